What follows belongs to an exercise in optimizing a design on an open flow for small area, a short achievable clock period and few clock cycles per item; a production flow would make more cautious choices. RTL that was checked went through simulation tests only; none was proved equivalent to the original. Order is by start time. A run may have started before the one above it ended, and the first run may already hold edits. The series may have gaps, and a smaller design here may also do less where the tests do not look. No functional check of the RTL was part of runs 8, 9, 12 to 18, 25 to 28, 31, 32, 40 and 41.

===== config.mk =====
export PLATFORM = sky130hd
export DESIGN_NAME = mont_redc_ws
export DESIGN_NICKNAME = mont_redc_ws
export VERILOG_FILES = /design/flow/design.v
export SDC_FILE = /design/flow/constraint.sdc
export NUM_CORES = 4
export LEC_CHECK = 0
export CAP_MARGIN = 20
export CORE_MARGIN = 2
export CORE_UTILIZATION = 40
export SLEW_MARGIN = 20

===== constraint.sdc =====
create_clock -name core_clock -period 16.0 [get_ports {clk}]
set_input_delay 3.2000 -clock core_clock [delete_from_list [all_inputs] [get_ports {clk}]]
set_output_delay 3.2000 -clock core_clock [all_outputs]
set_load 0.01 [all_outputs]

===== design.v =====
module mont_redc_ws #(
    parameter int P_WIDTH  = 64,
    parameter int W_WIDTH  = 32,
    parameter int PD_WIDTH = 2 * P_WIDTH,
    parameter int NUM_W    = P_WIDTH / W_WIDTH
) (
    input  logic                clk,
    input  logic                rst_n,
    input  logic                in_valid,
    output logic                in_ready,
    input  logic [PD_WIDTH-1:0] Mul_in,
    input  logic [P_WIDTH-1:0]  N_in,
    input  logic [W_WIDTH-1:0]  Nprime_in,
    output logic                out_valid,
    input  logic                out_ready,
    output logic [P_WIDTH-1:0]  res_out,
    output logic [P_WIDTH:0]    res_raw_out
);
    localparam int CNT_W = $clog2(NUM_W + 1);
    localparam int ACC_W = PD_WIDTH + 1;
    localparam int MN_W  = W_WIDTH + P_WIDTH;
    typedef enum logic [1:0] {IDLE, RED, SUB, DONE} state_t;
    state_t             state, state_nxt;
    logic [ACC_W-1:0]   acc;
    logic [P_WIDTH-1:0] n_reg;
    logic [W_WIDTH-1:0] np_reg;
    logic [CNT_W-1:0]   cnt;
    logic               accept;
    logic               last_iter;
    logic [P_WIDTH-1:0] res_q;
    logic [P_WIDTH:0]   raw_q;
    logic [W_WIDTH-1:0] m;
    logic [MN_W-1:0]    m_n;
    logic [ACC_W-1:0]   sum;
    logic [P_WIDTH:0]   raw;
    logic [P_WIDTH-1:0] diff;
    logic               raw_ge_n;
    assign m         = acc[W_WIDTH-1:0] * np_reg;
    assign m_n       = MN_W'(m) * MN_W'(n_reg);
    assign sum       = acc + ACC_W'(m_n);
    assign raw       = acc[P_WIDTH:0];
    assign raw_ge_n  = raw >= {1'b0, n_reg};
    assign diff      = raw[P_WIDTH-1:0] - n_reg;
    assign last_iter = (cnt == CNT_W'(NUM_W - 1));
    assign accept    = in_valid && in_ready;
    assign res_out     = res_q;
    assign res_raw_out = raw_q;
    always_ff @(posedge clk) begin
        if (!rst_n) state <= IDLE;
        else        state <= state_nxt;
    end
    always_comb begin
        state_nxt = state;
        in_ready  = 1'b0;
        unique case (state)
            IDLE: begin
                in_ready = 1'b1;
                if (in_valid) state_nxt = RED;
            end
            RED:  if (last_iter) state_nxt = SUB;
            SUB:  state_nxt = DONE;
            DONE: begin
                in_ready = out_ready;
                if (out_ready) state_nxt = in_valid ? RED : IDLE;
            end
            default: state_nxt = IDLE;
        endcase
    end
    always_ff @(posedge clk) begin
        if (!rst_n) begin
            acc       <= '0;
            n_reg     <= '0;
            np_reg    <= '0;
            cnt       <= '0;
            out_valid <= 1'b0;
            res_q     <= '0;
            raw_q     <= '0;
        end else begin
            if (accept) begin
                acc    <= {1'b0, Mul_in};
                n_reg  <= N_in;
                np_reg <= Nprime_in;
                cnt    <= '0;
            end else if (state == RED) begin
                acc <= sum >> W_WIDTH;
                cnt <= cnt + 1'b1;
            end
            if (state == SUB) begin
                res_q     <= raw_ge_n ? diff : raw[P_WIDTH-1:0];
                raw_q     <= raw;
                out_valid <= 1'b1;
            end else if (state == DONE && out_ready) begin
                out_valid <= 1'b0;
            end
        end
    end
endmodule

===== run.sh =====
#!/bin/bash
# synth_recipe.tcl (not shown) runs the flow's synth.tcl, then flattens the netlist and writes it again
# the make line also repeats each setting of config.mk as NAME=value (left out here)
make -C /OpenROAD-flow-scripts/flow DESIGN_CONFIG=/design/flow/config.mk WORK_HOME=/design/flow/orfs CLKGATE_MAP_FILE= SYNTH_SCRIPT=/design/flow/synth_recipe.tcl finish

==> summary.md, run 1 <==
| Metric | Value |
|---|---|
| Routed wire length | 373.8 mm |
| CP Data Required Time | 16.56 ns |
| Net count after synthesis | 14620 |
| Wire length of the first global-routing pass | 561.1 mm |
| Clock-pin slew on the worst setup and hold paths | 0.07 ns |
| Routed wirelength normalized by instance count | 25.38 um |
| Maximum clock rate | 0.06496 GHz |
| Dominant combinational cell family by area after synthesis | adder cells |
| Number of search-and-repair iterations in the first detailed-routing pass | 8 |
| Antenna violation net count after detailed routing | 0 |
| Most frequent standard cell in the layout excluding fill and tap cells | sky130_fd_sc_hd__inv_1 |
| IO buf count | 358 |
| Count of final hold-check violations | 0 |
| Combined flip-flop and latch cell area | 0.007181 mm2 |
| Number of placement rows | 182 |
| Final critical delay including setup and external delays | 15.39 ns |
| Category of the most critical setup path | flop to flop |
| Largest net degree at the start of global routing | 95 |
| Slew margin rel. | 18.41% |
| Routability Congestion | 0.9856 |
| Number of endpoints failing setup at the final stage | 0 |
| Commonest non-fill, non-tap cells in the layout | 2393 x sky130_fd_sc_hd__inv_1, 2387 x sky130_fd_sc_hd__nand2_1, 2361 x sky130_fd_sc_hd__fa_1, 598 x sky130_fd_sc_hd__and2_1, 475 x sky130_fd_sc_hd__ha_1 |
| Largest stage delay, worst path | 0.70 ns |
| Total via count after detailed routing | 81060 |
| Hold Buf Count CTS | 0 |
| Initial Util | 40.21% |
| Most used flip-flop cell after synthesis | sky130_fd_sc_hd__dfxtp_1 |
| Count of flip-flops with a built-in enable after synthesis | 0 |
| Crit path launch type | flop |
| Post-synthesis share of cell area spent on full adders, half adders and majority gates | 53.89% |
| Final clock skew | 0.04542 ns |
| Antenna violations before repair | 16 |
| Overall die area | 0.2512 mm2 |
| Register name with the most flops | acc |
| Share of the yosys chip area belonging to registers | 7.247% |
| Largest driver fanout on the critical path | 65 |
| Cell occurring most often along the worst timing path | sky130_fd_sc_hd__fa_1 |
| Detailed Place HPWL | 291.5 mm |
| Flip-flop count of the largest register, all copies and words added | 128 |
| Via count of the first global-routing pass | 88350 |
| Area of the multi-input gates | 0.08025 mm2 |
| Synthesized-area fraction occupied by ao, oa, aoi and oai cells | 6.984% |
| Area of the placeable core | 0.2459 mm2 |
| Met3 routed WL | 28.54 mm |
| Min-Delay Path Class | flop to flop |
| Cell area after synthesis | 0.09889 mm2 |
| Root Buffer | sky130_fd_sc_hd__clkbuf_16 |
| Synth Register Bits | 358 |
| Clock H-tree levels | 2 |
| Area delta synth->final | 9.255% |
| Routed length on met1 | 139.1 mm |
| Number of nets in the layout | 14530 |
| # IOs | 359 |
| Total grt overflow | 0 |
| Max Cap Viol | 0 |
| Fraction of registers with async set/reset | 0% |
| Slew of the pin with the lowest slew margin | 1.211 ns |
| Number of buffers created by CTS | 47 |
| Met2 wirelength from detailed routing | 177.2 mm |
| Die extent in x | 501.2 um |
| Largest registers | acc: 128 flops, raw_q: 65 flops |
| Die extent in y | 501.2 um |
| CTS tree | built |
| Clock sink count | 358 |
| Highest signal layer in the routed design | met5 |
| Element type at the critical path end | flop |
| Fillcell total | 24340 |
| Cell with the largest stage delay on the worst path | sky130_fd_sc_hd__o21ai_0 |
| Via/cell ratio | 5.504 |
| Outcome | no timing/DRC/antenna violations |
| Post-Route Hold Slack | 0.4550 ns |
| Kind of cell with the highest combined delay on the critical path | adder cells |
| Mean instance size in the synthesized netlist | 8.561 um2 |
| DRC violation count after routing | 0 |
| Warnings, synthesis | 1 |
| Multiplexer area fraction after synthesis | 1.198% |
| Clock insertion delay at the later pin of the skew report | 0.72 ns |
| Post-synthesis cell type count | 85 |
| Buffering stage count on the worst path with inverters included | 9 |
| Share of the cycle needed by the critical path after routing | 96.21% |
| Count of routing violations after the opening detailed-route iteration | 6421 |
| Maximum clock insertion buffer count | 3 |
| Arrival time at the worst endpoint | 15.95 ns |
| Share of cells above drive strength 1 | 3.819% |
| Tot GR Track Use | 30.09% |
| Share of synthesized cell area in and, or, nand and nor gates | 16.85% |
| Post-synthesis share of cell area spent on xor and xnor gates | 1.798% |
| Cells after Synth | 11550 |
| Count of pins over their slew limit | 0 |
cell usage after synthesis (all sizes together), types with 6 or more instances:
master	n	share of area (%)
a41oi	6	0.053
nand2b	83	0.53
mux2i	115	1.2
a21o	93	0.71
o211ai	35	0.27
or3	21	0.13
or2	12	0.076
a311oi	18	0.18
a2111oi	10	0.13
nor3b	7	0.053
nor4	22	0.14
nor3	44	0.23
nor4b	9	0.080
fa	2362	48
o31ai	14	0.11
ha	480	6.1
buf	44	0.23
xor2	51	0.45
o21a	19	0.14
xnor2	152	1.3
nand4	81	0.51
a21boi	13	0.099
nor2	275	1.0
and3	42	0.27
a21oi	471	2.4
dfxtp	358	7.2
nand3	107	0.55
o2111ai	6	0.053
and2	601	3.8
o21bai	49	0.37
inv	2394	9.1
o211a	7	0.071
clkbuf	714	2.7
nand2	2388	9.1
nor2b	23	0.15
and4	8	0.071
o22ai	14	0.089
nand3b	8	0.061
a211oi	53	0.41
o21ai	226	1.2
a31oi	56	0.35
cell families after synthesis:
| family | count (synthesis) |
|---|---|
| simple gates | 3744 |
| mux | 118 |
| buf+inv | 3153 |
| compound gates | 1133 |
| xor+xnor | 203 |
| fa+ha+maj | 2842 |
| flops | 358 |
per-stage QoR:
stage / std cells / worst slack (ns) / TNS, ns / utilization, % / instance area, um2
final: 14730 / 0.6059 / 0 / 43.93 / 108000
after floorplan: 11550 / 2.291 / 0 / - / 98890
after detailed placement: 14630 / 0.07044 / 0 / 43.20 / 106200
after CTS: 14710 / 0.03361 / 0 / 43.88 / 107900
after global routing: 14720 / -0.0005453 / -0.0005453 / 43.92 / 108000
after global placement: 14630 / 0.2402 / 0 / 43.20 / 106200
what timing repair did:
action,4_1_cts,5_1_grt
setup buffers,0,1
setup endpoints to repair,0,50
resized for setup,0,20
metal layers:
layer / track usage [%] / vias to the layer above
li1: - / 34060
met2: 49.87 / 3891
met4: 19.10 / 2
met1: 36.62 / 42020
met5: 0 / -
met3: 4.647 / 1081
worst register-to-register path, delay by kind of cell (launching register included):
kind	cells	cell delay (ns)
adders and majority gates	18	8.62
AOI/OAI and AO/OA	13	3.10
xor gates and xnor gates	1	0.22
and+or+nand+nor	7	1.65
DFF	1	0.60
buffers and inverters	9	1.06
worst paths after layout:
check                           depth (start not counted)   endpoint       from  slack [ns]
worst max-delay path                                   48    acc[63]    acc[12]        0.61
worst min-delay path                                    2  n_reg[55]  n_reg[55]        0.45
worst max register to register                         48    acc[63]    acc[12]        0.61
worst min register to register                          2  n_reg[55]  n_reg[55]        0.45
layout make-up:
type / instances / area share, %
Sequential cell: 358 / 6.646
Inverter: 2395 / 8.328
Antenna cell: 12 / 0.02779
Timing Repair Buffer: 617 / 5.438
Tap cell: 3220 / 3.729
Clock inverter: 22 / 0.2976
Multi-Input combinational cell: 8040 / 74.28
Clock buffer: 63 / 1.255
Testbench counts, summed over its fixed seeds: cycles 19,208, items 4,800.
Power of run 1 is not shown: default switching activity piles up to over one toggle a cycle in this logic, so the estimate is an artifact.
## Run 2: large edit since run 1, in outline
design.v: 97 -> 922 lines; modules unchanged: 0
  mont_redc_ws: edited, 97 -> 922 lines, shown in part
==> module mont_redc_ws, changes in run 2, first 51 of 973 lines <==
@@ -16,82 +16,907 @@
     output logic [P_WIDTH-1:0]  res_out,
     output logic [P_WIDTH:0]    res_raw_out
 );
-    localparam int CNT_W = $clog2(NUM_W + 1);
-    localparam int ACC_W = PD_WIDTH + 1;
-    localparam int MN_W  = W_WIDTH + P_WIDTH;
-    typedef enum logic [1:0] {IDLE, RED, SUB, DONE} state_t;
-    state_t             state, state_nxt;
-    logic [ACC_W-1:0]   acc;
-    logic [P_WIDTH-1:0] n_reg;
-    logic [W_WIDTH-1:0] np_reg;
-    logic [CNT_W-1:0]   cnt;
-    logic               accept;
-    logic               last_iter;
-    logic [P_WIDTH-1:0] res_q;
-    logic [P_WIDTH:0]   raw_q;
-    logic [W_WIDTH-1:0] m;
-    logic [MN_W-1:0]    m_n;
-    logic [ACC_W-1:0]   sum;
-    logic [P_WIDTH:0]   raw;
-    logic [P_WIDTH-1:0] diff;
-    logic               raw_ge_n;
-    assign m         = acc[W_WIDTH-1:0] * np_reg;
-    assign m_n       = MN_W'(m) * MN_W'(n_reg);
-    assign sum       = acc + ACC_W'(m_n);
-    assign raw       = acc[P_WIDTH:0];
-    assign raw_ge_n  = raw >= {1'b0, n_reg};
-    assign diff      = raw[P_WIDTH-1:0] - n_reg;
-    assign last_iter = (cnt == CNT_W'(NUM_W - 1));
-    assign accept    = in_valid && in_ready;
-    assign res_out     = res_q;
-    assign res_raw_out = raw_q;
+    localparam logic [65:0] KCONST = 66'h2aaaaaaaaaaaaaaac;
+    logic        st_load, st_step, st_fin;
+    logic [2:0]  cnt;
+    logic        free;
+    logic [65:0] ws, wc;
+    logic        cin, qtop;
+    logic [63:0] n_q, thi_q;
+    logic [7:0]  np_q;
     always_ff @(posedge clk) begin
-        if (!rst_n) state <= IDLE;
-        else        state <= state_nxt;
+        n_q   <= N_in;
+        thi_q <= Mul_in[127:64];
+        np_q  <= Nprime_in[7:0];
     end
-    always_comb begin
-        state_nxt = state;
-        in_ready  = 1'b0;
==> summary.md, run 2 <==
| Metric | Value |
|---|---|
| Initial Util | 40.51% (+0.30 points) |
| Element type at the critical path end | flop |
| Number of endpoints failing setup at the final stage | 0 (unchanged) |
| Min-Delay Path Class | flop to flop |
| Final critical delay including setup and external delays | 10.82 ns (-4.570 ns) |
| Fraction of registers with async set/reset | 0% (unchanged) |
| Die extent in y | 301.1 um (-40%) |
| Antenna violations before repair | 0 (-16) |
| Area of the placeable core | 0.08716 mm2 (-65%) |
| Largest area contributor in the synthesized netlist | sky130_fd_sc_hd__fa_1 |
| Slew of the pin with the lowest slew margin | 1.229 ns (+0.01793 ns) |
| Hold Buf Count CTS | 0 (unchanged) |
| Synth Register Bits | 275 (-23%) |
| # Post-CTS Setup Buffers | 0 (unchanged) |
| Clock sink count | 275 (-23%) |
| Warnings, synthesis | 2 (+1) |
| Largest driver fanout on the critical path | 62 (-4.6%) |
| Number of buffers created by CTS | 41 (-13%) |
| Share of cells above drive strength 1 | 3.427% (-0.39 points) |
| Die extent in x | 301.1 um (-40%) |
| Count of routing violations after the opening detailed-route iteration | 2653 (-59%) |
| Count of flip-flops with a built-in enable after synthesis | 131 (+131) |
| Clock H-tree levels | 2 (unchanged) |
| Maximum clock insertion buffer count | 3 (unchanged) |
| Slew margin rel. | 18.07% (-0.34 points) |
| Commonest non-fill, non-tap cells in the layout | 618 x sky130_fd_sc_hd__inv_1, 407 x sky130_fd_sc_hd__fa_1, 334 x sky130_fd_sc_hd__clkdlybuf4s50_1, 313 x sky130_fd_sc_hd__nand2_1, 289 x sky130_fd_sc_hd__ha_1 |
| Number of nets in the layout | 4951 (-66%) |
| Wire length of the first global-routing pass | 183.6 mm (-67%) |
| Total via count after detailed routing | 29940 (-63%) |
| Largest stage delay, worst path | 0.67 ns (-0.03 ns) |
| List of most frequent post-synthesis cells | 619 x sky130_fd_sc_hd__inv_1, 407 x sky130_fd_sc_hd__fa_1, 314 x sky130_fd_sc_hd__nand2_1, 293 x sky130_fd_sc_hd__ha_1, 270 x sky130_fd_sc_hd__xnor2_1 |
| IO buf count | 334 (-6.7%) |
| CTS tree | built |
| Share of the cycle needed by the critical path after routing | 67.65% (-29 points) |
| Via/cell ratio | 5.746 (+4.4%) |
| Routed wirelength normalized by instance count | 23.24 um (-8.5%) |
| Cells after Synth | 3899 (-66%) |
| Mean instance size in the synthesized netlist | 9.055 um2 (+5.8%) |
| DRC violation count after routing | 0 (unchanged) |
| Total grt overflow | 0 (unchanged) |
| Clock-pin slew on the worst setup and hold paths | 0.05 ns (-0.02 ns) |
| Max Cap Viol | 0 (unchanged) |
| Post-Route Hold Slack | 0.5470 ns (+0.09200 ns) |
| Final TNS setup | 0 ns (unchanged) |
| Largest net degree at the start of global routing | 73 (-23%) |
| Most frequent standard cell in the layout excluding fill and tap cells | sky130_fd_sc_hd__inv_1 |
| Area delta synth->final | 15.48% |
| Final design utilization | 46.78% (+2.8 points) |
| Flip-flop count of the largest register, all copies and words added | 65 (-49%) |
| Root Buffer | sky130_fd_sc_hd__clkbuf_16 |
| Count of final hold-check violations | 0 (unchanged) |
| Hold Path Cell Cnt | 2 (unchanged) |
| Logic depth of the worst register-to-register path | 31 (-35%) |
| Overall die area | 0.09066 mm2 (-64%) |
| Via count of the first global-routing pass | 29970 (-66%) |
| ANT cells | 0 (-12) |
| Routed wire length | 121.1 mm (-68%) |
| Tot GR Track Use | 26.50% (-3.6 points) |
| # IOs | 359 (unchanged) |
| CP Data Required Time | 16.31 ns (-0.25 ns) |
| Category of the most critical setup path | flop to flop |
| Count of pins over their slew limit | 0 (unchanged) |
| Most frequent cell after synthesis | sky130_fd_sc_hd__inv_1 |
| Share of the yosys chip area belonging to registers | 19.31% (+12 points) |
| Leading post-synthesis cells by cell area | sky130_fd_sc_hd__fa_1 23%, sky130_fd_sc_hd__edfxtp_1 11%, sky130_fd_sc_hd__ha_1 10%, sky130_fd_sc_hd__dfxtp_1 8.2%, sky130_fd_sc_hd__xnor2_1 6.7% |
| Net count after synthesis | 4827 (-67%) |
| Gates resized, CTS repair | 0 (unchanged) |
| Maximum clock rate | 0.09239 GHz (+42%) |
| Cell area after synthesis | 0.03531 mm2 (-64%) |
| Register name with the most flops | ws |
| Arrival time at the worst endpoint | 11.13 ns (-4.82 ns) |
| Number of search-and-repair iterations in the first detailed-routing pass | 5 (-3) |
| Share of the synthesized area in the top cell type | 23.08% (-25 points) |
| Number of placement rows | 108 (-41%) |
| Setup repair after global routing missed its margin | false |
| Crit path launch type | flop |
| Outcome | no timing/DRC/antenna violations |
| Clock insertion delay at the later pin of the skew report | 0.61 ns (-0.11 ns) |
| Final clock skew | 0.02533 ns (-0.02009 ns) |
| Antenna violation net count after detailed routing | 0 (unchanged) |
| Routability Congestion | 0.9203 (-6.6%) |
| Post-synthesis cell type count | 84 (-1.2%) |
| Most used flip-flop cell after synthesis | sky130_fd_sc_hd__dfxtp_1 |
| Cell with the largest stage delay on the worst path | sky130_fd_sc_hd__buf_4 |
| Detailed Place HPWL | 91.65 mm (-69%) |
==> run 2: cell types whose count changed after synthesis, moves of 131 or more <==
cell                       change
sky130_fd_sc_hd__inv_1      -1775
sky130_fd_sc_hd__ha_1        -187
sky130_fd_sc_hd__nand2_1    -2074
sky130_fd_sc_hd__a21oi_1     -223
sky130_fd_sc_hd__and2_1      -584
sky130_fd_sc_hd__dfxtp_1     -214
sky130_fd_sc_hd__fa_1       -1955
sky130_fd_sc_hd__edfxtp_1    +131
sky130_fd_sc_hd__a22oi_1     +190
sky130_fd_sc_hd__clkbuf_1    -464
sky130_fd_sc_hd__nor2_1      -174
==> run 2: worst max-delay path: cells and delay by family, from the launching register on <==
family	cells	cell delay, ns
compound gates	14	4.59
xor+xnor	2	0.52
fa+ha+maj	6	2.39
buf+inv	3	1.26
flops	1	0.66
mux	1	0.28
simple gates	5	0.72
==> run 2: final timing paths <==
check,startpoint,to,slack (ns)
worst max-delay path,n_q[1],wc[40],5.18
worst max register to register,n_q[1],wc[40],5.18
worst min-delay path,out_valid,out_valid,0.55
worst min register to register,out_valid,out_valid,0.55
==> run 2: metrics by stage <==
| stage | setup slack (ns) | instance area, um2 | cells |
|---|---|---|---|
| after floorplan | 7.422 | 35310 | 3899 |
| after global placement | 5.517 | 39280 | 5134 |
| after detailed placement | 5.463 | 39280 | 5134 |
| after CTS | 5.413 | 40740 | 5210 |
| after global routing | 4.845 | 40770 | 5211 |
| final | 5.176 | 40770 | 5211 |
==> run 2: cell type report <==
class / count / area [um2]
timing repair buffer: 358 / 3543
clock buffer: 58 / 1300
clock inverter: 18 / 160.2
sequential: 275 / 6824
fill: 8402 / 46390
multi-input combinational: 2727 / 25170
tap: 1155 / 1445
inverter: 620 / 2330
==> run 2: cell families after synthesis <==
logic type,Yosys count,synth area share (%)
compound gates,973,18.77
xor+xnor,336,8.388
fa+ha+maj,700,33.46
buf+inv,897,9.707
flops,275,19.31
mux,75,2.144
simple gates,643,8.225
==> run 2: metal layers <==
layer  global-route usage [%]  share of wire, %  vias up
li1                         -                 -    13480
met1                    36.43                42    14880
met2                    42.60                46     1363
met3                    3.890               7.8      216
met4                    9.168               3.6        0
met5                        0                 0        -
Testbench counts for the RTL of run 2, summed over its fixed seeds: cycles 48,008, items 4,800.
Power of run 2 is left out for the same reason.
==> run 3: changes to the inputs <==
--- a/design.v
+++ b/design.v
@@ -19,31 +19,43 @@
     localparam logic [65:0] KCONST = 66'h2aaaaaaaaaaaaaaac;
     logic        st_load, st_step, st_fin;
     logic [2:0]  cnt;
-    logic        free;
+    logic        free, pv, go;
     logic [65:0] ws, wc;
     logic        cin, qtop;
+    logic [7:0]  q_q, nt_q;
     logic [63:0] n_q, thi_q;
-    logic [7:0]  np_q;
+    logic [7:0]  np_q, tl_q;
     always_ff @(posedge clk) begin
         n_q   <= N_in;
         thi_q <= Mul_in[127:64];
+        tl_q  <= Mul_in[7:0];
         np_q  <= Nprime_in[7:0];
     end
-    logic [7:0] wl, q;
-    assign wl = ws[7:0] + wc[7:0] + 8'(cin);
-    assign q  = 8'(wl * np_q) - 8'(qtop);
     logic [2:0] bd [4];
-    logic [3:0] one, two, neg, nneg;
-    assign bd[0] = {q[1], q[0], qtop};
-    assign bd[1] = {q[3], q[2], q[1]};
-    assign bd[2] = {q[5], q[4], q[3]};
-    assign bd[3] = {q[7], q[6], q[5]};
+    logic [2:0] bn [4];
+    logic [3:0] one, two, neg, nneg, onen, twon, negn, one_a, two_a, neg_a;
+    logic q7_a;
+    assign bd[0] = {q_q[1], q_q[0], qtop};
+    assign bn[0] = {np_q[1], np_q[0], 1'b0};
+    assign bd[1] = {q_q[3], q_q[2], q_q[1]};
+    assign bn[1] = {np_q[3], np_q[2], np_q[1]};
+    assign bd[2] = {q_q[5], q_q[4], q_q[3]};
+    assign bn[2] = {np_q[5], np_q[4], np_q[3]};
+    assign bd[3] = {q_q[7], q_q[6], q_q[5]};
+    assign bn[3] = {np_q[7], np_q[6], np_q[5]};
     for (genvar j = 0; j < 4; j++) begin : g_enc
         assign one[j]  = bd[j][1] ^ bd[j][0];
         assign two[j]  = (bd[j] == 3'b011) || (bd[j] == 3'b100);
         assign neg[j]  = bd[j][2];
         assign nneg[j] = ~bd[j][2];
+        assign onen[j] = bn[j][1] ^ bn[j][0];
+        assign twon[j] = (bn[j] == 3'b011) || (bn[j] == 3'b100);
+        assign negn[j] = bn[j][2];
+        assign one_a[j] = one[j] & st_step;
+        assign two_a[j] = two[j] & st_step;
+        assign neg_a[j] = neg[j] & st_step;
     end
+    assign q7_a = q_q[7] & st_step;
     logic [64:0] e0, e1, e2, e3;
     assign e0 = (({65{one[0]}} & {1'b0, n_q}) | ({65{two[0]}} & {n_q, 1'b0})) ^ {65{neg[0]}};
     assign e1 = (({65{one[1]}} & {1'b0, n_q}) | ({65{two[1]}} & {n_q, 1'b0})) ^ {65{neg[1]}};
@@ -864,10 +876,38 @@
     assign ws_step  = ts[73:8];
     assign wc_step  = tc[73:8];
     assign cin_step = |(ts[7:0] | tc[7:0]);
-    logic [65:0] raw, dif;
-    assign raw = ws + wc + 66'(cin) + 66'(thi_q) + (qtop ? 66'(n_q) : 66'(0)) + KCONST;
-    assign dif = raw - 66'(n_q);
+    logic [15:0] w16, nt16, la_sum;
+    assign w16  = st_step ? (ws[15:0] + wc[15:0] + 16'(cin)) : n_q[15:0];
+    assign nt16 = {nt_q, 8'hFF};
+    wire [15:0] la_w0 = (((({16{onen[0]}} & w16) | ({16{twon[0]}} & {w16[14:0], 1'b0})) ^ {16{negn[0]}}) << 0) + (16'(negn[0]) << 0);
+    wire [15:0] la_q0 = (((({16{one_a[0]}} & nt16) | ({16{two_a[0]}} & {nt16[14:0], 1'b0})) ^ {16{neg_a[0]}}) << 0) + (16'(neg_a[0]) << 0);
+    wire [15:0] la_w1 = (((({16{onen[1]}} & w16) | ({16{twon[1]}} & {w16[14:0], 1'b0})) ^ {16{negn[1]}}) << 2) + (16'(negn[1]) << 2);
+    wire [15:0] la_q1 = (((({16{one_a[1]}} & nt16) | ({16{two_a[1]}} & {nt16[14:0], 1'b0})) ^ {16{neg_a[1]}}) << 2) + (16'(neg_a[1]) << 2);
+    wire [15:0] la_w2 = (((({16{onen[2]}} & w16) | ({16{twon[2]}} & {w16[14:0], 1'b0})) ^ {16{negn[2]}}) << 4) + (16'(negn[2]) << 4);
+    wire [15:0] la_q2 = (((({16{one_a[2]}} & nt16) | ({16{two_a[2]}} & {nt16[14:0], 1'b0})) ^ {16{neg_a[2]}}) << 4) + (16'(neg_a[2]) << 4);
+    wire [15:0] la_w3 = (((({16{onen[3]}} & w16) | ({16{twon[3]}} & {w16[14:0], 1'b0})) ^ {16{negn[3]}}) << 6) + (16'(negn[3]) << 6);
+    wire [15:0] la_q3 = (((({16{one_a[3]}} & nt16) | ({16{two_a[3]}} & {nt16[14:0], 1'b0})) ^ {16{neg_a[3]}}) << 6) + (16'(neg_a[3]) << 6);
+    wire [15:0] la_w4 = np_q[7] ? {w16[7:0], 8'd0} : 16'd0;
+    wire [15:0] la_q4 = q7_a ? 16'hFF00 : 16'd0;
+    assign la_sum = la_w0 + la_q0 + la_w1 + la_q1 + la_w2 + la_q2 + la_w3 + la_q3 + la_w4 + la_q4;
+    logic [7:0] q0;
+    assign q0 = 8'(tl_q * np_q);
+    logic [65:0] thi_x, nsel, s_fin, e_fin, r_fin, d_fin;
+    assign thi_x = 66'(thi_q);
+    assign nsel  = qtop ? {2'b0, n_q} : ~{2'b0, n_q};
+    logic [65:0] a1, b1, a2, b2, a3, b3;
+    assign a1 = ws ^ wc ^ thi_x;
+    assign b1 = {((ws & wc) | (ws & thi_x) | (wc & thi_x)), cin} ;
+    assign a2 = a1 ^ b1 ^ KCONST;
+    assign b2 = {((a1 & b1) | (a1 & KCONST) | (b1 & KCONST)), 1'b0};
+    assign a3 = a2 ^ b2 ^ nsel;
+    assign b3 = {((a2 & b2) | (a2 & nsel) | (b2 & nsel)), ~qtop};
+    assign s_fin = a2 + b2;
+    assign e_fin = a3 + b3;
+    assign r_fin = qtop ? e_fin : s_fin;    
+    assign d_fin = qtop ? s_fin : e_fin;    
     assign free        = ~out_valid | out_ready;
+    assign go          = free & in_valid & pv;
     assign res_raw_out = ws[64:0];
     assign res_out     = wc[63:0];
     always_ff @(posedge clk) begin
@@ -877,23 +917,25 @@
             st_fin    <= 1'b0;
             in_ready  <= 1'b0;
             out_valid <= 1'b0;
+            pv        <= 1'b0;
             cnt       <= '0;
         end else begin
+            pv       <= in_valid & ~(in_ready);
             in_ready <= 1'b0;
             if (st_load) begin
                 if (free) out_valid <= 1'b0;
                 cnt <= '0;
-                if (free && in_valid) begin
+                if (go) begin
                     st_load <= 1'b0;
                     st_step <= 1'b1;
                 end
             end
             if (st_step) begin
                 cnt <= cnt + 1'b1;
-                if (cnt == 3'(7)) begin
-                    st_step  <= 1'b0;
-                    st_fin   <= 1'b1;
-                    in_ready <= 1'b1;
+                if (cnt == 3'd6) in_ready <= 1'b1;
+                if (cnt == 3'd7) begin
+                    st_step <= 1'b0;
+                    st_fin  <= 1'b1;
                 end
             end
             if (st_fin) begin
@@ -908,15 +950,20 @@
             ws   <= ws_step;
             wc   <= wc_step;
             cin  <= cin_step;
-            qtop <= q[7];
+            qtop <= q_q[7];
+            q_q  <= la_sum[15:8];
         end else if (st_fin) begin
-            ws <= {1'b0, raw[64:0]};
-            wc <= {2'b0, dif[65] ? raw[63:0] : dif[63:0]};
-        end else if (free) begin
-            ws   <= {2'b0, Mul_in[63:0]};
-            wc   <= '0;
-            cin  <= 1'b0;
+            ws <= {1'b0, r_fin[64:0]};
+            wc <= {2'b0, d_fin[65] ? r_fin[63:0] : d_fin[63:0]};
+        end else begin
+            q_q  <= q0;
+            nt_q <= la_sum[15:8];
             qtop <= 1'b0;
+            if (free) begin
+                ws   <= {2'b0, Mul_in[63:0]};
+                wc   <= '0;
+                cin  <= 1'b0;
+            end
         end
     end
 endmodule
==> summary.md, run 3 <==
| Metric | Value |
|---|---|
| Max Cap Viol | 0 (unchanged) |
| Share of cells above drive strength 1 | 3.798% (+0.37 points) |
| Share of the synthesized area in the top cell type | 23.52% (+0.44 points) |
| Area delta synth->final | 13.42% |
| Count of pins over their slew limit | 0 (unchanged) |
| Count of flip-flops with a built-in enable after synthesis | 147 (+12%) |
| Buffering stage count on the worst path with inverters included | 6 (+3) |
| Detailed Place HPWL | 112.7 mm (+23%) |
| Clock-pin slew on the worst setup and hold paths | 0.06 ns (about the same) |
| Worst Setup Slack, final | 7.500 ns (+2.324 ns) |
| Clock H-tree levels | 2 (unchanged) |
| Met1 track demand over resource | 36.46% (about the same) |
| Gates resized, CTS repair | 0 (unchanged) |
| Via/cell ratio | 5.672 (-1.3%) |
| Tot GR Track Use | 27.13% (+0.63 points) |
| Synthesized-area fraction occupied by ao, oa, aoi and oai cells | 17.64% (-1.1 points) |
| Cell Count Post-Placement | 5990 (+17%) |
| # IOs | 359 (unchanged) |
| Cells after Synth | 4546 (+17%) |
| Net count after synthesis | 5587 (+16%) |
| Routed wire length | 145.5 mm (+20%) |
| Flip-flop count of the largest register, all copies and words added | 65 (unchanged) |
| Most used flip-flop cell after synthesis | sky130_fd_sc_hd__dfxtp_1 |
| Post-synthesis cell type count | 100 (+19%) |
| Cell occurring most often along the worst timing path | sky130_fd_sc_hd__fa_1 |
| Largest stage delay, worst path | 1.16 ns (+0.49 ns) |
| Most frequent standard cell in the layout excluding fill and tap cells | sky130_fd_sc_hd__inv_1 |
| Clock insertion delay at the later pin of the skew report | 0.64 ns (+0.03 ns) |
| Setup repair after global routing missed its margin | false |
| Antenna violation net count after detailed routing | 0 (unchanged) |
| Number of buffers created by CTS | 42 (+2.4%) |
| Share of the yosys chip area belonging to registers | 17.92% (-1.4 points) |
| Die extent in y | 326.9 um (+8.6%) |
| Post-Layout Cell Count | 6067 (+16%) |
| Final clock skew | 0.03068 ns (+0.005354 ns) |
| CTS tree | built |
| List of most frequent post-synthesis cells | 729 x sky130_fd_sc_hd__inv_1, 490 x sky130_fd_sc_hd__fa_1, 429 x sky130_fd_sc_hd__xnor2_1, 323 x sky130_fd_sc_hd__ha_1, 313 x sky130_fd_sc_hd__a22oi_1 |
| Dpl ws | 7.639 ns (+2.176 ns) |
| Cell area after synthesis | 0.04171 mm2 (+18%) |
| Count of final hold-check violations | 0 (unchanged) |
| Hold Buf Count CTS | 0 (unchanged) |
| Final design utilization | 45.71% (-1.1 points) |
| Maximum clock insertion buffer count | 3 (unchanged) |
| Largest net degree at the start of global routing | 125 (+71%) |
| Most congested layer reported by global routing | met2 |
| Met2 Usage GRT | 43.81% (+1.2 points) |
| Clock sink count | 300 (+9.1%) |
| Largest area contributor in the synthesized netlist | sky130_fd_sc_hd__fa_1 |
| ANT cells | 0 (unchanged) |
| Maximum clock rate | 0.1177 GHz (+27%) |
| Commonest non-fill, non-tap cells in the layout | 727 x sky130_fd_sc_hd__inv_1, 490 x sky130_fd_sc_hd__fa_1, 429 x sky130_fd_sc_hd__xnor2_1, 334 x sky130_fd_sc_hd__clkdlybuf4s50_1, 319 x sky130_fd_sc_hd__ha_1 |
| Crit path launch type | flop |
| Arrival time at the worst endpoint | 8.87 ns (-2.26 ns) |
| Share of synthesized cell area in and, or, nand and nor gates | 7.292% (-0.93 points) |
| Die extent in x | 326.9 um (+8.6%) |
| Largest driver fanout on the critical path | 35 (-44%) |
| IO buf count | 334 (unchanged) |
| Number of search-and-repair iterations in the first detailed-routing pass | 6 (+1) |
| CP Data Required Time | 16.37 ns (+0.06 ns) |
| Outcome | no timing/DRC/antenna violations |
| DRC violation count after routing | 0 (unchanged) |
| Post-synthesis share of cell area spent on xor and xnor gates | 11.55% (+3.2 points) |
| Number of endpoints failing setup at the final stage | 0 (unchanged) |
| Element type at the critical path end | flop |
| Via count of the first global-routing pass | 35140 (+17%) |
| Final critical delay including setup and external delays | 8.500 ns (-2.324 ns) |
| Category of the most critical setup path | flop to flop |
| Dominant combinational cell family by area after synthesis | adder cells |
| Total grt overflow | 0 (unchanged) |
| Fillcell total | 9887 (+18%) |
| Multiplexer area fraction after synthesis | 2.865% (+0.72 points) |
| Kind of cell with the highest combined delay on the critical path | adder cells |
| Cells along the critical path | buf_4 -> clkinv_2 -> ha_2 -> o21ai_0 -> o311a_1 -> inv_1 -> fa_1 -> fa_1 -> inv_1 -> fa_1 -> inv_1 -> fa_1 -> fa_1 -> inv_1 -> ha_1 -> or3_1 -> o221a_2 -> o31a_1 -> o21ai_0 -> nand2b_1 -> a21oi_1 -> o21ai_0 -> xnor2_1 -> mux2_2 |
| Count of routing violations after the opening detailed-route iteration | 3103 (+17%) |
| Root Buffer | sky130_fd_sc_hd__clkbuf_16 |
| Antenna violations before repair | 2 (+2) |
| Routed wirelength normalized by instance count | 23.99 um (+3.2%) |
| Overall die area | 0.1069 mm2 (+18%) |
| Initial Util | 40.30% (-0.20 points) |
| Slew margin rel. | 25.59% (+7.5 points) |
| Min-Delay Path Class | flop to flop |
| Cell with the largest stage delay on the worst path | sky130_fd_sc_hd__ha_2 |
| Fraction of registers with async set/reset | 0% (unchanged) |
| Final TNS setup | 0 ns (unchanged) |
| Post-synthesis share of cell area spent on full adders, half adders and majority gates | 33.20% (-0.26 points) |
| Area of the placeable core | 0.1035 mm2 (+19%) |
| Register name with the most flops | ws |
| Total via count after detailed routing | 34410 (+15%) |
| Number of nets in the layout | 5695 (+15%) |
| # Post-CTS Setup Buffers | 0 (unchanged) |
| Share of the cycle needed by the critical path after routing | 53.12% (-15 points) |
| Number of placement rows | 118 (+9.3%) |
| Warnings, synthesis | 3 (+1) |
| Most frequent cell after synthesis | sky130_fd_sc_hd__inv_1 |
| Leading post-synthesis cells by cell area | sky130_fd_sc_hd__fa_1 24%, sky130_fd_sc_hd__edfxtp_1 11%, sky130_fd_sc_hd__ha_1 9.7%, sky130_fd_sc_hd__xnor2_1 9.0%, sky130_fd_sc_hd__dfxtp_1 7.3% |
| Wire length of the first global-routing pass | 221.1 mm (+20%) |
| Synth Register Bits | 300 (+9.1%) |
| Mean instance size in the synthesized netlist | 9.176 um2 (+1.3%) |
| Routability Congestion | 0.9680 (+5.2%) |
| Slew of the pin with the lowest slew margin | 1.116 ns (-0.1129 ns) |
| Global-route track usage on met3 | 4.669% (+0.78 points) |
-- run 3: metal layers --
metal | share of wire, % | vias up
met2 | 46 | 1541
met1 | 42 | 17140
met5 | 0.012 | -
met4 | 3.8 | 2
li1 | - | 15450
met3 | 8.1 | 275
-- run 3: final timing paths --
kind / cells after the start / slack, ns / start / endpoint
setup / recovery: 24 / 7.50 / q_q[1] / q_q[7]
hold / removal: 2 / 0.53 / out_valid / out_valid
setup reg to reg: 24 / 7.50 / q_q[1] / q_q[7]
hold reg to reg: 2 / 0.53 / out_valid / out_valid
-- run 3: logic make-up (layout without fill, tap and decap cells) --
group | Yosys count | count (layout)
and+or+nand+nor | 654 | 654
xor gates and xnor gates | 543 | 543
AOI/OAI and AO/OA | 1079 | 1079
buffers and inverters | 1042 | 1183
adders and majority gates | 813 | 813
muxes | 115 | 115
DFF | 300 | 300
-- run 3: area by class of cell --
type                    count  area [um2]  area share (%)
repair buffers            370        3626           7.664
clock buffers              61        1267           2.679
multi-input cells        3204       30280           64.01
well taps                1380        1727           3.650
flip-flops and latches    300        7482           15.81
clock inverters            16       161.4          0.3412
inverters                 736        2764           5.842
-- run 3: metrics by stage --
| step | cell area (um2) | hold WS, ns |
|---|---|---|
| 5_1_grt | 47310 | 0.5760 |
| 6_report | 47310 | 0.5343 |
| 3_3_place_gp | 45880 | 0.5120 |
| 4_1_cts | 47310 | 0.5355 |
| 2_1_floorplan | 41710 | 0.4784 |
| 3_5_place_dp | 45880 | 0.5181 |
-- run 3: worst register-to-register path, cell delays in order, from the launching register on --
cell                       delay, ns
sky130_fd_sc_hd__edfxtp_1       0.31
sky130_fd_sc_hd__buf_4          0.33
sky130_fd_sc_hd__clkinv_2       0.88
sky130_fd_sc_hd__ha_2           1.17
sky130_fd_sc_hd__o21ai_0        0.21
sky130_fd_sc_hd__o311a_1        0.28
sky130_fd_sc_hd__inv_1          0.19
sky130_fd_sc_hd__fa_1           0.46
sky130_fd_sc_hd__fa_1           0.50
sky130_fd_sc_hd__inv_1          0.05
sky130_fd_sc_hd__fa_1           0.48
sky130_fd_sc_hd__inv_1          0.05
sky130_fd_sc_hd__fa_1           0.47
sky130_fd_sc_hd__fa_1           0.51
sky130_fd_sc_hd__inv_1          0.05
sky130_fd_sc_hd__ha_1           0.18
sky130_fd_sc_hd__or3_1          0.37
sky130_fd_sc_hd__o221a_2        0.29
sky130_fd_sc_hd__o31a_1         0.28
sky130_fd_sc_hd__o21ai_0        0.17
sky130_fd_sc_hd__nand2b_1       0.11
sky130_fd_sc_hd__a21oi_1        0.31
sky130_fd_sc_hd__o21ai_0        0.17
sky130_fd_sc_hd__xnor2_1        0.16
sky130_fd_sc_hd__mux2_2         0.28
Testbench counts for the RTL of run 3, summed over its fixed seeds: cycles 48,016, items 4,800.
Power of run 3 is left out for the same reason.
--- run 4: outline of the changes from run 3 ---
design.v: 969 -> 1274 lines; modules unchanged: 0
  mont_redc_ws: edited, 969 -> 1274 lines, shown in part
==> module mont_redc_ws, changes in run 4, first 4 of 382 lines <==
@@ -62,7 +62,7 @@
     assign e2 = (({65{one[2]}} & {1'b0, n_q}) | ({65{two[2]}} & {n_q, 1'b0})) ^ {65{neg[2]}};
     assign e3 = (({65{one[3]}} & {1'b0, n_q}) | ({65{two[3]}} & {n_q, 1'b0})) ^ {65{neg[3]}};
     logic [73:0] ts, tc;
==> summary.md, run 4 <==
| Metric | Value |
|---|---|
| Routed wirelength normalized by instance count | 24.30 um (+1.3%) |
| Count of flip-flops with a built-in enable after synthesis | 147 (unchanged) |
| Global-route track usage on met3 | 4.239% (-0.43 points) |
| Start point of the critical path | np_q[3] |
| Setup repair after global routing missed its margin | false |
| CTS tree | built |
| Number of search-and-repair iterations in the first detailed-routing pass | 6 (unchanged) |
| Most congested layer reported by global routing | met2 |
| Max Cap Viol | 0 (unchanged) |
| Critical register-to-register path endpoint | q_q[7] |
| Clock H-tree levels | 2 (unchanged) |
| Via count of the first global-routing pass | 36310 (+3.3%) |
| Warnings, synthesis | 3 (unchanged) |
| Root Buffer | sky130_fd_sc_hd__clkbuf_16 |
| Final critical delay including setup and external delays | 7.708 ns (-0.7915 ns) |
| Largest area contributor in the synthesized netlist | sky130_fd_sc_hd__fa_1 |
| Most frequent standard cell in the layout excluding fill and tap cells | sky130_fd_sc_hd__inv_1 |
| Net count after synthesis | 5783 (+3.5%) |
| Number of endpoints failing setup at the final stage | 0 (unchanged) |
| Crit path launch type | flop |
| Wire length of the first global-routing pass | 229.9 mm (+4.0%) |
| Share of the yosys chip area belonging to registers | 17.38% (-0.54 points) |
| # Post-CTS Setup Buffers | 0 (unchanged) |
| Register name with the most flops | ws |
| Final TNS setup | 0 ns (unchanged) |
| CP Data Required Time | 16.34 ns (-0.03 ns) |
| Overall die area | 0.1102 mm2 (+3.1%) |
| Most used flip-flop cell after synthesis | sky130_fd_sc_hd__dfxtp_1 |
| Outcome | no timing/DRC/antenna violations |
| Min-Delay Path Class | flop to flop |
| Clock insertion delay at the later pin of the skew report | 0.62 ns (-0.02 ns) |
| Maximum clock insertion buffer count | 3 (unchanged) |
| Die extent in y | 332.0 um (+1.5%) |
| Largest net degree at the start of global routing | 107 (-14%) |
| Count of final hold-check violations | 0 (unchanged) |
| Final clock skew | 0.02343 ns (-0.007254 ns) |
| Die extent in x | 332.0 um (+1.5%) |
| Synthesized-area fraction occupied by ao, oa, aoi and oai cells | 17.65% (about the same) |
| DRC violation count after routing | 0 (unchanged) |
| Flip-flop count of the largest register, all copies and words added | 65 (unchanged) |
| Share of synthesized cell area in and, or, nand and nor gates | 8.431% (+1.1 points) |
| Fraction of registers with async set/reset | 0% (unchanged) |
| Area delta synth->final | 12.85% |
| Share of the cycle needed by the critical path after routing | 48.18% (-4.9 points) |
| Number of nets in the layout | 5869 (+3.1%) |
| Hold Buf Count CTS | 0 (unchanged) |
| Area of the placeable core | 0.1069 mm2 (+3.3%) |
| Most frequent cell after synthesis | sky130_fd_sc_hd__inv_1 |
| Post-synthesis cell type count | 87 (-13%) |
| Gates resized, CTS repair | 0 (unchanged) |
| Fillcell total | 10400 (+5.2%) |
| Total via count after detailed routing | 35880 (+4.3%) |
| Cells after Synth | 4723 (+3.9%) |
| Clock-pin slew on the worst setup and hold paths | 0.06 ns (about the same) |
| Post-synthesis share of cell area spent on xor and xnor gates | 12.03% (+0.48 points) |
| Slack of the worst reg-to-reg path | 8.29 ns (+0.79 ns) |
| # IOs | 359 (unchanged) |
| Maximum clock rate | 0.1297 GHz (+10%) |
| Number of placement rows | 120 (+1.7%) |
| IO buf count | 334 (unchanged) |
| Number of buffers created by CTS | 40 (-4.8%) |
| Initial Util | 40.24% (-0.062 points) |
| Slew margin rel. | 25.87% (+0.27 points) |
| Total grt overflow | 0 (unchanged) |
| Synth Register Bits | 300 (unchanged) |
| Mean instance size in the synthesized netlist | 9.109 um2 (-0.73%) |
| Multiplexer area fraction after synthesis | 2.626% (-0.24 points) |
| Dominant combinational cell family by area after synthesis | adder cells |
| List of most frequent post-synthesis cells | 635 x sky130_fd_sc_hd__inv_1, 511 x sky130_fd_sc_hd__fa_1, 496 x sky130_fd_sc_hd__xnor2_1, 350 x sky130_fd_sc_hd__nand2_1, 321 x sky130_fd_sc_hd__ha_1 |
| Commonest non-fill, non-tap cells in the layout | 635 x sky130_fd_sc_hd__inv_1, 511 x sky130_fd_sc_hd__fa_1, 496 x sky130_fd_sc_hd__xnor2_1, 349 x sky130_fd_sc_hd__nand2_1, 334 x sky130_fd_sc_hd__clkdlybuf4s50_1 |
| Cell area after synthesis | 0.04302 mm2 (+3.1%) |
| Met2 Usage GRT | 44.17% (+0.36 points) |
| Leading post-synthesis cells by cell area | sky130_fd_sc_hd__fa_1 24%, sky130_fd_sc_hd__edfxtp_1 10%, sky130_fd_sc_hd__xnor2_1 10%, sky130_fd_sc_hd__ha_1 9.3%, sky130_fd_sc_hd__dfxtp_1 7.1% |
| Largest driver fanout on the critical path | 24 (-31%) |
| Antenna violations before repair | 2 (unchanged) |
| Element type at the critical path end | flop |
| Count of pins over their slew limit | 0 (unchanged) |
| Category of the most critical setup path | flop to flop |
| Share of the synthesized area in the top cell type | 23.78% (+0.26 points) |
| R2r startpoint | np_q[3] |
| Clock sink count | 300 (unchanged) |
| Arrival time at the worst endpoint | 8.05 ns (-0.82 ns) |
| Share of cells above drive strength 1 | 3.657% (-0.14 points) |
| Routability Congestion | 0.9996 (+3.3%) |
| Slew of the pin with the lowest slew margin | 1.112 ns (-0.004080 ns) |
| Detailed Place HPWL | 114.2 mm (+1.3%) |
| Routed wire length | 151.7 mm (+4.3%) |
| Met1 track demand over resource | 36.78% (+0.33 points) |
| Post-synthesis share of cell area spent on full adders, half adders and majority gates | 33.12% (-0.089 points) |
| Count of routing violations after the opening detailed-route iteration | 3534 (+14%) |
| Via/cell ratio | 5.745 (+1.3%) |
| Tot GR Track Use | 27.21% (+0.081 points) |
| Logic depth of the worst register-to-register path | 24 (unchanged) |
| Endpoint of the most critical setup path | q_q[7] |
| Antenna violation net count after detailed routing | 0 (unchanged) |
[run 4: cell count changes in the layout (fill, tap and decap cells not counted), sizes merged, moves of 14 or more]
cell	before	now
nand4	41	27
xor2	111	95
a22o	9	41
inv	737	645
o21ai	185	213
xnor2	429	496
nand3	44	62
mux2i	93	78
and3	15	31
fa	490	511
nand2	267	351
[run 4: how the worst min path moves through the flow]
stage / startpoint / slack, ns / end / depth (start not counted)
after floorplan: cnt[2] / 0.48 / in_ready / 1
after detailed placement: cnt[2] / 0.50 / in_ready / 1
after global routing: cnt[2] / 0.52 / in_ready / 1
after CTS: cnt[2] / 0.50 / in_ready / 1
after global placement: cnt[2] / 0.49 / in_ready / 1
final: cnt[2] / 0.50 / in_ready / 1
[run 4: worst max-delay path, cell delays in order, from the launching register on]
cell and delay [ns]:
sky130_fd_sc_hd__dfxtp_1 0.30, sky130_fd_sc_hd__buf_4 0.38, sky130_fd_sc_hd__clkinv_1 0.68, sky130_fd_sc_hd__ha_1 1.23, sky130_fd_sc_hd__a22o_1 0.27, sky130_fd_sc_hd__nand2_1 0.06, sky130_fd_sc_hd__xnor2_1 0.20, sky130_fd_sc_hd__fa_1 0.48
sky130_fd_sc_hd__fa_1 0.50, sky130_fd_sc_hd__inv_1 0.05, sky130_fd_sc_hd__fa_1 0.52, sky130_fd_sc_hd__fa_1 0.42, sky130_fd_sc_hd__nor4_1 0.21, sky130_fd_sc_hd__nand4_1 0.24, sky130_fd_sc_hd__fa_1 0.44, sky130_fd_sc_hd__a21o_1 0.17
sky130_fd_sc_hd__a21oi_1 0.22, sky130_fd_sc_hd__o21bai_1 0.09, sky130_fd_sc_hd__a21oi_1 0.24, sky130_fd_sc_hd__o21bai_1 0.10, sky130_fd_sc_hd__a21oi_1 0.18, sky130_fd_sc_hd__xnor2_1 0.17, sky130_fd_sc_hd__xnor2_1 0.12, sky130_fd_sc_hd__nor2_1 0.10
sky130_fd_sc_hd__a21oi_1 0.05
[run 4: routing by layer]
| layer | vias up | wire length (um) |
|---|---|---|
| li1 | 16060 | - |
| met4 | 0 | 5975 |
| met5 | - | 0 |
| met1 | 17830 | 63780 |
| met2 | 1701 | 70190 |
| met3 | 286 | 11790 |
[run 4: cell type report]
| class | instances | area (um2) | share of cell area (%) |
|---|---|---|---|
| Clock buffer | 59 | 1250 | 2.575 |
| Sequential cell | 300 | 7486 | 15.42 |
| Clock inverter | 14 | 97.59 | 0.2010 |
| Multi-Input combinational cell | 3446 | 31810 | 65.52 |
| Antenna cell | 2 | 5.005 | 0.01031 |
| Tap cell | 1403 | 1755 | 3.616 |
| Inverter | 641 | 2406 | 4.956 |
| Timing Repair Buffer | 380 | 3741 | 7.706 |
[run 4: per-stage QoR]
step	hold WS (ns)	area [um2]	std cells	utilization, %	worst slack [ns]
after global routing	0.5177	48540	6243	45.41	7.828
after floorplan	0.4784	43020	4723	-	9.406
final	0.5046	48550	6245	45.41	8.292
after CTS	0.5038	48500	6241	45.37	8.341
after global placement	0.4924	47150	6168	44.11	8.405
after detailed placement	0.4967	47150	6168	44.11	8.390
[run 4: cell families (layout without fill, tap and decap cells)]
group           Yosys count  after routing
compound gates         1124           1124
buf+inv                 977           1094
fa+ha+maj               832            832
simple gates            790            790
xor+xnor                591            591
flops                   300            300
mux                     109            109
other cells               0              2
Testbench counts for the RTL of run 4, summed over its fixed seeds: cycles 48,016, items 4,800.
Power of run 4 is left out for the same reason.
--- run 5: outline of the changes from run 4 ---
design.v: 1274 -> 1772 lines; modules unchanged: 0
  mont_redc_ws: edited, 1274 -> 1772 lines, shown in part
==> module mont_redc_ws, changes in run 5, first 37 of 518 lines <==
@@ -1197,7 +1197,7 @@
     assign la_next = la_s[15:8] + la_c[15:8] + 8'(|(la_s[7:0] | la_c[7:0]));
     logic [7:0] q0;
     assign q0 = 8'(tl_q * np_q);
-    logic [65:0] thi_x, nsel, s_fin, e_fin, r_fin, d_fin;
+    logic [65:0] thi_x, nsel, r_fin, d_fin;
     assign thi_x = 66'(thi_q);
     assign nsel  = qtop ? {2'b0, n_q} : ~{2'b0, n_q};
     logic [65:0] a1, b1, a2, b2, a3, b3;
@@ -1207,8 +1207,506 @@
     assign b2 = {((a1 & b1) | (a1 & KCONST) | (b1 & KCONST)), 1'b0};
     assign a3 = a2 ^ b2 ^ nsel;
     assign b3 = {((a2 & b2) | (a2 & nsel) | (b2 & nsel)), ~qtop};
-    assign s_fin = a2 + b2;
-    assign e_fin = a3 + b3;
+    logic [65:0] s_fin_p, s_fin_g, s_fin;
+    assign s_fin_p = a2 ^ b2;
+    assign s_fin_g = a2 & b2;
+    wire s_fin_G1 = s_fin_g[1] | (s_fin_p[1] & s_fin_g[0]);
+    wire s_fin_P1 = s_fin_p[1] & s_fin_p[0];
+    wire s_fin_G2 = s_fin_g[3] | (s_fin_p[3] & s_fin_g[2]);
+    wire s_fin_P2 = s_fin_p[3] & s_fin_p[2];
+    wire s_fin_G3 = s_fin_g[5] | (s_fin_p[5] & s_fin_g[4]);
+    wire s_fin_P3 = s_fin_p[5] & s_fin_p[4];
+    wire s_fin_G4 = s_fin_g[7] | (s_fin_p[7] & s_fin_g[6]);
+    wire s_fin_P4 = s_fin_p[7] & s_fin_p[6];
+    wire s_fin_G5 = s_fin_g[9] | (s_fin_p[9] & s_fin_g[8]);
+    wire s_fin_P5 = s_fin_p[9] & s_fin_p[8];
+    wire s_fin_G6 = s_fin_g[11] | (s_fin_p[11] & s_fin_g[10]);
+    wire s_fin_P6 = s_fin_p[11] & s_fin_p[10];
+    wire s_fin_G7 = s_fin_g[13] | (s_fin_p[13] & s_fin_g[12]);
+    wire s_fin_P7 = s_fin_p[13] & s_fin_p[12];
+    wire s_fin_G8 = s_fin_g[15] | (s_fin_p[15] & s_fin_g[14]);
+    wire s_fin_P8 = s_fin_p[15] & s_fin_p[14];
+    wire s_fin_G9 = s_fin_g[17] | (s_fin_p[17] & s_fin_g[16]);
+    wire s_fin_P9 = s_fin_p[17] & s_fin_p[16];
+    wire s_fin_G10 = s_fin_g[19] | (s_fin_p[19] & s_fin_g[18]);
==> summary.md, run 5 <==
| Metric | Value |
|---|---|
| Final non-filler cell area | 0.04612 mm2 (-5.0%) |
| Final TNS setup | 0 ns (unchanged) |
| Mean instance size in the synthesized netlist | 9.538 um2 (+4.7%) |
| Total grt overflow | 0 (unchanged) |
| Cell area after synthesis | 0.04038 mm2 (-6.1%) |
| Detailed Place HPWL | 98.09 mm (-14%) |
| Via/cell ratio | 5.511 (-4.1%) |
| Gates resized, CTS repair | 0 (unchanged) |
| Antenna violation net count after detailed routing | 0 (unchanged) |
| Final critical delay including setup and external delays | 8.439 ns (+0.7306 ns) |
| Die extent in x | 321.7 um (-3.1%) |
| Count of pins over their slew limit | 0 (unchanged) |
| Clock insertion delay at the later pin of the skew report | 0.61 ns (about the same) |
| Setup repair after global routing missed its margin | false |
| List of most frequent post-synthesis cells | 674 x sky130_fd_sc_hd__inv_1, 562 x sky130_fd_sc_hd__fa_1, 417 x sky130_fd_sc_hd__xnor2_1, 316 x sky130_fd_sc_hd__ha_1, 313 x sky130_fd_sc_hd__a22oi_1 |
| Share of the synthesized area in the top cell type | 27.86% (+4.1 points) |
| Cell with the largest stage delay on the worst path | sky130_fd_sc_hd__edfxtp_1 |
| Outcome | no timing/DRC/antenna violations |
| Min-Delay Path Class | flop to flop |
| Endpoint of the most critical setup path | wc[35] |
| Number of search-and-repair iterations in the first detailed-routing pass | 8 (+2) |
| Category of the most critical setup path | flop to flop |
| Buffering stage count on the worst path with inverters included | 4 (+1) |
| Fraction of registers with async set/reset | 0% (unchanged) |
| Warnings, synthesis | 3 (unchanged) |
| Clock sink count | 300 (unchanged) |
| Clock H-tree levels | 2 (unchanged) |
| Synth Register Bits | 300 (unchanged) |
| Share of the yosys chip area belonging to registers | 18.52% (+1.1 points) |
| Commonest non-fill, non-tap cells in the layout | 672 x sky130_fd_sc_hd__inv_1, 562 x sky130_fd_sc_hd__fa_1, 416 x sky130_fd_sc_hd__xnor2_1, 334 x sky130_fd_sc_hd__clkdlybuf4s50_1, 313 x sky130_fd_sc_hd__a22oi_1 |
| Number of placement rows | 116 (-3.3%) |
| Placed cell area | 0.04468 mm2 (-5.2%) |
| Crit path launch type | flop |
| Wire length of the first global-routing pass | 199.7 mm (-13%) |
| Count of final hold-check violations | 0 (unchanged) |
| Clock-pin slew on the worst setup and hold paths | 0.07 ns (about the same) |
| Largest area contributor in the synthesized netlist | sky130_fd_sc_hd__fa_1 |
| Die extent in y | 321.7 um (-3.1%) |
| Element type at the critical path end | flop |
| Final clock skew | 0.02069 ns (-0.002737 ns) |
| Post-synthesis cell type count | 68 (-22%) |
| Largest net degree at the start of global routing | 138 (+29%) |
| Cells after Synth | 4234 (-10%) |
| # Post-CTS Setup Buffers | 0 (unchanged) |
| Maximum clock rate | 0.1185 GHz (-8.7%) |
| Slew of the pin with the lowest slew margin | 1.059 ns (-0.05274 ns) |
| Slack of the worst reg-to-reg path | 7.56 ns (-0.73 ns) |
| Fillcell total | 9578 (-7.9%) |
| Tot GR Track Use | 25.29% (-1.9 points) |
| Critical register-to-register path endpoint | wc[35] |
| # IOs | 359 (unchanged) |
| Routed wire length | 129.4 mm (-15%) |
| Kind of cell with the highest combined delay on the critical path | compound AO/OA/AOI/OAI gates |
| Count of flip-flops with a built-in enable after synthesis | 147 (unchanged) |
| R2r startpoint | wc[2] |
| CTS tree | built |
| IO buf count | 334 (unchanged) |
| Levels on crit path | 25 (+4.2%) |
| Via count of the first global-routing pass | 32390 (-11%) |
| Hold Buf Count CTS | 0 (unchanged) |
| Count of routing violations after the opening detailed-route iteration | 2711 (-23%) |
| Flip-flop count of the largest register, all copies and words added | 65 (unchanged) |
| Routability Congestion | 0.9103 (-8.9%) |
| Largest driver fanout on the critical path | 47 (+96%) |
| Routed wirelength normalized by instance count | 22.70 um (-6.6%) |
| Register name with the most flops | ws |
| Initial Util | 40.32% (+0.081 points) |
| Max Cap Viol | 0 (unchanged) |
| Start point of the critical path | wc[2] |
| Net count after synthesis | 5340 (-7.7%) |
| Total via count after detailed routing | 31420 (-12%) |
| Root Buffer | sky130_fd_sc_hd__clkbuf_16 |
| Share of cells above drive strength 1 | 3.840% (+0.18 points) |
| Number of endpoints failing setup at the final stage | 0 (unchanged) |
| Share of the cycle needed by the critical path after routing | 52.74% (+4.6 points) |
| Area delta synth->final | 14.20% |
| Logic depth of the worst register-to-register path | 25 (+4.2%) |
| Arrival time at the worst endpoint | 8.76 ns (+0.71 ns) |
| Slew margin rel. | 29.38% (+3.5 points) |
| Leading post-synthesis cells by cell area | sky130_fd_sc_hd__fa_1 28%, sky130_fd_sc_hd__edfxtp_1 11%, sky130_fd_sc_hd__ha_1 9.8%, sky130_fd_sc_hd__xnor2_1 9.0%, sky130_fd_sc_hd__dfxtp_1 7.6% |
| Area of the placeable core | 0.1001 mm2 (-6.3%) |
| CP Data Required Time | 16.32 ns (-0.02 ns) |
| Most used flip-flop cell after synthesis | sky130_fd_sc_hd__dfxtp_1 |
| Number of nets in the layout | 5474 (-6.7%) |
| Number of buffers created by CTS | 41 (+2.5%) |
| Largest stage delay, worst path | 0.72 ns (-0.51 ns) |
| Most frequent cell after synthesis | sky130_fd_sc_hd__inv_1 |
| Most frequent standard cell in the layout excluding fill and tap cells | sky130_fd_sc_hd__inv_1 |
| Maximum clock insertion buffer count | 3 (unchanged) |
| Antenna violations before repair | 13 (+11) |
| Overall die area | 0.1035 mm2 (-6.1%) |
| DRC violation count after routing | 0 (unchanged) |
[run 5: kinds of logic (layout without fill, tap and decap cells)]
| kind of cell | Yosys count | after routing | synth area share, % |
|---|---|---|---|
| other | 0 | 2 | 0 |
| adder cells (fa/ha/maj) | 880 | 880 | 37.70 |
| multiplexers | 90 | 90 | 2.358 |
| AO/OA/AOI/OAI | 872 | 872 | 14.35 |
| AND/OR/NAND/NOR | 595 | 595 | 6.497 |
| buffers and inverters | 966 | 1133 | 9.029 |
| flip-flops | 300 | 300 | 18.52 |
| XOR/XNOR | 531 | 531 | 11.55 |
[run 5: worst min path at each step]
stage          startpoint  endpoint  slack (ns)  depth (start not counted)
6_report           cnt[2]  in_ready        0.50                          1
3_3_place_gp       cnt[2]  in_ready        0.49                          1
4_1_cts            cnt[2]  in_ready        0.51                          1
3_5_place_dp       cnt[2]  in_ready        0.50                          1
2_1_floorplan      cnt[2]  in_ready        0.48                          1
5_1_grt            cnt[2]  in_ready        0.52                          1
[run 5: metal layers]
metal | vias up | global-route usage, % | wire [um]
li1 | 14130 | - | -
met3 | 244 | 5.747 | 11030
met4 | 20 | 8.214 | 4330
met2 | 1292 | 41.81 | 62060
met5 | - | 0 | 137
met1 | 15730 | 32.69 | 51830
[run 5: final cells by class]
type	instances	area, um2	area share [%]
Antenna cell	2	5.005	0.01085
Clock buffer	60	1286	2.789
Clock inverter	16	145.1	0.3147
Inverter	675	2534	5.494
Multi-Input combinational cell	2968	29310	63.54
Sequential cell	300	7486	16.23
Tap cell	1298	1624	3.522
Timing Repair Buffer	382	3732	8.093
[run 5: per-stage QoR]
stage                     util [%]  setup slack (ns)  std cells  hold slack (ns)
after global routing         46.05             7.222       5699           0.5163
after detailed placement     44.61             7.702       5623           0.5015
after global placement       44.61             7.729       5623           0.4949
after CTS                    46.04             7.658       5699           0.5081
final                        46.05             7.561       5701           0.5005
after floorplan                  -             9.109       4234           0.4784
Testbench counts for the RTL of run 5, summed over its fixed seeds: cycles 48,016, items 4,800.
Power of run 5 is left out for the same reason.
==> run 6: changes to the inputs <==
==> design.v: back to that of run 4 <==
--- a/config.mk
+++ b/config.mk
@@ -8,4 +8,4 @@
 export CAP_MARGIN = 20
 export CORE_MARGIN = 2
 export CORE_UTILIZATION = 40
-export SLEW_MARGIN = 20
+export SLEW_MARGIN = 60
==> summary.md, run 6 <==
| Metric | Value |
|---|---|
| Warnings, synthesis | 3 (unchanged) |
| Outcome | no timing/DRC/antenna violations |
| Slack of the worst reg-to-reg path | 8.69 ns (+1.13 ns) |
| Post-synthesis cell type count | 87 (+28%) |
| Routed length on met1 | 63.22 mm (+22%) |
| Antenna violation net count after detailed routing | 0 (unchanged) |
| Initial Util | 40.24% (-0.081 points) |
| Share of the yosys chip area belonging to registers | 17.38% (-1.1 points) |
| Buffering stage count on the worst path with inverters included | 5 (+1) |
| Count of final hold-check violations | 0 (unchanged) |
| Gates resized, CTS repair | 0 (unchanged) |
| Via count of the first global-routing pass | 36500 (+13%) |
| Maximum clock rate | 0.1368 GHz (+15%) |
| Register name with the most flops | ws |
| Antenna violations before repair | 3 (-10) |
| Count of routing violations after the opening detailed-route iteration | 3375 (+24%) |
| Met3 routed WL | 12.59 mm (+14%) |
| Final clock skew | 0.02089 ns (+0.0002000 ns) |
| IO buf count | 334 (unchanged) |
| Clock H-tree levels | 2 (unchanged) |
| Count of flip-flops with a built-in enable after synthesis | 147 (unchanged) |
| Setup repair after global routing missed its margin | false |
| Fillcell total | 10300 (+7.6%) |
| Logic depth of the worst register-to-register path | 26 (+4.0%) |
| Most frequent standard cell in the layout excluding fill and tap cells | sky130_fd_sc_hd__inv_1 |
| Number of nets in the layout | 5900 (+7.8%) |
| Cell with the largest stage delay on the worst path | sky130_fd_sc_hd__buf_4 |
| R2r startpoint | st_step |
| Hold Buf Count CTS | 0 (unchanged) |
| Min-Delay Path Class | flop to flop |
| Die extent in x | 332.0 um (+3.2%) |
| Mean instance size in the synthesized netlist | 9.109 um2 (-4.5%) |
| Most used flip-flop cell after synthesis | sky130_fd_sc_hd__dfxtp_1 |
| Met2 wirelength from detailed routing | 70.03 mm (+13%) |
| Routability Congestion | 0.9996 (+9.8%) |
| Count of pins over their slew limit | 0 (unchanged) |
| Area of the placeable core | 0.1069 mm2 (+6.7%) |
| CTS tree | built |
| Clock-pin slew on the worst setup and hold paths | 0.06 ns (about the same) |
| Total via count after detailed routing | 36120 (+15%) |
| Commonest non-fill, non-tap cells in the layout | 633 x sky130_fd_sc_hd__inv_1, 511 x sky130_fd_sc_hd__fa_1, 495 x sky130_fd_sc_hd__xnor2_1, 349 x sky130_fd_sc_hd__nand2_1, 334 x sky130_fd_sc_hd__clkdlybuf4s50_1 |
| Area delta synth->final | 14.38% |
| DRC violation count after routing | 0 (unchanged) |
| Element type at the critical path end | flop |
| Arrival time at the worst endpoint | 7.65 ns (-1.11 ns) |
| Final TNS setup | 0 ns (unchanged) |
| Flip-flop count of the largest register, all copies and words added | 65 (unchanged) |
| Levels on crit path | 26 (+4.0%) |
| # IOs | 359 (unchanged) |
| Net count after synthesis | 5783 (+8.3%) |
| Endpoint of the worst hold path | in_ready |
| Highest signal layer in the routed design | met5 |
| Slew margin rel. | 56.64% (+27 points) |
| Routed wire length | 152.2 mm (+18%) |
| # Post-CTS Setup Buffers | 0 (unchanged) |
| Root Buffer | sky130_fd_sc_hd__clkbuf_16 |
| Clock insertion delay at the later pin of the skew report | 0.63 ns (+0.02 ns) |
| Leading post-synthesis cells by cell area | sky130_fd_sc_hd__fa_1 24%, sky130_fd_sc_hd__edfxtp_1 10%, sky130_fd_sc_hd__xnor2_1 10%, sky130_fd_sc_hd__ha_1 9.3%, sky130_fd_sc_hd__dfxtp_1 7.1% |
| Kind of cell with the highest combined delay on the critical path | adder cells |
| Routed wirelength normalized by instance count | 24.26 um (+6.9%) |
| Number of endpoints failing setup at the final stage | 0 (unchanged) |
| Cell area after synthesis | 0.04302 mm2 (+6.5%) |
| Synth Register Bits | 300 (unchanged) |
| Hold Path Cell Cnt | 1 (unchanged) |
| Clock sink count | 300 (unchanged) |
| Startpoint of the worst hold path | cnt[2] |
| List of most frequent post-synthesis cells | 635 x sky130_fd_sc_hd__inv_1, 511 x sky130_fd_sc_hd__fa_1, 496 x sky130_fd_sc_hd__xnor2_1, 350 x sky130_fd_sc_hd__nand2_1, 321 x sky130_fd_sc_hd__ha_1 |
| CP Data Required Time | 16.34 ns (+0.02 ns) |
| Fraction of registers with async set/reset | 0% (unchanged) |
| Max Cap Viol | 0 (unchanged) |
| Number of placement rows | 120 (+3.4%) |
| Maximum clock insertion buffer count | 3 (unchanged) |
| Number of search-and-repair iterations in the first detailed-routing pass | 13 (+5) |
| Category of the most critical setup path | flop to flop |
| ANT cells | 0 (-2) |
| Total grt overflow | 0 (unchanged) |
| Final critical delay including setup and external delays | 7.308 ns (-1.131 ns) |
| Share of the synthesized area in the top cell type | 23.78% (-4.1 points) |
| Detailed Place HPWL | 115.9 mm (+18%) |
| Critical register-to-register path endpoint | q_q[7] |
| Via/cell ratio | 5.756 (+4.4%) |
| Cells after Synth | 4723 (+12%) |
| Wire length of the first global-routing pass | 231.0 mm (+16%) |
| Most frequent cell after synthesis | sky130_fd_sc_hd__inv_1 |
| Cell occurring most often along the worst timing path | sky130_fd_sc_hd__fa_1 |
| Share of cells above drive strength 1 | 4.844% (+1.0 points) |
| Crit path launch type | flop |
| Largest stage delay, worst path | 0.55 ns (-0.17 ns) |
| Largest area contributor in the synthesized netlist | sky130_fd_sc_hd__fa_1 |
| Die extent in y | 332.0 um (+3.2%) |
| Share of the cycle needed by the critical path after routing | 45.68% (-7.1 points) |
| Tot GR Track Use | 27.32% (+2.0 points) |
| Slew of the pin with the lowest slew margin | 0.6435 ns (-0.4157 ns) |
| Overall die area | 0.1102 mm2 (+6.5%) |
| Largest driver fanout on the critical path | 49 (+4.3%) |
| Number of buffers created by CTS | 41 (unchanged) |
| Largest net degree at the start of global routing | 97 (-30%) |
## run 6: cell count changes in the layout (fill, tap and decap cells not counted), moves of 22 or more
cell	delta
sky130_fd_sc_hd__fa_1	-51
sky130_fd_sc_hd__xnor2_1	+79
sky130_fd_sc_hd__o211ai_1	-26
sky130_fd_sc_hd__a21oi_1	+72
sky130_fd_sc_hd__o21ai_1	+50
sky130_fd_sc_hd__nor3_1	+23
sky130_fd_sc_hd__nand2_1	+38
sky130_fd_sc_hd__a211oi_1	+22
sky130_fd_sc_hd__o21ai_0	-42
sky130_fd_sc_hd__a21o_1	+46
sky130_fd_sc_hd__nand3_1	+48
sky130_fd_sc_hd__inv_1	-39
## run 6: cell type report
class                   count  area, um2  area share, %
inverters                 641       2407          4.892
multi-input cells        3446      31910          64.86
clock buffers              55       1152          2.342
repair buffers            410       4247          8.630
clock inverters            20      229.0         0.4653
flip-flops and latches    300       7502          15.25
well taps                1403       1755          3.567
## run 6: metrics by stage
| stage | hold slack (ns) | std cells | utilization [%] | worst slack (ns) | cell area (um2) |
|---|---|---|---|---|---|
| after floorplan | 0.4784 | 4723 | - | 9.406 | 43020 |
| final | 0.5072 | 6275 | 46.03 | 8.692 | 49210 |
| after global routing | 0.5161 | 6275 | 46.03 | 8.184 | 49210 |
| after detailed placement | 0.4939 | 6189 | 44.53 | 8.647 | 47610 |
| after global placement | 0.4924 | 6168 | 44.11 | 8.405 | 47150 |
| after CTS | 0.5023 | 6264 | 45.83 | 8.637 | 48990 |
## run 6: per-layer routing
| layer | vias to the layer above | GRT usage [%] |
|---|---|---|
| met1 | 17930 | 36.20 |
| met4 | 2 | 11.41 |
| met5 | - | 0 |
| met3 | 313 | 5.103 |
| met2 | 1737 | 43.81 |
| li1 | 16130 | - |
## run 6: how the worst max path moves through the flow
stage | from | endpoint | slack, ns
2_1_floorplan | out_ready | wc[0] | 9.41
3_3_place_gp | np_q[3] | q_q[7] | 8.40
3_5_place_dp | st_step | q_q[7] | 8.65
4_1_cts | st_step | q_q[7] | 8.64
5_1_grt | st_step | q_q[7] | 8.18
6_report | st_step | q_q[7] | 8.69
## run 6: kinds of logic (layout without fill, tap and decap cells)
logic type,after synthesis,count (layout),share of synthesized area [%]
compound gates,1124,1124,17.65
buf+inv,977,1126,8.766
fa+ha+maj,832,832,33.12
simple gates,790,790,8.432
xor+xnor,591,591,12.03
flops,300,300,17.38
mux,109,109,2.626
Testbench counts for the RTL of run 6, summed over its fixed seeds: cycles 48,016, items 4,800.
Power of run 6 is left out for the same reason.
==> run 7: changes to the inputs <==
--- a/config.mk
+++ b/config.mk
@@ -5,7 +5,7 @@
 export SDC_FILE = /design/flow/constraint.sdc
 export NUM_CORES = 4
 export LEC_CHECK = 0
-export CAP_MARGIN = 20
+export CAP_MARGIN = 60
 export CORE_MARGIN = 2
 export CORE_UTILIZATION = 40
-export SLEW_MARGIN = 60
+export SLEW_MARGIN = 80
==> summary.md, run 7 <==
| Metric | Value |
|---|---|
| Die extent in x | 332.0 um (unchanged) |
| Mean instance size in the synthesized netlist | 9.109 um2 (unchanged) |
| Share of synthesized cell area in and, or, nand and nor gates | 8.431% (unchanged) |
| Antenna violation net count after detailed routing | 0 (unchanged) |
| Share of cells above drive strength 1 | 14.09% (+9.2 points) |
| # IOs | 359 (unchanged) |
| Min-Delay Path Class | flop to flop |
| Met2 wirelength from detailed routing | 71.55 mm (+2.2%) |
| ANT cells | 0 (unchanged) |
| Synth Register Bits | 300 (unchanged) |
| Category of the most critical setup path | flop to flop |
| Logic depth of the worst register-to-register path | 28 (+7.7%) |
| Area delta synth->final | 24.09% |
| List of most frequent post-synthesis cells | 635 x sky130_fd_sc_hd__inv_1, 511 x sky130_fd_sc_hd__fa_1, 496 x sky130_fd_sc_hd__xnor2_1, 350 x sky130_fd_sc_hd__nand2_1, 321 x sky130_fd_sc_hd__ha_1 |
| Register name with the most flops | ws |
| Hold Buf Count CTS | 0 (unchanged) |
| Maximum clock rate | 0.1333 GHz (-2.6%) |
| Flip-flop count of the largest register, all copies and words added | 65 (unchanged) |
| Dominant combinational cell family by area after synthesis | adder cells |
| Element type at the critical path end | flop |
| Most frequent standard cell in the layout excluding fill and tap cells | sky130_fd_sc_hd__inv_1 |
| Most used flip-flop cell after synthesis | sky130_fd_sc_hd__dfxtp_1 |
| Number of buffers created by CTS | 42 (+2.4%) |
| Met3 routed WL | 12.13 mm (-3.7%) |
| Detailed Place HPWL | 124.8 mm (+7.7%) |
| Largest stage delay, worst path | 0.56 ns (about the same) |
| Cell occurring most often along the worst timing path | sky130_fd_sc_hd__buf_1 |
| Share of the cycle needed by the critical path after routing | 46.89% (+1.2 points) |
| Root Buffer | sky130_fd_sc_hd__clkbuf_16 |
| Number of search-and-repair iterations in the first detailed-routing pass | 6 (-7) |
| Routability Congestion | 0.9996 (unchanged) |
| Total via count after detailed routing | 36990 (+2.4%) |
| Post-synthesis share of cell area spent on xor and xnor gates | 12.03% (unchanged) |
| Wire length of the first global-routing pass | 236.4 mm (+2.3%) |
| Clock sink count | 300 (unchanged) |
| Final clock skew | 0.03399 ns (+0.01309 ns) |
| CTS tree | built |
| Largest area contributor in the synthesized netlist | sky130_fd_sc_hd__fa_1 |
| Overall die area | 0.1102 mm2 (unchanged) |
| DRC violation count after routing | 0 (unchanged) |
| # Post-CTS Setup Buffers | 0 (unchanged) |
| Largest driver fanout on the critical path | 16 (-67%) |
| Routed length on met1 | 64.27 mm (+1.7%) |
| Final critical delay including setup and external delays | 7.502 ns (+0.1941 ns) |
| Highest signal layer in the routed design | met5 |
| Share of the yosys chip area belonging to registers | 17.38% (unchanged) |
| Count of final hold-check violations | 0 (unchanged) |
| Share of the synthesized area in the top cell type | 23.78% (unchanged) |
| Slew of the pin with the lowest slew margin | 0.3518 ns (-0.2917 ns) |
| Routed wirelength normalized by instance count | 24.03 um (-0.95%) |
| IO buf count | 334 (unchanged) |
| Commonest non-fill, non-tap cells in the layout | 631 x sky130_fd_sc_hd__inv_1, 511 x sky130_fd_sc_hd__fa_1, 446 x sky130_fd_sc_hd__xnor2_1, 342 x sky130_fd_sc_hd__nand2_1, 340 x sky130_fd_sc_hd__clkdlybuf4s50_1 |
| Slew margin rel. | 76.30% (+20 points) |
| Most frequent cell after synthesis | sky130_fd_sc_hd__inv_1 |
| Synthesized-area fraction occupied by ao, oa, aoi and oai cells | 17.65% (unchanged) |
| Setup repair after global routing missed its margin | false |
| Count of routing violations after the opening detailed-route iteration | 3637 (+7.8%) |
| Warnings, synthesis | 3 (unchanged) |
| Post-Layout Cell Count | 6450 (+2.8%) |
| Outcome | no timing/DRC/antenna violations |
| Clock insertion delay at the later pin of the skew report | 0.64 ns (about the same) |
| Number of nets in the layout | 6073 (+2.9%) |
| Clock-pin slew on the worst setup and hold paths | 0.06 ns (about the same) |
| CP Data Required Time | 16.36 ns (+0.02 ns) |
| Fraction of registers with async set/reset | 0% (unchanged) |
| Cell with the largest stage delay on the worst path | sky130_fd_sc_hd__clkdlybuf4s50_1 |
| Net count after synthesis | 5783 (unchanged) |
| Gates resized, CTS repair | 0 (unchanged) |
| Multiplexer area fraction after synthesis | 2.626% (unchanged) |
| Slack of the worst reg-to-reg path | 8.50 ns (-0.19 ns) |
| Hold Path Cell Cnt | 1 (unchanged) |
| Routed wire length | 155.0 mm (+1.8%) |
| Clock H-tree levels | 2 (unchanged) |
| Number of placement rows | 120 (unchanged) |
| Via/cell ratio | 5.734 (-0.38%) |
| Area of the placeable core | 0.1069 mm2 (unchanged) |
| Cell area after synthesis | 0.04302 mm2 (unchanged) |
| Count of flip-flops with a built-in enable after synthesis | 147 (unchanged) |
| Post-synthesis share of cell area spent on full adders, half adders and majority gates | 33.12% (unchanged) |
| Largest net degree at the start of global routing | 43 (-56%) |
| Die extent in y | 332.0 um (unchanged) |
| Total grt overflow | 0 (unchanged) |
| Antenna violations before repair | 4 (+1) |
| Maximum clock insertion buffer count | 3 (unchanged) |
| Crit path launch type | flop |
| Via count of the first global-routing pass | 37880 (+3.8%) |
| Cells after Synth | 4723 (unchanged) |
| Initial Util | 40.24% (unchanged) |
| Number of endpoints failing setup at the final stage | 0 (unchanged) |
| Post-synthesis cell type count | 87 (unchanged) |
| Max Cap Viol | 0 (unchanged) |
| Leading post-synthesis cells by cell area | sky130_fd_sc_hd__fa_1 24%, sky130_fd_sc_hd__edfxtp_1 10%, sky130_fd_sc_hd__xnor2_1 10%, sky130_fd_sc_hd__ha_1 9.3%, sky130_fd_sc_hd__dfxtp_1 7.1% |
| Count of pins over their slew limit | 0 (unchanged) |
| Final TNS setup | 0 ns (unchanged) |
| Cell Count Post-Placement | 6352 (+2.6%) |
| Tot GR Track Use | 27.83% (+0.51 points) |
| Arrival time at the worst endpoint | 7.86 ns (+0.21 ns) |
run 7: cell families after synthesis:
| kind of cell | count (synthesis) |
|---|---|
| fa+ha+maj | 832 |
| mux | 109 |
| simple gates | 790 |
| compound gates | 1124 |
| flops | 300 |
| buf+inv | 977 |
| xor+xnor | 591 |
run 7: metal layers:
layer,global-route usage [%],up-vias
li1,-,16460
met1,37.43,18380
met2,44.84,1789
met3,4.139,354
met4,11.53,2
met5,0,-
run 7: stage by stage:
| stage | setup WS [ns] | cell area [um2] | hold slack, ns | util [%] |
|---|---|---|---|---|
| after global routing | 8.244 | 53390 | 0.5146 | 49.94 |
| after global placement | 8.405 | 47150 | 0.4924 | 44.11 |
| final | 8.498 | 53390 | 0.5025 | 49.94 |
| after detailed placement | 9.253 | 50970 | 0.4930 | 47.67 |
| after floorplan | 9.406 | 43020 | 0.4784 | - |
| after CTS | 9.159 | 52450 | 0.5004 | 49.06 |
run 7: path summary, 6_finish.rpt:
| path | start | end |
|---|---|---|
| max | wc[1] | wc[33] |
| min | cnt[2] | in_ready |
| max reg2reg | wc[1] | wc[33] |
| min reg2reg | cnt[2] | in_ready |
run 7: area by class of cell:
class	instances	area, um2
clock buffers	57	1265
clock inverters	21	221.5
fillers	9936	53520
inverters	641	2419
multi-input cells	3446	33780
flip-flops and latches	300	7631
well taps	1403	1755
repair buffers	582	6315
run 7: worst max-delay path: cells and delay by family (launching register included):
kind	cells	cell delay (ns)
AO/OA/AOI/OAI	8	1.65
AND/OR/NAND/NOR	2	0.25
buffers and inverters	13	3.00
adder cells (fa/ha/maj)	4	1.55
flip-flops	1	0.46
multiplexers	1	0.29
Power of run 7 is left out for the same reason.
==> run 8: too many edits to list; what changed since run 7 <==
design.v: 1274 -> 1276 lines; modules unchanged: 0
  mont_redc_ws: edited, 1274 -> 1276 lines, shown in part
==> module mont_redc_ws, changes in run 8, first 45 of 177 lines <==
@@ -19,12 +19,22 @@
     localparam logic [65:0] KCONST = 66'h2aaaaaaaaaaaaaaac;
     logic        st_load, st_step, st_fin;
     logic [2:0]  cnt;
-    logic        free, pv, go;
+    logic        free, pv, go, la_on;
+    assign la_on = ~st_load;
     logic [65:0] ws, wc;
     logic        cin, qtop;
     logic [7:0]  q_q, nt_q;
     logic [63:0] n_q, thi_q;
     logic [7:0]  np_q, tl_q;
+    logic [2:0] bnp [4];
+    for (genvar j = 0; j < 4; j++) begin : g_npenc
+        assign bnp[j] = {Nprime_in[2*j+1], Nprime_in[2*j], (j == 0) ? 1'b0 : Nprime_in[2*j-1]};
+        always_ff @(posedge clk) begin
+            onen[j] <= bnp[j][1] ^ bnp[j][0];
+            twon[j] <= (bnp[j] == 3'b011) || (bnp[j] == 3'b100);
+            negn[j] <= bnp[j][2];
+        end
+    end
     always_ff @(posedge clk) begin
         n_q   <= N_in;
         thi_q <= Mul_in[127:64];
@@ -32,30 +42,22 @@
         np_q  <= Nprime_in[7:0];
     end
     logic [2:0] bd [4];
-    logic [2:0] bn [4];
     logic [3:0] one, two, neg, nneg, onen, twon, negn, one_a, two_a, neg_a;
     logic q7_a;
     assign bd[0] = {q_q[1], q_q[0], qtop};
-    assign bn[0] = {np_q[1], np_q[0], 1'b0};
     assign bd[1] = {q_q[3], q_q[2], q_q[1]};
-    assign bn[1] = {np_q[3], np_q[2], np_q[1]};
     assign bd[2] = {q_q[5], q_q[4], q_q[3]};
-    assign bn[2] = {np_q[5], np_q[4], np_q[3]};
     assign bd[3] = {q_q[7], q_q[6], q_q[5]};
-    assign bn[3] = {np_q[7], np_q[6], np_q[5]};
     for (genvar j = 0; j < 4; j++) begin : g_enc
         assign one[j]  = bd[j][1] ^ bd[j][0];
         assign two[j]  = (bd[j] == 3'b011) || (bd[j] == 3'b100);
         assign neg[j]  = bd[j][2];
         assign nneg[j] = ~bd[j][2];
-        assign onen[j] = bn[j][1] ^ bn[j][0];
--- a/config.mk
+++ b/config.mk
@@ -5,7 +5,7 @@
 export SDC_FILE = /design/flow/constraint.sdc
 export NUM_CORES = 4
 export LEC_CHECK = 0
-export CAP_MARGIN = 60
+export CAP_MARGIN = 20
 export CORE_MARGIN = 2
 export CORE_UTILIZATION = 40
-export SLEW_MARGIN = 80
+export SLEW_MARGIN = 20
==> summary.md, run 8 <==
| Metric | Value |
|---|---|
| Outcome | no timing/DRC/antenna violations |
| Most used flip-flop cell after synthesis | sky130_fd_sc_hd__dfxtp_1 |
| Leading post-synthesis cells by cell area | sky130_fd_sc_hd__fa_1 24%, sky130_fd_sc_hd__edfxtp_1 10%, sky130_fd_sc_hd__xnor2_1 9.7%, sky130_fd_sc_hd__ha_1 9.4%, sky130_fd_sc_hd__dfxtp_1 7.5% |
| Wire length of the first global-routing pass | 228.3 mm (-3.4%) |
| Largest stage delay, worst path | 0.79 ns (+0.23 ns) |
| Fraction of registers with async set/reset | 0% (unchanged) |
| Largest area contributor in the synthesized netlist | sky130_fd_sc_hd__fa_1 |
| Overall die area | 0.1092 mm2 (-0.93%) |
| Clock sink count | 307 (+2.3%) |
| Share of cells above drive strength 1 | 3.945% (-10 points) |
| Min-Delay Path Class | flop to flop |
| Mean instance size in the synthesized netlist | 9.106 um2 (about the same) |
| Number of endpoints failing setup at the final stage | 0 (unchanged) |
| Final design utilization | 45.90% (-4.0 points) |
| Tot GR Track Use | 27.62% (-0.22 points) |
| Most frequent standard cell in the layout excluding fill and tap cells | sky130_fd_sc_hd__inv_1 |
| Register name with the most flops | ws |
| Final TNS setup | 0 ns (unchanged) |
| Maximum clock rate | 0.1381 GHz (+3.6%) |
| Setup repair after global routing missed its margin | false |
| Routability Congestion | 0.9349 (-6.5%) |
| Gates resized, CTS repair | 0 (unchanged) |
| CTS tree | built |
| Initial Util | 40.43% (+0.18 points) |
| Number of buffers created by CTS | 44 (+4.8%) |
| Largest net degree at the start of global routing | 112 (+160%) |
| Share of the synthesized area in the top cell type | 24.00% (+0.23 points) |
| Element type at the critical path end | flop |
| Most frequent cell after synthesis | sky130_fd_sc_hd__inv_1 |
| Slew of the pin with the lowest slew margin | 1.157 ns (+0.8051 ns) |
| Category of the most critical setup path | flop to flop |
| Flip-flop count of the largest register, all copies and words added | 65 (unchanged) |
| Root Buffer | sky130_fd_sc_hd__clkbuf_16 |
| Share of the yosys chip area belonging to registers | 17.87% (+0.49 points) |
| Die extent in x | 330.4 um (-0.47%) |
| Number of placement rows | 119 (-0.83%) |
| Final clock skew | 0.04636 ns (+0.01238 ns) |
| Area of the placeable core | 0.1054 mm2 (-1.4%) |
| Synth Register Bits | 307 (+2.3%) |
| Final non-filler cell area | 0.04839 mm2 (-9.4%) |
| Via count of the first global-routing pass | 36370 (-4.0%) |
| # IOs | 359 (unchanged) |
| Commonest non-fill, non-tap cells in the layout | 663 x sky130_fd_sc_hd__inv_1, 511 x sky130_fd_sc_hd__fa_1, 473 x sky130_fd_sc_hd__xnor2_1, 371 x sky130_fd_sc_hd__a22oi_1, 334 x sky130_fd_sc_hd__clkdlybuf4s50_1 |
| Net count after synthesis | 5738 (-0.78%) |
| Count of pins over their slew limit | 0 (unchanged) |
| IO buf count | 334 (unchanged) |
| Total grt overflow | 0 (unchanged) |
| Cell area after synthesis | 0.04262 mm2 (-0.94%) |
| Die extent in y | 330.4 um (-0.47%) |
| Area delta synth->final | 13.55% |
| CP Data Required Time | 16.38 ns (+0.02 ns) |
| Clock insertion delay at the later pin of the skew report | 0.65 ns (about the same) |
| Total via count after detailed routing | 35340 (-4.4%) |
| Post-synthesis cell type count | 79 (-9.2%) |
| # Post-CTS Setup Buffers | 0 (unchanged) |
| Cells after Synth | 4680 (-0.91%) |
| DRC violation count after routing | 0 (unchanged) |
| Slew margin rel. | 22.87% (-53 points) |
| Max Cap Viol | 0 (unchanged) |
| Largest driver fanout on the critical path | 65 (+49) |
| Clock H-tree levels | 2 (unchanged) |
| Detailed Place HPWL | 114.2 mm (-8.5%) |
| List of most frequent post-synthesis cells | 664 x sky130_fd_sc_hd__inv_1, 511 x sky130_fd_sc_hd__fa_1, 473 x sky130_fd_sc_hd__xnor2_1, 371 x sky130_fd_sc_hd__a22oi_1, 321 x sky130_fd_sc_hd__nand2_1 |
| Cell occurring most often along the worst timing path | sky130_fd_sc_hd__xnor2_1 |
| Warnings, synthesis | 3 (unchanged) |
| Cells along the critical path | buf_4 -> buf_4 -> ha_1 -> mux2_2 -> buf_4 -> a22oi_1 -> xnor2_1 -> nand2_1 -> fa_1 -> fa_1 -> inv_1 -> fa_1 -> inv_1 -> fa_1 -> xnor2_1 -> xnor2_1 -> xnor2_1 -> xnor2_1 -> xnor2_1 -> xnor2_1 -> xnor2_1 -> xnor2_1 -> nor2_1 -> a21oi_1 |
| Maximum clock insertion buffer count | 3 (unchanged) |
| Via/cell ratio | 5.693 (-0.72%) |
| Routed wirelength normalized by instance count | 24.32 um (+1.2%) |
| Routed wire length | 151.0 mm (-2.6%) |
| Number of nets in the layout | 5838 (-3.9%) |
| Cell Count Post-Placement | 6125 (-3.6%) |
| Clock-pin slew on the worst setup and hold paths | 0.06 ns (about the same) |
| Number of search-and-repair iterations in the first detailed-routing pass | 6 (unchanged) |
| Antenna violation net count after detailed routing | 0 (unchanged) |
| Share of the cycle needed by the critical path after routing | 45.27% (-1.6 points) |
| Cell with the largest stage delay on the worst path | sky130_fd_sc_hd__buf_4 |
| Final critical delay including setup and external delays | 7.243 ns (-0.2595 ns) |
| Arrival time at the worst endpoint | 7.63 ns (-0.23 ns) |
| Count of flip-flops with a built-in enable after synthesis | 147 (unchanged) |
| Crit path launch type | flop |
| Hold Buf Count CTS | 0 (unchanged) |
| Antenna violations before repair | 1 (-3) |
| Placed cell area | 0.04688 mm2 (-8.0%) |
| Count of routing violations after the opening detailed-route iteration | 3650 (+0.36%) |
| Post-Layout Cell Count | 6208 (-3.8%) |
| Count of final hold-check violations | 0 (unchanged) |
run 8: cell count changes after synthesis, sizes merged, moves of 13 or more:
cell / before / now
xnor2: 496 / 474
nand2: 351 / 321
a22oi: 320 / 371
xor2: 95 / 133
a211oi: 30 / 17
and3: 31 / 18
a22o: 41 / 6
inv: 637 / 666
nor2: 151 / 199
nand3: 62 / 29
a21oi: 216 / 192
run 8: path summary, 6_finish.rpt:
check               from        to  slack (ns)  cells past startpoint
setup / recovery  q_q[3]    q_q[7]        8.76                     24
hold / removal    cnt[2]  in_ready        0.50                      1
setup reg to reg  q_q[3]    q_q[7]        8.76                     24
hold reg to reg   cnt[2]  in_ready        0.50                      1
run 8: final cells by class:
class | count | area [um2]
diodes | 1 | 2.502
clock buffers | 60 | 1299
clock inverters | 22 | 200.2
fillers | 10250 | 57030
inverters | 669 | 2511
multi-input cells | 3374 | 31280
flip-flops and latches | 307 | 7631
well taps | 1391 | 1740
repair buffers | 384 | 3731
run 8: worst max-delay path, delay by kind of cell (launching register included):
kind,cells,cell delay (ns)
flops,1,0.35
compound gates,2,0.24
fa+ha+maj,5,2.20
xor+xnor,9,1.48
simple gates,2,0.22
mux,1,0.19
buf+inv,5,2.24
run 8: kinds of logic after synthesis:
group | after synthesis | share of synthesized area, %
AO/OA/AOI/OAI | 1073 | 16.85
XOR/XNOR | 607 | 12.49
buffers and inverters | 999 | 8.867
multiplexers | 109 | 2.628
adder cells (fa/ha/maj) | 830 | 33.37
AND/OR/NAND/NOR | 755 | 7.921
flip-flops | 307 | 17.87
run 8: per-stage QoR:
| stage | hold WS [ns] | setup slack (ns) |
|---|---|---|
| 5_1_grt | 0.5283 | 8.398 |
| 4_1_cts | 0.5057 | 8.837 |
| 6_report | 0.5014 | 8.757 |
| 2_1_floorplan | 0.4788 | 9.406 |
| 3_5_place_dp | 0.4971 | 8.855 |
| 3_3_place_gp | 0.4939 | 8.911 |
run 8: metal layers:
layer | track usage, % | share of wire [%]
met1 | 36.86 | 41
met2 | 45.10 | 47
met3 | 4.252 | 7.7
met4 | 10.59 | 4.3
met5 | 0 | 0
Power of run 8 is left out for the same reason.
==> run 9: changes to the inputs <==
--- a/config.mk
+++ b/config.mk
@@ -8,4 +8,4 @@
 export CAP_MARGIN = 20
 export CORE_MARGIN = 2
 export CORE_UTILIZATION = 40
-export SLEW_MARGIN = 20
+export SLEW_MARGIN = 60
==> summary.md, run 9 <==
| Metric | Value |
|---|---|
| Outcome | no timing/DRC/antenna violations |
| Most frequent cell after synthesis | sky130_fd_sc_hd__inv_1 |
| Cells after Synth | 4680 (unchanged) |
| Maximum clock rate | 0.1510 GHz (+9.3%) |
| Mean instance size in the synthesized netlist | 9.106 um2 (unchanged) |
| Fillcell total | 10160 (-0.87%) |
| List of most frequent post-synthesis cells | 664 x sky130_fd_sc_hd__inv_1, 511 x sky130_fd_sc_hd__fa_1, 473 x sky130_fd_sc_hd__xnor2_1, 371 x sky130_fd_sc_hd__a22oi_1, 321 x sky130_fd_sc_hd__nand2_1 |
| Largest net degree at the start of global routing | 69 (-38%) |
| Synthesized-area fraction occupied by ao, oa, aoi and oai cells | 16.85% (unchanged) |
| Min-Delay Path Class | flop to flop |
| Dominant combinational cell family by area after synthesis | adder cells |
| Maximum clock insertion buffer count | 3 (unchanged) |
| IO buf count | 334 (unchanged) |
| Number of buffers created by CTS | 43 (-2.3%) |
| Post-synthesis cell type count | 79 (unchanged) |
| Total via count after detailed routing | 35440 (+0.28%) |
| Tot GR Track Use | 27.76% (+0.14 points) |
| Warnings, synthesis | 3 (unchanged) |
| Number of endpoints failing setup at the final stage | 0 (unchanged) |
| Wire length of the first global-routing pass | 229.5 mm (+0.51%) |
| CP Data Required Time | 16.35 ns (-0.03 ns) |
| Largest driver fanout on the critical path | 26 (-60%) |
| Final TNS setup | 0 ns (unchanged) |
| Crit path launch type | flop |
| # IOs | 359 (unchanged) |
| Gates resized, CTS repair | 0 (unchanged) |
| Max Cap Viol | 0 (unchanged) |
| Post-synthesis share of cell area spent on xor and xnor gates | 12.49% (unchanged) |
| Hold Buf Count CTS | 0 (unchanged) |
| Number of search-and-repair iterations in the first detailed-routing pass | 6 (unchanged) |
| Clock insertion delay at the later pin of the skew report | 0.65 ns (about the same) |
| Leading post-synthesis cells by cell area | sky130_fd_sc_hd__fa_1 24%, sky130_fd_sc_hd__edfxtp_1 10%, sky130_fd_sc_hd__xnor2_1 9.7%, sky130_fd_sc_hd__ha_1 9.4%, sky130_fd_sc_hd__dfxtp_1 7.5% |
| Category of the most critical setup path | flop to flop |
| Count of final hold-check violations | 0 (unchanged) |
| Share of the synthesized area in the top cell type | 24.00% (unchanged) |
| Antenna violation net count after detailed routing | 0 (unchanged) |
| Number of placement rows | 119 (unchanged) |
| Share of cells above drive strength 1 | 4.825% (+0.88 points) |
| Via count of the first global-routing pass | 36410 (+0.096%) |
| Detailed Place HPWL | 115.0 mm (+0.71%) |
| Final critical delay including setup and external delays | 6.623 ns (-0.6192 ns) |
| Slew margin rel. | 57.70% (+35 points) |
| Root Buffer | sky130_fd_sc_hd__clkbuf_16 |
| Routability Congestion | 0.9349 (unchanged) |
| Routed wirelength normalized by instance count | 24.31 um (about the same) |
| Register name with the most flops | ws |
| Count of flip-flops with a built-in enable after synthesis | 147 (unchanged) |
| Total grt overflow | 0 (unchanged) |
| Share of the cycle needed by the critical path after routing | 41.40% (-3.9 points) |
| Initial Util | 40.43% (unchanged) |
| Share of the yosys chip area belonging to registers | 17.87% (unchanged) |
| Net count after synthesis | 5738 (unchanged) |
| Largest area contributor in the synthesized netlist | sky130_fd_sc_hd__fa_1 |
| Met2 Usage GRT | 45.50% (+0.40 points) |
| Routed wire length | 151.3 mm (+0.17%) |
| Count of pins over their slew limit | 0 (unchanged) |
| Setup repair after global routing missed its margin | false |
| Number of nets in the layout | 5852 (+0.24%) |
| Area of the placeable core | 0.1054 mm2 (unchanged) |
| Post-synthesis share of cell area spent on full adders, half adders and majority gates | 33.37% (unchanged) |
| Die extent in y | 330.4 um (unchanged) |
| Fraction of registers with async set/reset | 0% (unchanged) |
| Flip-flop count of the largest register, all copies and words added | 65 (unchanged) |
| Most congested layer reported by global routing | met2 |
| Final clock skew | 0.04464 ns (-0.001725 ns) |
| Multiplexer area fraction after synthesis | 2.628% (unchanged) |
| Clock H-tree levels | 2 (unchanged) |
| Endpoint of the most critical setup path | wc[34] |
| Overall die area | 0.1092 mm2 (unchanged) |
| Arrival time at the worst endpoint | 6.98 ns (-0.65 ns) |
| Global-route track usage on met3 | 4.791% (+0.54 points) |
| Most used flip-flop cell after synthesis | sky130_fd_sc_hd__dfxtp_1 |
| DRC violation count after routing | 0 (unchanged) |
| Via/cell ratio | 5.695 (about the same) |
| R2r startpoint | wc[6] |
| Clock-pin slew on the worst setup and hold paths | 0.06 ns (about the same) |
| Slack of the worst reg-to-reg path | 9.38 ns (+0.62 ns) |
| CTS tree | built |
| Count of routing violations after the opening detailed-route iteration | 3498 (-4.2%) |
| Area delta synth->final | 14.75% |
| Logic depth of the worst register-to-register path | 22 (-8.3%) |
| Commonest non-fill, non-tap cells in the layout | 662 x sky130_fd_sc_hd__inv_1, 511 x sky130_fd_sc_hd__fa_1, 473 x sky130_fd_sc_hd__xnor2_1, 371 x sky130_fd_sc_hd__a22oi_1, 334 x sky130_fd_sc_hd__clkdlybuf4s50_1 |
| # Post-CTS Setup Buffers | 0 (unchanged) |
| Met1 track demand over resource | 36.76% (-0.11 points) |
| Share of synthesized cell area in and, or, nand and nor gates | 7.921% (unchanged) |
| Critical register-to-register path endpoint | wc[34] |
| Antenna violations before repair | 0 (-1) |
| Element type at the critical path end | flop |
| Die extent in x | 330.4 um (unchanged) |
| Cell area after synthesis | 0.04262 mm2 (unchanged) |
| Start point of the critical path | wc[6] |
| Clock sink count | 307 (unchanged) |
| Synth Register Bits | 307 (unchanged) |
| Most frequent standard cell in the layout excluding fill and tap cells | sky130_fd_sc_hd__inv_1 |
| Slew of the pin with the lowest slew margin | 0.6345 ns (-0.5224 ns) |
==> run 9: cell counts after synthesis <==
Identical to the previous run, type by type.
==> run 9: per-layer routing <==
metal  wire length (um)  part of all wire [%]  up-vias
met5                  0                     0        -
met4               6125                   4.0        0
met3              12160                   8.0      319
met2              70920                    47     1689
met1              62040                    41    17600
li1                   -                     -    15840
==> run 9: cells by family after synthesis <==
| logic type | after synthesis |
|---|---|
| AO/OA/AOI/OAI | 1073 |
| flip-flops | 307 |
| buffers and inverters | 999 |
| AND/OR/NAND/NOR | 755 |
| multiplexers | 109 |
| XOR/XNOR | 607 |
| adder cells (fa/ha/maj) | 830 |
==> run 9: final cells by class <==
class                           instances  area [um2]  area share (%)
Sequential cell                       307        7659           15.66
Clock inverter                         23       210.2          0.4299
Clock buffer                           57        1286           2.630
Timing Repair Buffer                  399        4120           8.426
Inverter                              669        2521           5.156
Antenna cell                            3       7.507         0.01535
Multi-Input combinational cell       3374       31360           64.12
Tap cell                             1391        1740           3.559
==> run 9: worst min-delay path by stage <==
stage,from,to,slack [ns],cells past startpoint
after floorplan,cnt[2],in_ready,0.48,1
final,cnt[2],in_ready,0.51,1
after global placement,cnt[2],in_ready,0.49,1
after global routing,cnt[2],in_ready,0.53,1
after detailed placement,cnt[2],in_ready,0.50,1
after CTS,cnt[2],in_ready,0.51,1
==> run 9: critical path: stages, from the launching register on <==
cell	delay [ns]
sky130_fd_sc_hd__edfxtp_1	0.71
sky130_fd_sc_hd__inv_1	0.20
sky130_fd_sc_hd__fa_1	0.59
sky130_fd_sc_hd__inv_1	0.05
sky130_fd_sc_hd__ha_1	0.31
sky130_fd_sc_hd__inv_1	0.06
sky130_fd_sc_hd__fa_1	0.52
sky130_fd_sc_hd__inv_1	0.05
sky130_fd_sc_hd__ha_1	0.32
sky130_fd_sc_hd__a21oi_1	0.19
sky130_fd_sc_hd__o21ai_0	0.11
sky130_fd_sc_hd__a32o_1	0.26
sky130_fd_sc_hd__or4_1	0.56
sky130_fd_sc_hd__nand3_1	0.14
sky130_fd_sc_hd__a21oi_1	0.15
sky130_fd_sc_hd__nor4_1	0.36
sky130_fd_sc_hd__a311oi_2	0.12
sky130_fd_sc_hd__a221oi_2	0.46
sky130_fd_sc_hd__xnor2_4	0.17
sky130_fd_sc_hd__buf_4	0.29
sky130_fd_sc_hd__buf_12	0.23
sky130_fd_sc_hd__mux2i_1	0.28
sky130_fd_sc_hd__o21ai_0	0.15
==> run 9: stage by stage <==
step | area, um2 | hold slack (ns) | setup WS (ns) | util [%] | cells
2_1_floorplan | 42620 | 0.4788 | 9.406 | - | 4680
3_3_place_gp | 46880 | 0.4939 | 8.911 | 44.47 | 6125
3_5_place_dp | 47240 | 0.4971 | 9.372 | 44.81 | 6134
4_1_cts | 48730 | 0.5055 | 9.328 | 46.23 | 6214
5_1_grt | 48890 | 0.5291 | 8.955 | 46.38 | 6220
6_report | 48900 | 0.5062 | 9.377 | 46.39 | 6223
Power of run 9 is left out for the same reason.
==> run 10: too many edits to list; what changed since run 9 <==
design.v: 1276 -> 1112 lines; modules unchanged: 0
  mont_redc_ws: edited, 1276 -> 1112 lines, shown in part
==> module mont_redc_ws, changes in run 10, first 50 of 2267 lines <==
@@ -16,16 +16,22 @@
     output logic [P_WIDTH-1:0]  res_out,
     output logic [P_WIDTH:0]    res_raw_out
 );
-    localparam logic [65:0] KCONST = 66'h2aaaaaaaaaaaaaaac;
-    logic        st_load, st_step, st_fin;
+    logic        st_load, st_step, st_fin1, st_fin2;
     logic [2:0]  cnt;
     logic        free, pv, go, la_on;
     assign la_on = ~st_load;
-    logic [65:0] ws, wc;
-    logic        cin, qtop;
+    logic [65:0] w;
+    logic [63:0] r;
+    logic        qtop;
     logic [7:0]  q_q, nt_q;
-    logic [63:0] n_q, thi_q;
+    logic [63:0] n_q;
     logic [7:0]  np_q, tl_q;
+    logic [3:0] onen, twon, negn;
+    always_ff @(posedge clk) begin
+        n_q   <= N_in;
+        tl_q  <= Mul_in[7:0];
+        np_q  <= Nprime_in[7:0];
+    end
     logic [2:0] bnp [4];
     for (genvar j = 0; j < 4; j++) begin : g_npenc
         assign bnp[j] = {Nprime_in[2*j+1], Nprime_in[2*j], (j == 0) ? 1'b0 : Nprime_in[2*j-1]};
@@ -35,20 +41,10 @@
             negn[j] <= bnp[j][2];
         end
     end
-    always_ff @(posedge clk) begin
-        n_q   <= N_in;
-        thi_q <= Mul_in[127:64];
-        tl_q  <= Mul_in[7:0];
-        np_q  <= Nprime_in[7:0];
-    end
     logic [2:0] bd [4];
-    logic [3:0] one, two, neg, nneg, onen, twon, negn, one_a, two_a, neg_a;
-    logic q7_a;
-    assign bd[0] = {q_q[1], q_q[0], qtop};
-    assign bd[1] = {q_q[3], q_q[2], q_q[1]};
-    assign bd[2] = {q_q[5], q_q[4], q_q[3]};
-    assign bd[3] = {q_q[7], q_q[6], q_q[5]};
+    logic [3:0] one, two, neg, nneg, one_a, two_a, neg_a;
     for (genvar j = 0; j < 4; j++) begin : g_enc
+        assign bd[j] = {q_q[2*j+1], q_q[2*j], (j == 0) ? qtop : q_q[2*j-1]};
         assign one[j]  = bd[j][1] ^ bd[j][0];
         assign two[j]  = (bd[j] == 3'b011) || (bd[j] == 3'b100);
--- a/config.mk
+++ b/config.mk
@@ -8,4 +8,4 @@
 export CAP_MARGIN = 20
 export CORE_MARGIN = 2
 export CORE_UTILIZATION = 40
-export SLEW_MARGIN = 60
+export SLEW_MARGIN = 20
==> summary.md, run 10 <==
| Metric | Value |
|---|---|
| Detailed Place HPWL | 80.60 mm (-30%) |
| Endpoint of the worst hold path | out_valid |
| Count of flip-flops with a built-in enable after synthesis | 147 (unchanged) |
| CTS tree | built |
| Element type at the critical path end | flop |
| # IOs | 359 (unchanged) |
| Flip-flop count of the largest register, all copies and words added | 66 (+1.5%) |
| Clock sink count | 244 (-21%) |
| Most frequent cell after synthesis | sky130_fd_sc_hd__inv_1 |
| CP Data Required Time | 16.40 ns (+0.05 ns) |
| Net count after synthesis | 4383 (-24%) |
| Total grt overflow | 0 (unchanged) |
| Clock H-tree levels | 1 (-1) |
| Routability Congestion | 0.8979 (-4.0%) |
| Post-synthesis share of cell area spent on full adders, half adders and majority gates | 27.32% (-6.1 points) |
| Max Cap Viol | 0 (unchanged) |
| Root Buffer | sky130_fd_sc_hd__clkbuf_16 |
| Share of the cycle needed by the critical path after routing | 51.91% (+11 points) |
| Cells after Synth | 3642 (-22%) |
| Tot GR Track Use | 25.29% (-2.5 points) |
| Register name with the most flops | w |
| Overall die area | 0.08344 mm2 (-24%) |
| Met2 Usage GRT | 40.21% (-5.3 points) |
| Global-route track usage on met3 | 5.669% (+0.88 points) |
| Clock insertion delay at the later pin of the skew report | 0.61 ns (-0.04 ns) |
| Initial Util | 40.36% (-0.065 points) |
| # Post-CTS Setup Buffers | 0 (unchanged) |
| Cell area after synthesis | 0.03246 mm2 (-24%) |
| Die extent in y | 288.9 um (-13%) |
| Final TNS setup | 0 ns (unchanged) |
| Area of the placeable core | 0.08042 mm2 (-24%) |
| Via count of the first global-routing pass | 26670 (-27%) |
| Most congested layer reported by global routing | met2 |
| Clock-pin slew on the worst setup and hold paths | 0.06 ns (about the same) |
| Maximum clock insertion buffer count | 3 (unchanged) |
| IO buf count | 334 (unchanged) |
| Logic depth of the worst register-to-register path | 21 (-4.5%) |
| Startpoint of the worst hold path | out_valid |
| Area delta synth->final | 13.62% |
| Synthesized-area fraction occupied by ao, oa, aoi and oai cells | 16.68% (-0.17 points) |
| Die extent in x | 288.9 um (-13%) |
| Dominant combinational cell family by area after synthesis | adder cells |
| Total via count after detailed routing | 26120 (-26%) |
| Combined flip-flop and latch cell area | 0.006367 mm2 (-17%) |
| Number of placement rows | 104 (-13%) |
| Antenna violations before repair | 9 (+9) |
| R2r startpoint | q_q[3] |
| Number of search-and-repair iterations in the first detailed-routing pass | 6 (unchanged) |
| Share of the yosys chip area belonging to registers | 19.58% (+1.7 points) |
| Fillcell total | 7929 (-22%) |
| DRC violation count after routing | 0 (unchanged) |
| Number of nets in the layout | 4443 (-24%) |
| Warnings, synthesis | 3 (unchanged) |
| Number of buffers created by CTS | 30 (-30%) |
| Final critical delay including setup and external delays | 8.305 ns (+1.682 ns) |
| Category of the most critical setup path | flop to flop |
| Commonest non-fill, non-tap cells in the layout | 563 x sky130_fd_sc_hd__inv_1, 334 x sky130_fd_sc_hd__clkdlybuf4s50_1, 326 x sky130_fd_sc_hd__xnor2_1, 326 x sky130_fd_sc_hd__fa_1, 318 x sky130_fd_sc_hd__a22oi_1 |
| Wire length of the first global-routing pass | 161.5 mm (-30%) |
| Crit path launch type | flop |
| Count of routing violations after the opening detailed-route iteration | 2228 (-36%) |
| Largest registers | w: 66 flops, n_q: 64 flops, r: 64 flops |
| Met1 track demand over resource | 34.22% (-2.5 points) |
| Largest net degree at the start of global routing | 80 (+16%) |
| Count of pins over their slew limit | 0 (unchanged) |
| Leading post-synthesis cells by cell area | sky130_fd_sc_hd__fa_1 20%, sky130_fd_sc_hd__edfxtp_1 14%, sky130_fd_sc_hd__xnor2_1 8.8%, sky130_fd_sc_hd__a22oi_1 7.4%, sky130_fd_sc_hd__ha_1 7.2% |
| Antenna violation net count after detailed routing | 0 (unchanged) |
| Maximum clock rate | 0.1204 GHz (-20%) |
| Area of the multi-input gates | 0.02238 mm2 (-29%) |
| Hold Path Cell Cnt | 2 (+1) |
| Routed wire length | 107.0 mm (-29%) |
| Gates resized, CTS repair | 0 (unchanged) |
| Min-Delay Path Class | flop to flop |
| Share of synthesized cell area in and, or, nand and nor gates | 8.169% (+0.25 points) |
| Number of endpoints failing setup at the final stage | 0 (unchanged) |
| Most frequent standard cell in the layout excluding fill and tap cells | sky130_fd_sc_hd__inv_1 |
| Synth Register Bits | 244 (-21%) |
| Arrival time at the worst endpoint | 8.71 ns (+1.73 ns) |
| Slew of the pin with the lowest slew margin | 1.107 ns (+0.4721 ns) |
| Fraction of registers with async set/reset | 0% (unchanged) |
| Post-synthesis share of cell area spent on xor and xnor gates | 12.52% (+0.024 points) |
| Share of cells above drive strength 1 | 3.784% (-1.0 points) |
| Routed wirelength normalized by instance count | 22.33 um (-8.1%) |
| Count of final hold-check violations | 0 (unchanged) |
| Largest driver fanout on the critical path | 40 (+54%) |
| Setup repair after global routing missed its margin | false |
| Outcome | no timing/DRC/antenna violations |
| Slew margin rel. | 25.66% (-32 points) |
| Mean instance size in the synthesized netlist | 8.912 um2 (-2.1%) |
| Hold Buf Count CTS | 0 (unchanged) |
| Critical register-to-register path endpoint | w[62] |
| Slack of the worst reg-to-reg path | 7.69 ns (-1.68 ns) |
| Share of the synthesized area in the top cell type | 20.11% (-3.9 points) |
| Final clock skew | 0.01486 ns (-0.02978 ns) |
| List of most frequent post-synthesis cells | 563 x sky130_fd_sc_hd__inv_1, 326 x sky130_fd_sc_hd__fa_1, 326 x sky130_fd_sc_hd__xnor2_1, 318 x sky130_fd_sc_hd__a22oi_1, 222 x sky130_fd_sc_hd__nand2_1 |
| Via/cell ratio | 5.455 (-4.2%) |
| Largest area contributor in the synthesized netlist | sky130_fd_sc_hd__fa_1 |
| Most used flip-flop cell after synthesis | sky130_fd_sc_hd__edfxtp_1 |
| Multiplexer area fraction after synthesis | 4.036% (+1.4 points) |
| Post-synthesis cell type count | 82 (+3.8%) |
[run 10: cell count changes after synthesis, sizes merged, moves of 25 or more]
| cell | delta |
|---|---|
| fa | -185 |
| o21ai | -91 |
| xnor2 | -147 |
| and2 | +25 |
| a21o | -27 |
| buf | +65 |
| nor2 | -70 |
| nand2 | -99 |
| a22oi | -53 |
| inv | -100 |
| clkbuf | -52 |
| dfxtp | -63 |
| ha | -132 |
[run 10: worst max-delay path: stages (launching register included)]
cell and delay (ns):
sky130_fd_sc_hd__edfxtp_1 0.40, sky130_fd_sc_hd__inv_2 0.06, sky130_fd_sc_hd__buf_4 0.48, sky130_fd_sc_hd__ha_2 0.77, sky130_fd_sc_hd__buf_4 0.63, sky130_fd_sc_hd__a22oi_1 0.20
sky130_fd_sc_hd__xnor2_1 0.19, sky130_fd_sc_hd__fa_1 0.46, sky130_fd_sc_hd__fa_1 0.52, sky130_fd_sc_hd__fa_1 0.56, sky130_fd_sc_hd__inv_1 0.04, sky130_fd_sc_hd__ha_1 0.47
sky130_fd_sc_hd__nand4_1 0.29, sky130_fd_sc_hd__a211oi_1 0.29, sky130_fd_sc_hd__o211ai_1 0.17, sky130_fd_sc_hd__o211ai_1 0.23, sky130_fd_sc_hd__nand3_1 0.32, sky130_fd_sc_hd__a32oi_1 0.62
sky130_fd_sc_hd__a41o_1 0.36, sky130_fd_sc_hd__o21ai_0 0.36, sky130_fd_sc_hd__o211ai_1 0.30, sky130_fd_sc_hd__nor3b_1 0.32
[run 10: layer usage]
layer | vias up | share of wire, %
met4 | 4 | 3.1
met1 | 12770 | 42
met5 | - | 0.024
met2 | 1083 | 45
met3 | 175 | 9.2
li1 | 12090 | -
[run 10: kinds of logic (layout without fill, tap and decap cells)]
group,Yosys count,in the layout
XOR/XNOR,463,463
buffers and inverters,912,996
AO/OA/AOI/OAI,813,813
AND/OR/NAND/NOR,569,569
other,0,3
multiplexers,128,128
adder cells (fa/ha/maj),513,513
flip-flops,244,244
[run 10: area by class of cell]
type	instances	area share [%]
multi-input cells	2486	60.68
flip-flops and latches	244	17.27
repair buffers	372	9.873
inverters	568	5.782
well taps	1060	3.597
clock buffers	34	2.277
clock inverters	22	0.5055
diodes	3	0.02036
[run 10: how the worst max path moves through the flow]
stage	startpoint	endpoint	slack [ns]
floorplan	out_ready	r[0]	7.50
finish	q_q[3]	w[62]	7.69
detailed placement	q_q[3]	w[62]	7.79
global placement	st_fin1	w[62]	7.79
CTS	st_fin1	w[62]	7.72
global route	st_fin1	w[62]	7.34
[run 10: through the flow]
stage                     util, %  setup slack (ns)  std cells  instance area, um2  hold slack (ns)
after CTS                   45.85             7.719       4786               36870           0.5395
after floorplan                 -             7.501       3642               32460           0.5030
after detailed placement    44.57             7.790       4730               35840           0.5266
after global placement      44.57             7.789       4730               35840           0.5275
final                       45.86             7.695       4789               36880           0.5421
after global routing        45.85             7.341       4788               36870           0.5511
Testbench counts for the RTL of run 10, summed over its fixed seeds: cycles 52,816, items 4,800.
Power of run 10 is left out for the same reason.
==> run 11: changes to the inputs <==
--- a/config.mk
+++ b/config.mk
@@ -8,4 +8,4 @@
 export CAP_MARGIN = 20
 export CORE_MARGIN = 2
 export CORE_UTILIZATION = 40
-export SLEW_MARGIN = 20
+export SLEW_MARGIN = 60
==> summary.md, run 11 <==
| Metric | Value |
|---|---|
| Outcome | no timing/DRC/antenna violations |
| Clock sink count | 244 (unchanged) |
| Count of final hold-check violations | 0 (unchanged) |
| Clock H-tree levels | 2 (+1) |
| Largest area contributor in the synthesized netlist | sky130_fd_sc_hd__fa_1 |
| Die extent in y | 288.9 um (unchanged) |
| Clock insertion delay at the later pin of the skew report | 0.57 ns (-0.04 ns) |
| Routed wire length | 107.0 mm (about the same) |
| Final clock skew | 0.02785 ns (+0.01298 ns) |
| Most used flip-flop cell after synthesis | sky130_fd_sc_hd__edfxtp_1 |
| Most frequent standard cell in the layout excluding fill and tap cells | sky130_fd_sc_hd__inv_1 |
| Count of pins over their slew limit | 0 (unchanged) |
| Most congested layer reported by global routing | met2 |
| Cell Count Post-Placement | 4736 (+0.13%) |
| Via/cell ratio | 5.478 (+0.42%) |
| Hold Path Cell Cnt | 2 (unchanged) |
| Met2 Usage GRT | 40.44% (+0.23 points) |
| Category of the most critical setup path | flop to flop |
| Initial Util | 40.36% (unchanged) |
| Placed cell area | 0.03625 mm2 (+1.1%) |
| Critical register-to-register path endpoint | r[3] |
| Mean instance size in the synthesized netlist | 8.912 um2 (unchanged) |
| Final critical delay including setup and external delays | 7.632 ns (-0.6733 ns) |
| Setup repair after global routing missed its margin | false |
| Largest stage delay, worst path | 0.56 ns (-0.21 ns) |
| Slew of the pin with the lowest slew margin | 0.6338 ns (-0.4727 ns) |
| Area of the placeable core | 0.08042 mm2 (unchanged) |
| Routability Congestion | 0.8979 (unchanged) |
| Hold Buf Count CTS | 0 (unchanged) |
| Max Cap Viol | 0 (unchanged) |
| DRC violation count after routing | 0 (unchanged) |
| Kind of cell with the highest combined delay on the critical path | adder cells |
| Total grt overflow | 0 (unchanged) |
| Arrival time at the worst endpoint | 7.90 ns (-0.81 ns) |
| Gates resized, CTS repair | 0 (unchanged) |
| Post-synthesis cell type count | 82 (unchanged) |
| Count of routing violations after the opening detailed-route iteration | 2210 (-0.81%) |
| Most frequent cell after synthesis | sky130_fd_sc_hd__inv_1 |
| Flip-flop count of the largest register, all copies and words added | 66 (unchanged) |
| Startpoint of the worst hold path | out_valid |
| Number of nets in the layout | 4458 (+0.34%) |
| Largest net degree at the start of global routing | 80 (unchanged) |
| Share of the yosys chip area belonging to registers | 19.58% (unchanged) |
| Slew margin rel. | 57.44% (+32 points) |
| Count of flip-flops with a built-in enable after synthesis | 147 (unchanged) |
| Wire length of the first global-routing pass | 161.9 mm (+0.20%) |
| Fraction of registers with async set/reset | 0% (unchanged) |
| Register name with the most flops | w |
| Share of the synthesized area in the top cell type | 20.11% (unchanged) |
| # Post-CTS Setup Buffers | 0 (unchanged) |
| CP Data Required Time | 16.27 ns (-0.13 ns) |
| Logic depth of the worst register-to-register path | 25 (+19%) |
| Number of search-and-repair iterations in the first detailed-routing pass | 5 (-1) |
| Routed wirelength normalized by instance count | 22.25 um (-0.38%) |
| Number of endpoints failing setup at the final stage | 0 (unchanged) |
| Endpoint of the worst hold path | out_valid |
| Net count after synthesis | 4383 (unchanged) |
| List of most frequent post-synthesis cells | 563 x sky130_fd_sc_hd__inv_1, 326 x sky130_fd_sc_hd__fa_1, 326 x sky130_fd_sc_hd__xnor2_1, 318 x sky130_fd_sc_hd__a22oi_1, 222 x sky130_fd_sc_hd__nand2_1 |
| # IOs | 359 (unchanged) |
| Clock-pin slew on the worst setup and hold paths | 0.06 ns (about the same) |
| Commonest non-fill, non-tap cells in the layout | 561 x sky130_fd_sc_hd__inv_1, 334 x sky130_fd_sc_hd__clkdlybuf4s50_1, 326 x sky130_fd_sc_hd__fa_1, 318 x sky130_fd_sc_hd__a22oi_1, 310 x sky130_fd_sc_hd__xnor2_1 |
| Maximum clock insertion buffer count | 3 (unchanged) |
| Final non-filler cell area | 0.03759 mm2 (+1.9%) |
| Global-route track usage on met3 | 6.252% (+0.58 points) |
| Element type at the critical path end | flop |
| Cell occurring most often along the worst timing path | sky130_fd_sc_hd__inv_1 |
| Slack of the worst reg-to-reg path | 8.37 ns (+0.67 ns) |
| Die extent in x | 288.9 um (unchanged) |
| R2r startpoint | qtop |
| Root Buffer | sky130_fd_sc_hd__clkbuf_16 |
| Tot GR Track Use | 25.47% (+0.18 points) |
| Antenna violations before repair | 10 (+1) |
| Area delta synth->final | 15.81% |
| Cell with the largest stage delay on the worst path | sky130_fd_sc_hd__fa_1 |
| Post-Layout Cell Count | 4808 (+0.40%) |
| Largest registers | w: 66 flops, n_q: 64 flops, r: 64 flops |
| Total via count after detailed routing | 26340 (+0.82%) |
| Final TNS setup | 0 ns (unchanged) |
| Number of buffers created by CTS | 35 (+17%) |
| Share of cells above drive strength 1 | 5.317% (+1.5 points) |
| Met1 track demand over resource | 34.23% (about the same) |
| Antenna violation net count after detailed routing | 0 (unchanged) |
| Via count of the first global-routing pass | 26640 (-0.090%) |
| CTS tree | built |
| Number of placement rows | 104 (unchanged) |
| Leading post-synthesis cells by cell area | sky130_fd_sc_hd__fa_1 20%, sky130_fd_sc_hd__edfxtp_1 14%, sky130_fd_sc_hd__xnor2_1 8.8%, sky130_fd_sc_hd__a22oi_1 7.4%, sky130_fd_sc_hd__ha_1 7.2% |
| Min-Delay Path Class | flop to flop |
| Maximum clock rate | 0.1310 GHz (+8.8%) |
| Largest driver fanout on the critical path | 36 (-10%) |
| IO buf count | 334 (unchanged) |
| Overall die area | 0.08344 mm2 (unchanged) |
| Cells after Synth | 3642 (unchanged) |
| Buffering stage count on the worst path with inverters included | 7 (+3) |
| Cell area after synthesis | 0.03246 mm2 (unchanged) |
| Crit path launch type | flop |
| Share of the cycle needed by the critical path after routing | 47.70% (-4.2 points) |
| Warnings, synthesis | 3 (unchanged) |
| Detailed Place HPWL | 80.82 mm (+0.28%) |
| Synth Register Bits | 244 (unchanged) |
-- run 11: metrics by stage --
step / setup WS, ns / utilization, % / hold WS (ns)
3_3_place_gp: 7.789 / 44.57 / 0.5275
3_5_place_dp: 8.250 / 45.07 / 0.5249
5_1_grt: 7.986 / 46.74 / 0.5541
4_1_cts: 8.228 / 46.56 / 0.5387
6_report: 8.368 / 46.74 / 0.5407
2_1_floorplan: 7.501 / - / 0.5030
-- run 11: worst reg2reg max path, stage by stage, from the launching register on --
cell	delay, ns
sky130_fd_sc_hd__edfxtp_1	0.43
sky130_fd_sc_hd__inv_1	0.09
sky130_fd_sc_hd__ha_2	0.17
sky130_fd_sc_hd__mux2_2	0.14
sky130_fd_sc_hd__buf_4	0.42
sky130_fd_sc_hd__buf_4	0.55
sky130_fd_sc_hd__a22oi_1	0.19
sky130_fd_sc_hd__xnor2_1	0.18
sky130_fd_sc_hd__fa_1	0.56
sky130_fd_sc_hd__inv_1	0.07
sky130_fd_sc_hd__fa_1	0.55
sky130_fd_sc_hd__inv_1	0.06
sky130_fd_sc_hd__fa_1	0.53
sky130_fd_sc_hd__inv_1	0.04
sky130_fd_sc_hd__ha_1	0.42
sky130_fd_sc_hd__and3_1	0.25
sky130_fd_sc_hd__nand2_1	0.10
sky130_fd_sc_hd__nor3_2	0.35
sky130_fd_sc_hd__o211ai_1	0.21
sky130_fd_sc_hd__o311ai_2	0.19
sky130_fd_sc_hd__a221oi_4	0.18
sky130_fd_sc_hd__o31ai_4	0.48
sky130_fd_sc_hd__xnor2_4	0.17
sky130_fd_sc_hd__buf_4	0.45
sky130_fd_sc_hd__mux2i_2	0.44
sky130_fd_sc_hd__a21oi_1	0.12
-- run 11: how the worst max path moves through the flow --
stage | end | slack, ns | cells after the start | from
CTS | r[3] | 8.23 | 23 | q_q[1]
floorplan | r[0] | 7.50 | 2 | out_ready
global route | r[3] | 7.99 | 25 | qtop
detailed placement | r[3] | 8.25 | 24 | qtop
global placement | w[62] | 7.79 | 21 | st_fin1
finish | r[3] | 8.37 | 25 | qtop
-- run 11: cell families (layout without fill, tap and decap cells) --
| group | after synthesis | count (layout) | synth area share [%] |
|---|---|---|---|
| buffers and inverters | 912 | 1013 | 11.70 |
| AO/OA/AOI/OAI | 813 | 813 | 16.68 |
| AND/OR/NAND/NOR | 569 | 569 | 8.169 |
| adder cells (fa/ha/maj) | 513 | 513 | 27.32 |
| XOR/XNOR | 463 | 463 | 12.52 |
| flip-flops | 244 | 244 | 19.58 |
| multiplexers | 128 | 128 | 4.036 |
| other | 0 | 5 | 0 |
-- run 11: area by class of cell --
class / instances / area (um2)
Antenna cell: 5 / 12.51
Clock buffer: 42 / 997.2
Sequential cell: 244 / 6375
Timing Repair Buffer: 382 / 3874
Multi-Input combinational cell: 2486 / 22670
Tap cell: 1060 / 1326
Inverter: 568 / 2132
Fill cell: 7768 / 42830
Clock inverter: 21 / 200.2
-- run 11: routing by layer --
layer	vias to the layer above	routed length [um]
li1	12130	-
met1	13020	45660
met2	1032	48850
met3	150	9386
met4	6	3042
met5	-	40
Power of run 11 is left out for the same reason.
==> run 12: changes to the inputs <==
--- a/design.v
+++ b/design.v
@@ -42,13 +42,15 @@
         end
     end
     logic [2:0] bd [4];
-    logic [3:0] one, two, neg, nneg, one_a, two_a, neg_a;
+    logic [3:0] one, two, neg, nneg, one_a, two_a, neg_a, one_d, two_d, neg_d;
+    logic [7:0] q_d;
+    logic       qtop_d;
     for (genvar j = 0; j < 4; j++) begin : g_enc
-        assign bd[j] = {q_q[2*j+1], q_q[2*j], (j == 0) ? qtop : q_q[2*j-1]};
-        assign one[j]  = bd[j][1] ^ bd[j][0];
-        assign two[j]  = (bd[j] == 3'b011) || (bd[j] == 3'b100);
-        assign neg[j]  = bd[j][2];
-        assign nneg[j] = ~bd[j][2];
+        assign bd[j] = {q_d[2*j+1], q_d[2*j], (j == 0) ? qtop_d : q_d[2*j-1]};
+        assign one_d[j] = bd[j][1] ^ bd[j][0];
+        assign two_d[j] = (bd[j] == 3'b011) || (bd[j] == 3'b100);
+        assign neg_d[j] = bd[j][2];
+        assign nneg[j]  = ~neg[j];
         assign one_a[j] = one[j] & la_on;
         assign two_a[j] = two[j] & la_on;
         assign neg_a[j] = neg[j] & la_on;
@@ -1088,21 +1090,36 @@
             end
         end
     end
+    always_comb begin
+        if (st_step) begin
+            q_d    = (cnt == 3'd7) ? 8'h00 : la_next;
+            qtop_d = q_q[7];
+        end else if (st_fin1) begin
+            q_d    = 8'hFF;
+            qtop_d = 1'b0;
+        end else begin
+            q_d    = q0;
+            qtop_d = 1'b0;
+        end
+    end
+    always_ff @(posedge clk) begin
+        if (!st_fin2) begin
+            q_q  <= q_d;
+            qtop <= qtop_d;
+            one  <= one_d;
+            two  <= two_d;
+            neg  <= neg_d;
+        end
+    end
     always_ff @(posedge clk) begin
         if (st_step) begin
             w    <= x[73:8];
-            qtop <= q_q[7];
-            q_q  <= (cnt == 3'd7) ? 8'h00 : la_next;
         end else if (st_fin1) begin
             w    <= x[65:0];
-            q_q  <= 8'hFF;
-            qtop <= 1'b0;
         end else if (st_fin2) begin
             r    <= x[65] ? w[63:0] : x[63:0];
         end else begin
-            q_q  <= q0;
             nt_q <= la_next;
-            qtop <= 1'b0;
             if (free) begin
                 w <= {2'b0, Mul_in[63:0]};
                 r <= Mul_in[127:64];
==> summary.md, run 12 <==
| Metric | Value |
|---|---|
| Min-Delay Path Class | flop to flop |
| Endpoint of the most critical setup path | r[45] |
| Routed wire length | 103.3 mm (-3.5%) |
| Max Cap Viol | 0 (unchanged) |
| Register name with the most flops | w |
| Logic depth of the worst register-to-register path | 24 (-4.0%) |
| Antenna violation net count after detailed routing | 0 (unchanged) |
| Gates resized, CTS repair | 0 (unchanged) |
| Routability Congestion | 0.8933 (-0.51%) |
| Count of pins over their slew limit | 0 (unchanged) |
| Most frequent cell after synthesis | sky130_fd_sc_hd__inv_1 |
| Clock-pin slew on the worst setup and hold paths | 0.06 ns (about the same) |
| Largest net degree at the start of global routing | 70 (-13%) |
| Share of the yosys chip area belonging to registers | 20.27% (+0.69 points) |
| Count of routing violations after the opening detailed-route iteration | 1945 (-12%) |
| Clock sink count | 252 (+3.3%) |
| Largest driver fanout on the critical path | 28 (-22%) |
| Element type at the critical path end | flop |
| Area of the placeable core | 0.08055 mm2 (+0.16%) |
| Arrival time at the worst endpoint | 7.58 ns (-0.32 ns) |
| Commonest non-fill, non-tap cells in the layout | 557 x sky130_fd_sc_hd__inv_1, 334 x sky130_fd_sc_hd__clkdlybuf4s50_1, 326 x sky130_fd_sc_hd__fa_1, 317 x sky130_fd_sc_hd__a22oi_1, 314 x sky130_fd_sc_hd__xnor2_1 |
| Fraction of registers with async set/reset | 0% (unchanged) |
| Initial Util | 40.40% (about the same) |
| Slew of the pin with the lowest slew margin | 0.6378 ns (+0.004006 ns) |
| CP Data Required Time | 16.33 ns (+0.06 ns) |
| Clock insertion delay at the later pin of the skew report | 0.58 ns (about the same) |
| Cell with the largest stage delay on the worst path | sky130_fd_sc_hd__edfxtp_1 |
| Number of buffers created by CTS | 35 (unchanged) |
| Post-synthesis cell type count | 80 (-2.4%) |
| Most frequent standard cell in the layout excluding fill and tap cells | sky130_fd_sc_hd__inv_1 |
| Area delta synth->final | 15.93% |
| Mean instance size in the synthesized netlist | 8.979 um2 (+0.75%) |
| Total grt overflow | 0 (unchanged) |
| Wire length of the first global-routing pass | 158.4 mm (-2.1%) |
| Share of the cycle needed by the critical path after routing | 45.35% (-2.4 points) |
| Die extent in x | 289.2 um (+0.13%) |
| Tot GR Track Use | 24.54% (-0.93 points) |
| Synth Register Bits | 252 (+3.3%) |
| Root Buffer | sky130_fd_sc_hd__clkbuf_16 |
| IO buf count | 334 (unchanged) |
| Slack of the worst reg-to-reg path | 8.74 ns (+0.38 ns) |
| # Post-CTS Setup Buffers | 0 (unchanged) |
| Number of search-and-repair iterations in the first detailed-routing pass | 6 (+1) |
| Cells along the critical path | buf_4 -> inv_2 -> buf_8 -> buf_12 -> xnor2_1 -> fa_1 -> inv_1 -> fa_1 -> inv_1 -> fa_1 -> inv_1 -> ha_1 -> a21oi_1 -> o21ai_1 -> a21oi_1 -> o21bai_1 -> nor4b_1 -> o31a_1 -> nand3_1 -> nand3_4 -> buf_6 -> buf_12 -> mux2i_1 -> mux2_2 |
| # IOs | 359 (unchanged) |
| Share of the synthesized area in the top cell type | 20.06% (-0.051 points) |
| Net count after synthesis | 4365 (-0.41%) |
| Start point of the critical path | neg[0] |
| Detailed Place HPWL | 78.98 mm (-2.3%) |
| Routed wirelength normalized by instance count | 21.52 um (-3.3%) |
| Die extent in y | 289.2 um (+0.13%) |
| Number of endpoints failing setup at the final stage | 0 (unchanged) |
| Number of placement rows | 104 (unchanged) |
| Fillcell total | 7773 (+0.064%) |
| Count of final hold-check violations | 0 (unchanged) |
| Slew margin rel. | 57.34% (-0.11 points) |
| Most used flip-flop cell after synthesis | sky130_fd_sc_hd__edfxtp_1 |
| Crit path launch type | flop |
| Share of cells above drive strength 1 | 5.486% (+0.17 points) |
| Final TNS setup | 0 ns (unchanged) |
| R2r startpoint | neg[0] |
| Flip-flop count of the largest register, all copies and words added | 66 (unchanged) |
| Count of flip-flops with a built-in enable after synthesis | 155 (+5.4%) |
| Maximum clock insertion buffer count | 3 (unchanged) |
| Overall die area | 0.08365 mm2 (+0.25%) |
| Final critical delay including setup and external delays | 7.255 ns (-0.3766 ns) |
| Antenna violations before repair | 7 (-3) |
| Total via count after detailed routing | 26210 (-0.49%) |
| Critical register-to-register path endpoint | r[45] |
| Clock H-tree levels | 2 (unchanged) |
| Outcome | no timing/DRC/antenna violations |
| Setup repair after global routing missed its margin | false |
| Largest area contributor in the synthesized netlist | sky130_fd_sc_hd__fa_1 |
| Cells after Synth | 3624 (-0.49%) |
| Warnings, synthesis | 3 (unchanged) |
| Number of nets in the layout | 4451 (-0.16%) |
| Largest stage delay, worst path | 0.55 ns (about the same) |
| Category of the most critical setup path | flop to flop |
| Leading post-synthesis cells by cell area | sky130_fd_sc_hd__fa_1 20%, sky130_fd_sc_hd__edfxtp_1 14%, sky130_fd_sc_hd__xnor2_1 9.1%, sky130_fd_sc_hd__a22oi_1 7.3%, sky130_fd_sc_hd__ha_1 7.2% |
| Final clock skew | 0.03862 ns (+0.01077 ns) |
| Hold Buf Count CTS | 0 (unchanged) |
| Largest registers | w: 66 flops, n_q: 64 flops, r: 64 flops |
| DRC violation count after routing | 0 (unchanged) |
| Via count of the first global-routing pass | 26370 (-1.0%) |
| Maximum clock rate | 0.1378 GHz (+5.2%) |
| CTS tree | built |
| Via/cell ratio | 5.460 (-0.33%) |
| Cell area after synthesis | 0.03254 mm2 (+0.25%) |
| List of most frequent post-synthesis cells | 557 x sky130_fd_sc_hd__inv_1, 338 x sky130_fd_sc_hd__xnor2_1, 326 x sky130_fd_sc_hd__fa_1, 317 x sky130_fd_sc_hd__a22oi_1, 251 x sky130_fd_sc_hd__nand2_1 |
-- run 12: changes by cell type after synthesis, moves of 9 or more --
cell | previous run | this run
sky130_fd_sc_hd__nand3_1 | 37 | 14
sky130_fd_sc_hd__o21ai_0 | 110 | 101
sky130_fd_sc_hd__xnor2_1 | 326 | 338
sky130_fd_sc_hd__xor2_1 | 136 | 127
sky130_fd_sc_hd__clkbuf_2 | 49 | 26
sky130_fd_sc_hd__a21o_1 | 50 | 38
sky130_fd_sc_hd__nor2b_1 | 22 | 12
sky130_fd_sc_hd__clkbuf_1 | 156 | 167
sky130_fd_sc_hd__buf_1 | 46 | 57
sky130_fd_sc_hd__nand2_1 | 222 | 251
-- run 12: per-layer routing --
layer	track usage (%)	share of wire, %	up-vias
met5	0	0.024	-
met4	6.534	2.4	4
met3	3.984	7.2	130
met2	40.07	47	980
met1	33.75	43	13000
li1	-	-	12090
-- run 12: critical path, delay by kind of cell (launching register included) --
kind / cells / cell delay [ns]
AO/OA/AOI/OAI: 5 / 1.11
flip-flops: 1 / 0.55
buffers and inverters: 9 / 1.81
multiplexers: 2 / 0.38
AND/OR/NAND/NOR: 3 / 0.85
adder cells (fa/ha/maj): 4 / 2.05
XOR/XNOR: 1 / 0.14
-- run 12: worst min-delay path by stage --
stage / startpoint / to / slack (ns) / cells after the start
finish: cnt[1] / cnt[1] / 0.53 / 2
global route: in_ready / pv / 0.57 / 1
CTS: cnt[1] / cnt[1] / 0.54 / 2
detailed placement: cnt[1] / cnt[1] / 0.52 / 2
global placement: cnt[1] / cnt[1] / 0.51 / 2
floorplan: cnt[1] / cnt[1] / 0.49 / 2
-- run 12: cells by family after synthesis --
kind of cell	after synthesis	synth area share (%)
buffers and inverters	899	11.42
muxes	126	3.964
and+or+nand+nor	565	8.021
DFF	252	20.27
xor gates and xnor gates	465	12.52
adders and majority gates	513	27.25
AOI/OAI and AO/OA	804	16.56
-- run 12: layout make-up --
class / count / area [um2] / share of cell area [%]
clock inverter: 23 / 230.2 / 0.6103
antenna: 3 / 7.507 / 0.01990
multi-input combinational: 2473 / 22570 / 59.82
tap: 1060 / 1326 / 3.516
inverter: 561 / 2110 / 5.592
clock buffer: 41 / 908.4 / 2.408
timing repair buffer: 387 / 3964 / 10.51
sequential: 252 / 6611 / 17.53
-- run 12: per-stage QoR --
stage	hold slack (ns)	setup WS [ns]	area, um2	util (%)	std cells
floorplan	0.4889	9.259	32540	-	3624
global placement	0.5080	7.642	35950	44.63	4720
detailed placement	0.5250	8.771	36510	45.32	4732
CTS	0.5416	8.719	37640	46.74	4796
global route	0.5727	8.306	37720	46.83	4799
finish	0.5330	8.745	37720	46.84	4800
Power of run 12 is left out for the same reason.
==> run 13: too many edits to list; what changed since run 12 <==
design.v: 1129 -> 1261 lines; modules unchanged: 0
  mont_redc_ws: edited, 1129 -> 1261 lines, shown in part
==> module mont_redc_ws, changes in run 13, first 19 of 2170 lines <==
@@ -16,7 +16,7 @@
     output logic [P_WIDTH-1:0]  res_out,
     output logic [P_WIDTH:0]    res_raw_out
 );
-    logic        st_load, st_step, st_fin1, st_fin2;
+    logic        st_load, st_step, st_fin2, last, m63l;
     logic [2:0]  cnt;
     logic        free, pv, go, la_on;
     assign la_on = ~st_load;
@@ -60,989 +60,1122 @@
     assign e1 = (({65{one[1]}} & {1'b0, n_q}) | ({65{two[1]}} & {n_q, 1'b0})) ^ {65{neg[1]}};
     assign e2 = (({65{one[2]}} & {1'b0, n_q}) | ({65{two[2]}} & {n_q, 1'b0})) ^ {65{neg[2]}};
     assign e3 = (({65{one[3]}} & {1'b0, n_q}) | ({65{two[3]}} & {n_q, 1'b0})) ^ {65{neg[3]}};
-    logic [63:0] thi_f;
-    assign thi_f = r & {64{st_fin1}};
+    logic [63:0] thi_f, nm_f;
+    assign thi_f = r & {64{last}};
+    assign nm_f  = n_q & {64{m63l}};
     logic [73:0] ts, tc, x;
==> summary.md, run 13 <==
| Metric | Value |
|---|---|
| Outcome | no timing/DRC/antenna violations |
| Slew of the pin with the lowest slew margin | 0.6191 ns (-0.01863 ns) |
| Warnings, synthesis | 3 (unchanged) |
| Arrival time at the worst endpoint | 7.77 ns (+0.19 ns) |
| Final TNS setup | 0 ns (unchanged) |
| Gates resized, CTS repair | 0 (unchanged) |
| Placed cell area | 0.03723 mm2 (+2.0%) |
| Cells after Synth | 3645 (+0.58%) |
| Antenna violation net count after detailed routing | 0 (unchanged) |
| Total grt overflow | 0 (unchanged) |
| Detailed Place HPWL | 87.32 mm (+11%) |
| Fraction of registers with async set/reset | 0% (unchanged) |
| Number of nets in the layout | 4544 (+2.1%) |
| Wire length of the first global-routing pass | 171.5 mm (+8.3%) |
| Clock sink count | 253 (+0.40%) |
| Largest registers | w: 66 flops, n_q: 64 flops, r: 64 flops |
| Commonest non-fill, non-tap cells in the layout | 549 x sky130_fd_sc_hd__inv_1, 389 x sky130_fd_sc_hd__fa_1, 334 x sky130_fd_sc_hd__clkdlybuf4s50_1, 326 x sky130_fd_sc_hd__nand2_1, 317 x sky130_fd_sc_hd__a22oi_1 |
| Number of placement rows | 105 (+0.96%) |
| Largest area contributor in the synthesized netlist | sky130_fd_sc_hd__fa_1 |
| Count of flip-flops with a built-in enable after synthesis | 155 (unchanged) |
| Share of the cycle needed by the critical path after routing | 46.38% (+1.0 points) |
| Cell area after synthesis | 0.03333 mm2 (+2.4%) |
| Die extent in x | 292.6 um (+1.2%) |
| Number of endpoints failing setup at the final stage | 0 (unchanged) |
| Clock-pin slew on the worst setup and hold paths | 0.06 ns (about the same) |
| Share of the synthesized area in the top cell type | 23.37% (+3.3 points) |
| List of most frequent post-synthesis cells | 551 x sky130_fd_sc_hd__inv_1, 389 x sky130_fd_sc_hd__fa_1, 326 x sky130_fd_sc_hd__nand2_1, 322 x sky130_fd_sc_hd__xnor2_1, 317 x sky130_fd_sc_hd__a22oi_1 |
| Maximum clock rate | 0.1348 GHz (-2.2%) |
| Fillcell total | 8107 (+4.3%) |
| Leading post-synthesis cells by cell area | sky130_fd_sc_hd__fa_1 23%, sky130_fd_sc_hd__edfxtp_1 14%, sky130_fd_sc_hd__xnor2_1 8.5%, sky130_fd_sc_hd__a22oi_1 7.1%, sky130_fd_sc_hd__ha_1 7.1% |
| Post-synthesis cell type count | 79 (-1.3%) |
| Crit path launch type | flop |
| Logic depth of the worst register-to-register path | 19 (-21%) |
| Initial Util | 40.52% (+0.12 points) |
| Hold Path Cell Cnt | 1 (-1) |
| Post-Route Hold Slack | 0.5211 ns (-0.01186 ns) |
| Category of the most critical setup path | flop to flop |
| Final design utilization | 46.65% (-0.19 points) |
| Most frequent standard cell in the layout excluding fill and tap cells | sky130_fd_sc_hd__inv_1 |
| Share of cells above drive strength 1 | 6.566% (+1.1 points) |
| Antenna violations before repair | 14 (+7) |
| Count of pins over their slew limit | 0 (unchanged) |
| Register name with the most flops | w |
| Area delta synth->final | 15.12% |
| Max Cap Viol | 0 (unchanged) |
| Final clock skew | 0.02056 ns (-0.01806 ns) |
| Number of buffers created by CTS | 31 (-11%) |
| Routed wire length | 113.1 mm (+9.5%) |
| Mean instance size in the synthesized netlist | 9.143 um2 (+1.8%) |
| Root Buffer | sky130_fd_sc_hd__clkbuf_16 |
| CP Data Required Time | 16.35 ns (+0.02 ns) |
| Slew margin rel. | 58.43% (+1.1 points) |
| Routability Congestion | 0.9226 (+3.3%) |
| Largest net degree at the start of global routing | 58 (-17%) |
| Via/cell ratio | 5.526 (+1.2%) |
| Count of final hold-check violations | 0 (unchanged) |
| IO buf count | 334 (unchanged) |
| Share of the yosys chip area belonging to registers | 19.85% (-0.42 points) |
| Final critical delay including setup and external delays | 7.421 ns (+0.1652 ns) |
| Via count of the first global-routing pass | 27380 (+3.8%) |
| Net count after synthesis | 4452 (+2.0%) |
| Setup repair after global routing missed its margin | false |
| Count of routing violations after the opening detailed-route iteration | 2255 (+16%) |
| CTS tree | built |
| Area of the placeable core | 0.08224 mm2 (+2.1%) |
| Maximum clock insertion buffer count | 3 (unchanged) |
| Element type at the critical path end | flop |
| Largest driver fanout on the critical path | 37 (+32%) |
| Clock insertion delay at the later pin of the skew report | 0.62 ns (+0.04 ns) |
| Overall die area | 0.08564 mm2 (+2.4%) |
| # Post-CTS Setup Buffers | 0 (unchanged) |
| Tot GR Track Use | 26.24% (+1.7 points) |
| Most frequent cell after synthesis | sky130_fd_sc_hd__inv_1 |
| Hold Buf Count CTS | 0 (unchanged) |
| Clock H-tree levels | 1 (-1) |
| Number of search-and-repair iterations in the first detailed-routing pass | 7 (+1) |
| DRC violation count after routing | 0 (unchanged) |
| Synth Register Bits | 253 (+0.40%) |
| Final non-filler cell area | 0.03837 mm2 (+1.7%) |
| Total via count after detailed routing | 26710 (+1.9%) |
| Most used flip-flop cell after synthesis | sky130_fd_sc_hd__edfxtp_1 |
| # IOs | 359 (unchanged) |
| Routed wirelength normalized by instance count | 23.39 um (+8.7%) |
| Die extent in y | 292.6 um (+1.2%) |
| Flip-flop count of the largest register, all copies and words added | 66 (unchanged) |
| Min-Delay Path Class | flop to flop |
run 13: cell types whose count changed in the layout (fill, tap and decap cells not counted), moves of 18 or more:
cell | before | now
sky130_fd_sc_hd__nand2_1 | 251 | 326
sky130_fd_sc_hd__fa_1 | 326 | 389
sky130_fd_sc_hd__o21ai_0 | 100 | 48
sky130_fd_sc_hd__a211oi_1 | 22 | 4
sky130_fd_sc_hd__a31oi_1 | 22 | 61
sky130_fd_sc_hd__mux2_2 | 23 | 76
sky130_fd_sc_hd__mux2i_1 | 103 | 1
sky130_fd_sc_hd__a21oi_1 | 185 | 140
run 13: layout make-up:
| cell class | instances | area (um2) | area share (%) |
|---|---|---|---|
| tap | 1070 | 1339 | 3.490 |
| multi-input combinational | 2508 | 23360 | 60.89 |
| sequential | 253 | 6646 | 17.32 |
| clock inverter | 21 | 152.6 | 0.3979 |
| antenna | 1 | 2.502 | 0.006523 |
| timing repair buffer | 387 | 3894 | 10.15 |
| clock buffer | 37 | 880.8 | 2.296 |
| inverter | 556 | 2091 | 5.450 |
run 13: critical path: stages (launching register included):
cell and delay (ns):
sky130_fd_sc_hd__edfxtp_1 0.33, sky130_fd_sc_hd__buf_4 0.43, sky130_fd_sc_hd__buf_4 0.50, sky130_fd_sc_hd__a22oi_1 0.19
sky130_fd_sc_hd__xnor2_1 0.22, sky130_fd_sc_hd__fa_1 0.47, sky130_fd_sc_hd__fa_1 0.44, sky130_fd_sc_hd__inv_1 0.09
sky130_fd_sc_hd__fa_1 0.42, sky130_fd_sc_hd__fa_1 0.55, sky130_fd_sc_hd__ha_1 0.43, sky130_fd_sc_hd__a21oi_1 0.30
sky130_fd_sc_hd__o21ai_0 0.22, sky130_fd_sc_hd__a221oi_1 0.33, sky130_fd_sc_hd__o211ai_1 0.22, sky130_fd_sc_hd__nor4_4 0.56
sky130_fd_sc_hd__nor4_4 0.13, sky130_fd_sc_hd__nor2_4 0.20, sky130_fd_sc_hd__mux2_8 0.51, sky130_fd_sc_hd__o311ai_1 0.54
run 13: worst paths after layout:
path | slack, ns | endpoint | startpoint
worst max-delay path | 8.58 | r[19] | one[0]
worst min-delay path | 0.52 | in_ready | cnt[2]
worst max register to register | 8.58 | r[19] | one[0]
worst min register to register | 0.52 | in_ready | cnt[2]
run 13: per-stage QoR:
step	instances	worst slack, ns
CTS	4827	8.460
global placement	4762	7.399
floorplan	3645	7.525
global route	4832	8.278
detailed placement	4769	8.464
finish	4833	8.579
run 13: per-layer routing:
| layer | up-vias | track usage, % | routed length (um) |
|---|---|---|---|
| met5 | - | 0 | 135 |
| met2 | 1075 | 42.96 | 53330 |
| met1 | 13340 | 35.10 | 46900 |
| li1 | 12100 | - | - |
| met4 | 22 | 7.755 | 3562 |
| met3 | 175 | 5.182 | 9123 |
run 13: kinds of logic (layout without fill, tap and decap cells):
| logic type | count (synthesis) | count (layout) | share of synthesized area (%) |
|---|---|---|---|
| AOI/OAI and AO/OA | 723 | 723 | 14.80 |
| xor gates and xnor gates | 467 | 467 | 12.36 |
| adders and majority gates | 579 | 579 | 30.50 |
| buffers and inverters | 884 | 1001 | 10.78 |
| DFF | 253 | 253 | 19.85 |
| muxes | 79 | 79 | 2.711 |
| other | 0 | 1 | 0 |
| and+or+nand+nor | 660 | 660 | 9.007 |
Power of run 13 is left out for the same reason.
==> run 14: changes to the inputs <==
--- a/design.v
+++ b/design.v
@@ -22,6 +22,7 @@
     assign la_on = ~st_load;
     logic [65:0] w;
     logic [63:0] r;
+    logic        rneg;
     logic        qtop;
     logic [7:0]  q_q, nt_q;
     logic [63:0] n_q;
@@ -1182,7 +1183,7 @@
     assign free        = ~out_valid | out_ready;
     assign go          = free & in_valid & pv;
     assign res_raw_out = w[64:0];
-    assign res_out     = r;
+    assign res_out     = rneg ? w[63:0] : r;
     always_ff @(posedge clk) begin
         if (!rst_n) begin
             st_load   <= 1'b1;
@@ -1228,13 +1229,11 @@
         end
     end
     always_ff @(posedge clk) begin
-        if (!st_fin2) begin
-            q_q  <= q_d;
-            qtop <= qtop_d;
-            one  <= one_d;
-            two  <= two_d;
-            neg  <= neg_d;
-        end
+        q_q  <= q_d;
+        qtop <= qtop_d;
+        one  <= one_d;
+        two  <= two_d;
+        neg  <= neg_d;
     end
     always_ff @(posedge clk) begin
         if (!rst_n) begin
@@ -1249,7 +1248,8 @@
         if (st_step) begin
             w    <= x[73:8];
         end else if (st_fin2) begin
-            r    <= x[65] ? w[63:0] : x[63:0];
+            r    <= x[63:0];
+            rneg <= x[65];
         end else begin
             nt_q <= la_next;
             if (free) begin
==> summary.md, run 14 <==
| Metric | Value |
|---|---|
| Outcome | no timing/DRC/antenna violations |
| Arrival time at the worst endpoint | 7.71 ns (-0.06 ns) |
| Number of nets in the layout | 4361 (-4.0%) |
| Die extent in y | 292.6 um (about the same) |
| Clock-pin slew on the worst setup and hold paths | 0.06 ns (about the same) |
| Most used flip-flop cell after synthesis | sky130_fd_sc_hd__edfxtp_1 |
| Antenna violations before repair | 6 (-8) |
| Final critical delay including setup and external delays | 7.365 ns (-0.05527 ns) |
| Area delta synth->final | 14.72% |
| Initial Util | 40.50% (about the same) |
| Clock insertion delay at the later pin of the skew report | 0.62 ns (about the same) |
| Post-synthesis cell type count | 88 (+11%) |
| Final TNS setup | 0 ns (unchanged) |
| Clock H-tree levels | 1 (unchanged) |
| Commonest non-fill, non-tap cells in the layout | 565 x sky130_fd_sc_hd__inv_1, 389 x sky130_fd_sc_hd__fa_1, 334 x sky130_fd_sc_hd__clkdlybuf4s50_1, 320 x sky130_fd_sc_hd__xnor2_1, 314 x sky130_fd_sc_hd__a22oi_1 |
| Count of routing violations after the opening detailed-route iteration | 1866 (-17%) |
| Leading post-synthesis cells by cell area | sky130_fd_sc_hd__fa_1 23%, sky130_fd_sc_hd__edfxtp_1 13%, sky130_fd_sc_hd__xnor2_1 8.5%, sky130_fd_sc_hd__ha_1 7.1%, sky130_fd_sc_hd__a22oi_1 7.1% |
| Synth Register Bits | 254 (+0.40%) |
| Share of the synthesized area in the top cell type | 23.38% (about the same) |
| Maximum clock insertion buffer count | 3 (unchanged) |
| # Post-CTS Setup Buffers | 0 (unchanged) |
| Post-Route Hold Slack | 0.5057 ns (-0.01545 ns) |
| List of most frequent post-synthesis cells | 566 x sky130_fd_sc_hd__inv_1, 389 x sky130_fd_sc_hd__fa_1, 322 x sky130_fd_sc_hd__xnor2_1, 314 x sky130_fd_sc_hd__a22oi_1, 196 x sky130_fd_sc_hd__mux2_2 |
| Met2 wirelength from detailed routing | 50.33 mm (-5.6%) |
| Slew of the pin with the lowest slew margin | 0.6028 ns (-0.01633 ns) |
| Share of the yosys chip area belonging to registers | 19.44% (-0.41 points) |
| Number of placement rows | 105 (unchanged) |
| Element type at the critical path end | flop |
| Largest registers | w: 66 flops, n_q: 64 flops, r: 64 flops |
| Overall die area | 0.08559 mm2 (about the same) |
| IO buf count | 334 (unchanged) |
| Cell area after synthesis | 0.03331 mm2 (about the same) |
| Count of pins over their slew limit | 0 (unchanged) |
| Total via count after detailed routing | 24960 (-6.6%) |
| CP Data Required Time | 16.35 ns (about the same) |
| Antenna violation net count after detailed routing | 0 (unchanged) |
| Crit path launch type | flop |
| Routed length on met1 | 44.99 mm (-4.1%) |
| Via count of the first global-routing pass | 25610 (-6.5%) |
| Routed wire length | 104.5 mm (-7.5%) |
| Wire length of the first global-routing pass | 159.3 mm (-7.1%) |
| Max Cap Viol | 0 (unchanged) |
| Setup repair after global routing missed its margin | false |
| Final clock skew | 0.03143 ns (+0.01087 ns) |
| Detailed Place HPWL | 81.29 mm (-6.9%) |
| Die extent in x | 292.6 um (about the same) |
| Slew margin rel. | 59.52% (+1.1 points) |
| Number of buffers created by CTS | 30 (-3.2%) |
| Multiplexer area fraction after synthesis | 6.822% (+4.1 points) |
| Gates resized, CTS repair | 0 (unchanged) |
| Net count after synthesis | 4266 (-4.2%) |
| DRC violation count after routing | 0 (unchanged) |
| Met3 routed WL | 6.938 mm (-24%) |
| Root Buffer | sky130_fd_sc_hd__clkbuf_16 |
| Number of search-and-repair iterations in the first detailed-routing pass | 6 (-1) |
| Cell Count Post-Placement | 4589 (-3.8%) |
| Post-synthesis share of cell area spent on xor and xnor gates | 12.25% (-0.10 points) |
| Cells after Synth | 3459 (-5.1%) |
| # IOs | 359 (unchanged) |
| Dominant combinational cell family by area after synthesis | adder cells |
| Largest driver fanout on the critical path | 39 (+5.4%) |
| Total grt overflow | 0 (unchanged) |
| Routability Congestion | 0.9318 (+1.0%) |
| Post-Layout Cell Count | 4650 (-3.8%) |
| Post-synthesis share of cell area spent on full adders, half adders and majority gates | 30.52% (about the same) |
| Warnings, synthesis | 3 (unchanged) |
| Category of the most critical setup path | flop to flop |
| Tot GR Track Use | 24.28% (-2.0 points) |
| Most frequent cell after synthesis | sky130_fd_sc_hd__inv_1 |
| Fraction of registers with async set/reset | 0% (unchanged) |
| Share of synthesized cell area in and, or, nand and nor gates | 6.709% (-2.3 points) |
| Register name with the most flops | w |
| Synthesized-area fraction occupied by ao, oa, aoi and oai cells | 13.37% (-1.4 points) |
| Share of the cycle needed by the critical path after routing | 46.03% (-0.35 points) |
| Flip-flop count of the largest register, all copies and words added | 66 (unchanged) |
| Largest area contributor in the synthesized netlist | sky130_fd_sc_hd__fa_1 |
| Logic depth of the worst register-to-register path | 20 (+1) |
| Hold Buf Count CTS | 0 (unchanged) |
| Clock sink count | 254 (+0.40%) |
| Number of endpoints failing setup at the final stage | 0 (unchanged) |
| Most frequent standard cell in the layout excluding fill and tap cells | sky130_fd_sc_hd__inv_1 |
| Maximum clock rate | 0.1358 GHz (+0.75%) |
| Via/cell ratio | 5.367 (-2.9%) |
| Hold Path Cell Cnt | 1 (unchanged) |
| Mean instance size in the synthesized netlist | 9.629 um2 (+5.3%) |
| Routed wirelength normalized by instance count | 22.48 um (-3.9%) |
| Highest signal layer in the routed design | met5 |
| Min-Delay Path Class | flop to flop |
| Share of cells above drive strength 1 | 10.29% (+3.7 points) |
| Fillcell total | 7941 (-2.0%) |
| Count of flip-flops with a built-in enable after synthesis | 139 (-10%) |
| CTS tree | built |
| Area of the placeable core | 0.08224 mm2 (unchanged) |
| Count of final hold-check violations | 0 (unchanged) |
| Largest net degree at the start of global routing | 68 (+17%) |
run 14: cell type report:
class                      instances  area (um2)  share of cell area, %
sequential                       254        6533                  17.10
timing repair buffer             374        3869                  10.12
clock inverter                     9       122.6                 0.3209
inverter                         570        2141                  5.603
tap                             1070        1339                  3.504
clock buffer                      47       938.4                  2.456
multi-input combinational       2324       23260                  60.88
antenna                            2       5.005                0.01310
run 14: cell families (layout without fill, tap and decap cells):
kind of cell	after synthesis	in the layout
muxes	201	201
buffers and inverters	881	1000
adders and majority gates	579	579
and+or+nand+nor	453	453
xor gates and xnor gates	466	466
DFF	254	254
AOI/OAI and AO/OA	625	625
other	0	2
run 14: final timing paths:
kind,startpoint,endpoint,slack (ns)
max,neg[1],w[61],8.63
min,cnt[2],last,0.51
max reg2reg,neg[1],w[61],8.63
min reg2reg,cnt[2],last,0.51
run 14: critical path: stages (launching register included):
cell and delay (ns):
sky130_fd_sc_hd__dfxtp_2 0.32, sky130_fd_sc_hd__buf_6 0.44, sky130_fd_sc_hd__inv_2 0.38, sky130_fd_sc_hd__buf_4 0.40, sky130_fd_sc_hd__xnor2_1 0.22, sky130_fd_sc_hd__fa_1 0.55
sky130_fd_sc_hd__inv_1 0.06, sky130_fd_sc_hd__fa_1 0.46, sky130_fd_sc_hd__fa_1 0.53, sky130_fd_sc_hd__fa_1 0.51, sky130_fd_sc_hd__ha_1 0.41, sky130_fd_sc_hd__a21oi_1 0.42
sky130_fd_sc_hd__o21ai_0 0.18, sky130_fd_sc_hd__a221oi_1 0.29, sky130_fd_sc_hd__o211ai_1 0.23, sky130_fd_sc_hd__a221oi_1 0.48, sky130_fd_sc_hd__o21ai_0 0.22, sky130_fd_sc_hd__nor3_2 0.35
sky130_fd_sc_hd__o21ai_0 0.18, sky130_fd_sc_hd__xor2_1 0.16, sky130_fd_sc_hd__mux2_2 0.27
run 14: metal layers:
metal / up-vias / track usage [%]
li1: 11450 / -
met1: 12580 / 33.37
met2: 826 / 40.71
met3: 104 / 3.301
met4: 6 / 5.291
met5: - / 0
run 14: stage by stage:
stage / cell area (um2) / util (%) / setup WS, ns
after floorplan: 33310 / - / 9.462
after CTS: 38130 / 46.36 / 8.642
after global routing: 38210 / 46.46 / 8.260
final: 38210 / 46.46 / 8.635
after detailed placement: 37070 / 45.07 / 8.708
after global placement: 36750 / 44.69 / 8.451
Power of run 14 is left out for the same reason.
==> run 15: changes to the inputs <==
==> flow/run.sh (new file) <==
#!/bin/bash
cat standard.sh > standard_sh_copy.log
cat config.mk > config_copy.log
export SETUP_SLACK_MARGIN=9
bash standard.sh > standard.log 2>&1
==> standard.sh (new file) <==
#!/bin/bash
# synth_recipe.tcl (not shown) runs the flow's synth.tcl, then flattens the netlist and writes it again
# the make line also repeats each setting of config.mk as NAME=value (left out here)
make -C /OpenROAD-flow-scripts/flow DESIGN_CONFIG=/design/flow/config.mk WORK_HOME=/design/flow/orfs CLKGATE_MAP_FILE= SYNTH_SCRIPT=/design/flow/synth_recipe.tcl "${@:-finish}"
removed: run.sh
==> summary.md, run 15 <==
| Metric | Value |
|---|---|
| Total via count after detailed routing | 25090 (+0.54%) |
| Combined flip-flop and latch cell area | 0.006533 mm2 (unchanged) |
| Most frequent standard cell in the layout excluding fill and tap cells | sky130_fd_sc_hd__inv_1 |
| CP Data Required Time | 16.35 ns (about the same) |
| Cells after Synth | 3459 (unchanged) |
| Clock-pin slew on the worst setup and hold paths | 0.06 ns (about the same) |
| Detailed Place HPWL | 81.29 mm (unchanged) |
| Final critical delay including setup and external delays | 6.774 ns (-0.5915 ns) |
| Count of flip-flops with a built-in enable after synthesis | 139 (unchanged) |
| Antenna violation net count after detailed routing | 0 (unchanged) |
| Leading post-synthesis cells by cell area | sky130_fd_sc_hd__fa_1 23%, sky130_fd_sc_hd__edfxtp_1 13%, sky130_fd_sc_hd__xnor2_1 8.5%, sky130_fd_sc_hd__ha_1 7.1%, sky130_fd_sc_hd__a22oi_1 7.1% |
| Arrival time at the worst endpoint | 7.12 ns (-0.59 ns) |
| Outcome | no timing/DRC/antenna violations |
| Max Cap Viol | 0 (unchanged) |
| IO buf count | 334 (unchanged) |
| Routed wirelength normalized by instance count | 22.63 um (+0.65%) |
| Area of the placeable core | 0.08224 mm2 (unchanged) |
| Number of search-and-repair iterations in the first detailed-routing pass | 5 (-1) |
| Clock sink count | 254 (unchanged) |
| Maximum clock insertion buffer count | 3 (unchanged) |
| Largest registers | w: 66 flops, n_q: 64 flops, r: 64 flops |
| Routability Congestion | 0.9318 (unchanged) |
| Share of the yosys chip area belonging to registers | 19.44% (unchanged) |
| List of most frequent post-synthesis cells | 566 x sky130_fd_sc_hd__inv_1, 389 x sky130_fd_sc_hd__fa_1, 322 x sky130_fd_sc_hd__xnor2_1, 314 x sky130_fd_sc_hd__a22oi_1, 196 x sky130_fd_sc_hd__mux2_2 |
| Number of placement rows | 105 (unchanged) |
| Most frequent cell after synthesis | sky130_fd_sc_hd__inv_1 |
| Cell area after synthesis | 0.03331 mm2 (unchanged) |
| Min-Delay Path Class | flop to flop |
| Slew margin rel. | 58.14% (-1.4 points) |
| Tot GR Track Use | 24.28% (about the same) |
| Slew of the pin with the lowest slew margin | 0.6234 ns (+0.02061 ns) |
| Clock insertion delay at the later pin of the skew report | 0.61 ns (about the same) |
| Category of the most critical setup path | flop to flop |
| Largest driver fanout on the critical path | 28 (-28%) |
| Number of nets in the layout | 4364 (+0.069%) |
| Final clock skew | 0.03052 ns (-0.0009135 ns) |
| Overall die area | 0.08559 mm2 (unchanged) |
| Area of the multi-input gates | 0.02330 mm2 (+0.14%) |
| Fraction of registers with async set/reset | 0% (unchanged) |
| Commonest non-fill, non-tap cells in the layout | 565 x sky130_fd_sc_hd__inv_1, 389 x sky130_fd_sc_hd__fa_1, 334 x sky130_fd_sc_hd__clkdlybuf4s50_1, 319 x sky130_fd_sc_hd__xnor2_1, 314 x sky130_fd_sc_hd__a22oi_1 |
| Final TNS setup | 0 ns (unchanged) |
| Root Buffer | sky130_fd_sc_hd__clkbuf_16 |
| DRC violation count after routing | 0 (unchanged) |
| Share of cells above drive strength 1 | 10.56% (+0.27 points) |
| Crit path launch type | flop |
| Mean instance size in the synthesized netlist | 9.629 um2 (unchanged) |
| Count of pins over their slew limit | 0 (unchanged) |
| Largest net degree at the start of global routing | 68 (unchanged) |
| Initial Util | 40.50% (unchanged) |
| Die extent in x | 292.6 um (unchanged) |
| Warnings, synthesis | 3 (unchanged) |
| Via count of the first global-routing pass | 25610 (+0.016%) |
| Fillcell total | 7922 (-0.24%) |
| Area delta synth->final | 15.16% |
| Most used flip-flop cell after synthesis | sky130_fd_sc_hd__edfxtp_1 |
| Net count after synthesis | 4266 (unchanged) |
| Antenna violations before repair | 6 (unchanged) |
| Count of final hold-check violations | 0 (unchanged) |
| Die extent in y | 292.6 um (unchanged) |
| Share of the synthesized area in the top cell type | 23.38% (unchanged) |
| Post-synthesis cell type count | 88 (unchanged) |
| Total grt overflow | 0 (unchanged) |
| # IOs | 359 (unchanged) |
| Largest area contributor in the synthesized netlist | sky130_fd_sc_hd__fa_1 |
| Maximum clock rate | 0.1476 GHz (+8.7%) |
| Share of the cycle needed by the critical path after routing | 42.34% (-3.7 points) |
| Register name with the most flops | w |
| Element type at the critical path end | flop |
| Hold Buf Count CTS | 0 (unchanged) |
| Synth Register Bits | 254 (unchanged) |
| Count of routing violations after the opening detailed-route iteration | 1940 (+4.0%) |
| Clock H-tree levels | 1 (unchanged) |
| Number of buffers created by CTS | 30 (unchanged) |
| Setup repair after global routing missed its margin | false |
| Number of endpoints failing setup at the final stage | 0 (unchanged) |
| CTS tree | built |
| Routed wire length | 105.3 mm (+0.70%) |
| Via/cell ratio | 5.393 (+0.49%) |
| Flip-flop count of the largest register, all copies and words added | 66 (unchanged) |
| Wire length of the first global-routing pass | 159.3 mm (about the same) |
[run 15: cell type report]
type / instances / area share, %
repair buffers: 377 / 10.37
inverters: 570 / 5.591
flip-flops and latches: 254 / 17.03
multi-input cells: 2324 / 60.74
clock buffers: 47 / 2.447
diodes: 1 / 0.006524
clock inverters: 9 / 0.3197
well taps: 1070 / 3.490
[run 15: worst max-delay path: stages, from the launching register on]
cell,delay [ns]
sky130_fd_sc_hd__dfxtp_2,0.41
sky130_fd_sc_hd__buf_16,0.21
sky130_fd_sc_hd__inv_2,0.05
sky130_fd_sc_hd__buf_6,0.17
sky130_fd_sc_hd__buf_12,0.19
sky130_fd_sc_hd__xnor2_1,0.18
sky130_fd_sc_hd__fa_1,0.52
sky130_fd_sc_hd__inv_1,0.06
sky130_fd_sc_hd__fa_1,0.46
sky130_fd_sc_hd__fa_1,0.54
sky130_fd_sc_hd__inv_1,0.05
sky130_fd_sc_hd__fa_1,0.53
sky130_fd_sc_hd__inv_1,0.05
sky130_fd_sc_hd__ha_1,0.35
sky130_fd_sc_hd__nand3_1,0.11
sky130_fd_sc_hd__nor2_2,0.07
sky130_fd_sc_hd__o211ai_1,0.22
sky130_fd_sc_hd__a311oi_2,0.19
sky130_fd_sc_hd__buf_4,0.21
sky130_fd_sc_hd__o2111ai_2,0.39
sky130_fd_sc_hd__nand2_2,0.19
sky130_fd_sc_hd__a211oi_2,0.41
sky130_fd_sc_hd__a21oi_2,0.16
sky130_fd_sc_hd__a211oi_2,0.22
sky130_fd_sc_hd__xnor2_1,0.19
sky130_fd_sc_hd__mux2_2,0.31
[run 15: timing repair]
action / in CTS / in global routing
gates cloned: 0 / 1
endpoints found under the hold margin: 0 / 0
endpoints found under the setup margin: 18 / 34
setup buffers: 0 / 2
resized for setup: 5 / 20
[run 15: cell families (layout without fill, tap and decap cells)]
kind of cell | after synthesis | after routing | synth area share, %
compound gates | 625 | 625 | 13.37
xor+xnor | 466 | 466 | 12.25
fa+ha+maj | 579 | 579 | 30.52
buf+inv | 881 | 1003 | 10.88
flops | 254 | 254 | 19.44
mux | 201 | 201 | 6.822
other cells | 0 | 1 | 0
simple gates | 453 | 453 | 6.709
[run 15: per-stage QoR]
step,instance area [um2],instances,util [%],hold WS [ns],setup WS (ns)
after detailed placement,37070,4589,45.07,0.4953,8.708
after floorplan,33310,3459,-,0.4873,9.462
after CTS,38140,4645,46.38,0.5045,9.016
after global placement,36750,4579,44.69,0.4917,8.451
final,38360,4652,46.64,0.5028,9.226
after global routing,38350,4651,46.63,0.5334,8.980
[run 15: worst paths after layout]
kind,start,to,slack (ns),depth (start not counted)
hold / removal,cnt[2],last,0.50,1
setup reg to reg,neg[0],w[57],9.23,25
hold reg to reg,cnt[2],last,0.50,1
setup / recovery,neg[0],w[57],9.23,25
[run 15: routing by layer]
layer	vias to the layer above	global-route usage, %	wire length, um
met5	-	0	40
met4	6	5.291	2295
met3	102	3.301	6670
met2	852	40.70	50730
met1	12690	33.39	45520
li1	11440	-	-
Power of run 15 is left out for the same reason.
==> run 16: changes to the inputs <==
--- a/design.v
+++ b/design.v
@@ -43,7 +43,8 @@
         end
     end
     logic [2:0] bd [4];
-    logic [3:0] one, two, neg, nneg, one_a, two_a, neg_a, one_d, two_d, neg_d;
+    logic [3:0] one, two, neg, one_a, two_a, neg_a, one_d, two_d, neg_d;
+    logic [3:0] one_x, two_x, neg_x;
     logic [7:0] q_d;
     logic       qtop_d;
     for (genvar j = 0; j < 4; j++) begin : g_enc
@@ -51,16 +52,19 @@
         assign one_d[j] = bd[j][1] ^ bd[j][0];
         assign two_d[j] = (bd[j] == 3'b011) || (bd[j] == 3'b100);
         assign neg_d[j] = bd[j][2];
-        assign nneg[j]  = ~neg[j];
-        assign one_a[j] = one[j] & la_on;
-        assign two_a[j] = two[j] & la_on;
-        assign neg_a[j] = neg[j] & la_on;
+        assign one_a[j] = ~one_x[j] & la_on;
+        assign two_a[j] = ~two_x[j] & la_on;
+        assign neg_a[j] = ~neg_x[j] & la_on;
     end
     logic [64:0] e0, e1, e2, e3;
-    assign e0 = (({65{one[0]}} & {1'b0, n_q}) | ({65{two[0]}} & {n_q, 1'b0})) ^ {65{neg[0]}};
-    assign e1 = (({65{one[1]}} & {1'b0, n_q}) | ({65{two[1]}} & {n_q, 1'b0})) ^ {65{neg[1]}};
-    assign e2 = (({65{one[2]}} & {1'b0, n_q}) | ({65{two[2]}} & {n_q, 1'b0})) ^ {65{neg[2]}};
-    assign e3 = (({65{one[3]}} & {1'b0, n_q}) | ({65{two[3]}} & {n_q, 1'b0})) ^ {65{neg[3]}};
+    assign e0[32:0] = (({33{one[0]}} & n_q[32:0]) | ({33{two[0]}} & {n_q[31:0], 1'b0})) ^ {33{neg[0]}};
+    assign e0[64:33] = (({32{~one_x[0]}} & {1'b0, n_q[63:33]}) | ({32{~two_x[0]}} & n_q[63:32])) ^ {32{~neg_x[0]}};
+    assign e1[32:0] = (({33{one[1]}} & n_q[32:0]) | ({33{two[1]}} & {n_q[31:0], 1'b0})) ^ {33{neg[1]}};
+    assign e1[64:33] = (({32{~one_x[1]}} & {1'b0, n_q[63:33]}) | ({32{~two_x[1]}} & n_q[63:32])) ^ {32{~neg_x[1]}};
+    assign e2[32:0] = (({33{one[2]}} & n_q[32:0]) | ({33{two[2]}} & {n_q[31:0], 1'b0})) ^ {33{neg[2]}};
+    assign e2[64:33] = (({32{~one_x[2]}} & {1'b0, n_q[63:33]}) | ({32{~two_x[2]}} & n_q[63:32])) ^ {32{~neg_x[2]}};
+    assign e3[32:0] = (({33{one[3]}} & n_q[32:0]) | ({33{two[3]}} & {n_q[31:0], 1'b0})) ^ {33{neg[3]}};
+    assign e3[64:33] = (({32{~one_x[3]}} & {1'b0, n_q[63:33]}) | ({32{~two_x[3]}} & n_q[63:32])) ^ {32{~neg_x[3]}};
     logic [63:0] thi_f, nm_f;
     assign thi_f = r & {64{last}};
     assign nm_f  = n_q & {64{m63l}};
@@ -294,8 +298,8 @@
     assign t226 = (w[65] & last) | (w[65] & thi_f[57]) | (last & thi_f[57]);
     assign t227 = nm_f[57] ^ neg[0] ^ e1[63];
     assign t228 = (nm_f[57] & neg[0]) | (nm_f[57] & e1[63]) | (neg[0] & e1[63]);
-    assign t229 = thi_f[58] ^ nm_f[58] ^ nneg[0];
-    assign t230 = (thi_f[58] & nm_f[58]) | (thi_f[58] & nneg[0]) | (nm_f[58] & nneg[0]);
+    assign t229 = thi_f[58] ^ nm_f[58] ^ neg_x[0];
+    assign t230 = (thi_f[58] & nm_f[58]) | (thi_f[58] & neg_x[0]) | (nm_f[58] & neg_x[0]);
     assign t231 = last ^ thi_f[59];
     assign t232 = last & thi_f[59];
     assign t233 = w[4] ^ neg[2];
@@ -550,16 +554,16 @@
     assign t482 = (nm_f[59] & neg[1]) | (nm_f[59] & t231) | (neg[1] & t231);
     assign t483 = t230 ^ e2[63] ^ e3[61];
     assign t484 = (t230 & e2[63]) | (t230 & e3[61]) | (e2[63] & e3[61]);
-    assign t485 = thi_f[60] ^ nm_f[60] ^ nneg[1];
-    assign t486 = (thi_f[60] & nm_f[60]) | (thi_f[60] & nneg[1]) | (nm_f[60] & nneg[1]);
+    assign t485 = thi_f[60] ^ nm_f[60] ^ neg_x[1];
+    assign t486 = (thi_f[60] & nm_f[60]) | (thi_f[60] & neg_x[1]) | (nm_f[60] & neg_x[1]);
     assign t487 = t232 ^ e2[64] ^ e3[62];
     assign t488 = (t232 & e2[64]) | (t232 & e3[62]) | (e2[64] & e3[62]);
     assign t489 = last ^ thi_f[61] ^ nm_f[61];
     assign t490 = (last & thi_f[61]) | (last & nm_f[61]) | (thi_f[61] & nm_f[61]);
     assign t491 = neg[2] ^ e3[63];
     assign t492 = neg[2] & e3[63];
-    assign t493 = thi_f[62] ^ nm_f[62] ^ nneg[2];
-    assign t494 = (thi_f[62] & nm_f[62]) | (thi_f[62] & nneg[2]) | (nm_f[62] & nneg[2]);
+    assign t493 = thi_f[62] ^ nm_f[62] ^ neg_x[2];
+    assign t494 = (thi_f[62] & nm_f[62]) | (thi_f[62] & neg_x[2]) | (nm_f[62] & neg_x[2]);
     assign t495 = last ^ thi_f[63];
     assign t496 = last & thi_f[63];
     assign t497 = w[2] ^ neg[1];
@@ -846,8 +850,8 @@
     assign t778 = (t492 & t633) | (t492 & t632) | (t633 & t632);
     assign t779 = t494 ^ t635 ^ t634;
     assign t780 = (t494 & t635) | (t494 & t634) | (t635 & t634);
-    assign t781 = nneg[3] ^ t496 ^ t636;
-    assign t782 = (nneg[3] & t496) | (nneg[3] & t636) | (t496 & t636);
+    assign t781 = neg_x[3] ^ t496 ^ t636;
+    assign t782 = (neg_x[3] & t496) | (neg_x[3] & t636) | (t496 & t636);
     assign t783 = la_on ^ neg_a[2];
     assign t784 = la_on & neg_a[2];
     assign t785 = la_on ^ (((onen[0] & wx[13]) | (twon[0] & wx[12])) ^ negn[0]);
@@ -1234,6 +1238,9 @@
         one  <= one_d;
         two  <= two_d;
         neg  <= neg_d;
+        one_x <= ~one_d;
+        two_x <= ~two_d;
+        neg_x <= ~neg_d;
     end
     always_ff @(posedge clk) begin
         if (!rst_n) begin
==> run.sh (new file) <==
#!/bin/bash
# synth_recipe.tcl (not shown) runs the flow's synth.tcl, then flattens the netlist and writes it again
# the make line also repeats each setting of config.mk as NAME=value (left out here)
make -C /OpenROAD-flow-scripts/flow DESIGN_CONFIG=/design/flow/config.mk WORK_HOME=/design/flow/orfs CLKGATE_MAP_FILE= SYNTH_SCRIPT=/design/flow/synth_recipe.tcl finish
removed: flow/run.sh
removed: standard.sh
==> summary.md, run 16 <==
| Metric | Value |
|---|---|
| Largest driver fanout on the critical path | 56 (+100%) |
| Via count of the first global-routing pass | 26180 (+2.2%) |
| Detailed Place HPWL | 83.70 mm (+3.0%) |
| Number of endpoints failing setup at the final stage | 0 (unchanged) |
| Fraction of registers with async set/reset | 0% (unchanged) |
| Crit path launch type | flop |
| Register name with the most flops | w |
| Slew of the pin with the lowest slew margin | 0.6499 ns (+0.02645 ns) |
| Area delta synth->final | 15.37% |
| Synth Register Bits | 266 (+4.7%) |
| Number of buffers created by CTS | 35 (+17%) |
| Antenna violation net count after detailed routing | 0 (unchanged) |
| Share of cells above drive strength 1 | 9.914% (-0.64 points) |
| Flip-flop count of the largest register, all copies and words added | 66 (unchanged) |
| Largest registers | w: 66 flops, n_q: 64 flops, r: 64 flops |
| Routability Congestion | 0.9399 (+0.87%) |
| Routed wire length | 108.2 mm (+2.8%) |
| Most frequent standard cell in the layout excluding fill and tap cells | sky130_fd_sc_hd__inv_1 |
| Element type at the critical path end | flop |
| Mean instance size in the synthesized netlist | 9.477 um2 (-1.6%) |
| Count of final hold-check violations | 0 (unchanged) |
| Tot GR Track Use | 24.86% (+0.58 points) |
| Share of the yosys chip area belonging to registers | 19.96% (+0.52 points) |
| # Post-CTS Setup Buffers | 0 (unchanged) |
| CTS tree | built |
| Count of pins over their slew limit | 0 (unchanged) |
| Via/cell ratio | 5.396 (about the same) |
| Clock H-tree levels | 2 (+1) |
| Cells after Synth | 3550 (+2.6%) |
| Clock sink count | 266 (+4.7%) |
| Slew margin rel. | 56.36% (-1.8 points) |
| Clock insertion delay at the later pin of the skew report | 0.56 ns (-0.05 ns) |
| Most frequent cell after synthesis | sky130_fd_sc_hd__inv_1 |
| Largest area contributor in the synthesized netlist | sky130_fd_sc_hd__fa_1 |
| Final TNS setup | 0 ns (unchanged) |
| Leading post-synthesis cells by cell area | sky130_fd_sc_hd__fa_1 23%, sky130_fd_sc_hd__edfxtp_1 12%, sky130_fd_sc_hd__xnor2_1 7.7%, sky130_fd_sc_hd__dfxtp_1 7.6%, sky130_fd_sc_hd__ha_1 7.1% |
| DRC violation count after routing | 0 (unchanged) |
| Gates resized, CTS repair | 0 (-5) |
| Max Cap Viol | 0 (unchanged) |
| Cell area after synthesis | 0.03364 mm2 (+1.0%) |
| Initial Util | 40.33% (-0.17 points) |
| Outcome | no timing/DRC/antenna violations |
| Most used flip-flop cell after synthesis | sky130_fd_sc_hd__edfxtp_1 |
| Number of placement rows | 106 (+0.95%) |
| Final clock skew | 0.01814 ns (-0.01238 ns) |
| Largest net degree at the start of global routing | 91 (+34%) |
| Die extent in y | 294.0 um (+0.50%) |
| Share of the cycle needed by the critical path after routing | 44.15% (+1.8 points) |
| CP Data Required Time | 16.31 ns (-0.04 ns) |
| Count of flip-flops with a built-in enable after synthesis | 139 (unchanged) |
| Maximum clock rate | 0.1416 GHz (-4.1%) |
| Post-Route Hold Slack | 0.5107 ns (+0.007951 ns) |
| Total via count after detailed routing | 25810 (+2.9%) |
| Die extent in x | 294.0 um (+0.50%) |
| Cell with the largest stage delay on the worst path | sky130_fd_sc_hd__dfxtp_4 |
| Net count after synthesis | 4357 (+2.1%) |
| Overall die area | 0.08644 mm2 (+1.0%) |
| Maximum clock insertion buffer count | 3 (unchanged) |
| Antenna violations before repair | 2 (-4) |
| Share of the synthesized area in the top cell type | 23.15% (-0.23 points) |
| Final critical delay including setup and external delays | 7.063 ns (+0.2896 ns) |
| Clock-pin slew on the worst setup and hold paths | 0.06 ns (about the same) |
| Min-Delay Path Class | flop to flop |
| # IOs | 359 (unchanged) |
| Wire length of the first global-routing pass | 162.1 mm (+1.7%) |
| Number of nets in the layout | 4483 (+2.7%) |
| Number of search-and-repair iterations in the first detailed-routing pass | 5 (unchanged) |
| Cell occurring most often along the worst timing path | sky130_fd_sc_hd__fa_1 |
| Commonest non-fill, non-tap cells in the layout | 621 x sky130_fd_sc_hd__inv_1, 389 x sky130_fd_sc_hd__fa_1, 334 x sky130_fd_sc_hd__clkdlybuf4s50_1, 294 x sky130_fd_sc_hd__xnor2_1, 193 x sky130_fd_sc_hd__mux2_2 |
| List of most frequent post-synthesis cells | 622 x sky130_fd_sc_hd__inv_1, 389 x sky130_fd_sc_hd__fa_1, 297 x sky130_fd_sc_hd__xnor2_1, 193 x sky130_fd_sc_hd__mux2_2, 190 x sky130_fd_sc_hd__ha_1 |
| Largest stage delay, worst path | 0.68 ns (+0.14 ns) |
| Routed wirelength normalized by instance count | 22.63 um (about the same) |
| Cells along the critical path | buf_8 -> buf_12 -> and2_1 -> fa_1 -> inv_1 -> fa_1 -> inv_1 -> fa_1 -> fa_1 -> ha_1 -> inv_2 -> nor4_4 -> nand2_1 -> o211ai_1 -> o21ai_2 -> a211oi_2 -> a21oi_1 -> o41ai_2 -> xnor2_1 -> mux2_2 |
| Arrival time at the worst endpoint | 7.37 ns (+0.25 ns) |
| Count of routing violations after the opening detailed-route iteration | 1942 (+0.10%) |
| IO buf count | 334 (unchanged) |
| Root Buffer | sky130_fd_sc_hd__clkbuf_16 |
| Setup repair after global routing missed its margin | false |
| Warnings, synthesis | 3 (unchanged) |
| Post-synthesis cell type count | 79 (-10%) |
| Category of the most critical setup path | flop to flop |
| Area of the placeable core | 0.08342 mm2 (+1.4%) |
| Total grt overflow | 0 (unchanged) |
| Hold Buf Count CTS | 0 (unchanged) |
run 16: changes by cell type in the layout (fill, tap and decap cells not counted), moves of 14 or more:
cell	change
sky130_fd_sc_hd__a21oi_1	+24
sky130_fd_sc_hd__a22oi_1	-138
sky130_fd_sc_hd__buf_4	+22
sky130_fd_sc_hd__dfxtp_1	+14
sky130_fd_sc_hd__inv_1	+56
sky130_fd_sc_hd__o21bai_1	+15
sky130_fd_sc_hd__o22ai_1	+141
sky130_fd_sc_hd__xnor2_1	-25
sky130_fd_sc_hd__xor2_1	+23
run 16: kinds of logic (layout without fill, tap and decap cells):
logic type	after synthesis	in the layout	synth area share [%]
buffers and inverters	923	1075	11.12
AOI/OAI and AO/OA	651	651	12.98
adders and majority gates	579	579	30.21
xor gates and xnor gates	467	467	12.24
and+or+nand+nor	462	462	6.724
DFF	266	266	19.96
muxes	202	202	6.761
other	0	1	0
run 16: layer usage:
| metal | up-vias | part of all wire, % | routed length (um) | global-route usage, % |
|---|---|---|---|---|
| li1 | 11800 | - | - | - |
| met1 | 12900 | 42 | 45310 | 32.82 |
| met2 | 961 | 48 | 51790 | 41.69 |
| met3 | 150 | 7.2 | 7820 | 4.282 |
| met4 | 0 | 3.0 | 3295 | 7.255 |
| met5 | - | 0 | 0 | 0 |
run 16: metrics by stage:
| step | setup WS, ns | area, um2 | utilization [%] | instances |
|---|---|---|---|---|
| after floorplan | 7.525 | 33640 | - | 3550 |
| after global placement | 8.326 | 37290 | 44.70 | 4711 |
| after detailed placement | 8.870 | 37540 | 45.00 | 4717 |
| after CTS | 8.859 | 38770 | 46.47 | 4780 |
| after global routing | 8.602 | 38810 | 46.53 | 4782 |
| final | 8.937 | 38820 | 46.53 | 4783 |
run 16: path summary, 6_finish.rpt:
| path | start | endpoint | slack [ns] | cells after the start |
|---|---|---|---|---|
| max | last | w[63] | 8.94 | 20 |
| min | cnt[2] | last | 0.51 | 1 |
| max reg2reg | last | w[63] | 8.94 | 20 |
| min reg2reg | cnt[2] | last | 0.51 | 1 |
run 16: layout make-up:
type | instances | area [um2]
flip-flops and latches | 266 | 6768
repair buffers | 378 | 3779
well taps | 1080 | 1351
multi-input cells | 2361 | 23300
fillers | 7976 | 44610
clock buffers | 47 | 1015
inverters | 634 | 2389
diodes | 1 | 2.502
clock inverters | 16 | 209.0
run 16: critical path: cells and delay by family (launching register included):
family                   cells  cell delay, ns
AO/OA/AOI/OAI                5            1.81
flip-flops                   1            0.68
XOR/XNOR                     1            0.11
AND/OR/NAND/NOR              3            0.77
adder cells (fa/ha/maj)      5            2.27
multiplexers                 1            0.26
buffers and inverters        5            0.84
Power of run 16 is left out for the same reason.
==> run 17: changes to the inputs <==
--- a/config.mk
+++ b/config.mk
@@ -7,5 +7,5 @@
 export LEC_CHECK = 0
 export CAP_MARGIN = 20
 export CORE_MARGIN = 2
-export CORE_UTILIZATION = 40
+export CORE_UTILIZATION = 60
 export SLEW_MARGIN = 60
==> summary.md, run 17 <==
| Metric | Value |
|---|---|
| Outcome | no timing/DRC/antenna violations |
| Min-Delay Path Class | flop to flop |
| Warnings, synthesis | 3 (unchanged) |
| Count of final hold-check violations | 0 (unchanged) |
| Cells along the critical path | buf_4 -> and2_1 -> fa_1 -> inv_1 -> fa_1 -> inv_1 -> fa_1 -> fa_1 -> ha_1 -> nand4_1 -> nor4_4 -> o2111ai_1 -> a21oi_1 -> o21ai_1 -> a211oi_2 -> a21oi_1 -> o41ai_2 -> xnor2_1 -> mux2_2 |
| Final non-filler cell area | 0.03821 mm2 (-1.6%) |
| Maximum clock rate | 0.1380 GHz (-2.5%) |
| Largest registers | w: 66 flops, n_q: 64 flops, r: 64 flops |
| Count of flip-flops with a built-in enable after synthesis | 139 (unchanged) |
| Share of the yosys chip area belonging to registers | 19.96% (unchanged) |
| # IOs | 359 (unchanged) |
| Via/cell ratio | 5.989 (+11%) |
| Largest area contributor in the synthesized netlist | sky130_fd_sc_hd__fa_1 |
| Via count of the first global-routing pass | 27910 (+6.6%) |
| Kind of cell with the highest combined delay on the critical path | adder cells |
| Arrival time at the worst endpoint | 7.59 ns (+0.22 ns) |
| List of most frequent post-synthesis cells | 622 x sky130_fd_sc_hd__inv_1, 389 x sky130_fd_sc_hd__fa_1, 297 x sky130_fd_sc_hd__xnor2_1, 193 x sky130_fd_sc_hd__mux2_2, 190 x sky130_fd_sc_hd__ha_1 |
| Routed wirelength normalized by instance count | 23.34 um (+3.2%) |
| Area of the placeable core | 0.05531 mm2 (-34%) |
| Total via count after detailed routing | 26630 (+3.2%) |
| Clock H-tree levels | 1 (-1) |
| Count of routing violations after the opening detailed-route iteration | 2460 (+27%) |
| Initial Util | 60.83% (+21 points) |
| Register name with the most flops | w |
| Final design utilization | 69.08% (+23 points) |
| Crit path launch type | flop |
| Mean instance size in the synthesized netlist | 9.477 um2 (unchanged) |
| # Post-CTS Setup Buffers | 0 (unchanged) |
| Largest net degree at the start of global routing | 57 (-37%) |
| Overall die area | 0.05798 mm2 (-33%) |
| Flip-flop count of the largest register, all copies and words added | 66 (unchanged) |
| Routed wire length | 103.8 mm (-4.1%) |
| Max Cap Viol | 0 (unchanged) |
| Placed cell area | 0.03717 mm2 (-1.0%) |
| Combined flip-flop and latch cell area | 0.006744 mm2 (-0.35%) |
| Share of the synthesized area in the top cell type | 23.15% (unchanged) |
| Die extent in y | 240.8 um (-18%) |
| Slew margin rel. | 57.63% (+1.3 points) |
| Most used flip-flop cell after synthesis | sky130_fd_sc_hd__edfxtp_1 |
| Wire length of the first global-routing pass | 158.9 mm (-2.0%) |
| Share of the cycle needed by the critical path after routing | 45.30% (+1.2 points) |
| Cells after Synth | 3550 (unchanged) |
| Number of nets in the layout | 4479 (-0.089%) |
| Hold Buf Count CTS | 0 (unchanged) |
| Die extent in x | 240.8 um (-18%) |
| Post-synthesis cell type count | 79 (unchanged) |
| Cell Count Post-Placement | 4387 (-7.0%) |
| Final clock skew | 0.05040 ns (+0.03227 ns) |
| Leading post-synthesis cells by cell area | sky130_fd_sc_hd__fa_1 23%, sky130_fd_sc_hd__edfxtp_1 12%, sky130_fd_sc_hd__xnor2_1 7.7%, sky130_fd_sc_hd__dfxtp_1 7.6%, sky130_fd_sc_hd__ha_1 7.1% |
| Buffering stage count on the worst path with inverters included | 3 (-2) |
| Levels on crit path | 19 (-5.0%) |
| Cell occurring most often along the worst timing path | sky130_fd_sc_hd__fa_1 |
| Net count after synthesis | 4357 (unchanged) |
| Number of endpoints failing setup at the final stage | 0 (unchanged) |
| Fraction of registers with async set/reset | 0% (unchanged) |
| Most frequent standard cell in the layout excluding fill and tap cells | sky130_fd_sc_hd__inv_1 |
| Clock insertion delay at the later pin of the skew report | 0.64 ns (+0.08 ns) |
| Fillcell total | 4471 (-44%) |
| Clock-pin slew on the worst setup and hold paths | 0.06 ns (about the same) |
| Tot GR Track Use | 36.11% (+11 points) |
| Clock sink count | 266 (unchanged) |
| CTS tree | built |
| Slew of the pin with the lowest slew margin | 0.6348 ns (-0.01512 ns) |
| Most frequent cell after synthesis | sky130_fd_sc_hd__inv_1 |
| Root Buffer | sky130_fd_sc_hd__clkbuf_16 |
| IO buf count | 334 (unchanged) |
| Synth Register Bits | 266 (unchanged) |
| Cell area after synthesis | 0.03364 mm2 (unchanged) |
| Number of buffers created by CTS | 30 (-14%) |
| Number of search-and-repair iterations in the first detailed-routing pass | 6 (+1) |
| Cell with the largest stage delay on the worst path | sky130_fd_sc_hd__dfxtp_4 |
| DRC violation count after routing | 0 (unchanged) |
| Routability Congestion | 1.002 (+6.6%) |
| Setup repair after global routing missed its margin | false |
| CP Data Required Time | 16.35 ns (+0.04 ns) |
| Commonest non-fill, non-tap cells in the layout | 620 x sky130_fd_sc_hd__inv_1, 389 x sky130_fd_sc_hd__fa_1, 334 x sky130_fd_sc_hd__clkdlybuf4s50_1, 292 x sky130_fd_sc_hd__xnor2_1, 193 x sky130_fd_sc_hd__mux2_2 |
| Most congested layer reported by global routing | met2 |
| Post-Layout Cell Count | 4446 (-7.0%) |
| Largest driver fanout on the critical path | 40 (-29%) |
| Number of placement rows | 86 (-19%) |
| Final TNS setup | 0 ns (unchanged) |
| Logic depth of the worst register-to-register path | 19 (-5.0%) |
| Total grt overflow | 0 (unchanged) |
| Met1 track demand over resource | 47.13% (+14 points) |
| Hold Path Cell Cnt | 1 (unchanged) |
| Antenna violation net count after detailed routing | 0 (unchanged) |
| Largest stage delay, worst path | 0.59 ns (-0.09 ns) |
| Area delta synth->final | 13.56% |
| Category of the most critical setup path | flop to flop |
| Element type at the critical path end | flop |
| Area of the multi-input gates | 0.02330 mm2 (about the same) |
| Gates resized, CTS repair | 0 (unchanged) |
| Count of pins over their slew limit | 0 (unchanged) |
| Global-route track usage on met3 | 6.920% (+2.6 points) |
| Final critical delay including setup and external delays | 7.248 ns (+0.1844 ns) |
| Share of cells above drive strength 1 | 9.578% (-0.34 points) |
| Antenna violations before repair | 2 (unchanged) |
| Detailed Place HPWL | 80.40 mm (-3.9%) |
| Met2 Usage GRT | 58.62% (+17 points) |
| Maximum clock insertion buffer count | 3 (unchanged) |
-- run 17: cell types whose count changed in the layout (fill, tap and decap cells not counted), sizes merged --
cell / delta
diode: +1
clkinv: +7
inv: -1
clkinvlp: +2
bufinv: -3
clkbuf: -11
-- run 17: final timing paths --
check | slack, ns | start | to
worst min-delay path | 0.52 | cnt[2] | last
worst max-delay path | 8.75 | m63l | w[63]
worst max register to register | 8.75 | m63l | w[63]
worst min register to register | 0.52 | cnt[2] | last
-- run 17: metrics by stage --
stage	worst slack, ns	hold slack (ns)
2_1_floorplan	7.525	0.4876
3_3_place_gp	8.789	0.4874
5_1_grt	8.547	0.5389
3_5_place_dp	8.876	0.5117
4_1_cts	8.837	0.5217
6_report	8.752	0.5237
-- run 17: routing by layer --
layer | vias up | wire, um
li1 | 11800 | -
met1 | 13250 | 41120
met2 | 1315 | 48300
met3 | 262 | 9178
met4 | 0 | 5181
met5 | - | 0
-- run 17: logic make-up after synthesis --
group	after synthesis	share of synthesized area (%)
AOI/OAI and AO/OA	651	12.98
xor gates and xnor gates	467	12.24
adders and majority gates	579	30.21
buffers and inverters	923	11.12
DFF	266	19.96
muxes	202	6.761
and+or+nand+nor	462	6.724
-- run 17: cell type report --
class / count / area share [%]
inverters: 634 / 6.255
flip-flops and latches: 266 / 17.65
repair buffers: 379 / 10.02
clock inverters: 21 / 0.4388
well taps: 748 / 2.450
multi-input cells: 2361 / 60.99
clock buffers: 35 / 2.181
diodes: 2 / 0.01310
Power of run 17 is left out for the same reason.
==> run 18: changes to the inputs <==
--- a/config.mk
+++ b/config.mk
@@ -7,5 +7,5 @@
 export LEC_CHECK = 0
 export CAP_MARGIN = 20
 export CORE_MARGIN = 2
-export CORE_UTILIZATION = 60
-export SLEW_MARGIN = 60
+export CORE_UTILIZATION = 40
+export SLEW_MARGIN = 80
==> summary.md, run 18 <==
| Metric | Value |
|---|---|
| Number of buffers created by CTS | 36 (+20%) |
| Fillcell total | 7725 (+73%) |
| Fraction of registers with async set/reset | 0% (unchanged) |
| Clock-pin slew on the worst setup and hold paths | 0.06 ns (about the same) |
| Synth Register Bits | 266 (unchanged) |
| Routed wire length | 109.5 mm (+5.5%) |
| Count of flip-flops with a built-in enable after synthesis | 139 (unchanged) |
| Final critical delay including setup and external delays | 7.509 ns (+0.2609 ns) |
| Clock H-tree levels | 2 (+1) |
| Outcome | no timing/DRC/antenna violations |
| Cell with the largest stage delay on the worst path | sky130_fd_sc_hd__fa_1 |
| Count of final hold-check violations | 0 (unchanged) |
| Highest signal layer in the routed design | met4 |
| Warnings, synthesis | 3 (unchanged) |
| Post-synthesis share of cell area spent on full adders, half adders and majority gates | 30.21% (unchanged) |
| Share of synthesized cell area in and, or, nand and nor gates | 6.724% (unchanged) |
| Largest net degree at the start of global routing | 40 (-30%) |
| Most frequent cell after synthesis | sky130_fd_sc_hd__inv_1 |
| Antenna violation net count after detailed routing | 0 (unchanged) |
| Post-synthesis share of cell area spent on xor and xnor gates | 12.24% (unchanged) |
| Post-synthesis cell type count | 79 (unchanged) |
| Placed cell area | 0.03959 mm2 (+6.5%) |
| Share of the yosys chip area belonging to registers | 19.96% (unchanged) |
| Count of routing violations after the opening detailed-route iteration | 2006 (-18%) |
| # IOs | 359 (unchanged) |
| Routed wirelength normalized by instance count | 22.34 um (-4.3%) |
| Max Cap Viol | 0 (unchanged) |
| Initial Util | 40.33% (-21 points) |
| List of most frequent post-synthesis cells | 622 x sky130_fd_sc_hd__inv_1, 389 x sky130_fd_sc_hd__fa_1, 297 x sky130_fd_sc_hd__xnor2_1, 193 x sky130_fd_sc_hd__mux2_2, 190 x sky130_fd_sc_hd__ha_1 |
| DRC violation count after routing | 0 (unchanged) |
| Gates resized, CTS repair | 0 (unchanged) |
| Cell occurring most often along the worst timing path | sky130_fd_sc_hd__buf_1 |
| Category of the most critical setup path | flop to flop |
| Most used flip-flop cell after synthesis | sky130_fd_sc_hd__edfxtp_1 |
| Area delta synth->final | 22.63% |
| Total via count after detailed routing | 26390 (-0.89%) |
| # Post-CTS Setup Buffers | 0 (unchanged) |
| Crit path launch type | flop |
| Setup repair after global routing missed its margin | false |
| Met2 wirelength from detailed routing | 51.97 mm (+7.6%) |
| Cells after Synth | 3550 (unchanged) |
| Die extent in x | 294.0 um (+22%) |
| Tot GR Track Use | 25.17% (-11 points) |
| Most frequent standard cell in the layout excluding fill and tap cells | sky130_fd_sc_hd__inv_1 |
| Antenna violations before repair | 3 (+1) |
| Via count of the first global-routing pass | 26790 (-4.0%) |
| Hold Buf Count CTS | 0 (unchanged) |
| Area of the multi-input gates | 0.02436 mm2 (+4.6%) |
| Slew margin rel. | 78.51% (+21 points) |
| Multiplexer area fraction after synthesis | 6.761% (unchanged) |
| Final clock skew | 0.05092 ns (+0.0005176 ns) |
| Maximum clock rate | 0.1332 GHz (-3.5%) |
| Combined flip-flop and latch cell area | 0.006859 mm2 (+1.7%) |
| Count of pins over their slew limit | 0 (unchanged) |
| Largest area contributor in the synthesized netlist | sky130_fd_sc_hd__fa_1 |
| Flip-flop count of the largest register, all copies and words added | 66 (unchanged) |
| Final TNS setup | 0 ns (unchanged) |
| Net count after synthesis | 4357 (unchanged) |
| Share of the synthesized area in the top cell type | 23.15% (unchanged) |
| Routability Congestion | 0.9399 (-6.2%) |
| Post-Layout Cell Count | 4901 (+10%) |
| Met3 routed WL | 7.797 mm (-15%) |
| CTS tree | built |
| CP Data Required Time | 16.45 ns (+0.10 ns) |
| Arrival time at the worst endpoint | 7.96 ns (+0.37 ns) |
| Cell area after synthesis | 0.03364 mm2 (unchanged) |
| Register name with the most flops | w |
| Largest driver fanout on the critical path | 19 (-53%) |
| Maximum clock insertion buffer count | 3 (unchanged) |
| Detailed Place HPWL | 87.36 mm (+8.7%) |
| Dominant combinational cell family by area after synthesis | adder cells |
| Cell Count Post-Placement | 4820 (+9.9%) |
| Number of nets in the layout | 4599 (+2.7%) |
| Total grt overflow | 0 (unchanged) |
| Wire length of the first global-routing pass | 165.3 mm (+4.0%) |
| Min-Delay Path Class | flop to flop |
| Routed length on met1 | 46.11 mm (+12%) |
| Via/cell ratio | 5.384 (-10%) |
| Root Buffer | sky130_fd_sc_hd__clkbuf_16 |
| Number of placement rows | 106 (+23%) |
| Synthesized-area fraction occupied by ao, oa, aoi and oai cells | 12.98% (unchanged) |
| Share of the cycle needed by the critical path after routing | 46.93% (+1.6 points) |
| Number of endpoints failing setup at the final stage | 0 (unchanged) |
| Slew of the pin with the lowest slew margin | 0.3224 ns (-0.3124 ns) |
| Largest stage delay, worst path | 0.54 ns (-0.05 ns) |
| Clock sink count | 266 (unchanged) |
| Number of search-and-repair iterations in the first detailed-routing pass | 8 (+2) |
| Overall die area | 0.08644 mm2 (+49%) |
| Final non-filler cell area | 0.04126 mm2 (+8.0%) |
| Clock insertion delay at the later pin of the skew report | 0.59 ns (-0.05 ns) |
| Die extent in y | 294.0 um (+22%) |
| Leading post-synthesis cells by cell area | sky130_fd_sc_hd__fa_1 23%, sky130_fd_sc_hd__edfxtp_1 12%, sky130_fd_sc_hd__xnor2_1 7.7%, sky130_fd_sc_hd__dfxtp_1 7.6%, sky130_fd_sc_hd__ha_1 7.1% |
| Mean instance size in the synthesized netlist | 9.477 um2 (unchanged) |
| Area of the placeable core | 0.08342 mm2 (+51%) |
| IO buf count | 334 (unchanged) |
| Commonest non-fill, non-tap cells in the layout | 603 x sky130_fd_sc_hd__inv_1, 389 x sky130_fd_sc_hd__fa_1, 336 x sky130_fd_sc_hd__clkdlybuf4s50_1, 261 x sky130_fd_sc_hd__xnor2_1, 193 x sky130_fd_sc_hd__mux2_2 |
| Element type at the critical path end | flop |
| Share of cells above drive strength 1 | 17.62% (+8.0 points) |
| Largest registers | w: 66 flops, n_q: 64 flops, r: 64 flops |
run 18: layer usage:
| metal | up-vias | track usage, % |
|---|---|---|
| li1 | 12010 | - |
| met1 | 13160 | 33.89 |
| met2 | 1050 | 41.69 |
| met3 | 170 | 3.731 |
| met4 | 0 | 7.778 |
| met5 | - | 0 |
run 18: worst max-delay path, delay by kind of cell, from the launching register on:
family | cells | cell delay [ns]
adders and majority gates | 5 | 2.51
DFF | 1 | 0.32
buffers and inverters | 16 | 2.39
and+or+nand+nor | 7 | 1.36
AOI/OAI and AO/OA | 4 | 0.74
run 18: cell families (layout without fill, tap and decap cells):
family	Yosys count	in the layout
buffers and inverters	923	1193
AO/OA/AOI/OAI	651	651
adder cells (fa/ha/maj)	579	579
XOR/XNOR	467	467
AND/OR/NAND/NOR	462	462
flip-flops	266	266
multiplexers	202	202
other	0	1
run 18: path summary, 6_finish.rpt:
check                           depth (start not counted)     to    from  slack (ns)
worst max-delay path                                   32  w[62]    m63l        8.49
worst min-delay path                                    1   last  cnt[2]        0.51
worst max register to register                         32  w[62]    m63l        8.49
worst min register to register                          1   last  cnt[2]        0.51
run 18: layout make-up:
type | instances | area share (%)
antenna | 1 | 0.006066
clock inverter | 23 | 0.5884
clock buffer | 43 | 2.450
tap | 1080 | 3.275
inverter | 634 | 5.847
sequential | 266 | 16.63
timing repair buffer | 493 | 12.15
multi-input combinational | 2361 | 59.05
run 18: per-stage QoR:
step	util [%]	worst slack, ns	hold WS [ns]
6_report	49.45	8.491	0.5146
3_3_place_gp	44.70	8.326	0.5025
5_1_grt	49.45	8.182	0.5396
4_1_cts	48.96	8.666	0.5127
2_1_floorplan	-	7.525	0.4876
3_5_place_dp	47.45	8.676	0.4990
Power of run 18 is left out for the same reason.
==> run 19: changes to the inputs <==
--- a/design.v
+++ b/design.v
@@ -16,7 +16,7 @@
     output logic [P_WIDTH-1:0]  res_out,
     output logic [P_WIDTH:0]    res_raw_out
 );
-    logic        st_load, st_step, st_fin2, last, m63l;
+    logic        st_load, st_step, st_fin2, last, m63l, m63l_x;
     logic [2:0]  cnt;
     logic        free, pv, go, la_on;
     assign la_on = ~st_load;
@@ -66,8 +66,8 @@
     assign e3[32:0] = (({33{one[3]}} & n_q[32:0]) | ({33{two[3]}} & {n_q[31:0], 1'b0})) ^ {33{neg[3]}};
     assign e3[64:33] = (({32{~one_x[3]}} & {1'b0, n_q[63:33]}) | ({32{~two_x[3]}} & n_q[63:32])) ^ {32{~neg_x[3]}};
     logic [63:0] thi_f, nm_f;
-    assign thi_f = r & {64{last}};
-    assign nm_f  = n_q & {64{m63l}};
+    assign thi_f = r;
+    assign nm_f  = {n_q[63:32] & {32{~m63l_x}}, n_q[31:0] & {32{m63l}}};
     logic [73:0] ts, tc, x;
     wire t1, t2, t3, t4, t5, t6, t7, t8, t9, t10, t11, t12, t13, t14, t15, t16, t17, t18, t19, t20, t21, t22, t23, t24, t25, t26, t27, t28, t29, t30, t31, t32, t33, t34, t35, t36, t37, t38, t39, t40, t41, t42, t43, t44, t45, t46, t47, t48, t49, t50, t51, t52, t53, t54, t55, t56, t57, t58, t59, t60, t61, t62, t63, t64, t65, t66, t67, t68, t69, t70, t71, t72, t73, t74, t75, t76, t77, t78, t79, t80, t81, t82, t83, t84, t85, t86, t87, t88, t89, t90, t91, t92, t93, t94, t95, t96, t97, t98, t99, t100, t101, t102, t103, t104, t105, t106, t107, t108, t109, t110, t111, t112, t113, t114, t115, t116, t117, t118, t119, t120, t121, t122, t123, t124, t125, t126, t127, t128, t129, t130, t131, t132, t133, t134, t135, t136, t137, t138, t139, t140, t141, t142, t143, t144, t145, t146, t147, t148, t149, t150, t151, t152, t153, t154, t155, t156, t157, t158, t159, t160, t161, t162, t163, t164, t165, t166, t167, t168, t169, t170, t171, t172, t173, t174, t175, t176, t177, t178, t179, t180, t181, t182, t183, t184, t185, t186, t187, t188, t189, t190, t191, t192, t193, t194, t195, t196, t197, t198, t199, t200, t201, t202, t203, t204, t205, t206, t207, t208, t209, t210, t211, t212, t213, t214, t215, t216, t217, t218, t219, t220, t221, t222, t223, t224, t225, t226, t227, t228, t229, t230, t231, t232, t233, t234, t235, t236, t237, t238, t239, t240, t241, t242, t243, t244, t245, t246, t247, t248, t249, t250, t251, t252, t253, t254, t255, t256, t257, t258, t259, t260, t261, t262, t263, t264, t265, t266, t267, t268, t269, t270, t271, t272, t273, t274, t275, t276, t277, t278, t279, t280, t281, t282, t283, t284, t285, t286, t287, t288, t289, t290, t291, t292, t293, t294, t295, t296, t297, t298, t299, t300, t301, t302, t303, t304, t305, t306, t307, t308, t309, t310, t311, t312, t313, t314, t315, t316, t317, t318, t319, t320, t321, t322, t323, t324, t325, t326, t327, t328, t329, t330, t331, t332, t333, t334, t335, t336, t337, t338, t339, t340, t341, t342, t343, t344, t345, t346, t347, t348, t349, t350, t351, t352, t353, t354, t355, t356, t357, t358, t359, t360, t361, t362, t363, t364, t365, t366, t367, t368, t369, t370, t371, t372, t373, t374, t375, t376, t377, t378, t379, t380, t381, t382, t383, t384, t385, t386, t387, t388, t389, t390, t391, t392, t393, t394, t395, t396, t397, t398, t399, t400, t401, t402, t403, t404, t405, t406, t407, t408, t409, t410, t411, t412, t413, t414, t415, t416, t417, t418, t419, t420, t421, t422, t423, t424, t425, t426, t427, t428, t429, t430, t431, t432, t433, t434, t435, t436, t437, t438, t439, t440, t441, t442, t443, t444, t445, t446, t447, t448, t449, t450, t451, t452, t453, t454, t455, t456, t457, t458, t459, t460, t461, t462, t463, t464, t465, t466, t467, t468, t469, t470, t471, t472, t473, t474, t475, t476, t477, t478, t479, t480, t481, t482, t483, t484, t485, t486, t487, t488, t489, t490, t491, t492, t493, t494, t495, t496, t497, t498, t499, t500, t501, t502, t503, t504, t505, t506, t507, t508, t509, t510, t511, t512, t513, t514, t515, t516, t517, t518, t519, t520, t521, t522, t523, t524, t525, t526, t527, t528, t529, t530, t531, t532, t533, t534, t535, t536, t537, t538, t539, t540, t541, t542, t543, t544, t545, t546, t547, t548, t549, t550, t551, t552, t553, t554, t555, t556, t557, t558, t559, t560, t561, t562, t563, t564, t565, t566, t567, t568, t569, t570, t571, t572, t573, t574, t575, t576, t577, t578, t579, t580, t581, t582, t583, t584, t585, t586, t587, t588, t589, t590, t591, t592, t593, t594, t595, t596, t597, t598, t599, t600, t601, t602, t603, t604, t605, t606, t607, t608, t609, t610, t611, t612, t613, t614, t615, t616, t617, t618, t619, t620, t621, t622, t623, t624, t625, t626, t627, t628, t629, t630, t631, t632, t633, t634, t635, t636, t637, t638, t639, t640, t641, t642, t643, t644, t645, t646, t647, t648, t649, t650, t651, t652, t653, t654, t655, t656, t657, t658, t659, t660, t661, t662, t663, t664, t665, t666, t667, t668, t669, t670, t671, t672, t673, t674, t675, t676, t677, t678, t679, t680, t681, t682, t683, t684, t685, t686, t687, t688, t689, t690, t691, t692, t693, t694, t695, t696, t697, t698, t699, t700, t701, t702, t703, t704, t705, t706, t707, t708, t709, t710, t711, t712, t713, t714, t715, t716, t717, t718, t719, t720, t721, t722, t723, t724, t725, t726, t727, t728, t729, t730, t731, t732, t733, t734, t735, t736, t737, t738, t739, t740, t741, t742, t743, t744, t745, t746, t747, t748, t749, t750, t751, t752, t753, t754, t755, t756, t757, t758, t759, t760, t761, t762, t763, t764, t765, t766, t767, t768, t769, t770, t771, t772, t773, t774, t775, t776, t777, t778, t779, t780, t781, t782, t783, t784, t785, t786, t787, t788, t789, t790, t791, t792, t793, t794, t795, t796, t797, t798, t799, t800, t801, t802, t803, t804, t805, t806, t807, t808, t809, t810, t811, t812, t813, t814, t815, t816, t817, t818, t819, t820, t821, t822, t823, t824, t825, t826, t827, t828, t829, t830, t831, t832, t833, t834, t835, t836, t837, t838, t839, t840, t841, t842, t843, t844, t845, t846, t847, t848, t849, t850, t851, t852, t853, t854, t855, t856, t857, t858, t859, t860, t861, t862, t863, t864, t865, t866, t867, t868, t869, t870, t871, t872, t873, t874, t875, t876, t877, t878, t879, t880, t881, t882, t883, t884, t885, t886, t887, t888, t889, t890, t891, t892, t893, t894, t895, t896, t897, t898, t899, t900, t901, t902, t903, t904, t905, t906, t907, t908, t909, t910, t911, t912, t913, t914, t915, t916, t917, t918, t919, t920, t921, t922, t923, t924, t925, t926, t927;
     assign t1 = w[8] ^ thi_f[0];
@@ -1244,16 +1244,20 @@
     end
     always_ff @(posedge clk) begin
         if (!rst_n) begin
-            last <= 1'b0;
-            m63l <= 1'b0;
+            last   <= 1'b0;
+            m63l   <= 1'b0;
+            m63l_x <= 1'b1;
         end else begin
-            last <= st_step && (cnt == 3'd6);
-            m63l <= st_step && (cnt == 3'd6) && la_next[7];
+            last   <= st_step && (cnt == 3'd6);
+            m63l   <= st_step && (cnt == 3'd6) && la_next[7];
+            m63l_x <= ~(st_step && (cnt == 3'd6) && la_next[7]);
         end
     end
     always_ff @(posedge clk) begin
         if (st_step) begin
             w    <= x[73:8];
+            if (cnt == 3'd6)      r <= Mul_in[127:64];
+            else if (cnt == 3'd7) r <= '0;
         end else if (st_fin2) begin
             r    <= x[63:0];
             rneg <= x[65];
@@ -1261,7 +1265,7 @@
             nt_q <= la_next;
             if (free) begin
                 w <= {2'b0, Mul_in[63:0]};
-                r <= Mul_in[127:64];
+                r <= '0;
             end
         end
     end
--- a/config.mk
+++ b/config.mk
@@ -8,4 +8,4 @@
 export CAP_MARGIN = 20
 export CORE_MARGIN = 2
 export CORE_UTILIZATION = 40
-export SLEW_MARGIN = 80
+export SLEW_MARGIN = 60
==> summary.md, run 19 <==
| Metric | Value |
|---|---|
| Outcome | no timing/DRC/antenna violations |
| Warnings, synthesis | 3 (unchanged) |
| Share of the cycle needed by the critical path after routing | 43.85% (-3.1 points) |
| Most frequent standard cell in the layout excluding fill and tap cells | sky130_fd_sc_hd__inv_1 |
| Max Cap Viol | 0 (unchanged) |
| Logic depth of the worst register-to-register path | 21 (-34%) |
| Count of flip-flops with a built-in enable after synthesis | 139 (unchanged) |
| Largest registers | w: 66 flops, n_q: 64 flops, r: 64 flops |
| Largest net degree at the start of global routing | 65 (+63%) |
| R2r startpoint | last |
| Synth Register Bits | 267 (+0.38%) |
| Dominant combinational cell family by area after synthesis | adder cells |
| Kind of cell with the highest combined delay on the critical path | adder cells |
| Number of placement rows | 105 (-0.94%) |
| Total grt overflow | 0 (unchanged) |
| Cells along the critical path | inv_2 -> buf_4 -> buf_16 -> fa_1 -> fa_1 -> inv_1 -> fa_1 -> inv_1 -> fa_1 -> inv_1 -> ha_1 -> nand2_1 -> or4_1 -> or2_0 -> o221ai_1 -> nor2_1 -> a21oi_2 -> a31oi_1 -> o21bai_1 -> xor2_1 -> mux2_2 |
| Cells after Synth | 3577 (+0.76%) |
| Antenna violations before repair | 2 (-1) |
| Share of synthesized cell area in and, or, nand and nor gates | 6.922% (+0.20 points) |
| Die extent in x | 292.7 um (-0.46%) |
| Maximum clock rate | 0.1425 GHz (+7.0%) |
| Final TNS setup | 0 ns (unchanged) |
| Element type at the critical path end | flop |
| Number of search-and-repair iterations in the first detailed-routing pass | 5 (-3) |
| Fraction of registers with async set/reset | 0% (unchanged) |
| Slew of the pin with the lowest slew margin | 0.6334 ns (+0.3110 ns) |
| Initial Util | 40.53% (+0.20 points) |
| Mean instance size in the synthesized netlist | 9.319 um2 (-1.7%) |
| Commonest non-fill, non-tap cells in the layout | 671 x sky130_fd_sc_hd__inv_1, 419 x sky130_fd_sc_hd__fa_1, 334 x sky130_fd_sc_hd__clkdlybuf4s50_1, 279 x sky130_fd_sc_hd__xnor2_1, 185 x sky130_fd_sc_hd__nand2_1 |
| Clock-pin slew on the worst setup and hold paths | 0.06 ns (about the same) |
| Share of cells above drive strength 1 | 7.035% (-11 points) |
| Gates resized, CTS repair | 0 (unchanged) |
| Tot GR Track Use | 26.57% (+1.4 points) |
| Maximum clock insertion buffer count | 3 (unchanged) |
| Post-synthesis share of cell area spent on xor and xnor gates | 11.53% (-0.71 points) |
| Via count of the first global-routing pass | 26830 (+0.16%) |
| Count of routing violations after the opening detailed-route iteration | 2362 (+18%) |
| Clock sink count | 267 (+0.38%) |
| Root Buffer | sky130_fd_sc_hd__clkbuf_16 |
| Critical register-to-register path endpoint | w[56] |
| Clock insertion delay at the later pin of the skew report | 0.57 ns (-0.02 ns) |
| Post-Layout Cell Count | 4795 (-2.2%) |
| Share of the synthesized area in the top cell type | 25.16% (+2.0 points) |
| Number of nets in the layout | 4511 (-1.9%) |
| Overall die area | 0.08566 mm2 (-0.91%) |
| Total via count after detailed routing | 26380 (-0.042%) |
| Count of pins over their slew limit | 0 (unchanged) |
| CP Data Required Time | 16.31 ns (-0.14 ns) |
| Post-synthesis share of cell area spent on full adders, half adders and majority gates | 31.28% (+1.1 points) |
| Cell occurring most often along the worst timing path | sky130_fd_sc_hd__fa_1 |
| CTS tree | built |
| Cell with the largest stage delay on the worst path | sky130_fd_sc_hd__or4_1 |
| Area of the placeable core | 0.08224 mm2 (-1.4%) |
| Clock H-tree levels | 2 (unchanged) |
| Wire length of the first global-routing pass | 171.4 mm (+3.7%) |
| Via/cell ratio | 5.501 (+2.2%) |
| Routed wirelength normalized by instance count | 23.69 um (+6.0%) |
| DRC violation count after routing | 0 (unchanged) |
| Arrival time at the worst endpoint | 7.32 ns (-0.64 ns) |
| Buffering stage count on the worst path with inverters included | 6 (-10) |
| Number of buffers created by CTS | 34 (-5.6%) |
| Routability Congestion | 0.9380 (-0.20%) |
| Die extent in y | 292.7 um (-0.46%) |
| Startpoint of the worst hold path | in_ready |
| Net count after synthesis | 4387 (+0.69%) |
| List of most frequent post-synthesis cells | 674 x sky130_fd_sc_hd__inv_1, 419 x sky130_fd_sc_hd__fa_1, 282 x sky130_fd_sc_hd__xnor2_1, 185 x sky130_fd_sc_hd__nand2_1, 177 x sky130_fd_sc_hd__a22oi_1 |
| Area delta synth->final | 15.16% |
| Hold Path Cell Cnt | 1 (unchanged) |
| Slack of the worst reg-to-reg path | 8.98 ns (+0.49 ns) |
| Hold Buf Count CTS | 0 (unchanged) |
| Cell Count Post-Placement | 4734 (-1.8%) |
| Cell area after synthesis | 0.03333 mm2 (-0.92%) |
| Register name with the most flops | w |
| # IOs | 359 (unchanged) |
| Final clock skew | 0.02347 ns (-0.02745 ns) |
| Setup repair after global routing missed its margin | false |
| Detailed Place HPWL | 87.04 mm (-0.37%) |
| Most used flip-flop cell after synthesis | sky130_fd_sc_hd__edfxtp_1 |
| Category of the most critical setup path | flop to flop |
| Final critical delay including setup and external delays | 7.015 ns (-0.4933 ns) |
| Routed wire length | 113.6 mm (+3.7%) |
| Largest driver fanout on the critical path | 11 (-8) |
| Synthesized-area fraction occupied by ao, oa, aoi and oai cells | 14.36% (+1.4 points) |
| Share of the yosys chip area belonging to registers | 20.21% (+0.25 points) |
| Largest stage delay, worst path | 0.56 ns (+0.02 ns) |
| Leading post-synthesis cells by cell area | sky130_fd_sc_hd__fa_1 25%, sky130_fd_sc_hd__edfxtp_1 13%, sky130_fd_sc_hd__dfxtp_1 7.7%, sky130_fd_sc_hd__inv_1 7.6%, sky130_fd_sc_hd__xnor2_1 7.4% |
| Post-synthesis cell type count | 77 (-2.5%) |
| Multiplexer area fraction after synthesis | 3.772% (-3.0 points) |
| Flip-flop count of the largest register, all copies and words added | 66 (unchanged) |
| Min-Delay Path Class | flop to flop |
| Largest area contributor in the synthesized netlist | sky130_fd_sc_hd__fa_1 |
| IO buf count | 334 (unchanged) |
| Count of final hold-check violations | 0 (unchanged) |
| Antenna violation net count after detailed routing | 0 (unchanged) |
| Most frequent cell after synthesis | sky130_fd_sc_hd__inv_1 |
| Slew margin rel. | 57.47% (-21 points) |
| Crit path launch type | flop |
| # Post-CTS Setup Buffers | 0 (unchanged) |
| Number of endpoints failing setup at the final stage | 0 (unchanged) |
| Endpoint of the worst hold path | pv |
-- run 19: logic make-up after synthesis --
group / after synthesis
flip-flops: 267
multiplexers: 111
buffers and inverters: 984
XOR/XNOR: 438
AND/OR/NAND/NOR: 480
AO/OA/AOI/OAI: 715
adder cells (fa/ha/maj): 582
-- run 19: cell type report --
| class | count | area [um2] |
|---|---|---|
| antenna | 1 | 2.502 |
| clock buffer | 45 | 953.4 |
| clock inverter | 14 | 146.4 |
| fill | 7924 | 43860 |
| inverter | 695 | 2616 |
| multi-input combinational | 2326 | 22720 |
| sequential | 267 | 6790 |
| tap | 1070 | 1339 |
| timing repair buffer | 377 | 3822 |
-- run 19: through the flow --
stage                     instance area [um2]  hold WS [ns]  util [%]  setup WS (ns)
after floorplan                         33330        0.4750         -          7.525
after global routing                    38380        0.5648     46.67          8.660
after CTS                               38340        0.5371     46.62          8.995
after global placement                  36950        0.5149     44.92          8.599
after detailed placement                37240        0.5196     45.28          9.036
final                                   38390        0.5300     46.67          8.985
-- run 19: routing by layer --
metal / wire (um) / GRT usage (%) / share of wire [%]
met1: 48290 / 36.97 / 43
met3: 10880 / 5.729 / 9.6
met5: 0 / 0 / 0
met4: 4761 / 10.16 / 4.2
met2: 49640 / 40.39 / 44
-- run 19: worst max path at each step --
stage               from     to  slack (ns)  cells past startpoint
2_1_floorplan  out_ready   w[0]        7.52                      2
3_3_place_gp        last  w[58]        8.60                     19
3_5_place_dp        last  w[56]        9.04                     21
4_1_cts             last  w[56]        9.00                     21
6_report            last  w[56]        8.98                     21
5_1_grt             last  w[56]        8.66                     21
-- run 19: worst register-to-register path, cell delays in order (launching register included) --
cell,delay [ns]
sky130_fd_sc_hd__dfxtp_1,0.45
sky130_fd_sc_hd__inv_2,0.48
sky130_fd_sc_hd__buf_4,0.42
sky130_fd_sc_hd__buf_16,0.22
sky130_fd_sc_hd__fa_1,0.47
sky130_fd_sc_hd__fa_1,0.52
sky130_fd_sc_hd__inv_1,0.05
sky130_fd_sc_hd__fa_1,0.51
sky130_fd_sc_hd__inv_1,0.06
sky130_fd_sc_hd__fa_1,0.54
sky130_fd_sc_hd__inv_1,0.05
sky130_fd_sc_hd__ha_1,0.43
sky130_fd_sc_hd__nand2_1,0.11
sky130_fd_sc_hd__or4_1,0.56
sky130_fd_sc_hd__or2_0,0.25
sky130_fd_sc_hd__o221ai_1,0.32
sky130_fd_sc_hd__nor2_1,0.12
sky130_fd_sc_hd__a21oi_2,0.26
sky130_fd_sc_hd__a31oi_1,0.27
sky130_fd_sc_hd__o21bai_1,0.23
sky130_fd_sc_hd__xor2_1,0.15
sky130_fd_sc_hd__mux2_2,0.29
Testbench counts for the RTL of run 19, summed over its fixed seeds: cycles 48,016, items 4,800.
Power of run 19 is left out for the same reason.
==> run 20: changes to the inputs <==
==> flow/run.sh (new file) <==
#!/bin/bash
# The standard layout (standard.sh: ORFS synth .. finish) with two changes:
#  - port buffers use the smallest buffer cell (every port still gets its own buffer)
#  - the setup repair over-fixes: repair_timing aims at 9 ns of setup slack instead of 0
export BUFFER_PORTS_ARGS="-buffer_cell sky130_fd_sc_hd__buf_1"
export SETUP_SLACK_MARGIN=9
bash standard.sh > standard.log 2>&1
==> standard.sh (new file) <==
#!/bin/bash
# synth_recipe.tcl (not shown) runs the flow's synth.tcl, then flattens the netlist and writes it again
# the make line also repeats each setting of config.mk as NAME=value (left out here)
make -C /OpenROAD-flow-scripts/flow DESIGN_CONFIG=/design/flow/config.mk WORK_HOME=/design/flow/orfs CLKGATE_MAP_FILE= SYNTH_SCRIPT=/design/flow/synth_recipe.tcl "${@:-finish}"
removed: run.sh
==> summary.md, run 20 <==
| Metric | Value |
|---|---|
| Crit path launch type | flop |
| List of most frequent post-synthesis cells | 674 x sky130_fd_sc_hd__inv_1, 419 x sky130_fd_sc_hd__fa_1, 282 x sky130_fd_sc_hd__xnor2_1, 185 x sky130_fd_sc_hd__nand2_1, 177 x sky130_fd_sc_hd__a22oi_1 |
| Hold Buf Count CTS | 0 (unchanged) |
| Start point of the critical path | neg[1] |
| CP Data Required Time | 16.35 ns (+0.04 ns) |
| Outcome | no timing/DRC/antenna violations |
| Post-synthesis cell type count | 77 (unchanged) |
| Commonest non-fill, non-tap cells in the layout | 672 x sky130_fd_sc_hd__inv_1, 419 x sky130_fd_sc_hd__fa_1, 334 x sky130_fd_sc_hd__buf_1, 274 x sky130_fd_sc_hd__xnor2_1, 185 x sky130_fd_sc_hd__nand2_1 |
| Via/cell ratio | 5.483 (-0.33%) |
| Category of the most critical setup path | flop to flop |
| Most frequent standard cell in the layout excluding fill and tap cells | sky130_fd_sc_hd__inv_1 |
| Count of routing violations after the opening detailed-route iteration | 2365 (+0.13%) |
| CTS tree | built |
| Root Buffer | sky130_fd_sc_hd__clkbuf_16 |
| Warnings, synthesis | 3 (unchanged) |
| Total via count after detailed routing | 26330 (-0.20%) |
| Flip-flop count of the largest register, all copies and words added | 66 (unchanged) |
| Cell occurring most often along the worst timing path | sky130_fd_sc_hd__fa_1 |
| Final clock skew | 0.04661 ns (+0.02314 ns) |
| Slack of the worst reg-to-reg path | 9.14 ns (+0.16 ns) |
| Antenna violation net count after detailed routing | 0 (unchanged) |
| Share of the synthesized area in the top cell type | 25.16% (unchanged) |
| Initial Util | 40.53% (unchanged) |
| Endpoint of the most critical setup path | w[56] |
| Number of placement rows | 105 (unchanged) |
| Area of the placeable core | 0.08224 mm2 (unchanged) |
| Number of endpoints failing setup at the final stage | 0 (unchanged) |
| Via count of the first global-routing pass | 26480 (-1.3%) |
| Cell with the largest stage delay on the worst path | sky130_fd_sc_hd__fa_1 |
| Largest area contributor in the synthesized netlist | sky130_fd_sc_hd__fa_1 |
| Share of cells above drive strength 1 | 7.218% (+0.18 points) |
| Max Cap Viol | 0 (unchanged) |
| Placed cell area | 0.03509 mm2 (-5.8%) |
| Maximum clock rate | 0.1458 GHz (+2.3%) |
| Critical register-to-register path endpoint | w[56] |
| Number of search-and-repair iterations in the first detailed-routing pass | 6 (+1) |
| Clock sink count | 267 (unchanged) |
| Antenna violations before repair | 4 (+2) |
| Total grt overflow | 0 (unchanged) |
| R2r startpoint | neg[1] |
| Clock insertion delay at the later pin of the skew report | 0.60 ns (+0.03 ns) |
| # IOs | 359 (unchanged) |
| Clock H-tree levels | 2 (unchanged) |
| Kind of cell with the highest combined delay on the critical path | adder cells |
| Gates resized, CTS repair | 0 (unchanged) |
| Levels on crit path | 21 (unchanged) |
| Logic depth of the worst register-to-register path | 21 (unchanged) |
| Largest driver fanout on the critical path | 19 (+8) |
| Overall die area | 0.08566 mm2 (unchanged) |
| Register name with the most flops | w |
| Detailed Place HPWL | 87.59 mm (+0.63%) |
| Element type at the critical path end | flop |
| Final critical delay including setup and external delays | 6.860 ns (-0.1554 ns) |
| DRC violation count after routing | 0 (unchanged) |
| Slew of the pin with the lowest slew margin | 0.6302 ns (-0.003197 ns) |
| Maximum clock insertion buffer count | 3 (unchanged) |
| Wire length of the first global-routing pass | 168.5 mm (-1.7%) |
| Most frequent cell after synthesis | sky130_fd_sc_hd__inv_1 |
| Largest net degree at the start of global routing | 67 (+3.1%) |
| Clock-pin slew on the worst setup and hold paths | 0.06 ns (about the same) |
| Largest registers | w: 66 flops, n_q: 64 flops, r: 64 flops |
| Slew margin rel. | 57.69% (+0.21 points) |
| Final non-filler cell area | 0.03633 mm2 (-5.4%) |
| Largest stage delay, worst path | 0.55 ns (about the same) |
| Fraction of registers with async set/reset | 0% (unchanged) |
| IO buf count | 334 (unchanged) |
| Count of flip-flops with a built-in enable after synthesis | 139 (unchanged) |
| Routed wirelength normalized by instance count | 23.51 um (-0.73%) |
| Number of nets in the layout | 4512 (+0.022%) |
| Share of the yosys chip area belonging to registers | 20.21% (unchanged) |
| Final TNS setup | 0 ns (unchanged) |
| Most used flip-flop cell after synthesis | sky130_fd_sc_hd__edfxtp_1 |
| Cell area after synthesis | 0.03333 mm2 (unchanged) |
| Routability Congestion | 0.9523 (+1.5%) |
| Share of the cycle needed by the critical path after routing | 42.87% (-0.97 points) |
| Cell Count Post-Placement | 4734 (unchanged) |
| Die extent in y | 292.7 um (unchanged) |
| # Post-CTS Setup Buffers | 0 (unchanged) |
| Leading post-synthesis cells by cell area | sky130_fd_sc_hd__fa_1 25%, sky130_fd_sc_hd__edfxtp_1 13%, sky130_fd_sc_hd__dfxtp_1 7.7%, sky130_fd_sc_hd__inv_1 7.6%, sky130_fd_sc_hd__xnor2_1 7.4% |
| Post-Layout Cell Count | 4801 (+0.13%) |
| Mean instance size in the synthesized netlist | 9.319 um2 (unchanged) |
| Count of final hold-check violations | 0 (unchanged) |
| Number of buffers created by CTS | 34 (unchanged) |
| Cells after Synth | 3577 (unchanged) |
| Routed wire length | 112.9 mm (-0.60%) |
| Cells along the critical path | buf_4 -> inv_4 -> xnor2_1 -> fa_1 -> inv_1 -> fa_1 -> fa_1 -> inv_1 -> fa_1 -> inv_1 -> ha_1 -> nand3_1 -> a211o_1 -> a311o_1 -> a211oi_2 -> o21ai_1 -> a21oi_2 -> a31oi_1 -> o21bai_1 -> xor2_1 -> mux2_2 |
| Area delta synth->final | 8.982% |
| Synth Register Bits | 267 (unchanged) |
| Arrival time at the worst endpoint | 7.21 ns (-0.11 ns) |
| Setup repair after global routing missed its margin | false |
| Tot GR Track Use | 26.22% (-0.34 points) |
| Buffering stage count on the worst path with inverters included | 5 (-1) |
| Count of pins over their slew limit | 0 (unchanged) |
| Min-Delay Path Class | flop to flop |
| Net count after synthesis | 4387 (unchanged) |
| Die extent in x | 292.7 um (unchanged) |
run 20: cell count changes in the layout (fill, tap and decap cells not counted), moves of 4 or more:
cell / before / now
sky130_fd_sc_hd__buf_1: 0 / 334
sky130_fd_sc_hd__clkdlybuf4s50_1: 334 / 0
sky130_fd_sc_hd__buf_6: 3 / 9
sky130_fd_sc_hd__dfxtp_4: 10 / 5
sky130_fd_sc_hd__xnor2_1: 279 / 274
sky130_fd_sc_hd__xnor2_2: 4 / 9
sky130_fd_sc_hd__buf_8: 5 / 1
sky130_fd_sc_hd__dfxtp_2: 13 / 17
run 20: stage by stage:
stage | util, % | setup WS (ns) | hold WS, ns
5_1_grt | 44.16 | 9.000 | 0.5625
3_3_place_gp | 42.40 | 8.685 | 0.5023
6_report | 44.17 | 9.140 | 0.5207
4_1_cts | 44.04 | 9.044 | 0.5220
3_5_place_dp | 42.67 | 9.089 | 0.5078
2_1_floorplan | - | 9.104 | 0.4750
run 20: cell families after synthesis:
logic type                 count (synthesis)  share of synthesized area, %
muxes                                    111                         3.772
DFF                                      267                         20.21
and+or+nand+nor                          480                         6.922
xor gates and xnor gates                 438                         11.53
buffers and inverters                    984                         11.93
AOI/OAI and AO/OA                        715                         14.36
adders and majority gates                582                         31.28
run 20: worst min-delay path by stage:
| stage | from | to | slack, ns | depth (start not counted) |
|---|---|---|---|---|
| after global routing | in_ready | pv | 0.56 | 1 |
| after detailed placement | pv | st_load | 0.51 | 3 |
| after CTS | pv | st_load | 0.52 | 3 |
| after floorplan | pv | st_load | 0.48 | 3 |
| final | pv | st_load | 0.52 | 3 |
| after global placement | in_ready | pv | 0.50 | 1 |
run 20: area by class of cell:
cell class | count | area, um2
Timing Repair Buffer | 378 | 1682
Clock buffer | 45 | 922.1
Tap cell | 1070 | 1339
Antenna cell | 4 | 10.01
Inverter | 695 | 2620
Multi-Input combinational cell | 2326 | 22770
Sequential cell | 267 | 6777
Fill cell | 8101 | 45910
Clock inverter | 16 | 211.5
run 20: layer usage:
| metal | routed length [um] | global-route usage (%) | vias up | share of wire, % |
|---|---|---|---|---|
| li1 | - | - | 11820 | - |
| met1 | 48070 | 36.38 | 12990 | 43 |
| met2 | 49410 | 39.84 | 1292 | 44 |
| met3 | 10630 | 5.600 | 221 | 9.4 |
| met4 | 4762 | 10.46 | 2 | 4.2 |
| met5 | 17 | 0 | - | 0.015 |
run 20: worst reg2reg max path, cell delays in order (launching register included):
cell	delay, ns
sky130_fd_sc_hd__dfxtp_1	0.30
sky130_fd_sc_hd__buf_4	0.38
sky130_fd_sc_hd__inv_4	0.34
sky130_fd_sc_hd__xnor2_1	0.25
sky130_fd_sc_hd__fa_1	0.55
sky130_fd_sc_hd__inv_1	0.05
sky130_fd_sc_hd__fa_1	0.45
sky130_fd_sc_hd__fa_1	0.55
sky130_fd_sc_hd__inv_1	0.05
sky130_fd_sc_hd__fa_1	0.53
sky130_fd_sc_hd__inv_1	0.04
sky130_fd_sc_hd__ha_1	0.41
sky130_fd_sc_hd__nand3_1	0.14
sky130_fd_sc_hd__a211o_1	0.28
sky130_fd_sc_hd__a311o_1	0.36
sky130_fd_sc_hd__a211oi_2	0.47
sky130_fd_sc_hd__o21ai_1	0.25
sky130_fd_sc_hd__a21oi_2	0.31
sky130_fd_sc_hd__a31oi_1	0.28
sky130_fd_sc_hd__o21bai_1	0.26
sky130_fd_sc_hd__xor2_1	0.14
sky130_fd_sc_hd__mux2_2	0.28
Power of run 20 is left out for the same reason.
--- run 21: outline of the changes from run 20 ---
design.v: 1272 -> 1026 lines; modules unchanged: 0
  mont_redc_ws: edited, 1272 -> 1026 lines, shown in part
==> module mont_redc_ws, changes in run 21, first 28 of 2079 lines <==
@@ -16,13 +16,13 @@
     output logic [P_WIDTH-1:0]  res_out,
     output logic [P_WIDTH:0]    res_raw_out
 );
-    logic        st_load, st_step, st_fin2, last, m63l, m63l_x;
+    logic        st_load, st_step, st_fin2;
     logic [2:0]  cnt;
-    logic        free, pv, go, la_on;
-    assign la_on = ~st_load;
+    logic        free, pv, go;
+    logic        la_on;    
     logic [65:0] w;
-    logic [63:0] r;
-    logic        rneg;
+    logic [64:0] r;
+    logic        m63, sel_r;
     logic        qtop;
     logic [7:0]  q_q, nt_q;
     logic [63:0] n_q;
@@ -65,1132 +65,894 @@
     assign e2[64:33] = (({32{~one_x[2]}} & {1'b0, n_q[63:33]}) | ({32{~two_x[2]}} & n_q[63:32])) ^ {32{~neg_x[2]}};
     assign e3[32:0] = (({33{one[3]}} & n_q[32:0]) | ({33{two[3]}} & {n_q[31:0], 1'b0})) ^ {33{neg[3]}};
     assign e3[64:33] = (({32{~one_x[3]}} & {1'b0, n_q[63:33]}) | ({32{~two_x[3]}} & n_q[63:32])) ^ {32{~neg_x[3]}};
-    logic [63:0] thi_f, nm_f;
+    logic [63:0] thi_f;
     assign thi_f = r;
-    assign nm_f  = {n_q[63:32] & {32{~m63l_x}}, n_q[31:0] & {32{m63l}}};
     logic [73:0] ts, tc, x;
==> summary.md, run 21 <==
| Metric | Value |
|---|---|
| Number of placement rows | 101 (-3.8%) |
| Largest driver fanout on the critical path | 27 (+8) |
| Met1 track demand over resource | 34.91% (-1.5 points) |
| Warnings, synthesis | 3 (unchanged) |
| Net count after synthesis | 3857 (-12%) |
| Share of the synthesized area in the top cell type | 21.29% (-3.9 points) |
| Placed cell area | 0.03277 mm2 (-6.6%) |
| Tot GR Track Use | 25.21% (-1.0 points) |
| Largest net degree at the start of global routing | 64 (-4.5%) |
| Clock H-tree levels | 1 (-1) |
| Flip-flop count of the largest register, all copies and words added | 66 (unchanged) |
| Arrival time at the worst endpoint | 7.13 ns (-0.08 ns) |
| Die extent in y | 280.8 um (-4.0%) |
| Logic depth of the worst register-to-register path | 19 (-9.5%) |
| Count of pins over their slew limit | 0 (unchanged) |
| Initial Util | 40.36% (-0.17 points) |
| Antenna violation net count after detailed routing | 0 (unchanged) |
| Hold Buf Count CTS | 0 (unchanged) |
| CTS tree | built |
| Total grt overflow | 0 (unchanged) |
| Post-synthesis cell type count | 90 (+17%) |
| Clock-pin slew on the worst setup and hold paths | 0.07 ns (about the same) |
| Final non-filler cell area | 0.03388 mm2 (-6.7%) |
| Area delta synth->final | 10.53% |
| Die extent in x | 280.8 um (-4.0%) |
| Most frequent standard cell in the layout excluding fill and tap cells | sky130_fd_sc_hd__inv_1 |
| Setup repair after global routing missed its margin | false |
| Count of routing violations after the opening detailed-route iteration | 2152 (-9.0%) |
| Final design utilization | 44.61% (+0.44 points) |
| # Post-CTS Setup Buffers | 0 (unchanged) |
| Root Buffer | sky130_fd_sc_hd__clkbuf_16 |
| Clock insertion delay at the later pin of the skew report | 0.61 ns (about the same) |
| Post-Route Hold Slack | 0.5250 ns (+0.004325 ns) |
| Cell occurring most often along the worst timing path | sky130_fd_sc_hd__fa_1 |
| IO buf count | 334 (unchanged) |
| Number of search-and-repair iterations in the first detailed-routing pass | 6 (unchanged) |
| Gates resized, CTS repair | 0 (unchanged) |
| Via count of the first global-routing pass | 24330 (-8.1%) |
| Share of the yosys chip area belonging to registers | 22.04% (+1.8 points) |
| Total via count after detailed routing | 24550 (-6.7%) |
| Crit path launch type | flop |
| Cell area after synthesis | 0.03065 mm2 (-8.0%) |
| # IOs | 359 (unchanged) |
| Cells along the critical path | buf_4 -> o22ai_1 -> xnor2_1 -> fa_1 -> fa_1 -> inv_1 -> fa_1 -> inv_1 -> ha_1 -> nand4_1 -> nor3_1 -> o31ai_1 -> o211a_1 -> or3_2 -> a2111oi_4 -> nor2_1 -> o31a_1 -> xnor2_1 -> mux2i_1 |
| Levels on crit path | 19 (-9.5%) |
| Fillcell total | 7367 (-9.1%) |
| Buffering stage count on the worst path with inverters included | 3 (-2) |
| Most congested layer reported by global routing | met2 |
| Outcome | no timing/DRC/antenna violations |
| Final clock skew | 0.01375 ns (-0.03285 ns) |
| Slew of the pin with the lowest slew margin | 0.6053 ns (-0.02484 ns) |
| Count of flip-flops with a built-in enable after synthesis | 141 (+1.4%) |
| Area of the placeable core | 0.07595 mm2 (-7.7%) |
| Largest stage delay, worst path | 0.65 ns (+0.10 ns) |
| Met2 Usage GRT | 39.85% (about the same) |
| Final TNS setup | 0 ns (unchanged) |
| Share of cells above drive strength 1 | 10.83% (+3.6 points) |
| ANT cells | 0 (-4) |
| Hold Path Cell Cnt | 3 (unchanged) |
| Number of buffers created by CTS | 31 (-8.8%) |
| Maximum clock insertion buffer count | 3 (unchanged) |
| DRC violation count after routing | 0 (unchanged) |
| Routed wire length | 100.6 mm (-11%) |
| Start point of the critical path | one_x[0] |
| Cell with the largest stage delay on the worst path | sky130_fd_sc_hd__dfxtp_1 |
| List of most frequent post-synthesis cells | 532 x sky130_fd_sc_hd__inv_1, 326 x sky130_fd_sc_hd__fa_1, 320 x sky130_fd_sc_hd__xnor2_1, 199 x sky130_fd_sc_hd__mux2_2, 175 x sky130_fd_sc_hd__a22oi_1 |
| R2r startpoint | one_x[0] |
| Fraction of registers with async set/reset | 0% (unchanged) |
| Commonest non-fill, non-tap cells in the layout | 531 x sky130_fd_sc_hd__inv_1, 334 x sky130_fd_sc_hd__buf_1, 326 x sky130_fd_sc_hd__fa_1, 315 x sky130_fd_sc_hd__xnor2_1, 199 x sky130_fd_sc_hd__mux2_2 |
| Largest registers | w: 66 flops, r: 65 flops, n_q: 64 flops |
| Routability Congestion | 0.9271 (-2.6%) |
| Leading post-synthesis cells by cell area | sky130_fd_sc_hd__fa_1 21%, sky130_fd_sc_hd__edfxtp_1 14%, sky130_fd_sc_hd__xnor2_1 9.1%, sky130_fd_sc_hd__dfxtp_1 8.2%, sky130_fd_sc_hd__mux2_2 7.3% |
| Min-Delay Path Class | flop to flop |
| Detailed Place HPWL | 77.71 mm (-11%) |
| Startpoint of the worst hold path | pv |
| Slew margin rel. | 59.36% (+1.7 points) |
| Maximum clock rate | 0.1470 GHz (+0.85%) |
| Most frequent cell after synthesis | sky130_fd_sc_hd__inv_1 |
| Count of final hold-check violations | 0 (unchanged) |
| Largest area contributor in the synthesized netlist | sky130_fd_sc_hd__fa_1 |
| Cells after Synth | 3167 (-11%) |
| Wire length of the first global-routing pass | 151.4 mm (-10%) |
| Number of nets in the layout | 4054 (-10%) |
| Via/cell ratio | 5.556 (+1.3%) |
| Register name with the most flops | w |
| Most used flip-flop cell after synthesis | sky130_fd_sc_hd__edfxtp_1 |
| Final critical delay including setup and external delays | 6.802 ns (-0.05751 ns) |
| Element type at the critical path end | flop |
| Number of endpoints failing setup at the final stage | 0 (unchanged) |
| Overall die area | 0.07886 mm2 (-7.9%) |
| Share of the cycle needed by the critical path after routing | 42.52% (-0.36 points) |
| Kind of cell with the highest combined delay on the critical path | adder cells |
| Synth Register Bits | 267 (unchanged) |
| Max Cap Viol | 0 (unchanged) |
| Antenna violations before repair | 0 (-4) |
| Category of the most critical setup path | flop to flop |
| CP Data Required Time | 16.33 ns (-0.02 ns) |
| Clock sink count | 267 (unchanged) |
| Mean instance size in the synthesized netlist | 9.679 um2 (+3.9%) |
| Routed wirelength normalized by instance count | 22.76 um (-3.2%) |
| Global-route track usage on met3 | 4.057% (-1.5 points) |
-- run 21: final timing paths --
| kind | endpoint | slack [ns] |
|---|---|---|
| setup reg to reg | sel_r | 9.20 |
| hold / removal | st_load | 0.53 |
| setup / recovery | sel_r | 9.20 |
| hold reg to reg | st_load | 0.53 |
-- run 21: final cells by class --
| cell class | count | area (um2) | area share (%) |
|---|---|---|---|
| multi-input cells | 2152 | 21060 | 62.16 |
| clock buffers | 35 | 843.3 | 2.489 |
| repair buffers | 374 | 1632 | 4.816 |
| clock inverters | 23 | 237.7 | 0.7017 |
| well taps | 1030 | 1289 | 3.804 |
| inverters | 538 | 2022 | 5.968 |
| flip-flops and latches | 267 | 6799 | 20.07 |
-- run 21: metal layers --
layer / wire length, um / vias up
met3: 7651 / 185
li1: - / 11040
met4: 3861 / 0
met5: 0 / -
met2: 46490 / 1092
met1: 42570 / 12240
-- run 21: cells by family (layout without fill, tap and decap cells) --
kind of cell	after synthesis	count (layout)	share of synthesized area (%)
xor+xnor	434	434	12.45
buf+inv	748	970	9.670
compound gates	699	699	15.85
mux	207	207	7.584
fa+ha+maj	462	462	26.84
flops	267	267	22.04
simple gates	350	350	5.568
-- run 21: stage by stage --
stage | instances | setup slack, ns
6_report | 4419 | 9.198
3_5_place_dp | 4361 | 9.298
5_1_grt | 4419 | 9.029
2_1_floorplan | 3167 | 9.921
3_3_place_gp | 4357 | 9.031
4_1_cts | 4419 | 9.266
-- run 21: worst reg2reg max path, cell delays in order, from the launching register on --
cell	delay (ns)
sky130_fd_sc_hd__dfxtp_1	0.65
sky130_fd_sc_hd__buf_4	0.41
sky130_fd_sc_hd__o22ai_1	0.16
sky130_fd_sc_hd__xnor2_1	0.30
sky130_fd_sc_hd__fa_1	0.52
sky130_fd_sc_hd__fa_1	0.55
sky130_fd_sc_hd__inv_1	0.06
sky130_fd_sc_hd__fa_1	0.53
sky130_fd_sc_hd__inv_1	0.05
sky130_fd_sc_hd__ha_1	0.43
sky130_fd_sc_hd__nand4_1	0.19
sky130_fd_sc_hd__nor3_1	0.16
sky130_fd_sc_hd__o31ai_1	0.09
sky130_fd_sc_hd__o211a_1	0.19
sky130_fd_sc_hd__or3_2	0.55
sky130_fd_sc_hd__a2111oi_4	0.49
sky130_fd_sc_hd__nor2_1	0.16
sky130_fd_sc_hd__o31a_1	0.37
sky130_fd_sc_hd__xnor2_1	0.52
sky130_fd_sc_hd__mux2i_1	0.15
Testbench counts for the RTL of run 21, summed over its fixed seeds: cycles 48,016, items 4,800.
Power of run 21 is left out for the same reason.
==> run 22: changes to the inputs <==
==> run.sh (new file) <==
#!/bin/bash
# synth_recipe.tcl (not shown) runs the flow's synth.tcl, then flattens the netlist and writes it again
# the make line also repeats each setting of config.mk as NAME=value (left out here)
make -C /OpenROAD-flow-scripts/flow DESIGN_CONFIG=/design/flow/config.mk WORK_HOME=/design/flow/orfs CLKGATE_MAP_FILE= SYNTH_SCRIPT=/design/flow/synth_recipe.tcl finish
removed: flow/run.sh
removed: standard.sh
==> summary.md, run 22 <==
| Metric | Value |
|---|---|
| Largest area contributor in the synthesized netlist | sky130_fd_sc_hd__fa_1 |
| Cells along the critical path | buf_4 -> a22oi_1 -> xnor2_1 -> fa_1 -> inv_1 -> fa_1 -> fa_1 -> inv_1 -> ha_1 -> and4_1 -> and4_1 -> o211ai_2 -> a2111oi_4 -> o2111ai_2 -> a2111oi_4 -> nor2_1 -> o31a_1 -> xnor2_1 -> mux2i_1 |
| Commonest non-fill, non-tap cells in the layout | 531 x sky130_fd_sc_hd__inv_1, 334 x sky130_fd_sc_hd__clkdlybuf4s50_1, 326 x sky130_fd_sc_hd__fa_1, 316 x sky130_fd_sc_hd__xnor2_1, 199 x sky130_fd_sc_hd__mux2_2 |
| Min-Delay Path Class | flop to flop |
| Dpl ws | 9.380 ns (+0.08196 ns) |
| Area delta synth->final | 17.63% |
| Flip-flop count of the largest register, all copies and words added | 66 (unchanged) |
| Via/cell ratio | 5.478 (-1.4%) |
| Total via count after detailed routing | 24250 (-1.2%) |
| Max Cap Viol | 0 (unchanged) |
| Clock-pin slew on the worst setup and hold paths | 0.07 ns (about the same) |
| Tot GR Track Use | 25.78% (+0.57 points) |
| Mean instance size in the synthesized netlist | 9.679 um2 (unchanged) |
| Kind of cell with the highest combined delay on the critical path | compound AO/OA/AOI/OAI gates |
| Share of the yosys chip area belonging to registers | 22.04% (unchanged) |
| Wire length of the first global-routing pass | 152.7 mm (+0.89%) |
| Fraction of registers with async set/reset | 0% (unchanged) |
| Post-Route Hold Slack | 0.5180 ns (-0.007012 ns) |
| Fillcell total | 7175 (-2.6%) |
| Via count of the first global-routing pass | 24330 (+0.0041%) |
| Routability Congestion | 0.9120 (-1.6%) |
| Slew of the pin with the lowest slew margin | 0.5914 ns (-0.01395 ns) |
| Antenna violations before repair | 3 (+3) |
| Buffering stage count on the worst path with inverters included | 3 (unchanged) |
| Critical register-to-register path endpoint | sel_r |
| Cell occurring most often along the worst timing path | sky130_fd_sc_hd__fa_1 |
| Hold Buf Count CTS | 0 (unchanged) |
| Routed wire length | 102.0 mm (+1.4%) |
| CP Data Required Time | 16.30 ns (-0.03 ns) |
| Number of buffers created by CTS | 34 (+9.7%) |
| Largest stage delay, worst path | 0.66 ns (about the same) |
| Maximum clock insertion buffer count | 3 (unchanged) |
| Most frequent cell after synthesis | sky130_fd_sc_hd__inv_1 |
| Routed wirelength normalized by instance count | 23.04 um (+1.3%) |
| Clock H-tree levels | 2 (+1) |
| DRC violation count after routing | 0 (unchanged) |
| Warnings, synthesis | 3 (unchanged) |
| Leading post-synthesis cells by cell area | sky130_fd_sc_hd__fa_1 21%, sky130_fd_sc_hd__edfxtp_1 14%, sky130_fd_sc_hd__xnor2_1 9.1%, sky130_fd_sc_hd__dfxtp_1 8.2%, sky130_fd_sc_hd__mux2_2 7.3% |
| Dominant combinational cell family by area after synthesis | adder cells |
| Final TNS setup | 0 ns (unchanged) |
| Startpoint of the worst hold path | pv |
| Multiplexer area fraction after synthesis | 7.584% (unchanged) |
| Endpoint of the worst hold path | st_load |
| Post-synthesis cell type count | 90 (unchanged) |
| Clock sink count | 267 (unchanged) |
| Number of nets in the layout | 4059 (+0.12%) |
| Number of placement rows | 101 (unchanged) |
| Setup repair after global routing missed its margin | false |
| Gates resized, CTS repair | 0 (unchanged) |
| Register name with the most flops | w |
| Worst Setup Slack, final | 9.284 ns (+0.08668 ns) |
| Category of the most critical setup path | flop to flop |
| Overall die area | 0.07886 mm2 (unchanged) |
| Crit path launch type | flop |
| Count of routing violations after the opening detailed-route iteration | 2142 (-0.46%) |
| Synth Register Bits | 267 (unchanged) |
| Share of cells above drive strength 1 | 10.96% (+0.13 points) |
| Element type at the critical path end | flop |
| List of most frequent post-synthesis cells | 532 x sky130_fd_sc_hd__inv_1, 326 x sky130_fd_sc_hd__fa_1, 320 x sky130_fd_sc_hd__xnor2_1, 199 x sky130_fd_sc_hd__mux2_2, 175 x sky130_fd_sc_hd__a22oi_1 |
| Synthesized-area fraction occupied by ao, oa, aoi and oai cells | 15.85% (unchanged) |
| Final design utilization | 47.48% (+2.9 points) |
| Antenna violation net count after detailed routing | 0 (unchanged) |
| Detailed Place HPWL | 78.06 mm (+0.44%) |
| IO buf count | 334 (unchanged) |
| Count of flip-flops with a built-in enable after synthesis | 141 (unchanged) |
| Slew margin rel. | 60.29% (+0.94 points) |
| Maximum clock rate | 0.1489 GHz (+1.3%) |
| Number of search-and-repair iterations in the first detailed-routing pass | 6 (unchanged) |
| CTS tree | built |
| Arrival time at the worst endpoint | 7.02 ns (-0.11 ns) |
| Largest net degree at the start of global routing | 57 (-11%) |
| Share of the synthesized area in the top cell type | 21.29% (unchanged) |
| Logic depth of the worst register-to-register path | 19 (unchanged) |
| Most used flip-flop cell after synthesis | sky130_fd_sc_hd__edfxtp_1 |
| Number of endpoints failing setup at the final stage | 0 (unchanged) |
| # Post-CTS Setup Buffers | 0 (unchanged) |
| Initial Util | 40.36% (unchanged) |
| Slack of the worst reg-to-reg path | 9.28 ns (+0.09 ns) |
| # IOs | 359 (unchanged) |
| Outcome | no timing/DRC/antenna violations |
| Share of synthesized cell area in and, or, nand and nor gates | 5.568% (unchanged) |
| Most frequent standard cell in the layout excluding fill and tap cells | sky130_fd_sc_hd__inv_1 |
| Die extent in x | 280.8 um (unchanged) |
| Share of the cycle needed by the critical path after routing | 41.97% (-0.54 points) |
| Count of pins over their slew limit | 0 (unchanged) |
| R2r startpoint | one[0] |
| Net count after synthesis | 3857 (unchanged) |
| Final critical delay including setup and external delays | 6.716 ns (-0.08668 ns) |
| Cell with the largest stage delay on the worst path | sky130_fd_sc_hd__a2111oi_4 |
| Post-synthesis share of cell area spent on xor and xnor gates | 12.45% (unchanged) |
| Area of the placeable core | 0.07595 mm2 (unchanged) |
| Post-synthesis share of cell area spent on full adders, half adders and majority gates | 26.84% (unchanged) |
| Largest driver fanout on the critical path | 33 (+22%) |
| Cell area after synthesis | 0.03065 mm2 (unchanged) |
| Root Buffer | sky130_fd_sc_hd__clkbuf_16 |
| Cells after Synth | 3167 (unchanged) |
| Clock insertion delay at the later pin of the skew report | 0.58 ns (-0.03 ns) |
| Total grt overflow | 0 (unchanged) |
| Die extent in y | 280.8 um (unchanged) |
| Hold Path Cell Cnt | 3 (unchanged) |
| Count of final hold-check violations | 0 (unchanged) |
| Final clock skew | 0.03672 ns (+0.02297 ns) |
| Largest registers | w: 66 flops, r: 65 flops, n_q: 64 flops |
==> run 22: per-layer routing <==
layer  global-route usage, %  share of wire (%)
met1                   35.57                 43
met2                   40.35                 46
met3                   4.730                8.1
met5                       0              0.012
met4                   9.310                3.6
==> run 22: cell families after synthesis <==
kind of cell | count (synthesis)
multiplexers | 207
XOR/XNOR | 434
flip-flops | 267
buffers and inverters | 748
AO/OA/AOI/OAI | 699
adder cells (fa/ha/maj) | 462
AND/OR/NAND/NOR | 350
==> run 22: worst register-to-register path, cell delays in order (launching register included) <==
cell	delay [ns]
sky130_fd_sc_hd__dfxtp_1	0.31
sky130_fd_sc_hd__buf_4	0.43
sky130_fd_sc_hd__a22oi_1	0.21
sky130_fd_sc_hd__xnor2_1	0.17
sky130_fd_sc_hd__fa_1	0.50
sky130_fd_sc_hd__inv_1	0.08
sky130_fd_sc_hd__fa_1	0.51
sky130_fd_sc_hd__fa_1	0.54
sky130_fd_sc_hd__inv_1	0.04
sky130_fd_sc_hd__ha_1	0.39
sky130_fd_sc_hd__and4_1	0.27
sky130_fd_sc_hd__and4_1	0.22
sky130_fd_sc_hd__o211ai_2	0.17
sky130_fd_sc_hd__a2111oi_4	0.45
sky130_fd_sc_hd__o2111ai_2	0.35
sky130_fd_sc_hd__a2111oi_4	0.67
sky130_fd_sc_hd__nor2_1	0.18
sky130_fd_sc_hd__o31a_1	0.37
sky130_fd_sc_hd__xnor2_1	0.47
sky130_fd_sc_hd__mux2i_1	0.14
==> run 22: cell type report <==
class	instances	area (um2)	share of cell area (%)
Sequential cell	267	6798	18.85
Multi-Input combinational cell	2152	21050	58.38
Tap cell	1030	1289	3.574
Clock inverter	19	133.9	0.3713
Antenna cell	2	5.005	0.01388
Clock buffer	43	988.4	2.741
Timing Repair Buffer	376	3774	10.47
Inverter	538	2019	5.600
==> run 22: worst max path at each step <==
stage / start / to / slack (ns) / cells after the start
final: one[0] / sel_r / 9.28 / 19
after global routing: one[0] / sel_r / 9.08 / 19
after CTS: one[0] / sel_r / 9.35 / 19
after detailed placement: one[0] / sel_r / 9.38 / 19
after global placement: neg[0] / sel_r / 9.18 / 18
after floorplan: out_ready / r[0] / 8.92 / 3
==> run 22: metrics by stage <==
step	cell area [um2]	instances
2_1_floorplan	30650	3167
3_3_place_gp	34650	4356
3_5_place_dp	34880	4361
4_1_cts	36000	4423
5_1_grt	36050	4425
6_report	36060	4427
Power of run 22 is left out for the same reason.
==> run 23: changes to the inputs <==
==> flow/run.sh (new file) <==
#!/bin/bash
# The standard layout (standard.sh: ORFS synth .. finish), except that the port
# buffers use the smallest plain buffer cell (every port still gets its own buffer).
export BUFFER_PORTS_ARGS="-buffer_cell sky130_fd_sc_hd__buf_1"
bash standard.sh > standard.log 2>&1
==> standard.sh (new file) <==
#!/bin/bash
# synth_recipe.tcl (not shown) runs the flow's synth.tcl, then flattens the netlist and writes it again
# the make line also repeats each setting of config.mk as NAME=value (left out here)
make -C /OpenROAD-flow-scripts/flow DESIGN_CONFIG=/design/flow/config.mk WORK_HOME=/design/flow/orfs CLKGATE_MAP_FILE= SYNTH_SCRIPT=/design/flow/synth_recipe.tcl "${@:-finish}"
removed: run.sh
==> summary.md, run 23 <==
| Metric | Value |
|---|---|
| Routed wire length | 101.2 mm (-0.81%) |
| Total grt overflow | 0 (unchanged) |
| Root Buffer | sky130_fd_sc_hd__clkbuf_16 |
| Number of placement rows | 101 (unchanged) |
| Cell area after synthesis | 0.03065 mm2 (unchanged) |
| Final critical delay including setup and external delays | 6.662 ns (-0.05373 ns) |
| Slew margin rel. | 58.63% (-1.7 points) |
| Via/cell ratio | 5.535 (+1.0%) |
| Synthesized-area fraction occupied by ao, oa, aoi and oai cells | 15.85% (unchanged) |
| Area of the placeable core | 0.07595 mm2 (unchanged) |
| Wire length of the first global-routing pass | 153.0 mm (+0.21%) |
| Synth Register Bits | 267 (unchanged) |
| Tot GR Track Use | 25.56% (-0.23 points) |
| Clock sink count | 267 (unchanged) |
| Post-synthesis cell type count | 90 (unchanged) |
| Detailed Place HPWL | 76.58 mm (-1.9%) |
| Cells after Synth | 3167 (unchanged) |
| Post-synthesis share of cell area spent on full adders, half adders and majority gates | 26.84% (unchanged) |
| Number of endpoints failing setup at the final stage | 0 (unchanged) |
| Slew of the pin with the lowest slew margin | 0.6161 ns (+0.02475 ns) |
| Die extent in x | 280.8 um (unchanged) |
| Total via count after detailed routing | 24480 (+0.92%) |
| Category of the most critical setup path | flop to flop |
| Count of final hold-check violations | 0 (unchanged) |
| Clock insertion delay at the later pin of the skew report | 0.58 ns (about the same) |
| Share of the yosys chip area belonging to registers | 22.04% (unchanged) |
| Post-synthesis share of cell area spent on xor and xnor gates | 12.45% (unchanged) |
| Share of synthesized cell area in and, or, nand and nor gates | 5.568% (unchanged) |
| Number of search-and-repair iterations in the first detailed-routing pass | 6 (unchanged) |
| Net count after synthesis | 3857 (unchanged) |
| Crit path launch type | flop |
| Largest driver fanout on the critical path | 33 (unchanged) |
| Most used flip-flop cell after synthesis | sky130_fd_sc_hd__edfxtp_1 |
| Count of flip-flops with a built-in enable after synthesis | 141 (unchanged) |
| Dominant combinational cell family by area after synthesis | adder cells |
| Share of cells above drive strength 1 | 10.94% (-0.020 points) |
| # Post-CTS Setup Buffers | 0 (unchanged) |
| Most frequent standard cell in the layout excluding fill and tap cells | sky130_fd_sc_hd__inv_1 |
| Die extent in y | 280.8 um (unchanged) |
| Cell Count Post-Placement | 4359 (-0.046%) |
| Area delta synth->final | 10.82% |
| Share of the synthesized area in the top cell type | 21.29% (unchanged) |
| Count of pins over their slew limit | 0 (unchanged) |
| Largest registers | w: 66 flops, r: 65 flops, n_q: 64 flops |
| Number of nets in the layout | 4057 (-0.049%) |
| List of most frequent post-synthesis cells | 532 x sky130_fd_sc_hd__inv_1, 326 x sky130_fd_sc_hd__fa_1, 320 x sky130_fd_sc_hd__xnor2_1, 199 x sky130_fd_sc_hd__mux2_2, 175 x sky130_fd_sc_hd__a22oi_1 |
| Multiplexer area fraction after synthesis | 7.584% (unchanged) |
| Mean instance size in the synthesized netlist | 9.679 um2 (unchanged) |
| Clock-pin slew on the worst setup and hold paths | 0.06 ns (about the same) |
| # IOs | 359 (unchanged) |
| Maximum clock insertion buffer count | 3 (unchanged) |
| DRC violation count after routing | 0 (unchanged) |
| Most frequent cell after synthesis | sky130_fd_sc_hd__inv_1 |
| Fillcell total | 7478 (+4.2%) |
| Register name with the most flops | w |
| Min-Delay Path Class | flop to flop |
| Antenna violations before repair | 2 (-1) |
| Clock H-tree levels | 2 (unchanged) |
| CTS tree | built |
| Arrival time at the worst endpoint | 6.97 ns (-0.05 ns) |
| Warnings, synthesis | 3 (unchanged) |
| Antenna violation net count after detailed routing | 0 (unchanged) |
| Final clock skew | 0.03242 ns (-0.004302 ns) |
| Fraction of registers with async set/reset | 0% (unchanged) |
| Routability Congestion | 0.9248 (+1.4%) |
| CP Data Required Time | 16.31 ns (about the same) |
| Flip-flop count of the largest register, all copies and words added | 66 (unchanged) |
| Commonest non-fill, non-tap cells in the layout | 531 x sky130_fd_sc_hd__inv_1, 334 x sky130_fd_sc_hd__buf_1, 326 x sky130_fd_sc_hd__fa_1, 313 x sky130_fd_sc_hd__xnor2_1, 199 x sky130_fd_sc_hd__mux2_2 |
| Post-Layout Cell Count | 4422 (-0.11%) |
| Routed wirelength normalized by instance count | 22.88 um (-0.70%) |
| Largest net degree at the start of global routing | 65 (+14%) |
| Share of the cycle needed by the critical path after routing | 41.64% (-0.34 points) |
| Hold Buf Count CTS | 0 (unchanged) |
| Gates resized, CTS repair | 0 (unchanged) |
| Element type at the critical path end | flop |
| Final TNS setup | 0 ns (unchanged) |
| Overall die area | 0.07886 mm2 (unchanged) |
| IO buf count | 334 (unchanged) |
| Maximum clock rate | 0.1501 GHz (+0.81%) |
| Max Cap Viol | 0 (unchanged) |
| ANT cells | 0 (-2) |
| Outcome | no timing/DRC/antenna violations |
| Number of buffers created by CTS | 34 (unchanged) |
| Count of routing violations after the opening detailed-route iteration | 2000 (-6.6%) |
| Leading post-synthesis cells by cell area | sky130_fd_sc_hd__fa_1 21%, sky130_fd_sc_hd__edfxtp_1 14%, sky130_fd_sc_hd__xnor2_1 9.1%, sky130_fd_sc_hd__dfxtp_1 8.2%, sky130_fd_sc_hd__mux2_2 7.3% |
| Largest area contributor in the synthesized netlist | sky130_fd_sc_hd__fa_1 |
| Initial Util | 40.36% (unchanged) |
| Setup repair after global routing missed its margin | false |
| Via count of the first global-routing pass | 24520 (+0.75%) |
[run 23: final timing paths]
kind | from | end | slack, ns | depth (start not counted)
min reg2reg | pv | st_load | 0.51 | 3
max | one[0] | sel_r | 9.34 | 19
max reg2reg | one[0] | sel_r | 9.34 | 19
min | pv | st_load | 0.51 | 3
[run 23: area by class of cell]
class / instances / area (um2) / share of cell area [%]
clock inverter: 17 / 191.4 / 0.5636
clock buffer: 44 / 948.4 / 2.792
sequential: 267 / 6797 / 20.01
inverter: 538 / 2019 / 5.945
multi-input combinational: 2152 / 21070 / 62.04
timing repair buffer: 374 / 1650 / 4.858
tap: 1030 / 1289 / 3.794
[run 23: worst max-delay path, cell delays in order (launching register included)]
cell and delay [ns]:
sky130_fd_sc_hd__dfxtp_1 0.31, sky130_fd_sc_hd__buf_4 0.44, sky130_fd_sc_hd__a22oi_1 0.22, sky130_fd_sc_hd__xnor2_1 0.18, sky130_fd_sc_hd__fa_1 0.49, sky130_fd_sc_hd__inv_1 0.06, sky130_fd_sc_hd__fa_1 0.53, sky130_fd_sc_hd__fa_1 0.55
sky130_fd_sc_hd__inv_1 0.04, sky130_fd_sc_hd__ha_1 0.39, sky130_fd_sc_hd__and4_1 0.27, sky130_fd_sc_hd__and4_1 0.22, sky130_fd_sc_hd__o211ai_2 0.16, sky130_fd_sc_hd__a2111oi_4 0.44, sky130_fd_sc_hd__o2111ai_2 0.35, sky130_fd_sc_hd__a2111oi_4 0.62
sky130_fd_sc_hd__nor2_1 0.17, sky130_fd_sc_hd__o31a_1 0.36, sky130_fd_sc_hd__xnor2_1 0.40, sky130_fd_sc_hd__mux2i_1 0.13
[run 23: logic make-up (layout without fill, tap and decap cells)]
family,Yosys count,in the layout
flip-flops,267,267
adder cells (fa/ha/maj),462,462
AO/OA/AOI/OAI,699,699
buffers and inverters,748,973
multiplexers,207,207
AND/OR/NAND/NOR,350,350
XOR/XNOR,434,434
[run 23: layer usage]
metal  vias up  GRT usage (%)  routed length, um
li1      11040              -                  -
met1     12290          35.80              44120
met2       996          40.46              46780
met3       145          4.248               7329
met4         0          7.555               2963
met5         -              0                  0
[run 23: through the flow]
| stage | hold slack [ns] | utilization [%] | worst slack, ns | cell area [um2] |
|---|---|---|---|---|
| 4_1_cts | 0.5159 | 44.61 | 9.379 | 33880 |
| 6_report | 0.5107 | 44.73 | 9.338 | 33970 |
| 2_1_floorplan | 0.4528 | - | 8.917 | 30650 |
| 5_1_grt | 0.5469 | 44.73 | 8.991 | 33970 |
| 3_3_place_gp | 0.5000 | 42.88 | 9.139 | 32570 |
| 3_5_place_dp | 0.4961 | 43.11 | 9.427 | 32740 |
Power of run 23 is left out for the same reason.
==> run 24: changes to the inputs <==
--- a/config.mk
+++ b/config.mk
@@ -8,4 +8,5 @@
 export CAP_MARGIN = 20
 export CORE_MARGIN = 2
 export CORE_UTILIZATION = 40
+export CTS_BUF_LIST = sky130_fd_sc_hd__clkbuf_8
 export SLEW_MARGIN = 60
==> summary.md, run 24 <==
| Metric | Value |
|---|---|
| Largest stage delay, worst path | 0.62 ns (about the same) |
| Number of search-and-repair iterations in the first detailed-routing pass | 6 (unchanged) |
| Mean instance size in the synthesized netlist | 9.679 um2 (unchanged) |
| Start point of the critical path | one[0] |
| Slew margin rel. | 59.30% (+0.67 points) |
| Slew of the pin with the lowest slew margin | 0.6041 ns (-0.01203 ns) |
| Met1 track demand over resource | 35.73% (-0.071 points) |
| Final TNS setup | 0 ns (unchanged) |
| Share of synthesized cell area in and, or, nand and nor gates | 5.568% (unchanged) |
| Die extent in y | 280.8 um (unchanged) |
| Share of the yosys chip area belonging to registers | 22.04% (unchanged) |
| Post-Route Hold Slack | 0.5066 ns (-0.004065 ns) |
| Min-Delay Path Class | flop to flop |
| Most congested layer reported by global routing | met2 |
| Antenna violations before repair | 3 (+1) |
| Wire length of the first global-routing pass | 153.1 mm (about the same) |
| Share of the synthesized area in the top cell type | 21.29% (unchanged) |
| Placed cell area | 0.03274 mm2 (unchanged) |
| Leading post-synthesis cells by cell area | sky130_fd_sc_hd__fa_1 21%, sky130_fd_sc_hd__edfxtp_1 14%, sky130_fd_sc_hd__xnor2_1 9.1%, sky130_fd_sc_hd__dfxtp_1 8.2%, sky130_fd_sc_hd__mux2_2 7.3% |
| Number of endpoints failing setup at the final stage | 0 (unchanged) |
| Cell Count Post-Placement | 4359 (unchanged) |
| CP Data Required Time | 16.42 ns (+0.11 ns) |
| Warnings, synthesis | 3 (unchanged) |
| Clock-pin slew on the worst setup and hold paths | 0.07 ns (about the same) |
| Largest registers | w: 66 flops, r: 65 flops, n_q: 64 flops |
| Number of placement rows | 101 (unchanged) |
| Buffering stage count on the worst path with inverters included | 3 (unchanged) |
| Post-Layout Cell Count | 4454 (+0.72%) |
| Count of final hold-check violations | 0 (unchanged) |
| Multiplexer area fraction after synthesis | 7.584% (unchanged) |
| Cells along the critical path | buf_4 -> a22oi_1 -> xnor2_1 -> fa_1 -> inv_1 -> fa_1 -> fa_1 -> inv_1 -> ha_1 -> and4_1 -> and4_1 -> o211ai_2 -> a2111oi_4 -> o2111ai_2 -> a2111oi_4 -> o21ai_2 -> a2111oi_4 -> mux2i_1 -> o311ai_1 |
| Area delta synth->final | 10.71% (about the same) |
| Largest area contributor in the synthesized netlist | sky130_fd_sc_hd__fa_1 |
| Routed wirelength normalized by instance count | 22.68 um (-0.89%) |
| Synthesized-area fraction occupied by ao, oa, aoi and oai cells | 15.85% (unchanged) |
| Most used flip-flop cell after synthesis | sky130_fd_sc_hd__edfxtp_1 |
| Count of routing violations after the opening detailed-route iteration | 2079 (+4.0%) |
| # Post-CTS Setup Buffers | 0 (unchanged) |
| Commonest non-fill, non-tap cells in the layout | 543 x sky130_fd_sc_hd__inv_1, 334 x sky130_fd_sc_hd__buf_1, 326 x sky130_fd_sc_hd__fa_1, 314 x sky130_fd_sc_hd__xnor2_1, 199 x sky130_fd_sc_hd__mux2_2 |
| Routability Congestion | 0.9248 (unchanged) |
| Largest net degree at the start of global routing | 65 (unchanged) |
| Post-synthesis share of cell area spent on xor and xnor gates | 12.45% (unchanged) |
| Element type at the critical path end | flop |
| Most frequent cell after synthesis | sky130_fd_sc_hd__inv_1 |
| Final critical delay including setup and external delays | 6.589 ns (-0.07292 ns) |
| Via/cell ratio | 5.515 (-0.36%) |
| Most frequent standard cell in the layout excluding fill and tap cells | sky130_fd_sc_hd__inv_1 |
| Largest driver fanout on the critical path | 33 (unchanged) |
| Post-synthesis share of cell area spent on full adders, half adders and majority gates | 26.84% (unchanged) |
| Final clock skew | 0.08431 ns (+0.05189 ns) |
| Detailed Place HPWL | 76.58 mm (unchanged) |
| Cell with the largest stage delay on the worst path | sky130_fd_sc_hd__a2111oi_4 |
| Setup repair after global routing missed its margin | false |
| Net count after synthesis | 3857 (unchanged) |
| Root Buffer | sky130_fd_sc_hd__clkbuf_8 |
| Startpoint of the worst hold path | qtop |
| Via count of the first global-routing pass | 24640 (+0.51%) |
| Tot GR Track Use | 25.52% (-0.031 points) |
| Kind of cell with the highest combined delay on the critical path | compound AO/OA/AOI/OAI gates |
| # IOs | 359 (unchanged) |
| Maximum clock insertion buffer count | 3 (unchanged) |
| Hold Path Cell Cnt | 0 (-3) |
| Clock H-tree levels | 2 (unchanged) |
| Routed wire length | 101.0 mm (-0.17%) |
| Clock sink count | 267 (unchanged) |
| Hold Buf Count CTS | 0 (unchanged) |
| Category of the most critical setup path | flop to flop |
| Global-route track usage on met3 | 3.990% (-0.26 points) |
| Arrival time at the worst endpoint | 7.01 ns (+0.04 ns) |
| Maximum clock rate | 0.1518 GHz (+1.1%) |
| Endpoint of the worst hold path | m63 |
| CTS tree | built |
| R2r startpoint | one[0] |
| Synth Register Bits | 267 (unchanged) |
| List of most frequent post-synthesis cells | 532 x sky130_fd_sc_hd__inv_1, 326 x sky130_fd_sc_hd__fa_1, 320 x sky130_fd_sc_hd__xnor2_1, 199 x sky130_fd_sc_hd__mux2_2, 175 x sky130_fd_sc_hd__a22oi_1 |
| Cells after Synth | 3167 (unchanged) |
| Overall die area | 0.07886 mm2 (unchanged) |
| Max Cap Viol | 0 (unchanged) |
| Total grt overflow | 0 (unchanged) |
| Number of nets in the layout | 4073 (+0.39%) |
| Clock insertion delay at the later pin of the skew report | 0.70 ns (+0.12 ns) |
| DRC violation count after routing | 0 (unchanged) |
| Final non-filler cell area | 0.03394 mm2 (about the same) |
| Gates resized, CTS repair | 0 (unchanged) |
| IO buf count | 334 (unchanged) |
| Outcome | no timing/DRC/antenna violations |
| Crit path launch type | flop |
| Cell area after synthesis | 0.03065 mm2 (unchanged) |
| Critical register-to-register path endpoint | w[63] |
| Count of flip-flops with a built-in enable after synthesis | 141 (unchanged) |
| Number of buffers created by CTS | 50 (+47%) |
| Slack of the worst reg-to-reg path | 9.41 ns (+0.07 ns) |
| Register name with the most flops | w |
| Antenna violation net count after detailed routing | 0 (unchanged) |
| Area of the placeable core | 0.07595 mm2 (unchanged) |
| Count of pins over their slew limit | 0 (unchanged) |
| Die extent in x | 280.8 um (unchanged) |
| Total via count after detailed routing | 24560 (+0.36%) |
| Met2 Usage GRT | 40.52% (+0.063 points) |
| Fraction of registers with async set/reset | 0% (unchanged) |
| Dominant combinational cell family by area after synthesis | adder cells |
| Flip-flop count of the largest register, all copies and words added | 66 (unchanged) |
| Share of cells above drive strength 1 | 11.39% (+0.46 points) |
| Initial Util | 40.36% (unchanged) |
| Logic depth of the worst register-to-register path | 19 (unchanged) |
| Post-synthesis cell type count | 90 (unchanged) |
| Share of the cycle needed by the critical path after routing | 41.18% (-0.46 points) |
## run 24: how the worst max path moves through the flow
stage / end / cells past startpoint
3_5_place_dp: sel_r / 19
3_3_place_gp: w[56] / 18
6_report: w[63] / 19
5_1_grt: two_x[3] / 23
4_1_cts: sel_r / 19
2_1_floorplan: r[0] / 3
## run 24: cell type report
| cell class | count | area, um2 |
|---|---|---|
| Fill cell | 7508 | 42010 |
| Multi-Input combinational cell | 2152 | 21070 |
| Sequential cell | 267 | 6797 |
| Inverter | 538 | 2019 |
| Timing Repair Buffer | 374 | 1650 |
| Tap cell | 1030 | 1289 |
| Clock buffer | 57 | 784.5 |
| Clock inverter | 35 | 329.1 |
| Antenna cell | 1 | 2.502 |
## run 24: kinds of logic (layout without fill, tap and decap cells)
kind of cell    count (synthesis)  count (layout)
xor+xnor                      434             434
mux                           207             207
buf+inv                       748            1004
compound gates                699             699
fa+ha+maj                     462             462
flops                         267             267
other cells                     0               1
simple gates                  350             350
## run 24: stage by stage
stage | setup WS [ns] | utilization (%)
2_1_floorplan | 8.917 | -
6_report | 9.411 | 44.68
5_1_grt | 8.994 | 44.68
3_3_place_gp | 9.139 | 42.88
3_5_place_dp | 9.427 | 43.11
4_1_cts | 9.452 | 44.58
## run 24: per-layer routing
metal / vias up / share of wire (%)
met2: 1042 / 46
met1: 12280 / 44
met3: 163 / 7.1
met5: - / 0
met4: 0 / 2.9
li1: 11080 / -
Power of run 24 is left out for the same reason.
--- run 25: outline of the changes from run 24 ---
design.v: 1026 -> 1773 lines; modules unchanged: 0
  mont_redc_ws: edited, 1026 -> 1773 lines, not shown
removed: flow/run.sh
removed: standard.sh
==> run.sh (new file) <==
#!/bin/bash
# synth_recipe.tcl (not shown) runs the flow's synth.tcl, then flattens the netlist and writes it again
# the make line also repeats each setting of config.mk as NAME=value (left out here)
make -C /OpenROAD-flow-scripts/flow DESIGN_CONFIG=/design/flow/config.mk WORK_HOME=/design/flow/orfs CLKGATE_MAP_FILE= SYNTH_SCRIPT=/design/flow/synth_recipe.tcl finish
--- a/config.mk
+++ b/config.mk
@@ -8,5 +8,4 @@
 export CAP_MARGIN = 20
 export CORE_MARGIN = 2
 export CORE_UTILIZATION = 40
-export CTS_BUF_LIST = sky130_fd_sc_hd__clkbuf_8
 export SLEW_MARGIN = 60
==> summary.md, run 25 <==
| Metric | Value |
|---|---|
| Die extent in x | 274.8 um (-2.1%) |
| Post-synthesis share of cell area spent on full adders, half adders and majority gates | 28.05% (+1.2 points) |
| Post-synthesis share of cell area spent on xor and xnor gates | 13.02% (+0.57 points) |
| Element type at the critical path end | flop |
| Routability Congestion | 0.9060 (-2.0%) |
| Max Cap Viol | 0 (unchanged) |
| # Post-CTS Setup Buffers | 0 (unchanged) |
| Critical register-to-register path endpoint | w[34] |
| Slack of the worst reg-to-reg path | 9.13 ns (-0.28 ns) |
| Share of the yosys chip area belonging to registers | 23.04% (+0.99 points) |
| Number of search-and-repair iterations in the first detailed-routing pass | 5 (-1) |
| Maximum clock rate | 0.1456 GHz (-4.0%) |
| Slew of the pin with the lowest slew margin | 0.5972 ns (-0.006844 ns) |
| Warnings, synthesis | 3 (unchanged) |
| Routed wire length | 101.5 mm (+0.47%) |
| Wire length of the first global-routing pass | 153.9 mm (+0.55%) |
| Number of endpoints failing setup at the final stage | 0 (unchanged) |
| Most used flip-flop cell after synthesis | sky130_fd_sc_hd__edfxtp_1 |
| Die extent in y | 274.8 um (-2.1%) |
| DRC violation count after routing | 0 (unchanged) |
| Routed wirelength normalized by instance count | 25.08 um (+11%) |
| Detailed Place HPWL | 78.06 mm (+1.9%) |
| Placed cell area | 0.03350 mm2 (+2.3%) |
| Count of routing violations after the opening detailed-route iteration | 2313 (+11%) |
| Total via count after detailed routing | 23740 (-3.4%) |
| Outcome | no timing/DRC/antenna violations |
| Arrival time at the worst endpoint | 7.23 ns (+0.22 ns) |
| Share of synthesized cell area in and, or, nand and nor gates | 6.040% (+0.47 points) |
| Share of the synthesized area in the top cell type | 22.25% (+0.96 points) |
| Largest area contributor in the synthesized netlist | sky130_fd_sc_hd__fa_1 |
| Crit path launch type | flop |
| Clock H-tree levels | 1 (-1) |
| Via count of the first global-routing pass | 24380 (-1.1%) |
| Cell with the largest stage delay on the worst path | sky130_fd_sc_hd__fa_1 |
| Gates resized, CTS repair | 0 (unchanged) |
| Cell area after synthesis | 0.02933 mm2 (-4.3%) |
| ANT cells | 0 (-1) |
| Final TNS setup | 0 ns (unchanged) |
| Dominant combinational cell family by area after synthesis | adder cells |
| Maximum clock insertion buffer count | 3 (unchanged) |
| # IOs | 359 (unchanged) |
| Final non-filler cell area | 0.03460 mm2 (+2.0%) |
| Synth Register Bits | 267 (unchanged) |
| Area of the placeable core | 0.07283 mm2 (-4.1%) |
| Min-Delay Path Class | flop to flop |
| Root Buffer | sky130_fd_sc_hd__clkbuf_16 |
| Most frequent standard cell in the layout excluding fill and tap cells | sky130_fd_sc_hd__xnor2_1 |
| Slew margin rel. | 60.18% (+0.88 points) |
| Clock-pin slew on the worst setup and hold paths | 0.07 ns (about the same) |
| Via/cell ratio | 5.866 (+6.4%) |
| Number of buffers created by CTS | 31 (-38%) |
| CTS tree | built |
| Share of cells above drive strength 1 | 11.40% (about the same) |
| Share of the cycle needed by the critical path after routing | 42.91% (+1.7 points) |
| Fillcell total | 6735 (-10%) |
| Overall die area | 0.07551 mm2 (-4.3%) |
| Setup repair after global routing missed its margin | false |
| Fraction of registers with async set/reset | 0% (unchanged) |
| Synthesized-area fraction occupied by ao, oa, aoi and oai cells | 16.04% (+0.19 points) |
| Number of placement rows | 99 (-2.0%) |
| Flip-flop count of the largest register, all copies and words added | 66 (unchanged) |
| Area delta synth->final | 17.97% |
| Antenna violations before repair | 1 (-2) |
| Clock insertion delay at the later pin of the skew report | 0.61 ns (-0.09 ns) |
| Post-synthesis cell type count | 69 (-23%) |
| Final clock skew | 0.02316 ns (-0.06115 ns) |
| Count of pins over their slew limit | 0 (unchanged) |
| Largest stage delay, worst path | 0.55 ns (-0.07 ns) |
| Clock sink count | 267 (unchanged) |
| Final critical delay including setup and external delays | 6.866 ns (+0.2772 ns) |
| Largest driver fanout on the critical path | 32 (-3.0%) |
| Cells along the critical path | buf_6 -> clkinv_1 -> xnor2_1 -> fa_1 -> inv_1 -> fa_1 -> inv_1 -> fa_1 -> inv_1 -> ha_1 -> a21o_1 -> o311a_2 -> a31oi_4 -> o211ai_1 -> a21boi_0 -> o21ai_0 -> a21oi_1 -> o221ai_1 -> xor2_1 -> mux2_2 |
| Antenna violation net count after detailed routing | 0 (unchanged) |
| Commonest non-fill, non-tap cells in the layout | 378 x sky130_fd_sc_hd__xnor2_1, 334 x sky130_fd_sc_hd__clkdlybuf4s50_1, 326 x sky130_fd_sc_hd__fa_1, 220 x sky130_fd_sc_hd__inv_1, 205 x sky130_fd_sc_hd__mux2_2 |
| Net count after synthesis | 3557 (-7.8%) |
| Register name with the most flops | w |
| Largest registers | w: 66 flops, r: 65 flops, n_q: 64 flops |
| Hold Buf Count CTS | 0 (unchanged) |
| Cells after Synth | 2867 (-9.5%) |
| Endpoint of the most critical setup path | w[34] |
| Count of final hold-check violations | 0 (unchanged) |
| Most frequent cell after synthesis | sky130_fd_sc_hd__xnor2_1 |
| R2r startpoint | neg[0] |
| Start point of the critical path | neg[0] |
| Total grt overflow | 0 (unchanged) |
| Count of flip-flops with a built-in enable after synthesis | 141 (unchanged) |
| Initial Util | 40.27% (-0.090 points) |
| CP Data Required Time | 16.37 ns (-0.05 ns) |
| Tot GR Track Use | 26.71% (+1.2 points) |
| Number of nets in the layout | 3754 (-7.8%) |
| Largest net degree at the start of global routing | 68 (+4.6%) |
| Multiplexer area fraction after synthesis | 8.144% (+0.56 points) |
| Mean instance size in the synthesized netlist | 10.23 um2 (+5.7%) |
| Category of the most critical setup path | flop to flop |
| List of most frequent post-synthesis cells | 381 x sky130_fd_sc_hd__xnor2_1, 326 x sky130_fd_sc_hd__fa_1, 223 x sky130_fd_sc_hd__inv_1, 205 x sky130_fd_sc_hd__mux2_2, 176 x sky130_fd_sc_hd__a22oi_1 |
| Logic depth of the worst register-to-register path | 20 (+1) |
| IO buf count | 334 (unchanged) |
| Leading post-synthesis cells by cell area | sky130_fd_sc_hd__fa_1 22%, sky130_fd_sc_hd__edfxtp_1 14%, sky130_fd_sc_hd__xnor2_1 11%, sky130_fd_sc_hd__dfxtp_1 8.6%, sky130_fd_sc_hd__mux2_2 7.9% |
run 25: changes by cell type in the layout (fill, tap and decap cells not counted), moves of 6 or more:
cell                              change
sky130_fd_sc_hd__buf_1              -334
sky130_fd_sc_hd__clkdlybuf4s50_1    +334
sky130_fd_sc_hd__inv_1              -323
sky130_fd_sc_hd__xnor2_1             +64
sky130_fd_sc_hd__xor2_1              -56
sky130_fd_sc_hd__clkbuf_8            -53
sky130_fd_sc_hd__clkbuf_16           +33
sky130_fd_sc_hd__a21oi_1             -13
sky130_fd_sc_hd__nand2_1              +7
sky130_fd_sc_hd__a22o_1               +6
sky130_fd_sc_hd__bufinv_16            -6
sky130_fd_sc_hd__mux2_2               +6
sky130_fd_sc_hd__o21ai_0              +6
run 25: through the flow:
step	instances	setup slack [ns]	hold slack, ns	utilization (%)
after floorplan	2867	8.918	0.4528	-
after global placement	3984	9.149	0.4695	45.81
after detailed placement	3987	9.247	0.4926	46.00
after CTS	4044	9.186	0.5085	47.38
after global routing	4047	8.897	0.5331	47.51
final	4047	9.134	0.5115	47.51
run 25: logic make-up after synthesis:
logic type               after synthesis
AO/OA/AOI/OAI                        684
adder cells (fa/ha/maj)              462
buffers and inverters                437
XOR/XNOR                             436
AND/OR/NAND/NOR                      368
flip-flops                           267
multiplexers                         213
run 25: worst min path at each step:
stage / start / to / slack (ns) / cells past startpoint
2_1_floorplan: qtop / m63 / 0.45 / 0
3_3_place_gp: q_q[7] / qtop / 0.47 / 2
3_5_place_dp: q_q[7] / qtop / 0.49 / 2
4_1_cts: q_q[7] / qtop / 0.51 / 2
5_1_grt: pv / st_load / 0.53 / 2
6_report: q_q[7] / qtop / 0.51 / 2
run 25: layer usage:
layer  vias up  track usage [%]  wire length, um
met5         -                0                0
met4         0            7.994             3783
met3       189            3.779             8097
met2      1179            42.49            45970
met1     11970            37.80            43650
li1      10400                -                -
run 25: cell type report:
| type | instances | area [um2] | area share [%] |
|---|---|---|---|
| Multi-Input combinational cell | 2163 | 21000 | 60.70 |
| Sequential cell | 267 | 6784 | 19.61 |
| Clock inverter | 19 | 131.4 | 0.3797 |
| Timing Repair Buffer | 375 | 3754 | 10.85 |
| Clock buffer | 38 | 874.6 | 2.528 |
| Inverter | 226 | 853.3 | 2.466 |
| Tap cell | 959 | 1200 | 3.468 |
run 25: worst max-delay path: cells and delay by family, from the launching register on:
family          cells  cell delay [ns]
buf+inv             5             1.10
xor+xnor            2             0.60
flops               1             0.32
fa+ha+maj           4             1.68
compound gates      8             2.61
mux                 1             0.30
Power of run 25 is left out for the same reason.
==> run 26: changes to the inputs <==
==> flow/run.sh (new file) <==
#!/bin/bash
# The standard layout (standard.sh: ORFS synth .. finish), except that the port
# buffers use the smallest plain buffer cell (every port still gets its own buffer).
export BUFFER_PORTS_ARGS="-buffer_cell sky130_fd_sc_hd__buf_1"
bash standard.sh > standard.log 2>&1
==> standard.sh (new file) <==
#!/bin/bash
# synth_recipe.tcl (not shown) runs the flow's synth.tcl, then flattens the netlist and writes it again
# the make line also repeats each setting of config.mk as NAME=value (left out here)
make -C /OpenROAD-flow-scripts/flow DESIGN_CONFIG=/design/flow/config.mk WORK_HOME=/design/flow/orfs CLKGATE_MAP_FILE= SYNTH_SCRIPT=/design/flow/synth_recipe.tcl "${@:-finish}"
--- a/config.mk
+++ b/config.mk
@@ -8,4 +8,5 @@
 export CAP_MARGIN = 20
 export CORE_MARGIN = 2
 export CORE_UTILIZATION = 40
+export CTS_BUF_LIST = sky130_fd_sc_hd__clkbuf_8
 export SLEW_MARGIN = 60
removed: run.sh
==> summary.md, run 26 <==
| Metric | Value |
|---|---|
| Largest registers | w: 66 flops, r: 65 flops, n_q: 64 flops |
| Area of the multi-input gates | 0.02099 mm2 (about the same) |
| Fraction of registers with async set/reset | 0% (unchanged) |
| IO buf count | 334 (unchanged) |
| Post-synthesis cell type count | 69 (unchanged) |
| Routed wire length | 98.81 mm (-2.7%) |
| Gates resized, CTS repair | 0 (unchanged) |
| Net count after synthesis | 3557 (unchanged) |
| Number of nets in the layout | 3770 (+0.43%) |
| Logic depth of the worst register-to-register path | 20 (unchanged) |
| Count of flip-flops with a built-in enable after synthesis | 141 (unchanged) |
| Clock sink count | 267 (unchanged) |
| Dpl ws | 9.529 ns (+0.2822 ns) |
| Hold Path Cell Cnt | 2 (unchanged) |
| Antenna violation net count after detailed routing | 0 (unchanged) |
| Min-Delay Path Class | flop to flop |
| Via/cell ratio | 5.752 (-1.9%) |
| Synth Register Bits | 267 (unchanged) |
| Root Buffer | sky130_fd_sc_hd__clkbuf_8 |
| Share of the synthesized area in the top cell type | 22.25% (unchanged) |
| Combined flip-flop and latch cell area | 0.006803 mm2 (+0.28%) |
| Final critical delay including setup and external delays | 6.620 ns (-0.2463 ns) |
| Slack of the worst reg-to-reg path | 9.38 ns (+0.25 ns) |
| Share of the yosys chip area belonging to registers | 23.04% (unchanged) |
| Arrival time at the worst endpoint | 6.99 ns (-0.24 ns) |
| Endpoint of the worst hold path | st_load |
| Register name with the most flops | w |
| CTS tree | built |
| CP Data Required Time | 16.37 ns (about the same) |
| Largest net degree at the start of global routing | 60 (-12%) |
| Mean instance size in the synthesized netlist | 10.23 um2 (unchanged) |
| Post-Layout Cell Count | 4081 (+0.84%) |
| R2r startpoint | one_x[0] |
| Setup repair after global routing missed its margin | false |
| Critical register-to-register path endpoint | w[65] |
| Commonest non-fill, non-tap cells in the layout | 380 x sky130_fd_sc_hd__xnor2_1, 334 x sky130_fd_sc_hd__buf_1, 326 x sky130_fd_sc_hd__fa_1, 232 x sky130_fd_sc_hd__inv_1, 205 x sky130_fd_sc_hd__mux2_2 |
| Number of buffers created by CTS | 48 (+55%) |
| Cell area after synthesis | 0.02933 mm2 (unchanged) |
| Crit path launch type | flop |
| Largest driver fanout on the critical path | 28 (-13%) |
| Max Cap Viol | 0 (unchanged) |
| Most frequent cell after synthesis | sky130_fd_sc_hd__xnor2_1 |
| Slew margin rel. | 57.06% (-3.1 points) |
| Share of cells above drive strength 1 | 12.02% (+0.62 points) |
| Element type at the critical path end | flop |
| Tot GR Track Use | 25.94% (-0.78 points) |
| Clock-pin slew on the worst setup and hold paths | 0.06 ns (about the same) |
| Fillcell total | 7102 (+5.4%) |
| Share of the cycle needed by the critical path after routing | 41.37% (-1.5 points) |
| List of most frequent post-synthesis cells | 381 x sky130_fd_sc_hd__xnor2_1, 326 x sky130_fd_sc_hd__fa_1, 223 x sky130_fd_sc_hd__inv_1, 205 x sky130_fd_sc_hd__mux2_2, 176 x sky130_fd_sc_hd__a22oi_1 |
| Cell Count Post-Placement | 3989 (+0.050%) |
| Die extent in y | 274.8 um (unchanged) |
| Cells after Synth | 2867 (unchanged) |
| Most used flip-flop cell after synthesis | sky130_fd_sc_hd__edfxtp_1 |
| Antenna violations before repair | 3 (+2) |
| Initial Util | 40.27% (unchanged) |
| Maximum clock insertion buffer count | 3 (unchanged) |
| Number of endpoints failing setup at the final stage | 0 (unchanged) |
| Slew of the pin with the lowest slew margin | 0.6441 ns (+0.04685 ns) |
| Category of the most critical setup path | flop to flop |
| Overall die area | 0.07551 mm2 (unchanged) |
| Startpoint of the worst hold path | pv |
| Clock insertion delay at the later pin of the skew report | 0.67 ns (+0.06 ns) |
| Routed wirelength normalized by instance count | 24.21 um (-3.5%) |
| Leading post-synthesis cells by cell area | sky130_fd_sc_hd__fa_1 22%, sky130_fd_sc_hd__edfxtp_1 14%, sky130_fd_sc_hd__xnor2_1 11%, sky130_fd_sc_hd__dfxtp_1 8.6%, sky130_fd_sc_hd__mux2_2 7.9% |
| Count of final hold-check violations | 0 (unchanged) |
| Flip-flop count of the largest register, all copies and words added | 66 (unchanged) |
| Wire length of the first global-routing pass | 146.9 mm (-4.5%) |
| # IOs | 359 (unchanged) |
| Via count of the first global-routing pass | 23380 (-4.1%) |
| Die extent in x | 274.8 um (unchanged) |
| # Post-CTS Setup Buffers | 0 (unchanged) |
| Warnings, synthesis | 3 (unchanged) |
| Final clock skew | 0.04583 ns (+0.02267 ns) |
| Detailed Place HPWL | 75.95 mm (-2.7%) |
| Area of the placeable core | 0.07283 mm2 (unchanged) |
| Clock H-tree levels | 2 (+1) |
| Worst Setup Slack, final | 9.380 ns (+0.2463 ns) |
| Routability Congestion | 0.8948 (-1.2%) |
| Most frequent standard cell in the layout excluding fill and tap cells | sky130_fd_sc_hd__xnor2_1 |
| Hold Buf Count CTS | 0 (unchanged) |
| Final TNS setup | 0 ns (unchanged) |
| Area delta synth->final | 11.02% |
| Number of search-and-repair iterations in the first detailed-routing pass | 7 (+2) |
| Number of placement rows | 99 (unchanged) |
| Outcome | no timing/DRC/antenna violations |
| Maximum clock rate | 0.1511 GHz (+3.7%) |
| Count of routing violations after the opening detailed-route iteration | 1988 (-14%) |
| Start point of the critical path | one_x[0] |
| Largest area contributor in the synthesized netlist | sky130_fd_sc_hd__fa_1 |
| Total grt overflow | 0 (unchanged) |
| Count of pins over their slew limit | 0 (unchanged) |
| Total via count after detailed routing | 23470 (-1.1%) |
| DRC violation count after routing | 0 (unchanged) |
-- run 26: changes by cell type in the layout (fill, tap and decap cells not counted), sizes merged --
cell / delta
clkdlybuf4s50: -334
buf: +333
clkbuf: +21
bufinv: +3
clkinv: +3
clkinvlp: +3
inv: +3
diode: +2
-- run 26: through the flow --
step	hold slack, ns	cell area [um2]	util, %
2_1_floorplan	0.4528	29330	-
3_3_place_gp	0.5061	31240	42.88
3_5_place_dp	0.5088	31490	43.24
4_1_cts	0.5221	32530	44.66
5_1_grt	0.5501	32560	44.71
6_report	0.5219	32560	44.71
-- run 26: final cells by class --
cell class | count | share of cell area [%]
multi-input combinational | 2163 | 64.47
sequential | 267 | 20.89
timing repair buffer | 374 | 5.134
tap | 959 | 3.685
inverter | 226 | 2.617
clock buffer | 59 | 2.494
clock inverter | 31 | 0.6955
antenna | 2 | 0.01537
-- run 26: how the worst max path moves through the flow --
| stage | endpoint | slack (ns) |
|---|---|---|
| 2_1_floorplan | r[0] | 8.92 |
| 3_3_place_gp | w[34] | 8.48 |
| 3_5_place_dp | w[58] | 9.53 |
| 4_1_cts | w[58] | 9.49 |
| 5_1_grt | w[65] | 9.13 |
| 6_report | w[65] | 9.38 |
-- run 26: routing by layer --
layer	up-vias	track usage [%]	part of all wire (%)
li1	10460	-	-
met1	11690	35.47	42
met2	1128	40.25	45
met3	194	5.874	9.0
met4	2	9.445	3.9
met5	-	0	0.013
-- run 26: logic make-up after synthesis --
group	after synthesis	synth area share [%]
AO/OA/AOI/OAI	684	16.04
XOR/XNOR	436	13.02
adder cells (fa/ha/maj)	462	28.05
buffers and inverters	437	5.669
flip-flops	267	23.04
multiplexers	213	8.144
AND/OR/NAND/NOR	368	6.041
-- run 26: worst max-delay path, stage by stage (launching register included) --
cell,delay (ns)
sky130_fd_sc_hd__dfxtp_1,0.67
sky130_fd_sc_hd__buf_4,0.43
sky130_fd_sc_hd__o22ai_1,0.17
sky130_fd_sc_hd__xnor2_1,0.26
sky130_fd_sc_hd__fa_1,0.49
sky130_fd_sc_hd__fa_1,0.55
sky130_fd_sc_hd__inv_1,0.06
sky130_fd_sc_hd__fa_1,0.53
sky130_fd_sc_hd__inv_1,0.05
sky130_fd_sc_hd__ha_1,0.43
sky130_fd_sc_hd__and3_1,0.30
sky130_fd_sc_hd__nand2_1,0.11
sky130_fd_sc_hd__nor3_1,0.32
sky130_fd_sc_hd__a221o_1,0.20
sky130_fd_sc_hd__a31oi_1,0.04
sky130_fd_sc_hd__o21a_1,0.23
sky130_fd_sc_hd__o41ai_2,0.57
sky130_fd_sc_hd__a21oi_1,0.22
sky130_fd_sc_hd__nor2b_1,0.18
sky130_fd_sc_hd__o41ai_1,0.38
sky130_fd_sc_hd__mux2i_1,0.13
Power of run 26 is left out for the same reason.
==> run 27: changes to the inputs <==
--- a/design.v
+++ b/design.v
@@ -68,7 +68,7 @@
     logic [63:0] thi_f;
     assign thi_f = r;
     logic [73:0] ts, tc, x;
-    wire t1, t2, t3, t4, t5, t6, t7, t8, t9, t10, t11, t12, t13, t14, t15, t16, t17, t18, t19, t20, t21, t22, t23, t24, t25, t26, t27, t28, t29, t30, t31, t32, t33, t34, t35, t36, t37, t38, t39, t40, t41, t42, t43, t44, t45, t46, t47, t48, t49, t50, t51, t52, t53, t54, t55, t56, t57, t58, t59, t60, t61, t62, t63, t64, t65, t66, t67, t68, t69, t70, t71, t72, t73, t74, t75, t76, t77, t78, t79, t80, t81, t82, t83, t84, t85, t86, t87, t88, t89, t90, t91, t92, t93, t94, t95, t96, t97, t98, t99, t100, t101, t102, t103, t104, t105, t106, t107, t108, t109, t110, t111, t112, t113, t114, t115, t116, t117, t118, t119, t120, t121, t122, t123, t124, t125, t126, t127, t128, t129, t130, t131, t132, t133, t134, t135, t136, t137, t138, t139, t140, t141, t142, t143, t144, t145, t146, t147, t148, t149, t150, t151, t152, t153, t154, t155, t156, t157, t158, t159, t160, t161, t162, t163, t164, t165, t166, t167, t168, t169, t170, t171, t172, t173, t174, t175, t176, t177, t178, t179, t180, t181, t182, t183, t184, t185, t186, t187, t188, t189, t190, t191, t192, t193, t194, t195, t196, t197, t198, t199, t200, t201, t202, t203, t204, t205, t206, t207, t208, t209, t210, t211, t212, t213, t214, t215, t216, t217, t218, t219, t220, t221, t222, t223, t224, t225, t226, t227, t228, t229, t230, t231, t232, t233, t234, t235, t236, t237, t238, t239, t240, t241, t242, t243, t244, t245, t246, t247, t248, t249, t250, t251, t252, t253, t254, t255, t256, t257, t258, t259, t260, t261, t262, t263, t264, t265, t266, t267, t268, t269, t270, t271, t272, t273, t274, t275, t276, t277, t278, t279, t280, t281, t282, t283, t284, t285, t286, t287, t288, t289, t290, t291, t292, t293, t294, t295, t296, t297, t298, t299, t300, t301, t302, t303, t304, t305, t306, t307, t308, t309, t310, t311, t312, t313, t314, t315, t316, t317, t318, t319, t320, t321, t322, t323, t324, t325, t326, t327, t328, t329, t330, t331, t332, t333, t334, t335, t336, t337, t338, t339, t340, t341, t342, t343, t344, t345, t346, t347, t348, t349, t350, t351, t352, t353, t354, t355, t356, t357, t358, t359, t360, t361, t362, t363, t364, t365, t366, t367, t368, t369, t370, t371, t372, t373, t374, t375, t376, t377, t378, t379, t380, t381, t382, t383, t384, t385, t386, t387, t388, t389, t390, t391, t392, t393, t394, t395, t396, t397, t398, t399, t400, t401, t402, t403, t404, t405, t406, t407, t408, t409, t410, t411, t412, t413, t414, t415, t416, t417, t418, t419, t420, t421, t422, t423, t424, t425, t426, t427, t428, t429, t430, t431, t432, t433, t434, t435, t436, t437, t438, t439, t440, t441, t442, t443, t444, t445, t446, t447, t448, t449, t450, t451, t452, t453, t454, t455, t456, t457, t458, t459, t460, t461, t462, t463, t464, t465, t466, t467, t468, t469, t470, t471, t472, t473, t474, t475, t476, t477, t478, t479, t480, t481, t482, t483, t484, t485, t486, t487, t488, t489, t490, t491, t492, t493, t494, t495, t496, t497, t498, t499, t500, t501, t502, t503, t504, t505, t506, t507, t508, t509, t510, t511, t512, t513, t514, t515, t516, t517, t518, t519, t520, t521, t522, t523, t524, t525, t526, t527, t528, t529, t530, t531, t532, t533, t534, t535, t536, t537, t538, t539, t540, t541, t542, t543, t544, t545, t546, t547, t548, t549, t550, t551, t552, t553, t554, t555, t556, t557, t558, t559, t560, t561, t562, t563, t564, t565, t566, t567, t568, t569, t570, t571, t572, t573, t574, t575, t576, t577, t578, t579, t580, t581, t582, t583, t584, t585, t586, t587, t588, t589, t590, t591, t592, t593, t594, t595, t596, t597, t598, t599, t600, t601, t602, t603, t604, t605, t606, t607, t608, t609, t610, t611, t612, t613, t614, t615, t616, t617, t618, t619, t620, t621, t622, t623, t624, t625, t626, t627, t628, t629, t630, t631, t632, t633, t634, t635, t636, t637, t638, t639, t640, t641, t642, t643, t644, t645, t646, t647, t648, t649, t650, t651, t652, t653, t654, t655, t656, t657, t658, t659, t660, t661, t662, t663, t664, t665, t666, t667, t668, t669, t670, t671, t672, t673, t674, t675, t676, t677, t678, t679, t680, t681, t682, t683, t684, t685, t686, t687, t688, t689;
+    wire t1, t2, t3, t4, t5, t6, t7, t8, t9, t10, t11, t12, t13, t14, t15, t16, t17, t18, t19, t20, t21, t22, t23, t24, t25, t26, t27, t28, t29, t30, t31, t32, t33, t34, t35, t36, t37, t38, t39, t40, t41, t42, t43, t44, t45, t46, t47, t48, t49, t50, t51, t52, t53, t54, t55, t56, t57, t58, t59, t60, t61, t62, t63, t64, t65, t66, t67, t68, t69, t70, t71, t72, t73, t74, t75, t76, t77, t78, t79, t80, t81, t82, t83, t84, t85, t86, t87, t88, t89, t90, t91, t92, t93, t94, t95, t96, t97, t98, t99, t100, t101, t102, t103, t104, t105, t106, t107, t108, t109, t110, t111, t112, t113, t114, t115, t116, t117, t118, t119, t120, t121, t122, t123, t124, t125, t126, t127, t128, t129, t130, t131, t132, t133, t134, t135, t136, t137, t138, t139, t140, t141, t142, t143, t144, t145, t146, t147, t148, t149, t150, t151, t152, t153, t154, t155, t156, t157, t158, t159, t160, t161, t162, t163, t164, t165, t166, t167, t168, t169, t170, t171, t172, t173, t174, t175, t176, t177, t178, t179, t180, t181, t182, t183, t184, t185, t186, t187, t188, t189, t190, t191, t192, t193, t194, t195, t196, t197, t198, t199, t200, t201, t202, t203, t204, t205, t206, t207, t208, t209, t210, t211, t212, t213, t214, t215, t216, t217, t218, t219, t220, t221, t222, t223, t224, t225, t226, t227, t228, t229, t230, t231, t232, t233, t234, t235, t236, t237, t238, t239, t240, t241, t242, t243, t244, t245, t246, t247, t248, t249, t250, t251, t252, t253, t254, t255, t256, t257, t258, t259, t260, t261, t262, t263, t264, t265, t266, t267, t268, t269, t270, t271, t272, t273, t274, t275, t276, t277, t278, t279, t280, t281, t282, t283, t284, t285, t286, t287, t288, t289, t290, t291, t292, t293, t294, t295, t296, t297, t298, t299, t300, t301, t302, t303, t304, t305, t306, t307, t308, t309, t310, t311, t312, t313, t314, t315, t316, t317, t318, t319, t320, t321, t322, t323, t324, t325, t326, t327, t328, t329, t330, t331, t332, t333, t334, t335, t336, t337, t338, t339, t340, t341, t342, t343, t344, t345, t346, t347, t348, t349, t350, t351, t352, t353, t354, t355, t356, t357, t358, t359, t360, t361, t362, t363, t364, t365, t366, t367, t368, t369, t370, t371, t372, t373, t374, t375, t376, t377, t378, t379, t380, t381, t382, t383, t384, t385, t386, t387, t388, t389, t390, t391, t392, t393, t394, t395, t396, t397, t398, t399, t400, t401, t402, t403, t404, t405, t406, t407, t408, t409, t410, t411, t412, t413, t414, t415, t416, t417, t418, t419, t420, t421, t422, t423, t424, t425, t426, t427, t428, t429, t430, t431, t432, t433, t434, t435, t436, t437, t438, t439, t440, t441, t442, t443, t444, t445, t446, t447, t448, t449, t450, t451, t452, t453, t454, t455, t456, t457, t458, t459, t460, t461, t462, t463, t464, t465, t466, t467, t468, t469, t470, t471, t472, t473, t474, t475, t476, t477, t478, t479, t480, t481, t482, t483, t484, t485, t486, t487, t488, t489, t490, t491, t492, t493, t494, t495, t496, t497, t498, t499, t500, t501, t502, t503, t504, t505, t506, t507, t508, t509, t510, t511, t512, t513, t514, t515, t516, t517, t518, t519, t520, t521, t522, t523, t524, t525, t526, t527, t528, t529, t530, t531, t532, t533, t534, t535, t536, t537, t538, t539, t540, t541, t542, t543, t544, t545, t546, t547, t548, t549, t550, t551, t552, t553, t554, t555, t556, t557, t558, t559, t560, t561, t562, t563, t564, t565, t566, t567, t568, t569, t570, t571, t572, t573, t574, t575, t576, t577, t578, t579, t580, t581, t582, t583, t584, t585, t586, t587, t588, t589, t590, t591, t592, t593, t594, t595, t596, t597, t598, t599, t600, t601, t602, t603, t604, t605, t606, t607, t608, t609, t610, t611, t612, t613, t614, t615, t616, t617, t618, t619, t620, t621, t622, t623, t624, t625, t626, t627, t628, t629, t630, t631, t632, t633, t634, t635, t636, t637, t638, t639, t640, t641, t642, t643, t644, t645, t646, t647, t648, t649, t650, t651, t652, t653, t654, t655, t656, t657, t658, t659, t660, t661, t662, t663, t664, t665, t666, t667, t668, t669, t670, t671, t672, t673, t674, t675, t676, t677, t678, t679, t680, t681, t682, t683, t684, t685, t686, t687, t688, t689, t690, t691, t692, t693, t694, t695, t696, t697, t698, t699, t700, t701, t702, t703, t704, t705, t706, t707, t708, t709, t710;
     assign t1 = 1'b1 ^ ~w[65];
     assign t2 = 1'b1 & ~w[65];
     assign t3 = w[4] ^ neg[2];
@@ -758,6 +758,27 @@
     assign t687 = t655 ^ t626 ^ t656;
     assign t688 = (t655 & t626) | (t655 & t656) | (t626 & t656);
     assign t689 = t629 ^ t657 ^ t658;
+    assign t690 = negn[3] ^ (((onen[0] & tl_q[6]) | (twon[0] & tl_q[5])) ^ negn[0]);
+    assign t691 = negn[3] & (((onen[0] & tl_q[6]) | (twon[0] & tl_q[5])) ^ negn[0]);
+    assign t692 = (((onen[0] & tl_q[7]) | (twon[0] & tl_q[6])) ^ negn[0]) ^ (((onen[1] & tl_q[5]) | (twon[1] & tl_q[4])) ^ negn[1]);
+    assign t693 = negn[2] ^ (((onen[0] & tl_q[4]) | (twon[0] & tl_q[3])) ^ negn[0]);
+    assign t694 = negn[2] & (((onen[0] & tl_q[4]) | (twon[0] & tl_q[3])) ^ negn[0]);
+    assign t695 = (((onen[0] & tl_q[5]) | (twon[0] & tl_q[4])) ^ negn[0]) ^ (((onen[1] & tl_q[3]) | (twon[1] & tl_q[2])) ^ negn[1]);
+    assign t696 = (((onen[0] & tl_q[5]) | (twon[0] & tl_q[4])) ^ negn[0]) & (((onen[1] & tl_q[3]) | (twon[1] & tl_q[2])) ^ negn[1]);
+    assign t697 = (((onen[1] & tl_q[4]) | (twon[1] & tl_q[3])) ^ negn[1]) ^ (((onen[2] & tl_q[2]) | (twon[2] & tl_q[1])) ^ negn[2]) ^ ((onen[3] & tl_q[0]) ^ negn[3]);
+    assign t698 = ((((onen[1] & tl_q[4]) | (twon[1] & tl_q[3])) ^ negn[1]) & (((onen[2] & tl_q[2]) | (twon[2] & tl_q[1])) ^ negn[2])) | ((((onen[1] & tl_q[4]) | (twon[1] & tl_q[3])) ^ negn[1]) & ((onen[3] & tl_q[0]) ^ negn[3])) | ((((onen[2] & tl_q[2]) | (twon[2] & tl_q[1])) ^ negn[2]) & ((onen[3] & tl_q[0]) ^ negn[3]));
+    assign t699 = (((onen[2] & tl_q[3]) | (twon[2] & tl_q[2])) ^ negn[2]) ^ (((onen[3] & tl_q[1]) | (twon[3] & tl_q[0])) ^ negn[3]) ^ t691;
+    assign t700 = negn[1] ^ (((onen[0] & tl_q[2]) | (twon[0] & tl_q[1])) ^ negn[0]);
+    assign t701 = negn[1] & (((onen[0] & tl_q[2]) | (twon[0] & tl_q[1])) ^ negn[0]);
+    assign t702 = (((onen[0] & tl_q[3]) | (twon[0] & tl_q[2])) ^ negn[0]) ^ (((onen[1] & tl_q[1]) | (twon[1] & tl_q[0])) ^ negn[1]);
+    assign t703 = (((onen[0] & tl_q[3]) | (twon[0] & tl_q[2])) ^ negn[0]) & (((onen[1] & tl_q[1]) | (twon[1] & tl_q[0])) ^ negn[1]);
+    assign t704 = (((onen[1] & tl_q[2]) | (twon[1] & tl_q[1])) ^ negn[1]) ^ ((onen[2] & tl_q[0]) ^ negn[2]) ^ t693;
+    assign t705 = ((((onen[1] & tl_q[2]) | (twon[1] & tl_q[1])) ^ negn[1]) & ((onen[2] & tl_q[0]) ^ negn[2])) | ((((onen[1] & tl_q[2]) | (twon[1] & tl_q[1])) ^ negn[1]) & t693) | (((onen[2] & tl_q[0]) ^ negn[2]) & t693);
+    assign t706 = (((onen[2] & tl_q[1]) | (twon[2] & tl_q[0])) ^ negn[2]) ^ t694 ^ t695;
+    assign t707 = ((((onen[2] & tl_q[1]) | (twon[2] & tl_q[0])) ^ negn[2]) & t694) | ((((onen[2] & tl_q[1]) | (twon[2] & tl_q[0])) ^ negn[2]) & t695) | (t694 & t695);
+    assign t708 = t696 ^ t690 ^ t697;
+    assign t709 = (t696 & t690) | (t696 & t697) | (t690 & t697);
+    assign t710 = t692 ^ t698 ^ t699;
     assign ts[0] = t399;
     assign tc[0] = e0[0];
     assign ts[1] = t400;
@@ -1691,7 +1712,55 @@
     assign la_k = la_k_p0 ^ {la_k_g3_6, la_k_g3_5, la_k_g3_4, la_k_g2_3, la_k_g2_2, la_k_g1_1, la_k_gc, la_cin};
     assign la_next = la_k;
     logic [7:0] q0;
-    assign q0 = 8'(tl_q * np_q);
+    logic [7:0] q0_s, q0_c;
+    assign q0_s[0] = negn[0];
+    assign q0_c[0] = ((onen[0] & tl_q[0]) ^ negn[0]);
+    assign q0_s[1] = (((onen[0] & tl_q[1]) | (twon[0] & tl_q[0])) ^ negn[0]);
+    assign q0_c[1] = 1'b0;
+    assign q0_s[2] = t700;
+    assign q0_c[2] = ((onen[1] & tl_q[0]) ^ negn[1]);
+    assign q0_s[3] = t701;
+    assign q0_c[3] = t702;
+    assign q0_s[4] = t703;
+    assign q0_c[4] = t704;
+    assign q0_s[5] = t705;
+    assign q0_c[5] = t706;
+    assign q0_s[6] = t707;
+    assign q0_c[6] = t708;
+    assign q0_s[7] = t709;
+    assign q0_c[7] = t710;
+    logic [7:0] q0k_p0, q0k_g0, q0k;
+    assign q0k_p0 = q0_s ^ q0_c;
+    assign q0k_g0 = q0_s & q0_c;
+    wire q0k_g1_1 = q0k_g0[1] | (q0k_p0[1] & q0k_g0[0]);
+    wire q0k_g1_2 = q0k_g0[2] | (q0k_p0[2] & q0k_g0[1]);
+    wire q0k_p1_2 = q0k_p0[2] & q0k_p0[1];
+    wire q0k_g1_3 = q0k_g0[3] | (q0k_p0[3] & q0k_g0[2]);
+    wire q0k_p1_3 = q0k_p0[3] & q0k_p0[2];
+    wire q0k_g1_4 = q0k_g0[4] | (q0k_p0[4] & q0k_g0[3]);
+    wire q0k_p1_4 = q0k_p0[4] & q0k_p0[3];
+    wire q0k_g1_5 = q0k_g0[5] | (q0k_p0[5] & q0k_g0[4]);
+    wire q0k_p1_5 = q0k_p0[5] & q0k_p0[4];
+    wire q0k_g1_6 = q0k_g0[6] | (q0k_p0[6] & q0k_g0[5]);
+    wire q0k_p1_6 = q0k_p0[6] & q0k_p0[5];
+    wire q0k_g1_7 = q0k_g0[7] | (q0k_p0[7] & q0k_g0[6]);
+    wire q0k_p1_7 = q0k_p0[7] & q0k_p0[6];
+    wire q0k_g2_2 = q0k_g1_2 | (q0k_p1_2 & q0k_g0[0]);
+    wire q0k_g2_3 = q0k_g1_3 | (q0k_p1_3 & q0k_g1_1);
+    wire q0k_g2_4 = q0k_g1_4 | (q0k_p1_4 & q0k_g1_2);
+    wire q0k_p2_4 = q0k_p1_4 & q0k_p1_2;
+    wire q0k_g2_5 = q0k_g1_5 | (q0k_p1_5 & q0k_g1_3);
+    wire q0k_p2_5 = q0k_p1_5 & q0k_p1_3;
+    wire q0k_g2_6 = q0k_g1_6 | (q0k_p1_6 & q0k_g1_4);
+    wire q0k_p2_6 = q0k_p1_6 & q0k_p1_4;
+    wire q0k_g2_7 = q0k_g1_7 | (q0k_p1_7 & q0k_g1_5);
+    wire q0k_p2_7 = q0k_p1_7 & q0k_p1_5;
+    wire q0k_g3_4 = q0k_g2_4 | (q0k_p2_4 & q0k_g0[0]);
+    wire q0k_g3_5 = q0k_g2_5 | (q0k_p2_5 & q0k_g1_1);
+    wire q0k_g3_6 = q0k_g2_6 | (q0k_p2_6 & q0k_g2_2);
+    wire q0k_g3_7 = q0k_g2_7 | (q0k_p2_7 & q0k_g2_3);
+    assign q0k = q0k_p0 ^ {q0k_g3_6, q0k_g3_5, q0k_g3_4, q0k_g2_3, q0k_g2_2, q0k_g1_1, q0k_g0[0], 1'b0};
+    assign q0 = q0k;
     assign free        = ~out_valid | out_ready;
     assign go          = free & in_valid & pv;
     assign res_raw_out = m63 ? r[64:0] : w[64:0];
==> summary.md, run 27 <==
| Metric | Value |
|---|---|
| Leading post-synthesis cells by cell area | sky130_fd_sc_hd__fa_1 22%, sky130_fd_sc_hd__edfxtp_1 14%, sky130_fd_sc_hd__xnor2_1 12%, sky130_fd_sc_hd__dfxtp_1 8.4%, sky130_fd_sc_hd__mux2_2 7.9% |
| Root Buffer | sky130_fd_sc_hd__clkbuf_8 |
| Mean instance size in the synthesized netlist | 10.23 um2 (about the same) |
| Number of search-and-repair iterations in the first detailed-routing pass | 5 (-2) |
| Most frequent cell after synthesis | sky130_fd_sc_hd__xnor2_1 |
| Largest area contributor in the synthesized netlist | sky130_fd_sc_hd__fa_1 |
| Cells after Synth | 2858 (-0.31%) |
| Number of buffers created by CTS | 49 (+2.1%) |
| Total grt overflow | 0 (unchanged) |
| Cells along the critical path | buf_4 -> o22ai_1 -> xnor2_1 -> fa_1 -> fa_1 -> inv_1 -> fa_1 -> inv_1 -> ha_1 -> nand4_1 -> nor3_1 -> nand2_1 -> a2111oi_0 -> or3b_1 -> a31oi_1 -> nand2_1 -> a21boi_0 -> o21ai_0 -> a32o_1 |
| Min-Delay Path Class | flop to flop |
| Outcome | no timing/DRC/antenna violations |
| Routability Congestion | 0.9166 (+2.4%) |
| Most frequent standard cell in the layout excluding fill and tap cells | sky130_fd_sc_hd__xnor2_1 |
| Cell area after synthesis | 0.02923 mm2 (-0.35%) |
| Routed wire length | 100.5 mm (+1.7%) |
| Largest driver fanout on the critical path | 31 (+11%) |
| Count of final hold-check violations | 0 (unchanged) |
| Setup repair after global routing missed its margin | false |
| Post-Route Hold Slack | 0.5167 ns (-0.005195 ns) |
| ANT cells | 0 (-2) |
| Clock insertion delay at the later pin of the skew report | 0.68 ns (about the same) |
| Post-synthesis cell type count | 83 (+20%) |
| Maximum clock rate | 0.1570 GHz (+4.0%) |
| Total via count after detailed routing | 23480 (+0.047%) |
| Net count after synthesis | 3536 (-0.59%) |
| Final TNS setup | 0 ns (unchanged) |
| Max Cap Viol | 0 (unchanged) |
| Largest stage delay, worst path | 0.57 ns (-0.10 ns) |
| Largest registers | w: 66 flops, r: 65 flops, n_q: 64 flops |
| Routed wirelength normalized by instance count | 24.77 um (+2.3%) |
| Wire length of the first global-routing pass | 151.3 mm (+3.0%) |
| Via count of the first global-routing pass | 23390 (+0.038%) |
| Count of flip-flops with a built-in enable after synthesis | 141 (unchanged) |
| Element type at the critical path end | flop |
| Clock H-tree levels | 2 (unchanged) |
| Flip-flop count of the largest register, all copies and words added | 66 (unchanged) |
| Clock sink count | 264 (-1.1%) |
| CTS tree | built |
| Warnings, synthesis | 3 (unchanged) |
| Number of nets in the layout | 3734 (-0.95%) |
| Number of placement rows | 99 (unchanged) |
| DRC violation count after routing | 0 (unchanged) |
| Count of pins over their slew limit | 0 (unchanged) |
| # Post-CTS Setup Buffers | 0 (unchanged) |
| CP Data Required Time | 16.41 ns (+0.04 ns) |
| Hold Buf Count CTS | 0 (unchanged) |
| Worst Setup Slack, final | 9.632 ns (+0.2524 ns) |
| Clock-pin slew on the worst setup and hold paths | 0.06 ns (about the same) |
| Dpl ws | 9.743 ns (+0.2146 ns) |
| Maximum clock insertion buffer count | 3 (unchanged) |
| Register name with the most flops | w |
| Initial Util | 40.27% (about the same) |
| Count of routing violations after the opening detailed-route iteration | 1962 (-1.3%) |
| Via/cell ratio | 5.791 (+0.69%) |
| Area of the placeable core | 0.07259 mm2 (-0.34%) |
| Commonest non-fill, non-tap cells in the layout | 388 x sky130_fd_sc_hd__xnor2_1, 334 x sky130_fd_sc_hd__buf_1, 318 x sky130_fd_sc_hd__fa_1, 221 x sky130_fd_sc_hd__inv_1, 204 x sky130_fd_sc_hd__mux2_2 |
| Die extent in x | 274.3 um (-0.17%) |
| Synth Register Bits | 264 (-1.1%) |
| Category of the most critical setup path | flop to flop |
| Final clock skew | 0.06137 ns (+0.01553 ns) |
| Die extent in y | 274.3 um (-0.17%) |
| Share of the yosys chip area belonging to registers | 22.91% (-0.12 points) |
| List of most frequent post-synthesis cells | 389 x sky130_fd_sc_hd__xnor2_1, 318 x sky130_fd_sc_hd__fa_1, 205 x sky130_fd_sc_hd__inv_1, 204 x sky130_fd_sc_hd__mux2_2, 193 x sky130_fd_sc_hd__a22oi_1 |
| Final critical delay including setup and external delays | 6.368 ns (-0.2524 ns) |
| Most used flip-flop cell after synthesis | sky130_fd_sc_hd__edfxtp_1 |
| Antenna violation net count after detailed routing | 0 (unchanged) |
| Antenna violations before repair | 1 (-2) |
| Gates resized, CTS repair | 0 (unchanged) |
| Share of the cycle needed by the critical path after routing | 39.80% (-1.6 points) |
| Cell with the largest stage delay on the worst path | sky130_fd_sc_hd__dfxtp_1 |
| Crit path launch type | flop |
| Number of endpoints failing setup at the final stage | 0 (unchanged) |
| Arrival time at the worst endpoint | 6.78 ns (-0.21 ns) |
| Slew margin rel. | 60.47% (+3.4 points) |
| Detailed Place HPWL | 76.36 mm (+0.54%) |
| Tot GR Track Use | 26.70% (+0.76 points) |
| Final design utilization | 44.62% (-0.084 points) |
| Fraction of registers with async set/reset | 0% (unchanged) |
| Share of cells above drive strength 1 | 12.53% (+0.51 points) |
| Overall die area | 0.07525 mm2 (-0.35%) |
| Largest net degree at the start of global routing | 65 (+8.3%) |
| # IOs | 359 (unchanged) |
| Slew of the pin with the lowest slew margin | 0.5889 ns (-0.05516 ns) |
| IO buf count | 334 (unchanged) |
| Share of the synthesized area in the top cell type | 21.78% (-0.47 points) |
| Cell occurring most often along the worst timing path | sky130_fd_sc_hd__fa_1 |
| Area delta synth->final | 10.82% |
run 27: cell types whose count changed after synthesis, sizes merged, moves of 9 or more:
cell / before / now
a21oi: 96 / 108
a22oi: 176 / 193
and2: 33 / 13
buf: 28 / 57
clkbuf: 183 / 164
inv: 223 / 208
nand2: 139 / 129
nor2: 69 / 88
xnor2: 381 / 390
run 27: logic make-up after synthesis:
logic type               after synthesis  share of synthesized area [%]
AO/OA/AOI/OAI                        686                          16.19
buffers and inverters                432                          5.792
multiplexers                         213                          8.189
adder cells (fa/ha/maj)              450                          27.43
flip-flops                           264                          22.91
XOR/XNOR                             453                          13.60
AND/OR/NAND/NOR                      360                          5.890
run 27: layout make-up:
type,count,area [um2]
Fill cell,7055,40200
Tap cell,959,1200
Clock buffer,58,798.3
Sequential cell,264,6748
Inverter,211,794.5
Multi-Input combinational cell,2162,20930
Clock inverter,33,329.1
Timing Repair Buffer,368,1588
run 27: final timing paths:
check            end  startpoint  slack, ns  cells after the start
min          st_load          pv       0.52                      2
max reg2reg    r[53]    one_x[0]       9.63                     19
max            r[53]    one_x[0]       9.63                     19
min reg2reg  st_load          pv       0.52                      2
run 27: per-layer routing:
layer  GRT usage (%)  wire length (um)
met5               0                13
met2           43.48             47050
met3           4.554              7800
met4           9.396              3962
met1           35.77             41630
run 27: worst max-delay path: cells and delay by family, from the launching register on:
kind / cells / cell delay, ns
XOR/XNOR: 1 / 0.24
flip-flops: 1 / 0.57
AO/OA/AOI/OAI: 6 / 1.38
buffers and inverters: 3 / 0.59
AND/OR/NAND/NOR: 5 / 1.29
adder cells (fa/ha/maj): 4 / 2.00
run 27: through the flow:
step                      instances  area (um2)
after floorplan                2858       29230
after global placement         3963       31080
after detailed placement       3964       31210
after CTS                      4055       32340
after global routing           4055       32390
final                          4055       32390
Power of run 27 is left out for the same reason.
==> run 28: changes to the inputs <==
==> run.sh (new file) <==
#!/bin/bash
# synth_recipe.tcl (not shown) runs the flow's synth.tcl, then flattens the netlist and writes it again
# the make line also repeats each setting of config.mk as NAME=value (left out here)
make -C /OpenROAD-flow-scripts/flow DESIGN_CONFIG=/design/flow/config.mk WORK_HOME=/design/flow/orfs CLKGATE_MAP_FILE= SYNTH_SCRIPT=/design/flow/synth_recipe.tcl finish
--- a/config.mk
+++ b/config.mk
@@ -8,5 +8,4 @@
 export CAP_MARGIN = 20
 export CORE_MARGIN = 2
 export CORE_UTILIZATION = 40
-export CTS_BUF_LIST = sky130_fd_sc_hd__clkbuf_8
 export SLEW_MARGIN = 60
removed: flow/run.sh
removed: standard.sh
==> summary.md, run 28 <==
| Metric | Value |
|---|---|
| Share of the cycle needed by the critical path after routing | 39.91% (+0.11 points) |
| Dpl ws | 9.723 ns (-0.02009 ns) |
| Number of buffers created by CTS | 34 (-31%) |
| Min-Delay Path Class | flop to flop |
| Area of the multi-input gates | 0.02091 mm2 (-0.13%) |
| Arrival time at the worst endpoint | 6.70 ns (-0.08 ns) |
| Cell area after synthesis | 0.02923 mm2 (unchanged) |
| Largest area contributor in the synthesized netlist | sky130_fd_sc_hd__fa_1 |
| Leading post-synthesis cells by cell area | sky130_fd_sc_hd__fa_1 22%, sky130_fd_sc_hd__edfxtp_1 14%, sky130_fd_sc_hd__xnor2_1 12%, sky130_fd_sc_hd__dfxtp_1 8.4%, sky130_fd_sc_hd__mux2_2 7.9% |
| Detailed Place HPWL | 78.55 mm (+2.9%) |
| IO buf count | 334 (unchanged) |
| Fillcell total | 6760 (-4.2%) |
| R2r startpoint | neg_x[3] |
| Register name with the most flops | w |
| Hold Path Cell Cnt | 2 (unchanged) |
| Routed wirelength normalized by instance count | 25.27 um (+2.0%) |
| Element type at the critical path end | flop |
| Met2 Usage GRT | 44.92% (+1.4 points) |
| Final critical delay including setup and external delays | 6.386 ns (+0.01834 ns) |
| Startpoint of the worst hold path | pv |
| Max Cap Viol | 0 (unchanged) |
| Number of placement rows | 99 (unchanged) |
| Met1 track demand over resource | 35.48% (-0.29 points) |
| Share of the yosys chip area belonging to registers | 22.91% (unchanged) |
| Post-synthesis cell type count | 83 (unchanged) |
| Wire length of the first global-routing pass | 153.4 mm (+1.4%) |
| Total via count after detailed routing | 23460 (-0.089%) |
| Share of the synthesized area in the top cell type | 21.78% (unchanged) |
| Via count of the first global-routing pass | 24310 (+3.9%) |
| Slack of the worst reg-to-reg path | 9.61 ns (-0.02 ns) |
| Maximum clock rate | 0.1566 GHz (-0.29%) |
| Flip-flop count of the largest register, all copies and words added | 66 (unchanged) |
| Clock sink count | 264 (unchanged) |
| ANT cells | 0 (unchanged) |
| Gates resized, CTS repair | 0 (unchanged) |
| Net count after synthesis | 3536 (unchanged) |
| Total grt overflow | 0 (unchanged) |
| Count of flip-flops with a built-in enable after synthesis | 141 (unchanged) |
| Count of routing violations after the opening detailed-route iteration | 2212 (+13%) |
| Antenna violations before repair | 1 (unchanged) |
| Largest net degree at the start of global routing | 63 (-3.1%) |
| CP Data Required Time | 16.31 ns (-0.10 ns) |
| Most congested layer reported by global routing | met2 |
| Worst Setup Slack, final | 9.614 ns (-0.01834 ns) |
| List of most frequent post-synthesis cells | 389 x sky130_fd_sc_hd__xnor2_1, 318 x sky130_fd_sc_hd__fa_1, 205 x sky130_fd_sc_hd__inv_1, 204 x sky130_fd_sc_hd__mux2_2, 193 x sky130_fd_sc_hd__a22oi_1 |
| Antenna violation net count after detailed routing | 0 (unchanged) |
| Most used flip-flop cell after synthesis | sky130_fd_sc_hd__edfxtp_1 |
| Largest registers | w: 66 flops, r: 65 flops, n_q: 64 flops |
| Final TNS setup | 0 ns (unchanged) |
| Logic depth of the worst register-to-register path | 15 (-4) |
| Area delta synth->final | 18.42% |
| Die extent in x | 274.3 um (unchanged) |
| Count of final hold-check violations | 0 (unchanged) |
| Fraction of registers with async set/reset | 0% (unchanged) |
| Most frequent cell after synthesis | sky130_fd_sc_hd__xnor2_1 |
| Critical register-to-register path endpoint | w[62] |
| Number of search-and-repair iterations in the first detailed-routing pass | 6 (+1) |
| CTS tree | built |
| # Post-CTS Setup Buffers | 0 (unchanged) |
| Share of cells above drive strength 1 | 12.22% (-0.31 points) |
| Setup repair after global routing missed its margin | false |
| Most frequent standard cell in the layout excluding fill and tap cells | sky130_fd_sc_hd__xnor2_1 |
| Clock insertion delay at the later pin of the skew report | 0.57 ns (-0.11 ns) |
| Clock-pin slew on the worst setup and hold paths | 0.06 ns (about the same) |
| Mean instance size in the synthesized netlist | 10.23 um2 (unchanged) |
| Synth Register Bits | 264 (unchanged) |
| Category of the most critical setup path | flop to flop |
| Number of endpoints failing setup at the final stage | 0 (unchanged) |
| Routability Congestion | 0.9261 (+1.0%) |
| Count of pins over their slew limit | 0 (unchanged) |
| Cells after Synth | 2858 (unchanged) |
| Warnings, synthesis | 3 (unchanged) |
| Maximum clock insertion buffer count | 3 (unchanged) |
| Slew of the pin with the lowest slew margin | 0.6495 ns (+0.06055 ns) |
| Outcome | no timing/DRC/antenna violations |
| Endpoint of the worst hold path | st_load |
| Crit path launch type | flop |
| Hold Buf Count CTS | 0 (unchanged) |
| Largest driver fanout on the critical path | 22 (-29%) |
| Final clock skew | 0.01651 ns (-0.04486 ns) |
| Die extent in y | 274.3 um (unchanged) |
| Root Buffer | sky130_fd_sc_hd__clkbuf_16 |
| Commonest non-fill, non-tap cells in the layout | 389 x sky130_fd_sc_hd__xnor2_1, 334 x sky130_fd_sc_hd__clkdlybuf4s50_1, 318 x sky130_fd_sc_hd__fa_1, 204 x sky130_fd_sc_hd__inv_1, 204 x sky130_fd_sc_hd__mux2_2 |
| Area of the placeable core | 0.07259 mm2 (unchanged) |
| Global-route track usage on met3 | 3.582% (-0.97 points) |
| Combined flip-flop and latch cell area | 0.006725 mm2 (-0.33%) |
| Tot GR Track Use | 27.00% (+0.30 points) |
| Slew margin rel. | 56.14% (-4.3 points) |
| # IOs | 359 (unchanged) |
| Overall die area | 0.07525 mm2 (unchanged) |
| Clock H-tree levels | 2 (unchanged) |
| DRC violation count after routing | 0 (unchanged) |
| Routed wire length | 102.0 mm (+1.5%) |
| Via/cell ratio | 5.815 (+0.41%) |
| Initial Util | 40.27% (unchanged) |
| Number of nets in the layout | 3728 (-0.16%) |
## run 28: layer usage
layer	wire (um)	vias to the layer above	part of all wire [%]
li1	-	10400	-
met1	41950	11790	41
met2	48460	1070	48
met3	6992	206	6.9
met4	4547	0	4.5
met5	0	-	0
## run 28: stage by stage
step	instance area [um2]	cells	hold slack (ns)	util, %
2_1_floorplan	29230	2858	0.4528	-
3_5_place_dp	33340	3971	0.5034	45.93
4_1_cts	34550	4033	0.5199	47.60
5_1_grt	34610	4035	0.5484	47.68
6_report	34610	4035	0.5220	47.68
3_3_place_gp	33200	3969	0.4883	45.74
## run 28: logic make-up (layout without fill, tap and decap cells)
logic type	count (synthesis)	after routing	share of synthesized area, %
compound gates	686	686	16.19
xor+xnor	453	453	13.60
fa+ha+maj	450	450	27.43
buf+inv	432	650	5.792
simple gates	360	360	5.890
flops	264	264	22.91
mux	213	213	8.189
## run 28: final cells by class
cell class	count	share of cell area, %
inverter	211	2.288
clock inverter	19	0.6326
multi-input combinational	2162	60.41
clock buffer	43	2.856
sequential	264	19.43
tap	959	3.467
timing repair buffer	377	10.92
## run 28: worst max path at each step
stage | startpoint | to | slack, ns | depth (start not counted)
final | neg_x[3] | w[62] | 9.61 | 15
after global placement | la_on | two[3] | 9.75 | 23
after detailed placement | neg_x[3] | w[62] | 9.72 | 15
after floorplan | out_ready | r[0] | 8.92 | 3
after global routing | la_on | two[3] | 9.38 | 23
after CTS | neg_x[3] | w[62] | 9.67 | 15
## run 28: critical path: stages, from the launching register on
cell,delay (ns)
sky130_fd_sc_hd__dfxtp_2,0.67
sky130_fd_sc_hd__buf_4,0.49
sky130_fd_sc_hd__xnor2_1,0.20
sky130_fd_sc_hd__fa_1,0.49
sky130_fd_sc_hd__fa_1,0.52
sky130_fd_sc_hd__fa_1,0.49
sky130_fd_sc_hd__ha_1,0.54
sky130_fd_sc_hd__nand3_1,0.14
sky130_fd_sc_hd__nor3_1,0.36
sky130_fd_sc_hd__nor4b_1,0.57
sky130_fd_sc_hd__nand4_1,0.19
sky130_fd_sc_hd__o21ai_2,0.36
sky130_fd_sc_hd__a41oi_1,0.35
sky130_fd_sc_hd__o41ai_2,0.33
sky130_fd_sc_hd__xnor2_1,0.14
sky130_fd_sc_hd__mux2_2,0.27
Power of run 28 is left out for the same reason.
--- run 29: outline of the changes from run 28 ---
design.v: 1842 -> 1834 lines; modules unchanged: 0
  mont_redc_ws: edited, 1842 -> 1834 lines, shown in part
==> module mont_redc_ws, changes in run 29, first 18 of 456 lines <==
@@ -26,12 +26,11 @@
     logic        qtop;
     logic [7:0]  q_q, nt_q;
     logic [63:0] n_q;
-    logic [7:0]  np_q, tl_q;
+    logic [7:0]  tl_q;
     logic [3:0] onen, twon, negn;
     always_ff @(posedge clk) begin
         n_q   <= N_in;
         tl_q  <= Mul_in[7:0];
-        np_q  <= Nprime_in[7:0];
     end
     logic [2:0] bnp [4];
     for (genvar j = 0; j < 4; j++) begin : g_npenc
@@ -68,7 +67,7 @@
     logic [63:0] thi_f;
     assign thi_f = r;
     logic [73:0] ts, tc, x;
removed: run.sh
==> flow/run.sh (new file) <==
#!/bin/bash
# The standard layout (standard.sh: ORFS synth .. finish), except that the port
# buffers use the smallest plain buffer cell (every port still gets its own buffer).
export BUFFER_PORTS_ARGS="-buffer_cell sky130_fd_sc_hd__buf_1"
bash standard.sh > standard.log 2>&1
==> standard.sh (new file) <==
#!/bin/bash
# synth_recipe.tcl (not shown) runs the flow's synth.tcl, then flattens the netlist and writes it again
# the make line also repeats each setting of config.mk as NAME=value (left out here)
make -C /OpenROAD-flow-scripts/flow DESIGN_CONFIG=/design/flow/config.mk WORK_HOME=/design/flow/orfs CLKGATE_MAP_FILE= SYNTH_SCRIPT=/design/flow/synth_recipe.tcl "${@:-finish}"
--- a/config.mk
+++ b/config.mk
@@ -8,4 +8,5 @@
 export CAP_MARGIN = 20
 export CORE_MARGIN = 2
 export CORE_UTILIZATION = 40
+export CTS_BUF_LIST = sky130_fd_sc_hd__clkbuf_8
 export SLEW_MARGIN = 60
==> summary.md, run 29 <==
| Metric | Value |
|---|---|
| Final clock skew | 0.05310 ns (+0.03659 ns) |
| Die extent in y | 273.8 um (-0.18%) |
| Leading post-synthesis cells by cell area | sky130_fd_sc_hd__fa_1 22%, sky130_fd_sc_hd__edfxtp_1 15%, sky130_fd_sc_hd__xnor2_1 12%, sky130_fd_sc_hd__dfxtp_1 8.5%, sky130_fd_sc_hd__mux2_2 7.5% |
| Via/cell ratio | 5.739 (-1.3%) |
| Routed length on met1 | 41.96 mm (about the same) |
| Clock-pin slew on the worst setup and hold paths | 0.06 ns (about the same) |
| Cells along the critical path | buf_6 -> clkinv_1 -> xnor2_1 -> fa_1 -> inv_1 -> fa_1 -> inv_1 -> fa_1 -> inv_1 -> ha_1 -> a21o_4 -> a211oi_2 -> nand3_1 -> a21oi_1 -> o31a_4 -> o21ai_4 -> a41oi_2 -> o31ai_1 -> xor2_1 -> mux2_2 |
| Cell with the largest stage delay on the worst path | sky130_fd_sc_hd__fa_1 |
| Gates resized, CTS repair | 0 (unchanged) |
| Category of the most critical setup path | flop to flop |
| Maximum clock rate | 0.1589 GHz (+1.5%) |
| Die extent in x | 273.8 um (-0.18%) |
| Final TNS setup | 0 ns (unchanged) |
| Detailed Place HPWL | 74.22 mm (-5.5%) |
| Worst Setup Slack, final | 9.707 ns (+0.09322 ns) |
| Warnings, synthesis | 3 (unchanged) |
| Routed wirelength normalized by instance count | 24.07 um (-4.8%) |
| Outcome | no timing/DRC/antenna violations |
| Hold Buf Count CTS | 0 (unchanged) |
| Met2 wirelength from detailed routing | 44.38 mm (-8.4%) |
| Min-Delay Path Class | flop to flop |
| Initial Util | 40.60% (+0.33 points) |
| Slew margin rel. | 56.89% (+0.76 points) |
| Total via count after detailed routing | 23170 (-1.3%) |
| Setup repair after global routing missed its margin | false |
| Routed wire length | 97.16 mm (-4.7%) |
| Clock sink count | 264 (unchanged) |
| # Post-CTS Setup Buffers | 0 (unchanged) |
| Via count of the first global-routing pass | 23490 (-3.4%) |
| Most frequent cell after synthesis | sky130_fd_sc_hd__xnor2_1 |
| CP Data Required Time | 16.37 ns (+0.06 ns) |
| Clock insertion delay at the later pin of the skew report | 0.66 ns (+0.09 ns) |
| Commonest non-fill, non-tap cells in the layout | 384 x sky130_fd_sc_hd__xnor2_1, 334 x sky130_fd_sc_hd__buf_1, 313 x sky130_fd_sc_hd__fa_1, 227 x sky130_fd_sc_hd__inv_1, 195 x sky130_fd_sc_hd__mux2_2 |
| Cell area after synthesis | 0.02912 mm2 (-0.36%) |
| Number of placement rows | 98 (-1.0%) |
| Share of cells above drive strength 1 | 12.61% (+0.38 points) |
| Tot GR Track Use | 25.90% (-1.1 points) |
| Number of buffers created by CTS | 49 (+44%) |
| Area of the placeable core | 0.07173 mm2 (-1.2%) |
| Overall die area | 0.07498 mm2 (-0.35%) |
| Clock H-tree levels | 2 (unchanged) |
| Count of flip-flops with a built-in enable after synthesis | 141 (unchanged) |
| Net count after synthesis | 3515 (-0.59%) |
| Area delta synth->final | 10.89% |
| Fraction of registers with async set/reset | 0% (unchanged) |
| Count of final hold-check violations | 0 (unchanged) |
| DRC violation count after routing | 0 (unchanged) |
| Share of the yosys chip area belonging to registers | 22.99% (+0.083 points) |
| Post-Route Hold Slack | 0.5047 ns (-0.01726 ns) |
| Placed cell area | 0.03116 mm2 (-6.5%) |
| Slew of the pin with the lowest slew margin | 0.6444 ns (-0.005029 ns) |
| Number of nets in the layout | 3720 (-0.21%) |
| Share of the cycle needed by the critical path after routing | 39.33% (-0.58 points) |
| Highest signal layer in the routed design | met4 |
| Mean instance size in the synthesized netlist | 10.25 um2 (+0.24%) |
| Count of pins over their slew limit | 0 (unchanged) |
| Routability Congestion | 0.9245 (-0.17%) |
| List of most frequent post-synthesis cells | 391 x sky130_fd_sc_hd__xnor2_1, 313 x sky130_fd_sc_hd__fa_1, 216 x sky130_fd_sc_hd__inv_1, 195 x sky130_fd_sc_hd__mux2_2, 188 x sky130_fd_sc_hd__a22oi_1 |
| Number of search-and-repair iterations in the first detailed-routing pass | 7 (+1) |
| Dpl ws | 9.722 ns (-0.001600 ns) |
| Wire length of the first global-routing pass | 147.7 mm (-3.8%) |
| Most frequent standard cell in the layout excluding fill and tap cells | sky130_fd_sc_hd__xnor2_1 |
| Cells after Synth | 2841 (-0.59%) |
| Register name with the most flops | w |
| CTS tree | built |
| # IOs | 359 (unchanged) |
| Synth Register Bits | 264 (unchanged) |
| Element type at the critical path end | flop |
| Final non-filler cell area | 0.03229 mm2 (-6.7%) |
| Largest stage delay, worst path | 0.53 ns (-0.14 ns) |
| Max Cap Viol | 0 (unchanged) |
| Most used flip-flop cell after synthesis | sky130_fd_sc_hd__edfxtp_1 |
| Number of endpoints failing setup at the final stage | 0 (unchanged) |
| Root Buffer | sky130_fd_sc_hd__clkbuf_8 |
| Met3 routed WL | 7.531 mm (+7.7%) |
| Total grt overflow | 0 (unchanged) |
| Largest net degree at the start of global routing | 55 (-13%) |
| Arrival time at the worst endpoint | 6.66 ns (-0.04 ns) |
| IO buf count | 334 (unchanged) |
| Final critical delay including setup and external delays | 6.293 ns (-0.09322 ns) |
| Largest driver fanout on the critical path | 32 (+45%) |
| Largest area contributor in the synthesized netlist | sky130_fd_sc_hd__fa_1 |
| Share of the synthesized area in the top cell type | 21.52% (-0.27 points) |
| Flip-flop count of the largest register, all copies and words added | 66 (unchanged) |
| Largest registers | w: 66 flops, r: 65 flops, n_q: 64 flops |
| Antenna violation net count after detailed routing | 0 (unchanged) |
| Maximum clock insertion buffer count | 3 (unchanged) |
| Count of routing violations after the opening detailed-route iteration | 2169 (-1.9%) |
| Antenna violations before repair | 1 (unchanged) |
| Crit path launch type | flop |
| Post-synthesis cell type count | 85 (+2.4%) |
## run 29: metal layers
layer	track usage [%]	up-vias
met3	4.316	153
met2	41.13	1068
li1	-	10400
met5	0	-
met1	35.97	11550
met4	8.211	0
## run 29: final cells by class
class,count,area (um2)
diodes,1,2.502
clock buffers,63,867.1
clock inverters,28,211.5
fillers,6935,39440
inverters,220,825.8
multi-input cells,2135,20810
flip-flops and latches,264,6729
well taps,950,1189
repair buffers,376,1664
## run 29: path summary, 6_finish.rpt
kind          start  endpoint  slack, ns  cells past startpoint
max reg2reg  neg[0]     w[62]       9.71                     20
min reg2reg      pv   st_load       0.50                      3
max          neg[0]     w[62]       9.71                     20
min              pv   st_load       0.50                      3
## run 29: through the flow
| stage | cells | util, % |
|---|---|---|
| after floorplan | 2841 | - |
| after global placement | 3942 | 43.21 |
| after detailed placement | 3944 | 43.44 |
| after CTS | 4035 | 44.94 |
| after global routing | 4037 | 45.02 |
| final | 4037 | 45.02 |
## run 29: worst max-delay path: cells and delay by family, from the launching register on
kind / cells / cell delay [ns]
AO/OA/AOI/OAI: 7 / 1.95
adder cells (fa/ha/maj): 4 / 1.69
flip-flops: 1 / 0.32
multiplexers: 1 / 0.29
buffers and inverters: 5 / 1.05
AND/OR/NAND/NOR: 1 / 0.19
XOR/XNOR: 2 / 0.52
## run 29: kinds of logic after synthesis
| logic type | count (synthesis) | synth area share, % |
|---|---|---|
| compound gates | 717 | 17.20 |
| flops | 264 | 22.99 |
| buf+inv | 442 | 5.950 |
| xor+xnor | 447 | 13.49 |
| simple gates | 315 | 4.984 |
| fa+ha+maj | 446 | 27.23 |
| mux | 210 | 8.150 |
Testbench counts for the RTL of run 29, summed over its fixed seeds: cycles 48,016, items 4,800.
Power of run 29 is left out for the same reason.
==> run 30: changes to the inputs <==
==> run.sh (new file) <==
#!/bin/bash
# synth_recipe.tcl (not shown) runs the flow's synth.tcl, then flattens the netlist and writes it again
# the make line also repeats each setting of config.mk as NAME=value (left out here)
make -C /OpenROAD-flow-scripts/flow DESIGN_CONFIG=/design/flow/config.mk WORK_HOME=/design/flow/orfs CLKGATE_MAP_FILE= SYNTH_SCRIPT=/design/flow/synth_recipe.tcl finish
--- a/config.mk
+++ b/config.mk
@@ -8,5 +8,4 @@
 export CAP_MARGIN = 20
 export CORE_MARGIN = 2
 export CORE_UTILIZATION = 40
-export CTS_BUF_LIST = sky130_fd_sc_hd__clkbuf_8
 export SLEW_MARGIN = 60
removed: flow/run.sh
removed: standard.sh
==> summary.md, run 30 <==
| Metric | Value |
|---|---|
| Final TNS setup | 0 ns (unchanged) |
| Largest registers | w: 66 flops, r: 65 flops, n_q: 64 flops |
| Post-synthesis cell type count | 85 (unchanged) |
| Min-Delay Path Class | flop to flop |
| Commonest non-fill, non-tap cells in the layout | 384 x sky130_fd_sc_hd__xnor2_1, 334 x sky130_fd_sc_hd__clkdlybuf4s50_1, 313 x sky130_fd_sc_hd__fa_1, 214 x sky130_fd_sc_hd__inv_1, 195 x sky130_fd_sc_hd__mux2_2 |
| Count of final hold-check violations | 0 (unchanged) |
| List of most frequent post-synthesis cells | 391 x sky130_fd_sc_hd__xnor2_1, 313 x sky130_fd_sc_hd__fa_1, 216 x sky130_fd_sc_hd__inv_1, 195 x sky130_fd_sc_hd__mux2_2, 188 x sky130_fd_sc_hd__a22oi_1 |
| Antenna violation net count after detailed routing | 0 (unchanged) |
| Total grt overflow | 0 (unchanged) |
| Maximum clock insertion buffer count | 3 (unchanged) |
| Setup repair after global routing missed its margin | false |
| Overall die area | 0.07498 mm2 (unchanged) |
| Net count after synthesis | 3515 (unchanged) |
| Final clock skew | 0.02238 ns (-0.03072 ns) |
| Count of routing violations after the opening detailed-route iteration | 2100 (-3.2%) |
| Largest net degree at the start of global routing | 65 (+18%) |
| Die extent in y | 273.8 um (unchanged) |
| ANT cells | 0 (-1) |
| Root Buffer | sky130_fd_sc_hd__clkbuf_16 |
| Number of search-and-repair iterations in the first detailed-routing pass | 6 (-1) |
| Clock sink count | 264 (unchanged) |
| Largest area contributor in the synthesized netlist | sky130_fd_sc_hd__fa_1 |
| Routed wirelength normalized by instance count | 25.21 um (+4.7%) |
| Fraction of registers with async set/reset | 0% (unchanged) |
| Cell with the largest stage delay on the worst path | sky130_fd_sc_hd__clkinv_1 |
| Crit path launch type | flop |
| Routability Congestion | 0.9441 (+2.1%) |
| Gates resized, CTS repair | 0 (unchanged) |
| Share of the yosys chip area belonging to registers | 22.99% (unchanged) |
| Tot GR Track Use | 26.94% (+1.0 points) |
| Slew margin rel. | 59.84% (+2.9 points) |
| Synth Register Bits | 264 (unchanged) |
| Register name with the most flops | w |
| Kind of cell with the highest combined delay on the critical path | compound AO/OA/AOI/OAI gates |
| Largest stage delay, worst path | 0.56 ns (+0.03 ns) |
| Cell area after synthesis | 0.02912 mm2 (unchanged) |
| Most frequent cell after synthesis | sky130_fd_sc_hd__xnor2_1 |
| Mean instance size in the synthesized netlist | 10.25 um2 (unchanged) |
| Initial Util | 40.60% (unchanged) |
| CTS tree | built |
| IO buf count | 334 (unchanged) |
| Max Cap Viol | 0 (unchanged) |
| Detailed Place HPWL | 77.27 mm (+4.1%) |
| Routed wire length | 101.1 mm (+4.0%) |
| Number of placement rows | 98 (unchanged) |
| CP Data Required Time | 16.29 ns (-0.08 ns) |
| Cells after Synth | 2841 (unchanged) |
| Share of the cycle needed by the critical path after routing | 40.04% (+0.71 points) |
| Number of endpoints failing setup at the final stage | 0 (unchanged) |
| Category of the most critical setup path | flop to flop |
| Share of cells above drive strength 1 | 11.74% (-0.87 points) |
| Via/cell ratio | 5.910 (+3.0%) |
| Antenna violations before repair | 2 (+1) |
| Clock insertion delay at the later pin of the skew report | 0.57 ns (-0.09 ns) |
| Count of flip-flops with a built-in enable after synthesis | 141 (unchanged) |
| Final critical delay including setup and external delays | 6.406 ns (+0.1130 ns) |
| Maximum clock rate | 0.1561 GHz (-1.8%) |
| Final design utilization | 47.97% (+2.9 points) |
| Clock-pin slew on the worst setup and hold paths | 0.06 ns (about the same) |
| Area delta synth->final | 18.14% |
| Number of nets in the layout | 3708 (-0.32%) |
| Leading post-synthesis cells by cell area | sky130_fd_sc_hd__fa_1 22%, sky130_fd_sc_hd__edfxtp_1 15%, sky130_fd_sc_hd__xnor2_1 12%, sky130_fd_sc_hd__dfxtp_1 8.5%, sky130_fd_sc_hd__mux2_2 7.5% |
| Number of buffers created by CTS | 34 (-31%) |
| Cells along the critical path | buf_6 -> clkinv_1 -> xnor2_1 -> fa_1 -> inv_1 -> fa_1 -> inv_1 -> fa_1 -> inv_1 -> ha_1 -> a21o_4 -> a211oi_2 -> nand3_1 -> a21oi_1 -> o31a_4 -> o21ai_2 -> a21oi_1 -> o221ai_1 -> xor2_1 -> a22o_1 |
| Most used flip-flop cell after synthesis | sky130_fd_sc_hd__edfxtp_1 |
| Fillcell total | 6612 (-4.7%) |
| Element type at the critical path end | flop |
| Largest driver fanout on the critical path | 32 (unchanged) |
| Die extent in x | 273.8 um (unchanged) |
| Outcome | no timing/DRC/antenna violations |
| DRC violation count after routing | 0 (unchanged) |
| # IOs | 359 (unchanged) |
| Arrival time at the worst endpoint | 6.70 ns (+0.04 ns) |
| Total via count after detailed routing | 23690 (+2.3%) |
| Share of the synthesized area in the top cell type | 21.52% (unchanged) |
| Flip-flop count of the largest register, all copies and words added | 66 (unchanged) |
| Wire length of the first global-routing pass | 153.6 mm (+4.0%) |
| Via count of the first global-routing pass | 24350 (+3.7%) |
| Hold Buf Count CTS | 0 (unchanged) |
| Count of pins over their slew limit | 0 (unchanged) |
| Clock H-tree levels | 2 (unchanged) |
| Most frequent standard cell in the layout excluding fill and tap cells | sky130_fd_sc_hd__xnor2_1 |
| Slew of the pin with the lowest slew margin | 0.5961 ns (-0.04836 ns) |
| Buffering stage count on the worst path with inverters included | 5 (unchanged) |
| Area of the placeable core | 0.07173 mm2 (unchanged) |
| # Post-CTS Setup Buffers | 0 (unchanged) |
| Warnings, synthesis | 3 (unchanged) |
## run 30: logic make-up after synthesis
family | share of synthesized area (%)
AO/OA/AOI/OAI | 17.20
flip-flops | 22.99
adder cells (fa/ha/maj) | 27.23
AND/OR/NAND/NOR | 4.984
XOR/XNOR | 13.49
multiplexers | 8.150
buffers and inverters | 5.950
## run 30: area by class of cell
type                       instances  area (um2)  share of cell area (%)
clock buffer                      50       994.7                   2.891
clock inverter                    11       123.9                  0.3600
inverter                         220       827.0                   2.404
multi-input combinational       2135       20810                   60.47
sequential                       264        6724                   19.54
tap                              950        1189                   3.455
timing repair buffer             379        3742                   10.88
## run 30: path summary, 6_finish.rpt
path,startpoint,endpoint,slack [ns],cells after the start
max,neg[0],r[48],9.59,20
min,pv,st_load,0.52,3
max reg2reg,neg[0],r[48],9.59,20
min reg2reg,pv,st_load,0.52,3
## run 30: stage by stage
step,area [um2],setup WS (ns),std cells,hold WS [ns]
6_report,34410,9.594,4009,0.5184
4_1_cts,34350,9.582,4007,0.5267
3_3_place_gp,33100,9.312,3944,0.4904
5_1_grt,34410,9.435,4009,0.5599
3_5_place_dp,33230,9.587,3946,0.5067
2_1_floorplan,29120,8.917,2841,0.4528
## run 30: per-layer routing
layer | up-vias | track usage, % | wire length [um]
li1 | 10360 | - | -
met5 | - | 0 | 20
met1 | 11990 | 36.62 | 42690
met3 | 173 | 4.368 | 7837
met2 | 1166 | 43.33 | 46840
met4 | 2 | 9.606 | 3672
## run 30: worst register-to-register path, delay by kind of cell (launching register included)
kind,cells,cell delay [ns]
adder cells (fa/ha/maj),4,1.69
AO/OA/AOI/OAI,8,2.20
XOR/XNOR,2,0.58
flip-flops,1,0.32
buffers and inverters,5,1.14
AND/OR/NAND/NOR,1,0.18
Power of run 30 is left out for the same reason.
--- run 31: outline of the changes from run 30 ---
design.v: 1834 -> 1846 lines; modules unchanged: 0
  mont_redc_ws: edited, 1834 -> 1846 lines, shown in part
==> module mont_redc_ws, changes in run 31, first 26 of 1867 lines <==
@@ -44,6 +44,8 @@
     logic [2:0] bd [4];
     logic [3:0] one, two, neg, one_a, two_a, neg_a, one_d, two_d, neg_d;
     logic [3:0] one_x, two_x, neg_x;
+    logic [3:0] one_y, two_y, neg_y;
+    logic            la_on_d;
     logic [7:0] q_d;
     logic       qtop_d;
     for (genvar j = 0; j < 4; j++) begin : g_enc
@@ -51,873 +53,876 @@
         assign one_d[j] = bd[j][1] ^ bd[j][0];
         assign two_d[j] = (bd[j] == 3'b011) || (bd[j] == 3'b100);
         assign neg_d[j] = bd[j][2];
-        assign one_a[j] = ~one_x[j] & la_on;
-        assign two_a[j] = ~two_x[j] & la_on;
-        assign neg_a[j] = ~neg_x[j] & la_on;
     end
     logic [64:0] e0, e1, e2, e3;
-    assign e0[32:0] = (({33{one[0]}} & n_q[32:0]) | ({33{two[0]}} & {n_q[31:0], 1'b0})) ^ {33{neg[0]}};
-    assign e0[64:33] = (({32{~one_x[0]}} & {1'b0, n_q[63:33]}) | ({32{~two_x[0]}} & n_q[63:32])) ^ {32{~neg_x[0]}};
-    assign e1[32:0] = (({33{one[1]}} & n_q[32:0]) | ({33{two[1]}} & {n_q[31:0], 1'b0})) ^ {33{neg[1]}};
-    assign e1[64:33] = (({32{~one_x[1]}} & {1'b0, n_q[63:33]}) | ({32{~two_x[1]}} & n_q[63:32])) ^ {32{~neg_x[1]}};
-    assign e2[32:0] = (({33{one[2]}} & n_q[32:0]) | ({33{two[2]}} & {n_q[31:0], 1'b0})) ^ {33{neg[2]}};
-    assign e2[64:33] = (({32{~one_x[2]}} & {1'b0, n_q[63:33]}) | ({32{~two_x[2]}} & n_q[63:32])) ^ {32{~neg_x[2]}};
-    assign e3[32:0] = (({33{one[3]}} & n_q[32:0]) | ({33{two[3]}} & {n_q[31:0], 1'b0})) ^ {33{neg[3]}};
-    assign e3[64:33] = (({32{~one_x[3]}} & {1'b0, n_q[63:33]}) | ({32{~two_x[3]}} & n_q[63:32])) ^ {32{~neg_x[3]}};
removed: run.sh
==> flow/run.sh (new file) <==
#!/bin/bash
# The standard layout (standard.sh: ORFS synth .. finish), except that the port
# buffers use the smallest plain buffer cell (every port still gets its own buffer).
export BUFFER_PORTS_ARGS="-buffer_cell sky130_fd_sc_hd__buf_1"
bash standard.sh > standard.log 2>&1
==> standard.sh (new file) <==
#!/bin/bash
# synth_recipe.tcl (not shown) runs the flow's synth.tcl, then flattens the netlist and writes it again
# the make line also repeats each setting of config.mk as NAME=value (left out here)
make -C /OpenROAD-flow-scripts/flow DESIGN_CONFIG=/design/flow/config.mk WORK_HOME=/design/flow/orfs CLKGATE_MAP_FILE= SYNTH_SCRIPT=/design/flow/synth_recipe.tcl "${@:-finish}"
--- a/config.mk
+++ b/config.mk
@@ -8,4 +8,5 @@
 export CAP_MARGIN = 20
 export CORE_MARGIN = 2
 export CORE_UTILIZATION = 40
+export CTS_BUF_LIST = sky130_fd_sc_hd__clkbuf_8
 export SLEW_MARGIN = 60
==> summary.md, run 31 <==
| Metric | Value |
|---|---|
| Leading post-synthesis cells by cell area | sky130_fd_sc_hd__fa_1 21%, sky130_fd_sc_hd__edfxtp_1 14%, sky130_fd_sc_hd__xnor2_1 11%, sky130_fd_sc_hd__dfxtp_1 10%, sky130_fd_sc_hd__mux2_2 7.6% |
| Share of synthesized cell area in and, or, nand and nor gates | 5.113% (+0.13 points) |
| Synth Register Bits | 288 (+9.1%) |
| Min-Delay Path Class | flop to flop |
| Category of the most critical setup path | flop to flop |
| Global-route track usage on met3 | 3.523% (-0.85 points) |
| Outcome | no timing/DRC/antenna violations |
| Gates resized, CTS repair | 0 (unchanged) |
| Flip-flop count of the largest register, all copies and words added | 66 (unchanged) |
| Commonest non-fill, non-tap cells in the layout | 375 x sky130_fd_sc_hd__xnor2_1, 334 x sky130_fd_sc_hd__buf_1, 315 x sky130_fd_sc_hd__fa_1, 223 x sky130_fd_sc_hd__inv_1, 206 x sky130_fd_sc_hd__a22oi_1 |
| Count of routing violations after the opening detailed-route iteration | 2040 (-2.9%) |
| Hold Buf Count CTS | 0 (unchanged) |
| Cells along the critical path | buf_4 -> mux2_1 -> a22oi_1 -> xor2_1 -> fa_1 -> inv_1 -> fa_1 -> inv_1 -> fa_1 -> and4b_1 -> nand4_1 -> fa_1 -> a21o_1 -> a21oi_1 -> o21ai_0 -> or2_2 -> xor2_1 -> a21oi_1 -> nand2_1 -> o21ai_1 -> inv_1 -> ha_1 -> mux2i_1 -> nor2_1 |
| Largest net degree at the start of global routing | 58 (-11%) |
| Wire length of the first global-routing pass | 149.8 mm (-2.5%) |
| Max Cap Viol | 0 (unchanged) |
| Slew of the pin with the lowest slew margin | 0.6055 ns (+0.009414 ns) |
| Post-synthesis share of cell area spent on xor and xnor gates | 13.34% (-0.15 points) |
| Most frequent cell after synthesis | sky130_fd_sc_hd__xnor2_1 |
| Post-synthesis share of cell area spent on full adders, half adders and majority gates | 27.05% (-0.18 points) |
| Number of placement rows | 99 (+1.0%) |
| Mean instance size in the synthesized netlist | 10.34 um2 (+0.91%) |
| Die extent in y | 275.6 um (+0.65%) |
| Total via count after detailed routing | 23270 (-1.8%) |
| Antenna violation net count after detailed routing | 0 (unchanged) |
| Register name with the most flops | w |
| Final critical delay including setup and external delays | 6.165 ns (-0.2403 ns) |
| Multiplexer area fraction after synthesis | 8.098% (-0.052 points) |
| Post-synthesis cell type count | 73 (-14%) |
| Total grt overflow | 0 (unchanged) |
| Share of the synthesized area in the top cell type | 21.37% (-0.15 points) |
| Via count of the first global-routing pass | 23200 (-4.7%) |
| Count of flip-flops with a built-in enable after synthesis | 141 (unchanged) |
| Die extent in x | 275.6 um (+0.65%) |
| Initial Util | 40.45% (-0.15 points) |
| Routed wire length | 101.0 mm (about the same) |
| # Post-CTS Setup Buffers | 0 (unchanged) |
| CTS tree | built |
| Largest registers | w: 66 flops, r: 65 flops, n_q: 64 flops |
| Element type at the critical path end | flop |
| CP Data Required Time | 16.54 ns (+0.25 ns) |
| Share of the cycle needed by the critical path after routing | 38.53% (-1.5 points) |
| Share of cells above drive strength 1 | 12.79% (+1.0 points) |
| Area delta synth->final | 11.60% |
| Clock-pin slew on the worst setup and hold paths | 0.06 ns (about the same) |
| Detailed Place HPWL | 78.18 mm (+1.2%) |
| Cell occurring most often along the worst timing path | sky130_fd_sc_hd__fa_1 |
| IO buf count | 334 (unchanged) |
| Clock insertion delay at the later pin of the skew report | 0.70 ns (+0.13 ns) |
| Dominant combinational cell family by area after synthesis | adder cells |
| Met1 track demand over resource | 36.48% (-0.15 points) |
| Fillcell total | 6922 (+4.7%) |
| List of most frequent post-synthesis cells | 379 x sky130_fd_sc_hd__xnor2_1, 315 x sky130_fd_sc_hd__fa_1, 210 x sky130_fd_sc_hd__inv_1, 206 x sky130_fd_sc_hd__a22oi_1, 200 x sky130_fd_sc_hd__mux2_2 |
| Count of pins over their slew limit | 0 (unchanged) |
| Most congested layer reported by global routing | met2 |
| Final clock skew | 0.06084 ns (+0.03846 ns) |
| Synthesized-area fraction occupied by ao, oa, aoi and oai cells | 16.46% (-0.74 points) |
| Largest stage delay, worst path | 0.56 ns (about the same) |
| Number of nets in the layout | 3744 (+0.97%) |
| Routed wirelength normalized by instance count | 24.78 um (-1.7%) |
| Met2 Usage GRT | 42.78% (-0.54 points) |
| Fraction of registers with async set/reset | 0% (unchanged) |
| Root Buffer | sky130_fd_sc_hd__clkbuf_8 |
| Warnings, synthesis | 3 (unchanged) |
| Maximum clock insertion buffer count | 3 (unchanged) |
| Number of buffers created by CTS | 54 (+59%) |
| Area of the placeable core | 0.07296 mm2 (+1.7%) |
| Cell with the largest stage delay on the worst path | sky130_fd_sc_hd__fa_1 |
| Most used flip-flop cell after synthesis | sky130_fd_sc_hd__dfxtp_1 |
| Largest area contributor in the synthesized netlist | sky130_fd_sc_hd__fa_1 |
| Final TNS setup | 0 ns (unchanged) |
| Most frequent standard cell in the layout excluding fill and tap cells | sky130_fd_sc_hd__xnor2_1 |
| Maximum clock rate | 0.1622 GHz (+3.9%) |
| Arrival time at the worst endpoint | 6.71 ns (about the same) |
| Overall die area | 0.07597 mm2 (+1.3%) |
| Buffering stage count on the worst path with inverters included | 4 (-1) |
| DRC violation count after routing | 0 (unchanged) |
| Clock sink count | 288 (+9.1%) |
| Antenna violations before repair | 3 (+1) |
| Share of the yosys chip area belonging to registers | 24.32% (+1.3 points) |
| Kind of cell with the highest combined delay on the critical path | adder cells |
| Slack of the worst reg-to-reg path | 9.83 ns (+0.24 ns) |
| Routability Congestion | 0.9376 (-0.69%) |
| Setup repair after global routing missed its margin | false |
| Tot GR Track Use | 26.48% (-0.46 points) |
| Net count after synthesis | 3530 (+0.43%) |
| Number of search-and-repair iterations in the first detailed-routing pass | 6 (unchanged) |
| Count of final hold-check violations | 0 (unchanged) |
| Largest driver fanout on the critical path | 24 (-25%) |
| Via/cell ratio | 5.712 (-3.3%) |
| # IOs | 359 (unchanged) |
| Slew margin rel. | 59.34% (-0.50 points) |
| Number of endpoints failing setup at the final stage | 0 (unchanged) |
| Cells after Synth | 2853 (+0.42%) |
| Cell area after synthesis | 0.02951 mm2 (+1.3%) |
| Crit path launch type | flop |
| Clock H-tree levels | 2 (unchanged) |
## run 31: area by class of cell
| type | count | area (um2) | area share, % |
|---|---|---|---|
| Antenna cell | 2 | 5.005 | 0.01520 |
| Clock buffer | 62 | 853.3 | 2.591 |
| Clock inverter | 40 | 399.1 | 1.212 |
| Inverter | 216 | 810.8 | 2.462 |
| Multi-Input combinational cell | 2131 | 20780 | 63.09 |
| Sequential cell | 288 | 7233 | 21.96 |
| Tap cell | 959 | 1200 | 3.643 |
| Timing Repair Buffer | 376 | 1654 | 5.023 |
## run 31: stage by stage
step | util (%) | worst slack (ns) | hold WS (ns) | std cells | area, um2
global route | 45.14 | 9.369 | 0.4179 | 4073 | 32930
global placement | 43.06 | 9.514 | 0.4006 | 3962 | 31410
finish | 45.14 | 9.835 | 0.4127 | 4074 | 32930
floorplan | - | 7.511 | 0.4426 | 2853 | 29510
CTS | 45.06 | 9.789 | 0.4133 | 4071 | 32880
detailed placement | 43.35 | 9.831 | 0.4019 | 3969 | 31620
## run 31: path summary, 6_finish.rpt
path,from,cells past startpoint,endpoint
worst max-delay path,la_on,24,two_a[3]
worst min-delay path,in_ready,1,pv
worst max register to register,la_on,24,two_a[3]
worst min register to register,in_ready,1,pv
## run 31: cells by family (layout without fill, tap and decap cells)
| logic type | after synthesis | after routing |
|---|---|---|
| AOI/OAI and AO/OA | 710 | 710 |
| xor gates and xnor gates | 447 | 447 |
| adders and majority gates | 449 | 449 |
| buffers and inverters | 434 | 694 |
| DFF | 288 | 288 |
| muxes | 212 | 212 |
| other | 0 | 2 |
| and+or+nand+nor | 313 | 313 |
## run 31: worst register-to-register path, stage by stage, from the launching register on
cell and delay (ns):
sky130_fd_sc_hd__dfxtp_1 0.33, sky130_fd_sc_hd__buf_4 0.38, sky130_fd_sc_hd__mux2_1 0.52, sky130_fd_sc_hd__a22oi_1 0.29
sky130_fd_sc_hd__xor2_1 0.23, sky130_fd_sc_hd__fa_1 0.20, sky130_fd_sc_hd__inv_1 0.05, sky130_fd_sc_hd__fa_1 0.53
sky130_fd_sc_hd__inv_1 0.06, sky130_fd_sc_hd__fa_1 0.56, sky130_fd_sc_hd__and4b_1 0.20, sky130_fd_sc_hd__nand4_1 0.13
sky130_fd_sc_hd__fa_1 0.47, sky130_fd_sc_hd__a21o_1 0.17, sky130_fd_sc_hd__a21oi_1 0.22, sky130_fd_sc_hd__o21ai_0 0.15
sky130_fd_sc_hd__or2_2 0.30, sky130_fd_sc_hd__xor2_1 0.17, sky130_fd_sc_hd__a21oi_1 0.16, sky130_fd_sc_hd__nand2_1 0.06
sky130_fd_sc_hd__o21ai_1 0.22, sky130_fd_sc_hd__inv_1 0.13, sky130_fd_sc_hd__ha_1 0.20, sky130_fd_sc_hd__mux2i_1 0.25
sky130_fd_sc_hd__nor2_1 0.08
## run 31: metal layers
metal / up-vias / wire length (um)
met5: - / 13
met4: 2 / 3651
met3: 184 / 6827
met2: 993 / 47160
met1: 11610 / 43310
li1: 10480 / -
Power of run 31 is left out for the same reason.
==> run 32: changes to the inputs <==
--- a/design.v
+++ b/design.v
@@ -1678,8 +1678,8 @@
     logic [7:0] la_k_p0, la_k_g0, la_k;
     assign la_k_p0 = la_s[15:8] ^ la_c[15:8];
     assign la_k_g0 = la_s[15:8] & la_c[15:8];
-    wire la_k_gc = la_k_g0[0] | (la_k_p0[0] & la_cin);
-    wire la_k_g1_1 = la_k_g0[1] | (la_k_p0[1] & la_k_gc);
+    wire la_k_g1_1 = la_k_g0[1] | (la_k_p0[1] & la_k_g0[0]);
+    wire la_k_p1_1 = la_k_p0[1] & la_k_p0[0];
     wire la_k_g1_2 = la_k_g0[2] | (la_k_p0[2] & la_k_g0[1]);
     wire la_k_p1_2 = la_k_p0[2] & la_k_p0[1];
     wire la_k_g1_3 = la_k_g0[3] | (la_k_p0[3] & la_k_g0[2]);
@@ -1692,8 +1692,10 @@
     wire la_k_p1_6 = la_k_p0[6] & la_k_p0[5];
     wire la_k_g1_7 = la_k_g0[7] | (la_k_p0[7] & la_k_g0[6]);
     wire la_k_p1_7 = la_k_p0[7] & la_k_p0[6];
-    wire la_k_g2_2 = la_k_g1_2 | (la_k_p1_2 & la_k_gc);
+    wire la_k_g2_2 = la_k_g1_2 | (la_k_p1_2 & la_k_g0[0]);
+    wire la_k_p2_2 = la_k_p1_2 & la_k_p0[0];
     wire la_k_g2_3 = la_k_g1_3 | (la_k_p1_3 & la_k_g1_1);
+    wire la_k_p2_3 = la_k_p1_3 & la_k_p1_1;
     wire la_k_g2_4 = la_k_g1_4 | (la_k_p1_4 & la_k_g1_2);
     wire la_k_p2_4 = la_k_p1_4 & la_k_p1_2;
     wire la_k_g2_5 = la_k_g1_5 | (la_k_p1_5 & la_k_g1_3);
@@ -1702,11 +1704,15 @@
     wire la_k_p2_6 = la_k_p1_6 & la_k_p1_4;
     wire la_k_g2_7 = la_k_g1_7 | (la_k_p1_7 & la_k_g1_5);
     wire la_k_p2_7 = la_k_p1_7 & la_k_p1_5;
-    wire la_k_g3_4 = la_k_g2_4 | (la_k_p2_4 & la_k_gc);
+    wire la_k_g3_4 = la_k_g2_4 | (la_k_p2_4 & la_k_g0[0]);
+    wire la_k_p3_4 = la_k_p2_4 & la_k_p0[0];
     wire la_k_g3_5 = la_k_g2_5 | (la_k_p2_5 & la_k_g1_1);
+    wire la_k_p3_5 = la_k_p2_5 & la_k_p1_1;
     wire la_k_g3_6 = la_k_g2_6 | (la_k_p2_6 & la_k_g2_2);
+    wire la_k_p3_6 = la_k_p2_6 & la_k_p2_2;
     wire la_k_g3_7 = la_k_g2_7 | (la_k_p2_7 & la_k_g2_3);
-    assign la_k = la_k_p0 ^ {la_k_g3_6, la_k_g3_5, la_k_g3_4, la_k_g2_3, la_k_g2_2, la_k_g1_1, la_k_gc, la_cin};
+    wire la_k_p3_7 = la_k_p2_7 & la_k_p2_3;
+    assign la_k = la_k_p0 ^ {(la_k_g3_6 | (la_k_p3_6 & la_cin)), (la_k_g3_5 | (la_k_p3_5 & la_cin)), (la_k_g3_4 | (la_k_p3_4 & la_cin)), (la_k_g2_3 | (la_k_p2_3 & la_cin)), (la_k_g2_2 | (la_k_p2_2 & la_cin)), (la_k_g1_1 | (la_k_p1_1 & la_cin)), (la_k_g0[0] | (la_k_p0[0] & la_cin)), la_cin};
     assign la_next = la_k;
     logic [7:0] q0;
     logic [7:0] q0_s, q0_c;
==> summary.md, run 32 <==
| Metric | Value |
|---|---|
| Dominant combinational cell family by area after synthesis | adder cells |
| CTS tree | built |
| Kind of cell with the highest combined delay on the critical path | adder cells |
| Clock insertion delay at the later pin of the skew report | 0.71 ns (about the same) |
| Initial Util | 40.52% (+0.067 points) |
| Share of synthesized cell area in and, or, nand and nor gates | 5.189% (+0.076 points) |
| Fraction of registers with async set/reset | 0% (unchanged) |
| Antenna violation net count after detailed routing | 0 (unchanged) |
| Share of the yosys chip area belonging to registers | 24.24% (-0.081 points) |
| Maximum clock rate | 0.1584 GHz (-2.4%) |
| Commonest non-fill, non-tap cells in the layout | 371 x sky130_fd_sc_hd__xnor2_1, 334 x sky130_fd_sc_hd__buf_1, 314 x sky130_fd_sc_hd__fa_1, 226 x sky130_fd_sc_hd__inv_1, 207 x sky130_fd_sc_hd__a22oi_1 |
| Leading post-synthesis cells by cell area | sky130_fd_sc_hd__fa_1 21%, sky130_fd_sc_hd__edfxtp_1 14%, sky130_fd_sc_hd__xnor2_1 11%, sky130_fd_sc_hd__dfxtp_1 9.9%, sky130_fd_sc_hd__mux2_2 7.5% |
| Post-synthesis share of cell area spent on xor and xnor gates | 13.24% (-0.099 points) |
| Area of the placeable core | 0.07308 mm2 (+0.17%) |
| Multiplexer area fraction after synthesis | 7.902% (-0.20 points) |
| Cells along the critical path | buf_4 -> mux2_1 -> a22oi_1 -> xnor2_1 -> ha_1 -> inv_1 -> fa_1 -> inv_1 -> fa_1 -> or4_1 -> or4_2 -> fa_1 -> xor2_1 -> o211ai_1 -> a21boi_1 -> inv_1 -> ha_1 -> mux2_2 -> nand2_1 -> inv_1 |
| Clock H-tree levels | 2 (unchanged) |
| Cells after Synth | 2872 (+0.67%) |
| Number of placement rows | 99 (unchanged) |
| Largest driver fanout on the critical path | 24 (unchanged) |
| # IOs | 359 (unchanged) |
| Cell occurring most often along the worst timing path | sky130_fd_sc_hd__inv_1 |
| Logic depth of the worst register-to-register path | 20 (-17%) |
| Setup repair after global routing missed its margin | false |
| Slew margin rel. | 56.86% (-2.5 points) |
| Antenna violations before repair | 6 (+3) |
| Placed cell area | 0.03166 mm2 (+0.11%) |
| Largest registers | w: 66 flops, r: 65 flops, n_q: 64 flops |
| Post-synthesis share of cell area spent on full adders, half adders and majority gates | 27.02% (-0.031 points) |
| Cell area after synthesis | 0.02961 mm2 (+0.33%) |
| Register name with the most flops | w |
| Slack of the worst reg-to-reg path | 9.69 ns (-0.15 ns) |
| Net count after synthesis | 3551 (+0.59%) |
| Count of routing violations after the opening detailed-route iteration | 2398 (+18%) |
| Min-Delay Path Class | flop to flop |
| Slew of the pin with the lowest slew margin | 0.6439 ns (+0.03843 ns) |
| Die extent in x | 276.1 um (+0.17%) |
| Critical register-to-register path endpoint | two_a[1] |
| Overall die area | 0.07622 mm2 (+0.33%) |
| Number of endpoints failing setup at the final stage | 0 (unchanged) |
| Gates resized, CTS repair | 0 (unchanged) |
| Largest stage delay, worst path | 0.64 ns (+0.08 ns) |
| Area delta synth->final | 11.24% |
| Detailed Place HPWL | 78.28 mm (+0.13%) |
| Max Cap Viol | 0 (unchanged) |
| IO buf count | 334 (unchanged) |
| Routed wire length | 100.4 mm (-0.52%) |
| Via count of the first global-routing pass | 23530 (+1.4%) |
| Most frequent cell after synthesis | sky130_fd_sc_hd__xnor2_1 |
| Combined flip-flop and latch cell area | 0.007241 mm2 (+0.10%) |
| Tot GR Track Use | 25.88% (-0.60 points) |
| Synthesized-area fraction occupied by ao, oa, aoi and oai cells | 16.70% (+0.24 points) |
| Hold Path Cell Cnt | 1 (unchanged) |
| Number of buffers created by CTS | 53 (-1.9%) |
| Flip-flop count of the largest register, all copies and words added | 66 (unchanged) |
| Number of search-and-repair iterations in the first detailed-routing pass | 18 (+12) |
| Warnings, synthesis | 3 (unchanged) |
| Share of the synthesized area in the top cell type | 21.23% (-0.14 points) |
| Clock sink count | 288 (unchanged) |
| Mean instance size in the synthesized netlist | 10.31 um2 (-0.33%) |
| R2r startpoint | la_on |
| Endpoint of the worst hold path | pv |
| Routed wirelength normalized by instance count | 24.60 um (-0.74%) |
| Count of final hold-check violations | 0 (unchanged) |
| Hold Buf Count CTS | 0 (unchanged) |
| Synth Register Bits | 288 (unchanged) |
| Maximum clock insertion buffer count | 3 (unchanged) |
| Outcome | no timing/DRC/antenna violations |
| Die extent in y | 276.1 um (+0.17%) |
| Count of pins over their slew limit | 0 (unchanged) |
| Final critical delay including setup and external delays | 6.314 ns (+0.1486 ns) |
| Number of nets in the layout | 3757 (+0.35%) |
| Largest area contributor in the synthesized netlist | sky130_fd_sc_hd__fa_1 |
| Share of cells above drive strength 1 | 13.07% (+0.28 points) |
| Crit path launch type | flop |
| Final TNS setup | 0 ns (unchanged) |
| Post-synthesis cell type count | 89 (+22%) |
| Total grt overflow | 0 (unchanged) |
| Via/cell ratio | 5.790 (+1.4%) |
| Routability Congestion | 0.9441 (+0.69%) |
| Share of the cycle needed by the critical path after routing | 39.46% (+0.93 points) |
| Root Buffer | sky130_fd_sc_hd__clkbuf_8 |
| Largest net degree at the start of global routing | 74 (+28%) |
| Clock-pin slew on the worst setup and hold paths | 0.06 ns (about the same) |
| Startpoint of the worst hold path | in_ready |
| Most frequent standard cell in the layout excluding fill and tap cells | sky130_fd_sc_hd__xnor2_1 |
| Cell with the largest stage delay on the worst path | sky130_fd_sc_hd__or4_2 |
| Fillcell total | 7115 (+2.8%) |
| Levels on crit path | 20 (-17%) |
| Final clock skew | 0.07065 ns (+0.009813 ns) |
| Arrival time at the worst endpoint | 6.91 ns (+0.20 ns) |
| Category of the most critical setup path | flop to flop |
| Buffering stage count on the worst path with inverters included | 5 (+1) |
| Element type at the critical path end | flop |
| Count of flip-flops with a built-in enable after synthesis | 141 (unchanged) |
| Final non-filler cell area | 0.03294 mm2 (about the same) |
| DRC violation count after routing | 0 (unchanged) |
| CP Data Required Time | 16.60 ns (+0.06 ns) |
| Area of the multi-input gates | 0.02088 mm2 (+0.49%) |
| Most used flip-flop cell after synthesis | sky130_fd_sc_hd__dfxtp_1 |
| # Post-CTS Setup Buffers | 0 (unchanged) |
| Wire length of the first global-routing pass | 150.3 mm (+0.31%) |
| Total via count after detailed routing | 23640 (+1.6%) |
| List of most frequent post-synthesis cells | 375 x sky130_fd_sc_hd__xnor2_1, 314 x sky130_fd_sc_hd__fa_1, 211 x sky130_fd_sc_hd__inv_1, 207 x sky130_fd_sc_hd__a22oi_1, 197 x sky130_fd_sc_hd__mux2_2 |
[run 32: cell count changes in the layout (fill, tap and decap cells not counted), sizes merged, moves of 6 or more]
| cell | delta |
|---|---|
| nor2 | +17 |
| a21oi | +9 |
| nand2 | +8 |
| a21o | -19 |
| or4 | +6 |
| o21a | +15 |
| nand2b | -9 |
[run 32: how the worst max path moves through the flow]
| stage | startpoint | to | slack [ns] |
|---|---|---|---|
| global placement | la_on | two_a[1] | 9.51 |
| detailed placement | la_on | two_a[1] | 9.71 |
| CTS | la_on | two_a[1] | 9.66 |
| floorplan | out_ready | w[0] | 7.51 |
| global route | la_on | two_a[1] | 9.36 |
| finish | la_on | two_a[1] | 9.69 |
[run 32: final cells by class]
class / instances / share of cell area, %
inverters: 217 / 2.473
diodes: 2 / 0.01519
flip-flops and latches: 288 / 21.98
well taps: 959 / 3.643
repair buffers: 373 / 4.877
clock buffers: 62 / 2.591
clock inverters: 37 / 1.033
multi-input cells: 2145 / 63.39
[run 32: routing by layer]
metal | vias to the layer above | GRT usage, % | wire length, um
met5 | - | 0 | 10
met4 | 2 | 7.762 | 2956
met3 | 153 | 5.864 | 9521
met2 | 1203 | 39.63 | 44240
met1 | 11760 | 36.46 | 43700
li1 | 10520 | - | -
[run 32: cells by family after synthesis]
family                   Yosys count
multiplexers                     207
AND/OR/NAND/NOR                  323
AO/OA/AOI/OAI                    719
buffers and inverters            439
adder cells (fa/ha/maj)          451
flip-flops                       288
XOR/XNOR                         445
[run 32: per-stage QoR]
stage	hold WS, ns	setup WS (ns)	cells	util [%]
3_5_place_dp	0.4009	9.710	3980	43.32
3_3_place_gp	0.4028	9.509	3969	43.00
2_1_floorplan	0.4426	7.511	2872	-
6_report	0.4101	9.686	4083	45.07
4_1_cts	0.4109	9.662	4079	44.95
5_1_grt	0.4294	9.364	4082	45.07
Power of run 32 is left out for the same reason.
==> run 33: changes to the inputs <==
--- a/design.v
+++ b/design.v
@@ -44,8 +44,6 @@
     logic [2:0] bd [4];
     logic [3:0] one, two, neg, one_a, two_a, neg_a, one_d, two_d, neg_d;
     logic [3:0] one_x, two_x, neg_x;
-    logic [3:0] one_y, two_y, neg_y;
-    logic            la_on_d;
     logic [7:0] q_d;
     logic       qtop_d;
     for (genvar j = 0; j < 4; j++) begin : g_enc
@@ -53,24 +51,19 @@
         assign one_d[j] = bd[j][1] ^ bd[j][0];
         assign two_d[j] = (bd[j] == 3'b011) || (bd[j] == 3'b100);
         assign neg_d[j] = bd[j][2];
+        assign one_a[j] = ~one_x[j] & la_on;
+        assign two_a[j] = ~two_x[j] & la_on;
+        assign neg_a[j] = ~neg_x[j] & la_on;
     end
     logic [64:0] e0, e1, e2, e3;
-    assign e0[16:0] = (({17{one[0]}} & n_q[16:0]) | ({17{two[0]}} & {n_q[15:0], 1'b0})) ^ {17{neg[0]}};
-    assign e0[32:17] = (({16{one_a[0]}} & n_q[32:17]) | ({16{two_a[0]}} & n_q[31:16])) ^ {16{neg_a[0]}};
-    assign e0[48:33] = (({16{~one_x[0]}} & n_q[48:33]) | ({16{~two_x[0]}} & n_q[47:32])) ^ {16{~neg_x[0]}};
-    assign e0[64:49] = (({16{~one_y[0]}} & {1'b0, n_q[63:49]}) | ({16{~two_y[0]}} & n_q[63:48])) ^ {16{~neg_y[0]}};
-    assign e1[16:0] = (({17{one[1]}} & n_q[16:0]) | ({17{two[1]}} & {n_q[15:0], 1'b0})) ^ {17{neg[1]}};
-    assign e1[32:17] = (({16{one_a[1]}} & n_q[32:17]) | ({16{two_a[1]}} & n_q[31:16])) ^ {16{neg_a[1]}};
-    assign e1[48:33] = (({16{~one_x[1]}} & n_q[48:33]) | ({16{~two_x[1]}} & n_q[47:32])) ^ {16{~neg_x[1]}};
-    assign e1[64:49] = (({16{~one_y[1]}} & {1'b0, n_q[63:49]}) | ({16{~two_y[1]}} & n_q[63:48])) ^ {16{~neg_y[1]}};
-    assign e2[16:0] = (({17{one[2]}} & n_q[16:0]) | ({17{two[2]}} & {n_q[15:0], 1'b0})) ^ {17{neg[2]}};
-    assign e2[32:17] = (({16{one_a[2]}} & n_q[32:17]) | ({16{two_a[2]}} & n_q[31:16])) ^ {16{neg_a[2]}};
-    assign e2[48:33] = (({16{~one_x[2]}} & n_q[48:33]) | ({16{~two_x[2]}} & n_q[47:32])) ^ {16{~neg_x[2]}};
-    assign e2[64:49] = (({16{~one_y[2]}} & {1'b0, n_q[63:49]}) | ({16{~two_y[2]}} & n_q[63:48])) ^ {16{~neg_y[2]}};
-    assign e3[16:0] = (({17{one[3]}} & n_q[16:0]) | ({17{two[3]}} & {n_q[15:0], 1'b0})) ^ {17{neg[3]}};
-    assign e3[32:17] = (({16{one_a[3]}} & n_q[32:17]) | ({16{two_a[3]}} & n_q[31:16])) ^ {16{neg_a[3]}};
-    assign e3[48:33] = (({16{~one_x[3]}} & n_q[48:33]) | ({16{~two_x[3]}} & n_q[47:32])) ^ {16{~neg_x[3]}};
-    assign e3[64:49] = (({16{~one_y[3]}} & {1'b0, n_q[63:49]}) | ({16{~two_y[3]}} & n_q[63:48])) ^ {16{~neg_y[3]}};
+    assign e0[32:0] = (({33{one[0]}} & n_q[32:0]) | ({33{two[0]}} & {n_q[31:0], 1'b0})) ^ {33{neg[0]}};
+    assign e0[64:33] = (({32{~one_x[0]}} & {1'b0, n_q[63:33]}) | ({32{~two_x[0]}} & n_q[63:32])) ^ {32{~neg_x[0]}};
+    assign e1[32:0] = (({33{one[1]}} & n_q[32:0]) | ({33{two[1]}} & {n_q[31:0], 1'b0})) ^ {33{neg[1]}};
+    assign e1[64:33] = (({32{~one_x[1]}} & {1'b0, n_q[63:33]}) | ({32{~two_x[1]}} & n_q[63:32])) ^ {32{~neg_x[1]}};
+    assign e2[32:0] = (({33{one[2]}} & n_q[32:0]) | ({33{two[2]}} & {n_q[31:0], 1'b0})) ^ {33{neg[2]}};
+    assign e2[64:33] = (({32{~one_x[2]}} & {1'b0, n_q[63:33]}) | ({32{~two_x[2]}} & n_q[63:32])) ^ {32{~neg_x[2]}};
+    assign e3[32:0] = (({33{one[3]}} & n_q[32:0]) | ({33{two[3]}} & {n_q[31:0], 1'b0})) ^ {33{neg[3]}};
+    assign e3[64:33] = (({32{~one_x[3]}} & {1'b0, n_q[63:33]}) | ({32{~two_x[3]}} & n_q[63:32])) ^ {32{~neg_x[3]}};
     logic [63:0] thi_f;
     assign thi_f = r;
     logic [73:0] ts, tc, x;
@@ -1678,8 +1671,8 @@
     logic [7:0] la_k_p0, la_k_g0, la_k;
     assign la_k_p0 = la_s[15:8] ^ la_c[15:8];
     assign la_k_g0 = la_s[15:8] & la_c[15:8];
-    wire la_k_g1_1 = la_k_g0[1] | (la_k_p0[1] & la_k_g0[0]);
-    wire la_k_p1_1 = la_k_p0[1] & la_k_p0[0];
+    wire la_k_gc = la_k_g0[0] | (la_k_p0[0] & la_cin);
+    wire la_k_g1_1 = la_k_g0[1] | (la_k_p0[1] & la_k_gc);
     wire la_k_g1_2 = la_k_g0[2] | (la_k_p0[2] & la_k_g0[1]);
     wire la_k_p1_2 = la_k_p0[2] & la_k_p0[1];
     wire la_k_g1_3 = la_k_g0[3] | (la_k_p0[3] & la_k_g0[2]);
@@ -1692,10 +1685,8 @@
     wire la_k_p1_6 = la_k_p0[6] & la_k_p0[5];
     wire la_k_g1_7 = la_k_g0[7] | (la_k_p0[7] & la_k_g0[6]);
     wire la_k_p1_7 = la_k_p0[7] & la_k_p0[6];
-    wire la_k_g2_2 = la_k_g1_2 | (la_k_p1_2 & la_k_g0[0]);
-    wire la_k_p2_2 = la_k_p1_2 & la_k_p0[0];
+    wire la_k_g2_2 = la_k_g1_2 | (la_k_p1_2 & la_k_gc);
     wire la_k_g2_3 = la_k_g1_3 | (la_k_p1_3 & la_k_g1_1);
-    wire la_k_p2_3 = la_k_p1_3 & la_k_p1_1;
     wire la_k_g2_4 = la_k_g1_4 | (la_k_p1_4 & la_k_g1_2);
     wire la_k_p2_4 = la_k_p1_4 & la_k_p1_2;
     wire la_k_g2_5 = la_k_g1_5 | (la_k_p1_5 & la_k_g1_3);
@@ -1704,15 +1695,11 @@
     wire la_k_p2_6 = la_k_p1_6 & la_k_p1_4;
     wire la_k_g2_7 = la_k_g1_7 | (la_k_p1_7 & la_k_g1_5);
     wire la_k_p2_7 = la_k_p1_7 & la_k_p1_5;
-    wire la_k_g3_4 = la_k_g2_4 | (la_k_p2_4 & la_k_g0[0]);
-    wire la_k_p3_4 = la_k_p2_4 & la_k_p0[0];
+    wire la_k_g3_4 = la_k_g2_4 | (la_k_p2_4 & la_k_gc);
     wire la_k_g3_5 = la_k_g2_5 | (la_k_p2_5 & la_k_g1_1);
-    wire la_k_p3_5 = la_k_p2_5 & la_k_p1_1;
     wire la_k_g3_6 = la_k_g2_6 | (la_k_p2_6 & la_k_g2_2);
-    wire la_k_p3_6 = la_k_p2_6 & la_k_p2_2;
     wire la_k_g3_7 = la_k_g2_7 | (la_k_p2_7 & la_k_g2_3);
-    wire la_k_p3_7 = la_k_p2_7 & la_k_p2_3;
-    assign la_k = la_k_p0 ^ {(la_k_g3_6 | (la_k_p3_6 & la_cin)), (la_k_g3_5 | (la_k_p3_5 & la_cin)), (la_k_g3_4 | (la_k_p3_4 & la_cin)), (la_k_g2_3 | (la_k_p2_3 & la_cin)), (la_k_g2_2 | (la_k_p2_2 & la_cin)), (la_k_g1_1 | (la_k_p1_1 & la_cin)), (la_k_g0[0] | (la_k_p0[0] & la_cin)), la_cin};
+    assign la_k = la_k_p0 ^ {la_k_g3_6, la_k_g3_5, la_k_g3_4, la_k_g2_3, la_k_g2_2, la_k_g1_1, la_k_gc, la_cin};
     assign la_next = la_k;
     logic [7:0] q0;
     logic [7:0] q0_s, q0_c;
@@ -1766,7 +1753,6 @@
     assign q0 = q0k;
     assign free        = ~out_valid | out_ready;
     assign go          = free & in_valid & pv;
-    assign la_on_d     = rst_n & ((st_load & go) | st_step);
     assign res_raw_out = m63 ? r[64:0] : w[64:0];
     assign res_out     = sel_r ? r[63:0] : w[63:0];
     always_ff @(posedge clk) begin
@@ -1825,12 +1811,6 @@
         one_x <= ~one_d;
         two_x <= ~two_d;
         neg_x <= ~neg_d;
-        one_a <= one_d & {4{la_on_d}};
-        two_a <= two_d & {4{la_on_d}};
-        neg_a <= neg_d & {4{la_on_d}};
-        one_y <= ~(one_d & {4{la_on_d}});
-        two_y <= ~(two_d & {4{la_on_d}});
-        neg_y <= ~(neg_d & {4{la_on_d}});
     end
     always_ff @(posedge clk) begin
         if (st_step) begin
==> summary.md, run 33 <==
| Metric | Value |
|---|---|
| Detailed Place HPWL | 74.86 mm (-4.4%) |
| Largest area contributor in the synthesized netlist | sky130_fd_sc_hd__fa_1 |
| Fraction of registers with async set/reset | 0% (unchanged) |
| Overall die area | 0.07450 mm2 (-2.2%) |
| Setup repair after global routing missed its margin | false |
| Total via count after detailed routing | 23150 (-2.1%) |
| Cells after Synth | 2837 (-1.2%) |
| Tot GR Track Use | 26.46% (+0.58 points) |
| Number of endpoints failing setup at the final stage | 0 (unchanged) |
| Most used flip-flop cell after synthesis | sky130_fd_sc_hd__edfxtp_1 |
| Share of the cycle needed by the critical path after routing | 40.11% (+0.65 points) |
| Largest driver fanout on the critical path | 39 (+63%) |
| Count of final hold-check violations | 0 (unchanged) |
| Max Cap Viol | 0 (unchanged) |
| Number of buffers created by CTS | 49 (-7.5%) |
| Root Buffer | sky130_fd_sc_hd__clkbuf_8 |
| Arrival time at the worst endpoint | 6.80 ns (-0.11 ns) |
| Maximum clock insertion buffer count | 3 (unchanged) |
| Leading post-synthesis cells by cell area | sky130_fd_sc_hd__fa_1 22%, sky130_fd_sc_hd__edfxtp_1 15%, sky130_fd_sc_hd__xnor2_1 12%, sky130_fd_sc_hd__dfxtp_1 8.5%, sky130_fd_sc_hd__mux2_2 7.7% |
| Final TNS setup | 0 ns (unchanged) |
| Fillcell total | 6964 (-2.1%) |
| Routability Congestion | 0.9294 (-1.6%) |
| Wire length of the first global-routing pass | 149.7 mm (-0.37%) |
| Commonest non-fill, non-tap cells in the layout | 378 x sky130_fd_sc_hd__xnor2_1, 334 x sky130_fd_sc_hd__buf_1, 313 x sky130_fd_sc_hd__fa_1, 214 x sky130_fd_sc_hd__inv_1, 199 x sky130_fd_sc_hd__mux2_2 |
| # IOs | 359 (unchanged) |
| Element type at the critical path end | flop |
| # Post-CTS Setup Buffers | 0 (unchanged) |
| Count of pins over their slew limit | 0 (unchanged) |
| Register name with the most flops | w |
| Category of the most critical setup path | flop to flop |
| Cell area after synthesis | 0.02894 mm2 (-2.3%) |
| Dpl ws | 9.720 ns (+0.009360 ns) |
| Routed wire length | 98.67 mm (-1.8%) |
| Clock sink count | 264 (-8.3%) |
| Largest registers | w: 66 flops, r: 65 flops, n_q: 64 flops |
| Cell occurring most often along the worst timing path | sky130_fd_sc_hd__fa_1 |
| Share of the yosys chip area belonging to registers | 23.14% (-1.1 points) |
| Mean instance size in the synthesized netlist | 10.20 um2 (-1.1%) |
| Largest stage delay, worst path | 0.59 ns (-0.05 ns) |
| Count of flip-flops with a built-in enable after synthesis | 141 (unchanged) |
| Net count after synthesis | 3511 (-1.1%) |
| Cell Count Post-Placement | 3935 (-1.1%) |
| Routed wirelength normalized by instance count | 24.47 um (-0.51%) |
| Die extent in y | 273.0 um (-1.1%) |
| Total grt overflow | 0 (unchanged) |
| Die extent in x | 273.0 um (-1.1%) |
| Slew of the pin with the lowest slew margin | 0.5833 ns (-0.06066 ns) |
| Min-Delay Path Class | flop to flop |
| Count of routing violations after the opening detailed-route iteration | 1935 (-19%) |
| Share of cells above drive strength 1 | 12.53% (-0.54 points) |
| Synth Register Bits | 264 (-8.3%) |
| DRC violation count after routing | 0 (unchanged) |
| Number of search-and-repair iterations in the first detailed-routing pass | 6 (-12) |
| Crit path launch type | flop |
| Number of nets in the layout | 3714 (-1.1%) |
| List of most frequent post-synthesis cells | 382 x sky130_fd_sc_hd__xnor2_1, 313 x sky130_fd_sc_hd__fa_1, 199 x sky130_fd_sc_hd__mux2_2, 198 x sky130_fd_sc_hd__inv_1, 189 x sky130_fd_sc_hd__a22oi_1 |
| Hold Buf Count CTS | 0 (unchanged) |
| Flip-flop count of the largest register, all copies and words added | 66 (unchanged) |
| Via count of the first global-routing pass | 23680 (+0.64%) |
| Post-Layout Cell Count | 4032 (-1.2%) |
| Largest net degree at the start of global routing | 59 (-20%) |
| Outcome | no timing/DRC/antenna violations |
| Clock insertion delay at the later pin of the skew report | 0.68 ns (-0.03 ns) |
| Hold Path Cell Cnt | 3 (+2) |
| CP Data Required Time | 16.38 ns (-0.22 ns) |
| CTS tree | built |
| Via/cell ratio | 5.741 (-0.85%) |
| Clock-pin slew on the worst setup and hold paths | 0.06 ns (about the same) |
| IO buf count | 334 (unchanged) |
| Gates resized, CTS repair | 0 (unchanged) |
| Final clock skew | 0.05556 ns (-0.01509 ns) |
| Worst Setup Slack, final | 9.582 ns (-0.1044 ns) |
| Final critical delay including setup and external delays | 6.418 ns (+0.1044 ns) |
| Area delta synth->final | 11.24% (about the same) |
| Most frequent standard cell in the layout excluding fill and tap cells | sky130_fd_sc_hd__xnor2_1 |
| Number of placement rows | 98 (-1.0%) |
| Antenna violations before repair | 2 (-4) |
| Slew margin rel. | 60.84% (+4.0 points) |
| Cell with the largest stage delay on the worst path | sky130_fd_sc_hd__ha_1 |
| Cells along the critical path | buf_4 -> o22ai_1 -> xnor2_1 -> fa_1 -> fa_1 -> fa_1 -> ha_1 -> nand4_1 -> nor4_2 -> nand3_1 -> a21oi_1 -> nor3_2 -> o21ai_1 -> o21ai_1 -> o21ai_0 -> xor2_1 -> mux2i_1 |
| Placed cell area | 0.03104 mm2 (-2.0%) |
| Antenna violation net count after detailed routing | 0 (unchanged) |
| Warnings, synthesis | 3 (unchanged) |
| Final non-filler cell area | 0.03219 mm2 (-2.3%) |
| Logic depth of the worst register-to-register path | 17 (-15%) |
| Most frequent cell after synthesis | sky130_fd_sc_hd__xnor2_1 |
| Area of the placeable core | 0.07161 mm2 (-2.0%) |
| Clock H-tree levels | 2 (unchanged) |
| Share of the synthesized area in the top cell type | 21.66% (+0.43 points) |
| Post-synthesis cell type count | 76 (-15%) |
| Maximum clock rate | 0.1558 GHz (-1.6%) |
| Initial Util | 40.41% (-0.11 points) |
run 33: cell type report:
cell class              instances  area (um2)  share of cell area [%]
multi-input cells            2145       20700                   64.30
clock buffers                  58       798.3                   2.480
repair buffers                377        1745                   5.423
clock inverters                34       252.7                  0.7852
inverters                     203       763.2                   2.371
diodes                          1       2.502                0.007774
flip-flops and latches        264        6740                   20.94
well taps                     950        1189                   3.693
run 33: stage by stage:
stage               hold slack (ns)  utilization (%)
finish                       0.5048            44.95
global route                 0.5454            44.95
CTS                          0.5072            44.81
detailed placement           0.4932            43.35
global placement             0.4832            42.99
floorplan                    0.4528                -
run 33: metal layers:
metal	vias to the layer above	global-route usage [%]	wire, um
met4	0	9.951	3892
met2	1105	41.87	45130
li1	10360	-	-
met1	11480	35.95	41800
met5	-	0	0
met3	195	4.982	7850
run 33: path summary, 6_finish.rpt:
check                               from      end  slack, ns
worst max register to register  one_x[0]    sel_r       9.58
worst min-delay path                  pv  st_load       0.50
worst max-delay path            one_x[0]    sel_r       9.58
worst min register to register        pv  st_load       0.50
run 33: critical path, delay by kind of cell, from the launching register on:
family | cells | cell delay, ns
adder cells (fa/ha/maj) | 4 | 2.13
AO/OA/AOI/OAI | 5 | 1.38
flip-flops | 1 | 0.31
AND/OR/NAND/NOR | 4 | 1.07
XOR/XNOR | 2 | 0.61
buffers and inverters | 1 | 0.46
multiplexers | 1 | 0.13
run 33: cell families (layout without fill, tap and decap cells):
group,after synthesis,after routing,share of synthesized area [%]
simple gates,350,350,5.621
fa+ha+maj,446,446,27.41
other cells,0,1,0
buf+inv,428,672,5.682
xor+xnor,445,445,13.57
compound gates,693,693,16.36
flops,264,264,23.14
mux,211,211,8.220
Testbench counts for the RTL of run 33, summed over its fixed seeds: cycles 48,016, items 4,800.
Power of run 33 is left out for the same reason.
==> run 34: changes to the inputs <==
==> design.v: back to that of run 29 <==
--- a/config.mk
+++ b/config.mk
@@ -9,4 +9,5 @@
 export CORE_MARGIN = 2
 export CORE_UTILIZATION = 40
 export CTS_BUF_LIST = sky130_fd_sc_hd__clkbuf_8
+export GPL_TIMING_DRIVEN = 1
 export SLEW_MARGIN = 60
==> summary.md, run 34 <==
| Metric | Value |
|---|---|
| Final clock skew | 0.05310 ns (-0.002457 ns) |
| Clock insertion delay at the later pin of the skew report | 0.66 ns (-0.02 ns) |
| Total grt overflow | 0 (unchanged) |
| Slew margin rel. | 56.89% (-3.9 points) |
| Via/cell ratio | 5.739 (about the same) |
| Count of pins over their slew limit | 0 (unchanged) |
| Largest stage delay, worst path | 0.53 ns (-0.06 ns) |
| Post-synthesis cell type count | 85 (+12%) |
| Number of placement rows | 98 (unchanged) |
| Area of the multi-input gates | 0.02081 mm2 (+0.53%) |
| Most frequent standard cell in the layout excluding fill and tap cells | sky130_fd_sc_hd__xnor2_1 |
| Clock sink count | 264 (unchanged) |
| Warnings, synthesis | 3 (unchanged) |
| Largest area contributor in the synthesized netlist | sky130_fd_sc_hd__fa_1 |
| Share of the synthesized area in the top cell type | 21.52% (-0.14 points) |
| Root Buffer | sky130_fd_sc_hd__clkbuf_8 |
| Number of search-and-repair iterations in the first detailed-routing pass | 7 (+1) |
| Antenna violation net count after detailed routing | 0 (unchanged) |
| List of most frequent post-synthesis cells | 391 x sky130_fd_sc_hd__xnor2_1, 313 x sky130_fd_sc_hd__fa_1, 216 x sky130_fd_sc_hd__inv_1, 195 x sky130_fd_sc_hd__mux2_2, 188 x sky130_fd_sc_hd__a22oi_1 |
| Most used flip-flop cell after synthesis | sky130_fd_sc_hd__edfxtp_1 |
| Kind of cell with the highest combined delay on the critical path | compound AO/OA/AOI/OAI gates |
| Leading post-synthesis cells by cell area | sky130_fd_sc_hd__fa_1 22%, sky130_fd_sc_hd__edfxtp_1 15%, sky130_fd_sc_hd__xnor2_1 12%, sky130_fd_sc_hd__dfxtp_1 8.5%, sky130_fd_sc_hd__mux2_2 7.5% |
| Most frequent cell after synthesis | sky130_fd_sc_hd__xnor2_1 |
| Clock-pin slew on the worst setup and hold paths | 0.06 ns (about the same) |
| Final TNS setup | 0 ns (unchanged) |
| Wire length of the first global-routing pass | 147.7 mm (-1.4%) |
| Number of buffers created by CTS | 49 (unchanged) |
| Slew of the pin with the lowest slew margin | 0.6444 ns (+0.06118 ns) |
| Antenna violations before repair | 1 (-1) |
| Detailed Place HPWL | 74.22 mm (-0.85%) |
| Commonest non-fill, non-tap cells in the layout | 384 x sky130_fd_sc_hd__xnor2_1, 334 x sky130_fd_sc_hd__buf_1, 313 x sky130_fd_sc_hd__fa_1, 227 x sky130_fd_sc_hd__inv_1, 195 x sky130_fd_sc_hd__mux2_2 |
| Crit path launch type | flop |
| Fillcell total | 6935 (-0.42%) |
| Routed length on met1 | 41.96 mm (+0.38%) |
| Maximum clock insertion buffer count | 3 (unchanged) |
| Outcome | no timing/DRC/antenna violations |
| Total via count after detailed routing | 23170 (+0.091%) |
| Share of the cycle needed by the critical path after routing | 39.33% (-0.79 points) |
| Maximum clock rate | 0.1589 GHz (+2.0%) |
| Fraction of registers with async set/reset | 0% (unchanged) |
| Area of the placeable core | 0.07173 mm2 (+0.17%) |
| Cell with the largest stage delay on the worst path | sky130_fd_sc_hd__fa_1 |
| Final critical delay including setup and external delays | 6.293 ns (-0.1258 ns) |
| Setup repair after global routing missed its margin | false |
| Area delta synth->final | 10.89% |
| Final non-filler cell area | 0.03229 mm2 (+0.33%) |
| # IOs | 359 (unchanged) |
| Number of endpoints failing setup at the final stage | 0 (unchanged) |
| Met3 routed WL | 7.531 mm (-4.1%) |
| Category of the most critical setup path | flop to flop |
| Overall die area | 0.07498 mm2 (+0.64%) |
| Mean instance size in the synthesized netlist | 10.25 um2 (+0.51%) |
| Combined flip-flop and latch cell area | 0.006729 mm2 (-0.17%) |
| Routability Congestion | 0.9245 (-0.53%) |
| Tot GR Track Use | 25.90% (-0.56 points) |
| Net count after synthesis | 3515 (+0.11%) |
| Largest net degree at the start of global routing | 55 (-6.8%) |
| Synth Register Bits | 264 (unchanged) |
| Element type at the critical path end | flop |
| Via count of the first global-routing pass | 23490 (-0.82%) |
| CP Data Required Time | 16.37 ns (about the same) |
| Initial Util | 40.60% (+0.19 points) |
| Share of cells above drive strength 1 | 12.61% (+0.077 points) |
| Cells after Synth | 2841 (+0.14%) |
| Largest driver fanout on the critical path | 32 (-18%) |
| Post-Route Hold Slack | 0.5047 ns (-0.00004800 ns) |
| Cell area after synthesis | 0.02912 mm2 (+0.65%) |
| Number of nets in the layout | 3720 (+0.16%) |
| Die extent in y | 273.8 um (+0.32%) |
| Routed wirelength normalized by instance count | 24.07 um (-1.7%) |
| Gates resized, CTS repair | 0 (unchanged) |
| Largest registers | w: 66 flops, r: 65 flops, n_q: 64 flops |
| Die extent in x | 273.8 um (+0.32%) |
| Arrival time at the worst endpoint | 6.66 ns (-0.14 ns) |
| Count of routing violations after the opening detailed-route iteration | 2169 (+12%) |
| Final design utilization | 45.02% (+0.071 points) |
| Register name with the most flops | w |
| Hold Buf Count CTS | 0 (unchanged) |
| Placed cell area | 0.03116 mm2 (+0.38%) |
| Count of final hold-check violations | 0 (unchanged) |
| CTS tree | built |
| Met2 wirelength from detailed routing | 44.38 mm (-1.7%) |
| Cells along the critical path | buf_6 -> clkinv_1 -> xnor2_1 -> fa_1 -> inv_1 -> fa_1 -> inv_1 -> fa_1 -> inv_1 -> ha_1 -> a21o_4 -> a211oi_2 -> nand3_1 -> a21oi_1 -> o31a_4 -> o21ai_4 -> a41oi_2 -> o31ai_1 -> xor2_1 -> mux2_2 |
| Buffering stage count on the worst path with inverters included | 5 (+4) |
| Routed wire length | 97.16 mm (-1.5%) |
| Min-Delay Path Class | flop to flop |
| DRC violation count after routing | 0 (unchanged) |
| IO buf count | 334 (unchanged) |
| Clock H-tree levels | 2 (unchanged) |
| Max Cap Viol | 0 (unchanged) |
| Share of the yosys chip area belonging to registers | 22.99% (-0.15 points) |
| Highest signal layer in the routed design | met4 |
| Flip-flop count of the largest register, all copies and words added | 66 (unchanged) |
| Count of flip-flops with a built-in enable after synthesis | 141 (unchanged) |
| # Post-CTS Setup Buffers | 0 (unchanged) |
-- run 34: cell types whose count changed in the layout (fill, tap and decap cells not counted), sizes merged, moves of 8 or more --
cell and delta:
xnor2 +8, nand2 -10, inv +11, and3 +10, a31oi +9, nand4 -8
-- run 34: metal layers --
layer | up-vias | track usage (%)
li1 | 10400 | -
met1 | 11550 | 35.97
met2 | 1068 | 41.13
met3 | 153 | 4.316
met4 | 0 | 8.211
met5 | - | 0
-- run 34: per-stage QoR --
step,instances,setup WS [ns]
after CTS,4035,9.683
final,4037,9.707
after global placement,3942,9.456
after global routing,4037,9.366
after floorplan,2841,8.917
after detailed placement,3944,9.722
-- run 34: kinds of logic after synthesis --
| group | count (synthesis) | synth area share, % |
|---|---|---|
| flops | 264 | 22.99 |
| fa+ha+maj | 446 | 27.23 |
| buf+inv | 442 | 5.950 |
| compound gates | 717 | 17.20 |
| simple gates | 315 | 4.984 |
| xor+xnor | 447 | 13.49 |
| mux | 210 | 8.150 |
-- run 34: area by class of cell --
| class | count | share of cell area [%] |
|---|---|---|
| Tap cell | 950 | 3.681 |
| Antenna cell | 1 | 0.007749 |
| Multi-Input combinational cell | 2135 | 64.43 |
| Sequential cell | 264 | 20.84 |
| Timing Repair Buffer | 376 | 5.153 |
| Clock inverter | 28 | 0.6548 |
| Inverter | 220 | 2.557 |
| Clock buffer | 63 | 2.685 |
-- run 34: final timing paths --
kind,start,to,slack (ns),cells after the start
worst max register to register,neg[0],w[62],9.71,20
worst min register to register,pv,st_load,0.50,3
worst min-delay path,pv,st_load,0.50,3
worst max-delay path,neg[0],w[62],9.71,20
-- run 34: tightest hold or removal path: stages, from the launching register on --
cell and delay [ns]:
sky130_fd_sc_hd__dfxtp_1 0.31, sky130_fd_sc_hd__nand3_1 0.07, sky130_fd_sc_hd__nand2_1 0.05, sky130_fd_sc_hd__nand2_1 0.05
Testbench counts for the RTL of run 34, summed over its fixed seeds: cycles 48,016, items 4,800.
Power of run 34 is left out for the same reason.
==> run 35: changes to the inputs <==
==> flow/run.sh (replaced) <==
#!/bin/bash
# The standard layout (standard.sh: ORFS synth .. finish) with two changes:
#  - port buffers use the smallest plain buffer cell (every port still gets its own buffer)
#  - the setup repair over-fixes: repair_timing aims at 10 ns of setup slack instead of 0
export BUFFER_PORTS_ARGS="-buffer_cell sky130_fd_sc_hd__buf_1"
export SETUP_SLACK_MARGIN=10
bash standard.sh > standard.log 2>&1
--- a/config.mk
+++ b/config.mk
@@ -9,5 +9,4 @@
 export CORE_MARGIN = 2
 export CORE_UTILIZATION = 40
 export CTS_BUF_LIST = sky130_fd_sc_hd__clkbuf_8
-export GPL_TIMING_DRIVEN = 1
 export SLEW_MARGIN = 60
==> summary.md, run 35 <==
| Metric | Value |
|---|---|
| Area delta synth->final | 12.30% |
| Largest driver fanout on the critical path | 21 (-34%) |
| Slew of the pin with the lowest slew margin | 0.5830 ns (-0.06140 ns) |
| Initial Util | 40.60% (unchanged) |
| Kind of cell with the highest combined delay on the critical path | adder cells |
| Buffering stage count on the worst path with inverters included | 0 (-5) |
| Synth Register Bits | 264 (unchanged) |
| Final non-filler cell area | 0.03271 mm2 (+1.3%) |
| Number of nets in the layout | 3725 (+0.13%) |
| CTS tree | built |
| Count of flip-flops with a built-in enable after synthesis | 141 (unchanged) |
| Total via count after detailed routing | 23120 (-0.22%) |
| Antenna violation net count after detailed routing | 0 (unchanged) |
| Most frequent cell after synthesis | sky130_fd_sc_hd__xnor2_1 |
| Share of cells above drive strength 1 | 13.58% (+0.97 points) |
| Post-synthesis cell type count | 85 (unchanged) |
| Detailed Place HPWL | 74.01 mm (-0.28%) |
| Warnings, synthesis | 3 (unchanged) |
| Commonest non-fill, non-tap cells in the layout | 384 x sky130_fd_sc_hd__xnor2_1, 334 x sky130_fd_sc_hd__buf_1, 312 x sky130_fd_sc_hd__fa_1, 227 x sky130_fd_sc_hd__inv_1, 194 x sky130_fd_sc_hd__mux2_2 |
| Levels on crit path | 14 (-30%) |
| List of most frequent post-synthesis cells | 391 x sky130_fd_sc_hd__xnor2_1, 313 x sky130_fd_sc_hd__fa_1, 216 x sky130_fd_sc_hd__inv_1, 195 x sky130_fd_sc_hd__mux2_2, 188 x sky130_fd_sc_hd__a22oi_1 |
| Register name with the most flops | w |
| Mean instance size in the synthesized netlist | 10.25 um2 (unchanged) |
| Cell with the largest stage delay on the worst path | sky130_fd_sc_hd__dfxtp_2 |
| Number of search-and-repair iterations in the first detailed-routing pass | 6 (-1) |
| Largest stage delay, worst path | 0.68 ns (+0.15 ns) |
| Cells after Synth | 2841 (unchanged) |
| Routability Congestion | 0.9317 (+0.78%) |
| Clock sink count | 264 (unchanged) |
| Hold Buf Count CTS | 0 (unchanged) |
| Routed wire length | 98.64 mm (+1.5%) |
| Net count after synthesis | 3515 (unchanged) |
| Max Cap Viol | 0 (unchanged) |
| Root Buffer | sky130_fd_sc_hd__clkbuf_8 |
| Routed wirelength normalized by instance count | 24.39 um (+1.3%) |
| Leading post-synthesis cells by cell area | sky130_fd_sc_hd__fa_1 22%, sky130_fd_sc_hd__edfxtp_1 15%, sky130_fd_sc_hd__xnor2_1 12%, sky130_fd_sc_hd__dfxtp_1 8.5%, sky130_fd_sc_hd__mux2_2 7.5% |
| Final clock skew | 0.05870 ns (+0.005595 ns) |
| Count of pins over their slew limit | 0 (unchanged) |
| IO buf count | 334 (unchanged) |
| Number of buffers created by CTS | 50 (+2.0%) |
| Area of the placeable core | 0.07173 mm2 (unchanged) |
| Share of the yosys chip area belonging to registers | 22.99% (unchanged) |
| Count of routing violations after the opening detailed-route iteration | 2074 (-4.4%) |
| Clock insertion delay at the later pin of the skew report | 0.68 ns (+0.02 ns) |
| Tot GR Track Use | 25.72% (-0.19 points) |
| Antenna violations before repair | 1 (unchanged) |
| Cell occurring most often along the worst timing path | sky130_fd_sc_hd__fa_1 |
| Number of placement rows | 98 (unchanged) |
| Overall die area | 0.07498 mm2 (unchanged) |
| Final TNS setup | 0 ns (unchanged) |
| Flip-flop count of the largest register, all copies and words added | 66 (unchanged) |
| Setup repair after global routing missed its margin | true |
| Min-Delay Path Class | flop to flop |
| Die extent in x | 273.8 um (unchanged) |
| Count of final hold-check violations | 0 (unchanged) |
| Clock-pin slew on the worst setup and hold paths | 0.06 ns (about the same) |
| Most frequent standard cell in the layout excluding fill and tap cells | sky130_fd_sc_hd__xnor2_1 |
| Largest area contributor in the synthesized netlist | sky130_fd_sc_hd__fa_1 |
| # IOs | 359 (unchanged) |
| Most used flip-flop cell after synthesis | sky130_fd_sc_hd__edfxtp_1 |
| Hold Path Cell Cnt | 3 (unchanged) |
| Placed cell area | 0.03111 mm2 (-0.14%) |
| Die extent in y | 273.8 um (unchanged) |
| Outcome | no timing/DRC/antenna violations |
| Maximum clock insertion buffer count | 3 (unchanged) |
| CP Data Required Time | 16.39 ns (+0.02 ns) |
| Total grt overflow | 0 (unchanged) |
| Logic depth of the worst register-to-register path | 14 (-30%) |
| Number of endpoints failing setup at the final stage | 0 (unchanged) |
| Wire length of the first global-routing pass | 145.9 mm (-1.2%) |
| Clock H-tree levels | 2 (unchanged) |
| Maximum clock rate | 0.1712 GHz (+7.7%) |
| Arrival time at the worst endpoint | 6.23 ns (-0.43 ns) |
| Share of the cycle needed by the critical path after routing | 36.51% (-2.8 points) |
| DRC violation count after routing | 0 (unchanged) |
| Via/cell ratio | 5.716 (-0.40%) |
| Via count of the first global-routing pass | 23150 (-1.4%) |
| Fraction of registers with async set/reset | 0% (unchanged) |
| Largest net degree at the start of global routing | 64 (+16%) |
| Slew margin rel. | 60.85% (+4.0 points) |
| Largest registers | w: 66 flops, r: 65 flops, n_q: 64 flops |
| Category of the most critical setup path | flop to flop |
| Crit path launch type | flop |
| Final critical delay including setup and external delays | 5.842 ns (-0.4508 ns) |
| Cells along the critical path | o22ai_1 -> xnor2_1 -> fa_1 -> fa_1 -> fa_1 -> ha_1 -> nand4_1 -> or3b_2 -> o221ai_2 -> a2111oi_2 -> nor2_1 -> a41oi_2 -> xnor2_1 -> mux2_2 |
| Element type at the critical path end | flop |
| Fillcell total | 6980 (+0.65%) |
| Share of the synthesized area in the top cell type | 21.52% (unchanged) |
| Cell area after synthesis | 0.02912 mm2 (unchanged) |
run 35: cell counts after synthesis:
No cell type changed its count.
run 35: through the flow:
step                cells  hold slack (ns)  utilization, %  setup slack [ns]
floorplan            2841           0.4528               -             10.38
global placement     3935           0.4841           43.14             9.338
detailed placement   3937           0.4856           43.38             9.767
CTS                  4031           0.5015           45.02             10.00
global route         4044           0.5470           45.60             9.990
finish               4044           0.4964           45.60             10.16
run 35: cell type report:
type	instances	area [um2]	share of cell area, %
sequential	264	6755	20.65
tap	950	1189	3.634
inverter	220	837.1	2.559
multi-input combinational	2135	20910	63.93
antenna	1	2.502	0.007651
timing repair buffer	380	1863	5.696
clock buffer	56	770.7	2.357
clock inverter	38	381.6	1.167
run 35: cell families after synthesis:
logic type | Yosys count | share of synthesized area [%]
buffers and inverters | 442 | 5.950
xor gates and xnor gates | 447 | 13.49
muxes | 210 | 8.150
and+or+nand+nor | 315 | 4.984
DFF | 264 | 22.99
AOI/OAI and AO/OA | 717 | 17.20
adders and majority gates | 446 | 27.23
run 35: what timing repair did:
item,4_1_cts,5_1_grt
setup buffers,0,9
pin swaps,0,1
setup endpoints to repair,35,36
gates cloned,0,1
gates resized for setup,7,53
run 35: path summary, 6_finish.rpt:
path | endpoint | slack [ns] | from
max reg2reg | w[56] | 10.16 | one_x[3]
min | st_load | 0.50 | pv
max | w[56] | 10.16 | one_x[3]
min reg2reg | st_load | 0.50 | pv
run 35: layer usage:
metal  GRT usage, %  wire (um)  up-vias
met5              0          0        -
met4          8.283       3004        0
met3          3.719       7235      142
met2          40.93      45660     1045
met1          35.95      42740    11530
li1               -          -    10400
run 35: worst min-delay path: cells and delay by family, from the launching register on:
kind	cells	cell delay, ns
flip-flops	1	0.30
AND/OR/NAND/NOR	3	0.17
Power of run 35 is left out for the same reason.
==> run 36: changes to the inputs <==
==> flow/run.sh (replaced) <==
#!/bin/bash
# The standard layout (standard.sh: ORFS synth .. finish) with two changes:
#  - port buffers use the smallest plain buffer cell (every port still gets its own buffer)
#  - the setup repair over-fixes: repair_timing aims at 11 ns of setup slack instead of 0
export BUFFER_PORTS_ARGS="-buffer_cell sky130_fd_sc_hd__buf_1"
export SETUP_SLACK_MARGIN=11
bash standard.sh > standard.log 2>&1
==> summary.md, run 36 <==
| Metric | Value |
|---|---|
| Outcome | no timing/DRC/antenna violations |
| Final clock skew | 0.04509 ns (-0.01360 ns) |
| Largest stage delay, worst path | 0.59 ns (-0.09 ns) |
| Clock sink count | 264 (unchanged) |
| Via/cell ratio | 6.122 (+7.1%) |
| Kind of cell with the highest combined delay on the critical path | adder cells |
| Element type at the critical path end | flop |
| Largest area contributor in the synthesized netlist | sky130_fd_sc_hd__fa_1 |
| Clock H-tree levels | 2 (unchanged) |
| Count of flip-flops with a built-in enable after synthesis | 141 (unchanged) |
| Number of endpoints failing setup at the final stage | 0 (unchanged) |
| Most frequent standard cell in the layout excluding fill and tap cells | sky130_fd_sc_hd__xnor2_1 |
| Largest driver fanout on the critical path | 6 (-71%) |
| Largest net degree at the start of global routing | 67 (+4.7%) |
| Logic depth of the worst register-to-register path | 25 (+11) |
| # IOs | 359 (unchanged) |
| Net count after synthesis | 3515 (unchanged) |
| Maximum clock rate | 0.1809 GHz (+5.7%) |
| Number of search-and-repair iterations in the first detailed-routing pass | 7 (+1) |
| Cell area after synthesis | 0.02912 mm2 (unchanged) |
| Commonest non-fill, non-tap cells in the layout | 328 x sky130_fd_sc_hd__xnor2_1, 283 x sky130_fd_sc_hd__fa_1, 212 x sky130_fd_sc_hd__buf_1, 202 x sky130_fd_sc_hd__inv_1, 144 x sky130_fd_sc_hd__a22oi_1 |
| Die extent in y | 273.8 um (unchanged) |
| Endpoint of the worst hold path | st_load |
| Flip-flop count of the largest register, all copies and words added | 66 (unchanged) |
| IO buf count | 334 (unchanged) |
| Antenna violations before repair | 4 (+3) |
| Slack of the worst reg-to-reg path | 10.47 ns (+0.31 ns) |
| Wire length of the first global-routing pass | 166.5 mm (+14%) |
| Detailed Place HPWL | 74.74 mm (+0.99%) |
| Most frequent cell after synthesis | sky130_fd_sc_hd__xnor2_1 |
| Slew margin rel. | 59.13% (-1.7 points) |
| Routed length on met1 | 44.98 mm (+5.3%) |
| Critical register-to-register path endpoint | two[3] |
| Register name with the most flops | w |
| Setup repair after global routing missed its margin | true |
| Share of cells above drive strength 1 | 35.97% (+22 points) |
| Synth Register Bits | 264 (unchanged) |
| Total grt overflow | 0 (unchanged) |
| Routed wirelength normalized by instance count | 27.86 um (+14%) |
| Post-synthesis cell type count | 85 (unchanged) |
| CTS tree | built |
| Count of final hold-check violations | 0 (unchanged) |
| Number of buffers created by CTS | 48 (-4.0%) |
| Hold Path Cell Cnt | 3 (unchanged) |
| Routability Congestion | 0.9340 (+0.25%) |
| Total via count after detailed routing | 26210 (+13%) |
| Maximum clock insertion buffer count | 3 (unchanged) |
| Share of the yosys chip area belonging to registers | 22.99% (unchanged) |
| Cell with the largest stage delay on the worst path | sky130_fd_sc_hd__fa_1 |
| Met2 wirelength from detailed routing | 53.67 mm (+18%) |
| Share of the synthesized area in the top cell type | 21.52% (unchanged) |
| Initial Util | 40.60% (unchanged) |
| Via count of the first global-routing pass | 25510 (+10%) |
| CP Data Required Time | 16.53 ns (+0.14 ns) |
| Share of the cycle needed by the critical path after routing | 34.55% (-2.0 points) |
| Clock-pin slew on the worst setup and hold paths | 0.06 ns (about the same) |
| Leading post-synthesis cells by cell area | sky130_fd_sc_hd__fa_1 22%, sky130_fd_sc_hd__edfxtp_1 15%, sky130_fd_sc_hd__xnor2_1 12%, sky130_fd_sc_hd__dfxtp_1 8.5%, sky130_fd_sc_hd__mux2_2 7.5% |
| Final critical delay including setup and external delays | 5.527 ns (-0.3146 ns) |
| Arrival time at the worst endpoint | 6.06 ns (-0.17 ns) |
| Slew of the pin with the lowest slew margin | 0.6110 ns (+0.02796 ns) |
| Count of pins over their slew limit | 0 (unchanged) |
| Mean instance size in the synthesized netlist | 10.25 um2 (unchanged) |
| Area of the placeable core | 0.07173 mm2 (unchanged) |
| Clock insertion delay at the later pin of the skew report | 0.67 ns (about the same) |
| List of most frequent post-synthesis cells | 391 x sky130_fd_sc_hd__xnor2_1, 313 x sky130_fd_sc_hd__fa_1, 216 x sky130_fd_sc_hd__inv_1, 195 x sky130_fd_sc_hd__mux2_2, 188 x sky130_fd_sc_hd__a22oi_1 |
| Category of the most critical setup path | flop to flop |
| Count of routing violations after the opening detailed-route iteration | 2929 (+41%) |
| Fraction of registers with async set/reset | 0% (unchanged) |
| Met3 routed WL | 13.21 mm (+83%) |
| Antenna violation net count after detailed routing | 0 (unchanged) |
| Cells after Synth | 2841 (unchanged) |
| Startpoint of the worst hold path | pv |
| Die extent in x | 273.8 um (unchanged) |
| Warnings, synthesis | 3 (unchanged) |
| Number of nets in the layout | 3963 (+6.4%) |
| Crit path launch type | flop |
| Min-Delay Path Class | flop to flop |
| Most used flip-flop cell after synthesis | sky130_fd_sc_hd__edfxtp_1 |
| Overall die area | 0.07498 mm2 (unchanged) |
| Root Buffer | sky130_fd_sc_hd__clkbuf_8 |
| DRC violation count after routing | 0 (unchanged) |
| Largest registers | w: 66 flops, r: 65 flops, n_q: 64 flops |
| Area delta synth->final | 37.49% |
| Buffering stage count on the worst path with inverters included | 5 (+5) |
| Final TNS setup | 0 ns (unchanged) |
| Number of placement rows | 98 (unchanged) |
| Max Cap Viol | 0 (unchanged) |
| Routed wire length | 119.3 mm (+21%) |
| R2r startpoint | la_on |
| Highest signal layer in the routed design | met5 |
| Cell occurring most often along the worst timing path | sky130_fd_sc_hd__inv_2 |
| Tot GR Track Use | 29.72% (+4.0 points) |
## run 36: changes by cell type in the layout (fill, tap and decap cells not counted), sizes merged
| cell | delta |
|---|---|
| clkinvlp | +3 |
| bufinv | -3 |
| clkbuf | +36 |
| diode | +2 |
| bufbuf | +10 |
| buf | +190 |
| inv | +4 |
| clkinv | -5 |
## run 36: what timing repair did
| item | in CTS | in global routing |
|---|---|---|
| gates resized for setup | 575 | 561 |
| setup endpoints to repair | 261 | 242 |
| hold buffers | 0 | 0 |
| setup buffers | 132 | 71 |
| pin swaps | 207 | 200 |
| cloned | 31 | 10 |
## run 36: worst max path at each step
stage / startpoint / endpoint / slack [ns] / cells after the start
final: la_on / two[3] / 10.47 / 25
after global routing: la_on / two[3] / 10.36 / 27
after CTS: one[0] / w[53] / 10.64 / 18
after detailed placement: neg_x[3] / w[52] / 9.84 / 14
after global placement: neg[0] / w[48] / 9.42 / 17
after floorplan: neg_x[0] / w[49] / 10.98 / 19
## run 36: logic make-up after synthesis
family / after synthesis / share of synthesized area [%]
AOI/OAI and AO/OA: 717 / 17.20
xor gates and xnor gates: 447 / 13.49
adders and majority gates: 446 / 27.23
buffers and inverters: 442 / 5.950
and+or+nand+nor: 315 / 4.984
DFF: 264 / 22.99
muxes: 210 / 8.150
## run 36: cell type report
cell class / instances / area (um2)
repair buffers: 620 / 5774
diodes: 3 / 7.507
clock buffers: 52 / 715.7
flip-flops and latches: 264 / 6789
clock inverters: 37 / 309.0
inverters: 220 / 842.1
well taps: 950 / 1189
multi-input cells: 2135 / 24410
fillers: 5917 / 31690
## run 36: routing by layer
metal	vias up	track usage, %
li1	10880	-
met1	13120	39.77
met2	1792	45.91
met3	408	6.123
met4	4	14.24
met5	-	0
## run 36: worst min-delay path, stage by stage, from the launching register on
cell and delay (ns):
sky130_fd_sc_hd__dfxtp_1 0.31, sky130_fd_sc_hd__nand3_1 0.07, sky130_fd_sc_hd__nand2_1 0.05, sky130_fd_sc_hd__nand2_1 0.05
## run 36: stage by stage
stage	area (um2)	instances	hold slack, ns	util (%)	setup WS, ns
detailed placement	31320	3944	0.4909	43.66	9.845
CTS	36920	4196	0.5028	51.47	10.64
finish	40040	4281	0.4998	55.82	10.47
global placement	31100	3941	0.4869	43.35	9.421
global route	40040	4279	0.5570	55.81	10.36
floorplan	29340	2841	0.4528	-	10.98
Power of run 36 is left out for the same reason.
==> run 37: changes to the inputs <==
==> flow/run.sh (replaced) <==
#!/bin/bash
# The standard layout (standard.sh: ORFS synth .. finish) with two changes:
#  - port buffers use the smallest plain buffer cell (every port still gets its own buffer)
#  - the setup repair over-fixes: repair_timing aims at 12 ns of setup slack instead of 0
export BUFFER_PORTS_ARGS="-buffer_cell sky130_fd_sc_hd__buf_1"
export SETUP_SLACK_MARGIN=12
bash standard.sh > standard.log 2>&1
==> summary.md, run 37 <==
| Metric | Value |
|---|---|
| Clock H-tree levels | 2 (unchanged) |
| Slew of the pin with the lowest slew margin | 0.7375 ns (+0.1265 ns) |
| Maximum clock insertion buffer count | 3 (unchanged) |
| Element type at the critical path end | flop |
| Number of buffers created by CTS | 49 (+2.1%) |
| Most used flip-flop cell after synthesis | sky130_fd_sc_hd__edfxtp_1 |
| Total grt overflow | 0 (unchanged) |
| CP Data Required Time | 16.43 ns (-0.10 ns) |
| Routed wirelength normalized by instance count | 28.26 um (+1.4%) |
| Initial Util | 40.60% (unchanged) |
| Area delta synth->final | 39.90% |
| Warnings, synthesis | 3 (unchanged) |
| Outcome | no timing/DRC/antenna violations |
| Via count of the first global-routing pass | 26430 (+3.6%) |
| IO buf count | 334 (unchanged) |
| Largest area contributor in the synthesized netlist | sky130_fd_sc_hd__fa_1 |
| Largest net degree at the start of global routing | 66 (-1.5%) |
| Number of search-and-repair iterations in the first detailed-routing pass | 8 (+1) |
| Crit path launch type | flop |
| Share of the synthesized area in the top cell type | 21.52% (unchanged) |
| Cell occurring most often along the worst timing path | sky130_fd_sc_hd__fa_1 |
| Number of endpoints failing setup at the final stage | 0 (unchanged) |
| Cell area after synthesis | 0.02912 mm2 (unchanged) |
| Antenna violations before repair | 1 (-3) |
| Routability Congestion | 0.9317 (-0.25%) |
| R2r startpoint | one[0] |
| CTS tree | built |
| Die extent in y | 273.8 um (unchanged) |
| Cell with the largest stage delay on the worst path | sky130_fd_sc_hd__fa_1 |
| Number of placement rows | 98 (unchanged) |
| DRC violation count after routing | 0 (unchanged) |
| Detailed Place HPWL | 78.42 mm (+4.9%) |
| Number of nets in the layout | 3980 (+0.43%) |
| Overall die area | 0.07498 mm2 (unchanged) |
| Clock insertion delay at the later pin of the skew report | 0.70 ns (+0.03 ns) |
| Synth Register Bits | 264 (unchanged) |
| Area of the placeable core | 0.07173 mm2 (unchanged) |
| Net count after synthesis | 3515 (unchanged) |
| Flip-flop count of the largest register, all copies and words added | 66 (unchanged) |
| Leading post-synthesis cells by cell area | sky130_fd_sc_hd__fa_1 22%, sky130_fd_sc_hd__edfxtp_1 15%, sky130_fd_sc_hd__xnor2_1 12%, sky130_fd_sc_hd__dfxtp_1 8.5%, sky130_fd_sc_hd__mux2_2 7.5% |
| Fillcell total | 5754 (-2.8%) |
| Post-synthesis cell type count | 85 (unchanged) |
| Min-Delay Path Class | flop to flop |
| Buffering stage count on the worst path with inverters included | 3 (-2) |
| Commonest non-fill, non-tap cells in the layout | 325 x sky130_fd_sc_hd__xnor2_1, 286 x sky130_fd_sc_hd__fa_1, 205 x sky130_fd_sc_hd__buf_1, 198 x sky130_fd_sc_hd__inv_1, 196 x sky130_fd_sc_hd__buf_6 |
| Post-Route Hold Slack | 0.5133 ns (+0.01359 ns) |
| Kind of cell with the highest combined delay on the critical path | adder cells |
| Largest registers | w: 66 flops, r: 65 flops, n_q: 64 flops |
| Count of routing violations after the opening detailed-route iteration | 2835 (-3.2%) |
| Cells after Synth | 2841 (unchanged) |
| Setup repair after global routing missed its margin | true |
| Register name with the most flops | w |
| Slew margin rel. | 50.50% (-8.6 points) |
| Final critical delay including setup and external delays | 5.487 ns (-0.03990 ns) |
| # IOs | 359 (unchanged) |
| Mean instance size in the synthesized netlist | 10.25 um2 (unchanged) |
| List of most frequent post-synthesis cells | 391 x sky130_fd_sc_hd__xnor2_1, 313 x sky130_fd_sc_hd__fa_1, 216 x sky130_fd_sc_hd__inv_1, 195 x sky130_fd_sc_hd__mux2_2, 188 x sky130_fd_sc_hd__a22oi_1 |
| Die extent in x | 273.8 um (unchanged) |
| Share of the yosys chip area belonging to registers | 22.99% (unchanged) |
| Arrival time at the worst endpoint | 5.92 ns (-0.14 ns) |
| Final TNS setup | 0 ns (unchanged) |
| Share of cells above drive strength 1 | 37.23% (+1.3 points) |
| Via/cell ratio | 6.094 (-0.45%) |
| Routed wire length | 121.5 mm (+1.8%) |
| Tot GR Track Use | 30.50% (+0.78 points) |
| Startpoint of the worst hold path | pv |
| Clock-pin slew on the worst setup and hold paths | 0.06 ns (about the same) |
| Hold Buf Count CTS | 0 (unchanged) |
| Root Buffer | sky130_fd_sc_hd__clkbuf_8 |
| Largest stage delay, worst path | 0.57 ns (-0.02 ns) |
| Cells along the critical path | buf_12 -> a22oi_2 -> xnor2_2 -> fa_1 -> fa_1 -> fa_1 -> ha_4 -> a21oi_2 -> o211ai_1 -> a31oi_4 -> o41ai_2 -> buf_4 -> o2111ai_4 -> and3_4 -> o21a_4 -> buf_6 -> o41ai_4 -> xor2_2 -> mux2_2 |
| Largest driver fanout on the critical path | 5 (-1) |
| Area of the multi-input gates | 0.02483 mm2 (+1.7%) |
| Count of pins over their slew limit | 0 (unchanged) |
| Count of flip-flops with a built-in enable after synthesis | 141 (unchanged) |
| Combined flip-flop and latch cell area | 0.006788 mm2 (about the same) |
| Total via count after detailed routing | 26190 (-0.057%) |
| Wire length of the first global-routing pass | 170.5 mm (+2.4%) |
| Start point of the critical path | one[0] |
| Fraction of registers with async set/reset | 0% (unchanged) |
| Max Cap Viol | 0 (unchanged) |
| Final clock skew | 0.06011 ns (+0.01502 ns) |
| Count of final hold-check violations | 0 (unchanged) |
| Maximum clock rate | 0.1822 GHz (+0.73%) |
| Antenna violation net count after detailed routing | 0 (unchanged) |
| Share of the cycle needed by the critical path after routing | 34.30% (-0.25 points) |
| Most frequent standard cell in the layout excluding fill and tap cells | sky130_fd_sc_hd__xnor2_1 |
| Clock sink count | 264 (unchanged) |
| Most frequent cell after synthesis | sky130_fd_sc_hd__xnor2_1 |
| Category of the most critical setup path | flop to flop |
[run 37: cell counts after synthesis]
Identical to the previous run, type by type.
[run 37: repair_timing]
item                       4_1_cts  5_1_grt
setup endpoints to repair      348      290
gates resized for setup        612      478
gates cloned                    27        5
pin swaps                      193      183
setup buffers                  150       76
[run 37: cell families (layout without fill, tap and decap cells)]
| group | Yosys count | in the layout | share of synthesized area [%] |
|---|---|---|---|
| compound gates | 717 | 717 | 17.20 |
| xor+xnor | 447 | 447 | 13.49 |
| fa+ha+maj | 446 | 446 | 27.23 |
| buf+inv | 442 | 948 | 5.950 |
| flops | 264 | 264 | 22.99 |
| mux | 210 | 210 | 8.150 |
| other cells | 0 | 1 | 0 |
| simple gates | 315 | 315 | 4.984 |
[run 37: area by class of cell]
class / count / share of cell area, %
well taps: 950 / 2.917
diodes: 1 / 0.006142
repair buffers: 636 / 14.71
flip-flops and latches: 264 / 16.66
clock inverters: 32 / 0.6940
clock buffers: 60 / 2.027
multi-input cells: 2135 / 60.94
inverters: 220 / 2.048
[run 37: per-stage QoR]
step                      util, %  worst slack (ns)  instance area (um2)  instances
after floorplan                 -             11.03                30750       2841
after global placement      44.56             9.552                31960       3939
after detailed placement    44.85             9.886                32170       3945
after CTS                   53.19             10.60                38160       4214
after global routing        56.80             10.39                40740       4297
final                       56.80             10.51                40740       4298
[run 37: path summary, 6_finish.rpt]
path	slack, ns	depth (start not counted)	end
hold reg to reg	0.51	3	st_load
setup reg to reg	10.51	19	w[57]
hold / removal	0.51	3	st_load
setup / recovery	10.51	19	w[57]
[run 37: tightest hold or removal path, delay by kind of cell, from the launching register on]
| kind | cells | cell delay [ns] |
|---|---|---|
| simple gates | 3 | 0.18 |
| flops | 1 | 0.31 |
[run 37: metal layers]
layer | up-vias | track usage [%] | share of wire, %
met5 | - | 0 | 0.012
met4 | 2 | 15.00 | 6.3
met3 | 429 | 6.588 | 9.8
met2 | 1709 | 48.76 | 46
met1 | 13120 | 39.09 | 38
li1 | 10930 | - | -
Power of run 37 is left out for the same reason.
==> run 38: changes to the inputs <==
==> flow/run.sh (replaced) <==
#!/bin/bash
# The standard layout (standard.sh: ORFS synth .. finish) with two changes:
#  - port buffers use the smallest plain buffer cell (every port still gets its own buffer)
#  - the setup repair over-fixes: repair_timing aims at 10.6 ns of setup slack instead of 0
export BUFFER_PORTS_ARGS="-buffer_cell sky130_fd_sc_hd__buf_1"
export SETUP_SLACK_MARGIN=10.6
bash standard.sh > standard.log 2>&1
==> summary.md, run 38 <==
| Metric | Value |
|---|---|
| Die extent in x | 273.8 um (unchanged) |
| Routed wire length | 104.6 mm (-14%) |
| Setup repair after global routing missed its margin | true |
| Count of flip-flops with a built-in enable after synthesis | 141 (unchanged) |
| Element type at the critical path end | flop |
| Most frequent standard cell in the layout excluding fill and tap cells | sky130_fd_sc_hd__xnor2_1 |
| Routed wirelength normalized by instance count | 25.19 um (-11%) |
| Clock-pin slew on the worst setup and hold paths | 0.06 ns (about the same) |
| Fillcell total | 6573 (+14%) |
| Share of the yosys chip area belonging to registers | 22.99% (unchanged) |
| Buffering stage count on the worst path with inverters included | 8 (+5) |
| Slew of the pin with the lowest slew margin | 0.6306 ns (-0.1070 ns) |
| Min-Delay Path Class | flop to flop |
| Share of the synthesized area in the top cell type | 21.52% (unchanged) |
| Arrival time at the worst endpoint | 6.08 ns (+0.16 ns) |
| CP Data Required Time | 16.52 ns (+0.09 ns) |
| Share of the cycle needed by the critical path after routing | 34.75% (+0.45 points) |
| Antenna violation net count after detailed routing | 0 (unchanged) |
| Root Buffer | sky130_fd_sc_hd__clkbuf_8 |
| Commonest non-fill, non-tap cells in the layout | 366 x sky130_fd_sc_hd__xnor2_1, 334 x sky130_fd_sc_hd__buf_1, 296 x sky130_fd_sc_hd__fa_1, 215 x sky130_fd_sc_hd__inv_1, 186 x sky130_fd_sc_hd__mux2_2 |
| Total grt overflow | 0 (unchanged) |
| Via count of the first global-routing pass | 23760 (-10%) |
| Antenna violations before repair | 3 (+2) |
| Final clock skew | 0.04260 ns (-0.01751 ns) |
| Final TNS setup | 0 ns (unchanged) |
| Cell with the largest stage delay on the worst path | sky130_fd_sc_hd__fa_1 |
| Logic depth of the worst register-to-register path | 26 (+7) |
| Detailed Place HPWL | 74.74 mm (-4.7%) |
| Flip-flop count of the largest register, all copies and words added | 66 (unchanged) |
| Largest registers | w: 66 flops, r: 65 flops, n_q: 64 flops |
| Cell area after synthesis | 0.02912 mm2 (unchanged) |
| Share of cells above drive strength 1 | 23.41% (-14 points) |
| List of most frequent post-synthesis cells | 391 x sky130_fd_sc_hd__xnor2_1, 313 x sky130_fd_sc_hd__fa_1, 216 x sky130_fd_sc_hd__inv_1, 195 x sky130_fd_sc_hd__mux2_2, 188 x sky130_fd_sc_hd__a22oi_1 |
| Synth Register Bits | 264 (unchanged) |
| Levels on crit path | 26 (+7) |
| IO buf count | 334 (unchanged) |
| Cells after Synth | 2841 (unchanged) |
| Number of placement rows | 98 (unchanged) |
| Largest stage delay, worst path | 0.51 ns (-0.06 ns) |
| Most used flip-flop cell after synthesis | sky130_fd_sc_hd__edfxtp_1 |
| Area of the placeable core | 0.07173 mm2 (unchanged) |
| Count of pins over their slew limit | 0 (unchanged) |
| Count of routing violations after the opening detailed-route iteration | 2392 (-16%) |
| Final critical delay including setup and external delays | 5.559 ns (+0.07200 ns) |
| Routability Congestion | 0.9205 (-1.2%) |
| Total via count after detailed routing | 24090 (-8.0%) |
| Die extent in y | 273.8 um (unchanged) |
| Hold Buf Count CTS | 0 (unchanged) |
| Leading post-synthesis cells by cell area | sky130_fd_sc_hd__fa_1 22%, sky130_fd_sc_hd__edfxtp_1 15%, sky130_fd_sc_hd__xnor2_1 12%, sky130_fd_sc_hd__dfxtp_1 8.5%, sky130_fd_sc_hd__mux2_2 7.5% |
| Register name with the most flops | w |
| Fraction of registers with async set/reset | 0% (unchanged) |
| DRC violation count after routing | 0 (unchanged) |
| Tot GR Track Use | 27.11% (-3.4 points) |
| Category of the most critical setup path | flop to flop |
| Number of endpoints failing setup at the final stage | 0 (unchanged) |
| Maximum clock rate | 0.1799 GHz (-1.3%) |
| Initial Util | 40.60% (unchanged) |
| Clock sink count | 264 (unchanged) |
| Wire length of the first global-routing pass | 152.0 mm (-11%) |
| Count of final hold-check violations | 0 (unchanged) |
| Largest area contributor in the synthesized netlist | sky130_fd_sc_hd__fa_1 |
| Outcome | no timing/DRC/antenna violations |
| Mean instance size in the synthesized netlist | 10.25 um2 (unchanged) |
| Via/cell ratio | 5.804 (-4.8%) |
| Number of nets in the layout | 3832 (-3.7%) |
| Max Cap Viol | 0 (unchanged) |
| Clock H-tree levels | 2 (unchanged) |
| Hold Path Cell Cnt | 3 (unchanged) |
| Post-synthesis cell type count | 85 (unchanged) |
| Clock insertion delay at the later pin of the skew report | 0.67 ns (-0.03 ns) |
| Kind of cell with the highest combined delay on the critical path | adder cells |
| CTS tree | built |
| Most frequent cell after synthesis | sky130_fd_sc_hd__xnor2_1 |
| Largest driver fanout on the critical path | 8 (+3) |
| Area delta synth->final | 22.08% |
| Net count after synthesis | 3515 (unchanged) |
| Number of buffers created by CTS | 51 (+4.1%) |
| Number of search-and-repair iterations in the first detailed-routing pass | 5 (-3) |
| Warnings, synthesis | 3 (unchanged) |
| Crit path launch type | flop |
| Largest net degree at the start of global routing | 56 (-15%) |
| # IOs | 359 (unchanged) |
| Maximum clock insertion buffer count | 3 (unchanged) |
| Overall die area | 0.07498 mm2 (unchanged) |
| Slew margin rel. | 57.52% (+7.0 points) |
## run 38: final timing paths
| check | from | to | slack (ns) |
|---|---|---|---|
| min | pv | st_load | 0.52 |
| max reg2reg | la_on | two[3] | 10.44 |
| min reg2reg | pv | st_load | 0.52 |
| max | la_on | two[3] | 10.44 |
## run 38: logic make-up after synthesis
| logic type | count (synthesis) | synth area share, % |
|---|---|---|
| flops | 264 | 22.99 |
| compound gates | 717 | 17.20 |
| xor+xnor | 447 | 13.49 |
| mux | 210 | 8.150 |
| fa+ha+maj | 446 | 27.23 |
| simple gates | 315 | 4.984 |
| buf+inv | 442 | 5.950 |
## run 38: per-stage QoR
step / hold WS (ns) / worst slack (ns) / utilization, % / cells / cell area (um2)
final: 0.5168 / 10.44 / 49.57 / 4151 / 35550
after global routing: 0.5331 / 10.22 / 49.57 / 4151 / 35550
after CTS: 0.5195 / 10.54 / 47.46 / 4101 / 34040
after detailed placement: 0.4959 / 9.967 / 43.58 / 3945 / 31260
after global placement: 0.4894 / 9.014 / 43.15 / 3935 / 30950
after floorplan: 0.4528 / 10.61 / - / 2841 / 29140
## run 38: layer usage
metal	track usage (%)	part of all wire, %	vias to the layer above
li1	-	-	10620
met4	9.994	4.4	4
met3	5.342	8.8	237
met5	0	0.022	-
met2	43.28	46	1243
met1	36.40	41	11990
## run 38: layout make-up
| class | count | area [um2] | share of cell area (%) |
|---|---|---|---|
| multi-input cells | 2135 | 22400 | 63.01 |
| flip-flops and latches | 264 | 6794 | 19.11 |
| repair buffers | 486 | 3212 | 9.034 |
| well taps | 950 | 1189 | 3.343 |
| inverters | 220 | 833.3 | 2.344 |
| clock buffers | 58 | 798.3 | 2.245 |
| clock inverters | 37 | 324.1 | 0.9115 |
| diodes | 1 | 2.502 | 0.007038 |
## run 38: tightest hold or removal path: cells and delay by family, from the launching register on
kind | cells | cell delay, ns
flip-flops | 1 | 0.31
AND/OR/NAND/NOR | 3 | 0.17
## run 38: timing repair
action	CTS	global route
gates cloned	11	3
resized for setup	186	218
setup endpoints to repair	122	75
setup buffers	50	45
pin swaps	59	137
Power of run 38 is left out for the same reason.
==> run 39: changes to the inputs <==
==> flow/run.sh (replaced) <==
#!/bin/bash
# The standard layout (standard.sh: ORFS synth .. finish) with two changes:
#  - port buffers use the smallest plain buffer cell (every port still gets its own buffer)
#  - the setup repair over-fixes: repair_timing aims at 10.3 ns of setup slack instead of 0
export BUFFER_PORTS_ARGS="-buffer_cell sky130_fd_sc_hd__buf_1"
export SETUP_SLACK_MARGIN=10.3
bash standard.sh > standard.log 2>&1
==> summary.md, run 39 <==
| Metric | Value |
|---|---|
| Element type at the critical path end | flop |
| Arrival time at the worst endpoint | 6.03 ns (-0.05 ns) |
| Fraction of registers with async set/reset | 0% (unchanged) |
| Net count after synthesis | 3515 (unchanged) |
| Flip-flop count of the largest register, all copies and words added | 66 (unchanged) |
| Total grt overflow | 0 (unchanged) |
| IO buf count | 334 (unchanged) |
| Leading post-synthesis cells by cell area | sky130_fd_sc_hd__fa_1 22%, sky130_fd_sc_hd__edfxtp_1 15%, sky130_fd_sc_hd__xnor2_1 12%, sky130_fd_sc_hd__dfxtp_1 8.5%, sky130_fd_sc_hd__mux2_2 7.5% |
| Routability Congestion | 0.9317 (+1.2%) |
| Final clock skew | 0.06445 ns (+0.02185 ns) |
| Detailed Place HPWL | 74.01 mm (-0.97%) |
| Area of the placeable core | 0.07173 mm2 (unchanged) |
| Synth Register Bits | 264 (unchanged) |
| Number of nets in the layout | 3745 (-2.3%) |
| Antenna violations before repair | 1 (-2) |
| Startpoint of the worst hold path | pv |
| Crit path launch type | flop |
| Die extent in x | 273.8 um (unchanged) |
| Initial Util | 40.60% (unchanged) |
| Clock sink count | 264 (unchanged) |
| Cell Count Post-Placement | 3937 (-0.20%) |
| Cell area after synthesis | 0.02912 mm2 (unchanged) |
| List of most frequent post-synthesis cells | 391 x sky130_fd_sc_hd__xnor2_1, 313 x sky130_fd_sc_hd__fa_1, 216 x sky130_fd_sc_hd__inv_1, 195 x sky130_fd_sc_hd__mux2_2, 188 x sky130_fd_sc_hd__a22oi_1 |
| Final non-filler cell area | 0.03343 mm2 (-6.0%) |
| Hold Path Cell Cnt | 3 (unchanged) |
| Min-Delay Path Class | flop to flop |
| Post-synthesis cell type count | 85 (unchanged) |
| Routed wire length | 99.54 mm (-4.8%) |
| Number of placement rows | 98 (unchanged) |
| Slew of the pin with the lowest slew margin | 0.6192 ns (-0.01132 ns) |
| Critical register-to-register path endpoint | w[53] |
| Most frequent cell after synthesis | sky130_fd_sc_hd__xnor2_1 |
| Wire length of the first global-routing pass | 148.0 mm (-2.6%) |
| Placed cell area | 0.03111 mm2 (-0.47%) |
| Max Cap Viol | 0 (unchanged) |
| Tot GR Track Use | 26.19% (-0.92 points) |
| Largest area contributor in the synthesized netlist | sky130_fd_sc_hd__fa_1 |
| Slew margin rel. | 58.42% (+0.90 points) |
| Routed wirelength normalized by instance count | 24.49 um (-2.8%) |
| Slack of the worst reg-to-reg path | 10.36 ns (-0.08 ns) |
| CP Data Required Time | 16.38 ns (-0.14 ns) |
| Endpoint of the worst hold path | st_load |
| Via/cell ratio | 5.751 (-0.91%) |
| Share of the cycle needed by the critical path after routing | 35.28% (+0.53 points) |
| Most used flip-flop cell after synthesis | sky130_fd_sc_hd__edfxtp_1 |
| Maximum clock insertion buffer count | 3 (unchanged) |
| DRC violation count after routing | 0 (unchanged) |
| Setup repair after global routing missed its margin | true |
| Count of pins over their slew limit | 0 (unchanged) |
| Number of buffers created by CTS | 50 (-2.0%) |
| Count of final hold-check violations | 0 (unchanged) |
| Category of the most critical setup path | flop to flop |
| Overall die area | 0.07498 mm2 (unchanged) |
| Die extent in y | 273.8 um (unchanged) |
| Commonest non-fill, non-tap cells in the layout | 382 x sky130_fd_sc_hd__xnor2_1, 334 x sky130_fd_sc_hd__buf_1, 310 x sky130_fd_sc_hd__fa_1, 224 x sky130_fd_sc_hd__inv_1, 189 x sky130_fd_sc_hd__mux2_2 |
| Post-Layout Cell Count | 4065 (-2.1%) |
| Antenna violation net count after detailed routing | 0 (unchanged) |
| Cells after Synth | 2841 (unchanged) |
| Outcome | no timing/DRC/antenna violations |
| Final critical delay including setup and external delays | 5.644 ns (+0.08470 ns) |
| Mean instance size in the synthesized netlist | 10.25 um2 (unchanged) |
| Register name with the most flops | w |
| Number of search-and-repair iterations in the first detailed-routing pass | 6 (+1) |
| Count of flip-flops with a built-in enable after synthesis | 141 (unchanged) |
| Share of the synthesized area in the top cell type | 21.52% (unchanged) |
| Root Buffer | sky130_fd_sc_hd__clkbuf_8 |
| Via count of the first global-routing pass | 23360 (-1.7%) |
| Maximum clock rate | 0.1772 GHz (-1.5%) |
| Warnings, synthesis | 3 (unchanged) |
| Share of cells above drive strength 1 | 16.25% (-7.2 points) |
| Largest driver fanout on the critical path | 8 (unchanged) |
| # IOs | 359 (unchanged) |
| Logic depth of the worst register-to-register path | 17 (-35%) |
| R2r startpoint | one[0] |
| CTS tree | built |
| Final design utilization | 46.61% (-3.0 points) |
| Clock H-tree levels | 2 (unchanged) |
| Clock insertion delay at the later pin of the skew report | 0.69 ns (+0.02 ns) |
| Number of endpoints failing setup at the final stage | 0 (unchanged) |
| Area delta synth->final | 14.79% |
| Share of the yosys chip area belonging to registers | 22.99% (unchanged) |
| Final TNS setup | 0 ns (unchanged) |
| Largest net degree at the start of global routing | 64 (+14%) |
| Largest registers | w: 66 flops, r: 65 flops, n_q: 64 flops |
| Clock-pin slew on the worst setup and hold paths | 0.07 ns (about the same) |
| Count of routing violations after the opening detailed-route iteration | 2095 (-12%) |
| Total via count after detailed routing | 23380 (-3.0%) |
| Most frequent standard cell in the layout excluding fill and tap cells | sky130_fd_sc_hd__xnor2_1 |
==> run 39: through the flow <==
step	setup WS, ns	hold slack (ns)
floorplan	10.38	0.4528
global placement	9.338	0.4841
detailed placement	9.767	0.4856
CTS	10.29	0.5015
global route	10.28	0.5470
finish	10.36	0.4969
==> run 39: final cells by class <==
type / count / area (um2)
Antenna cell: 2 / 5.005
Tap cell: 950 / 1189
Sequential cell: 264 / 6774
Clock inverter: 38 / 381.6
Fill cell: 6922 / 38300
Clock buffer: 56 / 770.7
Inverter: 220 / 837.1
Multi-Input combinational cell: 2135 / 21300
Timing Repair Buffer: 400 / 2170
==> run 39: kinds of logic (layout without fill, tap and decap cells) <==
family	after synthesis	count (layout)	synth area share [%]
flops	264	264	22.99
xor+xnor	447	447	13.49
simple gates	315	315	4.984
other cells	0	2	0
mux	210	210	8.150
compound gates	717	717	17.20
buf+inv	442	714	5.950
fa+ha+maj	446	446	27.23
==> run 39: per-layer routing <==
layer	part of all wire [%]	track usage (%)	up-vias
met5	0	0	-
met4	3.3	8.858	0
met3	7.2	3.509	167
met2	46	41.79	1078
met1	43	36.54	11680
li1	-	-	10450
==> run 39: critical path: stages (launching register included) <==
cell,delay (ns)
sky130_fd_sc_hd__dfxtp_4,0.40
sky130_fd_sc_hd__buf_6,0.17
sky130_fd_sc_hd__a22oi_1,0.21
sky130_fd_sc_hd__xnor2_1,0.16
sky130_fd_sc_hd__fa_1,0.49
sky130_fd_sc_hd__fa_1,0.53
sky130_fd_sc_hd__fa_1,0.52
sky130_fd_sc_hd__ha_2,0.40
sky130_fd_sc_hd__nand2_1,0.12
sky130_fd_sc_hd__o21ai_4,0.24
sky130_fd_sc_hd__a31oi_2,0.08
sky130_fd_sc_hd__o41ai_2,0.47
sky130_fd_sc_hd__o2111ai_2,0.22
sky130_fd_sc_hd__and3_4,0.26
sky130_fd_sc_hd__o21a_2,0.28
sky130_fd_sc_hd__o41ai_4,0.28
sky130_fd_sc_hd__xor2_2,0.20
sky130_fd_sc_hd__mux2_2,0.30
==> run 39: what timing repair did <==
action	in CTS	in global routing
gates cloned	3	1
hold buffers	0	0
endpoints found under the setup margin	79	48
pin swaps	2	29
gates resized for setup	62	99
setup buffers	9	17
==> run 39: worst max-delay path by stage <==
stage	to	slack, ns	startpoint	cells after the start
global route	w[53]	10.28	two[0]	17
global placement	w[52]	9.34	one_x[0]	16
floorplan	r[0]	10.38	out_ready	3
CTS	sel_r	10.29	one[0]	17
detailed placement	w[40]	9.77	neg[0]	20
finish	w[53]	10.36	one[0]	17
Power of run 39 is left out for the same reason.
==> run 40: changes to the inputs <==
==> design.v: back to that of run 31 <==
==> summary.md, run 40 <==
| Metric | Value |
|---|---|
| Number of placement rows | 99 (+1.0%) |
| CTS tree | built |
| Die extent in y | 275.6 um (+0.65%) |
| Routed wire length | 102.0 mm (+2.4%) |
| Final TNS setup | 0 ns (unchanged) |
| Largest registers | w: 66 flops, r: 65 flops, n_q: 64 flops |
| Category of the most critical setup path | flop to flop |
| Total grt overflow | 0 (unchanged) |
| Wire length of the first global-routing pass | 151.1 mm (+2.1%) |
| Final critical delay including setup and external delays | 5.561 ns (-0.08330 ns) |
| Cells after Synth | 2853 (+0.42%) |
| Count of final hold-check violations | 0 (unchanged) |
| Warnings, synthesis | 3 (unchanged) |
| Start point of the critical path | one[3] |
| Post-Layout Cell Count | 4094 (+0.71%) |
| Count of routing violations after the opening detailed-route iteration | 1950 (-6.9%) |
| Most frequent standard cell in the layout excluding fill and tap cells | sky130_fd_sc_hd__xnor2_1 |
| IO buf count | 334 (unchanged) |
| R2r startpoint | one[3] |
| Cell occurring most often along the worst timing path | sky130_fd_sc_hd__fa_1 |
| Routed wirelength normalized by instance count | 24.90 um (+1.7%) |
| Share of the cycle needed by the critical path after routing | 34.75% (-0.52 points) |
| Die extent in x | 275.6 um (+0.65%) |
| Max Cap Viol | 0 (unchanged) |
| Clock H-tree levels | 2 (unchanged) |
| Post-synthesis cell type count | 73 (-14%) |
| Buffering stage count on the worst path with inverters included | 1 (unchanged) |
| Element type at the critical path end | flop |
| Count of flip-flops with a built-in enable after synthesis | 141 (unchanged) |
| Slew of the pin with the lowest slew margin | 0.6008 ns (-0.01846 ns) |
| Tot GR Track Use | 26.65% (+0.46 points) |
| Number of nets in the layout | 3765 (+0.53%) |
| Slew margin rel. | 59.66% (+1.2 points) |
| Share of the yosys chip area belonging to registers | 24.32% (+1.3 points) |
| Endpoint of the most critical setup path | sel_r |
| Setup repair after global routing missed its margin | true |
| List of most frequent post-synthesis cells | 379 x sky130_fd_sc_hd__xnor2_1, 315 x sky130_fd_sc_hd__fa_1, 210 x sky130_fd_sc_hd__inv_1, 206 x sky130_fd_sc_hd__a22oi_1, 200 x sky130_fd_sc_hd__mux2_2 |
| Final clock skew | 0.04819 ns (-0.01627 ns) |
| Levels on crit path | 17 (unchanged) |
| Count of pins over their slew limit | 0 (unchanged) |
| Most used flip-flop cell after synthesis | sky130_fd_sc_hd__dfxtp_1 |
| Antenna violation net count after detailed routing | 0 (unchanged) |
| Area of the placeable core | 0.07296 mm2 (+1.7%) |
| Fraction of registers with async set/reset | 0% (unchanged) |
| Clock insertion delay at the later pin of the skew report | 0.69 ns (about the same) |
| Largest area contributor in the synthesized netlist | sky130_fd_sc_hd__fa_1 |
| # IOs | 359 (unchanged) |
| Min-Delay Path Class | flop to flop |
| Detailed Place HPWL | 78.39 mm (+5.9%) |
| Critical register-to-register path endpoint | sel_r |
| Largest stage delay, worst path | 0.52 ns (about the same) |
| Fillcell total | 6932 (+0.14%) |
| Cell Count Post-Placement | 3967 (+0.76%) |
| Share of the synthesized area in the top cell type | 21.37% (-0.15 points) |
| Maximum clock insertion buffer count | 3 (unchanged) |
| Outcome | no timing/DRC/antenna violations |
| Leading post-synthesis cells by cell area | sky130_fd_sc_hd__fa_1 21%, sky130_fd_sc_hd__edfxtp_1 14%, sky130_fd_sc_hd__xnor2_1 11%, sky130_fd_sc_hd__dfxtp_1 10%, sky130_fd_sc_hd__mux2_2 7.6% |
| Overall die area | 0.07597 mm2 (+1.3%) |
| Total via count after detailed routing | 23450 (+0.32%) |
| Mean instance size in the synthesized netlist | 10.34 um2 (+0.91%) |
| Flip-flop count of the largest register, all copies and words added | 66 (unchanged) |
| Kind of cell with the highest combined delay on the critical path | adder cells |
| Clock sink count | 288 (+9.1%) |
| Synth Register Bits | 288 (+9.1%) |
| Most frequent cell after synthesis | sky130_fd_sc_hd__xnor2_1 |
| Area of the multi-input gates | 0.02113 mm2 (-0.80%) |
| Combined flip-flop and latch cell area | 0.007283 mm2 (+7.5%) |
| Clock-pin slew on the worst setup and hold paths | 0.06 ns (about the same) |
| Largest net degree at the start of global routing | 53 (-17%) |
| CP Data Required Time | 16.39 ns (about the same) |
| Share of cells above drive strength 1 | 15.89% (-0.36 points) |
| Via/cell ratio | 5.729 (-0.39%) |
| Crit path launch type | flop |
| Cell with the largest stage delay on the worst path | sky130_fd_sc_hd__fa_1 |
| Slack of the worst reg-to-reg path | 10.44 ns (+0.08 ns) |
| Via count of the first global-routing pass | 23360 (-0.0043%) |
| Number of endpoints failing setup at the final stage | 0 (unchanged) |
| Register name with the most flops | w |
| Routability Congestion | 0.9241 (-0.82%) |
| Arrival time at the worst endpoint | 5.95 ns (-0.08 ns) |
| Maximum clock rate | 0.1798 GHz (+1.5%) |
| Cell area after synthesis | 0.02951 mm2 (+1.3%) |
| Antenna violations before repair | 2 (+1) |
| Cells along the critical path | buf_6 -> a22oi_1 -> xnor2_1 -> fa_1 -> fa_1 -> fa_1 -> ha_1 -> and3_1 -> and2_1 -> nand2_1 -> a211oi_4 -> o2111ai_2 -> nand2_2 -> a31oi_4 -> o21bai_1 -> xor2_1 -> mux2i_1 |
| Initial Util | 40.45% (-0.15 points) |
| Number of buffers created by CTS | 55 (+10%) |
| Logic depth of the worst register-to-register path | 17 (unchanged) |
| Largest driver fanout on the critical path | 10 (+2) |
| Number of search-and-repair iterations in the first detailed-routing pass | 7 (+1) |
| Commonest non-fill, non-tap cells in the layout | 373 x sky130_fd_sc_hd__xnor2_1, 334 x sky130_fd_sc_hd__buf_1, 313 x sky130_fd_sc_hd__fa_1, 223 x sky130_fd_sc_hd__inv_1, 195 x sky130_fd_sc_hd__a22oi_1 |
| Net count after synthesis | 3530 (+0.43%) |
| Root Buffer | sky130_fd_sc_hd__clkbuf_8 |
| Area delta synth->final | 13.45% |
| DRC violation count after routing | 0 (unchanged) |
## run 40: cell count changes after synthesis, moves of 11 or more
cell / delta
sky130_fd_sc_hd__a21o_1: +15
sky130_fd_sc_hd__a22oi_1: +18
sky130_fd_sc_hd__buf_1: -13
sky130_fd_sc_hd__buf_2: -17
sky130_fd_sc_hd__clkbuf_1: +35
sky130_fd_sc_hd__dfxtp_1: +24
sky130_fd_sc_hd__nor2_1: -20
sky130_fd_sc_hd__o22ai_1: -18
sky130_fd_sc_hd__xnor2_1: -12
sky130_fd_sc_hd__xor2_1: +11
## run 40: kinds of logic (layout without fill, tap and decap cells)
group,Yosys count,in the layout,share of synthesized area [%]
other cells,0,1,0
xor+xnor,447,447,13.34
compound gates,710,710,16.46
flops,288,288,24.32
mux,212,212,8.098
fa+ha+maj,449,449,27.05
buf+inv,434,715,5.622
simple gates,313,313,5.113
## run 40: metrics by stage
stage	hold slack [ns]	cell area (um2)	util, %	setup WS, ns
2_1_floorplan	0.4426	29520	-	10.29
3_3_place_gp	0.3958	31420	43.06	9.529
3_5_place_dp	0.4029	31590	43.30	9.907
4_1_cts	0.4133	32990	45.22	10.31
5_1_grt	0.4284	33480	45.89	10.24
6_report	0.4091	33480	45.89	10.44
## run 40: per-layer routing
metal | GRT usage (%) | up-vias | routed length, um
li1 | - | 10500 | -
met1 | 36.91 | 11770 | 43210
met2 | 42.69 | 1010 | 47520
met3 | 4.176 | 178 | 7712
met4 | 8.535 | 2 | 3500
met5 | 0 | - | 11
## run 40: cell type report
cell class	instances	share of cell area, %
diodes	1	0.007474
well taps	959	3.584
flip-flops and latches	288	21.75
clock buffers	64	2.631
inverters	216	2.433
multi-input cells	2131	63.12
clock inverters	39	0.9605
repair buffers	396	5.509
## run 40: worst min-delay path by stage
stage / startpoint / to / cells past startpoint
final: in_ready / pv / 1
after global routing: in_ready / pv / 1
after CTS: in_ready / pv / 1
after detailed placement: in_ready / pv / 1
after global placement: in_ready / pv / 1
after floorplan: in_ready / pv / 1
## run 40: repair_timing
item / 4_1_cts / 5_1_grt
hold buffers: 0 / 0
setup buffers: 6 / 17
endpoints found under the setup margin: 67 / 69
gates resized for setup: 37 / 87
pin swaps: 3 / 16
## run 40: worst register-to-register path, delay by kind of cell (launching register included)
kind,cells,cell delay (ns)
multiplexers,1,0.14
XOR/XNOR,2,0.52
flip-flops,1,0.48
adder cells (fa/ha/maj),4,2.00
buffers and inverters,1,0.23
AO/OA/AOI/OAI,5,1.05
AND/OR/NAND/NOR,4,0.85
Power of run 40 is left out for the same reason.
==> run 41: changes to the inputs <==
--- a/design.v
+++ b/design.v
@@ -1678,8 +1678,8 @@
     logic [7:0] la_k_p0, la_k_g0, la_k;
     assign la_k_p0 = la_s[15:8] ^ la_c[15:8];
     assign la_k_g0 = la_s[15:8] & la_c[15:8];
-    wire la_k_gc = la_k_g0[0] | (la_k_p0[0] & la_cin);
-    wire la_k_g1_1 = la_k_g0[1] | (la_k_p0[1] & la_k_gc);
+    wire la_k_g1_1 = la_k_g0[1] | (la_k_p0[1] & la_k_g0[0]);
+    wire la_k_p1_1 = la_k_p0[1] & la_k_p0[0];
     wire la_k_g1_2 = la_k_g0[2] | (la_k_p0[2] & la_k_g0[1]);
     wire la_k_p1_2 = la_k_p0[2] & la_k_p0[1];
     wire la_k_g1_3 = la_k_g0[3] | (la_k_p0[3] & la_k_g0[2]);
@@ -1692,8 +1692,10 @@
     wire la_k_p1_6 = la_k_p0[6] & la_k_p0[5];
     wire la_k_g1_7 = la_k_g0[7] | (la_k_p0[7] & la_k_g0[6]);
     wire la_k_p1_7 = la_k_p0[7] & la_k_p0[6];
-    wire la_k_g2_2 = la_k_g1_2 | (la_k_p1_2 & la_k_gc);
+    wire la_k_g2_2 = la_k_g1_2 | (la_k_p1_2 & la_k_g0[0]);
+    wire la_k_p2_2 = la_k_p1_2 & la_k_p0[0];
     wire la_k_g2_3 = la_k_g1_3 | (la_k_p1_3 & la_k_g1_1);
+    wire la_k_p2_3 = la_k_p1_3 & la_k_p1_1;
     wire la_k_g2_4 = la_k_g1_4 | (la_k_p1_4 & la_k_g1_2);
     wire la_k_p2_4 = la_k_p1_4 & la_k_p1_2;
     wire la_k_g2_5 = la_k_g1_5 | (la_k_p1_5 & la_k_g1_3);
@@ -1702,11 +1704,15 @@
     wire la_k_p2_6 = la_k_p1_6 & la_k_p1_4;
     wire la_k_g2_7 = la_k_g1_7 | (la_k_p1_7 & la_k_g1_5);
     wire la_k_p2_7 = la_k_p1_7 & la_k_p1_5;
-    wire la_k_g3_4 = la_k_g2_4 | (la_k_p2_4 & la_k_gc);
+    wire la_k_g3_4 = la_k_g2_4 | (la_k_p2_4 & la_k_g0[0]);
+    wire la_k_p3_4 = la_k_p2_4 & la_k_p0[0];
     wire la_k_g3_5 = la_k_g2_5 | (la_k_p2_5 & la_k_g1_1);
+    wire la_k_p3_5 = la_k_p2_5 & la_k_p1_1;
     wire la_k_g3_6 = la_k_g2_6 | (la_k_p2_6 & la_k_g2_2);
+    wire la_k_p3_6 = la_k_p2_6 & la_k_p2_2;
     wire la_k_g3_7 = la_k_g2_7 | (la_k_p2_7 & la_k_g2_3);
-    assign la_k = la_k_p0 ^ {la_k_g3_6, la_k_g3_5, la_k_g3_4, la_k_g2_3, la_k_g2_2, la_k_g1_1, la_k_gc, la_cin};
+    wire la_k_p3_7 = la_k_p2_7 & la_k_p2_3;
+    assign la_k = la_k_p0 ^ {(la_k_g3_6 | (la_k_p3_6 & la_cin)), (la_k_g3_5 | (la_k_p3_5 & la_cin)), (la_k_g3_4 | (la_k_p3_4 & la_cin)), (la_k_g2_3 | (la_k_p2_3 & la_cin)), (la_k_g2_2 | (la_k_p2_2 & la_cin)), (la_k_g1_1 | (la_k_p1_1 & la_cin)), (la_k_g0[0] | (la_k_p0[0] & la_cin)), la_cin};
     assign la_next = la_k;
     logic [7:0] q0;
     logic [7:0] q0_s, q0_c;
==> summary.md, run 41 <==
| Metric | Value |
|---|---|
| Outcome | no timing/DRC/antenna violations |
| Share of the synthesized area in the top cell type | 21.23% (-0.14 points) |
| Logic depth of the worst register-to-register path | 19 (+2) |
| Routed wire length | 102.2 mm (+0.28%) |
| Category of the most critical setup path | flop to flop |
| Largest area contributor in the synthesized netlist | sky130_fd_sc_hd__fa_1 |
| Via/cell ratio | 5.813 (+1.5%) |
| Final TNS setup | 0 ns (unchanged) |
| Mean instance size in the synthesized netlist | 10.31 um2 (-0.33%) |
| Tot GR Track Use | 26.41% (-0.24 points) |
| Largest net degree at the start of global routing | 60 (+13%) |
| Number of search-and-repair iterations in the first detailed-routing pass | 23 (+16) |
| Antenna violations before repair | 6 (+4) |
| Cell area after synthesis | 0.02961 mm2 (+0.33%) |
| Most frequent cell after synthesis | sky130_fd_sc_hd__xnor2_1 |
| Most frequent standard cell in the layout excluding fill and tap cells | sky130_fd_sc_hd__xnor2_1 |
| Area of the placeable core | 0.07308 mm2 (+0.17%) |
| CTS tree | built |
| Slew margin rel. | 57.75% (-1.9 points) |
| Synth Register Bits | 288 (unchanged) |
| Fillcell total | 7079 (+2.1%) |
| Worst Setup Slack, final | 10.37 ns (-0.07010 ns) |
| Area of the multi-input gates | 0.02110 mm2 (-0.15%) |
| Commonest non-fill, non-tap cells in the layout | 373 x sky130_fd_sc_hd__xnor2_1, 334 x sky130_fd_sc_hd__buf_1, 313 x sky130_fd_sc_hd__fa_1, 228 x sky130_fd_sc_hd__inv_1, 199 x sky130_fd_sc_hd__a22oi_1 |
| Largest stage delay, worst path | 0.54 ns (+0.02 ns) |
| Antenna violation net count after detailed routing | 0 (unchanged) |
| Area delta synth->final | 12.85% |
| Combined flip-flop and latch cell area | 0.007283 mm2 (unchanged) |
| Max Cap Viol | 0 (unchanged) |
| R2r startpoint | neg[0] |
| Crit path launch type | flop |
| Die extent in x | 276.1 um (+0.17%) |
| Share of cells above drive strength 1 | 15.05% (-0.84 points) |
| Root Buffer | sky130_fd_sc_hd__clkbuf_8 |
| DRC violation count after routing | 0 (unchanged) |
| Largest driver fanout on the critical path | 14 (+4) |
| Leading post-synthesis cells by cell area | sky130_fd_sc_hd__fa_1 21%, sky130_fd_sc_hd__edfxtp_1 14%, sky130_fd_sc_hd__xnor2_1 11%, sky130_fd_sc_hd__dfxtp_1 9.9%, sky130_fd_sc_hd__mux2_2 7.5% |
| Setup repair after global routing missed its margin | true |
| Dpl ws | 9.812 ns (-0.09541 ns) |
| Warnings, synthesis | 3 (unchanged) |
| Maximum clock rate | 0.1776 GHz (-1.2%) |
| Routed wirelength normalized by instance count | 24.91 um (about the same) |
| List of most frequent post-synthesis cells | 375 x sky130_fd_sc_hd__xnor2_1, 314 x sky130_fd_sc_hd__fa_1, 211 x sky130_fd_sc_hd__inv_1, 207 x sky130_fd_sc_hd__a22oi_1, 197 x sky130_fd_sc_hd__mux2_2 |
| Routability Congestion | 0.9400 (+1.7%) |
| Post-synthesis cell type count | 89 (+22%) |
| Kind of cell with the highest combined delay on the critical path | compound AO/OA/AOI/OAI gates |
| Count of routing violations after the opening detailed-route iteration | 2466 (+26%) |
| Fraction of registers with async set/reset | 0% (unchanged) |
| Initial Util | 40.52% (+0.067 points) |
| Most used flip-flop cell after synthesis | sky130_fd_sc_hd__dfxtp_1 |
| Overall die area | 0.07622 mm2 (+0.33%) |
| Detailed Place HPWL | 78.76 mm (+0.47%) |
| Min-Delay Path Class | flop to flop |
| Number of placement rows | 99 (unchanged) |
| # IOs | 359 (unchanged) |
| Number of endpoints failing setup at the final stage | 0 (unchanged) |
| Critical register-to-register path endpoint | w[60] |
| Final clock skew | 0.07803 ns (+0.02984 ns) |
| Total grt overflow | 0 (unchanged) |
| Startpoint of the worst hold path | in_ready |
| IO buf count | 334 (unchanged) |
| Endpoint of the worst hold path | pv |
| Count of final hold-check violations | 0 (unchanged) |
| Slew of the pin with the lowest slew margin | 0.6292 ns (+0.02842 ns) |
| Clock insertion delay at the later pin of the skew report | 0.71 ns (+0.02 ns) |
| Largest registers | w: 66 flops, r: 65 flops, n_q: 64 flops |
| Final critical delay including setup and external delays | 5.631 ns (+0.07010 ns) |
| Arrival time at the worst endpoint | 6.03 ns (+0.08 ns) |
| Number of nets in the layout | 3779 (+0.37%) |
| Maximum clock insertion buffer count | 3 (unchanged) |
| Via count of the first global-routing pass | 23790 (+1.8%) |
| Share of the yosys chip area belonging to registers | 24.24% (-0.081 points) |
| Clock H-tree levels | 2 (unchanged) |
| CP Data Required Time | 16.40 ns (about the same) |
| Start point of the critical path | neg[0] |
| Cells after Synth | 2872 (+0.67%) |
| Wire length of the first global-routing pass | 153.2 mm (+1.4%) |
| Element type at the critical path end | flop |
| Clock sink count | 288 (unchanged) |
| Flip-flop count of the largest register, all copies and words added | 66 (unchanged) |
| Cell with the largest stage delay on the worst path | sky130_fd_sc_hd__fa_1 |
| Clock-pin slew on the worst setup and hold paths | 0.06 ns (about the same) |
| Die extent in y | 276.1 um (+0.17%) |
| Net count after synthesis | 3551 (+0.59%) |
| Hold Path Cell Cnt | 1 (unchanged) |
| Total via count after detailed routing | 23860 (+1.7%) |
| Count of pins over their slew limit | 0 (unchanged) |
| Count of flip-flops with a built-in enable after synthesis | 141 (unchanged) |
| Number of buffers created by CTS | 51 (-7.3%) |
| Slack of the worst reg-to-reg path | 10.37 ns (-0.07 ns) |
| Buffering stage count on the worst path with inverters included | 4 (+3) |
| Share of the cycle needed by the critical path after routing | 35.19% (+0.44 points) |
| Register name with the most flops | w |
| Cells along the critical path | clkinv_2 -> xnor2_1 -> fa_1 -> inv_1 -> fa_1 -> inv_1 -> fa_1 -> inv_1 -> ha_1 -> o21ai_0 -> nand2b_1 -> o2111ai_1 -> a21oi_2 -> a31oi_2 -> o31a_1 -> o31a_2 -> o31ai_1 -> xor2_1 -> mux2_2 |
[run 41: changes by cell type in the layout (fill, tap and decap cells not counted), moves of 8 or more]
cell / delta
sky130_fd_sc_hd__ha_1: +8
sky130_fd_sc_hd__nand2b_1: -8
sky130_fd_sc_hd__buf_6: -9
sky130_fd_sc_hd__a21o_1: -19
sky130_fd_sc_hd__dfxtp_2: +9
sky130_fd_sc_hd__nand2_1: +10
sky130_fd_sc_hd__ha_2: -8
sky130_fd_sc_hd__o21a_1: +15
sky130_fd_sc_hd__nor2_1: +13
[run 41: worst max-delay path by stage]
| stage | endpoint | cells after the start |
|---|---|---|
| floorplan | two_a[1] | 21 |
| global placement | w[54] | 19 |
| CTS | two_y[3] | 21 |
| global route | w[60] | 19 |
| finish | w[60] | 19 |
| detailed placement | two_a[0] | 19 |
[run 41: routing by layer]
metal | track usage (%) | up-vias | wire length, um
met5 | 0 | - | 24
met4 | 9.682 | 4 | 3805
met3 | 4.217 | 190 | 8146
met2 | 41.58 | 1159 | 47110
met1 | 36.69 | 11940 | 43150
li1 | - | 10560 | -
[run 41: worst reg2reg max path: cells and delay by family, from the launching register on]
| family | cells | cell delay, ns |
|---|---|---|
| mux | 1 | 0.27 |
| flops | 1 | 0.48 |
| simple gates | 1 | 0.09 |
| fa+ha+maj | 4 | 1.68 |
| compound gates | 7 | 2.12 |
| xor+xnor | 2 | 0.35 |
| buf+inv | 4 | 0.39 |
[run 41: kinds of logic (layout without fill, tap and decap cells)]
family          Yosys count  in the layout  synth area share [%]
fa+ha+maj               451            451                 27.02
flops                   288            288                 24.24
other cells               0              2                     0
simple gates            323            323                 5.189
compound gates          719            719                 16.70
xor+xnor                445            445                 13.24
mux                     207            207                 7.902
buf+inv                 439            710                 5.717
[run 41: per-stage QoR]
stage	instances	utilization [%]	hold WS [ns]	cell area (um2)
3_3_place_gp	3974	43.05	0.4040	31460
6_report	4104	45.72	0.4185	33420
4_1_cts	4085	45.26	0.4213	33080
3_5_place_dp	3980	43.31	0.4124	31650
2_1_floorplan	2872	-	0.4426	29640
5_1_grt	4104	45.72	0.4287	33420
[run 41: area by class of cell]
type | count | share of cell area, %
sequential | 288 | 21.80
timing repair buffer | 397 | 5.635
multi-input combinational | 2145 | 63.15
tap | 959 | 3.591
inverter | 217 | 2.445
clock buffer | 63 | 2.595
antenna | 2 | 0.01498
clock inverter | 33 | 0.7751
[run 41: timing repair]
| item | in CTS | in global routing |
|---|---|---|
| cloned | 2 | 0 |
| hold buffers | 0 | 0 |
| pin swaps | 5 | 10 |
| setup buffers | 7 | 16 |
| gates resized for setup | 53 | 57 |
| endpoints found under the setup margin | 116 | 57 |
Power of run 41 is left out for the same reason.
==> run 42: changes to the inputs <==
==> design.v: back to that of run 33 <==
--- a/config.mk
+++ b/config.mk
@@ -9,4 +9,4 @@
 export CORE_MARGIN = 2
 export CORE_UTILIZATION = 40
 export CTS_BUF_LIST = sky130_fd_sc_hd__clkbuf_8
-export SLEW_MARGIN = 60
+export SLEW_MARGIN = 20
==> summary.md, run 42 <==
| Metric | Value |
|---|---|
| Buffering stage count on the worst path with inverters included | 0 (-4) |
| Root Buffer | sky130_fd_sc_hd__clkbuf_8 |
| Share of cells above drive strength 1 | 14.69% (-0.36 points) |
| Count of flip-flops with a built-in enable after synthesis | 141 (unchanged) |
| Wire length of the first global-routing pass | 149.1 mm (-2.7%) |
| IO buf count | 334 (unchanged) |
| Total via count after detailed routing | 23400 (-1.9%) |
| Net count after synthesis | 3511 (-1.1%) |
| Share of the yosys chip area belonging to registers | 23.14% (-1.1 points) |
| Cells along the critical path | a22oi_1 -> xnor2_1 -> fa_1 -> fa_1 -> fa_1 -> ha_1 -> nand2_1 -> o21a_1 -> a211oi_1 -> or2_2 -> a31oi_2 -> and2_2 -> o41ai_4 -> a41oi_2 -> xnor2_2 -> mux2_2 |
| Kind of cell with the highest combined delay on the critical path | adder cells |
| Initial Util | 40.41% (-0.11 points) |
| Most frequent cell after synthesis | sky130_fd_sc_hd__xnor2_1 |
| Flip-flop count of the largest register, all copies and words added | 66 (unchanged) |
| Tot GR Track Use | 26.37% (-0.049 points) |
| Clock-pin slew on the worst setup and hold paths | 0.07 ns (about the same) |
| Number of placement rows | 98 (-1.0%) |
| Clock insertion delay at the later pin of the skew report | 0.69 ns (-0.02 ns) |
| Mean instance size in the synthesized netlist | 10.20 um2 (-1.1%) |
| Count of routing violations after the opening detailed-route iteration | 1994 (-19%) |
| DRC violation count after routing | 0 (unchanged) |
| Area of the placeable core | 0.07161 mm2 (-2.0%) |
| Largest stage delay, worst path | 0.61 ns (+0.07 ns) |
| Routed wirelength normalized by instance count | 24.74 um (-0.70%) |
| Number of buffers created by CTS | 49 (-3.9%) |
| Fraction of registers with async set/reset | 0% (unchanged) |
| Hold Path Cell Cnt | 0 (-1) |
| Via/cell ratio | 5.765 (-0.81%) |
| Slew margin rel. | 43.96% (-14 points) |
| Die extent in x | 273.0 um (-1.1%) |
| Endpoint of the worst hold path | m63 |
| Final clock skew | 0.07674 ns (-0.001286 ns) |
| Leading post-synthesis cells by cell area | sky130_fd_sc_hd__fa_1 22%, sky130_fd_sc_hd__edfxtp_1 15%, sky130_fd_sc_hd__xnor2_1 12%, sky130_fd_sc_hd__dfxtp_1 8.5%, sky130_fd_sc_hd__mux2_2 7.7% |
| Slew of the pin with the lowest slew margin | 0.8406 ns (+0.2114 ns) |
| Total grt overflow | 0 (unchanged) |
| Category of the most critical setup path | flop to flop |
| Dpl ws | 9.485 ns (-0.3263 ns) |
| Overall die area | 0.07450 mm2 (-2.2%) |
| Warnings, synthesis | 3 (unchanged) |
| Synth Register Bits | 264 (-8.3%) |
| Share of the cycle needed by the critical path after routing | 35.15% (-0.046 points) |
| Post-synthesis cell type count | 76 (-15%) |
| Final TNS setup | 0 ns (unchanged) |
| R2r startpoint | n_q[17] |
| Largest net degree at the start of global routing | 59 (-1.7%) |
| Largest driver fanout on the critical path | 8 (-6) |
| Cell area after synthesis | 0.02894 mm2 (-2.3%) |
| Critical register-to-register path endpoint | w[42] |
| List of most frequent post-synthesis cells | 382 x sky130_fd_sc_hd__xnor2_1, 313 x sky130_fd_sc_hd__fa_1, 199 x sky130_fd_sc_hd__mux2_2, 198 x sky130_fd_sc_hd__inv_1, 189 x sky130_fd_sc_hd__a22oi_1 |
| Cell occurring most often along the worst timing path | sky130_fd_sc_hd__fa_1 |
| Slack of the worst reg-to-reg path | 10.38 ns (about the same) |
| Count of pins over their slew limit | 0 (unchanged) |
| Setup repair after global routing missed its margin | true |
| Maximum clock insertion buffer count | 3 (unchanged) |
| CP Data Required Time | 16.43 ns (+0.03 ns) |
| Count of final hold-check violations | 0 (unchanged) |
| Register name with the most flops | w |
| Via count of the first global-routing pass | 23700 (-0.38%) |
| Cells after Synth | 2837 (-1.2%) |
| Detailed Place HPWL | 74.74 mm (-5.1%) |
| Clock sink count | 264 (-8.3%) |
| Cell with the largest stage delay on the worst path | sky130_fd_sc_hd__dfxtp_1 |
| Final critical delay including setup and external delays | 5.623 ns (-0.007400 ns) |
| Max Cap Viol | 0 (unchanged) |
| CTS tree | built |
| Startpoint of the worst hold path | qtop |
| Commonest non-fill, non-tap cells in the layout | 381 x sky130_fd_sc_hd__xnor2_1, 334 x sky130_fd_sc_hd__buf_1, 311 x sky130_fd_sc_hd__fa_1, 213 x sky130_fd_sc_hd__inv_1, 195 x sky130_fd_sc_hd__mux2_2 |
| Post-Route Hold Slack | 0.5318 ns (+0.1133 ns) |
| Antenna violation net count after detailed routing | 0 (unchanged) |
| Antenna violations before repair | 3 (-3) |
| Element type at the critical path end | flop |
| # IOs | 359 (unchanged) |
| Clock H-tree levels | 2 (unchanged) |
| Logic depth of the worst register-to-register path | 16 (-3) |
| Area delta synth->final | 13.28% |
| Largest registers | w: 66 flops, r: 65 flops, n_q: 64 flops |
| Routability Congestion | 0.9434 (+0.36%) |
| Arrival time at the worst endpoint | 6.06 ns (+0.03 ns) |
| Worst Setup Slack, final | 10.38 ns (+0.007400 ns) |
| Number of nets in the layout | 3738 (-1.1%) |
| Maximum clock rate | 0.1778 GHz (+0.13%) |
| Number of endpoints failing setup at the final stage | 0 (unchanged) |
| Largest area contributor in the synthesized netlist | sky130_fd_sc_hd__fa_1 |
| Crit path launch type | flop |
| Routed wire length | 100.4 mm (-1.8%) |
| Final design utilization | 45.77% (+0.050 points) |
| Most used flip-flop cell after synthesis | sky130_fd_sc_hd__edfxtp_1 |
| Most frequent standard cell in the layout excluding fill and tap cells | sky130_fd_sc_hd__xnor2_1 |
| Number of search-and-repair iterations in the first detailed-routing pass | 7 (-70%) |
| Outcome | no timing/DRC/antenna violations |
| Die extent in y | 273.0 um (-1.1%) |
| Min-Delay Path Class | flop to flop |
| Share of the synthesized area in the top cell type | 21.66% (+0.43 points) |
| Hold Buf Count CTS | 0 (unchanged) |
-- run 42: cell types whose count changed after synthesis, sizes merged, moves of 6 or more --
cell    previous run  this run
xnor2            376       383
nor2              75        85
inv              215       201
dfxtp            147       123
clkbuf           186       180
a22oi            208       193
xor2              68        61
o31a               7         0
nand2            123       132
nand2b             9        17
or3                7         1
buf               36        45
o22ai            129       143
o21a              21        12
-- run 42: per-layer routing --
metal	track usage (%)	vias up	share of wire, %
met5	0	-	0
met4	8.887	0	3.4
met3	5.140	181	8.6
met2	42.51	1138	46
met1	35.46	11660	42
li1	-	10420	-
-- run 42: final cells by class --
cell class | count | area (um2)
Tap cell | 950 | 1189
Timing Repair Buffer | 401 | 2103
Inverter | 203 | 774.5
Antenna cell | 3 | 7.507
Clock buffer | 56 | 770.7
Clock inverter | 36 | 230.2
Sequential cell | 264 | 6750
Fill cell | 6962 | 38830
Multi-Input combinational cell | 2145 | 20950
-- run 42: cells by family after synthesis --
kind of cell,share of synthesized area [%]
buffers and inverters,5.682
AOI/OAI and AO/OA,16.36
and+or+nand+nor,5.621
adders and majority gates,27.41
muxes,8.220
xor gates and xnor gates,13.57
DFF,23.14
-- run 42: worst max-delay path by stage --
stage | start | end | slack, ns | cells past startpoint
after floorplan | la_on | two[3] | 10.36 | 25
after global routing | one_x[0] | w[42] | 10.26 | 17
final | n_q[17] | w[42] | 10.38 | 16
after detailed placement | neg[0] | w[56] | 9.49 | 20
after CTS | neg[2] | w[42] | 10.28 | 19
after global placement | one[3] | sel_r | 9.38 | 17
-- run 42: metrics by stage --
stage / std cells / instance area (um2)
finish: 4058 / 32780
global route: 4057 / 32780
CTS: 4034 / 32150
detailed placement: 3933 / 30820
global placement: 3933 / 30820
floorplan: 2837 / 28940
-- run 42: timing repair --
action,in CTS,in global routing
setup buffers,8,17
pin swaps,4,11
endpoints found under the hold margin,0,0
gates resized for setup,54,98
gates cloned,1,4
endpoints found under the setup margin,145,68
Testbench counts for the RTL of run 42, summed over its fixed seeds: cycles 48,016, items 4,800.
Power of run 42 is left out for the same reason.
==> run 43: changes to the inputs <==
--- a/config.mk
+++ b/config.mk
@@ -9,4 +9,4 @@
 export CORE_MARGIN = 2
 export CORE_UTILIZATION = 40
 export CTS_BUF_LIST = sky130_fd_sc_hd__clkbuf_8
-export SLEW_MARGIN = 20
+export SLEW_MARGIN = 60
==> summary.md, run 43 <==
| Metric | Value |
|---|---|
| Number of search-and-repair iterations in the first detailed-routing pass | 5 (-2) |
| Hold Path Cell Cnt | 1 (+1) |
| Most frequent cell after synthesis | sky130_fd_sc_hd__xnor2_1 |
| Synth Register Bits | 264 (unchanged) |
| Number of placement rows | 98 (unchanged) |
| Leading post-synthesis cells by cell area | sky130_fd_sc_hd__fa_1 22%, sky130_fd_sc_hd__edfxtp_1 15%, sky130_fd_sc_hd__xnor2_1 12%, sky130_fd_sc_hd__dfxtp_1 8.5%, sky130_fd_sc_hd__mux2_2 7.7% |
| Via/cell ratio | 5.796 (+0.54%) |
| Detailed Place HPWL | 74.96 mm (+0.30%) |
| Outcome | no timing/DRC/antenna violations |
| Area delta synth->final | 13.63% |
| Buffering stage count on the worst path with inverters included | 3 (+3) |
| Final design utilization | 45.92% (+0.14 points) |
| Final clock skew | 0.05826 ns (-0.01848 ns) |
| Fillcell total | 6975 (+0.19%) |
| Final critical delay including setup and external delays | 5.575 ns (-0.04850 ns) |
| Share of synthesized cell area in and, or, nand and nor gates | 5.621% (unchanged) |
| Total via count after detailed routing | 23490 (+0.39%) |
| Most frequent standard cell in the layout excluding fill and tap cells | sky130_fd_sc_hd__xnor2_1 |
| Levels on crit path | 19 (+3) |
| Antenna violation net count after detailed routing | 0 (unchanged) |
| Slew margin rel. | 57.60% (+14 points) |
| Die extent in y | 273.0 um (unchanged) |
| Routed wirelength normalized by instance count | 24.86 um (+0.49%) |
| Cell occurring most often along the worst timing path | sky130_fd_sc_hd__fa_1 |
| # IOs | 359 (unchanged) |
| Net count after synthesis | 3511 (unchanged) |
| CTS tree | built |
| Logic depth of the worst register-to-register path | 19 (+3) |
| Largest registers | w: 66 flops, r: 65 flops, n_q: 64 flops |
| Cells along the critical path | buf_12 -> a22oi_1 -> xnor2_1 -> fa_1 -> fa_1 -> inv_1 -> fa_1 -> inv_1 -> ha_2 -> nand2_1 -> nor2_2 -> a32oi_2 -> o21ai_4 -> a31oi_4 -> and2_2 -> o41ai_4 -> a21boi_1 -> xnor2_1 -> mux2_2 |
| Count of pins over their slew limit | 0 (unchanged) |
| Antenna violations before repair | 3 (unchanged) |
| Area of the multi-input gates | 0.02100 mm2 (+0.21%) |
| Largest area contributor in the synthesized netlist | sky130_fd_sc_hd__fa_1 |
| IO buf count | 334 (unchanged) |
| Tot GR Track Use | 26.39% (+0.029 points) |
| Final non-filler cell area | 0.03288 mm2 (+0.31%) |
| Element type at the critical path end | flop |
| Count of final hold-check violations | 0 (unchanged) |
| Share of the cycle needed by the critical path after routing | 34.84% (-0.30 points) |
| List of most frequent post-synthesis cells | 382 x sky130_fd_sc_hd__xnor2_1, 313 x sky130_fd_sc_hd__fa_1, 199 x sky130_fd_sc_hd__mux2_2, 198 x sky130_fd_sc_hd__inv_1, 189 x sky130_fd_sc_hd__a22oi_1 |
| Final TNS setup | 0 ns (unchanged) |
| Clock sink count | 264 (unchanged) |
| Combined flip-flop and latch cell area | 0.006761 mm2 (+0.17%) |
| Routed wire length | 100.7 mm (+0.35%) |
| Number of buffers created by CTS | 49 (unchanged) |
| Total grt overflow | 0 (unchanged) |
| Root Buffer | sky130_fd_sc_hd__clkbuf_8 |
| Post-synthesis cell type count | 76 (unchanged) |
| Routability Congestion | 0.9434 (unchanged) |
| Cells after Synth | 2837 (unchanged) |
| Mean instance size in the synthesized netlist | 10.20 um2 (unchanged) |
| Dominant combinational cell family by area after synthesis | adder cells |
| Flip-flop count of the largest register, all copies and words added | 66 (unchanged) |
| Slew of the pin with the lowest slew margin | 0.6294 ns (-0.2112 ns) |
| CP Data Required Time | 16.42 ns (about the same) |
| Category of the most critical setup path | flop to flop |
| Largest driver fanout on the critical path | 17 (+9) |
| Number of endpoints failing setup at the final stage | 0 (unchanged) |
| Maximum clock insertion buffer count | 3 (unchanged) |
| Clock insertion delay at the later pin of the skew report | 0.67 ns (-0.02 ns) |
| Cell area after synthesis | 0.02894 mm2 (unchanged) |
| Initial Util | 40.41% (unchanged) |
| Cell with the largest stage delay on the worst path | sky130_fd_sc_hd__fa_1 |
| Clock H-tree levels | 2 (unchanged) |
| DRC violation count after routing | 0 (unchanged) |
| Warnings, synthesis | 3 (unchanged) |
| Arrival time at the worst endpoint | 6.00 ns (-0.06 ns) |
| Overall die area | 0.07450 mm2 (unchanged) |
| Largest stage delay, worst path | 0.56 ns (-0.05 ns) |
| Post-synthesis share of cell area spent on full adders, half adders and majority gates | 27.41% (unchanged) |
| Multiplexer area fraction after synthesis | 8.220% (unchanged) |
| Wire length of the first global-routing pass | 149.7 mm (+0.40%) |
| Share of the synthesized area in the top cell type | 21.66% (unchanged) |
| Share of the yosys chip area belonging to registers | 23.14% (unchanged) |
| Share of cells above drive strength 1 | 15.03% (+0.34 points) |
| Clock-pin slew on the worst setup and hold paths | 0.08 ns (about the same) |
| Max Cap Viol | 0 (unchanged) |
| Count of routing violations after the opening detailed-route iteration | 2081 (+4.4%) |
| Setup repair after global routing missed its margin | true |
| Die extent in x | 273.0 um (unchanged) |
| Largest net degree at the start of global routing | 59 (unchanged) |
| Maximum clock rate | 0.1794 GHz (+0.87%) |
| Post-synthesis share of cell area spent on xor and xnor gates | 13.57% (unchanged) |
| Most used flip-flop cell after synthesis | sky130_fd_sc_hd__edfxtp_1 |
| Kind of cell with the highest combined delay on the critical path | adder cells |
| Via count of the first global-routing pass | 23660 (-0.14%) |
| Register name with the most flops | w |
| Placed cell area | 0.03101 mm2 (+0.62%) |
| Crit path launch type | flop |
| Count of flip-flops with a built-in enable after synthesis | 141 (unchanged) |
| Commonest non-fill, non-tap cells in the layout | 378 x sky130_fd_sc_hd__xnor2_1, 334 x sky130_fd_sc_hd__buf_1, 311 x sky130_fd_sc_hd__fa_1, 208 x sky130_fd_sc_hd__inv_1, 196 x sky130_fd_sc_hd__mux2_2 |
| Synthesized-area fraction occupied by ao, oa, aoi and oai cells | 16.36% (unchanged) |
| Number of nets in the layout | 3734 (-0.11%) |
| Fraction of registers with async set/reset | 0% (unchanged) |
| Min-Delay Path Class | flop to flop |
| Area of the placeable core | 0.07161 mm2 (unchanged) |
-- run 43: repair_timing --
item | 4_1_cts | 5_1_grt
gates cloned | 1 | 5
gates resized for setup | 51 | 79
pin swaps | 4 | 13
endpoints found under the setup margin | 60 | 70
setup buffers | 5 | 9
hold buffers | 0 | 0
-- run 43: worst paths after layout --
kind | from | endpoint | slack (ns)
worst max-delay path | one[0] | w[46] | 10.43
worst min-delay path | in_ready | pv | 0.52
worst max register to register | one[0] | w[46] | 10.43
worst min register to register | in_ready | pv | 0.52
-- run 43: per-stage QoR --
step,hold WS (ns),setup slack (ns),cells
after CTS,0.5199,10.28,4037
final,0.5248,10.43,4052
after global placement,0.5185,9.378,3933
after floorplan,0.4528,10.36,2837
after detailed placement,0.5126,9.711,3939
after global routing,0.5480,10.29,4052
-- run 43: cells by family after synthesis --
| logic type | Yosys count |
|---|---|
| compound gates | 693 |
| xor+xnor | 445 |
| fa+ha+maj | 446 |
| buf+inv | 428 |
| flops | 264 |
| mux | 211 |
| simple gates | 350 |
-- run 43: cell type report --
class	count	area share, %
multi-input combinational	2145	63.86
sequential	264	20.56
timing repair buffer	397	6.454
tap	950	3.615
clock buffer	57	2.386
inverter	203	2.336
clock inverter	35	0.7763
antenna	1	0.007611
-- run 43: routing by layer --
metal | vias up | wire length, um | track usage [%]
li1 | 10410 | - | -
met2 | 1178 | 46630 | 42.75
met1 | 11720 | 42170 | 35.78
met4 | 0 | 3312 | 7.938
met5 | - | 0 | 0
met3 | 180 | 8622 | 5.052
Power of run 43 is left out for the same reason.
==> run 44: changes to the inputs <==
--- a/config.mk
+++ b/config.mk
@@ -7,6 +7,6 @@
 export LEC_CHECK = 0
 export CAP_MARGIN = 20
 export CORE_MARGIN = 2
-export CORE_UTILIZATION = 40
+export CORE_UTILIZATION = 55
 export CTS_BUF_LIST = sky130_fd_sc_hd__clkbuf_8
 export SLEW_MARGIN = 60
==> summary.md, run 44 <==
| Metric | Value |
|---|---|
| Die extent in y | 233.4 um (-15%) |
| Slew margin rel. | 57.92% (+0.33 points) |
| IO buf count | 334 (unchanged) |
| Start point of the critical path | sel_r |
| Overall die area | 0.05446 mm2 (-27%) |
| Share of synthesized cell area in and, or, nand and nor gates | 5.621% (unchanged) |
| Routed wirelength normalized by instance count | 25.79 um (+3.7%) |
| Setup repair after global routing missed its margin | true |
| Commonest non-fill, non-tap cells in the layout | 379 x sky130_fd_sc_hd__xnor2_1, 334 x sky130_fd_sc_hd__buf_1, 310 x sky130_fd_sc_hd__fa_1, 211 x sky130_fd_sc_hd__inv_1, 195 x sky130_fd_sc_hd__mux2_2 |
| Crit path launch type | flop |
| Hold Buf Count CTS | 0 (unchanged) |
| Cell area after synthesis | 0.02894 mm2 (unchanged) |
| Fillcell total | 4448 (-36%) |
| Clock H-tree levels | 2 (unchanged) |
| Dominant combinational cell family by area after synthesis | adder cells |
| Final critical delay including setup and external delays | 5.590 ns (+0.01480 ns) |
| Number of search-and-repair iterations in the first detailed-routing pass | 6 (+1) |
| Net count after synthesis | 3511 (unchanged) |
| Area of the placeable core | 0.05224 mm2 (-27%) |
| Cells after Synth | 2837 (unchanged) |
| Tot GR Track Use | 36.08% (+9.7 points) |
| Number of nets in the layout | 3744 (+0.27%) |
| Routed wire length | 97.99 mm (-2.7%) |
| Total grt overflow | 0 (unchanged) |
| Cell Count Post-Placement | 3676 (-6.7%) |
| Post-synthesis share of cell area spent on full adders, half adders and majority gates | 27.41% (unchanged) |
| Total via count after detailed routing | 23920 (+1.9%) |
| Final clock skew | 0.02993 ns (-0.02834 ns) |
| List of most frequent post-synthesis cells | 382 x sky130_fd_sc_hd__xnor2_1, 313 x sky130_fd_sc_hd__fa_1, 199 x sky130_fd_sc_hd__mux2_2, 198 x sky130_fd_sc_hd__inv_1, 189 x sky130_fd_sc_hd__a22oi_1 |
| Category of the most critical setup path | flop to output port |
| CTS tree | built |
| Synthesized-area fraction occupied by ao, oa, aoi and oai cells | 16.36% (unchanged) |
| DRC violation count after routing | 0 (unchanged) |
| Clock-pin slew on the worst setup and hold paths | 0.06 ns (-0.02 ns) |
| Maximum clock insertion buffer count | 3 (unchanged) |
| Combined flip-flop and latch cell area | 0.006753 mm2 (-0.13%) |
| Number of endpoints failing setup at the final stage | 0 (unchanged) |
| Count of routing violations after the opening detailed-route iteration | 2494 (+20%) |
| Clock sink count | 264 (unchanged) |
| Max Cap Viol | 0 (unchanged) |
| Largest registers | w: 66 flops, r: 65 flops, n_q: 64 flops |
| Initial Util | 55.39% (+15 points) |
| Count of pins over their slew limit | 0 (unchanged) |
| Slew of the pin with the lowest slew margin | 0.6290 ns (-0.0003957 ns) |
| Cell with the largest stage delay on the worst path | sky130_fd_sc_hd__edfxtp_1 |
| CP Data Required Time | 12.80 ns (-3.62 ns) |
| Cells along the critical path | buf_4 -> mux2_2 -> buf_1 |
| Via/cell ratio | 6.296 (+8.6%) |
| Count of flip-flops with a built-in enable after synthesis | 141 (unchanged) |
| Kind of cell with the highest combined delay on the critical path | flip-flops |
| Most frequent cell after synthesis | sky130_fd_sc_hd__xnor2_1 |
| Outcome | no timing/DRC/antenna violations |
| Flip-flop count of the largest register, all copies and words added | 66 (unchanged) |
| Fraction of registers with async set/reset | 0% (unchanged) |
| Maximum clock rate | 0.1789 GHz (-0.26%) |
| Min-Delay Path Class | flop to flop |
| Synth Register Bits | 264 (unchanged) |
| Register name with the most flops | w |
| Share of the cycle needed by the critical path after routing | 34.94% (+0.093 points) |
| Largest net degree at the start of global routing | 55 (-6.8%) |
| Share of the yosys chip area belonging to registers | 23.14% (unchanged) |
| Startpoint of the worst hold path | pv |
| # IOs | 359 (unchanged) |
| Antenna violations before repair | 0 (-3) |
| Count of final hold-check violations | 0 (unchanged) |
| Buffering stage count on the worst path with inverters included | 2 (-1) |
| Routability Congestion | 0.9440 (about the same) |
| Antenna violation net count after detailed routing | 0 (unchanged) |
| Post-Layout Cell Count | 3800 (-6.2%) |
| Mean instance size in the synthesized netlist | 10.20 um2 (unchanged) |
| Share of cells above drive strength 1 | 15.20% (+0.18 points) |
| Most used flip-flop cell after synthesis | sky130_fd_sc_hd__edfxtp_1 |
| Wire length of the first global-routing pass | 148.4 mm (-0.91%) |
| Area delta synth->final | 12.99% |
| Clock insertion delay at the later pin of the skew report | 0.67 ns (about the same) |
| Die extent in x | 233.4 um (-15%) |
| R2r startpoint | la_on |
| Final TNS setup | 0 ns (unchanged) |
| Post-synthesis cell type count | 76 (unchanged) |
| Largest stage delay, worst path | 0.71 ns (+0.15 ns) |
| Largest area contributor in the synthesized netlist | sky130_fd_sc_hd__fa_1 |
| Leading post-synthesis cells by cell area | sky130_fd_sc_hd__fa_1 22%, sky130_fd_sc_hd__edfxtp_1 15%, sky130_fd_sc_hd__xnor2_1 12%, sky130_fd_sc_hd__dfxtp_1 8.5%, sky130_fd_sc_hd__mux2_2 7.7% |
| Largest driver fanout on the critical path | 23 (+6) |
| Element type at the critical path end | output port |
| Arrival time at the worst endpoint | 2.39 ns (-3.61 ns) |
| Warnings, synthesis | 3 (unchanged) |
| Via count of the first global-routing pass | 24120 (+1.9%) |
| Number of buffers created by CTS | 50 (+2.0%) |
| Root Buffer | sky130_fd_sc_hd__clkbuf_8 |
| Detailed Place HPWL | 73.07 mm (-2.5%) |
| Share of the synthesized area in the top cell type | 21.66% (unchanged) |
| Most frequent standard cell in the layout excluding fill and tap cells | sky130_fd_sc_hd__xnor2_1 |
| Multiplexer area fraction after synthesis | 8.220% (unchanged) |
| Number of placement rows | 84 (-14%) |
| Area of the multi-input gates | 0.02102 mm2 (+0.12%) |
| Post-synthesis share of cell area spent on xor and xnor gates | 13.57% (unchanged) |
[run 44: cell counts after synthesis]
Identical to the previous run, type by type.
[run 44: worst reg2reg max path: cells and delay by family (launching register included)]
family / cells / cell delay, ns
and+or+nand+nor: 2 / 0.37
xor gates and xnor gates: 2 / 0.30
DFF: 1 / 0.42
AOI/OAI and AO/OA: 7 / 1.11
muxes: 2 / 0.59
buffers and inverters: 6 / 0.49
adders and majority gates: 6 / 2.15
[run 44: per-stage QoR]
step           utilization (%)  hold WS, ns  setup slack (ns)  cell area [um2]
2_1_floorplan                -       0.4528             10.36            28940
3_3_place_gp             58.38       0.5019             9.727            30500
3_5_place_dp             58.70       0.4975             9.770            30660
4_1_cts                  61.60       0.5073             10.23            32170
5_1_grt                  62.59       0.5430             10.28            32690
6_report                 62.59       0.5027             10.41            32700
[run 44: kinds of logic after synthesis]
| kind of cell | after synthesis |
|---|---|
| XOR/XNOR | 445 |
| multiplexers | 211 |
| adder cells (fa/ha/maj) | 446 |
| flip-flops | 264 |
| AO/OA/AOI/OAI | 693 |
| buffers and inverters | 428 |
| AND/OR/NAND/NOR | 350 |
[run 44: area by class of cell]
type / count / area share [%]
Timing Repair Buffer: 406 / 6.747
Inverter: 203 / 2.338
Multi-Input combinational cell: 2145 / 64.30
Tap cell: 688 / 2.633
Antenna cell: 1 / 0.007654
Clock inverter: 33 / 0.7960
Clock buffer: 60 / 2.526
Sequential cell: 264 / 20.65
[run 44: metal layers]
layer  vias up  routed length (um)  track usage, %
met1     11970               40440           49.62
met4         0                3955           13.73
met2      1313               45610           57.74
met3       215                7983           5.225
met5         -                   0               0
li1      10430                   -               -
[run 44: worst paths after layout]
kind,endpoint,slack (ns),cells past startpoint
setup / recovery,res_out[20],10.41,3
setup reg to reg,two[3],10.44,25
hold / removal,st_load,0.50,3
hold reg to reg,st_load,0.50,3
[run 44: repair_timing]
item,4_1_cts,5_1_grt
pin swaps,3,12
setup buffers,15,8
cloned,1,3
resized for setup,59,82
endpoints found under the hold margin,0,0
setup endpoints to repair,103,65
Power of run 44 is left out for the same reason.
==> run 45: changes to the inputs <==
--- a/config.mk
+++ b/config.mk
@@ -7,6 +7,5 @@
 export LEC_CHECK = 0
 export CAP_MARGIN = 20
 export CORE_MARGIN = 2
-export CORE_UTILIZATION = 55
-export CTS_BUF_LIST = sky130_fd_sc_hd__clkbuf_8
+export CORE_UTILIZATION = 40
 export SLEW_MARGIN = 60
==> summary.md, run 45 <==
| Metric | Value |
|---|---|
| Number of buffers created by CTS | 35 (-30%) |
| Cell Count Post-Placement | 3939 (+7.2%) |
| Largest net degree at the start of global routing | 59 (+7.3%) |
| Maximum clock insertion buffer count | 3 (unchanged) |
| Share of synthesized cell area in and, or, nand and nor gates | 5.621% (unchanged) |
| Clock insertion delay at the later pin of the skew report | 0.57 ns (-0.10 ns) |
| Warnings, synthesis | 3 (unchanged) |
| Routed wire length | 101.1 mm (+3.1%) |
| Flip-flop count of the largest register, all copies and words added | 66 (unchanged) |
| Most frequent standard cell in the layout excluding fill and tap cells | sky130_fd_sc_hd__xnor2_1 |
| Number of search-and-repair iterations in the first detailed-routing pass | 5 (-1) |
| Slew of the pin with the lowest slew margin | 0.6094 ns (-0.01963 ns) |
| Share of cells above drive strength 1 | 14.69% (-0.51 points) |
| Area delta synth->final | 14.01% |
| Most frequent cell after synthesis | sky130_fd_sc_hd__xnor2_1 |
| Initial Util | 40.41% (-15 points) |
| Mean instance size in the synthesized netlist | 10.20 um2 (unchanged) |
| Largest driver fanout on the critical path | 21 (-8.7%) |
| Category of the most critical setup path | flop to flop |
| Crit path launch type | flop |
| Area of the placeable core | 0.07161 mm2 (+37%) |
| Outcome | no timing/DRC/antenna violations |
| Tot GR Track Use | 26.32% (-9.8 points) |
| Most used flip-flop cell after synthesis | sky130_fd_sc_hd__edfxtp_1 |
| Antenna violations before repair | 1 (+1) |
| Total via count after detailed routing | 23420 (-2.1%) |
| Post-synthesis share of cell area spent on full adders, half adders and majority gates | 27.41% (unchanged) |
| Via count of the first global-routing pass | 23510 (-2.5%) |
| # IOs | 359 (unchanged) |
| Total grt overflow | 0 (unchanged) |
| Dominant combinational cell family by area after synthesis | adder cells |
| Share of the yosys chip area belonging to registers | 23.14% (unchanged) |
| Routability Congestion | 0.9434 (about the same) |
| Arrival time at the worst endpoint | 6.13 ns (+3.74 ns) |
| Leading post-synthesis cells by cell area | sky130_fd_sc_hd__fa_1 22%, sky130_fd_sc_hd__edfxtp_1 15%, sky130_fd_sc_hd__xnor2_1 12%, sky130_fd_sc_hd__dfxtp_1 8.5%, sky130_fd_sc_hd__mux2_2 7.7% |
| Routed wirelength normalized by instance count | 25.09 um (-2.7%) |
| Post-Route Hold Slack | 0.5152 ns (+0.01253 ns) |
| Clock-pin slew on the worst setup and hold paths | 0.07 ns (about the same) |
| Number of placement rows | 98 (+17%) |
| Share of the cycle needed by the critical path after routing | 35.57% (+0.64 points) |
| Commonest non-fill, non-tap cells in the layout | 378 x sky130_fd_sc_hd__xnor2_1, 334 x sky130_fd_sc_hd__buf_1, 311 x sky130_fd_sc_hd__fa_1, 196 x sky130_fd_sc_hd__mux2_2, 194 x sky130_fd_sc_hd__inv_1 |
| Clock H-tree levels | 2 (unchanged) |
| Element type at the critical path end | flop |
| Share of the synthesized area in the top cell type | 21.66% (unchanged) |
| Largest registers | w: 66 flops, r: 65 flops, n_q: 64 flops |
| Maximum clock rate | 0.1757 GHz (-1.8%) |
| Final TNS setup | 0 ns (unchanged) |
| Detailed Place HPWL | 74.96 mm (+2.6%) |
| Setup repair after global routing missed its margin | true |
| CTS tree | built |
| Root Buffer | sky130_fd_sc_hd__clkbuf_16 |
| Fraction of registers with async set/reset | 0% (unchanged) |
| Antenna violation net count after detailed routing | 0 (unchanged) |
| Synthesized-area fraction occupied by ao, oa, aoi and oai cells | 16.36% (unchanged) |
| Register name with the most flops | w |
| Synth Register Bits | 264 (unchanged) |
| Net count after synthesis | 3511 (unchanged) |
| DRC violation count after routing | 0 (unchanged) |
| Wire length of the first global-routing pass | 149.3 mm (+0.65%) |
| Via/cell ratio | 5.814 (-7.6%) |
| Max Cap Viol | 0 (unchanged) |
| Number of nets in the layout | 3726 (-0.48%) |
| Number of endpoints failing setup at the final stage | 0 (unchanged) |
| Die extent in y | 273.0 um (+17%) |
| Count of flip-flops with a built-in enable after synthesis | 141 (unchanged) |
| Post-synthesis share of cell area spent on xor and xnor gates | 13.57% (unchanged) |
| Post-synthesis cell type count | 76 (unchanged) |
| Cells after Synth | 2837 (unchanged) |
| Largest area contributor in the synthesized netlist | sky130_fd_sc_hd__fa_1 |
| Count of final hold-check violations | 0 (unchanged) |
| Final clock skew | 0.04031 ns (+0.01038 ns) |
| IO buf count | 334 (unchanged) |
| Die extent in x | 273.0 um (+17%) |
| Worst Setup Slack, final | 10.31 ns (-0.1022 ns) |
| Slew margin rel. | 59.00% (+1.1 points) |
| Hold Buf Count CTS | 0 (unchanged) |
| Count of routing violations after the opening detailed-route iteration | 2188 (-12%) |
| Min-Delay Path Class | flop to flop |
| List of most frequent post-synthesis cells | 382 x sky130_fd_sc_hd__xnor2_1, 313 x sky130_fd_sc_hd__fa_1, 199 x sky130_fd_sc_hd__mux2_2, 198 x sky130_fd_sc_hd__inv_1, 189 x sky130_fd_sc_hd__a22oi_1 |
| Final critical delay including setup and external delays | 5.692 ns (+0.1022 ns) |
| Cell area after synthesis | 0.02894 mm2 (unchanged) |
| Multiplexer area fraction after synthesis | 8.220% (unchanged) |
| Clock sink count | 264 (unchanged) |
| Overall die area | 0.07450 mm2 (+37%) |
| CP Data Required Time | 16.44 ns (+3.64 ns) |
| Dpl ws | 9.711 ns (-0.05970 ns) |
| Count of pins over their slew limit | 0 (unchanged) |
| Post-Layout Cell Count | 4028 (+6.0%) |
[run 45: worst paths after layout]
path	end	cells past startpoint	slack [ns]	startpoint
setup reg to reg	w[49]	17	10.31	neg_x[1]
hold reg to reg	m63	0	0.52	qtop
hold / removal	m63	0	0.52	qtop
setup / recovery	w[49]	17	10.31	neg_x[1]
[run 45: cell families after synthesis]
family,count (synthesis)
XOR/XNOR,445
AO/OA/AOI/OAI,693
buffers and inverters,428
AND/OR/NAND/NOR,350
flip-flops,264
adder cells (fa/ha/maj),446
multiplexers,211
[run 45: routing by layer]
layer / global-route usage, % / part of all wire (%)
met1: 35.88 / 41
met3: 4.525 / 8.8
met4: 7.823 / 3.5
met2: 42.83 / 46
met5: 0 / 0
[run 45: cell type report]
class / count / area (um2)
clock buffers: 46 / 968.4
clock inverters: 16 / 116.4
flip-flops and latches: 264 / 6760
diodes: 1 / 2.502
well taps: 950 / 1189
fillers: 6948 / 38620
multi-input cells: 2145 / 21000
inverters: 203 / 775.7
repair buffers: 403 / 2182
[run 45: what timing repair did]
item | in CTS | in global routing
cloned | 1 | 6
resized for setup | 47 | 84
pin swaps | 4 | 13
endpoints found under the setup margin | 60 | 75
setup buffers | 5 | 14
[run 45: stage by stage]
stage               util [%]  instance area, um2
floorplan                  -               28940
global placement       43.04               30820
detailed placement     43.31               31010
CTS                    45.18               32350
global route           46.07               32990
finish                 46.07               32990
[run 45: worst max-delay path, stage by stage (launching register included)]
cell and delay (ns):
sky130_fd_sc_hd__dfxtp_4 0.59, sky130_fd_sc_hd__buf_8 0.30, sky130_fd_sc_hd__xnor2_1 0.14, sky130_fd_sc_hd__fa_1 0.41
sky130_fd_sc_hd__fa_1 0.51, sky130_fd_sc_hd__fa_1 0.51, sky130_fd_sc_hd__ha_1 0.47, sky130_fd_sc_hd__nand4_1 0.25
sky130_fd_sc_hd__nor4_4 0.36, sky130_fd_sc_hd__nand3_1 0.12, sky130_fd_sc_hd__a21oi_1 0.30, sky130_fd_sc_hd__nor3_2 0.06
sky130_fd_sc_hd__buf_4 0.17, sky130_fd_sc_hd__o21ai_2 0.26, sky130_fd_sc_hd__a21boi_0 0.21, sky130_fd_sc_hd__o21ai_1 0.19
sky130_fd_sc_hd__xor2_1 0.42, sky130_fd_sc_hd__mux2_2 0.24
Power of run 45 is left out for the same reason.
==> run 46: changes to the inputs <==
==> flow/run.sh (replaced) <==
#!/bin/bash
# The standard layout (standard.sh: ORFS synth .. finish) with two changes:
#  - port buffers use the smallest plain buffer cell (every port still gets its own buffer)
#  - the setup repair over-fixes: repair_timing aims at 10 ns of setup slack instead of 0
export BUFFER_PORTS_ARGS="-buffer_cell sky130_fd_sc_hd__buf_1"
export SETUP_SLACK_MARGIN=10
bash standard.sh > standard.log 2>&1
--- a/config.mk
+++ b/config.mk
@@ -8,4 +8,5 @@
 export CAP_MARGIN = 20
 export CORE_MARGIN = 2
 export CORE_UTILIZATION = 40
+export CTS_BUF_LIST = sky130_fd_sc_hd__clkbuf_8
 export SLEW_MARGIN = 60
==> summary.md, run 46 <==
| Metric | Value |
|---|---|
| Element type at the critical path end | flop |
| Most frequent cell after synthesis | sky130_fd_sc_hd__xnor2_1 |
| Number of search-and-repair iterations in the first detailed-routing pass | 6 (+1) |
| Routed wire length | 98.76 mm (-2.3%) |
| Total via count after detailed routing | 23210 (-0.89%) |
| Antenna violation net count after detailed routing | 0 (unchanged) |
| Commonest non-fill, non-tap cells in the layout | 379 x sky130_fd_sc_hd__xnor2_1, 334 x sky130_fd_sc_hd__buf_1, 313 x sky130_fd_sc_hd__fa_1, 210 x sky130_fd_sc_hd__inv_1, 198 x sky130_fd_sc_hd__mux2_2 |
| Routability Congestion | 0.9434 (unchanged) |
| Slew margin rel. | 60.80% (+1.8 points) |
| Share of the yosys chip area belonging to registers | 23.14% (unchanged) |
| Die extent in x | 273.0 um (unchanged) |
| Max Cap Viol | 0 (unchanged) |
| Maximum clock insertion buffer count | 3 (unchanged) |
| Share of cells above drive strength 1 | 13.18% (-1.5 points) |
| Maximum clock rate | 0.1709 GHz (-2.7%) |
| Combined flip-flop and latch cell area | 0.006736 mm2 (-0.35%) |
| Count of final hold-check violations | 0 (unchanged) |
| Register name with the most flops | w |
| Share of the cycle needed by the critical path after routing | 36.57% (+0.99 points) |
| Fillcell total | 7033 (+1.2%) |
| Antenna violations before repair | 3 (+2) |
| Cells after Synth | 2837 (unchanged) |
| Number of placement rows | 98 (unchanged) |
| Min-Delay Path Class | flop to flop |
| Final design utilization | 45.13% (-0.94 points) |
| Number of endpoints failing setup at the final stage | 0 (unchanged) |
| Synth Register Bits | 264 (unchanged) |
| Post-synthesis cell type count | 76 (unchanged) |
| Outcome | no timing/DRC/antenna violations |
| Slew of the pin with the lowest slew margin | 0.5838 ns (-0.02558 ns) |
| CP Data Required Time | 16.39 ns (-0.05 ns) |
| Tot GR Track Use | 26.30% (about the same) |
| Area delta synth->final | 11.69% |
| Warnings, synthesis | 3 (unchanged) |
| Clock sink count | 264 (unchanged) |
| Net count after synthesis | 3511 (unchanged) |
| Count of pins over their slew limit | 0 (unchanged) |
| Number of nets in the layout | 3720 (-0.16%) |
| Area of the multi-input gates | 0.02081 mm2 (-0.90%) |
| Via/cell ratio | 5.748 (-1.1%) |
| Fraction of registers with async set/reset | 0% (unchanged) |
| Largest net degree at the start of global routing | 59 (unchanged) |
| Mean instance size in the synthesized netlist | 10.20 um2 (unchanged) |
| Area of the placeable core | 0.07161 mm2 (unchanged) |
| Clock-pin slew on the worst setup and hold paths | 0.08 ns (about the same) |
| Final critical delay including setup and external delays | 5.851 ns (+0.1587 ns) |
| Clock insertion delay at the later pin of the skew report | 0.67 ns (+0.10 ns) |
| Leading post-synthesis cells by cell area | sky130_fd_sc_hd__fa_1 22%, sky130_fd_sc_hd__edfxtp_1 15%, sky130_fd_sc_hd__xnor2_1 12%, sky130_fd_sc_hd__dfxtp_1 8.5%, sky130_fd_sc_hd__mux2_2 7.7% |
| Count of routing violations after the opening detailed-route iteration | 2098 (-4.1%) |
| Die extent in y | 273.0 um (unchanged) |
| Category of the most critical setup path | flop to flop |
| Largest area contributor in the synthesized netlist | sky130_fd_sc_hd__fa_1 |
| Count of flip-flops with a built-in enable after synthesis | 141 (unchanged) |
| IO buf count | 334 (unchanged) |
| Most used flip-flop cell after synthesis | sky130_fd_sc_hd__edfxtp_1 |
| Largest driver fanout on the critical path | 33 (+57%) |
| Final clock skew | 0.05746 ns (+0.01715 ns) |
| CTS tree | built |
| Arrival time at the worst endpoint | 6.24 ns (+0.11 ns) |
| Detailed Place HPWL | 74.96 mm (unchanged) |
| Hold Buf Count CTS | 0 (unchanged) |
| Initial Util | 40.41% (unchanged) |
| Crit path launch type | flop |
| Wire length of the first global-routing pass | 149.2 mm (about the same) |
| Share of the synthesized area in the top cell type | 21.66% (unchanged) |
| Most frequent standard cell in the layout excluding fill and tap cells | sky130_fd_sc_hd__xnor2_1 |
| Clock H-tree levels | 2 (unchanged) |
| Via count of the first global-routing pass | 23530 (+0.12%) |
| Number of buffers created by CTS | 49 (+40%) |
| Setup repair after global routing missed its margin | true |
| Final TNS setup | 0 ns (unchanged) |
| Overall die area | 0.07450 mm2 (unchanged) |
| Flip-flop count of the largest register, all copies and words added | 66 (unchanged) |
| Total grt overflow | 0 (unchanged) |
| Largest registers | w: 66 flops, r: 65 flops, n_q: 64 flops |
| Root Buffer | sky130_fd_sc_hd__clkbuf_8 |
| List of most frequent post-synthesis cells | 382 x sky130_fd_sc_hd__xnor2_1, 313 x sky130_fd_sc_hd__fa_1, 199 x sky130_fd_sc_hd__mux2_2, 198 x sky130_fd_sc_hd__inv_1, 189 x sky130_fd_sc_hd__a22oi_1 |
| Routed wirelength normalized by instance count | 24.46 um (-2.5%) |
| Cell area after synthesis | 0.02894 mm2 (unchanged) |
| DRC violation count after routing | 0 (unchanged) |
| # IOs | 359 (unchanged) |
==> run 46: cell counts after synthesis <==
Identical to the previous run, type by type.
==> run 46: cells by family after synthesis <==
kind of cell,after synthesis,synth area share (%)
muxes,211,8.220
and+or+nand+nor,350,5.621
AOI/OAI and AO/OA,693,16.36
DFF,264,23.14
xor gates and xnor gates,445,13.57
buffers and inverters,428,5.682
adders and majority gates,446,27.41
==> run 46: timing repair <==
item	4_1_cts	5_1_grt
gates resized for setup	9	37
hold endpoints to repair	0	0
pin swaps	1	3
setup endpoints to repair	30	44
gates cloned	0	1
setup buffers	3	2
==> run 46: cell type report <==
cell class	count	area share, %
Multi-Input combinational cell	2145	64.38
Sequential cell	264	20.84
Timing Repair Buffer	383	5.505
Tap cell	950	3.678
Clock buffer	57	2.427
Inverter	203	2.369
Clock inverter	35	0.7898
Antenna cell	1	0.007743
==> run 46: final timing paths <==
check | start | endpoint | slack, ns | depth (start not counted)
setup / recovery | one[0] | w[56] | 10.15 | 19
setup reg to reg | one[0] | w[56] | 10.15 | 19
hold reg to reg | in_ready | pv | 0.52 | 1
hold / removal | in_ready | pv | 0.52 | 1
==> run 46: per-layer routing <==
layer / track usage (%) / vias up / part of all wire, %
met4: 7.478 / 0 / 3.1
met5: 0 / - / 0
met1: 35.79 / 11570 / 42
li1: - / 10380 / -
met2: 42.81 / 1094 / 46
met3: 4.780 / 164 / 8.5
==> run 46: per-stage QoR <==
stage / area, um2 / worst slack (ns) / std cells / hold slack (ns)
after floorplan: 28940 / 10.36 / 2837 / 0.4528
after global placement: 30820 / 9.378 / 3933 / 0.5185
after detailed placement: 31010 / 9.711 / 3939 / 0.5126
after CTS: 32110 / 10.04 / 4034 / 0.5199
after global routing: 32320 / 9.983 / 4038 / 0.5370
final: 32320 / 10.15 / 4038 / 0.5160
==> run 46: worst max-delay path, stage by stage (launching register included) <==
cell and delay (ns):
sky130_fd_sc_hd__dfxtp_1 0.32, sky130_fd_sc_hd__clkbuf_8 0.31, sky130_fd_sc_hd__a22oi_1 0.16, sky130_fd_sc_hd__xnor2_1 0.20, sky130_fd_sc_hd__fa_1 0.46, sky130_fd_sc_hd__fa_1 0.54
sky130_fd_sc_hd__inv_1 0.05, sky130_fd_sc_hd__fa_1 0.55, sky130_fd_sc_hd__inv_1 0.05, sky130_fd_sc_hd__ha_1 0.39, sky130_fd_sc_hd__a21oi_1 0.34, sky130_fd_sc_hd__nor2_1 0.09
sky130_fd_sc_hd__nor4b_2 0.36, sky130_fd_sc_hd__o21ai_4 0.18, sky130_fd_sc_hd__a31oi_4 0.34, sky130_fd_sc_hd__o31ai_2 0.17, sky130_fd_sc_hd__a31oi_2 0.42, sky130_fd_sc_hd__o21bai_1 0.15
sky130_fd_sc_hd__xor2_1 0.20, sky130_fd_sc_hd__mux2_2 0.28
Power of run 46 is left out for the same reason.

-- afterwards: timing with drivers on the ports --
How much do the figures lean on ideal ports? The routed layouts below were timed once more, with nothing changed but the port constraints. Step 1 (the two cells are an assumption about what drives the block):
set clk [get_ports {clk}]
set_driving_cell -lib_cell sky130_fd_sc_hd__clkbuf_16 $clk
set_driving_cell -lib_cell sky130_fd_sc_hd__buf_2 [delete_from_list [all_inputs] $clk]
Step 2 adds t to the input delays and takes it off the output delays; t is the mean of the earliest and latest rising clock arrival at the registers after step 1. Input paths then give back, and output paths get back, about the clock's delay inside the block. Slacks: no drivers / after step 1 / after step 2; pairs: no drivers / after step 1.
run	t, ns	slack for setup (ns)	hold WS [ns]	worst setup path after step 2
run 1	0.799	0.606 / 0.606 / 0.606	0.455 / 0.455 / 0.455	register to register
run 2	0.659	5.176 / 5.176 / 5.176	0.547 / 0.547 / 0.547	register to register
run 3	0.688	7.500 / 7.500 / 7.500	0.534 / 0.534 / 0.534	register to register
run 4	0.682	8.292 / 8.292 / 8.292	0.505 / 0.505 / 0.505	register to register
run 5	0.671	7.561 / 7.561 / 7.561	0.501 / 0.501 / 0.501	register to register
run 6	0.693	8.692 / 8.692 / 8.692	0.507 / 0.507 / 0.507	register to register
run 7	0.693	8.498 / 8.498 / 8.498	0.503 / 0.503 / 0.503	register to register
run 8	0.693	8.757 / 8.757 / 8.757	0.501 / 0.501 / 0.501	register to register
run 9	0.695	9.377 / 9.377 / 9.377	0.506 / 0.506 / 0.506	register to register
run 10	0.673	7.695 / 7.695 / 7.695	0.542 / 0.542 / 0.542	register to register
run 11	0.616	8.368 / 8.368 / 8.368	0.541 / 0.541 / 0.541	register to register
run 12	0.630	8.745 / 8.745 / 8.745	0.533 / 0.533 / 0.533	register to register
run 13	0.677	8.579 / 8.579 / 8.579	0.521 / 0.521 / 0.521	register to register
run 14	0.668	8.635 / 8.635 / 8.635	0.506 / 0.506 / 0.506	register to register
run 15	0.667	9.226 / 9.226 / 9.226	0.503 / 0.503 / 0.503	register to register
run 16	0.625	8.937 / 8.937 / 8.937	0.511 / 0.511 / 0.511	register to register
run 17	0.674	8.752 / 8.752 / 8.752	0.524 / 0.524 / 0.524	register to register
run 18	0.633	8.491 / 8.491 / 8.491	0.515 / 0.515 / 0.515	register to register
run 19	0.629	8.985 / 8.985 / 8.985	0.530 / 0.530 / 0.530	register to register
run 20	0.639	9.140 / 9.140 / 9.140	0.521 / 0.521 / 0.521	register to register
run 21	0.675	9.198 / 9.198 / 9.198	0.525 / 0.525 / 0.525	register to register
run 22	0.625	9.284 / 9.284 / 9.284	0.518 / 0.518 / 0.518	register to register
run 23	0.635	9.338 / 9.338 / 9.338	0.511 / 0.511 / 0.511	register to register
run 24	0.730	9.411 / 9.411 / 9.411	0.507 / 0.507 / 0.507	register to register
run 25	0.666	9.134 / 9.134 / 9.134	0.511 / 0.511 / 0.511	register to register
run 26	0.706	9.380 / 9.380 / 9.380	0.522 / 0.522 / 0.522	register to register
run 27	0.709	9.632 / 9.632 / 9.632	0.517 / 0.517 / 0.517	register to register
run 28	0.627	9.614 / 9.614 / 9.614	0.522 / 0.522 / 0.522	register to register
run 29	0.687	9.707 / 9.707 / 9.707	0.505 / 0.505 / 0.505	register to register
run 30	0.615	9.594 / 9.594 / 9.594	0.518 / 0.518 / 0.518	register to register
run 31	0.736	9.835 / 9.835 / 9.835	0.413 / 0.413 / 0.413	register to register
run 32	0.736	9.686 / 9.686 / 9.686	0.410 / 0.410 / 0.410	register to register
run 33	0.720	9.582 / 9.582 / 9.582	0.505 / 0.505 / 0.505	register to register
run 34	0.687	9.707 / 9.707 / 9.707	0.505 / 0.505 / 0.505	register to register
run 35	0.708	10.158 / 10.158 / 10.158	0.496 / 0.496 / 0.496	register to register
run 36	0.710	10.473 / 10.473 / 10.473	0.500 / 0.500 / 0.500	register to register
run 37	0.732	10.513 / 10.513 / 10.513	0.513 / 0.513 / 0.513	register to register
run 38	0.705	10.441 / 10.441 / 10.441	0.517 / 0.517 / 0.517	register to register
run 39	0.714	10.356 / 10.356 / 10.356	0.497 / 0.497 / 0.497	register to register
run 40	0.733	10.439 / 10.439 / 10.439	0.409 / 0.409 / 0.409	register to register
run 41	0.729	10.369 / 10.369 / 10.369	0.418 / 0.418 / 0.418	register to register
run 42	0.717	10.377 / 10.377 / 10.377	0.532 / 0.532 / 0.532	register to register
run 43	0.707	10.425 / 10.382 / 10.425	0.525 / 0.525 / 0.525	register to register
run 44	0.711	10.410 / 10.352 / 10.443	0.503 / 0.503 / 0.503	register to register
run 45	0.618	10.308 / 10.308 / 10.308	0.515 / 0.515 / 0.515	register to register
run 46	0.705	10.149 / 10.149 / 10.149	0.516 / 0.516 / 0.516	register to register
After both steps setup and hold are still met in every run listed.
